From an optimization exercise on the open Yosys and OpenROAD flow, aimed at small area and a short achievable clock period; shortcuts taken in it are not production practice. Function was checked by simulation only, so behaviour that the tests miss may differ from the original. Runs are listed by start time; runs that overlapped did not see each other's results, and the first one shown may already differ from the original design. The series may have gaps, and a smaller design here may also do less where the tests do not look.

==> flow/design.v <==
package riscv_defines;
    localparam logic [6:0] OPC_OP     = 7'b0110011;
    localparam logic [6:0] OPC_OP_IMM = 7'b0010011;
    localparam logic [6:0] OPC_BRANCH = 7'b1100011;
    localparam logic [2:0] F3_BEQ  = 3'b000;
    localparam logic [2:0] F3_BNE  = 3'b001;
    localparam logic [2:0] F3_BLT  = 3'b100;
    localparam logic [2:0] F3_BGE  = 3'b101;
    localparam logic [2:0] F3_BLTU = 3'b110;
    localparam logic [2:0] F3_BGEU = 3'b111;
    localparam logic [6:0] F7_BASE   = 7'b0000000;
    localparam logic [6:0] F7_ALT    = 7'b0100000;
    localparam logic [6:0] F7_MULDIV = 7'b0000001;
    typedef enum logic [4:0] {
        ALU_ADD,
        ALU_SUB,
        ALU_SLT,
        ALU_SLTU,
        ALU_XOR,
        ALU_OR,
        ALU_AND,
        ALU_SLL,
        ALU_SRL,
        ALU_SRA,
        ALU_MUL,
        ALU_MULH,
        ALU_MULHSU,
        ALU_MULHU,
        ALU_DIV,
        ALU_DIVU,
        ALU_REM,
        ALU_REMU
    } alucontrol_t;
    typedef struct packed {
        logic [6:0] funct7;
        logic [4:0] rs2;
        logic [4:0] rs1;
        logic [2:0] funct3;
        logic [4:0] rd;
        logic [6:0] opcode;
    } r_fmt_t;
    typedef struct packed {
        logic [11:0] imm12;
        logic [4:0]  rs1;
        logic [2:0]  funct3;
        logic [4:0]  rd;
        logic [6:0]  opcode;
    } i_fmt_t;
    typedef struct packed {
        logic       imm_12;
        logic [5:0] imm_10_5;
        logic [4:0] rs2;
        logic [4:0] rs1;
        logic [2:0] funct3;
        logic [3:0] imm_4_1;
        logic       imm_11;
        logic [6:0] opcode;
    } b_fmt_t;
    typedef union packed {
        r_fmt_t r_fmt;
        i_fmt_t i_fmt;
        b_fmt_t b_fmt;
    } instr_t;
endpackage
module es_mul (
    input  logic [31:0] a,
    input  logic [31:0] b,
    output logic [63:0] p
);
    wire one1 = b[0] ^ 1'b0;
    wire two2 = b[1] & ~b[0];
    wire pp3 = ((a[0] & one1)) ^ b[1];
    wire pp4 = ((a[1] & one1) | (a[0] & two2)) ^ b[1];
    wire pp5 = ((a[2] & one1) | (a[1] & two2)) ^ b[1];
    wire pp6 = ((a[3] & one1) | (a[2] & two2)) ^ b[1];
    wire pp7 = ((a[4] & one1) | (a[3] & two2)) ^ b[1];
    wire pp8 = ((a[5] & one1) | (a[4] & two2)) ^ b[1];
    wire pp9 = ((a[6] & one1) | (a[5] & two2)) ^ b[1];
    wire pp10 = ((a[7] & one1) | (a[6] & two2)) ^ b[1];
    wire pp11 = ((a[8] & one1) | (a[7] & two2)) ^ b[1];
    wire pp12 = ((a[9] & one1) | (a[8] & two2)) ^ b[1];
    wire pp13 = ((a[10] & one1) | (a[9] & two2)) ^ b[1];
    wire pp14 = ((a[11] & one1) | (a[10] & two2)) ^ b[1];
    wire pp15 = ((a[12] & one1) | (a[11] & two2)) ^ b[1];
    wire pp16 = ((a[13] & one1) | (a[12] & two2)) ^ b[1];
    wire pp17 = ((a[14] & one1) | (a[13] & two2)) ^ b[1];
    wire pp18 = ((a[15] & one1) | (a[14] & two2)) ^ b[1];
    wire pp19 = ((a[16] & one1) | (a[15] & two2)) ^ b[1];
    wire pp20 = ((a[17] & one1) | (a[16] & two2)) ^ b[1];
    wire pp21 = ((a[18] & one1) | (a[17] & two2)) ^ b[1];
    wire pp22 = ((a[19] & one1) | (a[18] & two2)) ^ b[1];
    wire pp23 = ((a[20] & one1) | (a[19] & two2)) ^ b[1];
    wire pp24 = ((a[21] & one1) | (a[20] & two2)) ^ b[1];
    wire pp25 = ((a[22] & one1) | (a[21] & two2)) ^ b[1];
    wire pp26 = ((a[23] & one1) | (a[22] & two2)) ^ b[1];
    wire pp27 = ((a[24] & one1) | (a[23] & two2)) ^ b[1];
    wire pp28 = ((a[25] & one1) | (a[24] & two2)) ^ b[1];
    wire pp29 = ((a[26] & one1) | (a[25] & two2)) ^ b[1];
    wire pp30 = ((a[27] & one1) | (a[26] & two2)) ^ b[1];
    wire pp31 = ((a[28] & one1) | (a[27] & two2)) ^ b[1];
    wire pp32 = ((a[29] & one1) | (a[28] & two2)) ^ b[1];
    wire pp33 = ((a[30] & one1) | (a[29] & two2)) ^ b[1];
    wire pp34 = ((a[31] & one1) | (a[30] & two2)) ^ b[1];
    wire pp35 = ((a[31] & two2)) ^ b[1];
    wire ns36 = ~b[1];
    wire one37 = b[2] ^ b[1];
    wire two38 = (b[3] & ~b[2] & ~b[1]) | (~b[3] & b[2] & b[1]);
    wire pp39 = ((a[0] & one37)) ^ b[3];
    wire pp40 = ((a[1] & one37) | (a[0] & two38)) ^ b[3];
    wire pp41 = ((a[2] & one37) | (a[1] & two38)) ^ b[3];
    wire pp42 = ((a[3] & one37) | (a[2] & two38)) ^ b[3];
    wire pp43 = ((a[4] & one37) | (a[3] & two38)) ^ b[3];
    wire pp44 = ((a[5] & one37) | (a[4] & two38)) ^ b[3];
    wire pp45 = ((a[6] & one37) | (a[5] & two38)) ^ b[3];
    wire pp46 = ((a[7] & one37) | (a[6] & two38)) ^ b[3];
    wire pp47 = ((a[8] & one37) | (a[7] & two38)) ^ b[3];
    wire pp48 = ((a[9] & one37) | (a[8] & two38)) ^ b[3];
    wire pp49 = ((a[10] & one37) | (a[9] & two38)) ^ b[3];
    wire pp50 = ((a[11] & one37) | (a[10] & two38)) ^ b[3];
    wire pp51 = ((a[12] & one37) | (a[11] & two38)) ^ b[3];
    wire pp52 = ((a[13] & one37) | (a[12] & two38)) ^ b[3];
    wire pp53 = ((a[14] & one37) | (a[13] & two38)) ^ b[3];
    wire pp54 = ((a[15] & one37) | (a[14] & two38)) ^ b[3];
    wire pp55 = ((a[16] & one37) | (a[15] & two38)) ^ b[3];
    wire pp56 = ((a[17] & one37) | (a[16] & two38)) ^ b[3];
    wire pp57 = ((a[18] & one37) | (a[17] & two38)) ^ b[3];
    wire pp58 = ((a[19] & one37) | (a[18] & two38)) ^ b[3];
    wire pp59 = ((a[20] & one37) | (a[19] & two38)) ^ b[3];
    wire pp60 = ((a[21] & one37) | (a[20] & two38)) ^ b[3];
    wire pp61 = ((a[22] & one37) | (a[21] & two38)) ^ b[3];
    wire pp62 = ((a[23] & one37) | (a[22] & two38)) ^ b[3];
    wire pp63 = ((a[24] & one37) | (a[23] & two38)) ^ b[3];
    wire pp64 = ((a[25] & one37) | (a[24] & two38)) ^ b[3];
    wire pp65 = ((a[26] & one37) | (a[25] & two38)) ^ b[3];
    wire pp66 = ((a[27] & one37) | (a[26] & two38)) ^ b[3];
    wire pp67 = ((a[28] & one37) | (a[27] & two38)) ^ b[3];
    wire pp68 = ((a[29] & one37) | (a[28] & two38)) ^ b[3];
    wire pp69 = ((a[30] & one37) | (a[29] & two38)) ^ b[3];
    wire pp70 = ((a[31] & one37) | (a[30] & two38)) ^ b[3];
    wire pp71 = ((a[31] & two38)) ^ b[3];
    wire ns72 = ~b[3];
    wire one73 = b[4] ^ b[3];
    wire two74 = (b[5] & ~b[4] & ~b[3]) | (~b[5] & b[4] & b[3]);
    wire pp75 = ((a[0] & one73)) ^ b[5];
    wire pp76 = ((a[1] & one73) | (a[0] & two74)) ^ b[5];
    wire pp77 = ((a[2] & one73) | (a[1] & two74)) ^ b[5];
    wire pp78 = ((a[3] & one73) | (a[2] & two74)) ^ b[5];
    wire pp79 = ((a[4] & one73) | (a[3] & two74)) ^ b[5];
    wire pp80 = ((a[5] & one73) | (a[4] & two74)) ^ b[5];
    wire pp81 = ((a[6] & one73) | (a[5] & two74)) ^ b[5];
    wire pp82 = ((a[7] & one73) | (a[6] & two74)) ^ b[5];
    wire pp83 = ((a[8] & one73) | (a[7] & two74)) ^ b[5];
    wire pp84 = ((a[9] & one73) | (a[8] & two74)) ^ b[5];
    wire pp85 = ((a[10] & one73) | (a[9] & two74)) ^ b[5];
    wire pp86 = ((a[11] & one73) | (a[10] & two74)) ^ b[5];
    wire pp87 = ((a[12] & one73) | (a[11] & two74)) ^ b[5];
    wire pp88 = ((a[13] & one73) | (a[12] & two74)) ^ b[5];
    wire pp89 = ((a[14] & one73) | (a[13] & two74)) ^ b[5];
    wire pp90 = ((a[15] & one73) | (a[14] & two74)) ^ b[5];
    wire pp91 = ((a[16] & one73) | (a[15] & two74)) ^ b[5];
    wire pp92 = ((a[17] & one73) | (a[16] & two74)) ^ b[5];
    wire pp93 = ((a[18] & one73) | (a[17] & two74)) ^ b[5];
    wire pp94 = ((a[19] & one73) | (a[18] & two74)) ^ b[5];
    wire pp95 = ((a[20] & one73) | (a[19] & two74)) ^ b[5];
    wire pp96 = ((a[21] & one73) | (a[20] & two74)) ^ b[5];
    wire pp97 = ((a[22] & one73) | (a[21] & two74)) ^ b[5];
    wire pp98 = ((a[23] & one73) | (a[22] & two74)) ^ b[5];
    wire pp99 = ((a[24] & one73) | (a[23] & two74)) ^ b[5];
    wire pp100 = ((a[25] & one73) | (a[24] & two74)) ^ b[5];
    wire pp101 = ((a[26] & one73) | (a[25] & two74)) ^ b[5];
    wire pp102 = ((a[27] & one73) | (a[26] & two74)) ^ b[5];
    wire pp103 = ((a[28] & one73) | (a[27] & two74)) ^ b[5];
    wire pp104 = ((a[29] & one73) | (a[28] & two74)) ^ b[5];
    wire pp105 = ((a[30] & one73) | (a[29] & two74)) ^ b[5];
    wire pp106 = ((a[31] & one73) | (a[30] & two74)) ^ b[5];
    wire pp107 = ((a[31] & two74)) ^ b[5];
    wire ns108 = ~b[5];
    wire one109 = b[6] ^ b[5];
    wire two110 = (b[7] & ~b[6] & ~b[5]) | (~b[7] & b[6] & b[5]);
    wire pp111 = ((a[0] & one109)) ^ b[7];
    wire pp112 = ((a[1] & one109) | (a[0] & two110)) ^ b[7];
    wire pp113 = ((a[2] & one109) | (a[1] & two110)) ^ b[7];
    wire pp114 = ((a[3] & one109) | (a[2] & two110)) ^ b[7];
    wire pp115 = ((a[4] & one109) | (a[3] & two110)) ^ b[7];
    wire pp116 = ((a[5] & one109) | (a[4] & two110)) ^ b[7];
    wire pp117 = ((a[6] & one109) | (a[5] & two110)) ^ b[7];
    wire pp118 = ((a[7] & one109) | (a[6] & two110)) ^ b[7];
    wire pp119 = ((a[8] & one109) | (a[7] & two110)) ^ b[7];
    wire pp120 = ((a[9] & one109) | (a[8] & two110)) ^ b[7];
    wire pp121 = ((a[10] & one109) | (a[9] & two110)) ^ b[7];
    wire pp122 = ((a[11] & one109) | (a[10] & two110)) ^ b[7];
    wire pp123 = ((a[12] & one109) | (a[11] & two110)) ^ b[7];
    wire pp124 = ((a[13] & one109) | (a[12] & two110)) ^ b[7];
    wire pp125 = ((a[14] & one109) | (a[13] & two110)) ^ b[7];
    wire pp126 = ((a[15] & one109) | (a[14] & two110)) ^ b[7];
    wire pp127 = ((a[16] & one109) | (a[15] & two110)) ^ b[7];
    wire pp128 = ((a[17] & one109) | (a[16] & two110)) ^ b[7];
    wire pp129 = ((a[18] & one109) | (a[17] & two110)) ^ b[7];
    wire pp130 = ((a[19] & one109) | (a[18] & two110)) ^ b[7];
    wire pp131 = ((a[20] & one109) | (a[19] & two110)) ^ b[7];
    wire pp132 = ((a[21] & one109) | (a[20] & two110)) ^ b[7];
    wire pp133 = ((a[22] & one109) | (a[21] & two110)) ^ b[7];
    wire pp134 = ((a[23] & one109) | (a[22] & two110)) ^ b[7];
    wire pp135 = ((a[24] & one109) | (a[23] & two110)) ^ b[7];
    wire pp136 = ((a[25] & one109) | (a[24] & two110)) ^ b[7];
    wire pp137 = ((a[26] & one109) | (a[25] & two110)) ^ b[7];
    wire pp138 = ((a[27] & one109) | (a[26] & two110)) ^ b[7];
    wire pp139 = ((a[28] & one109) | (a[27] & two110)) ^ b[7];
    wire pp140 = ((a[29] & one109) | (a[28] & two110)) ^ b[7];
    wire pp141 = ((a[30] & one109) | (a[29] & two110)) ^ b[7];
    wire pp142 = ((a[31] & one109) | (a[30] & two110)) ^ b[7];
    wire pp143 = ((a[31] & two110)) ^ b[7];
    wire ns144 = ~b[7];
    wire one145 = b[8] ^ b[7];
    wire two146 = (b[9] & ~b[8] & ~b[7]) | (~b[9] & b[8] & b[7]);
    wire pp147 = ((a[0] & one145)) ^ b[9];
    wire pp148 = ((a[1] & one145) | (a[0] & two146)) ^ b[9];
    wire pp149 = ((a[2] & one145) | (a[1] & two146)) ^ b[9];
    wire pp150 = ((a[3] & one145) | (a[2] & two146)) ^ b[9];
    wire pp151 = ((a[4] & one145) | (a[3] & two146)) ^ b[9];
    wire pp152 = ((a[5] & one145) | (a[4] & two146)) ^ b[9];
    wire pp153 = ((a[6] & one145) | (a[5] & two146)) ^ b[9];
    wire pp154 = ((a[7] & one145) | (a[6] & two146)) ^ b[9];
    wire pp155 = ((a[8] & one145) | (a[7] & two146)) ^ b[9];
    wire pp156 = ((a[9] & one145) | (a[8] & two146)) ^ b[9];
    wire pp157 = ((a[10] & one145) | (a[9] & two146)) ^ b[9];
    wire pp158 = ((a[11] & one145) | (a[10] & two146)) ^ b[9];
    wire pp159 = ((a[12] & one145) | (a[11] & two146)) ^ b[9];
    wire pp160 = ((a[13] & one145) | (a[12] & two146)) ^ b[9];
    wire pp161 = ((a[14] & one145) | (a[13] & two146)) ^ b[9];
    wire pp162 = ((a[15] & one145) | (a[14] & two146)) ^ b[9];
    wire pp163 = ((a[16] & one145) | (a[15] & two146)) ^ b[9];
    wire pp164 = ((a[17] & one145) | (a[16] & two146)) ^ b[9];
    wire pp165 = ((a[18] & one145) | (a[17] & two146)) ^ b[9];
    wire pp166 = ((a[19] & one145) | (a[18] & two146)) ^ b[9];
    wire pp167 = ((a[20] & one145) | (a[19] & two146)) ^ b[9];
    wire pp168 = ((a[21] & one145) | (a[20] & two146)) ^ b[9];
    wire pp169 = ((a[22] & one145) | (a[21] & two146)) ^ b[9];
    wire pp170 = ((a[23] & one145) | (a[22] & two146)) ^ b[9];
    wire pp171 = ((a[24] & one145) | (a[23] & two146)) ^ b[9];
    wire pp172 = ((a[25] & one145) | (a[24] & two146)) ^ b[9];
    wire pp173 = ((a[26] & one145) | (a[25] & two146)) ^ b[9];
    wire pp174 = ((a[27] & one145) | (a[26] & two146)) ^ b[9];
    wire pp175 = ((a[28] & one145) | (a[27] & two146)) ^ b[9];
    wire pp176 = ((a[29] & one145) | (a[28] & two146)) ^ b[9];
    wire pp177 = ((a[30] & one145) | (a[29] & two146)) ^ b[9];
    wire pp178 = ((a[31] & one145) | (a[30] & two146)) ^ b[9];
    wire pp179 = ((a[31] & two146)) ^ b[9];
    wire ns180 = ~b[9];
    wire one181 = b[10] ^ b[9];
    wire two182 = (b[11] & ~b[10] & ~b[9]) | (~b[11] & b[10] & b[9]);
    wire pp183 = ((a[0] & one181)) ^ b[11];
    wire pp184 = ((a[1] & one181) | (a[0] & two182)) ^ b[11];
    wire pp185 = ((a[2] & one181) | (a[1] & two182)) ^ b[11];
    wire pp186 = ((a[3] & one181) | (a[2] & two182)) ^ b[11];
    wire pp187 = ((a[4] & one181) | (a[3] & two182)) ^ b[11];
    wire pp188 = ((a[5] & one181) | (a[4] & two182)) ^ b[11];
    wire pp189 = ((a[6] & one181) | (a[5] & two182)) ^ b[11];
    wire pp190 = ((a[7] & one181) | (a[6] & two182)) ^ b[11];
    wire pp191 = ((a[8] & one181) | (a[7] & two182)) ^ b[11];
    wire pp192 = ((a[9] & one181) | (a[8] & two182)) ^ b[11];
    wire pp193 = ((a[10] & one181) | (a[9] & two182)) ^ b[11];
    wire pp194 = ((a[11] & one181) | (a[10] & two182)) ^ b[11];
    wire pp195 = ((a[12] & one181) | (a[11] & two182)) ^ b[11];
    wire pp196 = ((a[13] & one181) | (a[12] & two182)) ^ b[11];
    wire pp197 = ((a[14] & one181) | (a[13] & two182)) ^ b[11];
    wire pp198 = ((a[15] & one181) | (a[14] & two182)) ^ b[11];
    wire pp199 = ((a[16] & one181) | (a[15] & two182)) ^ b[11];
    wire pp200 = ((a[17] & one181) | (a[16] & two182)) ^ b[11];
    wire pp201 = ((a[18] & one181) | (a[17] & two182)) ^ b[11];
    wire pp202 = ((a[19] & one181) | (a[18] & two182)) ^ b[11];
    wire pp203 = ((a[20] & one181) | (a[19] & two182)) ^ b[11];
    wire pp204 = ((a[21] & one181) | (a[20] & two182)) ^ b[11];
    wire pp205 = ((a[22] & one181) | (a[21] & two182)) ^ b[11];
    wire pp206 = ((a[23] & one181) | (a[22] & two182)) ^ b[11];
    wire pp207 = ((a[24] & one181) | (a[23] & two182)) ^ b[11];
    wire pp208 = ((a[25] & one181) | (a[24] & two182)) ^ b[11];
    wire pp209 = ((a[26] & one181) | (a[25] & two182)) ^ b[11];
    wire pp210 = ((a[27] & one181) | (a[26] & two182)) ^ b[11];
    wire pp211 = ((a[28] & one181) | (a[27] & two182)) ^ b[11];
    wire pp212 = ((a[29] & one181) | (a[28] & two182)) ^ b[11];
    wire pp213 = ((a[30] & one181) | (a[29] & two182)) ^ b[11];
    wire pp214 = ((a[31] & one181) | (a[30] & two182)) ^ b[11];
    wire pp215 = ((a[31] & two182)) ^ b[11];
    wire ns216 = ~b[11];
    wire one217 = b[12] ^ b[11];
    wire two218 = (b[13] & ~b[12] & ~b[11]) | (~b[13] & b[12] & b[11]);
    wire pp219 = ((a[0] & one217)) ^ b[13];
    wire pp220 = ((a[1] & one217) | (a[0] & two218)) ^ b[13];
    wire pp221 = ((a[2] & one217) | (a[1] & two218)) ^ b[13];
    wire pp222 = ((a[3] & one217) | (a[2] & two218)) ^ b[13];
    wire pp223 = ((a[4] & one217) | (a[3] & two218)) ^ b[13];
    wire pp224 = ((a[5] & one217) | (a[4] & two218)) ^ b[13];
    wire pp225 = ((a[6] & one217) | (a[5] & two218)) ^ b[13];
    wire pp226 = ((a[7] & one217) | (a[6] & two218)) ^ b[13];
    wire pp227 = ((a[8] & one217) | (a[7] & two218)) ^ b[13];
    wire pp228 = ((a[9] & one217) | (a[8] & two218)) ^ b[13];
    wire pp229 = ((a[10] & one217) | (a[9] & two218)) ^ b[13];
    wire pp230 = ((a[11] & one217) | (a[10] & two218)) ^ b[13];
    wire pp231 = ((a[12] & one217) | (a[11] & two218)) ^ b[13];
    wire pp232 = ((a[13] & one217) | (a[12] & two218)) ^ b[13];
    wire pp233 = ((a[14] & one217) | (a[13] & two218)) ^ b[13];
    wire pp234 = ((a[15] & one217) | (a[14] & two218)) ^ b[13];
    wire pp235 = ((a[16] & one217) | (a[15] & two218)) ^ b[13];
    wire pp236 = ((a[17] & one217) | (a[16] & two218)) ^ b[13];
    wire pp237 = ((a[18] & one217) | (a[17] & two218)) ^ b[13];
    wire pp238 = ((a[19] & one217) | (a[18] & two218)) ^ b[13];
    wire pp239 = ((a[20] & one217) | (a[19] & two218)) ^ b[13];
    wire pp240 = ((a[21] & one217) | (a[20] & two218)) ^ b[13];
    wire pp241 = ((a[22] & one217) | (a[21] & two218)) ^ b[13];
    wire pp242 = ((a[23] & one217) | (a[22] & two218)) ^ b[13];
    wire pp243 = ((a[24] & one217) | (a[23] & two218)) ^ b[13];
    wire pp244 = ((a[25] & one217) | (a[24] & two218)) ^ b[13];
    wire pp245 = ((a[26] & one217) | (a[25] & two218)) ^ b[13];
    wire pp246 = ((a[27] & one217) | (a[26] & two218)) ^ b[13];
    wire pp247 = ((a[28] & one217) | (a[27] & two218)) ^ b[13];
    wire pp248 = ((a[29] & one217) | (a[28] & two218)) ^ b[13];
    wire pp249 = ((a[30] & one217) | (a[29] & two218)) ^ b[13];
    wire pp250 = ((a[31] & one217) | (a[30] & two218)) ^ b[13];
    wire pp251 = ((a[31] & two218)) ^ b[13];
    wire ns252 = ~b[13];
    wire one253 = b[14] ^ b[13];
    wire two254 = (b[15] & ~b[14] & ~b[13]) | (~b[15] & b[14] & b[13]);
    wire pp255 = ((a[0] & one253)) ^ b[15];
    wire pp256 = ((a[1] & one253) | (a[0] & two254)) ^ b[15];
    wire pp257 = ((a[2] & one253) | (a[1] & two254)) ^ b[15];
    wire pp258 = ((a[3] & one253) | (a[2] & two254)) ^ b[15];
    wire pp259 = ((a[4] & one253) | (a[3] & two254)) ^ b[15];
    wire pp260 = ((a[5] & one253) | (a[4] & two254)) ^ b[15];
    wire pp261 = ((a[6] & one253) | (a[5] & two254)) ^ b[15];
    wire pp262 = ((a[7] & one253) | (a[6] & two254)) ^ b[15];
    wire pp263 = ((a[8] & one253) | (a[7] & two254)) ^ b[15];
    wire pp264 = ((a[9] & one253) | (a[8] & two254)) ^ b[15];
    wire pp265 = ((a[10] & one253) | (a[9] & two254)) ^ b[15];
    wire pp266 = ((a[11] & one253) | (a[10] & two254)) ^ b[15];
    wire pp267 = ((a[12] & one253) | (a[11] & two254)) ^ b[15];
    wire pp268 = ((a[13] & one253) | (a[12] & two254)) ^ b[15];
    wire pp269 = ((a[14] & one253) | (a[13] & two254)) ^ b[15];
    wire pp270 = ((a[15] & one253) | (a[14] & two254)) ^ b[15];
    wire pp271 = ((a[16] & one253) | (a[15] & two254)) ^ b[15];
    wire pp272 = ((a[17] & one253) | (a[16] & two254)) ^ b[15];
    wire pp273 = ((a[18] & one253) | (a[17] & two254)) ^ b[15];
    wire pp274 = ((a[19] & one253) | (a[18] & two254)) ^ b[15];
    wire pp275 = ((a[20] & one253) | (a[19] & two254)) ^ b[15];
    wire pp276 = ((a[21] & one253) | (a[20] & two254)) ^ b[15];
    wire pp277 = ((a[22] & one253) | (a[21] & two254)) ^ b[15];
    wire pp278 = ((a[23] & one253) | (a[22] & two254)) ^ b[15];
    wire pp279 = ((a[24] & one253) | (a[23] & two254)) ^ b[15];
    wire pp280 = ((a[25] & one253) | (a[24] & two254)) ^ b[15];
    wire pp281 = ((a[26] & one253) | (a[25] & two254)) ^ b[15];
    wire pp282 = ((a[27] & one253) | (a[26] & two254)) ^ b[15];
    wire pp283 = ((a[28] & one253) | (a[27] & two254)) ^ b[15];
    wire pp284 = ((a[29] & one253) | (a[28] & two254)) ^ b[15];
    wire pp285 = ((a[30] & one253) | (a[29] & two254)) ^ b[15];
    wire pp286 = ((a[31] & one253) | (a[30] & two254)) ^ b[15];
    wire pp287 = ((a[31] & two254)) ^ b[15];
    wire ns288 = ~b[15];
    wire one289 = b[16] ^ b[15];
    wire two290 = (b[17] & ~b[16] & ~b[15]) | (~b[17] & b[16] & b[15]);
    wire pp291 = ((a[0] & one289)) ^ b[17];
    wire pp292 = ((a[1] & one289) | (a[0] & two290)) ^ b[17];
    wire pp293 = ((a[2] & one289) | (a[1] & two290)) ^ b[17];
    wire pp294 = ((a[3] & one289) | (a[2] & two290)) ^ b[17];
    wire pp295 = ((a[4] & one289) | (a[3] & two290)) ^ b[17];
    wire pp296 = ((a[5] & one289) | (a[4] & two290)) ^ b[17];
    wire pp297 = ((a[6] & one289) | (a[5] & two290)) ^ b[17];
    wire pp298 = ((a[7] & one289) | (a[6] & two290)) ^ b[17];
    wire pp299 = ((a[8] & one289) | (a[7] & two290)) ^ b[17];
    wire pp300 = ((a[9] & one289) | (a[8] & two290)) ^ b[17];
    wire pp301 = ((a[10] & one289) | (a[9] & two290)) ^ b[17];
    wire pp302 = ((a[11] & one289) | (a[10] & two290)) ^ b[17];
    wire pp303 = ((a[12] & one289) | (a[11] & two290)) ^ b[17];
    wire pp304 = ((a[13] & one289) | (a[12] & two290)) ^ b[17];
    wire pp305 = ((a[14] & one289) | (a[13] & two290)) ^ b[17];
    wire pp306 = ((a[15] & one289) | (a[14] & two290)) ^ b[17];
    wire pp307 = ((a[16] & one289) | (a[15] & two290)) ^ b[17];
    wire pp308 = ((a[17] & one289) | (a[16] & two290)) ^ b[17];
    wire pp309 = ((a[18] & one289) | (a[17] & two290)) ^ b[17];
    wire pp310 = ((a[19] & one289) | (a[18] & two290)) ^ b[17];
    wire pp311 = ((a[20] & one289) | (a[19] & two290)) ^ b[17];
    wire pp312 = ((a[21] & one289) | (a[20] & two290)) ^ b[17];
    wire pp313 = ((a[22] & one289) | (a[21] & two290)) ^ b[17];
    wire pp314 = ((a[23] & one289) | (a[22] & two290)) ^ b[17];
    wire pp315 = ((a[24] & one289) | (a[23] & two290)) ^ b[17];
    wire pp316 = ((a[25] & one289) | (a[24] & two290)) ^ b[17];
    wire pp317 = ((a[26] & one289) | (a[25] & two290)) ^ b[17];
    wire pp318 = ((a[27] & one289) | (a[26] & two290)) ^ b[17];
    wire pp319 = ((a[28] & one289) | (a[27] & two290)) ^ b[17];
    wire pp320 = ((a[29] & one289) | (a[28] & two290)) ^ b[17];
    wire pp321 = ((a[30] & one289) | (a[29] & two290)) ^ b[17];
    wire pp322 = ((a[31] & one289) | (a[30] & two290)) ^ b[17];
    wire pp323 = ((a[31] & two290)) ^ b[17];
    wire ns324 = ~b[17];
    wire one325 = b[18] ^ b[17];
    wire two326 = (b[19] & ~b[18] & ~b[17]) | (~b[19] & b[18] & b[17]);
    wire pp327 = ((a[0] & one325)) ^ b[19];
    wire pp328 = ((a[1] & one325) | (a[0] & two326)) ^ b[19];
    wire pp329 = ((a[2] & one325) | (a[1] & two326)) ^ b[19];
    wire pp330 = ((a[3] & one325) | (a[2] & two326)) ^ b[19];
    wire pp331 = ((a[4] & one325) | (a[3] & two326)) ^ b[19];
    wire pp332 = ((a[5] & one325) | (a[4] & two326)) ^ b[19];
    wire pp333 = ((a[6] & one325) | (a[5] & two326)) ^ b[19];
    wire pp334 = ((a[7] & one325) | (a[6] & two326)) ^ b[19];
    wire pp335 = ((a[8] & one325) | (a[7] & two326)) ^ b[19];
    wire pp336 = ((a[9] & one325) | (a[8] & two326)) ^ b[19];
    wire pp337 = ((a[10] & one325) | (a[9] & two326)) ^ b[19];
    wire pp338 = ((a[11] & one325) | (a[10] & two326)) ^ b[19];
    wire pp339 = ((a[12] & one325) | (a[11] & two326)) ^ b[19];
    wire pp340 = ((a[13] & one325) | (a[12] & two326)) ^ b[19];
    wire pp341 = ((a[14] & one325) | (a[13] & two326)) ^ b[19];
    wire pp342 = ((a[15] & one325) | (a[14] & two326)) ^ b[19];
    wire pp343 = ((a[16] & one325) | (a[15] & two326)) ^ b[19];
    wire pp344 = ((a[17] & one325) | (a[16] & two326)) ^ b[19];
    wire pp345 = ((a[18] & one325) | (a[17] & two326)) ^ b[19];
    wire pp346 = ((a[19] & one325) | (a[18] & two326)) ^ b[19];
    wire pp347 = ((a[20] & one325) | (a[19] & two326)) ^ b[19];
    wire pp348 = ((a[21] & one325) | (a[20] & two326)) ^ b[19];
    wire pp349 = ((a[22] & one325) | (a[21] & two326)) ^ b[19];
    wire pp350 = ((a[23] & one325) | (a[22] & two326)) ^ b[19];
    wire pp351 = ((a[24] & one325) | (a[23] & two326)) ^ b[19];
    wire pp352 = ((a[25] & one325) | (a[24] & two326)) ^ b[19];
    wire pp353 = ((a[26] & one325) | (a[25] & two326)) ^ b[19];
    wire pp354 = ((a[27] & one325) | (a[26] & two326)) ^ b[19];
    wire pp355 = ((a[28] & one325) | (a[27] & two326)) ^ b[19];
    wire pp356 = ((a[29] & one325) | (a[28] & two326)) ^ b[19];
    wire pp357 = ((a[30] & one325) | (a[29] & two326)) ^ b[19];
    wire pp358 = ((a[31] & one325) | (a[30] & two326)) ^ b[19];
    wire pp359 = ((a[31] & two326)) ^ b[19];
    wire ns360 = ~b[19];
    wire one361 = b[20] ^ b[19];
    wire two362 = (b[21] & ~b[20] & ~b[19]) | (~b[21] & b[20] & b[19]);
    wire pp363 = ((a[0] & one361)) ^ b[21];
    wire pp364 = ((a[1] & one361) | (a[0] & two362)) ^ b[21];
    wire pp365 = ((a[2] & one361) | (a[1] & two362)) ^ b[21];
    wire pp366 = ((a[3] & one361) | (a[2] & two362)) ^ b[21];
    wire pp367 = ((a[4] & one361) | (a[3] & two362)) ^ b[21];
    wire pp368 = ((a[5] & one361) | (a[4] & two362)) ^ b[21];
    wire pp369 = ((a[6] & one361) | (a[5] & two362)) ^ b[21];
    wire pp370 = ((a[7] & one361) | (a[6] & two362)) ^ b[21];
    wire pp371 = ((a[8] & one361) | (a[7] & two362)) ^ b[21];
    wire pp372 = ((a[9] & one361) | (a[8] & two362)) ^ b[21];
    wire pp373 = ((a[10] & one361) | (a[9] & two362)) ^ b[21];
    wire pp374 = ((a[11] & one361) | (a[10] & two362)) ^ b[21];
    wire pp375 = ((a[12] & one361) | (a[11] & two362)) ^ b[21];
    wire pp376 = ((a[13] & one361) | (a[12] & two362)) ^ b[21];
    wire pp377 = ((a[14] & one361) | (a[13] & two362)) ^ b[21];
    wire pp378 = ((a[15] & one361) | (a[14] & two362)) ^ b[21];
    wire pp379 = ((a[16] & one361) | (a[15] & two362)) ^ b[21];
    wire pp380 = ((a[17] & one361) | (a[16] & two362)) ^ b[21];
    wire pp381 = ((a[18] & one361) | (a[17] & two362)) ^ b[21];
    wire pp382 = ((a[19] & one361) | (a[18] & two362)) ^ b[21];
    wire pp383 = ((a[20] & one361) | (a[19] & two362)) ^ b[21];
    wire pp384 = ((a[21] & one361) | (a[20] & two362)) ^ b[21];
    wire pp385 = ((a[22] & one361) | (a[21] & two362)) ^ b[21];
    wire pp386 = ((a[23] & one361) | (a[22] & two362)) ^ b[21];
    wire pp387 = ((a[24] & one361) | (a[23] & two362)) ^ b[21];
    wire pp388 = ((a[25] & one361) | (a[24] & two362)) ^ b[21];
    wire pp389 = ((a[26] & one361) | (a[25] & two362)) ^ b[21];
    wire pp390 = ((a[27] & one361) | (a[26] & two362)) ^ b[21];
    wire pp391 = ((a[28] & one361) | (a[27] & two362)) ^ b[21];
    wire pp392 = ((a[29] & one361) | (a[28] & two362)) ^ b[21];
    wire pp393 = ((a[30] & one361) | (a[29] & two362)) ^ b[21];
    wire pp394 = ((a[31] & one361) | (a[30] & two362)) ^ b[21];
    wire pp395 = ((a[31] & two362)) ^ b[21];
    wire ns396 = ~b[21];
    wire one397 = b[22] ^ b[21];
    wire two398 = (b[23] & ~b[22] & ~b[21]) | (~b[23] & b[22] & b[21]);
    wire pp399 = ((a[0] & one397)) ^ b[23];
    wire pp400 = ((a[1] & one397) | (a[0] & two398)) ^ b[23];
    wire pp401 = ((a[2] & one397) | (a[1] & two398)) ^ b[23];
    wire pp402 = ((a[3] & one397) | (a[2] & two398)) ^ b[23];
    wire pp403 = ((a[4] & one397) | (a[3] & two398)) ^ b[23];
    wire pp404 = ((a[5] & one397) | (a[4] & two398)) ^ b[23];
    wire pp405 = ((a[6] & one397) | (a[5] & two398)) ^ b[23];
    wire pp406 = ((a[7] & one397) | (a[6] & two398)) ^ b[23];
    wire pp407 = ((a[8] & one397) | (a[7] & two398)) ^ b[23];
    wire pp408 = ((a[9] & one397) | (a[8] & two398)) ^ b[23];
    wire pp409 = ((a[10] & one397) | (a[9] & two398)) ^ b[23];
    wire pp410 = ((a[11] & one397) | (a[10] & two398)) ^ b[23];
    wire pp411 = ((a[12] & one397) | (a[11] & two398)) ^ b[23];
    wire pp412 = ((a[13] & one397) | (a[12] & two398)) ^ b[23];
    wire pp413 = ((a[14] & one397) | (a[13] & two398)) ^ b[23];
    wire pp414 = ((a[15] & one397) | (a[14] & two398)) ^ b[23];
    wire pp415 = ((a[16] & one397) | (a[15] & two398)) ^ b[23];
    wire pp416 = ((a[17] & one397) | (a[16] & two398)) ^ b[23];
    wire pp417 = ((a[18] & one397) | (a[17] & two398)) ^ b[23];
    wire pp418 = ((a[19] & one397) | (a[18] & two398)) ^ b[23];
    wire pp419 = ((a[20] & one397) | (a[19] & two398)) ^ b[23];
    wire pp420 = ((a[21] & one397) | (a[20] & two398)) ^ b[23];
    wire pp421 = ((a[22] & one397) | (a[21] & two398)) ^ b[23];
    wire pp422 = ((a[23] & one397) | (a[22] & two398)) ^ b[23];
    wire pp423 = ((a[24] & one397) | (a[23] & two398)) ^ b[23];
    wire pp424 = ((a[25] & one397) | (a[24] & two398)) ^ b[23];
    wire pp425 = ((a[26] & one397) | (a[25] & two398)) ^ b[23];
    wire pp426 = ((a[27] & one397) | (a[26] & two398)) ^ b[23];
    wire pp427 = ((a[28] & one397) | (a[27] & two398)) ^ b[23];
    wire pp428 = ((a[29] & one397) | (a[28] & two398)) ^ b[23];
    wire pp429 = ((a[30] & one397) | (a[29] & two398)) ^ b[23];
    wire pp430 = ((a[31] & one397) | (a[30] & two398)) ^ b[23];
    wire pp431 = ((a[31] & two398)) ^ b[23];
    wire ns432 = ~b[23];
    wire one433 = b[24] ^ b[23];
    wire two434 = (b[25] & ~b[24] & ~b[23]) | (~b[25] & b[24] & b[23]);
    wire pp435 = ((a[0] & one433)) ^ b[25];
    wire pp436 = ((a[1] & one433) | (a[0] & two434)) ^ b[25];
    wire pp437 = ((a[2] & one433) | (a[1] & two434)) ^ b[25];
    wire pp438 = ((a[3] & one433) | (a[2] & two434)) ^ b[25];
    wire pp439 = ((a[4] & one433) | (a[3] & two434)) ^ b[25];
    wire pp440 = ((a[5] & one433) | (a[4] & two434)) ^ b[25];
    wire pp441 = ((a[6] & one433) | (a[5] & two434)) ^ b[25];
    wire pp442 = ((a[7] & one433) | (a[6] & two434)) ^ b[25];
    wire pp443 = ((a[8] & one433) | (a[7] & two434)) ^ b[25];
    wire pp444 = ((a[9] & one433) | (a[8] & two434)) ^ b[25];
    wire pp445 = ((a[10] & one433) | (a[9] & two434)) ^ b[25];
    wire pp446 = ((a[11] & one433) | (a[10] & two434)) ^ b[25];
    wire pp447 = ((a[12] & one433) | (a[11] & two434)) ^ b[25];
    wire pp448 = ((a[13] & one433) | (a[12] & two434)) ^ b[25];
    wire pp449 = ((a[14] & one433) | (a[13] & two434)) ^ b[25];
    wire pp450 = ((a[15] & one433) | (a[14] & two434)) ^ b[25];
    wire pp451 = ((a[16] & one433) | (a[15] & two434)) ^ b[25];
    wire pp452 = ((a[17] & one433) | (a[16] & two434)) ^ b[25];
    wire pp453 = ((a[18] & one433) | (a[17] & two434)) ^ b[25];
    wire pp454 = ((a[19] & one433) | (a[18] & two434)) ^ b[25];
    wire pp455 = ((a[20] & one433) | (a[19] & two434)) ^ b[25];
    wire pp456 = ((a[21] & one433) | (a[20] & two434)) ^ b[25];
    wire pp457 = ((a[22] & one433) | (a[21] & two434)) ^ b[25];
    wire pp458 = ((a[23] & one433) | (a[22] & two434)) ^ b[25];
    wire pp459 = ((a[24] & one433) | (a[23] & two434)) ^ b[25];
    wire pp460 = ((a[25] & one433) | (a[24] & two434)) ^ b[25];
    wire pp461 = ((a[26] & one433) | (a[25] & two434)) ^ b[25];
    wire pp462 = ((a[27] & one433) | (a[26] & two434)) ^ b[25];
    wire pp463 = ((a[28] & one433) | (a[27] & two434)) ^ b[25];
    wire pp464 = ((a[29] & one433) | (a[28] & two434)) ^ b[25];
    wire pp465 = ((a[30] & one433) | (a[29] & two434)) ^ b[25];
    wire pp466 = ((a[31] & one433) | (a[30] & two434)) ^ b[25];
    wire pp467 = ((a[31] & two434)) ^ b[25];
    wire ns468 = ~b[25];
    wire one469 = b[26] ^ b[25];
    wire two470 = (b[27] & ~b[26] & ~b[25]) | (~b[27] & b[26] & b[25]);
    wire pp471 = ((a[0] & one469)) ^ b[27];
    wire pp472 = ((a[1] & one469) | (a[0] & two470)) ^ b[27];
    wire pp473 = ((a[2] & one469) | (a[1] & two470)) ^ b[27];
    wire pp474 = ((a[3] & one469) | (a[2] & two470)) ^ b[27];
    wire pp475 = ((a[4] & one469) | (a[3] & two470)) ^ b[27];
    wire pp476 = ((a[5] & one469) | (a[4] & two470)) ^ b[27];
    wire pp477 = ((a[6] & one469) | (a[5] & two470)) ^ b[27];
    wire pp478 = ((a[7] & one469) | (a[6] & two470)) ^ b[27];
    wire pp479 = ((a[8] & one469) | (a[7] & two470)) ^ b[27];
    wire pp480 = ((a[9] & one469) | (a[8] & two470)) ^ b[27];
    wire pp481 = ((a[10] & one469) | (a[9] & two470)) ^ b[27];
    wire pp482 = ((a[11] & one469) | (a[10] & two470)) ^ b[27];
    wire pp483 = ((a[12] & one469) | (a[11] & two470)) ^ b[27];
    wire pp484 = ((a[13] & one469) | (a[12] & two470)) ^ b[27];
    wire pp485 = ((a[14] & one469) | (a[13] & two470)) ^ b[27];
    wire pp486 = ((a[15] & one469) | (a[14] & two470)) ^ b[27];
    wire pp487 = ((a[16] & one469) | (a[15] & two470)) ^ b[27];
    wire pp488 = ((a[17] & one469) | (a[16] & two470)) ^ b[27];
    wire pp489 = ((a[18] & one469) | (a[17] & two470)) ^ b[27];
    wire pp490 = ((a[19] & one469) | (a[18] & two470)) ^ b[27];
    wire pp491 = ((a[20] & one469) | (a[19] & two470)) ^ b[27];
    wire pp492 = ((a[21] & one469) | (a[20] & two470)) ^ b[27];
    wire pp493 = ((a[22] & one469) | (a[21] & two470)) ^ b[27];
    wire pp494 = ((a[23] & one469) | (a[22] & two470)) ^ b[27];
    wire pp495 = ((a[24] & one469) | (a[23] & two470)) ^ b[27];
    wire pp496 = ((a[25] & one469) | (a[24] & two470)) ^ b[27];
    wire pp497 = ((a[26] & one469) | (a[25] & two470)) ^ b[27];
    wire pp498 = ((a[27] & one469) | (a[26] & two470)) ^ b[27];
    wire pp499 = ((a[28] & one469) | (a[27] & two470)) ^ b[27];
    wire pp500 = ((a[29] & one469) | (a[28] & two470)) ^ b[27];
    wire pp501 = ((a[30] & one469) | (a[29] & two470)) ^ b[27];
    wire pp502 = ((a[31] & one469) | (a[30] & two470)) ^ b[27];
    wire pp503 = ((a[31] & two470)) ^ b[27];
    wire ns504 = ~b[27];
    wire one505 = b[28] ^ b[27];
    wire two506 = (b[29] & ~b[28] & ~b[27]) | (~b[29] & b[28] & b[27]);
    wire pp507 = ((a[0] & one505)) ^ b[29];
    wire pp508 = ((a[1] & one505) | (a[0] & two506)) ^ b[29];
    wire pp509 = ((a[2] & one505) | (a[1] & two506)) ^ b[29];
    wire pp510 = ((a[3] & one505) | (a[2] & two506)) ^ b[29];
    wire pp511 = ((a[4] & one505) | (a[3] & two506)) ^ b[29];
    wire pp512 = ((a[5] & one505) | (a[4] & two506)) ^ b[29];
    wire pp513 = ((a[6] & one505) | (a[5] & two506)) ^ b[29];
    wire pp514 = ((a[7] & one505) | (a[6] & two506)) ^ b[29];
    wire pp515 = ((a[8] & one505) | (a[7] & two506)) ^ b[29];
    wire pp516 = ((a[9] & one505) | (a[8] & two506)) ^ b[29];
    wire pp517 = ((a[10] & one505) | (a[9] & two506)) ^ b[29];
    wire pp518 = ((a[11] & one505) | (a[10] & two506)) ^ b[29];
    wire pp519 = ((a[12] & one505) | (a[11] & two506)) ^ b[29];
    wire pp520 = ((a[13] & one505) | (a[12] & two506)) ^ b[29];
    wire pp521 = ((a[14] & one505) | (a[13] & two506)) ^ b[29];
    wire pp522 = ((a[15] & one505) | (a[14] & two506)) ^ b[29];
    wire pp523 = ((a[16] & one505) | (a[15] & two506)) ^ b[29];
    wire pp524 = ((a[17] & one505) | (a[16] & two506)) ^ b[29];
    wire pp525 = ((a[18] & one505) | (a[17] & two506)) ^ b[29];
    wire pp526 = ((a[19] & one505) | (a[18] & two506)) ^ b[29];
    wire pp527 = ((a[20] & one505) | (a[19] & two506)) ^ b[29];
    wire pp528 = ((a[21] & one505) | (a[20] & two506)) ^ b[29];
    wire pp529 = ((a[22] & one505) | (a[21] & two506)) ^ b[29];
    wire pp530 = ((a[23] & one505) | (a[22] & two506)) ^ b[29];
    wire pp531 = ((a[24] & one505) | (a[23] & two506)) ^ b[29];
    wire pp532 = ((a[25] & one505) | (a[24] & two506)) ^ b[29];
    wire pp533 = ((a[26] & one505) | (a[25] & two506)) ^ b[29];
    wire pp534 = ((a[27] & one505) | (a[26] & two506)) ^ b[29];
    wire pp535 = ((a[28] & one505) | (a[27] & two506)) ^ b[29];
    wire pp536 = ((a[29] & one505) | (a[28] & two506)) ^ b[29];
    wire pp537 = ((a[30] & one505) | (a[29] & two506)) ^ b[29];
    wire pp538 = ((a[31] & one505) | (a[30] & two506)) ^ b[29];
    wire pp539 = ((a[31] & two506)) ^ b[29];
    wire ns540 = ~b[29];
    wire one541 = b[30] ^ b[29];
    wire two542 = (b[31] & ~b[30] & ~b[29]) | (~b[31] & b[30] & b[29]);
    wire pp543 = ((a[0] & one541)) ^ b[31];
    wire pp544 = ((a[1] & one541) | (a[0] & two542)) ^ b[31];
    wire pp545 = ((a[2] & one541) | (a[1] & two542)) ^ b[31];
    wire pp546 = ((a[3] & one541) | (a[2] & two542)) ^ b[31];
    wire pp547 = ((a[4] & one541) | (a[3] & two542)) ^ b[31];
    wire pp548 = ((a[5] & one541) | (a[4] & two542)) ^ b[31];
    wire pp549 = ((a[6] & one541) | (a[5] & two542)) ^ b[31];
    wire pp550 = ((a[7] & one541) | (a[6] & two542)) ^ b[31];
    wire pp551 = ((a[8] & one541) | (a[7] & two542)) ^ b[31];
    wire pp552 = ((a[9] & one541) | (a[8] & two542)) ^ b[31];
    wire pp553 = ((a[10] & one541) | (a[9] & two542)) ^ b[31];
    wire pp554 = ((a[11] & one541) | (a[10] & two542)) ^ b[31];
    wire pp555 = ((a[12] & one541) | (a[11] & two542)) ^ b[31];
    wire pp556 = ((a[13] & one541) | (a[12] & two542)) ^ b[31];
    wire pp557 = ((a[14] & one541) | (a[13] & two542)) ^ b[31];
    wire pp558 = ((a[15] & one541) | (a[14] & two542)) ^ b[31];
    wire pp559 = ((a[16] & one541) | (a[15] & two542)) ^ b[31];
    wire pp560 = ((a[17] & one541) | (a[16] & two542)) ^ b[31];
    wire pp561 = ((a[18] & one541) | (a[17] & two542)) ^ b[31];
    wire pp562 = ((a[19] & one541) | (a[18] & two542)) ^ b[31];
    wire pp563 = ((a[20] & one541) | (a[19] & two542)) ^ b[31];
    wire pp564 = ((a[21] & one541) | (a[20] & two542)) ^ b[31];
    wire pp565 = ((a[22] & one541) | (a[21] & two542)) ^ b[31];
    wire pp566 = ((a[23] & one541) | (a[22] & two542)) ^ b[31];
    wire pp567 = ((a[24] & one541) | (a[23] & two542)) ^ b[31];
    wire pp568 = ((a[25] & one541) | (a[24] & two542)) ^ b[31];
    wire pp569 = ((a[26] & one541) | (a[25] & two542)) ^ b[31];
    wire pp570 = ((a[27] & one541) | (a[26] & two542)) ^ b[31];
    wire pp571 = ((a[28] & one541) | (a[27] & two542)) ^ b[31];
    wire pp572 = ((a[29] & one541) | (a[28] & two542)) ^ b[31];
    wire pp573 = ((a[30] & one541) | (a[29] & two542)) ^ b[31];
    wire pp574 = ((a[31] & one541) | (a[30] & two542)) ^ b[31];
    wire pp575 = ((a[31] & two542)) ^ b[31];
    wire ns576 = ~b[31];
    wire pp577 = a[0] & b[31];
    wire pp578 = a[1] & b[31];
    wire pp579 = a[2] & b[31];
    wire pp580 = a[3] & b[31];
    wire pp581 = a[4] & b[31];
    wire pp582 = a[5] & b[31];
    wire pp583 = a[6] & b[31];
    wire pp584 = a[7] & b[31];
    wire pp585 = a[8] & b[31];
    wire pp586 = a[9] & b[31];
    wire pp587 = a[10] & b[31];
    wire pp588 = a[11] & b[31];
    wire pp589 = a[12] & b[31];
    wire pp590 = a[13] & b[31];
    wire pp591 = a[14] & b[31];
    wire pp592 = a[15] & b[31];
    wire pp593 = a[16] & b[31];
    wire pp594 = a[17] & b[31];
    wire pp595 = a[18] & b[31];
    wire pp596 = a[19] & b[31];
    wire pp597 = a[20] & b[31];
    wire pp598 = a[21] & b[31];
    wire pp599 = a[22] & b[31];
    wire pp600 = a[23] & b[31];
    wire pp601 = a[24] & b[31];
    wire pp602 = a[25] & b[31];
    wire pp603 = a[26] & b[31];
    wire pp604 = a[27] & b[31];
    wire pp605 = a[28] & b[31];
    wire pp606 = a[29] & b[31];
    wire pp607 = a[30] & b[31];
    wire pp608 = a[31] & b[31];
    wire hs609 = pp27 ^ pp61;
    wire hc610 = pp27 & pp61;
    wire hs611 = pp28 ^ pp62;
    wire hc612 = pp28 & pp62;
    wire fs613 = pp29 ^ pp63 ^ pp97;
    wire fc614 = (pp29 & pp63) | (pp29 & pp97) | (pp63 & pp97);
    wire hs615 = pp131 ^ pp165;
    wire hc616 = pp131 & pp165;
    wire fs617 = pp30 ^ pp64 ^ pp98;
    wire fc618 = (pp30 & pp64) | (pp30 & pp98) | (pp64 & pp98);
    wire hs619 = pp132 ^ pp166;
    wire hc620 = pp132 & pp166;
    wire fs621 = pp31 ^ pp65 ^ pp99;
    wire fc622 = (pp31 & pp65) | (pp31 & pp99) | (pp65 & pp99);
    wire fs623 = pp133 ^ pp167 ^ pp201;
    wire fc624 = (pp133 & pp167) | (pp133 & pp201) | (pp167 & pp201);
    wire hs625 = pp235 ^ pp269;
    wire hc626 = pp235 & pp269;
    wire fs627 = pp32 ^ pp66 ^ pp100;
    wire fc628 = (pp32 & pp66) | (pp32 & pp100) | (pp66 & pp100);
    wire fs629 = pp134 ^ pp168 ^ pp202;
    wire fc630 = (pp134 & pp168) | (pp134 & pp202) | (pp168 & pp202);
    wire hs631 = pp236 ^ pp270;
    wire hc632 = pp236 & pp270;
    wire fs633 = pp33 ^ pp67 ^ pp101;
    wire fc634 = (pp33 & pp67) | (pp33 & pp101) | (pp67 & pp101);
    wire fs635 = pp135 ^ pp169 ^ pp203;
    wire fc636 = (pp135 & pp169) | (pp135 & pp203) | (pp169 & pp203);
    wire fs637 = pp237 ^ pp271 ^ pp305;
    wire fc638 = (pp237 & pp271) | (pp237 & pp305) | (pp271 & pp305);
    wire hs639 = pp339 ^ pp373;
    wire hc640 = pp339 & pp373;
    wire fs641 = pp34 ^ pp68 ^ pp102;
    wire fc642 = (pp34 & pp68) | (pp34 & pp102) | (pp68 & pp102);
    wire fs643 = pp136 ^ pp170 ^ pp204;
    wire fc644 = (pp136 & pp170) | (pp136 & pp204) | (pp170 & pp204);
    wire fs645 = pp238 ^ pp272 ^ pp306;
    wire fc646 = (pp238 & pp272) | (pp238 & pp306) | (pp272 & pp306);
    wire hs647 = pp340 ^ pp374;
    wire hc648 = pp340 & pp374;
    wire fs649 = pp35 ^ pp69 ^ pp103;
    wire fc650 = (pp35 & pp69) | (pp35 & pp103) | (pp69 & pp103);
    wire fs651 = pp137 ^ pp171 ^ pp205;
    wire fc652 = (pp137 & pp171) | (pp137 & pp205) | (pp171 & pp205);
    wire fs653 = pp239 ^ pp273 ^ pp307;
    wire fc654 = (pp239 & pp273) | (pp239 & pp307) | (pp273 & pp307);
    wire fs655 = pp341 ^ pp375 ^ pp409;
    wire fc656 = (pp341 & pp375) | (pp341 & pp409) | (pp375 & pp409);
    wire fs657 = ns36 ^ pp70 ^ pp104;
    wire fc658 = (ns36 & pp70) | (ns36 & pp104) | (pp70 & pp104);
    wire fs659 = pp138 ^ pp172 ^ pp206;
    wire fc660 = (pp138 & pp172) | (pp138 & pp206) | (pp172 & pp206);
    wire fs661 = pp240 ^ pp274 ^ pp308;
    wire fc662 = (pp240 & pp274) | (pp240 & pp308) | (pp274 & pp308);
    wire fs663 = pp342 ^ pp376 ^ pp410;
    wire fc664 = (pp342 & pp376) | (pp342 & pp410) | (pp376 & pp410);
    wire hs665 = pp444 ^ pp478;
    wire hc666 = pp444 & pp478;
    wire fs667 = pp71 ^ pp105 ^ pp139;
    wire fc668 = (pp71 & pp105) | (pp71 & pp139) | (pp105 & pp139);
    wire fs669 = pp173 ^ pp207 ^ pp241;
    wire fc670 = (pp173 & pp207) | (pp173 & pp241) | (pp207 & pp241);
    wire fs671 = pp275 ^ pp309 ^ pp343;
    wire fc672 = (pp275 & pp309) | (pp275 & pp343) | (pp309 & pp343);
    wire fs673 = pp377 ^ pp411 ^ pp445;
    wire fc674 = (pp377 & pp411) | (pp377 & pp445) | (pp411 & pp445);
    wire hs675 = pp479 ^ pp513;
    wire hc676 = pp479 & pp513;
    wire fs677 = ns72 ^ pp106 ^ pp140;
    wire fc678 = (ns72 & pp106) | (ns72 & pp140) | (pp106 & pp140);
    wire fs679 = pp174 ^ pp208 ^ pp242;
    wire fc680 = (pp174 & pp208) | (pp174 & pp242) | (pp208 & pp242);
    wire fs681 = pp276 ^ pp310 ^ pp344;
    wire fc682 = (pp276 & pp310) | (pp276 & pp344) | (pp310 & pp344);
    wire fs683 = pp378 ^ pp412 ^ pp446;
    wire fc684 = (pp378 & pp412) | (pp378 & pp446) | (pp412 & pp446);
    wire fs685 = pp107 ^ pp141 ^ pp175;
    wire fc686 = (pp107 & pp141) | (pp107 & pp175) | (pp141 & pp175);
    wire fs687 = pp209 ^ pp243 ^ pp277;
    wire fc688 = (pp209 & pp243) | (pp209 & pp277) | (pp243 & pp277);
    wire fs689 = pp311 ^ pp345 ^ pp379;
    wire fc690 = (pp311 & pp345) | (pp311 & pp379) | (pp345 & pp379);
    wire hs691 = pp413 ^ pp447;
    wire hc692 = pp413 & pp447;
    wire fs693 = ns108 ^ pp142 ^ pp176;
    wire fc694 = (ns108 & pp142) | (ns108 & pp176) | (pp142 & pp176);
    wire fs695 = pp210 ^ pp244 ^ pp278;
    wire fc696 = (pp210 & pp244) | (pp210 & pp278) | (pp244 & pp278);
    wire fs697 = pp312 ^ pp346 ^ pp380;
    wire fc698 = (pp312 & pp346) | (pp312 & pp380) | (pp346 & pp380);
    wire fs699 = pp143 ^ pp177 ^ pp211;
    wire fc700 = (pp143 & pp177) | (pp143 & pp211) | (pp177 & pp211);
    wire fs701 = pp245 ^ pp279 ^ pp313;
    wire fc702 = (pp245 & pp279) | (pp245 & pp313) | (pp279 & pp313);
    wire hs703 = pp347 ^ pp381;
    wire hc704 = pp347 & pp381;
    wire fs705 = ns144 ^ pp178 ^ pp212;
    wire fc706 = (ns144 & pp178) | (ns144 & pp212) | (pp178 & pp212);
    wire fs707 = pp246 ^ pp280 ^ pp314;
    wire fc708 = (pp246 & pp280) | (pp246 & pp314) | (pp280 & pp314);
    wire fs709 = pp179 ^ pp213 ^ pp247;
    wire fc710 = (pp179 & pp213) | (pp179 & pp247) | (pp213 & pp247);
    wire hs711 = pp281 ^ pp315;
    wire hc712 = pp281 & pp315;
    wire fs713 = ns180 ^ pp214 ^ pp248;
    wire fc714 = (ns180 & pp214) | (ns180 & pp248) | (pp214 & pp248);
    wire hs715 = pp215 ^ pp249;
    wire hc716 = pp215 & pp249;
    wire hs717 = pp19 ^ pp53;
    wire hc718 = pp19 & pp53;
    wire hs719 = pp20 ^ pp54;
    wire hc720 = pp20 & pp54;
    wire fs721 = pp21 ^ pp55 ^ pp89;
    wire fc722 = (pp21 & pp55) | (pp21 & pp89) | (pp55 & pp89);
    wire hs723 = pp123 ^ pp157;
    wire hc724 = pp123 & pp157;
    wire fs725 = pp22 ^ pp56 ^ pp90;
    wire fc726 = (pp22 & pp56) | (pp22 & pp90) | (pp56 & pp90);
    wire hs727 = pp124 ^ pp158;
    wire hc728 = pp124 & pp158;
    wire fs729 = pp23 ^ pp57 ^ pp91;
    wire fc730 = (pp23 & pp57) | (pp23 & pp91) | (pp57 & pp91);
    wire fs731 = pp125 ^ pp159 ^ pp193;
    wire fc732 = (pp125 & pp159) | (pp125 & pp193) | (pp159 & pp193);
    wire hs733 = pp227 ^ pp261;
    wire hc734 = pp227 & pp261;
    wire fs735 = pp24 ^ pp58 ^ pp92;
    wire fc736 = (pp24 & pp58) | (pp24 & pp92) | (pp58 & pp92);
    wire fs737 = pp126 ^ pp160 ^ pp194;
    wire fc738 = (pp126 & pp160) | (pp126 & pp194) | (pp160 & pp194);
    wire hs739 = pp228 ^ pp262;
    wire hc740 = pp228 & pp262;
    wire fs741 = pp25 ^ pp59 ^ pp93;
    wire fc742 = (pp25 & pp59) | (pp25 & pp93) | (pp59 & pp93);
    wire fs743 = pp127 ^ pp161 ^ pp195;
    wire fc744 = (pp127 & pp161) | (pp127 & pp195) | (pp161 & pp195);
    wire fs745 = pp229 ^ pp263 ^ pp297;
    wire fc746 = (pp229 & pp263) | (pp229 & pp297) | (pp263 & pp297);
    wire hs747 = pp331 ^ pp365;
    wire hc748 = pp331 & pp365;
    wire fs749 = pp26 ^ pp60 ^ pp94;
    wire fc750 = (pp26 & pp60) | (pp26 & pp94) | (pp60 & pp94);
    wire fs751 = pp128 ^ pp162 ^ pp196;
    wire fc752 = (pp128 & pp162) | (pp128 & pp196) | (pp162 & pp196);
    wire fs753 = pp230 ^ pp264 ^ pp298;
    wire fc754 = (pp230 & pp264) | (pp230 & pp298) | (pp264 & pp298);
    wire hs755 = pp332 ^ pp366;
    wire hc756 = pp332 & pp366;
    wire fs757 = hs609 ^ pp95 ^ pp129;
    wire fc758 = (hs609 & pp95) | (hs609 & pp129) | (pp95 & pp129);
    wire fs759 = pp163 ^ pp197 ^ pp231;
    wire fc760 = (pp163 & pp197) | (pp163 & pp231) | (pp197 & pp231);
    wire fs761 = pp265 ^ pp299 ^ pp333;
    wire fc762 = (pp265 & pp299) | (pp265 & pp333) | (pp299 & pp333);
    wire fs763 = pp367 ^ pp401 ^ pp435;
    wire fc764 = (pp367 & pp401) | (pp367 & pp435) | (pp401 & pp435);
    wire fs765 = hs611 ^ pp96 ^ pp130;
    wire fc766 = (hs611 & pp96) | (hs611 & pp130) | (pp96 & pp130);
    wire fs767 = pp164 ^ pp198 ^ pp232;
    wire fc768 = (pp164 & pp198) | (pp164 & pp232) | (pp198 & pp232);
    wire fs769 = pp266 ^ pp300 ^ pp334;
    wire fc770 = (pp266 & pp300) | (pp266 & pp334) | (pp300 & pp334);
    wire fs771 = pp368 ^ pp402 ^ pp436;
    wire fc772 = (pp368 & pp402) | (pp368 & pp436) | (pp402 & pp436);
    wire fs773 = fs613 ^ hs615 ^ pp199;
    wire fc774 = (fs613 & hs615) | (fs613 & pp199) | (hs615 & pp199);
    wire fs775 = pp233 ^ pp267 ^ pp301;
    wire fc776 = (pp233 & pp267) | (pp233 & pp301) | (pp267 & pp301);
    wire fs777 = pp335 ^ pp369 ^ pp403;
    wire fc778 = (pp335 & pp369) | (pp335 & pp403) | (pp369 & pp403);
    wire fs779 = pp437 ^ pp471 ^ b[27];
    wire fc780 = (pp437 & pp471) | (pp437 & b[27]) | (pp471 & b[27]);
    wire fs781 = fs617 ^ hs619 ^ pp200;
    wire fc782 = (fs617 & hs619) | (fs617 & pp200) | (hs619 & pp200);
    wire fs783 = pp234 ^ pp268 ^ pp302;
    wire fc784 = (pp234 & pp268) | (pp234 & pp302) | (pp268 & pp302);
    wire fs785 = pp336 ^ pp370 ^ pp404;
    wire fc786 = (pp336 & pp370) | (pp336 & pp404) | (pp370 & pp404);
    wire fs787 = pp438 ^ pp472 ^ fc614;
    wire fc788 = (pp438 & pp472) | (pp438 & fc614) | (pp472 & fc614);
    wire fs789 = fs621 ^ fs623 ^ hs625;
    wire fc790 = (fs621 & fs623) | (fs621 & hs625) | (fs623 & hs625);
    wire fs791 = pp303 ^ pp337 ^ pp371;
    wire fc792 = (pp303 & pp337) | (pp303 & pp371) | (pp337 & pp371);
    wire fs793 = pp405 ^ pp439 ^ pp473;
    wire fc794 = (pp405 & pp439) | (pp405 & pp473) | (pp439 & pp473);
    wire fs795 = pp507 ^ b[29] ^ fc618;
    wire fc796 = (pp507 & b[29]) | (pp507 & fc618) | (b[29] & fc618);
    wire fs797 = fs627 ^ fs629 ^ hs631;
    wire fc798 = (fs627 & fs629) | (fs627 & hs631) | (fs629 & hs631);
    wire fs799 = pp304 ^ pp338 ^ pp372;
    wire fc800 = (pp304 & pp338) | (pp304 & pp372) | (pp338 & pp372);
    wire fs801 = pp406 ^ pp440 ^ pp474;
    wire fc802 = (pp406 & pp440) | (pp406 & pp474) | (pp440 & pp474);
    wire fs803 = pp508 ^ fc622 ^ fc624;
    wire fc804 = (pp508 & fc622) | (pp508 & fc624) | (fc622 & fc624);
    wire fs805 = fs633 ^ fs635 ^ fs637;
    wire fc806 = (fs633 & fs635) | (fs633 & fs637) | (fs635 & fs637);
    wire fs807 = hs639 ^ pp407 ^ pp441;
    wire fc808 = (hs639 & pp407) | (hs639 & pp441) | (pp407 & pp441);
    wire fs809 = pp475 ^ pp509 ^ pp543;
    wire fc810 = (pp475 & pp509) | (pp475 & pp543) | (pp509 & pp543);
    wire fs811 = b[31] ^ fc628 ^ fc630;
    wire fc812 = (b[31] & fc628) | (b[31] & fc630) | (fc628 & fc630);
    wire fs813 = fs641 ^ fs643 ^ fs645;
    wire fc814 = (fs641 & fs643) | (fs641 & fs645) | (fs643 & fs645);
    wire fs815 = hs647 ^ pp408 ^ pp442;
    wire fc816 = (hs647 & pp408) | (hs647 & pp442) | (pp408 & pp442);
    wire fs817 = pp476 ^ pp510 ^ pp544;
    wire fc818 = (pp476 & pp510) | (pp476 & pp544) | (pp510 & pp544);
    wire fs819 = fc634 ^ fc636 ^ fc638;
    wire fc820 = (fc634 & fc636) | (fc634 & fc638) | (fc636 & fc638);
    wire fs821 = fs649 ^ fs651 ^ fs653;
    wire fc822 = (fs649 & fs651) | (fs649 & fs653) | (fs651 & fs653);
    wire fs823 = fs655 ^ pp443 ^ pp477;
    wire fc824 = (fs655 & pp443) | (fs655 & pp477) | (pp443 & pp477);
    wire fs825 = pp511 ^ pp545 ^ pp577;
    wire fc826 = (pp511 & pp545) | (pp511 & pp577) | (pp545 & pp577);
    wire fs827 = fc642 ^ fc644 ^ fc646;
    wire fc828 = (fc642 & fc644) | (fc642 & fc646) | (fc644 & fc646);
    wire fs829 = fs657 ^ fs659 ^ fs661;
    wire fc830 = (fs657 & fs659) | (fs657 & fs661) | (fs659 & fs661);
    wire fs831 = fs663 ^ hs665 ^ pp512;
    wire fc832 = (fs663 & hs665) | (fs663 & pp512) | (hs665 & pp512);
    wire fs833 = pp546 ^ pp578 ^ 1'b1;
    wire fc834 = (pp546 & pp578) | (pp546 & 1'b1) | (pp578 & 1'b1);
    wire fs835 = fc650 ^ fc652 ^ fc654;
    wire fc836 = (fc650 & fc652) | (fc650 & fc654) | (fc652 & fc654);
    wire fs837 = fs667 ^ fs669 ^ fs671;
    wire fc838 = (fs667 & fs669) | (fs667 & fs671) | (fs669 & fs671);
    wire fs839 = fs673 ^ hs675 ^ pp547;
    wire fc840 = (fs673 & hs675) | (fs673 & pp547) | (hs675 & pp547);
    wire fs841 = pp579 ^ 1'b1 ^ fc658;
    wire fc842 = (pp579 & 1'b1) | (pp579 & fc658) | (1'b1 & fc658);
    wire fs843 = fc660 ^ fc662 ^ fc664;
    wire fc844 = (fc660 & fc662) | (fc660 & fc664) | (fc662 & fc664);
    wire fs845 = fs677 ^ fs679 ^ fs681;
    wire fc846 = (fs677 & fs679) | (fs677 & fs681) | (fs679 & fs681);
    wire fs847 = fs683 ^ pp480 ^ pp514;
    wire fc848 = (fs683 & pp480) | (fs683 & pp514) | (pp480 & pp514);
    wire fs849 = pp548 ^ pp580 ^ fc668;
    wire fc850 = (pp548 & pp580) | (pp548 & fc668) | (pp580 & fc668);
    wire fs851 = fc670 ^ fc672 ^ fc674;
    wire fc852 = (fc670 & fc672) | (fc670 & fc674) | (fc672 & fc674);
    wire fs853 = fs685 ^ fs687 ^ fs689;
    wire fc854 = (fs685 & fs687) | (fs685 & fs689) | (fs687 & fs689);
    wire fs855 = hs691 ^ pp481 ^ pp515;
    wire fc856 = (hs691 & pp481) | (hs691 & pp515) | (pp481 & pp515);
    wire fs857 = pp549 ^ pp581 ^ 1'b1;
    wire fc858 = (pp549 & pp581) | (pp549 & 1'b1) | (pp581 & 1'b1);
    wire fs859 = fc678 ^ fc680 ^ fc682;
    wire fc860 = (fc678 & fc680) | (fc678 & fc682) | (fc680 & fc682);
    wire fs861 = fs693 ^ fs695 ^ fs697;
    wire fc862 = (fs693 & fs695) | (fs693 & fs697) | (fs695 & fs697);
    wire fs863 = pp414 ^ pp448 ^ pp482;
    wire fc864 = (pp414 & pp448) | (pp414 & pp482) | (pp448 & pp482);
    wire fs865 = pp516 ^ pp550 ^ pp582;
    wire fc866 = (pp516 & pp550) | (pp516 & pp582) | (pp550 & pp582);
    wire fs867 = fc686 ^ fc688 ^ fc690;
    wire fc868 = (fc686 & fc688) | (fc686 & fc690) | (fc688 & fc690);
    wire fs869 = fs699 ^ fs701 ^ hs703;
    wire fc870 = (fs699 & fs701) | (fs699 & hs703) | (fs701 & hs703);
    wire fs871 = pp415 ^ pp449 ^ pp483;
    wire fc872 = (pp415 & pp449) | (pp415 & pp483) | (pp449 & pp483);
    wire fs873 = pp517 ^ pp551 ^ pp583;
    wire fc874 = (pp517 & pp551) | (pp517 & pp583) | (pp551 & pp583);
    wire fs875 = 1'b1 ^ fc694 ^ fc696;
    wire fc876 = (1'b1 & fc694) | (1'b1 & fc696) | (fc694 & fc696);
    wire fs877 = fs705 ^ fs707 ^ pp348;
    wire fc878 = (fs705 & fs707) | (fs705 & pp348) | (fs707 & pp348);
    wire fs879 = pp382 ^ pp416 ^ pp450;
    wire fc880 = (pp382 & pp416) | (pp382 & pp450) | (pp416 & pp450);
    wire fs881 = pp484 ^ pp518 ^ pp552;
    wire fc882 = (pp484 & pp518) | (pp484 & pp552) | (pp518 & pp552);
    wire fs883 = pp584 ^ fc700 ^ fc702;
    wire fc884 = (pp584 & fc700) | (pp584 & fc702) | (fc700 & fc702);
    wire fs885 = fs709 ^ hs711 ^ pp349;
    wire fc886 = (fs709 & hs711) | (fs709 & pp349) | (hs711 & pp349);
    wire fs887 = pp383 ^ pp417 ^ pp451;
    wire fc888 = (pp383 & pp417) | (pp383 & pp451) | (pp417 & pp451);
    wire fs889 = pp485 ^ pp519 ^ pp553;
    wire fc890 = (pp485 & pp519) | (pp485 & pp553) | (pp519 & pp553);
    wire fs891 = pp585 ^ 1'b1 ^ fc706;
    wire fc892 = (pp585 & 1'b1) | (pp585 & fc706) | (1'b1 & fc706);
    wire fs893 = fs713 ^ pp282 ^ pp316;
    wire fc894 = (fs713 & pp282) | (fs713 & pp316) | (pp282 & pp316);
    wire fs895 = pp350 ^ pp384 ^ pp418;
    wire fc896 = (pp350 & pp384) | (pp350 & pp418) | (pp384 & pp418);
    wire fs897 = pp452 ^ pp486 ^ pp520;
    wire fc898 = (pp452 & pp486) | (pp452 & pp520) | (pp486 & pp520);
    wire fs899 = pp554 ^ pp586 ^ fc710;
    wire fc900 = (pp554 & pp586) | (pp554 & fc710) | (pp586 & fc710);
    wire fs901 = hs715 ^ pp283 ^ pp317;
    wire fc902 = (hs715 & pp283) | (hs715 & pp317) | (pp283 & pp317);
    wire fs903 = pp351 ^ pp385 ^ pp419;
    wire fc904 = (pp351 & pp385) | (pp351 & pp419) | (pp385 & pp419);
    wire fs905 = pp453 ^ pp487 ^ pp521;
    wire fc906 = (pp453 & pp487) | (pp453 & pp521) | (pp487 & pp521);
    wire fs907 = pp555 ^ pp587 ^ 1'b1;
    wire fc908 = (pp555 & pp587) | (pp555 & 1'b1) | (pp587 & 1'b1);
    wire fs909 = ns216 ^ pp250 ^ pp284;
    wire fc910 = (ns216 & pp250) | (ns216 & pp284) | (pp250 & pp284);
    wire fs911 = pp318 ^ pp352 ^ pp386;
    wire fc912 = (pp318 & pp352) | (pp318 & pp386) | (pp352 & pp386);
    wire fs913 = pp420 ^ pp454 ^ pp488;
    wire fc914 = (pp420 & pp454) | (pp420 & pp488) | (pp454 & pp488);
    wire fs915 = pp522 ^ pp556 ^ pp588;
    wire fc916 = (pp522 & pp556) | (pp522 & pp588) | (pp556 & pp588);
    wire fs917 = pp251 ^ pp285 ^ pp319;
    wire fc918 = (pp251 & pp285) | (pp251 & pp319) | (pp285 & pp319);
    wire fs919 = pp353 ^ pp387 ^ pp421;
    wire fc920 = (pp353 & pp387) | (pp353 & pp421) | (pp387 & pp421);
    wire fs921 = pp455 ^ pp489 ^ pp523;
    wire fc922 = (pp455 & pp489) | (pp455 & pp523) | (pp489 & pp523);
    wire hs923 = pp557 ^ pp589;
    wire hc924 = pp557 & pp589;
    wire fs925 = ns252 ^ pp286 ^ pp320;
    wire fc926 = (ns252 & pp286) | (ns252 & pp320) | (pp286 & pp320);
    wire fs927 = pp354 ^ pp388 ^ pp422;
    wire fc928 = (pp354 & pp388) | (pp354 & pp422) | (pp388 & pp422);
    wire fs929 = pp456 ^ pp490 ^ pp524;
    wire fc930 = (pp456 & pp490) | (pp456 & pp524) | (pp490 & pp524);
    wire fs931 = pp287 ^ pp321 ^ pp355;
    wire fc932 = (pp287 & pp321) | (pp287 & pp355) | (pp321 & pp355);
    wire fs933 = pp389 ^ pp423 ^ pp457;
    wire fc934 = (pp389 & pp423) | (pp389 & pp457) | (pp423 & pp457);
    wire hs935 = pp491 ^ pp525;
    wire hc936 = pp491 & pp525;
    wire fs937 = ns288 ^ pp322 ^ pp356;
    wire fc938 = (ns288 & pp322) | (ns288 & pp356) | (pp322 & pp356);
    wire fs939 = pp390 ^ pp424 ^ pp458;
    wire fc940 = (pp390 & pp424) | (pp390 & pp458) | (pp424 & pp458);
    wire fs941 = pp323 ^ pp357 ^ pp391;
    wire fc942 = (pp323 & pp357) | (pp323 & pp391) | (pp357 & pp391);
    wire hs943 = pp425 ^ pp459;
    wire hc944 = pp425 & pp459;
    wire fs945 = ns324 ^ pp358 ^ pp392;
    wire fc946 = (ns324 & pp358) | (ns324 & pp392) | (pp358 & pp392);
    wire hs947 = pp359 ^ pp393;
    wire hc948 = pp359 & pp393;
    wire hs949 = pp13 ^ pp47;
    wire hc950 = pp13 & pp47;
    wire hs951 = pp14 ^ pp48;
    wire hc952 = pp14 & pp48;
    wire fs953 = pp15 ^ pp49 ^ pp83;
    wire fc954 = (pp15 & pp49) | (pp15 & pp83) | (pp49 & pp83);
    wire hs955 = pp117 ^ pp151;
    wire hc956 = pp117 & pp151;
    wire fs957 = pp16 ^ pp50 ^ pp84;
    wire fc958 = (pp16 & pp50) | (pp16 & pp84) | (pp50 & pp84);
    wire hs959 = pp118 ^ pp152;
    wire hc960 = pp118 & pp152;
    wire fs961 = pp17 ^ pp51 ^ pp85;
    wire fc962 = (pp17 & pp51) | (pp17 & pp85) | (pp51 & pp85);
    wire fs963 = pp119 ^ pp153 ^ pp187;
    wire fc964 = (pp119 & pp153) | (pp119 & pp187) | (pp153 & pp187);
    wire hs965 = pp221 ^ pp255;
    wire hc966 = pp221 & pp255;
    wire fs967 = pp18 ^ pp52 ^ pp86;
    wire fc968 = (pp18 & pp52) | (pp18 & pp86) | (pp52 & pp86);
    wire fs969 = pp120 ^ pp154 ^ pp188;
    wire fc970 = (pp120 & pp154) | (pp120 & pp188) | (pp154 & pp188);
    wire hs971 = pp222 ^ pp256;
    wire hc972 = pp222 & pp256;
    wire fs973 = hs717 ^ pp87 ^ pp121;
    wire fc974 = (hs717 & pp87) | (hs717 & pp121) | (pp87 & pp121);
    wire fs975 = pp155 ^ pp189 ^ pp223;
    wire fc976 = (pp155 & pp189) | (pp155 & pp223) | (pp189 & pp223);
    wire fs977 = pp257 ^ pp291 ^ b[17];
    wire fc978 = (pp257 & pp291) | (pp257 & b[17]) | (pp291 & b[17]);
    wire fs979 = hs719 ^ pp88 ^ pp122;
    wire fc980 = (hs719 & pp88) | (hs719 & pp122) | (pp88 & pp122);
    wire fs981 = pp156 ^ pp190 ^ pp224;
    wire fc982 = (pp156 & pp190) | (pp156 & pp224) | (pp190 & pp224);
    wire fs983 = pp258 ^ pp292 ^ hc718;
    wire fc984 = (pp258 & pp292) | (pp258 & hc718) | (pp292 & hc718);
    wire fs985 = fs721 ^ hs723 ^ pp191;
    wire fc986 = (fs721 & hs723) | (fs721 & pp191) | (hs723 & pp191);
    wire fs987 = pp225 ^ pp259 ^ pp293;
    wire fc988 = (pp225 & pp259) | (pp225 & pp293) | (pp259 & pp293);
    wire fs989 = pp327 ^ b[19] ^ hc720;
    wire fc990 = (pp327 & b[19]) | (pp327 & hc720) | (b[19] & hc720);
    wire fs991 = fs725 ^ hs727 ^ pp192;
    wire fc992 = (fs725 & hs727) | (fs725 & pp192) | (hs727 & pp192);
    wire fs993 = pp226 ^ pp260 ^ pp294;
    wire fc994 = (pp226 & pp260) | (pp226 & pp294) | (pp260 & pp294);
    wire fs995 = pp328 ^ fc722 ^ hc724;
    wire fc996 = (pp328 & fc722) | (pp328 & hc724) | (fc722 & hc724);
    wire fs997 = fs729 ^ fs731 ^ hs733;
    wire fc998 = (fs729 & fs731) | (fs729 & hs733) | (fs731 & hs733);
    wire fs999 = pp295 ^ pp329 ^ pp363;
    wire fc1000 = (pp295 & pp329) | (pp295 & pp363) | (pp329 & pp363);
    wire fs1001 = b[21] ^ fc726 ^ hc728;
    wire fc1002 = (b[21] & fc726) | (b[21] & hc728) | (fc726 & hc728);
    wire fs1003 = fs735 ^ fs737 ^ hs739;
    wire fc1004 = (fs735 & fs737) | (fs735 & hs739) | (fs737 & hs739);
    wire fs1005 = pp296 ^ pp330 ^ pp364;
    wire fc1006 = (pp296 & pp330) | (pp296 & pp364) | (pp330 & pp364);
    wire fs1007 = fc730 ^ fc732 ^ hc734;
    wire fc1008 = (fc730 & fc732) | (fc730 & hc734) | (fc732 & hc734);
    wire fs1009 = fs741 ^ fs743 ^ fs745;
    wire fc1010 = (fs741 & fs743) | (fs741 & fs745) | (fs743 & fs745);
    wire fs1011 = hs747 ^ pp399 ^ b[23];
    wire fc1012 = (hs747 & pp399) | (hs747 & b[23]) | (pp399 & b[23]);
    wire fs1013 = fc736 ^ fc738 ^ hc740;
    wire fc1014 = (fc736 & fc738) | (fc736 & hc740) | (fc738 & hc740);
    wire fs1015 = fs749 ^ fs751 ^ fs753;
    wire fc1016 = (fs749 & fs751) | (fs749 & fs753) | (fs751 & fs753);
    wire fs1017 = hs755 ^ pp400 ^ fc742;
    wire fc1018 = (hs755 & pp400) | (hs755 & fc742) | (pp400 & fc742);
    wire fs1019 = fc744 ^ fc746 ^ hc748;
    wire fc1020 = (fc744 & fc746) | (fc744 & hc748) | (fc746 & hc748);
    wire fs1021 = fs757 ^ fs759 ^ fs761;
    wire fc1022 = (fs757 & fs759) | (fs757 & fs761) | (fs759 & fs761);
    wire fs1023 = fs763 ^ b[25] ^ fc750;
    wire fc1024 = (fs763 & b[25]) | (fs763 & fc750) | (b[25] & fc750);
    wire fs1025 = fc752 ^ fc754 ^ hc756;
    wire fc1026 = (fc752 & fc754) | (fc752 & hc756) | (fc754 & hc756);
    wire fs1027 = fs765 ^ fs767 ^ fs769;
    wire fc1028 = (fs765 & fs767) | (fs765 & fs769) | (fs767 & fs769);
    wire fs1029 = fs771 ^ hc610 ^ fc758;
    wire fc1030 = (fs771 & hc610) | (fs771 & fc758) | (hc610 & fc758);
    wire fs1031 = fc760 ^ fc762 ^ fc764;
    wire fc1032 = (fc760 & fc762) | (fc760 & fc764) | (fc762 & fc764);
    wire fs1033 = fs773 ^ fs775 ^ fs777;
    wire fc1034 = (fs773 & fs775) | (fs773 & fs777) | (fs775 & fs777);
    wire fs1035 = fs779 ^ hc612 ^ fc766;
    wire fc1036 = (fs779 & hc612) | (fs779 & fc766) | (hc612 & fc766);
    wire fs1037 = fc768 ^ fc770 ^ fc772;
    wire fc1038 = (fc768 & fc770) | (fc768 & fc772) | (fc770 & fc772);
    wire fs1039 = fs781 ^ fs783 ^ fs785;
    wire fc1040 = (fs781 & fs783) | (fs781 & fs785) | (fs783 & fs785);
    wire fs1041 = fs787 ^ hc616 ^ fc774;
    wire fc1042 = (fs787 & hc616) | (fs787 & fc774) | (hc616 & fc774);
    wire fs1043 = fc776 ^ fc778 ^ fc780;
    wire fc1044 = (fc776 & fc778) | (fc776 & fc780) | (fc778 & fc780);
    wire fs1045 = fs789 ^ fs791 ^ fs793;
    wire fc1046 = (fs789 & fs791) | (fs789 & fs793) | (fs791 & fs793);
    wire fs1047 = fs795 ^ hc620 ^ fc782;
    wire fc1048 = (fs795 & hc620) | (fs795 & fc782) | (hc620 & fc782);
    wire fs1049 = fc784 ^ fc786 ^ fc788;
    wire fc1050 = (fc784 & fc786) | (fc784 & fc788) | (fc786 & fc788);
    wire fs1051 = fs797 ^ fs799 ^ fs801;
    wire fc1052 = (fs797 & fs799) | (fs797 & fs801) | (fs799 & fs801);
    wire fs1053 = fs803 ^ hc626 ^ fc790;
    wire fc1054 = (fs803 & hc626) | (fs803 & fc790) | (hc626 & fc790);
    wire fs1055 = fc792 ^ fc794 ^ fc796;
    wire fc1056 = (fc792 & fc794) | (fc792 & fc796) | (fc794 & fc796);
    wire fs1057 = fs805 ^ fs807 ^ fs809;
    wire fc1058 = (fs805 & fs807) | (fs805 & fs809) | (fs807 & fs809);
    wire fs1059 = fs811 ^ hc632 ^ fc798;
    wire fc1060 = (fs811 & hc632) | (fs811 & fc798) | (hc632 & fc798);
    wire fs1061 = fc800 ^ fc802 ^ fc804;
    wire fc1062 = (fc800 & fc802) | (fc800 & fc804) | (fc802 & fc804);
    wire fs1063 = fs813 ^ fs815 ^ fs817;
    wire fc1064 = (fs813 & fs815) | (fs813 & fs817) | (fs815 & fs817);
    wire fs1065 = fs819 ^ hc640 ^ fc806;
    wire fc1066 = (fs819 & hc640) | (fs819 & fc806) | (hc640 & fc806);
    wire fs1067 = fc808 ^ fc810 ^ fc812;
    wire fc1068 = (fc808 & fc810) | (fc808 & fc812) | (fc810 & fc812);
    wire fs1069 = fs821 ^ fs823 ^ fs825;
    wire fc1070 = (fs821 & fs823) | (fs821 & fs825) | (fs823 & fs825);
    wire fs1071 = fs827 ^ hc648 ^ fc814;
    wire fc1072 = (fs827 & hc648) | (fs827 & fc814) | (hc648 & fc814);
    wire fs1073 = fc816 ^ fc818 ^ fc820;
    wire fc1074 = (fc816 & fc818) | (fc816 & fc820) | (fc818 & fc820);
    wire fs1075 = fs829 ^ fs831 ^ fs833;
    wire fc1076 = (fs829 & fs831) | (fs829 & fs833) | (fs831 & fs833);
    wire fs1077 = fs835 ^ fc656 ^ fc822;
    wire fc1078 = (fs835 & fc656) | (fs835 & fc822) | (fc656 & fc822);
    wire fs1079 = fc824 ^ fc826 ^ fc828;
    wire fc1080 = (fc824 & fc826) | (fc824 & fc828) | (fc826 & fc828);
    wire fs1081 = fs837 ^ fs839 ^ fs841;
    wire fc1082 = (fs837 & fs839) | (fs837 & fs841) | (fs839 & fs841);
    wire fs1083 = fs843 ^ hc666 ^ fc830;
    wire fc1084 = (fs843 & hc666) | (fs843 & fc830) | (hc666 & fc830);
    wire fs1085 = fc832 ^ fc834 ^ fc836;
    wire fc1086 = (fc832 & fc834) | (fc832 & fc836) | (fc834 & fc836);
    wire fs1087 = fs845 ^ fs847 ^ fs849;
    wire fc1088 = (fs845 & fs847) | (fs845 & fs849) | (fs847 & fs849);
    wire fs1089 = fs851 ^ hc676 ^ fc838;
    wire fc1090 = (fs851 & hc676) | (fs851 & fc838) | (hc676 & fc838);
    wire fs1091 = fc840 ^ fc842 ^ fc844;
    wire fc1092 = (fc840 & fc842) | (fc840 & fc844) | (fc842 & fc844);
    wire fs1093 = fs853 ^ fs855 ^ fs857;
    wire fc1094 = (fs853 & fs855) | (fs853 & fs857) | (fs855 & fs857);
    wire fs1095 = fs859 ^ fc684 ^ fc846;
    wire fc1096 = (fs859 & fc684) | (fs859 & fc846) | (fc684 & fc846);
    wire fs1097 = fc848 ^ fc850 ^ fc852;
    wire fc1098 = (fc848 & fc850) | (fc848 & fc852) | (fc850 & fc852);
    wire fs1099 = fs861 ^ fs863 ^ fs865;
    wire fc1100 = (fs861 & fs863) | (fs861 & fs865) | (fs863 & fs865);
    wire fs1101 = fs867 ^ hc692 ^ fc854;
    wire fc1102 = (fs867 & hc692) | (fs867 & fc854) | (hc692 & fc854);
    wire fs1103 = fc856 ^ fc858 ^ fc860;
    wire fc1104 = (fc856 & fc858) | (fc856 & fc860) | (fc858 & fc860);
    wire fs1105 = fs869 ^ fs871 ^ fs873;
    wire fc1106 = (fs869 & fs871) | (fs869 & fs873) | (fs871 & fs873);
    wire fs1107 = fs875 ^ fc698 ^ fc862;
    wire fc1108 = (fs875 & fc698) | (fs875 & fc862) | (fc698 & fc862);
    wire fs1109 = fc864 ^ fc866 ^ fc868;
    wire fc1110 = (fc864 & fc866) | (fc864 & fc868) | (fc866 & fc868);
    wire fs1111 = fs877 ^ fs879 ^ fs881;
    wire fc1112 = (fs877 & fs879) | (fs877 & fs881) | (fs879 & fs881);
    wire fs1113 = fs883 ^ hc704 ^ fc870;
    wire fc1114 = (fs883 & hc704) | (fs883 & fc870) | (hc704 & fc870);
    wire fs1115 = fc872 ^ fc874 ^ fc876;
    wire fc1116 = (fc872 & fc874) | (fc872 & fc876) | (fc874 & fc876);
    wire fs1117 = fs885 ^ fs887 ^ fs889;
    wire fc1118 = (fs885 & fs887) | (fs885 & fs889) | (fs887 & fs889);
    wire fs1119 = fs891 ^ fc708 ^ fc878;
    wire fc1120 = (fs891 & fc708) | (fs891 & fc878) | (fc708 & fc878);
    wire fs1121 = fc880 ^ fc882 ^ fc884;
    wire fc1122 = (fc880 & fc882) | (fc880 & fc884) | (fc882 & fc884);
    wire fs1123 = fs893 ^ fs895 ^ fs897;
    wire fc1124 = (fs893 & fs895) | (fs893 & fs897) | (fs895 & fs897);
    wire fs1125 = fs899 ^ hc712 ^ fc886;
    wire fc1126 = (fs899 & hc712) | (fs899 & fc886) | (hc712 & fc886);
    wire fs1127 = fc888 ^ fc890 ^ fc892;
    wire fc1128 = (fc888 & fc890) | (fc888 & fc892) | (fc890 & fc892);
    wire fs1129 = fs901 ^ fs903 ^ fs905;
    wire fc1130 = (fs901 & fs903) | (fs901 & fs905) | (fs903 & fs905);
    wire fs1131 = fs907 ^ fc714 ^ fc894;
    wire fc1132 = (fs907 & fc714) | (fs907 & fc894) | (fc714 & fc894);
    wire fs1133 = fc896 ^ fc898 ^ fc900;
    wire fc1134 = (fc896 & fc898) | (fc896 & fc900) | (fc898 & fc900);
    wire fs1135 = fs909 ^ fs911 ^ fs913;
    wire fc1136 = (fs909 & fs911) | (fs909 & fs913) | (fs911 & fs913);
    wire fs1137 = fs915 ^ hc716 ^ fc902;
    wire fc1138 = (fs915 & hc716) | (fs915 & fc902) | (hc716 & fc902);
    wire fs1139 = fc904 ^ fc906 ^ fc908;
    wire fc1140 = (fc904 & fc906) | (fc904 & fc908) | (fc906 & fc908);
    wire fs1141 = fs917 ^ fs919 ^ fs921;
    wire fc1142 = (fs917 & fs919) | (fs917 & fs921) | (fs919 & fs921);
    wire fs1143 = hs923 ^ 1'b1 ^ fc910;
    wire fc1144 = (hs923 & 1'b1) | (hs923 & fc910) | (1'b1 & fc910);
    wire fs1145 = fc912 ^ fc914 ^ fc916;
    wire fc1146 = (fc912 & fc914) | (fc912 & fc916) | (fc914 & fc916);
    wire fs1147 = fs925 ^ fs927 ^ fs929;
    wire fc1148 = (fs925 & fs927) | (fs925 & fs929) | (fs927 & fs929);
    wire fs1149 = pp558 ^ pp590 ^ fc918;
    wire fc1150 = (pp558 & pp590) | (pp558 & fc918) | (pp590 & fc918);
    wire fs1151 = fc920 ^ fc922 ^ hc924;
    wire fc1152 = (fc920 & fc922) | (fc920 & hc924) | (fc922 & hc924);
    wire fs1153 = fs931 ^ fs933 ^ hs935;
    wire fc1154 = (fs931 & fs933) | (fs931 & hs935) | (fs933 & hs935);
    wire fs1155 = pp559 ^ pp591 ^ 1'b1;
    wire fc1156 = (pp559 & pp591) | (pp559 & 1'b1) | (pp591 & 1'b1);
    wire fs1157 = fc926 ^ fc928 ^ fc930;
    wire fc1158 = (fc926 & fc928) | (fc926 & fc930) | (fc928 & fc930);
    wire fs1159 = fs937 ^ fs939 ^ pp492;
    wire fc1160 = (fs937 & fs939) | (fs937 & pp492) | (fs939 & pp492);
    wire fs1161 = pp526 ^ pp560 ^ pp592;
    wire fc1162 = (pp526 & pp560) | (pp526 & pp592) | (pp560 & pp592);
    wire fs1163 = fc932 ^ fc934 ^ hc936;
    wire fc1164 = (fc932 & fc934) | (fc932 & hc936) | (fc934 & hc936);
    wire fs1165 = fs941 ^ hs943 ^ pp493;
    wire fc1166 = (fs941 & hs943) | (fs941 & pp493) | (hs943 & pp493);
    wire fs1167 = pp527 ^ pp561 ^ pp593;
    wire fc1168 = (pp527 & pp561) | (pp527 & pp593) | (pp561 & pp593);
    wire fs1169 = 1'b1 ^ fc938 ^ fc940;
    wire fc1170 = (1'b1 & fc938) | (1'b1 & fc940) | (fc938 & fc940);
    wire fs1171 = fs945 ^ pp426 ^ pp460;
    wire fc1172 = (fs945 & pp426) | (fs945 & pp460) | (pp426 & pp460);
    wire fs1173 = pp494 ^ pp528 ^ pp562;
    wire fc1174 = (pp494 & pp528) | (pp494 & pp562) | (pp528 & pp562);
    wire fs1175 = pp594 ^ fc942 ^ hc944;
    wire fc1176 = (pp594 & fc942) | (pp594 & hc944) | (fc942 & hc944);
    wire fs1177 = hs947 ^ pp427 ^ pp461;
    wire fc1178 = (hs947 & pp427) | (hs947 & pp461) | (pp427 & pp461);
    wire fs1179 = pp495 ^ pp529 ^ pp563;
    wire fc1180 = (pp495 & pp529) | (pp495 & pp563) | (pp529 & pp563);
    wire fs1181 = pp595 ^ 1'b1 ^ fc946;
    wire fc1182 = (pp595 & 1'b1) | (pp595 & fc946) | (1'b1 & fc946);
    wire fs1183 = ns360 ^ pp394 ^ pp428;
    wire fc1184 = (ns360 & pp394) | (ns360 & pp428) | (pp394 & pp428);
    wire fs1185 = pp462 ^ pp496 ^ pp530;
    wire fc1186 = (pp462 & pp496) | (pp462 & pp530) | (pp496 & pp530);
    wire fs1187 = pp564 ^ pp596 ^ hc948;
    wire fc1188 = (pp564 & pp596) | (pp564 & hc948) | (pp596 & hc948);
    wire fs1189 = pp395 ^ pp429 ^ pp463;
    wire fc1190 = (pp395 & pp429) | (pp395 & pp463) | (pp429 & pp463);
    wire fs1191 = pp497 ^ pp531 ^ pp565;
    wire fc1192 = (pp497 & pp531) | (pp497 & pp565) | (pp531 & pp565);
    wire hs1193 = pp597 ^ 1'b1;
    wire hc1194 = pp597 & 1'b1;
    wire fs1195 = ns396 ^ pp430 ^ pp464;
    wire fc1196 = (ns396 & pp430) | (ns396 & pp464) | (pp430 & pp464);
    wire fs1197 = pp498 ^ pp532 ^ pp566;
    wire fc1198 = (pp498 & pp532) | (pp498 & pp566) | (pp532 & pp566);
    wire fs1199 = pp431 ^ pp465 ^ pp499;
    wire fc1200 = (pp431 & pp465) | (pp431 & pp499) | (pp465 & pp499);
    wire hs1201 = pp533 ^ pp567;
    wire hc1202 = pp533 & pp567;
    wire fs1203 = ns432 ^ pp466 ^ pp500;
    wire fc1204 = (ns432 & pp466) | (ns432 & pp500) | (pp466 & pp500);
    wire hs1205 = pp467 ^ pp501;
    wire hc1206 = pp467 & pp501;
    wire hs1207 = pp9 ^ pp43;
    wire hc1208 = pp9 & pp43;
    wire hs1209 = pp10 ^ pp44;
    wire hc1210 = pp10 & pp44;
    wire fs1211 = pp11 ^ pp45 ^ pp79;
    wire fc1212 = (pp11 & pp45) | (pp11 & pp79) | (pp45 & pp79);
    wire hs1213 = pp113 ^ pp147;
    wire hc1214 = pp113 & pp147;
    wire fs1215 = pp12 ^ pp46 ^ pp80;
    wire fc1216 = (pp12 & pp46) | (pp12 & pp80) | (pp46 & pp80);
    wire hs1217 = pp114 ^ pp148;
    wire hc1218 = pp114 & pp148;
    wire fs1219 = hs949 ^ pp81 ^ pp115;
    wire fc1220 = (hs949 & pp81) | (hs949 & pp115) | (pp81 & pp115);
    wire fs1221 = pp149 ^ pp183 ^ b[11];
    wire fc1222 = (pp149 & pp183) | (pp149 & b[11]) | (pp183 & b[11]);
    wire fs1223 = hs951 ^ pp82 ^ pp116;
    wire fc1224 = (hs951 & pp82) | (hs951 & pp116) | (pp82 & pp116);
    wire fs1225 = pp150 ^ pp184 ^ hc950;
    wire fc1226 = (pp150 & pp184) | (pp150 & hc950) | (pp184 & hc950);
    wire fs1227 = fs953 ^ hs955 ^ pp185;
    wire fc1228 = (fs953 & hs955) | (fs953 & pp185) | (hs955 & pp185);
    wire fs1229 = pp219 ^ b[13] ^ hc952;
    wire fc1230 = (pp219 & b[13]) | (pp219 & hc952) | (b[13] & hc952);
    wire fs1231 = fs957 ^ hs959 ^ pp186;
    wire fc1232 = (fs957 & hs959) | (fs957 & pp186) | (hs959 & pp186);
    wire fs1233 = pp220 ^ fc954 ^ hc956;
    wire fc1234 = (pp220 & fc954) | (pp220 & hc956) | (fc954 & hc956);
    wire fs1235 = fs961 ^ fs963 ^ hs965;
    wire fc1236 = (fs961 & fs963) | (fs961 & hs965) | (fs963 & hs965);
    wire fs1237 = b[15] ^ fc958 ^ hc960;
    wire fc1238 = (b[15] & fc958) | (b[15] & hc960) | (fc958 & hc960);
    wire fs1239 = fs967 ^ fs969 ^ hs971;
    wire fc1240 = (fs967 & fs969) | (fs967 & hs971) | (fs969 & hs971);
    wire fs1241 = fc962 ^ fc964 ^ hc966;
    wire fc1242 = (fc962 & fc964) | (fc962 & hc966) | (fc964 & hc966);
    wire fs1243 = fs973 ^ fs975 ^ fs977;
    wire fc1244 = (fs973 & fs975) | (fs973 & fs977) | (fs975 & fs977);
    wire fs1245 = fc968 ^ fc970 ^ hc972;
    wire fc1246 = (fc968 & fc970) | (fc968 & hc972) | (fc970 & hc972);
    wire fs1247 = fs979 ^ fs981 ^ fs983;
    wire fc1248 = (fs979 & fs981) | (fs979 & fs983) | (fs981 & fs983);
    wire fs1249 = fc974 ^ fc976 ^ fc978;
    wire fc1250 = (fc974 & fc976) | (fc974 & fc978) | (fc976 & fc978);
    wire fs1251 = fs985 ^ fs987 ^ fs989;
    wire fc1252 = (fs985 & fs987) | (fs985 & fs989) | (fs987 & fs989);
    wire fs1253 = fc980 ^ fc982 ^ fc984;
    wire fc1254 = (fc980 & fc982) | (fc980 & fc984) | (fc982 & fc984);
    wire fs1255 = fs991 ^ fs993 ^ fs995;
    wire fc1256 = (fs991 & fs993) | (fs991 & fs995) | (fs993 & fs995);
    wire fs1257 = fc986 ^ fc988 ^ fc990;
    wire fc1258 = (fc986 & fc988) | (fc986 & fc990) | (fc988 & fc990);
    wire fs1259 = fs997 ^ fs999 ^ fs1001;
    wire fc1260 = (fs997 & fs999) | (fs997 & fs1001) | (fs999 & fs1001);
    wire fs1261 = fc992 ^ fc994 ^ fc996;
    wire fc1262 = (fc992 & fc994) | (fc992 & fc996) | (fc994 & fc996);
    wire fs1263 = fs1003 ^ fs1005 ^ fs1007;
    wire fc1264 = (fs1003 & fs1005) | (fs1003 & fs1007) | (fs1005 & fs1007);
    wire fs1265 = fc998 ^ fc1000 ^ fc1002;
    wire fc1266 = (fc998 & fc1000) | (fc998 & fc1002) | (fc1000 & fc1002);
    wire fs1267 = fs1009 ^ fs1011 ^ fs1013;
    wire fc1268 = (fs1009 & fs1011) | (fs1009 & fs1013) | (fs1011 & fs1013);
    wire fs1269 = fc1004 ^ fc1006 ^ fc1008;
    wire fc1270 = (fc1004 & fc1006) | (fc1004 & fc1008) | (fc1006 & fc1008);
    wire fs1271 = fs1015 ^ fs1017 ^ fs1019;
    wire fc1272 = (fs1015 & fs1017) | (fs1015 & fs1019) | (fs1017 & fs1019);
    wire fs1273 = fc1010 ^ fc1012 ^ fc1014;
    wire fc1274 = (fc1010 & fc1012) | (fc1010 & fc1014) | (fc1012 & fc1014);
    wire fs1275 = fs1021 ^ fs1023 ^ fs1025;
    wire fc1276 = (fs1021 & fs1023) | (fs1021 & fs1025) | (fs1023 & fs1025);
    wire fs1277 = fc1016 ^ fc1018 ^ fc1020;
    wire fc1278 = (fc1016 & fc1018) | (fc1016 & fc1020) | (fc1018 & fc1020);
    wire fs1279 = fs1027 ^ fs1029 ^ fs1031;
    wire fc1280 = (fs1027 & fs1029) | (fs1027 & fs1031) | (fs1029 & fs1031);
    wire fs1281 = fc1022 ^ fc1024 ^ fc1026;
    wire fc1282 = (fc1022 & fc1024) | (fc1022 & fc1026) | (fc1024 & fc1026);
    wire fs1283 = fs1033 ^ fs1035 ^ fs1037;
    wire fc1284 = (fs1033 & fs1035) | (fs1033 & fs1037) | (fs1035 & fs1037);
    wire fs1285 = fc1028 ^ fc1030 ^ fc1032;
    wire fc1286 = (fc1028 & fc1030) | (fc1028 & fc1032) | (fc1030 & fc1032);
    wire fs1287 = fs1039 ^ fs1041 ^ fs1043;
    wire fc1288 = (fs1039 & fs1041) | (fs1039 & fs1043) | (fs1041 & fs1043);
    wire fs1289 = fc1034 ^ fc1036 ^ fc1038;
    wire fc1290 = (fc1034 & fc1036) | (fc1034 & fc1038) | (fc1036 & fc1038);
    wire fs1291 = fs1045 ^ fs1047 ^ fs1049;
    wire fc1292 = (fs1045 & fs1047) | (fs1045 & fs1049) | (fs1047 & fs1049);
    wire fs1293 = fc1040 ^ fc1042 ^ fc1044;
    wire fc1294 = (fc1040 & fc1042) | (fc1040 & fc1044) | (fc1042 & fc1044);
    wire fs1295 = fs1051 ^ fs1053 ^ fs1055;
    wire fc1296 = (fs1051 & fs1053) | (fs1051 & fs1055) | (fs1053 & fs1055);
    wire fs1297 = fc1046 ^ fc1048 ^ fc1050;
    wire fc1298 = (fc1046 & fc1048) | (fc1046 & fc1050) | (fc1048 & fc1050);
    wire fs1299 = fs1057 ^ fs1059 ^ fs1061;
    wire fc1300 = (fs1057 & fs1059) | (fs1057 & fs1061) | (fs1059 & fs1061);
    wire fs1301 = fc1052 ^ fc1054 ^ fc1056;
    wire fc1302 = (fc1052 & fc1054) | (fc1052 & fc1056) | (fc1054 & fc1056);
    wire fs1303 = fs1063 ^ fs1065 ^ fs1067;
    wire fc1304 = (fs1063 & fs1065) | (fs1063 & fs1067) | (fs1065 & fs1067);
    wire fs1305 = fc1058 ^ fc1060 ^ fc1062;
    wire fc1306 = (fc1058 & fc1060) | (fc1058 & fc1062) | (fc1060 & fc1062);
    wire fs1307 = fs1069 ^ fs1071 ^ fs1073;
    wire fc1308 = (fs1069 & fs1071) | (fs1069 & fs1073) | (fs1071 & fs1073);
    wire fs1309 = fc1064 ^ fc1066 ^ fc1068;
    wire fc1310 = (fc1064 & fc1066) | (fc1064 & fc1068) | (fc1066 & fc1068);
    wire fs1311 = fs1075 ^ fs1077 ^ fs1079;
    wire fc1312 = (fs1075 & fs1077) | (fs1075 & fs1079) | (fs1077 & fs1079);
    wire fs1313 = fc1070 ^ fc1072 ^ fc1074;
    wire fc1314 = (fc1070 & fc1072) | (fc1070 & fc1074) | (fc1072 & fc1074);
    wire fs1315 = fs1081 ^ fs1083 ^ fs1085;
    wire fc1316 = (fs1081 & fs1083) | (fs1081 & fs1085) | (fs1083 & fs1085);
    wire fs1317 = fc1076 ^ fc1078 ^ fc1080;
    wire fc1318 = (fc1076 & fc1078) | (fc1076 & fc1080) | (fc1078 & fc1080);
    wire fs1319 = fs1087 ^ fs1089 ^ fs1091;
    wire fc1320 = (fs1087 & fs1089) | (fs1087 & fs1091) | (fs1089 & fs1091);
    wire fs1321 = fc1082 ^ fc1084 ^ fc1086;
    wire fc1322 = (fc1082 & fc1084) | (fc1082 & fc1086) | (fc1084 & fc1086);
    wire fs1323 = fs1093 ^ fs1095 ^ fs1097;
    wire fc1324 = (fs1093 & fs1095) | (fs1093 & fs1097) | (fs1095 & fs1097);
    wire fs1325 = fc1088 ^ fc1090 ^ fc1092;
    wire fc1326 = (fc1088 & fc1090) | (fc1088 & fc1092) | (fc1090 & fc1092);
    wire fs1327 = fs1099 ^ fs1101 ^ fs1103;
    wire fc1328 = (fs1099 & fs1101) | (fs1099 & fs1103) | (fs1101 & fs1103);
    wire fs1329 = fc1094 ^ fc1096 ^ fc1098;
    wire fc1330 = (fc1094 & fc1096) | (fc1094 & fc1098) | (fc1096 & fc1098);
    wire fs1331 = fs1105 ^ fs1107 ^ fs1109;
    wire fc1332 = (fs1105 & fs1107) | (fs1105 & fs1109) | (fs1107 & fs1109);
    wire fs1333 = fc1100 ^ fc1102 ^ fc1104;
    wire fc1334 = (fc1100 & fc1102) | (fc1100 & fc1104) | (fc1102 & fc1104);
    wire fs1335 = fs1111 ^ fs1113 ^ fs1115;
    wire fc1336 = (fs1111 & fs1113) | (fs1111 & fs1115) | (fs1113 & fs1115);
    wire fs1337 = fc1106 ^ fc1108 ^ fc1110;
    wire fc1338 = (fc1106 & fc1108) | (fc1106 & fc1110) | (fc1108 & fc1110);
    wire fs1339 = fs1117 ^ fs1119 ^ fs1121;
    wire fc1340 = (fs1117 & fs1119) | (fs1117 & fs1121) | (fs1119 & fs1121);
    wire fs1341 = fc1112 ^ fc1114 ^ fc1116;
    wire fc1342 = (fc1112 & fc1114) | (fc1112 & fc1116) | (fc1114 & fc1116);
    wire fs1343 = fs1123 ^ fs1125 ^ fs1127;
    wire fc1344 = (fs1123 & fs1125) | (fs1123 & fs1127) | (fs1125 & fs1127);
    wire fs1345 = fc1118 ^ fc1120 ^ fc1122;
    wire fc1346 = (fc1118 & fc1120) | (fc1118 & fc1122) | (fc1120 & fc1122);
    wire fs1347 = fs1129 ^ fs1131 ^ fs1133;
    wire fc1348 = (fs1129 & fs1131) | (fs1129 & fs1133) | (fs1131 & fs1133);
    wire fs1349 = fc1124 ^ fc1126 ^ fc1128;
    wire fc1350 = (fc1124 & fc1126) | (fc1124 & fc1128) | (fc1126 & fc1128);
    wire fs1351 = fs1135 ^ fs1137 ^ fs1139;
    wire fc1352 = (fs1135 & fs1137) | (fs1135 & fs1139) | (fs1137 & fs1139);
    wire fs1353 = fc1130 ^ fc1132 ^ fc1134;
    wire fc1354 = (fc1130 & fc1132) | (fc1130 & fc1134) | (fc1132 & fc1134);
    wire fs1355 = fs1141 ^ fs1143 ^ fs1145;
    wire fc1356 = (fs1141 & fs1143) | (fs1141 & fs1145) | (fs1143 & fs1145);
    wire fs1357 = fc1136 ^ fc1138 ^ fc1140;
    wire fc1358 = (fc1136 & fc1138) | (fc1136 & fc1140) | (fc1138 & fc1140);
    wire fs1359 = fs1147 ^ fs1149 ^ fs1151;
    wire fc1360 = (fs1147 & fs1149) | (fs1147 & fs1151) | (fs1149 & fs1151);
    wire fs1361 = fc1142 ^ fc1144 ^ fc1146;
    wire fc1362 = (fc1142 & fc1144) | (fc1142 & fc1146) | (fc1144 & fc1146);
    wire fs1363 = fs1153 ^ fs1155 ^ fs1157;
    wire fc1364 = (fs1153 & fs1155) | (fs1153 & fs1157) | (fs1155 & fs1157);
    wire fs1365 = fc1148 ^ fc1150 ^ fc1152;
    wire fc1366 = (fc1148 & fc1150) | (fc1148 & fc1152) | (fc1150 & fc1152);
    wire fs1367 = fs1159 ^ fs1161 ^ fs1163;
    wire fc1368 = (fs1159 & fs1161) | (fs1159 & fs1163) | (fs1161 & fs1163);
    wire fs1369 = fc1154 ^ fc1156 ^ fc1158;
    wire fc1370 = (fc1154 & fc1156) | (fc1154 & fc1158) | (fc1156 & fc1158);
    wire fs1371 = fs1165 ^ fs1167 ^ fs1169;
    wire fc1372 = (fs1165 & fs1167) | (fs1165 & fs1169) | (fs1167 & fs1169);
    wire fs1373 = fc1160 ^ fc1162 ^ fc1164;
    wire fc1374 = (fc1160 & fc1162) | (fc1160 & fc1164) | (fc1162 & fc1164);
    wire fs1375 = fs1171 ^ fs1173 ^ fs1175;
    wire fc1376 = (fs1171 & fs1173) | (fs1171 & fs1175) | (fs1173 & fs1175);
    wire fs1377 = fc1166 ^ fc1168 ^ fc1170;
    wire fc1378 = (fc1166 & fc1168) | (fc1166 & fc1170) | (fc1168 & fc1170);
    wire fs1379 = fs1177 ^ fs1179 ^ fs1181;
    wire fc1380 = (fs1177 & fs1179) | (fs1177 & fs1181) | (fs1179 & fs1181);
    wire fs1381 = fc1172 ^ fc1174 ^ fc1176;
    wire fc1382 = (fc1172 & fc1174) | (fc1172 & fc1176) | (fc1174 & fc1176);
    wire fs1383 = fs1183 ^ fs1185 ^ fs1187;
    wire fc1384 = (fs1183 & fs1185) | (fs1183 & fs1187) | (fs1185 & fs1187);
    wire fs1385 = fc1178 ^ fc1180 ^ fc1182;
    wire fc1386 = (fc1178 & fc1180) | (fc1178 & fc1182) | (fc1180 & fc1182);
    wire fs1387 = fs1189 ^ fs1191 ^ hs1193;
    wire fc1388 = (fs1189 & fs1191) | (fs1189 & hs1193) | (fs1191 & hs1193);
    wire fs1389 = fc1184 ^ fc1186 ^ fc1188;
    wire fc1390 = (fc1184 & fc1186) | (fc1184 & fc1188) | (fc1186 & fc1188);
    wire fs1391 = fs1195 ^ fs1197 ^ pp598;
    wire fc1392 = (fs1195 & fs1197) | (fs1195 & pp598) | (fs1197 & pp598);
    wire fs1393 = fc1190 ^ fc1192 ^ hc1194;
    wire fc1394 = (fc1190 & fc1192) | (fc1190 & hc1194) | (fc1192 & hc1194);
    wire fs1395 = fs1199 ^ hs1201 ^ pp599;
    wire fc1396 = (fs1199 & hs1201) | (fs1199 & pp599) | (hs1201 & pp599);
    wire fs1397 = 1'b1 ^ fc1196 ^ fc1198;
    wire fc1398 = (1'b1 & fc1196) | (1'b1 & fc1198) | (fc1196 & fc1198);
    wire fs1399 = fs1203 ^ pp534 ^ pp568;
    wire fc1400 = (fs1203 & pp534) | (fs1203 & pp568) | (pp534 & pp568);
    wire fs1401 = pp600 ^ fc1200 ^ hc1202;
    wire fc1402 = (pp600 & fc1200) | (pp600 & hc1202) | (fc1200 & hc1202);
    wire fs1403 = hs1205 ^ pp535 ^ pp569;
    wire fc1404 = (hs1205 & pp535) | (hs1205 & pp569) | (pp535 & pp569);
    wire fs1405 = pp601 ^ 1'b1 ^ fc1204;
    wire fc1406 = (pp601 & 1'b1) | (pp601 & fc1204) | (1'b1 & fc1204);
    wire fs1407 = ns468 ^ pp502 ^ pp536;
    wire fc1408 = (ns468 & pp502) | (ns468 & pp536) | (pp502 & pp536);
    wire fs1409 = pp570 ^ pp602 ^ hc1206;
    wire fc1410 = (pp570 & pp602) | (pp570 & hc1206) | (pp602 & hc1206);
    wire fs1411 = pp503 ^ pp537 ^ pp571;
    wire fc1412 = (pp503 & pp537) | (pp503 & pp571) | (pp537 & pp571);
    wire hs1413 = pp603 ^ 1'b1;
    wire hc1414 = pp603 & 1'b1;
    wire fs1415 = ns504 ^ pp538 ^ pp572;
    wire fc1416 = (ns504 & pp538) | (ns504 & pp572) | (pp538 & pp572);
    wire hs1417 = pp539 ^ pp573;
    wire hc1418 = pp539 & pp573;
    wire hs1419 = pp7 ^ pp41;
    wire hc1420 = pp7 & pp41;
    wire hs1421 = pp8 ^ pp42;
    wire hc1422 = pp8 & pp42;
    wire fs1423 = hs1207 ^ pp77 ^ pp111;
    wire fc1424 = (hs1207 & pp77) | (hs1207 & pp111) | (pp77 & pp111);
    wire fs1425 = hs1209 ^ pp78 ^ pp112;
    wire fc1426 = (hs1209 & pp78) | (hs1209 & pp112) | (pp78 & pp112);
    wire fs1427 = fs1211 ^ hs1213 ^ b[9];
    wire fc1428 = (fs1211 & hs1213) | (fs1211 & b[9]) | (hs1213 & b[9]);
    wire fs1429 = fs1215 ^ hs1217 ^ fc1212;
    wire fc1430 = (fs1215 & hs1217) | (fs1215 & fc1212) | (hs1217 & fc1212);
    wire fs1431 = fs1219 ^ fs1221 ^ fc1216;
    wire fc1432 = (fs1219 & fs1221) | (fs1219 & fc1216) | (fs1221 & fc1216);
    wire fs1433 = fs1223 ^ fs1225 ^ fc1220;
    wire fc1434 = (fs1223 & fs1225) | (fs1223 & fc1220) | (fs1225 & fc1220);
    wire fs1435 = fs1227 ^ fs1229 ^ fc1224;
    wire fc1436 = (fs1227 & fs1229) | (fs1227 & fc1224) | (fs1229 & fc1224);
    wire fs1437 = fs1231 ^ fs1233 ^ fc1228;
    wire fc1438 = (fs1231 & fs1233) | (fs1231 & fc1228) | (fs1233 & fc1228);
    wire fs1439 = fs1235 ^ fs1237 ^ fc1232;
    wire fc1440 = (fs1235 & fs1237) | (fs1235 & fc1232) | (fs1237 & fc1232);
    wire fs1441 = fs1239 ^ fs1241 ^ fc1236;
    wire fc1442 = (fs1239 & fs1241) | (fs1239 & fc1236) | (fs1241 & fc1236);
    wire fs1443 = fs1243 ^ fs1245 ^ fc1240;
    wire fc1444 = (fs1243 & fs1245) | (fs1243 & fc1240) | (fs1245 & fc1240);
    wire fs1445 = fs1247 ^ fs1249 ^ fc1244;
    wire fc1446 = (fs1247 & fs1249) | (fs1247 & fc1244) | (fs1249 & fc1244);
    wire fs1447 = fs1251 ^ fs1253 ^ fc1248;
    wire fc1448 = (fs1251 & fs1253) | (fs1251 & fc1248) | (fs1253 & fc1248);
    wire fs1449 = fs1255 ^ fs1257 ^ fc1252;
    wire fc1450 = (fs1255 & fs1257) | (fs1255 & fc1252) | (fs1257 & fc1252);
    wire fs1451 = fs1259 ^ fs1261 ^ fc1256;
    wire fc1452 = (fs1259 & fs1261) | (fs1259 & fc1256) | (fs1261 & fc1256);
    wire fs1453 = fs1263 ^ fs1265 ^ fc1260;
    wire fc1454 = (fs1263 & fs1265) | (fs1263 & fc1260) | (fs1265 & fc1260);
    wire fs1455 = fs1267 ^ fs1269 ^ fc1264;
    wire fc1456 = (fs1267 & fs1269) | (fs1267 & fc1264) | (fs1269 & fc1264);
    wire fs1457 = fs1271 ^ fs1273 ^ fc1268;
    wire fc1458 = (fs1271 & fs1273) | (fs1271 & fc1268) | (fs1273 & fc1268);
    wire fs1459 = fs1275 ^ fs1277 ^ fc1272;
    wire fc1460 = (fs1275 & fs1277) | (fs1275 & fc1272) | (fs1277 & fc1272);
    wire fs1461 = fs1279 ^ fs1281 ^ fc1276;
    wire fc1462 = (fs1279 & fs1281) | (fs1279 & fc1276) | (fs1281 & fc1276);
    wire fs1463 = fs1283 ^ fs1285 ^ fc1280;
    wire fc1464 = (fs1283 & fs1285) | (fs1283 & fc1280) | (fs1285 & fc1280);
    wire fs1465 = fs1287 ^ fs1289 ^ fc1284;
    wire fc1466 = (fs1287 & fs1289) | (fs1287 & fc1284) | (fs1289 & fc1284);
    wire fs1467 = fs1291 ^ fs1293 ^ fc1288;
    wire fc1468 = (fs1291 & fs1293) | (fs1291 & fc1288) | (fs1293 & fc1288);
    wire fs1469 = fs1295 ^ fs1297 ^ fc1292;
    wire fc1470 = (fs1295 & fs1297) | (fs1295 & fc1292) | (fs1297 & fc1292);
    wire fs1471 = fs1299 ^ fs1301 ^ fc1296;
    wire fc1472 = (fs1299 & fs1301) | (fs1299 & fc1296) | (fs1301 & fc1296);
    wire fs1473 = fs1303 ^ fs1305 ^ fc1300;
    wire fc1474 = (fs1303 & fs1305) | (fs1303 & fc1300) | (fs1305 & fc1300);
    wire fs1475 = fs1307 ^ fs1309 ^ fc1304;
    wire fc1476 = (fs1307 & fs1309) | (fs1307 & fc1304) | (fs1309 & fc1304);
    wire fs1477 = fs1311 ^ fs1313 ^ fc1308;
    wire fc1478 = (fs1311 & fs1313) | (fs1311 & fc1308) | (fs1313 & fc1308);
    wire fs1479 = fs1315 ^ fs1317 ^ fc1312;
    wire fc1480 = (fs1315 & fs1317) | (fs1315 & fc1312) | (fs1317 & fc1312);
    wire fs1481 = fs1319 ^ fs1321 ^ fc1316;
    wire fc1482 = (fs1319 & fs1321) | (fs1319 & fc1316) | (fs1321 & fc1316);
    wire fs1483 = fs1323 ^ fs1325 ^ fc1320;
    wire fc1484 = (fs1323 & fs1325) | (fs1323 & fc1320) | (fs1325 & fc1320);
    wire fs1485 = fs1327 ^ fs1329 ^ fc1324;
    wire fc1486 = (fs1327 & fs1329) | (fs1327 & fc1324) | (fs1329 & fc1324);
    wire fs1487 = fs1331 ^ fs1333 ^ fc1328;
    wire fc1488 = (fs1331 & fs1333) | (fs1331 & fc1328) | (fs1333 & fc1328);
    wire fs1489 = fs1335 ^ fs1337 ^ fc1332;
    wire fc1490 = (fs1335 & fs1337) | (fs1335 & fc1332) | (fs1337 & fc1332);
    wire fs1491 = fs1339 ^ fs1341 ^ fc1336;
    wire fc1492 = (fs1339 & fs1341) | (fs1339 & fc1336) | (fs1341 & fc1336);
    wire fs1493 = fs1343 ^ fs1345 ^ fc1340;
    wire fc1494 = (fs1343 & fs1345) | (fs1343 & fc1340) | (fs1345 & fc1340);
    wire fs1495 = fs1347 ^ fs1349 ^ fc1344;
    wire fc1496 = (fs1347 & fs1349) | (fs1347 & fc1344) | (fs1349 & fc1344);
    wire fs1497 = fs1351 ^ fs1353 ^ fc1348;
    wire fc1498 = (fs1351 & fs1353) | (fs1351 & fc1348) | (fs1353 & fc1348);
    wire fs1499 = fs1355 ^ fs1357 ^ fc1352;
    wire fc1500 = (fs1355 & fs1357) | (fs1355 & fc1352) | (fs1357 & fc1352);
    wire fs1501 = fs1359 ^ fs1361 ^ fc1356;
    wire fc1502 = (fs1359 & fs1361) | (fs1359 & fc1356) | (fs1361 & fc1356);
    wire fs1503 = fs1363 ^ fs1365 ^ fc1360;
    wire fc1504 = (fs1363 & fs1365) | (fs1363 & fc1360) | (fs1365 & fc1360);
    wire fs1505 = fs1367 ^ fs1369 ^ fc1364;
    wire fc1506 = (fs1367 & fs1369) | (fs1367 & fc1364) | (fs1369 & fc1364);
    wire fs1507 = fs1371 ^ fs1373 ^ fc1368;
    wire fc1508 = (fs1371 & fs1373) | (fs1371 & fc1368) | (fs1373 & fc1368);
    wire fs1509 = fs1375 ^ fs1377 ^ fc1372;
    wire fc1510 = (fs1375 & fs1377) | (fs1375 & fc1372) | (fs1377 & fc1372);
    wire fs1511 = fs1379 ^ fs1381 ^ fc1376;
    wire fc1512 = (fs1379 & fs1381) | (fs1379 & fc1376) | (fs1381 & fc1376);
    wire fs1513 = fs1383 ^ fs1385 ^ fc1380;
    wire fc1514 = (fs1383 & fs1385) | (fs1383 & fc1380) | (fs1385 & fc1380);
    wire fs1515 = fs1387 ^ fs1389 ^ fc1384;
    wire fc1516 = (fs1387 & fs1389) | (fs1387 & fc1384) | (fs1389 & fc1384);
    wire fs1517 = fs1391 ^ fs1393 ^ fc1388;
    wire fc1518 = (fs1391 & fs1393) | (fs1391 & fc1388) | (fs1393 & fc1388);
    wire fs1519 = fs1395 ^ fs1397 ^ fc1392;
    wire fc1520 = (fs1395 & fs1397) | (fs1395 & fc1392) | (fs1397 & fc1392);
    wire fs1521 = fs1399 ^ fs1401 ^ fc1396;
    wire fc1522 = (fs1399 & fs1401) | (fs1399 & fc1396) | (fs1401 & fc1396);
    wire fs1523 = fs1403 ^ fs1405 ^ fc1400;
    wire fc1524 = (fs1403 & fs1405) | (fs1403 & fc1400) | (fs1405 & fc1400);
    wire fs1525 = fs1407 ^ fs1409 ^ fc1404;
    wire fc1526 = (fs1407 & fs1409) | (fs1407 & fc1404) | (fs1409 & fc1404);
    wire fs1527 = fs1411 ^ hs1413 ^ fc1408;
    wire fc1528 = (fs1411 & hs1413) | (fs1411 & fc1408) | (hs1413 & fc1408);
    wire fs1529 = fs1415 ^ pp604 ^ fc1412;
    wire fc1530 = (fs1415 & pp604) | (fs1415 & fc1412) | (pp604 & fc1412);
    wire fs1531 = hs1417 ^ pp605 ^ 1'b1;
    wire fc1532 = (hs1417 & pp605) | (hs1417 & 1'b1) | (pp605 & 1'b1);
    wire fs1533 = ns540 ^ pp574 ^ pp606;
    wire fc1534 = (ns540 & pp574) | (ns540 & pp606) | (pp574 & pp606);
    wire hs1535 = pp575 ^ pp607;
    wire hc1536 = pp575 & pp607;
    wire hs1537 = pp5 ^ pp39;
    wire hc1538 = pp5 & pp39;
    wire hs1539 = pp6 ^ pp40;
    wire hc1540 = pp6 & pp40;
    wire fs1541 = hs1419 ^ pp75 ^ b[5];
    wire fc1542 = (hs1419 & pp75) | (hs1419 & b[5]) | (pp75 & b[5]);
    wire fs1543 = hs1421 ^ pp76 ^ hc1420;
    wire fc1544 = (hs1421 & pp76) | (hs1421 & hc1420) | (pp76 & hc1420);
    wire fs1545 = fs1423 ^ b[7] ^ hc1422;
    wire fc1546 = (fs1423 & b[7]) | (fs1423 & hc1422) | (b[7] & hc1422);
    wire fs1547 = fs1425 ^ hc1208 ^ fc1424;
    wire fc1548 = (fs1425 & hc1208) | (fs1425 & fc1424) | (hc1208 & fc1424);
    wire fs1549 = fs1427 ^ hc1210 ^ fc1426;
    wire fc1550 = (fs1427 & hc1210) | (fs1427 & fc1426) | (hc1210 & fc1426);
    wire fs1551 = fs1429 ^ hc1214 ^ fc1428;
    wire fc1552 = (fs1429 & hc1214) | (fs1429 & fc1428) | (hc1214 & fc1428);
    wire fs1553 = fs1431 ^ hc1218 ^ fc1430;
    wire fc1554 = (fs1431 & hc1218) | (fs1431 & fc1430) | (hc1218 & fc1430);
    wire fs1555 = fs1433 ^ fc1222 ^ fc1432;
    wire fc1556 = (fs1433 & fc1222) | (fs1433 & fc1432) | (fc1222 & fc1432);
    wire fs1557 = fs1435 ^ fc1226 ^ fc1434;
    wire fc1558 = (fs1435 & fc1226) | (fs1435 & fc1434) | (fc1226 & fc1434);
    wire fs1559 = fs1437 ^ fc1230 ^ fc1436;
    wire fc1560 = (fs1437 & fc1230) | (fs1437 & fc1436) | (fc1230 & fc1436);
    wire fs1561 = fs1439 ^ fc1234 ^ fc1438;
    wire fc1562 = (fs1439 & fc1234) | (fs1439 & fc1438) | (fc1234 & fc1438);
    wire fs1563 = fs1441 ^ fc1238 ^ fc1440;
    wire fc1564 = (fs1441 & fc1238) | (fs1441 & fc1440) | (fc1238 & fc1440);
    wire fs1565 = fs1443 ^ fc1242 ^ fc1442;
    wire fc1566 = (fs1443 & fc1242) | (fs1443 & fc1442) | (fc1242 & fc1442);
    wire fs1567 = fs1445 ^ fc1246 ^ fc1444;
    wire fc1568 = (fs1445 & fc1246) | (fs1445 & fc1444) | (fc1246 & fc1444);
    wire fs1569 = fs1447 ^ fc1250 ^ fc1446;
    wire fc1570 = (fs1447 & fc1250) | (fs1447 & fc1446) | (fc1250 & fc1446);
    wire fs1571 = fs1449 ^ fc1254 ^ fc1448;
    wire fc1572 = (fs1449 & fc1254) | (fs1449 & fc1448) | (fc1254 & fc1448);
    wire fs1573 = fs1451 ^ fc1258 ^ fc1450;
    wire fc1574 = (fs1451 & fc1258) | (fs1451 & fc1450) | (fc1258 & fc1450);
    wire fs1575 = fs1453 ^ fc1262 ^ fc1452;
    wire fc1576 = (fs1453 & fc1262) | (fs1453 & fc1452) | (fc1262 & fc1452);
    wire fs1577 = fs1455 ^ fc1266 ^ fc1454;
    wire fc1578 = (fs1455 & fc1266) | (fs1455 & fc1454) | (fc1266 & fc1454);
    wire fs1579 = fs1457 ^ fc1270 ^ fc1456;
    wire fc1580 = (fs1457 & fc1270) | (fs1457 & fc1456) | (fc1270 & fc1456);
    wire fs1581 = fs1459 ^ fc1274 ^ fc1458;
    wire fc1582 = (fs1459 & fc1274) | (fs1459 & fc1458) | (fc1274 & fc1458);
    wire fs1583 = fs1461 ^ fc1278 ^ fc1460;
    wire fc1584 = (fs1461 & fc1278) | (fs1461 & fc1460) | (fc1278 & fc1460);
    wire fs1585 = fs1463 ^ fc1282 ^ fc1462;
    wire fc1586 = (fs1463 & fc1282) | (fs1463 & fc1462) | (fc1282 & fc1462);
    wire fs1587 = fs1465 ^ fc1286 ^ fc1464;
    wire fc1588 = (fs1465 & fc1286) | (fs1465 & fc1464) | (fc1286 & fc1464);
    wire fs1589 = fs1467 ^ fc1290 ^ fc1466;
    wire fc1590 = (fs1467 & fc1290) | (fs1467 & fc1466) | (fc1290 & fc1466);
    wire fs1591 = fs1469 ^ fc1294 ^ fc1468;
    wire fc1592 = (fs1469 & fc1294) | (fs1469 & fc1468) | (fc1294 & fc1468);
    wire fs1593 = fs1471 ^ fc1298 ^ fc1470;
    wire fc1594 = (fs1471 & fc1298) | (fs1471 & fc1470) | (fc1298 & fc1470);
    wire fs1595 = fs1473 ^ fc1302 ^ fc1472;
    wire fc1596 = (fs1473 & fc1302) | (fs1473 & fc1472) | (fc1302 & fc1472);
    wire fs1597 = fs1475 ^ fc1306 ^ fc1474;
    wire fc1598 = (fs1475 & fc1306) | (fs1475 & fc1474) | (fc1306 & fc1474);
    wire fs1599 = fs1477 ^ fc1310 ^ fc1476;
    wire fc1600 = (fs1477 & fc1310) | (fs1477 & fc1476) | (fc1310 & fc1476);
    wire fs1601 = fs1479 ^ fc1314 ^ fc1478;
    wire fc1602 = (fs1479 & fc1314) | (fs1479 & fc1478) | (fc1314 & fc1478);
    wire fs1603 = fs1481 ^ fc1318 ^ fc1480;
    wire fc1604 = (fs1481 & fc1318) | (fs1481 & fc1480) | (fc1318 & fc1480);
    wire fs1605 = fs1483 ^ fc1322 ^ fc1482;
    wire fc1606 = (fs1483 & fc1322) | (fs1483 & fc1482) | (fc1322 & fc1482);
    wire fs1607 = fs1485 ^ fc1326 ^ fc1484;
    wire fc1608 = (fs1485 & fc1326) | (fs1485 & fc1484) | (fc1326 & fc1484);
    wire fs1609 = fs1487 ^ fc1330 ^ fc1486;
    wire fc1610 = (fs1487 & fc1330) | (fs1487 & fc1486) | (fc1330 & fc1486);
    wire fs1611 = fs1489 ^ fc1334 ^ fc1488;
    wire fc1612 = (fs1489 & fc1334) | (fs1489 & fc1488) | (fc1334 & fc1488);
    wire fs1613 = fs1491 ^ fc1338 ^ fc1490;
    wire fc1614 = (fs1491 & fc1338) | (fs1491 & fc1490) | (fc1338 & fc1490);
    wire fs1615 = fs1493 ^ fc1342 ^ fc1492;
    wire fc1616 = (fs1493 & fc1342) | (fs1493 & fc1492) | (fc1342 & fc1492);
    wire fs1617 = fs1495 ^ fc1346 ^ fc1494;
    wire fc1618 = (fs1495 & fc1346) | (fs1495 & fc1494) | (fc1346 & fc1494);
    wire fs1619 = fs1497 ^ fc1350 ^ fc1496;
    wire fc1620 = (fs1497 & fc1350) | (fs1497 & fc1496) | (fc1350 & fc1496);
    wire fs1621 = fs1499 ^ fc1354 ^ fc1498;
    wire fc1622 = (fs1499 & fc1354) | (fs1499 & fc1498) | (fc1354 & fc1498);
    wire fs1623 = fs1501 ^ fc1358 ^ fc1500;
    wire fc1624 = (fs1501 & fc1358) | (fs1501 & fc1500) | (fc1358 & fc1500);
    wire fs1625 = fs1503 ^ fc1362 ^ fc1502;
    wire fc1626 = (fs1503 & fc1362) | (fs1503 & fc1502) | (fc1362 & fc1502);
    wire fs1627 = fs1505 ^ fc1366 ^ fc1504;
    wire fc1628 = (fs1505 & fc1366) | (fs1505 & fc1504) | (fc1366 & fc1504);
    wire fs1629 = fs1507 ^ fc1370 ^ fc1506;
    wire fc1630 = (fs1507 & fc1370) | (fs1507 & fc1506) | (fc1370 & fc1506);
    wire fs1631 = fs1509 ^ fc1374 ^ fc1508;
    wire fc1632 = (fs1509 & fc1374) | (fs1509 & fc1508) | (fc1374 & fc1508);
    wire fs1633 = fs1511 ^ fc1378 ^ fc1510;
    wire fc1634 = (fs1511 & fc1378) | (fs1511 & fc1510) | (fc1378 & fc1510);
    wire fs1635 = fs1513 ^ fc1382 ^ fc1512;
    wire fc1636 = (fs1513 & fc1382) | (fs1513 & fc1512) | (fc1382 & fc1512);
    wire fs1637 = fs1515 ^ fc1386 ^ fc1514;
    wire fc1638 = (fs1515 & fc1386) | (fs1515 & fc1514) | (fc1386 & fc1514);
    wire fs1639 = fs1517 ^ fc1390 ^ fc1516;
    wire fc1640 = (fs1517 & fc1390) | (fs1517 & fc1516) | (fc1390 & fc1516);
    wire fs1641 = fs1519 ^ fc1394 ^ fc1518;
    wire fc1642 = (fs1519 & fc1394) | (fs1519 & fc1518) | (fc1394 & fc1518);
    wire fs1643 = fs1521 ^ fc1398 ^ fc1520;
    wire fc1644 = (fs1521 & fc1398) | (fs1521 & fc1520) | (fc1398 & fc1520);
    wire fs1645 = fs1523 ^ fc1402 ^ fc1522;
    wire fc1646 = (fs1523 & fc1402) | (fs1523 & fc1522) | (fc1402 & fc1522);
    wire fs1647 = fs1525 ^ fc1406 ^ fc1524;
    wire fc1648 = (fs1525 & fc1406) | (fs1525 & fc1524) | (fc1406 & fc1524);
    wire fs1649 = fs1527 ^ fc1410 ^ fc1526;
    wire fc1650 = (fs1527 & fc1410) | (fs1527 & fc1526) | (fc1410 & fc1526);
    wire fs1651 = fs1529 ^ hc1414 ^ fc1528;
    wire fc1652 = (fs1529 & hc1414) | (fs1529 & fc1528) | (hc1414 & fc1528);
    wire fs1653 = fs1531 ^ fc1416 ^ fc1530;
    wire fc1654 = (fs1531 & fc1416) | (fs1531 & fc1530) | (fc1416 & fc1530);
    wire fs1655 = fs1533 ^ hc1418 ^ fc1532;
    wire fc1656 = (fs1533 & hc1418) | (fs1533 & fc1532) | (hc1418 & fc1532);
    wire fs1657 = hs1535 ^ 1'b1 ^ fc1534;
    wire fc1658 = (hs1535 & 1'b1) | (hs1535 & fc1534) | (1'b1 & fc1534);
    wire fs1659 = ns576 ^ pp608 ^ hc1536;
    wire fc1660 = (ns576 & pp608) | (ns576 & hc1536) | (pp608 & hc1536);
    wire p1661 = pp3 ^ b[1];
    wire p1662 = pp4 ^ 1'b0;
    wire p1663 = hs1537 ^ b[3];
    wire p1664 = hs1539 ^ hc1538;
    wire p1665 = fs1541 ^ hc1540;
    wire p1666 = fs1543 ^ fc1542;
    wire p1667 = fs1545 ^ fc1544;
    wire p1668 = fs1547 ^ fc1546;
    wire p1669 = fs1549 ^ fc1548;
    wire p1670 = fs1551 ^ fc1550;
    wire p1671 = fs1553 ^ fc1552;
    wire p1672 = fs1555 ^ fc1554;
    wire p1673 = fs1557 ^ fc1556;
    wire p1674 = fs1559 ^ fc1558;
    wire p1675 = fs1561 ^ fc1560;
    wire p1676 = fs1563 ^ fc1562;
    wire p1677 = fs1565 ^ fc1564;
    wire p1678 = fs1567 ^ fc1566;
    wire p1679 = fs1569 ^ fc1568;
    wire p1680 = fs1571 ^ fc1570;
    wire p1681 = fs1573 ^ fc1572;
    wire p1682 = fs1575 ^ fc1574;
    wire p1683 = fs1577 ^ fc1576;
    wire p1684 = fs1579 ^ fc1578;
    wire p1685 = fs1581 ^ fc1580;
    wire p1686 = fs1583 ^ fc1582;
    wire p1687 = fs1585 ^ fc1584;
    wire p1688 = fs1587 ^ fc1586;
    wire p1689 = fs1589 ^ fc1588;
    wire p1690 = fs1591 ^ fc1590;
    wire p1691 = fs1593 ^ fc1592;
    wire p1692 = fs1595 ^ fc1594;
    wire p1693 = fs1597 ^ fc1596;
    wire p1694 = fs1599 ^ fc1598;
    wire p1695 = fs1601 ^ fc1600;
    wire p1696 = fs1603 ^ fc1602;
    wire p1697 = fs1605 ^ fc1604;
    wire p1698 = fs1607 ^ fc1606;
    wire p1699 = fs1609 ^ fc1608;
    wire p1700 = fs1611 ^ fc1610;
    wire p1701 = fs1613 ^ fc1612;
    wire p1702 = fs1615 ^ fc1614;
    wire p1703 = fs1617 ^ fc1616;
    wire p1704 = fs1619 ^ fc1618;
    wire p1705 = fs1621 ^ fc1620;
    wire p1706 = fs1623 ^ fc1622;
    wire p1707 = fs1625 ^ fc1624;
    wire p1708 = fs1627 ^ fc1626;
    wire p1709 = fs1629 ^ fc1628;
    wire p1710 = fs1631 ^ fc1630;
    wire p1711 = fs1633 ^ fc1632;
    wire p1712 = fs1635 ^ fc1634;
    wire p1713 = fs1637 ^ fc1636;
    wire p1714 = fs1639 ^ fc1638;
    wire p1715 = fs1641 ^ fc1640;
    wire p1716 = fs1643 ^ fc1642;
    wire p1717 = fs1645 ^ fc1644;
    wire p1718 = fs1647 ^ fc1646;
    wire p1719 = fs1649 ^ fc1648;
    wire p1720 = fs1651 ^ fc1650;
    wire p1721 = fs1653 ^ fc1652;
    wire p1722 = fs1655 ^ fc1654;
    wire p1723 = fs1657 ^ fc1656;
    wire p1724 = fs1659 ^ fc1658;
    wire g1725 = pp3 & b[1];
    wire g1726 = pp4 & 1'b0;
    wire g1727 = hs1537 & b[3];
    wire g1728 = hs1539 & hc1538;
    wire g1729 = fs1541 & hc1540;
    wire g1730 = fs1543 & fc1542;
    wire g1731 = fs1545 & fc1544;
    wire g1732 = fs1547 & fc1546;
    wire g1733 = fs1549 & fc1548;
    wire g1734 = fs1551 & fc1550;
    wire g1735 = fs1553 & fc1552;
    wire g1736 = fs1555 & fc1554;
    wire g1737 = fs1557 & fc1556;
    wire g1738 = fs1559 & fc1558;
    wire g1739 = fs1561 & fc1560;
    wire g1740 = fs1563 & fc1562;
    wire g1741 = fs1565 & fc1564;
    wire g1742 = fs1567 & fc1566;
    wire g1743 = fs1569 & fc1568;
    wire g1744 = fs1571 & fc1570;
    wire g1745 = fs1573 & fc1572;
    wire g1746 = fs1575 & fc1574;
    wire g1747 = fs1577 & fc1576;
    wire g1748 = fs1579 & fc1578;
    wire g1749 = fs1581 & fc1580;
    wire g1750 = fs1583 & fc1582;
    wire g1751 = fs1585 & fc1584;
    wire g1752 = fs1587 & fc1586;
    wire g1753 = fs1589 & fc1588;
    wire g1754 = fs1591 & fc1590;
    wire g1755 = fs1593 & fc1592;
    wire g1756 = fs1595 & fc1594;
    wire g1757 = fs1597 & fc1596;
    wire g1758 = fs1599 & fc1598;
    wire g1759 = fs1601 & fc1600;
    wire g1760 = fs1603 & fc1602;
    wire g1761 = fs1605 & fc1604;
    wire g1762 = fs1607 & fc1606;
    wire g1763 = fs1609 & fc1608;
    wire g1764 = fs1611 & fc1610;
    wire g1765 = fs1613 & fc1612;
    wire g1766 = fs1615 & fc1614;
    wire g1767 = fs1617 & fc1616;
    wire g1768 = fs1619 & fc1618;
    wire g1769 = fs1621 & fc1620;
    wire g1770 = fs1623 & fc1622;
    wire g1771 = fs1625 & fc1624;
    wire g1772 = fs1627 & fc1626;
    wire g1773 = fs1629 & fc1628;
    wire g1774 = fs1631 & fc1630;
    wire g1775 = fs1633 & fc1632;
    wire g1776 = fs1635 & fc1634;
    wire g1777 = fs1637 & fc1636;
    wire g1778 = fs1639 & fc1638;
    wire g1779 = fs1641 & fc1640;
    wire g1780 = fs1643 & fc1642;
    wire g1781 = fs1645 & fc1644;
    wire g1782 = fs1647 & fc1646;
    wire g1783 = fs1649 & fc1648;
    wire g1784 = fs1651 & fc1650;
    wire g1785 = fs1653 & fc1652;
    wire g1786 = fs1655 & fc1654;
    wire g1787 = fs1657 & fc1656;
    wire g1788 = fs1659 & fc1658;
    wire G1789 = g1726 | (p1662 & g1725);
    wire P1790 = p1662 & p1661;
    wire G1791 = g1728 | (p1664 & g1727);
    wire P1792 = p1664 & p1663;
    wire G1793 = g1730 | (p1666 & g1729);
    wire P1794 = p1666 & p1665;
    wire G1795 = g1732 | (p1668 & g1731);
    wire P1796 = p1668 & p1667;
    wire G1797 = g1734 | (p1670 & g1733);
    wire P1798 = p1670 & p1669;
    wire G1799 = g1736 | (p1672 & g1735);
    wire P1800 = p1672 & p1671;
    wire G1801 = g1738 | (p1674 & g1737);
    wire P1802 = p1674 & p1673;
    wire G1803 = g1740 | (p1676 & g1739);
    wire P1804 = p1676 & p1675;
    wire G1805 = g1742 | (p1678 & g1741);
    wire P1806 = p1678 & p1677;
    wire G1807 = g1744 | (p1680 & g1743);
    wire P1808 = p1680 & p1679;
    wire G1809 = g1746 | (p1682 & g1745);
    wire P1810 = p1682 & p1681;
    wire G1811 = g1748 | (p1684 & g1747);
    wire P1812 = p1684 & p1683;
    wire G1813 = g1750 | (p1686 & g1749);
    wire P1814 = p1686 & p1685;
    wire G1815 = g1752 | (p1688 & g1751);
    wire P1816 = p1688 & p1687;
    wire G1817 = g1754 | (p1690 & g1753);
    wire P1818 = p1690 & p1689;
    wire G1819 = g1756 | (p1692 & g1755);
    wire P1820 = p1692 & p1691;
    wire G1821 = g1758 | (p1694 & g1757);
    wire P1822 = p1694 & p1693;
    wire G1823 = g1760 | (p1696 & g1759);
    wire P1824 = p1696 & p1695;
    wire G1825 = g1762 | (p1698 & g1761);
    wire P1826 = p1698 & p1697;
    wire G1827 = g1764 | (p1700 & g1763);
    wire P1828 = p1700 & p1699;
    wire G1829 = g1766 | (p1702 & g1765);
    wire P1830 = p1702 & p1701;
    wire G1831 = g1768 | (p1704 & g1767);
    wire P1832 = p1704 & p1703;
    wire G1833 = g1770 | (p1706 & g1769);
    wire P1834 = p1706 & p1705;
    wire G1835 = g1772 | (p1708 & g1771);
    wire P1836 = p1708 & p1707;
    wire G1837 = g1774 | (p1710 & g1773);
    wire P1838 = p1710 & p1709;
    wire G1839 = g1776 | (p1712 & g1775);
    wire P1840 = p1712 & p1711;
    wire G1841 = g1778 | (p1714 & g1777);
    wire P1842 = p1714 & p1713;
    wire G1843 = g1780 | (p1716 & g1779);
    wire P1844 = p1716 & p1715;
    wire G1845 = g1782 | (p1718 & g1781);
    wire P1846 = p1718 & p1717;
    wire G1847 = g1784 | (p1720 & g1783);
    wire P1848 = p1720 & p1719;
    wire G1849 = g1786 | (p1722 & g1785);
    wire P1850 = p1722 & p1721;
    wire G1851 = g1788 | (p1724 & g1787);
    wire P1852 = p1724 & p1723;
    wire G1853 = G1791 | (P1792 & G1789);
    wire P1854 = P1792 & P1790;
    wire G1855 = G1795 | (P1796 & G1793);
    wire P1856 = P1796 & P1794;
    wire G1857 = G1799 | (P1800 & G1797);
    wire P1858 = P1800 & P1798;
    wire G1859 = G1803 | (P1804 & G1801);
    wire P1860 = P1804 & P1802;
    wire G1861 = G1807 | (P1808 & G1805);
    wire P1862 = P1808 & P1806;
    wire G1863 = G1811 | (P1812 & G1809);
    wire P1864 = P1812 & P1810;
    wire G1865 = G1815 | (P1816 & G1813);
    wire P1866 = P1816 & P1814;
    wire G1867 = G1819 | (P1820 & G1817);
    wire P1868 = P1820 & P1818;
    wire G1869 = G1823 | (P1824 & G1821);
    wire P1870 = P1824 & P1822;
    wire G1871 = G1827 | (P1828 & G1825);
    wire P1872 = P1828 & P1826;
    wire G1873 = G1831 | (P1832 & G1829);
    wire P1874 = P1832 & P1830;
    wire G1875 = G1835 | (P1836 & G1833);
    wire P1876 = P1836 & P1834;
    wire G1877 = G1839 | (P1840 & G1837);
    wire P1878 = P1840 & P1838;
    wire G1879 = G1843 | (P1844 & G1841);
    wire P1880 = P1844 & P1842;
    wire G1881 = G1847 | (P1848 & G1845);
    wire P1882 = P1848 & P1846;
    wire G1883 = G1851 | (P1852 & G1849);
    wire P1884 = P1852 & P1850;
    wire G1885 = G1855 | (P1856 & G1853);
    wire P1886 = P1856 & P1854;
    wire G1887 = G1859 | (P1860 & G1857);
    wire P1888 = P1860 & P1858;
    wire G1889 = G1863 | (P1864 & G1861);
    wire P1890 = P1864 & P1862;
    wire G1891 = G1867 | (P1868 & G1865);
    wire P1892 = P1868 & P1866;
    wire G1893 = G1871 | (P1872 & G1869);
    wire P1894 = P1872 & P1870;
    wire G1895 = G1875 | (P1876 & G1873);
    wire P1896 = P1876 & P1874;
    wire G1897 = G1879 | (P1880 & G1877);
    wire P1898 = P1880 & P1878;
    wire G1899 = G1883 | (P1884 & G1881);
    wire P1900 = P1884 & P1882;
    wire G1901 = G1887 | (P1888 & G1885);
    wire P1902 = P1888 & P1886;
    wire G1903 = G1891 | (P1892 & G1889);
    wire P1904 = P1892 & P1890;
    wire G1905 = G1895 | (P1896 & G1893);
    wire P1906 = P1896 & P1894;
    wire G1907 = G1899 | (P1900 & G1897);
    wire P1908 = P1900 & P1898;
    wire G1909 = G1903 | (P1904 & G1901);
    wire P1910 = P1904 & P1902;
    wire G1911 = G1907 | (P1908 & G1905);
    wire P1912 = P1908 & P1906;
    wire G1913 = G1911 | (P1912 & G1909);
    wire P1914 = P1912 & P1910;
    wire G1915 = G1905 | (P1906 & G1909);
    wire P1916 = P1906 & P1910;
    wire G1917 = G1889 | (P1890 & G1901);
    wire P1918 = P1890 & P1902;
    wire G1919 = G1893 | (P1894 & G1909);
    wire P1920 = P1894 & P1910;
    wire G1921 = G1897 | (P1898 & G1915);
    wire P1922 = P1898 & P1916;
    wire G1923 = G1857 | (P1858 & G1885);
    wire P1924 = P1858 & P1886;
    wire G1925 = G1861 | (P1862 & G1901);
    wire P1926 = P1862 & P1902;
    wire G1927 = G1865 | (P1866 & G1917);
    wire P1928 = P1866 & P1918;
    wire G1929 = G1869 | (P1870 & G1909);
    wire P1930 = P1870 & P1910;
    wire G1931 = G1873 | (P1874 & G1919);
    wire P1932 = P1874 & P1920;
    wire G1933 = G1877 | (P1878 & G1915);
    wire P1934 = P1878 & P1916;
    wire G1935 = G1881 | (P1882 & G1921);
    wire P1936 = P1882 & P1922;
    wire G1937 = G1793 | (P1794 & G1853);
    wire P1938 = P1794 & P1854;
    wire G1939 = G1797 | (P1798 & G1885);
    wire P1940 = P1798 & P1886;
    wire G1941 = G1801 | (P1802 & G1923);
    wire P1942 = P1802 & P1924;
    wire G1943 = G1805 | (P1806 & G1901);
    wire P1944 = P1806 & P1902;
    wire G1945 = G1809 | (P1810 & G1925);
    wire P1946 = P1810 & P1926;
    wire G1947 = G1813 | (P1814 & G1917);
    wire P1948 = P1814 & P1918;
    wire G1949 = G1817 | (P1818 & G1927);
    wire P1950 = P1818 & P1928;
    wire G1951 = G1821 | (P1822 & G1909);
    wire P1952 = P1822 & P1910;
    wire G1953 = G1825 | (P1826 & G1929);
    wire P1954 = P1826 & P1930;
    wire G1955 = G1829 | (P1830 & G1919);
    wire P1956 = P1830 & P1920;
    wire G1957 = G1833 | (P1834 & G1931);
    wire P1958 = P1834 & P1932;
    wire G1959 = G1837 | (P1838 & G1915);
    wire P1960 = P1838 & P1916;
    wire G1961 = G1841 | (P1842 & G1933);
    wire P1962 = P1842 & P1934;
    wire G1963 = G1845 | (P1846 & G1921);
    wire P1964 = P1846 & P1922;
    wire G1965 = G1849 | (P1850 & G1935);
    wire P1966 = P1850 & P1936;
    wire G1967 = g1727 | (p1663 & G1789);
    wire P1968 = p1663 & P1790;
    wire G1969 = g1729 | (p1665 & G1853);
    wire P1970 = p1665 & P1854;
    wire G1971 = g1731 | (p1667 & G1937);
    wire P1972 = p1667 & P1938;
    wire G1973 = g1733 | (p1669 & G1885);
    wire P1974 = p1669 & P1886;
    wire G1975 = g1735 | (p1671 & G1939);
    wire P1976 = p1671 & P1940;
    wire G1977 = g1737 | (p1673 & G1923);
    wire P1978 = p1673 & P1924;
    wire G1979 = g1739 | (p1675 & G1941);
    wire P1980 = p1675 & P1942;
    wire G1981 = g1741 | (p1677 & G1901);
    wire P1982 = p1677 & P1902;
    wire G1983 = g1743 | (p1679 & G1943);
    wire P1984 = p1679 & P1944;
    wire G1985 = g1745 | (p1681 & G1925);
    wire P1986 = p1681 & P1926;
    wire G1987 = g1747 | (p1683 & G1945);
    wire P1988 = p1683 & P1946;
    wire G1989 = g1749 | (p1685 & G1917);
    wire P1990 = p1685 & P1918;
    wire G1991 = g1751 | (p1687 & G1947);
    wire P1992 = p1687 & P1948;
    wire G1993 = g1753 | (p1689 & G1927);
    wire P1994 = p1689 & P1928;
    wire G1995 = g1755 | (p1691 & G1949);
    wire P1996 = p1691 & P1950;
    wire G1997 = g1757 | (p1693 & G1909);
    wire P1998 = p1693 & P1910;
    wire G1999 = g1759 | (p1695 & G1951);
    wire P2000 = p1695 & P1952;
    wire G2001 = g1761 | (p1697 & G1929);
    wire P2002 = p1697 & P1930;
    wire G2003 = g1763 | (p1699 & G1953);
    wire P2004 = p1699 & P1954;
    wire G2005 = g1765 | (p1701 & G1919);
    wire P2006 = p1701 & P1920;
    wire G2007 = g1767 | (p1703 & G1955);
    wire P2008 = p1703 & P1956;
    wire G2009 = g1769 | (p1705 & G1931);
    wire P2010 = p1705 & P1932;
    wire G2011 = g1771 | (p1707 & G1957);
    wire P2012 = p1707 & P1958;
    wire G2013 = g1773 | (p1709 & G1915);
    wire P2014 = p1709 & P1916;
    wire G2015 = g1775 | (p1711 & G1959);
    wire P2016 = p1711 & P1960;
    wire G2017 = g1777 | (p1713 & G1933);
    wire P2018 = p1713 & P1934;
    wire G2019 = g1779 | (p1715 & G1961);
    wire P2020 = p1715 & P1962;
    wire G2021 = g1781 | (p1717 & G1921);
    wire P2022 = p1717 & P1922;
    wire G2023 = g1783 | (p1719 & G1963);
    wire P2024 = p1719 & P1964;
    wire G2025 = g1785 | (p1721 & G1935);
    wire P2026 = p1721 & P1936;
    wire G2027 = g1787 | (p1723 & G1965);
    wire P2028 = p1723 & P1966;
    wire s2029 = p1662 ^ g1725;
    wire s2030 = p1663 ^ G1789;
    wire s2031 = p1664 ^ G1967;
    wire s2032 = p1665 ^ G1853;
    wire s2033 = p1666 ^ G1969;
    wire s2034 = p1667 ^ G1937;
    wire s2035 = p1668 ^ G1971;
    wire s2036 = p1669 ^ G1885;
    wire s2037 = p1670 ^ G1973;
    wire s2038 = p1671 ^ G1939;
    wire s2039 = p1672 ^ G1975;
    wire s2040 = p1673 ^ G1923;
    wire s2041 = p1674 ^ G1977;
    wire s2042 = p1675 ^ G1941;
    wire s2043 = p1676 ^ G1979;
    wire s2044 = p1677 ^ G1901;
    wire s2045 = p1678 ^ G1981;
    wire s2046 = p1679 ^ G1943;
    wire s2047 = p1680 ^ G1983;
    wire s2048 = p1681 ^ G1925;
    wire s2049 = p1682 ^ G1985;
    wire s2050 = p1683 ^ G1945;
    wire s2051 = p1684 ^ G1987;
    wire s2052 = p1685 ^ G1917;
    wire s2053 = p1686 ^ G1989;
    wire s2054 = p1687 ^ G1947;
    wire s2055 = p1688 ^ G1991;
    wire s2056 = p1689 ^ G1927;
    wire s2057 = p1690 ^ G1993;
    wire s2058 = p1691 ^ G1949;
    wire s2059 = p1692 ^ G1995;
    wire s2060 = p1693 ^ G1909;
    wire s2061 = p1694 ^ G1997;
    wire s2062 = p1695 ^ G1951;
    wire s2063 = p1696 ^ G1999;
    wire s2064 = p1697 ^ G1929;
    wire s2065 = p1698 ^ G2001;
    wire s2066 = p1699 ^ G1953;
    wire s2067 = p1700 ^ G2003;
    wire s2068 = p1701 ^ G1919;
    wire s2069 = p1702 ^ G2005;
    wire s2070 = p1703 ^ G1955;
    wire s2071 = p1704 ^ G2007;
    wire s2072 = p1705 ^ G1931;
    wire s2073 = p1706 ^ G2009;
    wire s2074 = p1707 ^ G1957;
    wire s2075 = p1708 ^ G2011;
    wire s2076 = p1709 ^ G1915;
    wire s2077 = p1710 ^ G2013;
    wire s2078 = p1711 ^ G1959;
    wire s2079 = p1712 ^ G2015;
    wire s2080 = p1713 ^ G1933;
    wire s2081 = p1714 ^ G2017;
    wire s2082 = p1715 ^ G1961;
    wire s2083 = p1716 ^ G2019;
    wire s2084 = p1717 ^ G1921;
    wire s2085 = p1718 ^ G2021;
    wire s2086 = p1719 ^ G1963;
    wire s2087 = p1720 ^ G2023;
    wire s2088 = p1721 ^ G1935;
    wire s2089 = p1722 ^ G2025;
    wire s2090 = p1723 ^ G1965;
    wire s2091 = p1724 ^ G2027;
    assign p[0] = p1661;
    assign p[1] = s2029;
    assign p[2] = s2030;
    assign p[3] = s2031;
    assign p[4] = s2032;
    assign p[5] = s2033;
    assign p[6] = s2034;
    assign p[7] = s2035;
    assign p[8] = s2036;
    assign p[9] = s2037;
    assign p[10] = s2038;
    assign p[11] = s2039;
    assign p[12] = s2040;
    assign p[13] = s2041;
    assign p[14] = s2042;
    assign p[15] = s2043;
    assign p[16] = s2044;
    assign p[17] = s2045;
    assign p[18] = s2046;
    assign p[19] = s2047;
    assign p[20] = s2048;
    assign p[21] = s2049;
    assign p[22] = s2050;
    assign p[23] = s2051;
    assign p[24] = s2052;
    assign p[25] = s2053;
    assign p[26] = s2054;
    assign p[27] = s2055;
    assign p[28] = s2056;
    assign p[29] = s2057;
    assign p[30] = s2058;
    assign p[31] = s2059;
    assign p[32] = s2060;
    assign p[33] = s2061;
    assign p[34] = s2062;
    assign p[35] = s2063;
    assign p[36] = s2064;
    assign p[37] = s2065;
    assign p[38] = s2066;
    assign p[39] = s2067;
    assign p[40] = s2068;
    assign p[41] = s2069;
    assign p[42] = s2070;
    assign p[43] = s2071;
    assign p[44] = s2072;
    assign p[45] = s2073;
    assign p[46] = s2074;
    assign p[47] = s2075;
    assign p[48] = s2076;
    assign p[49] = s2077;
    assign p[50] = s2078;
    assign p[51] = s2079;
    assign p[52] = s2080;
    assign p[53] = s2081;
    assign p[54] = s2082;
    assign p[55] = s2083;
    assign p[56] = s2084;
    assign p[57] = s2085;
    assign p[58] = s2086;
    assign p[59] = s2087;
    assign p[60] = s2088;
    assign p[61] = s2089;
    assign p[62] = s2090;
    assign p[63] = s2091;
endmodule
module es_div_hi (
    input  logic [31:0] r_in,
    input  logic [31:0] d,
    input  logic        en,
    output logic [31:0] r_out,
    output logic [31:16] q
);
    wire en1 = en & ~|d[31:1];
    wire dn2 = ~d[0];
    wire s3 = r_in[31] ^ dn2 ^ 1'b1;
    wire c4 = (r_in[31] & dn2) | (r_in[31] & 1'b1) | (dn2 & 1'b1);
    wire q5 = c4 & en1;
    assign q[31] = q5;
    wire r6 = q5 ? s3 : r_in[31];
    wire en7 = en & ~|d[31:2];
    wire dn8 = ~d[0];
    wire dn9 = ~d[1];
    wire s10 = r_in[30] ^ dn8 ^ 1'b1;
    wire c11 = (r_in[30] & dn8) | (r_in[30] & 1'b1) | (dn8 & 1'b1);
    wire s12 = r6 ^ dn9 ^ c11;
    wire c13 = (r6 & dn9) | (r6 & c11) | (dn9 & c11);
    wire q14 = c13 & en7;
    assign q[30] = q14;
    wire r15 = q14 ? s10 : r_in[30];
    wire r16 = q14 ? s12 : r6;
    wire en17 = en & ~|d[31:3];
    wire dn18 = ~d[0];
    wire dn19 = ~d[1];
    wire dn20 = ~d[2];
    wire p21 = r_in[29] ^ dn18;
    wire p22 = r15 ^ dn19;
    wire p23 = r16 ^ dn20;
    wire g24 = r_in[29] & dn18;
    wire g25 = r15 & dn19;
    wire g26 = r16 & dn20;
    wire g27 = r_in[29] | dn18;
    wire G28 = g25 | (p22 & g27);
    wire P29 = p22 & p21;
    wire G30 = g26 | (p23 & G28);
    wire P31 = p23 & P29;
    wire s32 = ~p21;
    wire s33 = p22 ^ g27;
    wire s34 = p23 ^ G28;
    wire q35 = G30 & en17;
    assign q[29] = q35;
    wire r36 = q35 ? s32 : r_in[29];
    wire r37 = q35 ? s33 : r15;
    wire r38 = q35 ? s34 : r16;
    wire en39 = en & ~|d[31:4];
    wire dn40 = ~d[0];
    wire dn41 = ~d[1];
    wire dn42 = ~d[2];
    wire dn43 = ~d[3];
    wire p44 = r_in[28] ^ dn40;
    wire p45 = r36 ^ dn41;
    wire p46 = r37 ^ dn42;
    wire p47 = r38 ^ dn43;
    wire g48 = r_in[28] & dn40;
    wire g49 = r36 & dn41;
    wire g50 = r37 & dn42;
    wire g51 = r38 & dn43;
    wire g52 = r_in[28] | dn40;
    wire G53 = g49 | (p45 & g52);
    wire P54 = p45 & p44;
    wire G55 = g51 | (p47 & g50);
    wire P56 = p47 & p46;
    wire G57 = G55 | (P56 & G53);
    wire P58 = P56 & P54;
    wire G59 = g50 | (p46 & G53);
    wire P60 = p46 & P54;
    wire s61 = ~p44;
    wire s62 = p45 ^ g52;
    wire s63 = p46 ^ G53;
    wire s64 = p47 ^ G59;
    wire q65 = G57 & en39;
    assign q[28] = q65;
    wire r66 = q65 ? s61 : r_in[28];
    wire r67 = q65 ? s62 : r36;
    wire r68 = q65 ? s63 : r37;
    wire r69 = q65 ? s64 : r38;
    wire en70 = en & ~|d[31:5];
    wire dn71 = ~d[0];
    wire dn72 = ~d[1];
    wire dn73 = ~d[2];
    wire dn74 = ~d[3];
    wire dn75 = ~d[4];
    wire p76 = r_in[27] ^ dn71;
    wire p77 = r66 ^ dn72;
    wire p78 = r67 ^ dn73;
    wire p79 = r68 ^ dn74;
    wire p80 = r69 ^ dn75;
    wire g81 = r_in[27] & dn71;
    wire g82 = r66 & dn72;
    wire g83 = r67 & dn73;
    wire g84 = r68 & dn74;
    wire g85 = r69 & dn75;
    wire g86 = r_in[27] | dn71;
    wire G87 = g82 | (p77 & g86);
    wire P88 = p77 & p76;
    wire G89 = g84 | (p79 & g83);
    wire P90 = p79 & p78;
    wire G91 = G89 | (P90 & G87);
    wire P92 = P90 & P88;
    wire G93 = g83 | (p78 & G87);
    wire P94 = p78 & P88;
    wire G95 = g85 | (p80 & G91);
    wire P96 = p80 & P92;
    wire s97 = ~p76;
    wire s98 = p77 ^ g86;
    wire s99 = p78 ^ G87;
    wire s100 = p79 ^ G93;
    wire s101 = p80 ^ G91;
    wire q102 = G95 & en70;
    assign q[27] = q102;
    wire r103 = q102 ? s97 : r_in[27];
    wire r104 = q102 ? s98 : r66;
    wire r105 = q102 ? s99 : r67;
    wire r106 = q102 ? s100 : r68;
    wire r107 = q102 ? s101 : r69;
    wire en108 = en & ~|d[31:6];
    wire dn109 = ~d[0];
    wire dn110 = ~d[1];
    wire dn111 = ~d[2];
    wire dn112 = ~d[3];
    wire dn113 = ~d[4];
    wire dn114 = ~d[5];
    wire p115 = r_in[26] ^ dn109;
    wire p116 = r103 ^ dn110;
    wire p117 = r104 ^ dn111;
    wire p118 = r105 ^ dn112;
    wire p119 = r106 ^ dn113;
    wire p120 = r107 ^ dn114;
    wire g121 = r_in[26] & dn109;
    wire g122 = r103 & dn110;
    wire g123 = r104 & dn111;
    wire g124 = r105 & dn112;
    wire g125 = r106 & dn113;
    wire g126 = r107 & dn114;
    wire g127 = r_in[26] | dn109;
    wire G128 = g122 | (p116 & g127);
    wire P129 = p116 & p115;
    wire G130 = g124 | (p118 & g123);
    wire P131 = p118 & p117;
    wire G132 = g126 | (p120 & g125);
    wire P133 = p120 & p119;
    wire G134 = G130 | (P131 & G128);
    wire P135 = P131 & P129;
    wire G136 = G132 | (P133 & G134);
    wire P137 = P133 & P135;
    wire G138 = g123 | (p117 & G128);
    wire P139 = p117 & P129;
    wire G140 = g125 | (p119 & G134);
    wire P141 = p119 & P135;
    wire s142 = ~p115;
    wire s143 = p116 ^ g127;
    wire s144 = p117 ^ G128;
    wire s145 = p118 ^ G138;
    wire s146 = p119 ^ G134;
    wire s147 = p120 ^ G140;
    wire q148 = G136 & en108;
    assign q[26] = q148;
    wire r149 = q148 ? s142 : r_in[26];
    wire r150 = q148 ? s143 : r103;
    wire r151 = q148 ? s144 : r104;
    wire r152 = q148 ? s145 : r105;
    wire r153 = q148 ? s146 : r106;
    wire r154 = q148 ? s147 : r107;
    wire en155 = en & ~|d[31:7];
    wire dn156 = ~d[0];
    wire dn157 = ~d[1];
    wire dn158 = ~d[2];
    wire dn159 = ~d[3];
    wire dn160 = ~d[4];
    wire dn161 = ~d[5];
    wire dn162 = ~d[6];
    wire p163 = r_in[25] ^ dn156;
    wire p164 = r149 ^ dn157;
    wire p165 = r150 ^ dn158;
    wire p166 = r151 ^ dn159;
    wire p167 = r152 ^ dn160;
    wire p168 = r153 ^ dn161;
    wire p169 = r154 ^ dn162;
    wire g170 = r_in[25] & dn156;
    wire g171 = r149 & dn157;
    wire g172 = r150 & dn158;
    wire g173 = r151 & dn159;
    wire g174 = r152 & dn160;
    wire g175 = r153 & dn161;
    wire g176 = r154 & dn162;
    wire g177 = r_in[25] | dn156;
    wire G178 = g171 | (p164 & g177);
    wire P179 = p164 & p163;
    wire G180 = g173 | (p166 & g172);
    wire P181 = p166 & p165;
    wire G182 = g175 | (p168 & g174);
    wire P183 = p168 & p167;
    wire G184 = G180 | (P181 & G178);
    wire P185 = P181 & P179;
    wire G186 = G182 | (P183 & G184);
    wire P187 = P183 & P185;
    wire G188 = g172 | (p165 & G178);
    wire P189 = p165 & P179;
    wire G190 = g174 | (p167 & G184);
    wire P191 = p167 & P185;
    wire G192 = g176 | (p169 & G186);
    wire P193 = p169 & P187;
    wire s194 = ~p163;
    wire s195 = p164 ^ g177;
    wire s196 = p165 ^ G178;
    wire s197 = p166 ^ G188;
    wire s198 = p167 ^ G184;
    wire s199 = p168 ^ G190;
    wire s200 = p169 ^ G186;
    wire q201 = G192 & en155;
    assign q[25] = q201;
    wire r202 = q201 ? s194 : r_in[25];
    wire r203 = q201 ? s195 : r149;
    wire r204 = q201 ? s196 : r150;
    wire r205 = q201 ? s197 : r151;
    wire r206 = q201 ? s198 : r152;
    wire r207 = q201 ? s199 : r153;
    wire r208 = q201 ? s200 : r154;
    wire en209 = en & ~|d[31:8];
    wire dn210 = ~d[0];
    wire dn211 = ~d[1];
    wire dn212 = ~d[2];
    wire dn213 = ~d[3];
    wire dn214 = ~d[4];
    wire dn215 = ~d[5];
    wire dn216 = ~d[6];
    wire dn217 = ~d[7];
    wire p218 = r_in[24] ^ dn210;
    wire p219 = r202 ^ dn211;
    wire p220 = r203 ^ dn212;
    wire p221 = r204 ^ dn213;
    wire p222 = r205 ^ dn214;
    wire p223 = r206 ^ dn215;
    wire p224 = r207 ^ dn216;
    wire p225 = r208 ^ dn217;
    wire g226 = r_in[24] & dn210;
    wire g227 = r202 & dn211;
    wire g228 = r203 & dn212;
    wire g229 = r204 & dn213;
    wire g230 = r205 & dn214;
    wire g231 = r206 & dn215;
    wire g232 = r207 & dn216;
    wire g233 = r208 & dn217;
    wire g234 = r_in[24] | dn210;
    wire G235 = g227 | (p219 & g234);
    wire P236 = p219 & p218;
    wire G237 = g229 | (p221 & g228);
    wire P238 = p221 & p220;
    wire G239 = g231 | (p223 & g230);
    wire P240 = p223 & p222;
    wire G241 = g233 | (p225 & g232);
    wire P242 = p225 & p224;
    wire G243 = G237 | (P238 & G235);
    wire P244 = P238 & P236;
    wire G245 = G241 | (P242 & G239);
    wire P246 = P242 & P240;
    wire G247 = G245 | (P246 & G243);
    wire P248 = P246 & P244;
    wire G249 = G239 | (P240 & G243);
    wire P250 = P240 & P244;
    wire G251 = g228 | (p220 & G235);
    wire P252 = p220 & P236;
    wire G253 = g230 | (p222 & G243);
    wire P254 = p222 & P244;
    wire G255 = g232 | (p224 & G249);
    wire P256 = p224 & P250;
    wire s257 = ~p218;
    wire s258 = p219 ^ g234;
    wire s259 = p220 ^ G235;
    wire s260 = p221 ^ G251;
    wire s261 = p222 ^ G243;
    wire s262 = p223 ^ G253;
    wire s263 = p224 ^ G249;
    wire s264 = p225 ^ G255;
    wire q265 = G247 & en209;
    assign q[24] = q265;
    wire r266 = q265 ? s257 : r_in[24];
    wire r267 = q265 ? s258 : r202;
    wire r268 = q265 ? s259 : r203;
    wire r269 = q265 ? s260 : r204;
    wire r270 = q265 ? s261 : r205;
    wire r271 = q265 ? s262 : r206;
    wire r272 = q265 ? s263 : r207;
    wire r273 = q265 ? s264 : r208;
    wire en274 = en & ~|d[31:9];
    wire dn275 = ~d[0];
    wire dn276 = ~d[1];
    wire dn277 = ~d[2];
    wire dn278 = ~d[3];
    wire dn279 = ~d[4];
    wire dn280 = ~d[5];
    wire dn281 = ~d[6];
    wire dn282 = ~d[7];
    wire dn283 = ~d[8];
    wire p284 = r_in[23] ^ dn275;
    wire p285 = r266 ^ dn276;
    wire p286 = r267 ^ dn277;
    wire p287 = r268 ^ dn278;
    wire p288 = r269 ^ dn279;
    wire p289 = r270 ^ dn280;
    wire p290 = r271 ^ dn281;
    wire p291 = r272 ^ dn282;
    wire p292 = r273 ^ dn283;
    wire g293 = r_in[23] & dn275;
    wire g294 = r266 & dn276;
    wire g295 = r267 & dn277;
    wire g296 = r268 & dn278;
    wire g297 = r269 & dn279;
    wire g298 = r270 & dn280;
    wire g299 = r271 & dn281;
    wire g300 = r272 & dn282;
    wire g301 = r273 & dn283;
    wire g302 = r_in[23] | dn275;
    wire G303 = g294 | (p285 & g302);
    wire P304 = p285 & p284;
    wire G305 = g296 | (p287 & g295);
    wire P306 = p287 & p286;
    wire G307 = g298 | (p289 & g297);
    wire P308 = p289 & p288;
    wire G309 = g300 | (p291 & g299);
    wire P310 = p291 & p290;
    wire G311 = G305 | (P306 & G303);
    wire P312 = P306 & P304;
    wire G313 = G309 | (P310 & G307);
    wire P314 = P310 & P308;
    wire G315 = G313 | (P314 & G311);
    wire P316 = P314 & P312;
    wire G317 = G307 | (P308 & G311);
    wire P318 = P308 & P312;
    wire G319 = g295 | (p286 & G303);
    wire P320 = p286 & P304;
    wire G321 = g297 | (p288 & G311);
    wire P322 = p288 & P312;
    wire G323 = g299 | (p290 & G317);
    wire P324 = p290 & P318;
    wire G325 = g301 | (p292 & G315);
    wire P326 = p292 & P316;
    wire s327 = ~p284;
    wire s328 = p285 ^ g302;
    wire s329 = p286 ^ G303;
    wire s330 = p287 ^ G319;
    wire s331 = p288 ^ G311;
    wire s332 = p289 ^ G321;
    wire s333 = p290 ^ G317;
    wire s334 = p291 ^ G323;
    wire s335 = p292 ^ G315;
    wire q336 = G325 & en274;
    assign q[23] = q336;
    wire r337 = q336 ? s327 : r_in[23];
    wire r338 = q336 ? s328 : r266;
    wire r339 = q336 ? s329 : r267;
    wire r340 = q336 ? s330 : r268;
    wire r341 = q336 ? s331 : r269;
    wire r342 = q336 ? s332 : r270;
    wire r343 = q336 ? s333 : r271;
    wire r344 = q336 ? s334 : r272;
    wire r345 = q336 ? s335 : r273;
    wire en346 = en & ~|d[31:10];
    wire dn347 = ~d[0];
    wire dn348 = ~d[1];
    wire dn349 = ~d[2];
    wire dn350 = ~d[3];
    wire dn351 = ~d[4];
    wire dn352 = ~d[5];
    wire dn353 = ~d[6];
    wire dn354 = ~d[7];
    wire dn355 = ~d[8];
    wire dn356 = ~d[9];
    wire p357 = r_in[22] ^ dn347;
    wire p358 = r337 ^ dn348;
    wire p359 = r338 ^ dn349;
    wire p360 = r339 ^ dn350;
    wire p361 = r340 ^ dn351;
    wire p362 = r341 ^ dn352;
    wire p363 = r342 ^ dn353;
    wire p364 = r343 ^ dn354;
    wire p365 = r344 ^ dn355;
    wire p366 = r345 ^ dn356;
    wire g367 = r_in[22] & dn347;
    wire g368 = r337 & dn348;
    wire g369 = r338 & dn349;
    wire g370 = r339 & dn350;
    wire g371 = r340 & dn351;
    wire g372 = r341 & dn352;
    wire g373 = r342 & dn353;
    wire g374 = r343 & dn354;
    wire g375 = r344 & dn355;
    wire g376 = r345 & dn356;
    wire g377 = r_in[22] | dn347;
    wire G378 = g368 | (p358 & g377);
    wire P379 = p358 & p357;
    wire G380 = g370 | (p360 & g369);
    wire P381 = p360 & p359;
    wire G382 = g372 | (p362 & g371);
    wire P383 = p362 & p361;
    wire G384 = g374 | (p364 & g373);
    wire P385 = p364 & p363;
    wire G386 = g376 | (p366 & g375);
    wire P387 = p366 & p365;
    wire G388 = G380 | (P381 & G378);
    wire P389 = P381 & P379;
    wire G390 = G384 | (P385 & G382);
    wire P391 = P385 & P383;
    wire G392 = G390 | (P391 & G388);
    wire P393 = P391 & P389;
    wire G394 = G382 | (P383 & G388);
    wire P395 = P383 & P389;
    wire G396 = G386 | (P387 & G392);
    wire P397 = P387 & P393;
    wire G398 = g369 | (p359 & G378);
    wire P399 = p359 & P379;
    wire G400 = g371 | (p361 & G388);
    wire P401 = p361 & P389;
    wire G402 = g373 | (p363 & G394);
    wire P403 = p363 & P395;
    wire G404 = g375 | (p365 & G392);
    wire P405 = p365 & P393;
    wire s406 = ~p357;
    wire s407 = p358 ^ g377;
    wire s408 = p359 ^ G378;
    wire s409 = p360 ^ G398;
    wire s410 = p361 ^ G388;
    wire s411 = p362 ^ G400;
    wire s412 = p363 ^ G394;
    wire s413 = p364 ^ G402;
    wire s414 = p365 ^ G392;
    wire s415 = p366 ^ G404;
    wire q416 = G396 & en346;
    assign q[22] = q416;
    wire r417 = q416 ? s406 : r_in[22];
    wire r418 = q416 ? s407 : r337;
    wire r419 = q416 ? s408 : r338;
    wire r420 = q416 ? s409 : r339;
    wire r421 = q416 ? s410 : r340;
    wire r422 = q416 ? s411 : r341;
    wire r423 = q416 ? s412 : r342;
    wire r424 = q416 ? s413 : r343;
    wire r425 = q416 ? s414 : r344;
    wire r426 = q416 ? s415 : r345;
    wire en427 = en & ~|d[31:11];
    wire dn428 = ~d[0];
    wire dn429 = ~d[1];
    wire dn430 = ~d[2];
    wire dn431 = ~d[3];
    wire dn432 = ~d[4];
    wire dn433 = ~d[5];
    wire dn434 = ~d[6];
    wire dn435 = ~d[7];
    wire dn436 = ~d[8];
    wire dn437 = ~d[9];
    wire dn438 = ~d[10];
    wire p439 = r_in[21] ^ dn428;
    wire p440 = r417 ^ dn429;
    wire p441 = r418 ^ dn430;
    wire p442 = r419 ^ dn431;
    wire p443 = r420 ^ dn432;
    wire p444 = r421 ^ dn433;
    wire p445 = r422 ^ dn434;
    wire p446 = r423 ^ dn435;
    wire p447 = r424 ^ dn436;
    wire p448 = r425 ^ dn437;
    wire p449 = r426 ^ dn438;
    wire g450 = r_in[21] & dn428;
    wire g451 = r417 & dn429;
    wire g452 = r418 & dn430;
    wire g453 = r419 & dn431;
    wire g454 = r420 & dn432;
    wire g455 = r421 & dn433;
    wire g456 = r422 & dn434;
    wire g457 = r423 & dn435;
    wire g458 = r424 & dn436;
    wire g459 = r425 & dn437;
    wire g460 = r426 & dn438;
    wire g461 = r_in[21] | dn428;
    wire G462 = g451 | (p440 & g461);
    wire P463 = p440 & p439;
    wire G464 = g453 | (p442 & g452);
    wire P465 = p442 & p441;
    wire G466 = g455 | (p444 & g454);
    wire P467 = p444 & p443;
    wire G468 = g457 | (p446 & g456);
    wire P469 = p446 & p445;
    wire G470 = g459 | (p448 & g458);
    wire P471 = p448 & p447;
    wire G472 = G464 | (P465 & G462);
    wire P473 = P465 & P463;
    wire G474 = G468 | (P469 & G466);
    wire P475 = P469 & P467;
    wire G476 = G474 | (P475 & G472);
    wire P477 = P475 & P473;
    wire G478 = G466 | (P467 & G472);
    wire P479 = P467 & P473;
    wire G480 = G470 | (P471 & G476);
    wire P481 = P471 & P477;
    wire G482 = g452 | (p441 & G462);
    wire P483 = p441 & P463;
    wire G484 = g454 | (p443 & G472);
    wire P485 = p443 & P473;
    wire G486 = g456 | (p445 & G478);
    wire P487 = p445 & P479;
    wire G488 = g458 | (p447 & G476);
    wire P489 = p447 & P477;
    wire G490 = g460 | (p449 & G480);
    wire P491 = p449 & P481;
    wire s492 = ~p439;
    wire s493 = p440 ^ g461;
    wire s494 = p441 ^ G462;
    wire s495 = p442 ^ G482;
    wire s496 = p443 ^ G472;
    wire s497 = p444 ^ G484;
    wire s498 = p445 ^ G478;
    wire s499 = p446 ^ G486;
    wire s500 = p447 ^ G476;
    wire s501 = p448 ^ G488;
    wire s502 = p449 ^ G480;
    wire q503 = G490 & en427;
    assign q[21] = q503;
    wire r504 = q503 ? s492 : r_in[21];
    wire r505 = q503 ? s493 : r417;
    wire r506 = q503 ? s494 : r418;
    wire r507 = q503 ? s495 : r419;
    wire r508 = q503 ? s496 : r420;
    wire r509 = q503 ? s497 : r421;
    wire r510 = q503 ? s498 : r422;
    wire r511 = q503 ? s499 : r423;
    wire r512 = q503 ? s500 : r424;
    wire r513 = q503 ? s501 : r425;
    wire r514 = q503 ? s502 : r426;
    wire en515 = en & ~|d[31:12];
    wire dn516 = ~d[0];
    wire dn517 = ~d[1];
    wire dn518 = ~d[2];
    wire dn519 = ~d[3];
    wire dn520 = ~d[4];
    wire dn521 = ~d[5];
    wire dn522 = ~d[6];
    wire dn523 = ~d[7];
    wire dn524 = ~d[8];
    wire dn525 = ~d[9];
    wire dn526 = ~d[10];
    wire dn527 = ~d[11];
    wire p528 = r_in[20] ^ dn516;
    wire p529 = r504 ^ dn517;
    wire p530 = r505 ^ dn518;
    wire p531 = r506 ^ dn519;
    wire p532 = r507 ^ dn520;
    wire p533 = r508 ^ dn521;
    wire p534 = r509 ^ dn522;
    wire p535 = r510 ^ dn523;
    wire p536 = r511 ^ dn524;
    wire p537 = r512 ^ dn525;
    wire p538 = r513 ^ dn526;
    wire p539 = r514 ^ dn527;
    wire g540 = r_in[20] & dn516;
    wire g541 = r504 & dn517;
    wire g542 = r505 & dn518;
    wire g543 = r506 & dn519;
    wire g544 = r507 & dn520;
    wire g545 = r508 & dn521;
    wire g546 = r509 & dn522;
    wire g547 = r510 & dn523;
    wire g548 = r511 & dn524;
    wire g549 = r512 & dn525;
    wire g550 = r513 & dn526;
    wire g551 = r514 & dn527;
    wire g552 = r_in[20] | dn516;
    wire G553 = g541 | (p529 & g552);
    wire P554 = p529 & p528;
    wire G555 = g543 | (p531 & g542);
    wire P556 = p531 & p530;
    wire G557 = g545 | (p533 & g544);
    wire P558 = p533 & p532;
    wire G559 = g547 | (p535 & g546);
    wire P560 = p535 & p534;
    wire G561 = g549 | (p537 & g548);
    wire P562 = p537 & p536;
    wire G563 = g551 | (p539 & g550);
    wire P564 = p539 & p538;
    wire G565 = G555 | (P556 & G553);
    wire P566 = P556 & P554;
    wire G567 = G559 | (P560 & G557);
    wire P568 = P560 & P558;
    wire G569 = G563 | (P564 & G561);
    wire P570 = P564 & P562;
    wire G571 = G567 | (P568 & G565);
    wire P572 = P568 & P566;
    wire G573 = G569 | (P570 & G571);
    wire P574 = P570 & P572;
    wire G575 = G557 | (P558 & G565);
    wire P576 = P558 & P566;
    wire G577 = G561 | (P562 & G571);
    wire P578 = P562 & P572;
    wire G579 = g542 | (p530 & G553);
    wire P580 = p530 & P554;
    wire G581 = g544 | (p532 & G565);
    wire P582 = p532 & P566;
    wire G583 = g546 | (p534 & G575);
    wire P584 = p534 & P576;
    wire G585 = g548 | (p536 & G571);
    wire P586 = p536 & P572;
    wire G587 = g550 | (p538 & G577);
    wire P588 = p538 & P578;
    wire s589 = ~p528;
    wire s590 = p529 ^ g552;
    wire s591 = p530 ^ G553;
    wire s592 = p531 ^ G579;
    wire s593 = p532 ^ G565;
    wire s594 = p533 ^ G581;
    wire s595 = p534 ^ G575;
    wire s596 = p535 ^ G583;
    wire s597 = p536 ^ G571;
    wire s598 = p537 ^ G585;
    wire s599 = p538 ^ G577;
    wire s600 = p539 ^ G587;
    wire q601 = G573 & en515;
    assign q[20] = q601;
    wire r602 = q601 ? s589 : r_in[20];
    wire r603 = q601 ? s590 : r504;
    wire r604 = q601 ? s591 : r505;
    wire r605 = q601 ? s592 : r506;
    wire r606 = q601 ? s593 : r507;
    wire r607 = q601 ? s594 : r508;
    wire r608 = q601 ? s595 : r509;
    wire r609 = q601 ? s596 : r510;
    wire r610 = q601 ? s597 : r511;
    wire r611 = q601 ? s598 : r512;
    wire r612 = q601 ? s599 : r513;
    wire r613 = q601 ? s600 : r514;
    wire en614 = en & ~|d[31:13];
    wire dn615 = ~d[0];
    wire dn616 = ~d[1];
    wire dn617 = ~d[2];
    wire dn618 = ~d[3];
    wire dn619 = ~d[4];
    wire dn620 = ~d[5];
    wire dn621 = ~d[6];
    wire dn622 = ~d[7];
    wire dn623 = ~d[8];
    wire dn624 = ~d[9];
    wire dn625 = ~d[10];
    wire dn626 = ~d[11];
    wire dn627 = ~d[12];
    wire p628 = r_in[19] ^ dn615;
    wire p629 = r602 ^ dn616;
    wire p630 = r603 ^ dn617;
    wire p631 = r604 ^ dn618;
    wire p632 = r605 ^ dn619;
    wire p633 = r606 ^ dn620;
    wire p634 = r607 ^ dn621;
    wire p635 = r608 ^ dn622;
    wire p636 = r609 ^ dn623;
    wire p637 = r610 ^ dn624;
    wire p638 = r611 ^ dn625;
    wire p639 = r612 ^ dn626;
    wire p640 = r613 ^ dn627;
    wire g641 = r_in[19] & dn615;
    wire g642 = r602 & dn616;
    wire g643 = r603 & dn617;
    wire g644 = r604 & dn618;
    wire g645 = r605 & dn619;
    wire g646 = r606 & dn620;
    wire g647 = r607 & dn621;
    wire g648 = r608 & dn622;
    wire g649 = r609 & dn623;
    wire g650 = r610 & dn624;
    wire g651 = r611 & dn625;
    wire g652 = r612 & dn626;
    wire g653 = r613 & dn627;
    wire g654 = r_in[19] | dn615;
    wire G655 = g642 | (p629 & g654);
    wire P656 = p629 & p628;
    wire G657 = g644 | (p631 & g643);
    wire P658 = p631 & p630;
    wire G659 = g646 | (p633 & g645);
    wire P660 = p633 & p632;
    wire G661 = g648 | (p635 & g647);
    wire P662 = p635 & p634;
    wire G663 = g650 | (p637 & g649);
    wire P664 = p637 & p636;
    wire G665 = g652 | (p639 & g651);
    wire P666 = p639 & p638;
    wire G667 = G657 | (P658 & G655);
    wire P668 = P658 & P656;
    wire G669 = G661 | (P662 & G659);
    wire P670 = P662 & P660;
    wire G671 = G665 | (P666 & G663);
    wire P672 = P666 & P664;
    wire G673 = G669 | (P670 & G667);
    wire P674 = P670 & P668;
    wire G675 = G671 | (P672 & G673);
    wire P676 = P672 & P674;
    wire G677 = G659 | (P660 & G667);
    wire P678 = P660 & P668;
    wire G679 = G663 | (P664 & G673);
    wire P680 = P664 & P674;
    wire G681 = g643 | (p630 & G655);
    wire P682 = p630 & P656;
    wire G683 = g645 | (p632 & G667);
    wire P684 = p632 & P668;
    wire G685 = g647 | (p634 & G677);
    wire P686 = p634 & P678;
    wire G687 = g649 | (p636 & G673);
    wire P688 = p636 & P674;
    wire G689 = g651 | (p638 & G679);
    wire P690 = p638 & P680;
    wire G691 = g653 | (p640 & G675);
    wire P692 = p640 & P676;
    wire s693 = ~p628;
    wire s694 = p629 ^ g654;
    wire s695 = p630 ^ G655;
    wire s696 = p631 ^ G681;
    wire s697 = p632 ^ G667;
    wire s698 = p633 ^ G683;
    wire s699 = p634 ^ G677;
    wire s700 = p635 ^ G685;
    wire s701 = p636 ^ G673;
    wire s702 = p637 ^ G687;
    wire s703 = p638 ^ G679;
    wire s704 = p639 ^ G689;
    wire s705 = p640 ^ G675;
    wire q706 = G691 & en614;
    assign q[19] = q706;
    wire r707 = q706 ? s693 : r_in[19];
    wire r708 = q706 ? s694 : r602;
    wire r709 = q706 ? s695 : r603;
    wire r710 = q706 ? s696 : r604;
    wire r711 = q706 ? s697 : r605;
    wire r712 = q706 ? s698 : r606;
    wire r713 = q706 ? s699 : r607;
    wire r714 = q706 ? s700 : r608;
    wire r715 = q706 ? s701 : r609;
    wire r716 = q706 ? s702 : r610;
    wire r717 = q706 ? s703 : r611;
    wire r718 = q706 ? s704 : r612;
    wire r719 = q706 ? s705 : r613;
    wire en720 = en & ~|d[31:14];
    wire dn721 = ~d[0];
    wire dn722 = ~d[1];
    wire dn723 = ~d[2];
    wire dn724 = ~d[3];
    wire dn725 = ~d[4];
    wire dn726 = ~d[5];
    wire dn727 = ~d[6];
    wire dn728 = ~d[7];
    wire dn729 = ~d[8];
    wire dn730 = ~d[9];
    wire dn731 = ~d[10];
    wire dn732 = ~d[11];
    wire dn733 = ~d[12];
    wire dn734 = ~d[13];
    wire p735 = r_in[18] ^ dn721;
    wire p736 = r707 ^ dn722;
    wire p737 = r708 ^ dn723;
    wire p738 = r709 ^ dn724;
    wire p739 = r710 ^ dn725;
    wire p740 = r711 ^ dn726;
    wire p741 = r712 ^ dn727;
    wire p742 = r713 ^ dn728;
    wire p743 = r714 ^ dn729;
    wire p744 = r715 ^ dn730;
    wire p745 = r716 ^ dn731;
    wire p746 = r717 ^ dn732;
    wire p747 = r718 ^ dn733;
    wire p748 = r719 ^ dn734;
    wire g749 = r_in[18] & dn721;
    wire g750 = r707 & dn722;
    wire g751 = r708 & dn723;
    wire g752 = r709 & dn724;
    wire g753 = r710 & dn725;
    wire g754 = r711 & dn726;
    wire g755 = r712 & dn727;
    wire g756 = r713 & dn728;
    wire g757 = r714 & dn729;
    wire g758 = r715 & dn730;
    wire g759 = r716 & dn731;
    wire g760 = r717 & dn732;
    wire g761 = r718 & dn733;
    wire g762 = r719 & dn734;
    wire g763 = r_in[18] | dn721;
    wire G764 = g750 | (p736 & g763);
    wire P765 = p736 & p735;
    wire G766 = g752 | (p738 & g751);
    wire P767 = p738 & p737;
    wire G768 = g754 | (p740 & g753);
    wire P769 = p740 & p739;
    wire G770 = g756 | (p742 & g755);
    wire P771 = p742 & p741;
    wire G772 = g758 | (p744 & g757);
    wire P773 = p744 & p743;
    wire G774 = g760 | (p746 & g759);
    wire P775 = p746 & p745;
    wire G776 = g762 | (p748 & g761);
    wire P777 = p748 & p747;
    wire G778 = G766 | (P767 & G764);
    wire P779 = P767 & P765;
    wire G780 = G770 | (P771 & G768);
    wire P781 = P771 & P769;
    wire G782 = G774 | (P775 & G772);
    wire P783 = P775 & P773;
    wire G784 = G780 | (P781 & G778);
    wire P785 = P781 & P779;
    wire G786 = G782 | (P783 & G784);
    wire P787 = P783 & P785;
    wire G788 = G768 | (P769 & G778);
    wire P789 = P769 & P779;
    wire G790 = G772 | (P773 & G784);
    wire P791 = P773 & P785;
    wire G792 = G776 | (P777 & G786);
    wire P793 = P777 & P787;
    wire G794 = g751 | (p737 & G764);
    wire P795 = p737 & P765;
    wire G796 = g753 | (p739 & G778);
    wire P797 = p739 & P779;
    wire G798 = g755 | (p741 & G788);
    wire P799 = p741 & P789;
    wire G800 = g757 | (p743 & G784);
    wire P801 = p743 & P785;
    wire G802 = g759 | (p745 & G790);
    wire P803 = p745 & P791;
    wire G804 = g761 | (p747 & G786);
    wire P805 = p747 & P787;
    wire s806 = ~p735;
    wire s807 = p736 ^ g763;
    wire s808 = p737 ^ G764;
    wire s809 = p738 ^ G794;
    wire s810 = p739 ^ G778;
    wire s811 = p740 ^ G796;
    wire s812 = p741 ^ G788;
    wire s813 = p742 ^ G798;
    wire s814 = p743 ^ G784;
    wire s815 = p744 ^ G800;
    wire s816 = p745 ^ G790;
    wire s817 = p746 ^ G802;
    wire s818 = p747 ^ G786;
    wire s819 = p748 ^ G804;
    wire q820 = G792 & en720;
    assign q[18] = q820;
    wire r821 = q820 ? s806 : r_in[18];
    wire r822 = q820 ? s807 : r707;
    wire r823 = q820 ? s808 : r708;
    wire r824 = q820 ? s809 : r709;
    wire r825 = q820 ? s810 : r710;
    wire r826 = q820 ? s811 : r711;
    wire r827 = q820 ? s812 : r712;
    wire r828 = q820 ? s813 : r713;
    wire r829 = q820 ? s814 : r714;
    wire r830 = q820 ? s815 : r715;
    wire r831 = q820 ? s816 : r716;
    wire r832 = q820 ? s817 : r717;
    wire r833 = q820 ? s818 : r718;
    wire r834 = q820 ? s819 : r719;
    wire en835 = en & ~|d[31:15];
    wire dn836 = ~d[0];
    wire dn837 = ~d[1];
    wire dn838 = ~d[2];
    wire dn839 = ~d[3];
    wire dn840 = ~d[4];
    wire dn841 = ~d[5];
    wire dn842 = ~d[6];
    wire dn843 = ~d[7];
    wire dn844 = ~d[8];
    wire dn845 = ~d[9];
    wire dn846 = ~d[10];
    wire dn847 = ~d[11];
    wire dn848 = ~d[12];
    wire dn849 = ~d[13];
    wire dn850 = ~d[14];
    wire p851 = r_in[17] ^ dn836;
    wire p852 = r821 ^ dn837;
    wire p853 = r822 ^ dn838;
    wire p854 = r823 ^ dn839;
    wire p855 = r824 ^ dn840;
    wire p856 = r825 ^ dn841;
    wire p857 = r826 ^ dn842;
    wire p858 = r827 ^ dn843;
    wire p859 = r828 ^ dn844;
    wire p860 = r829 ^ dn845;
    wire p861 = r830 ^ dn846;
    wire p862 = r831 ^ dn847;
    wire p863 = r832 ^ dn848;
    wire p864 = r833 ^ dn849;
    wire p865 = r834 ^ dn850;
    wire g866 = r_in[17] & dn836;
    wire g867 = r821 & dn837;
    wire g868 = r822 & dn838;
    wire g869 = r823 & dn839;
    wire g870 = r824 & dn840;
    wire g871 = r825 & dn841;
    wire g872 = r826 & dn842;
    wire g873 = r827 & dn843;
    wire g874 = r828 & dn844;
    wire g875 = r829 & dn845;
    wire g876 = r830 & dn846;
    wire g877 = r831 & dn847;
    wire g878 = r832 & dn848;
    wire g879 = r833 & dn849;
    wire g880 = r834 & dn850;
    wire g881 = r_in[17] | dn836;
    wire G882 = g867 | (p852 & g881);
    wire P883 = p852 & p851;
    wire G884 = g869 | (p854 & g868);
    wire P885 = p854 & p853;
    wire G886 = g871 | (p856 & g870);
    wire P887 = p856 & p855;
    wire G888 = g873 | (p858 & g872);
    wire P889 = p858 & p857;
    wire G890 = g875 | (p860 & g874);
    wire P891 = p860 & p859;
    wire G892 = g877 | (p862 & g876);
    wire P893 = p862 & p861;
    wire G894 = g879 | (p864 & g878);
    wire P895 = p864 & p863;
    wire G896 = G884 | (P885 & G882);
    wire P897 = P885 & P883;
    wire G898 = G888 | (P889 & G886);
    wire P899 = P889 & P887;
    wire G900 = G892 | (P893 & G890);
    wire P901 = P893 & P891;
    wire G902 = G898 | (P899 & G896);
    wire P903 = P899 & P897;
    wire G904 = G900 | (P901 & G902);
    wire P905 = P901 & P903;
    wire G906 = G886 | (P887 & G896);
    wire P907 = P887 & P897;
    wire G908 = G890 | (P891 & G902);
    wire P909 = P891 & P903;
    wire G910 = G894 | (P895 & G904);
    wire P911 = P895 & P905;
    wire G912 = g868 | (p853 & G882);
    wire P913 = p853 & P883;
    wire G914 = g870 | (p855 & G896);
    wire P915 = p855 & P897;
    wire G916 = g872 | (p857 & G906);
    wire P917 = p857 & P907;
    wire G918 = g874 | (p859 & G902);
    wire P919 = p859 & P903;
    wire G920 = g876 | (p861 & G908);
    wire P921 = p861 & P909;
    wire G922 = g878 | (p863 & G904);
    wire P923 = p863 & P905;
    wire G924 = g880 | (p865 & G910);
    wire P925 = p865 & P911;
    wire s926 = ~p851;
    wire s927 = p852 ^ g881;
    wire s928 = p853 ^ G882;
    wire s929 = p854 ^ G912;
    wire s930 = p855 ^ G896;
    wire s931 = p856 ^ G914;
    wire s932 = p857 ^ G906;
    wire s933 = p858 ^ G916;
    wire s934 = p859 ^ G902;
    wire s935 = p860 ^ G918;
    wire s936 = p861 ^ G908;
    wire s937 = p862 ^ G920;
    wire s938 = p863 ^ G904;
    wire s939 = p864 ^ G922;
    wire s940 = p865 ^ G910;
    wire q941 = G924 & en835;
    assign q[17] = q941;
    wire r942 = q941 ? s926 : r_in[17];
    wire r943 = q941 ? s927 : r821;
    wire r944 = q941 ? s928 : r822;
    wire r945 = q941 ? s929 : r823;
    wire r946 = q941 ? s930 : r824;
    wire r947 = q941 ? s931 : r825;
    wire r948 = q941 ? s932 : r826;
    wire r949 = q941 ? s933 : r827;
    wire r950 = q941 ? s934 : r828;
    wire r951 = q941 ? s935 : r829;
    wire r952 = q941 ? s936 : r830;
    wire r953 = q941 ? s937 : r831;
    wire r954 = q941 ? s938 : r832;
    wire r955 = q941 ? s939 : r833;
    wire r956 = q941 ? s940 : r834;
    wire en957 = en & ~|d[31:16];
    wire dn958 = ~d[0];
    wire dn959 = ~d[1];
    wire dn960 = ~d[2];
    wire dn961 = ~d[3];
    wire dn962 = ~d[4];
    wire dn963 = ~d[5];
    wire dn964 = ~d[6];
    wire dn965 = ~d[7];
    wire dn966 = ~d[8];
    wire dn967 = ~d[9];
    wire dn968 = ~d[10];
    wire dn969 = ~d[11];
    wire dn970 = ~d[12];
    wire dn971 = ~d[13];
    wire dn972 = ~d[14];
    wire dn973 = ~d[15];
    wire p974 = r_in[16] ^ dn958;
    wire p975 = r942 ^ dn959;
    wire p976 = r943 ^ dn960;
    wire p977 = r944 ^ dn961;
    wire p978 = r945 ^ dn962;
    wire p979 = r946 ^ dn963;
    wire p980 = r947 ^ dn964;
    wire p981 = r948 ^ dn965;
    wire p982 = r949 ^ dn966;
    wire p983 = r950 ^ dn967;
    wire p984 = r951 ^ dn968;
    wire p985 = r952 ^ dn969;
    wire p986 = r953 ^ dn970;
    wire p987 = r954 ^ dn971;
    wire p988 = r955 ^ dn972;
    wire p989 = r956 ^ dn973;
    wire g990 = r_in[16] & dn958;
    wire g991 = r942 & dn959;
    wire g992 = r943 & dn960;
    wire g993 = r944 & dn961;
    wire g994 = r945 & dn962;
    wire g995 = r946 & dn963;
    wire g996 = r947 & dn964;
    wire g997 = r948 & dn965;
    wire g998 = r949 & dn966;
    wire g999 = r950 & dn967;
    wire g1000 = r951 & dn968;
    wire g1001 = r952 & dn969;
    wire g1002 = r953 & dn970;
    wire g1003 = r954 & dn971;
    wire g1004 = r955 & dn972;
    wire g1005 = r956 & dn973;
    wire g1006 = r_in[16] | dn958;
    wire G1007 = g991 | (p975 & g1006);
    wire P1008 = p975 & p974;
    wire G1009 = g993 | (p977 & g992);
    wire P1010 = p977 & p976;
    wire G1011 = g995 | (p979 & g994);
    wire P1012 = p979 & p978;
    wire G1013 = g997 | (p981 & g996);
    wire P1014 = p981 & p980;
    wire G1015 = g999 | (p983 & g998);
    wire P1016 = p983 & p982;
    wire G1017 = g1001 | (p985 & g1000);
    wire P1018 = p985 & p984;
    wire G1019 = g1003 | (p987 & g1002);
    wire P1020 = p987 & p986;
    wire G1021 = g1005 | (p989 & g1004);
    wire P1022 = p989 & p988;
    wire G1023 = G1009 | (P1010 & G1007);
    wire P1024 = P1010 & P1008;
    wire G1025 = G1013 | (P1014 & G1011);
    wire P1026 = P1014 & P1012;
    wire G1027 = G1017 | (P1018 & G1015);
    wire P1028 = P1018 & P1016;
    wire G1029 = G1021 | (P1022 & G1019);
    wire P1030 = P1022 & P1020;
    wire G1031 = G1025 | (P1026 & G1023);
    wire P1032 = P1026 & P1024;
    wire G1033 = G1029 | (P1030 & G1027);
    wire P1034 = P1030 & P1028;
    wire G1035 = G1033 | (P1034 & G1031);
    wire P1036 = P1034 & P1032;
    wire G1037 = G1027 | (P1028 & G1031);
    wire P1038 = P1028 & P1032;
    wire G1039 = G1011 | (P1012 & G1023);
    wire P1040 = P1012 & P1024;
    wire G1041 = G1015 | (P1016 & G1031);
    wire P1042 = P1016 & P1032;
    wire G1043 = G1019 | (P1020 & G1037);
    wire P1044 = P1020 & P1038;
    wire G1045 = g992 | (p976 & G1007);
    wire P1046 = p976 & P1008;
    wire G1047 = g994 | (p978 & G1023);
    wire P1048 = p978 & P1024;
    wire G1049 = g996 | (p980 & G1039);
    wire P1050 = p980 & P1040;
    wire G1051 = g998 | (p982 & G1031);
    wire P1052 = p982 & P1032;
    wire G1053 = g1000 | (p984 & G1041);
    wire P1054 = p984 & P1042;
    wire G1055 = g1002 | (p986 & G1037);
    wire P1056 = p986 & P1038;
    wire G1057 = g1004 | (p988 & G1043);
    wire P1058 = p988 & P1044;
    wire s1059 = ~p974;
    wire s1060 = p975 ^ g1006;
    wire s1061 = p976 ^ G1007;
    wire s1062 = p977 ^ G1045;
    wire s1063 = p978 ^ G1023;
    wire s1064 = p979 ^ G1047;
    wire s1065 = p980 ^ G1039;
    wire s1066 = p981 ^ G1049;
    wire s1067 = p982 ^ G1031;
    wire s1068 = p983 ^ G1051;
    wire s1069 = p984 ^ G1041;
    wire s1070 = p985 ^ G1053;
    wire s1071 = p986 ^ G1037;
    wire s1072 = p987 ^ G1055;
    wire s1073 = p988 ^ G1043;
    wire s1074 = p989 ^ G1057;
    wire q1075 = G1035 & en957;
    assign q[16] = q1075;
    wire r1076 = q1075 ? s1059 : r_in[16];
    wire r1077 = q1075 ? s1060 : r942;
    wire r1078 = q1075 ? s1061 : r943;
    wire r1079 = q1075 ? s1062 : r944;
    wire r1080 = q1075 ? s1063 : r945;
    wire r1081 = q1075 ? s1064 : r946;
    wire r1082 = q1075 ? s1065 : r947;
    wire r1083 = q1075 ? s1066 : r948;
    wire r1084 = q1075 ? s1067 : r949;
    wire r1085 = q1075 ? s1068 : r950;
    wire r1086 = q1075 ? s1069 : r951;
    wire r1087 = q1075 ? s1070 : r952;
    wire r1088 = q1075 ? s1071 : r953;
    wire r1089 = q1075 ? s1072 : r954;
    wire r1090 = q1075 ? s1073 : r955;
    wire r1091 = q1075 ? s1074 : r956;
    assign r_out[0] = r_in[0];
    assign r_out[1] = r_in[1];
    assign r_out[2] = r_in[2];
    assign r_out[3] = r_in[3];
    assign r_out[4] = r_in[4];
    assign r_out[5] = r_in[5];
    assign r_out[6] = r_in[6];
    assign r_out[7] = r_in[7];
    assign r_out[8] = r_in[8];
    assign r_out[9] = r_in[9];
    assign r_out[10] = r_in[10];
    assign r_out[11] = r_in[11];
    assign r_out[12] = r_in[12];
    assign r_out[13] = r_in[13];
    assign r_out[14] = r_in[14];
    assign r_out[15] = r_in[15];
    assign r_out[16] = r1076;
    assign r_out[17] = r1077;
    assign r_out[18] = r1078;
    assign r_out[19] = r1079;
    assign r_out[20] = r1080;
    assign r_out[21] = r1081;
    assign r_out[22] = r1082;
    assign r_out[23] = r1083;
    assign r_out[24] = r1084;
    assign r_out[25] = r1085;
    assign r_out[26] = r1086;
    assign r_out[27] = r1087;
    assign r_out[28] = r1088;
    assign r_out[29] = r1089;
    assign r_out[30] = r1090;
    assign r_out[31] = r1091;
endmodule
module es_div_lo (
    input  logic [31:0] r_in,
    input  logic [31:0] d,
    input  logic        en,
    output logic [31:0] r_out,
    output logic [15:0] q
);
    wire en1 = en & ~|d[31:17];
    wire dn2 = ~d[0];
    wire dn3 = ~d[1];
    wire dn4 = ~d[2];
    wire dn5 = ~d[3];
    wire dn6 = ~d[4];
    wire dn7 = ~d[5];
    wire dn8 = ~d[6];
    wire dn9 = ~d[7];
    wire dn10 = ~d[8];
    wire dn11 = ~d[9];
    wire dn12 = ~d[10];
    wire dn13 = ~d[11];
    wire dn14 = ~d[12];
    wire dn15 = ~d[13];
    wire dn16 = ~d[14];
    wire dn17 = ~d[15];
    wire dn18 = ~d[16];
    wire p19 = r_in[15] ^ dn2;
    wire p20 = r_in[16] ^ dn3;
    wire p21 = r_in[17] ^ dn4;
    wire p22 = r_in[18] ^ dn5;
    wire p23 = r_in[19] ^ dn6;
    wire p24 = r_in[20] ^ dn7;
    wire p25 = r_in[21] ^ dn8;
    wire p26 = r_in[22] ^ dn9;
    wire p27 = r_in[23] ^ dn10;
    wire p28 = r_in[24] ^ dn11;
    wire p29 = r_in[25] ^ dn12;
    wire p30 = r_in[26] ^ dn13;
    wire p31 = r_in[27] ^ dn14;
    wire p32 = r_in[28] ^ dn15;
    wire p33 = r_in[29] ^ dn16;
    wire p34 = r_in[30] ^ dn17;
    wire p35 = r_in[31] ^ dn18;
    wire g36 = r_in[15] & dn2;
    wire g37 = r_in[16] & dn3;
    wire g38 = r_in[17] & dn4;
    wire g39 = r_in[18] & dn5;
    wire g40 = r_in[19] & dn6;
    wire g41 = r_in[20] & dn7;
    wire g42 = r_in[21] & dn8;
    wire g43 = r_in[22] & dn9;
    wire g44 = r_in[23] & dn10;
    wire g45 = r_in[24] & dn11;
    wire g46 = r_in[25] & dn12;
    wire g47 = r_in[26] & dn13;
    wire g48 = r_in[27] & dn14;
    wire g49 = r_in[28] & dn15;
    wire g50 = r_in[29] & dn16;
    wire g51 = r_in[30] & dn17;
    wire g52 = r_in[31] & dn18;
    wire g53 = r_in[15] | dn2;
    wire G54 = g37 | (p20 & g53);
    wire P55 = p20 & p19;
    wire G56 = g39 | (p22 & g38);
    wire P57 = p22 & p21;
    wire G58 = g41 | (p24 & g40);
    wire P59 = p24 & p23;
    wire G60 = g43 | (p26 & g42);
    wire P61 = p26 & p25;
    wire G62 = g45 | (p28 & g44);
    wire P63 = p28 & p27;
    wire G64 = g47 | (p30 & g46);
    wire P65 = p30 & p29;
    wire G66 = g49 | (p32 & g48);
    wire P67 = p32 & p31;
    wire G68 = g51 | (p34 & g50);
    wire P69 = p34 & p33;
    wire G70 = G56 | (P57 & G54);
    wire P71 = P57 & P55;
    wire G72 = G60 | (P61 & G58);
    wire P73 = P61 & P59;
    wire G74 = G64 | (P65 & G62);
    wire P75 = P65 & P63;
    wire G76 = G68 | (P69 & G66);
    wire P77 = P69 & P67;
    wire G78 = G72 | (P73 & G70);
    wire P79 = P73 & P71;
    wire G80 = G76 | (P77 & G74);
    wire P81 = P77 & P75;
    wire G82 = G80 | (P81 & G78);
    wire P83 = P81 & P79;
    wire G84 = G74 | (P75 & G78);
    wire P85 = P75 & P79;
    wire G86 = G58 | (P59 & G70);
    wire P87 = P59 & P71;
    wire G88 = G62 | (P63 & G78);
    wire P89 = P63 & P79;
    wire G90 = G66 | (P67 & G84);
    wire P91 = P67 & P85;
    wire G92 = g38 | (p21 & G54);
    wire P93 = p21 & P55;
    wire G94 = g40 | (p23 & G70);
    wire P95 = p23 & P71;
    wire G96 = g42 | (p25 & G86);
    wire P97 = p25 & P87;
    wire G98 = g44 | (p27 & G78);
    wire P99 = p27 & P79;
    wire G100 = g46 | (p29 & G88);
    wire P101 = p29 & P89;
    wire G102 = g48 | (p31 & G84);
    wire P103 = p31 & P85;
    wire G104 = g50 | (p33 & G90);
    wire P105 = p33 & P91;
    wire G106 = g52 | (p35 & G82);
    wire P107 = p35 & P83;
    wire s108 = ~p19;
    wire s109 = p20 ^ g53;
    wire s110 = p21 ^ G54;
    wire s111 = p22 ^ G92;
    wire s112 = p23 ^ G70;
    wire s113 = p24 ^ G94;
    wire s114 = p25 ^ G86;
    wire s115 = p26 ^ G96;
    wire s116 = p27 ^ G78;
    wire s117 = p28 ^ G98;
    wire s118 = p29 ^ G88;
    wire s119 = p30 ^ G100;
    wire s120 = p31 ^ G84;
    wire s121 = p32 ^ G102;
    wire s122 = p33 ^ G90;
    wire s123 = p34 ^ G104;
    wire s124 = p35 ^ G82;
    wire q125 = G106 & en1;
    assign q[15] = q125;
    wire r126 = q125 ? s108 : r_in[15];
    wire r127 = q125 ? s109 : r_in[16];
    wire r128 = q125 ? s110 : r_in[17];
    wire r129 = q125 ? s111 : r_in[18];
    wire r130 = q125 ? s112 : r_in[19];
    wire r131 = q125 ? s113 : r_in[20];
    wire r132 = q125 ? s114 : r_in[21];
    wire r133 = q125 ? s115 : r_in[22];
    wire r134 = q125 ? s116 : r_in[23];
    wire r135 = q125 ? s117 : r_in[24];
    wire r136 = q125 ? s118 : r_in[25];
    wire r137 = q125 ? s119 : r_in[26];
    wire r138 = q125 ? s120 : r_in[27];
    wire r139 = q125 ? s121 : r_in[28];
    wire r140 = q125 ? s122 : r_in[29];
    wire r141 = q125 ? s123 : r_in[30];
    wire r142 = q125 ? s124 : r_in[31];
    wire en143 = en & ~|d[31:18];
    wire dn144 = ~d[0];
    wire dn145 = ~d[1];
    wire dn146 = ~d[2];
    wire dn147 = ~d[3];
    wire dn148 = ~d[4];
    wire dn149 = ~d[5];
    wire dn150 = ~d[6];
    wire dn151 = ~d[7];
    wire dn152 = ~d[8];
    wire dn153 = ~d[9];
    wire dn154 = ~d[10];
    wire dn155 = ~d[11];
    wire dn156 = ~d[12];
    wire dn157 = ~d[13];
    wire dn158 = ~d[14];
    wire dn159 = ~d[15];
    wire dn160 = ~d[16];
    wire dn161 = ~d[17];
    wire p162 = r_in[14] ^ dn144;
    wire p163 = r126 ^ dn145;
    wire p164 = r127 ^ dn146;
    wire p165 = r128 ^ dn147;
    wire p166 = r129 ^ dn148;
    wire p167 = r130 ^ dn149;
    wire p168 = r131 ^ dn150;
    wire p169 = r132 ^ dn151;
    wire p170 = r133 ^ dn152;
    wire p171 = r134 ^ dn153;
    wire p172 = r135 ^ dn154;
    wire p173 = r136 ^ dn155;
    wire p174 = r137 ^ dn156;
    wire p175 = r138 ^ dn157;
    wire p176 = r139 ^ dn158;
    wire p177 = r140 ^ dn159;
    wire p178 = r141 ^ dn160;
    wire p179 = r142 ^ dn161;
    wire g180 = r_in[14] & dn144;
    wire g181 = r126 & dn145;
    wire g182 = r127 & dn146;
    wire g183 = r128 & dn147;
    wire g184 = r129 & dn148;
    wire g185 = r130 & dn149;
    wire g186 = r131 & dn150;
    wire g187 = r132 & dn151;
    wire g188 = r133 & dn152;
    wire g189 = r134 & dn153;
    wire g190 = r135 & dn154;
    wire g191 = r136 & dn155;
    wire g192 = r137 & dn156;
    wire g193 = r138 & dn157;
    wire g194 = r139 & dn158;
    wire g195 = r140 & dn159;
    wire g196 = r141 & dn160;
    wire g197 = r142 & dn161;
    wire g198 = r_in[14] | dn144;
    wire G199 = g181 | (p163 & g198);
    wire P200 = p163 & p162;
    wire G201 = g183 | (p165 & g182);
    wire P202 = p165 & p164;
    wire G203 = g185 | (p167 & g184);
    wire P204 = p167 & p166;
    wire G205 = g187 | (p169 & g186);
    wire P206 = p169 & p168;
    wire G207 = g189 | (p171 & g188);
    wire P208 = p171 & p170;
    wire G209 = g191 | (p173 & g190);
    wire P210 = p173 & p172;
    wire G211 = g193 | (p175 & g192);
    wire P212 = p175 & p174;
    wire G213 = g195 | (p177 & g194);
    wire P214 = p177 & p176;
    wire G215 = g197 | (p179 & g196);
    wire P216 = p179 & p178;
    wire G217 = G201 | (P202 & G199);
    wire P218 = P202 & P200;
    wire G219 = G205 | (P206 & G203);
    wire P220 = P206 & P204;
    wire G221 = G209 | (P210 & G207);
    wire P222 = P210 & P208;
    wire G223 = G213 | (P214 & G211);
    wire P224 = P214 & P212;
    wire G225 = G219 | (P220 & G217);
    wire P226 = P220 & P218;
    wire G227 = G223 | (P224 & G221);
    wire P228 = P224 & P222;
    wire G229 = G227 | (P228 & G225);
    wire P230 = P228 & P226;
    wire G231 = G221 | (P222 & G225);
    wire P232 = P222 & P226;
    wire G233 = G203 | (P204 & G217);
    wire P234 = P204 & P218;
    wire G235 = G207 | (P208 & G225);
    wire P236 = P208 & P226;
    wire G237 = G211 | (P212 & G231);
    wire P238 = P212 & P232;
    wire G239 = G215 | (P216 & G229);
    wire P240 = P216 & P230;
    wire G241 = g182 | (p164 & G199);
    wire P242 = p164 & P200;
    wire G243 = g184 | (p166 & G217);
    wire P244 = p166 & P218;
    wire G245 = g186 | (p168 & G233);
    wire P246 = p168 & P234;
    wire G247 = g188 | (p170 & G225);
    wire P248 = p170 & P226;
    wire G249 = g190 | (p172 & G235);
    wire P250 = p172 & P236;
    wire G251 = g192 | (p174 & G231);
    wire P252 = p174 & P232;
    wire G253 = g194 | (p176 & G237);
    wire P254 = p176 & P238;
    wire G255 = g196 | (p178 & G229);
    wire P256 = p178 & P230;
    wire s257 = ~p162;
    wire s258 = p163 ^ g198;
    wire s259 = p164 ^ G199;
    wire s260 = p165 ^ G241;
    wire s261 = p166 ^ G217;
    wire s262 = p167 ^ G243;
    wire s263 = p168 ^ G233;
    wire s264 = p169 ^ G245;
    wire s265 = p170 ^ G225;
    wire s266 = p171 ^ G247;
    wire s267 = p172 ^ G235;
    wire s268 = p173 ^ G249;
    wire s269 = p174 ^ G231;
    wire s270 = p175 ^ G251;
    wire s271 = p176 ^ G237;
    wire s272 = p177 ^ G253;
    wire s273 = p178 ^ G229;
    wire s274 = p179 ^ G255;
    wire q275 = G239 & en143;
    assign q[14] = q275;
    wire r276 = q275 ? s257 : r_in[14];
    wire r277 = q275 ? s258 : r126;
    wire r278 = q275 ? s259 : r127;
    wire r279 = q275 ? s260 : r128;
    wire r280 = q275 ? s261 : r129;
    wire r281 = q275 ? s262 : r130;
    wire r282 = q275 ? s263 : r131;
    wire r283 = q275 ? s264 : r132;
    wire r284 = q275 ? s265 : r133;
    wire r285 = q275 ? s266 : r134;
    wire r286 = q275 ? s267 : r135;
    wire r287 = q275 ? s268 : r136;
    wire r288 = q275 ? s269 : r137;
    wire r289 = q275 ? s270 : r138;
    wire r290 = q275 ? s271 : r139;
    wire r291 = q275 ? s272 : r140;
    wire r292 = q275 ? s273 : r141;
    wire r293 = q275 ? s274 : r142;
    wire en294 = en & ~|d[31:19];
    wire dn295 = ~d[0];
    wire dn296 = ~d[1];
    wire dn297 = ~d[2];
    wire dn298 = ~d[3];
    wire dn299 = ~d[4];
    wire dn300 = ~d[5];
    wire dn301 = ~d[6];
    wire dn302 = ~d[7];
    wire dn303 = ~d[8];
    wire dn304 = ~d[9];
    wire dn305 = ~d[10];
    wire dn306 = ~d[11];
    wire dn307 = ~d[12];
    wire dn308 = ~d[13];
    wire dn309 = ~d[14];
    wire dn310 = ~d[15];
    wire dn311 = ~d[16];
    wire dn312 = ~d[17];
    wire dn313 = ~d[18];
    wire p314 = r_in[13] ^ dn295;
    wire p315 = r276 ^ dn296;
    wire p316 = r277 ^ dn297;
    wire p317 = r278 ^ dn298;
    wire p318 = r279 ^ dn299;
    wire p319 = r280 ^ dn300;
    wire p320 = r281 ^ dn301;
    wire p321 = r282 ^ dn302;
    wire p322 = r283 ^ dn303;
    wire p323 = r284 ^ dn304;
    wire p324 = r285 ^ dn305;
    wire p325 = r286 ^ dn306;
    wire p326 = r287 ^ dn307;
    wire p327 = r288 ^ dn308;
    wire p328 = r289 ^ dn309;
    wire p329 = r290 ^ dn310;
    wire p330 = r291 ^ dn311;
    wire p331 = r292 ^ dn312;
    wire p332 = r293 ^ dn313;
    wire g333 = r_in[13] & dn295;
    wire g334 = r276 & dn296;
    wire g335 = r277 & dn297;
    wire g336 = r278 & dn298;
    wire g337 = r279 & dn299;
    wire g338 = r280 & dn300;
    wire g339 = r281 & dn301;
    wire g340 = r282 & dn302;
    wire g341 = r283 & dn303;
    wire g342 = r284 & dn304;
    wire g343 = r285 & dn305;
    wire g344 = r286 & dn306;
    wire g345 = r287 & dn307;
    wire g346 = r288 & dn308;
    wire g347 = r289 & dn309;
    wire g348 = r290 & dn310;
    wire g349 = r291 & dn311;
    wire g350 = r292 & dn312;
    wire g351 = r293 & dn313;
    wire g352 = r_in[13] | dn295;
    wire G353 = g334 | (p315 & g352);
    wire P354 = p315 & p314;
    wire G355 = g336 | (p317 & g335);
    wire P356 = p317 & p316;
    wire G357 = g338 | (p319 & g337);
    wire P358 = p319 & p318;
    wire G359 = g340 | (p321 & g339);
    wire P360 = p321 & p320;
    wire G361 = g342 | (p323 & g341);
    wire P362 = p323 & p322;
    wire G363 = g344 | (p325 & g343);
    wire P364 = p325 & p324;
    wire G365 = g346 | (p327 & g345);
    wire P366 = p327 & p326;
    wire G367 = g348 | (p329 & g347);
    wire P368 = p329 & p328;
    wire G369 = g350 | (p331 & g349);
    wire P370 = p331 & p330;
    wire G371 = G355 | (P356 & G353);
    wire P372 = P356 & P354;
    wire G373 = G359 | (P360 & G357);
    wire P374 = P360 & P358;
    wire G375 = G363 | (P364 & G361);
    wire P376 = P364 & P362;
    wire G377 = G367 | (P368 & G365);
    wire P378 = P368 & P366;
    wire G379 = G373 | (P374 & G371);
    wire P380 = P374 & P372;
    wire G381 = G377 | (P378 & G375);
    wire P382 = P378 & P376;
    wire G383 = G381 | (P382 & G379);
    wire P384 = P382 & P380;
    wire G385 = G375 | (P376 & G379);
    wire P386 = P376 & P380;
    wire G387 = G357 | (P358 & G371);
    wire P388 = P358 & P372;
    wire G389 = G361 | (P362 & G379);
    wire P390 = P362 & P380;
    wire G391 = G365 | (P366 & G385);
    wire P392 = P366 & P386;
    wire G393 = G369 | (P370 & G383);
    wire P394 = P370 & P384;
    wire G395 = g335 | (p316 & G353);
    wire P396 = p316 & P354;
    wire G397 = g337 | (p318 & G371);
    wire P398 = p318 & P372;
    wire G399 = g339 | (p320 & G387);
    wire P400 = p320 & P388;
    wire G401 = g341 | (p322 & G379);
    wire P402 = p322 & P380;
    wire G403 = g343 | (p324 & G389);
    wire P404 = p324 & P390;
    wire G405 = g345 | (p326 & G385);
    wire P406 = p326 & P386;
    wire G407 = g347 | (p328 & G391);
    wire P408 = p328 & P392;
    wire G409 = g349 | (p330 & G383);
    wire P410 = p330 & P384;
    wire G411 = g351 | (p332 & G393);
    wire P412 = p332 & P394;
    wire s413 = ~p314;
    wire s414 = p315 ^ g352;
    wire s415 = p316 ^ G353;
    wire s416 = p317 ^ G395;
    wire s417 = p318 ^ G371;
    wire s418 = p319 ^ G397;
    wire s419 = p320 ^ G387;
    wire s420 = p321 ^ G399;
    wire s421 = p322 ^ G379;
    wire s422 = p323 ^ G401;
    wire s423 = p324 ^ G389;
    wire s424 = p325 ^ G403;
    wire s425 = p326 ^ G385;
    wire s426 = p327 ^ G405;
    wire s427 = p328 ^ G391;
    wire s428 = p329 ^ G407;
    wire s429 = p330 ^ G383;
    wire s430 = p331 ^ G409;
    wire s431 = p332 ^ G393;
    wire q432 = G411 & en294;
    assign q[13] = q432;
    wire r433 = q432 ? s413 : r_in[13];
    wire r434 = q432 ? s414 : r276;
    wire r435 = q432 ? s415 : r277;
    wire r436 = q432 ? s416 : r278;
    wire r437 = q432 ? s417 : r279;
    wire r438 = q432 ? s418 : r280;
    wire r439 = q432 ? s419 : r281;
    wire r440 = q432 ? s420 : r282;
    wire r441 = q432 ? s421 : r283;
    wire r442 = q432 ? s422 : r284;
    wire r443 = q432 ? s423 : r285;
    wire r444 = q432 ? s424 : r286;
    wire r445 = q432 ? s425 : r287;
    wire r446 = q432 ? s426 : r288;
    wire r447 = q432 ? s427 : r289;
    wire r448 = q432 ? s428 : r290;
    wire r449 = q432 ? s429 : r291;
    wire r450 = q432 ? s430 : r292;
    wire r451 = q432 ? s431 : r293;
    wire en452 = en & ~|d[31:20];
    wire dn453 = ~d[0];
    wire dn454 = ~d[1];
    wire dn455 = ~d[2];
    wire dn456 = ~d[3];
    wire dn457 = ~d[4];
    wire dn458 = ~d[5];
    wire dn459 = ~d[6];
    wire dn460 = ~d[7];
    wire dn461 = ~d[8];
    wire dn462 = ~d[9];
    wire dn463 = ~d[10];
    wire dn464 = ~d[11];
    wire dn465 = ~d[12];
    wire dn466 = ~d[13];
    wire dn467 = ~d[14];
    wire dn468 = ~d[15];
    wire dn469 = ~d[16];
    wire dn470 = ~d[17];
    wire dn471 = ~d[18];
    wire dn472 = ~d[19];
    wire p473 = r_in[12] ^ dn453;
    wire p474 = r433 ^ dn454;
    wire p475 = r434 ^ dn455;
    wire p476 = r435 ^ dn456;
    wire p477 = r436 ^ dn457;
    wire p478 = r437 ^ dn458;
    wire p479 = r438 ^ dn459;
    wire p480 = r439 ^ dn460;
    wire p481 = r440 ^ dn461;
    wire p482 = r441 ^ dn462;
    wire p483 = r442 ^ dn463;
    wire p484 = r443 ^ dn464;
    wire p485 = r444 ^ dn465;
    wire p486 = r445 ^ dn466;
    wire p487 = r446 ^ dn467;
    wire p488 = r447 ^ dn468;
    wire p489 = r448 ^ dn469;
    wire p490 = r449 ^ dn470;
    wire p491 = r450 ^ dn471;
    wire p492 = r451 ^ dn472;
    wire g493 = r_in[12] & dn453;
    wire g494 = r433 & dn454;
    wire g495 = r434 & dn455;
    wire g496 = r435 & dn456;
    wire g497 = r436 & dn457;
    wire g498 = r437 & dn458;
    wire g499 = r438 & dn459;
    wire g500 = r439 & dn460;
    wire g501 = r440 & dn461;
    wire g502 = r441 & dn462;
    wire g503 = r442 & dn463;
    wire g504 = r443 & dn464;
    wire g505 = r444 & dn465;
    wire g506 = r445 & dn466;
    wire g507 = r446 & dn467;
    wire g508 = r447 & dn468;
    wire g509 = r448 & dn469;
    wire g510 = r449 & dn470;
    wire g511 = r450 & dn471;
    wire g512 = r451 & dn472;
    wire g513 = r_in[12] | dn453;
    wire G514 = g494 | (p474 & g513);
    wire P515 = p474 & p473;
    wire G516 = g496 | (p476 & g495);
    wire P517 = p476 & p475;
    wire G518 = g498 | (p478 & g497);
    wire P519 = p478 & p477;
    wire G520 = g500 | (p480 & g499);
    wire P521 = p480 & p479;
    wire G522 = g502 | (p482 & g501);
    wire P523 = p482 & p481;
    wire G524 = g504 | (p484 & g503);
    wire P525 = p484 & p483;
    wire G526 = g506 | (p486 & g505);
    wire P527 = p486 & p485;
    wire G528 = g508 | (p488 & g507);
    wire P529 = p488 & p487;
    wire G530 = g510 | (p490 & g509);
    wire P531 = p490 & p489;
    wire G532 = g512 | (p492 & g511);
    wire P533 = p492 & p491;
    wire G534 = G516 | (P517 & G514);
    wire P535 = P517 & P515;
    wire G536 = G520 | (P521 & G518);
    wire P537 = P521 & P519;
    wire G538 = G524 | (P525 & G522);
    wire P539 = P525 & P523;
    wire G540 = G528 | (P529 & G526);
    wire P541 = P529 & P527;
    wire G542 = G532 | (P533 & G530);
    wire P543 = P533 & P531;
    wire G544 = G536 | (P537 & G534);
    wire P545 = P537 & P535;
    wire G546 = G540 | (P541 & G538);
    wire P547 = P541 & P539;
    wire G548 = G546 | (P547 & G544);
    wire P549 = P547 & P545;
    wire G550 = G538 | (P539 & G544);
    wire P551 = P539 & P545;
    wire G552 = G542 | (P543 & G548);
    wire P553 = P543 & P549;
    wire G554 = G518 | (P519 & G534);
    wire P555 = P519 & P535;
    wire G556 = G522 | (P523 & G544);
    wire P557 = P523 & P545;
    wire G558 = G526 | (P527 & G550);
    wire P559 = P527 & P551;
    wire G560 = G530 | (P531 & G548);
    wire P561 = P531 & P549;
    wire G562 = g495 | (p475 & G514);
    wire P563 = p475 & P515;
    wire G564 = g497 | (p477 & G534);
    wire P565 = p477 & P535;
    wire G566 = g499 | (p479 & G554);
    wire P567 = p479 & P555;
    wire G568 = g501 | (p481 & G544);
    wire P569 = p481 & P545;
    wire G570 = g503 | (p483 & G556);
    wire P571 = p483 & P557;
    wire G572 = g505 | (p485 & G550);
    wire P573 = p485 & P551;
    wire G574 = g507 | (p487 & G558);
    wire P575 = p487 & P559;
    wire G576 = g509 | (p489 & G548);
    wire P577 = p489 & P549;
    wire G578 = g511 | (p491 & G560);
    wire P579 = p491 & P561;
    wire s580 = ~p473;
    wire s581 = p474 ^ g513;
    wire s582 = p475 ^ G514;
    wire s583 = p476 ^ G562;
    wire s584 = p477 ^ G534;
    wire s585 = p478 ^ G564;
    wire s586 = p479 ^ G554;
    wire s587 = p480 ^ G566;
    wire s588 = p481 ^ G544;
    wire s589 = p482 ^ G568;
    wire s590 = p483 ^ G556;
    wire s591 = p484 ^ G570;
    wire s592 = p485 ^ G550;
    wire s593 = p486 ^ G572;
    wire s594 = p487 ^ G558;
    wire s595 = p488 ^ G574;
    wire s596 = p489 ^ G548;
    wire s597 = p490 ^ G576;
    wire s598 = p491 ^ G560;
    wire s599 = p492 ^ G578;
    wire q600 = G552 & en452;
    assign q[12] = q600;
    wire r601 = q600 ? s580 : r_in[12];
    wire r602 = q600 ? s581 : r433;
    wire r603 = q600 ? s582 : r434;
    wire r604 = q600 ? s583 : r435;
    wire r605 = q600 ? s584 : r436;
    wire r606 = q600 ? s585 : r437;
    wire r607 = q600 ? s586 : r438;
    wire r608 = q600 ? s587 : r439;
    wire r609 = q600 ? s588 : r440;
    wire r610 = q600 ? s589 : r441;
    wire r611 = q600 ? s590 : r442;
    wire r612 = q600 ? s591 : r443;
    wire r613 = q600 ? s592 : r444;
    wire r614 = q600 ? s593 : r445;
    wire r615 = q600 ? s594 : r446;
    wire r616 = q600 ? s595 : r447;
    wire r617 = q600 ? s596 : r448;
    wire r618 = q600 ? s597 : r449;
    wire r619 = q600 ? s598 : r450;
    wire r620 = q600 ? s599 : r451;
    wire en621 = en & ~|d[31:21];
    wire dn622 = ~d[0];
    wire dn623 = ~d[1];
    wire dn624 = ~d[2];
    wire dn625 = ~d[3];
    wire dn626 = ~d[4];
    wire dn627 = ~d[5];
    wire dn628 = ~d[6];
    wire dn629 = ~d[7];
    wire dn630 = ~d[8];
    wire dn631 = ~d[9];
    wire dn632 = ~d[10];
    wire dn633 = ~d[11];
    wire dn634 = ~d[12];
    wire dn635 = ~d[13];
    wire dn636 = ~d[14];
    wire dn637 = ~d[15];
    wire dn638 = ~d[16];
    wire dn639 = ~d[17];
    wire dn640 = ~d[18];
    wire dn641 = ~d[19];
    wire dn642 = ~d[20];
    wire p643 = r_in[11] ^ dn622;
    wire p644 = r601 ^ dn623;
    wire p645 = r602 ^ dn624;
    wire p646 = r603 ^ dn625;
    wire p647 = r604 ^ dn626;
    wire p648 = r605 ^ dn627;
    wire p649 = r606 ^ dn628;
    wire p650 = r607 ^ dn629;
    wire p651 = r608 ^ dn630;
    wire p652 = r609 ^ dn631;
    wire p653 = r610 ^ dn632;
    wire p654 = r611 ^ dn633;
    wire p655 = r612 ^ dn634;
    wire p656 = r613 ^ dn635;
    wire p657 = r614 ^ dn636;
    wire p658 = r615 ^ dn637;
    wire p659 = r616 ^ dn638;
    wire p660 = r617 ^ dn639;
    wire p661 = r618 ^ dn640;
    wire p662 = r619 ^ dn641;
    wire p663 = r620 ^ dn642;
    wire g664 = r_in[11] & dn622;
    wire g665 = r601 & dn623;
    wire g666 = r602 & dn624;
    wire g667 = r603 & dn625;
    wire g668 = r604 & dn626;
    wire g669 = r605 & dn627;
    wire g670 = r606 & dn628;
    wire g671 = r607 & dn629;
    wire g672 = r608 & dn630;
    wire g673 = r609 & dn631;
    wire g674 = r610 & dn632;
    wire g675 = r611 & dn633;
    wire g676 = r612 & dn634;
    wire g677 = r613 & dn635;
    wire g678 = r614 & dn636;
    wire g679 = r615 & dn637;
    wire g680 = r616 & dn638;
    wire g681 = r617 & dn639;
    wire g682 = r618 & dn640;
    wire g683 = r619 & dn641;
    wire g684 = r620 & dn642;
    wire g685 = r_in[11] | dn622;
    wire G686 = g665 | (p644 & g685);
    wire P687 = p644 & p643;
    wire G688 = g667 | (p646 & g666);
    wire P689 = p646 & p645;
    wire G690 = g669 | (p648 & g668);
    wire P691 = p648 & p647;
    wire G692 = g671 | (p650 & g670);
    wire P693 = p650 & p649;
    wire G694 = g673 | (p652 & g672);
    wire P695 = p652 & p651;
    wire G696 = g675 | (p654 & g674);
    wire P697 = p654 & p653;
    wire G698 = g677 | (p656 & g676);
    wire P699 = p656 & p655;
    wire G700 = g679 | (p658 & g678);
    wire P701 = p658 & p657;
    wire G702 = g681 | (p660 & g680);
    wire P703 = p660 & p659;
    wire G704 = g683 | (p662 & g682);
    wire P705 = p662 & p661;
    wire G706 = G688 | (P689 & G686);
    wire P707 = P689 & P687;
    wire G708 = G692 | (P693 & G690);
    wire P709 = P693 & P691;
    wire G710 = G696 | (P697 & G694);
    wire P711 = P697 & P695;
    wire G712 = G700 | (P701 & G698);
    wire P713 = P701 & P699;
    wire G714 = G704 | (P705 & G702);
    wire P715 = P705 & P703;
    wire G716 = G708 | (P709 & G706);
    wire P717 = P709 & P707;
    wire G718 = G712 | (P713 & G710);
    wire P719 = P713 & P711;
    wire G720 = G718 | (P719 & G716);
    wire P721 = P719 & P717;
    wire G722 = G710 | (P711 & G716);
    wire P723 = P711 & P717;
    wire G724 = G714 | (P715 & G720);
    wire P725 = P715 & P721;
    wire G726 = G690 | (P691 & G706);
    wire P727 = P691 & P707;
    wire G728 = G694 | (P695 & G716);
    wire P729 = P695 & P717;
    wire G730 = G698 | (P699 & G722);
    wire P731 = P699 & P723;
    wire G732 = G702 | (P703 & G720);
    wire P733 = P703 & P721;
    wire G734 = g666 | (p645 & G686);
    wire P735 = p645 & P687;
    wire G736 = g668 | (p647 & G706);
    wire P737 = p647 & P707;
    wire G738 = g670 | (p649 & G726);
    wire P739 = p649 & P727;
    wire G740 = g672 | (p651 & G716);
    wire P741 = p651 & P717;
    wire G742 = g674 | (p653 & G728);
    wire P743 = p653 & P729;
    wire G744 = g676 | (p655 & G722);
    wire P745 = p655 & P723;
    wire G746 = g678 | (p657 & G730);
    wire P747 = p657 & P731;
    wire G748 = g680 | (p659 & G720);
    wire P749 = p659 & P721;
    wire G750 = g682 | (p661 & G732);
    wire P751 = p661 & P733;
    wire G752 = g684 | (p663 & G724);
    wire P753 = p663 & P725;
    wire s754 = ~p643;
    wire s755 = p644 ^ g685;
    wire s756 = p645 ^ G686;
    wire s757 = p646 ^ G734;
    wire s758 = p647 ^ G706;
    wire s759 = p648 ^ G736;
    wire s760 = p649 ^ G726;
    wire s761 = p650 ^ G738;
    wire s762 = p651 ^ G716;
    wire s763 = p652 ^ G740;
    wire s764 = p653 ^ G728;
    wire s765 = p654 ^ G742;
    wire s766 = p655 ^ G722;
    wire s767 = p656 ^ G744;
    wire s768 = p657 ^ G730;
    wire s769 = p658 ^ G746;
    wire s770 = p659 ^ G720;
    wire s771 = p660 ^ G748;
    wire s772 = p661 ^ G732;
    wire s773 = p662 ^ G750;
    wire s774 = p663 ^ G724;
    wire q775 = G752 & en621;
    assign q[11] = q775;
    wire r776 = q775 ? s754 : r_in[11];
    wire r777 = q775 ? s755 : r601;
    wire r778 = q775 ? s756 : r602;
    wire r779 = q775 ? s757 : r603;
    wire r780 = q775 ? s758 : r604;
    wire r781 = q775 ? s759 : r605;
    wire r782 = q775 ? s760 : r606;
    wire r783 = q775 ? s761 : r607;
    wire r784 = q775 ? s762 : r608;
    wire r785 = q775 ? s763 : r609;
    wire r786 = q775 ? s764 : r610;
    wire r787 = q775 ? s765 : r611;
    wire r788 = q775 ? s766 : r612;
    wire r789 = q775 ? s767 : r613;
    wire r790 = q775 ? s768 : r614;
    wire r791 = q775 ? s769 : r615;
    wire r792 = q775 ? s770 : r616;
    wire r793 = q775 ? s771 : r617;
    wire r794 = q775 ? s772 : r618;
    wire r795 = q775 ? s773 : r619;
    wire r796 = q775 ? s774 : r620;
    wire en797 = en & ~|d[31:22];
    wire dn798 = ~d[0];
    wire dn799 = ~d[1];
    wire dn800 = ~d[2];
    wire dn801 = ~d[3];
    wire dn802 = ~d[4];
    wire dn803 = ~d[5];
    wire dn804 = ~d[6];
    wire dn805 = ~d[7];
    wire dn806 = ~d[8];
    wire dn807 = ~d[9];
    wire dn808 = ~d[10];
    wire dn809 = ~d[11];
    wire dn810 = ~d[12];
    wire dn811 = ~d[13];
    wire dn812 = ~d[14];
    wire dn813 = ~d[15];
    wire dn814 = ~d[16];
    wire dn815 = ~d[17];
    wire dn816 = ~d[18];
    wire dn817 = ~d[19];
    wire dn818 = ~d[20];
    wire dn819 = ~d[21];
    wire p820 = r_in[10] ^ dn798;
    wire p821 = r776 ^ dn799;
    wire p822 = r777 ^ dn800;
    wire p823 = r778 ^ dn801;
    wire p824 = r779 ^ dn802;
    wire p825 = r780 ^ dn803;
    wire p826 = r781 ^ dn804;
    wire p827 = r782 ^ dn805;
    wire p828 = r783 ^ dn806;
    wire p829 = r784 ^ dn807;
    wire p830 = r785 ^ dn808;
    wire p831 = r786 ^ dn809;
    wire p832 = r787 ^ dn810;
    wire p833 = r788 ^ dn811;
    wire p834 = r789 ^ dn812;
    wire p835 = r790 ^ dn813;
    wire p836 = r791 ^ dn814;
    wire p837 = r792 ^ dn815;
    wire p838 = r793 ^ dn816;
    wire p839 = r794 ^ dn817;
    wire p840 = r795 ^ dn818;
    wire p841 = r796 ^ dn819;
    wire g842 = r_in[10] & dn798;
    wire g843 = r776 & dn799;
    wire g844 = r777 & dn800;
    wire g845 = r778 & dn801;
    wire g846 = r779 & dn802;
    wire g847 = r780 & dn803;
    wire g848 = r781 & dn804;
    wire g849 = r782 & dn805;
    wire g850 = r783 & dn806;
    wire g851 = r784 & dn807;
    wire g852 = r785 & dn808;
    wire g853 = r786 & dn809;
    wire g854 = r787 & dn810;
    wire g855 = r788 & dn811;
    wire g856 = r789 & dn812;
    wire g857 = r790 & dn813;
    wire g858 = r791 & dn814;
    wire g859 = r792 & dn815;
    wire g860 = r793 & dn816;
    wire g861 = r794 & dn817;
    wire g862 = r795 & dn818;
    wire g863 = r796 & dn819;
    wire g864 = r_in[10] | dn798;
    wire G865 = g843 | (p821 & g864);
    wire P866 = p821 & p820;
    wire G867 = g845 | (p823 & g844);
    wire P868 = p823 & p822;
    wire G869 = g847 | (p825 & g846);
    wire P870 = p825 & p824;
    wire G871 = g849 | (p827 & g848);
    wire P872 = p827 & p826;
    wire G873 = g851 | (p829 & g850);
    wire P874 = p829 & p828;
    wire G875 = g853 | (p831 & g852);
    wire P876 = p831 & p830;
    wire G877 = g855 | (p833 & g854);
    wire P878 = p833 & p832;
    wire G879 = g857 | (p835 & g856);
    wire P880 = p835 & p834;
    wire G881 = g859 | (p837 & g858);
    wire P882 = p837 & p836;
    wire G883 = g861 | (p839 & g860);
    wire P884 = p839 & p838;
    wire G885 = g863 | (p841 & g862);
    wire P886 = p841 & p840;
    wire G887 = G867 | (P868 & G865);
    wire P888 = P868 & P866;
    wire G889 = G871 | (P872 & G869);
    wire P890 = P872 & P870;
    wire G891 = G875 | (P876 & G873);
    wire P892 = P876 & P874;
    wire G893 = G879 | (P880 & G877);
    wire P894 = P880 & P878;
    wire G895 = G883 | (P884 & G881);
    wire P896 = P884 & P882;
    wire G897 = G889 | (P890 & G887);
    wire P898 = P890 & P888;
    wire G899 = G893 | (P894 & G891);
    wire P900 = P894 & P892;
    wire G901 = G899 | (P900 & G897);
    wire P902 = P900 & P898;
    wire G903 = G891 | (P892 & G897);
    wire P904 = P892 & P898;
    wire G905 = G895 | (P896 & G901);
    wire P906 = P896 & P902;
    wire G907 = G869 | (P870 & G887);
    wire P908 = P870 & P888;
    wire G909 = G873 | (P874 & G897);
    wire P910 = P874 & P898;
    wire G911 = G877 | (P878 & G903);
    wire P912 = P878 & P904;
    wire G913 = G881 | (P882 & G901);
    wire P914 = P882 & P902;
    wire G915 = G885 | (P886 & G905);
    wire P916 = P886 & P906;
    wire G917 = g844 | (p822 & G865);
    wire P918 = p822 & P866;
    wire G919 = g846 | (p824 & G887);
    wire P920 = p824 & P888;
    wire G921 = g848 | (p826 & G907);
    wire P922 = p826 & P908;
    wire G923 = g850 | (p828 & G897);
    wire P924 = p828 & P898;
    wire G925 = g852 | (p830 & G909);
    wire P926 = p830 & P910;
    wire G927 = g854 | (p832 & G903);
    wire P928 = p832 & P904;
    wire G929 = g856 | (p834 & G911);
    wire P930 = p834 & P912;
    wire G931 = g858 | (p836 & G901);
    wire P932 = p836 & P902;
    wire G933 = g860 | (p838 & G913);
    wire P934 = p838 & P914;
    wire G935 = g862 | (p840 & G905);
    wire P936 = p840 & P906;
    wire s937 = ~p820;
    wire s938 = p821 ^ g864;
    wire s939 = p822 ^ G865;
    wire s940 = p823 ^ G917;
    wire s941 = p824 ^ G887;
    wire s942 = p825 ^ G919;
    wire s943 = p826 ^ G907;
    wire s944 = p827 ^ G921;
    wire s945 = p828 ^ G897;
    wire s946 = p829 ^ G923;
    wire s947 = p830 ^ G909;
    wire s948 = p831 ^ G925;
    wire s949 = p832 ^ G903;
    wire s950 = p833 ^ G927;
    wire s951 = p834 ^ G911;
    wire s952 = p835 ^ G929;
    wire s953 = p836 ^ G901;
    wire s954 = p837 ^ G931;
    wire s955 = p838 ^ G913;
    wire s956 = p839 ^ G933;
    wire s957 = p840 ^ G905;
    wire s958 = p841 ^ G935;
    wire q959 = G915 & en797;
    assign q[10] = q959;
    wire r960 = q959 ? s937 : r_in[10];
    wire r961 = q959 ? s938 : r776;
    wire r962 = q959 ? s939 : r777;
    wire r963 = q959 ? s940 : r778;
    wire r964 = q959 ? s941 : r779;
    wire r965 = q959 ? s942 : r780;
    wire r966 = q959 ? s943 : r781;
    wire r967 = q959 ? s944 : r782;
    wire r968 = q959 ? s945 : r783;
    wire r969 = q959 ? s946 : r784;
    wire r970 = q959 ? s947 : r785;
    wire r971 = q959 ? s948 : r786;
    wire r972 = q959 ? s949 : r787;
    wire r973 = q959 ? s950 : r788;
    wire r974 = q959 ? s951 : r789;
    wire r975 = q959 ? s952 : r790;
    wire r976 = q959 ? s953 : r791;
    wire r977 = q959 ? s954 : r792;
    wire r978 = q959 ? s955 : r793;
    wire r979 = q959 ? s956 : r794;
    wire r980 = q959 ? s957 : r795;
    wire r981 = q959 ? s958 : r796;
    wire en982 = en & ~|d[31:23];
    wire dn983 = ~d[0];
    wire dn984 = ~d[1];
    wire dn985 = ~d[2];
    wire dn986 = ~d[3];
    wire dn987 = ~d[4];
    wire dn988 = ~d[5];
    wire dn989 = ~d[6];
    wire dn990 = ~d[7];
    wire dn991 = ~d[8];
    wire dn992 = ~d[9];
    wire dn993 = ~d[10];
    wire dn994 = ~d[11];
    wire dn995 = ~d[12];
    wire dn996 = ~d[13];
    wire dn997 = ~d[14];
    wire dn998 = ~d[15];
    wire dn999 = ~d[16];
    wire dn1000 = ~d[17];
    wire dn1001 = ~d[18];
    wire dn1002 = ~d[19];
    wire dn1003 = ~d[20];
    wire dn1004 = ~d[21];
    wire dn1005 = ~d[22];
    wire p1006 = r_in[9] ^ dn983;
    wire p1007 = r960 ^ dn984;
    wire p1008 = r961 ^ dn985;
    wire p1009 = r962 ^ dn986;
    wire p1010 = r963 ^ dn987;
    wire p1011 = r964 ^ dn988;
    wire p1012 = r965 ^ dn989;
    wire p1013 = r966 ^ dn990;
    wire p1014 = r967 ^ dn991;
    wire p1015 = r968 ^ dn992;
    wire p1016 = r969 ^ dn993;
    wire p1017 = r970 ^ dn994;
    wire p1018 = r971 ^ dn995;
    wire p1019 = r972 ^ dn996;
    wire p1020 = r973 ^ dn997;
    wire p1021 = r974 ^ dn998;
    wire p1022 = r975 ^ dn999;
    wire p1023 = r976 ^ dn1000;
    wire p1024 = r977 ^ dn1001;
    wire p1025 = r978 ^ dn1002;
    wire p1026 = r979 ^ dn1003;
    wire p1027 = r980 ^ dn1004;
    wire p1028 = r981 ^ dn1005;
    wire g1029 = r_in[9] & dn983;
    wire g1030 = r960 & dn984;
    wire g1031 = r961 & dn985;
    wire g1032 = r962 & dn986;
    wire g1033 = r963 & dn987;
    wire g1034 = r964 & dn988;
    wire g1035 = r965 & dn989;
    wire g1036 = r966 & dn990;
    wire g1037 = r967 & dn991;
    wire g1038 = r968 & dn992;
    wire g1039 = r969 & dn993;
    wire g1040 = r970 & dn994;
    wire g1041 = r971 & dn995;
    wire g1042 = r972 & dn996;
    wire g1043 = r973 & dn997;
    wire g1044 = r974 & dn998;
    wire g1045 = r975 & dn999;
    wire g1046 = r976 & dn1000;
    wire g1047 = r977 & dn1001;
    wire g1048 = r978 & dn1002;
    wire g1049 = r979 & dn1003;
    wire g1050 = r980 & dn1004;
    wire g1051 = r981 & dn1005;
    wire g1052 = r_in[9] | dn983;
    wire G1053 = g1030 | (p1007 & g1052);
    wire P1054 = p1007 & p1006;
    wire G1055 = g1032 | (p1009 & g1031);
    wire P1056 = p1009 & p1008;
    wire G1057 = g1034 | (p1011 & g1033);
    wire P1058 = p1011 & p1010;
    wire G1059 = g1036 | (p1013 & g1035);
    wire P1060 = p1013 & p1012;
    wire G1061 = g1038 | (p1015 & g1037);
    wire P1062 = p1015 & p1014;
    wire G1063 = g1040 | (p1017 & g1039);
    wire P1064 = p1017 & p1016;
    wire G1065 = g1042 | (p1019 & g1041);
    wire P1066 = p1019 & p1018;
    wire G1067 = g1044 | (p1021 & g1043);
    wire P1068 = p1021 & p1020;
    wire G1069 = g1046 | (p1023 & g1045);
    wire P1070 = p1023 & p1022;
    wire G1071 = g1048 | (p1025 & g1047);
    wire P1072 = p1025 & p1024;
    wire G1073 = g1050 | (p1027 & g1049);
    wire P1074 = p1027 & p1026;
    wire G1075 = G1055 | (P1056 & G1053);
    wire P1076 = P1056 & P1054;
    wire G1077 = G1059 | (P1060 & G1057);
    wire P1078 = P1060 & P1058;
    wire G1079 = G1063 | (P1064 & G1061);
    wire P1080 = P1064 & P1062;
    wire G1081 = G1067 | (P1068 & G1065);
    wire P1082 = P1068 & P1066;
    wire G1083 = G1071 | (P1072 & G1069);
    wire P1084 = P1072 & P1070;
    wire G1085 = G1077 | (P1078 & G1075);
    wire P1086 = P1078 & P1076;
    wire G1087 = G1081 | (P1082 & G1079);
    wire P1088 = P1082 & P1080;
    wire G1089 = G1087 | (P1088 & G1085);
    wire P1090 = P1088 & P1086;
    wire G1091 = G1079 | (P1080 & G1085);
    wire P1092 = P1080 & P1086;
    wire G1093 = G1083 | (P1084 & G1089);
    wire P1094 = P1084 & P1090;
    wire G1095 = G1057 | (P1058 & G1075);
    wire P1096 = P1058 & P1076;
    wire G1097 = G1061 | (P1062 & G1085);
    wire P1098 = P1062 & P1086;
    wire G1099 = G1065 | (P1066 & G1091);
    wire P1100 = P1066 & P1092;
    wire G1101 = G1069 | (P1070 & G1089);
    wire P1102 = P1070 & P1090;
    wire G1103 = G1073 | (P1074 & G1093);
    wire P1104 = P1074 & P1094;
    wire G1105 = g1031 | (p1008 & G1053);
    wire P1106 = p1008 & P1054;
    wire G1107 = g1033 | (p1010 & G1075);
    wire P1108 = p1010 & P1076;
    wire G1109 = g1035 | (p1012 & G1095);
    wire P1110 = p1012 & P1096;
    wire G1111 = g1037 | (p1014 & G1085);
    wire P1112 = p1014 & P1086;
    wire G1113 = g1039 | (p1016 & G1097);
    wire P1114 = p1016 & P1098;
    wire G1115 = g1041 | (p1018 & G1091);
    wire P1116 = p1018 & P1092;
    wire G1117 = g1043 | (p1020 & G1099);
    wire P1118 = p1020 & P1100;
    wire G1119 = g1045 | (p1022 & G1089);
    wire P1120 = p1022 & P1090;
    wire G1121 = g1047 | (p1024 & G1101);
    wire P1122 = p1024 & P1102;
    wire G1123 = g1049 | (p1026 & G1093);
    wire P1124 = p1026 & P1094;
    wire G1125 = g1051 | (p1028 & G1103);
    wire P1126 = p1028 & P1104;
    wire s1127 = ~p1006;
    wire s1128 = p1007 ^ g1052;
    wire s1129 = p1008 ^ G1053;
    wire s1130 = p1009 ^ G1105;
    wire s1131 = p1010 ^ G1075;
    wire s1132 = p1011 ^ G1107;
    wire s1133 = p1012 ^ G1095;
    wire s1134 = p1013 ^ G1109;
    wire s1135 = p1014 ^ G1085;
    wire s1136 = p1015 ^ G1111;
    wire s1137 = p1016 ^ G1097;
    wire s1138 = p1017 ^ G1113;
    wire s1139 = p1018 ^ G1091;
    wire s1140 = p1019 ^ G1115;
    wire s1141 = p1020 ^ G1099;
    wire s1142 = p1021 ^ G1117;
    wire s1143 = p1022 ^ G1089;
    wire s1144 = p1023 ^ G1119;
    wire s1145 = p1024 ^ G1101;
    wire s1146 = p1025 ^ G1121;
    wire s1147 = p1026 ^ G1093;
    wire s1148 = p1027 ^ G1123;
    wire s1149 = p1028 ^ G1103;
    wire q1150 = G1125 & en982;
    assign q[9] = q1150;
    wire r1151 = q1150 ? s1127 : r_in[9];
    wire r1152 = q1150 ? s1128 : r960;
    wire r1153 = q1150 ? s1129 : r961;
    wire r1154 = q1150 ? s1130 : r962;
    wire r1155 = q1150 ? s1131 : r963;
    wire r1156 = q1150 ? s1132 : r964;
    wire r1157 = q1150 ? s1133 : r965;
    wire r1158 = q1150 ? s1134 : r966;
    wire r1159 = q1150 ? s1135 : r967;
    wire r1160 = q1150 ? s1136 : r968;
    wire r1161 = q1150 ? s1137 : r969;
    wire r1162 = q1150 ? s1138 : r970;
    wire r1163 = q1150 ? s1139 : r971;
    wire r1164 = q1150 ? s1140 : r972;
    wire r1165 = q1150 ? s1141 : r973;
    wire r1166 = q1150 ? s1142 : r974;
    wire r1167 = q1150 ? s1143 : r975;
    wire r1168 = q1150 ? s1144 : r976;
    wire r1169 = q1150 ? s1145 : r977;
    wire r1170 = q1150 ? s1146 : r978;
    wire r1171 = q1150 ? s1147 : r979;
    wire r1172 = q1150 ? s1148 : r980;
    wire r1173 = q1150 ? s1149 : r981;
    wire en1174 = en & ~|d[31:24];
    wire dn1175 = ~d[0];
    wire dn1176 = ~d[1];
    wire dn1177 = ~d[2];
    wire dn1178 = ~d[3];
    wire dn1179 = ~d[4];
    wire dn1180 = ~d[5];
    wire dn1181 = ~d[6];
    wire dn1182 = ~d[7];
    wire dn1183 = ~d[8];
    wire dn1184 = ~d[9];
    wire dn1185 = ~d[10];
    wire dn1186 = ~d[11];
    wire dn1187 = ~d[12];
    wire dn1188 = ~d[13];
    wire dn1189 = ~d[14];
    wire dn1190 = ~d[15];
    wire dn1191 = ~d[16];
    wire dn1192 = ~d[17];
    wire dn1193 = ~d[18];
    wire dn1194 = ~d[19];
    wire dn1195 = ~d[20];
    wire dn1196 = ~d[21];
    wire dn1197 = ~d[22];
    wire dn1198 = ~d[23];
    wire p1199 = r_in[8] ^ dn1175;
    wire p1200 = r1151 ^ dn1176;
    wire p1201 = r1152 ^ dn1177;
    wire p1202 = r1153 ^ dn1178;
    wire p1203 = r1154 ^ dn1179;
    wire p1204 = r1155 ^ dn1180;
    wire p1205 = r1156 ^ dn1181;
    wire p1206 = r1157 ^ dn1182;
    wire p1207 = r1158 ^ dn1183;
    wire p1208 = r1159 ^ dn1184;
    wire p1209 = r1160 ^ dn1185;
    wire p1210 = r1161 ^ dn1186;
    wire p1211 = r1162 ^ dn1187;
    wire p1212 = r1163 ^ dn1188;
    wire p1213 = r1164 ^ dn1189;
    wire p1214 = r1165 ^ dn1190;
    wire p1215 = r1166 ^ dn1191;
    wire p1216 = r1167 ^ dn1192;
    wire p1217 = r1168 ^ dn1193;
    wire p1218 = r1169 ^ dn1194;
    wire p1219 = r1170 ^ dn1195;
    wire p1220 = r1171 ^ dn1196;
    wire p1221 = r1172 ^ dn1197;
    wire p1222 = r1173 ^ dn1198;
    wire g1223 = r_in[8] & dn1175;
    wire g1224 = r1151 & dn1176;
    wire g1225 = r1152 & dn1177;
    wire g1226 = r1153 & dn1178;
    wire g1227 = r1154 & dn1179;
    wire g1228 = r1155 & dn1180;
    wire g1229 = r1156 & dn1181;
    wire g1230 = r1157 & dn1182;
    wire g1231 = r1158 & dn1183;
    wire g1232 = r1159 & dn1184;
    wire g1233 = r1160 & dn1185;
    wire g1234 = r1161 & dn1186;
    wire g1235 = r1162 & dn1187;
    wire g1236 = r1163 & dn1188;
    wire g1237 = r1164 & dn1189;
    wire g1238 = r1165 & dn1190;
    wire g1239 = r1166 & dn1191;
    wire g1240 = r1167 & dn1192;
    wire g1241 = r1168 & dn1193;
    wire g1242 = r1169 & dn1194;
    wire g1243 = r1170 & dn1195;
    wire g1244 = r1171 & dn1196;
    wire g1245 = r1172 & dn1197;
    wire g1246 = r1173 & dn1198;
    wire g1247 = r_in[8] | dn1175;
    wire G1248 = g1224 | (p1200 & g1247);
    wire P1249 = p1200 & p1199;
    wire G1250 = g1226 | (p1202 & g1225);
    wire P1251 = p1202 & p1201;
    wire G1252 = g1228 | (p1204 & g1227);
    wire P1253 = p1204 & p1203;
    wire G1254 = g1230 | (p1206 & g1229);
    wire P1255 = p1206 & p1205;
    wire G1256 = g1232 | (p1208 & g1231);
    wire P1257 = p1208 & p1207;
    wire G1258 = g1234 | (p1210 & g1233);
    wire P1259 = p1210 & p1209;
    wire G1260 = g1236 | (p1212 & g1235);
    wire P1261 = p1212 & p1211;
    wire G1262 = g1238 | (p1214 & g1237);
    wire P1263 = p1214 & p1213;
    wire G1264 = g1240 | (p1216 & g1239);
    wire P1265 = p1216 & p1215;
    wire G1266 = g1242 | (p1218 & g1241);
    wire P1267 = p1218 & p1217;
    wire G1268 = g1244 | (p1220 & g1243);
    wire P1269 = p1220 & p1219;
    wire G1270 = g1246 | (p1222 & g1245);
    wire P1271 = p1222 & p1221;
    wire G1272 = G1250 | (P1251 & G1248);
    wire P1273 = P1251 & P1249;
    wire G1274 = G1254 | (P1255 & G1252);
    wire P1275 = P1255 & P1253;
    wire G1276 = G1258 | (P1259 & G1256);
    wire P1277 = P1259 & P1257;
    wire G1278 = G1262 | (P1263 & G1260);
    wire P1279 = P1263 & P1261;
    wire G1280 = G1266 | (P1267 & G1264);
    wire P1281 = P1267 & P1265;
    wire G1282 = G1270 | (P1271 & G1268);
    wire P1283 = P1271 & P1269;
    wire G1284 = G1274 | (P1275 & G1272);
    wire P1285 = P1275 & P1273;
    wire G1286 = G1278 | (P1279 & G1276);
    wire P1287 = P1279 & P1277;
    wire G1288 = G1282 | (P1283 & G1280);
    wire P1289 = P1283 & P1281;
    wire G1290 = G1286 | (P1287 & G1284);
    wire P1291 = P1287 & P1285;
    wire G1292 = G1288 | (P1289 & G1290);
    wire P1293 = P1289 & P1291;
    wire G1294 = G1276 | (P1277 & G1284);
    wire P1295 = P1277 & P1285;
    wire G1296 = G1280 | (P1281 & G1290);
    wire P1297 = P1281 & P1291;
    wire G1298 = G1252 | (P1253 & G1272);
    wire P1299 = P1253 & P1273;
    wire G1300 = G1256 | (P1257 & G1284);
    wire P1301 = P1257 & P1285;
    wire G1302 = G1260 | (P1261 & G1294);
    wire P1303 = P1261 & P1295;
    wire G1304 = G1264 | (P1265 & G1290);
    wire P1305 = P1265 & P1291;
    wire G1306 = G1268 | (P1269 & G1296);
    wire P1307 = P1269 & P1297;
    wire G1308 = g1225 | (p1201 & G1248);
    wire P1309 = p1201 & P1249;
    wire G1310 = g1227 | (p1203 & G1272);
    wire P1311 = p1203 & P1273;
    wire G1312 = g1229 | (p1205 & G1298);
    wire P1313 = p1205 & P1299;
    wire G1314 = g1231 | (p1207 & G1284);
    wire P1315 = p1207 & P1285;
    wire G1316 = g1233 | (p1209 & G1300);
    wire P1317 = p1209 & P1301;
    wire G1318 = g1235 | (p1211 & G1294);
    wire P1319 = p1211 & P1295;
    wire G1320 = g1237 | (p1213 & G1302);
    wire P1321 = p1213 & P1303;
    wire G1322 = g1239 | (p1215 & G1290);
    wire P1323 = p1215 & P1291;
    wire G1324 = g1241 | (p1217 & G1304);
    wire P1325 = p1217 & P1305;
    wire G1326 = g1243 | (p1219 & G1296);
    wire P1327 = p1219 & P1297;
    wire G1328 = g1245 | (p1221 & G1306);
    wire P1329 = p1221 & P1307;
    wire s1330 = ~p1199;
    wire s1331 = p1200 ^ g1247;
    wire s1332 = p1201 ^ G1248;
    wire s1333 = p1202 ^ G1308;
    wire s1334 = p1203 ^ G1272;
    wire s1335 = p1204 ^ G1310;
    wire s1336 = p1205 ^ G1298;
    wire s1337 = p1206 ^ G1312;
    wire s1338 = p1207 ^ G1284;
    wire s1339 = p1208 ^ G1314;
    wire s1340 = p1209 ^ G1300;
    wire s1341 = p1210 ^ G1316;
    wire s1342 = p1211 ^ G1294;
    wire s1343 = p1212 ^ G1318;
    wire s1344 = p1213 ^ G1302;
    wire s1345 = p1214 ^ G1320;
    wire s1346 = p1215 ^ G1290;
    wire s1347 = p1216 ^ G1322;
    wire s1348 = p1217 ^ G1304;
    wire s1349 = p1218 ^ G1324;
    wire s1350 = p1219 ^ G1296;
    wire s1351 = p1220 ^ G1326;
    wire s1352 = p1221 ^ G1306;
    wire s1353 = p1222 ^ G1328;
    wire q1354 = G1292 & en1174;
    assign q[8] = q1354;
    wire r1355 = q1354 ? s1330 : r_in[8];
    wire r1356 = q1354 ? s1331 : r1151;
    wire r1357 = q1354 ? s1332 : r1152;
    wire r1358 = q1354 ? s1333 : r1153;
    wire r1359 = q1354 ? s1334 : r1154;
    wire r1360 = q1354 ? s1335 : r1155;
    wire r1361 = q1354 ? s1336 : r1156;
    wire r1362 = q1354 ? s1337 : r1157;
    wire r1363 = q1354 ? s1338 : r1158;
    wire r1364 = q1354 ? s1339 : r1159;
    wire r1365 = q1354 ? s1340 : r1160;
    wire r1366 = q1354 ? s1341 : r1161;
    wire r1367 = q1354 ? s1342 : r1162;
    wire r1368 = q1354 ? s1343 : r1163;
    wire r1369 = q1354 ? s1344 : r1164;
    wire r1370 = q1354 ? s1345 : r1165;
    wire r1371 = q1354 ? s1346 : r1166;
    wire r1372 = q1354 ? s1347 : r1167;
    wire r1373 = q1354 ? s1348 : r1168;
    wire r1374 = q1354 ? s1349 : r1169;
    wire r1375 = q1354 ? s1350 : r1170;
    wire r1376 = q1354 ? s1351 : r1171;
    wire r1377 = q1354 ? s1352 : r1172;
    wire r1378 = q1354 ? s1353 : r1173;
    wire en1379 = en & ~|d[31:25];
    wire dn1380 = ~d[0];
    wire dn1381 = ~d[1];
    wire dn1382 = ~d[2];
    wire dn1383 = ~d[3];
    wire dn1384 = ~d[4];
    wire dn1385 = ~d[5];
    wire dn1386 = ~d[6];
    wire dn1387 = ~d[7];
    wire dn1388 = ~d[8];
    wire dn1389 = ~d[9];
    wire dn1390 = ~d[10];
    wire dn1391 = ~d[11];
    wire dn1392 = ~d[12];
    wire dn1393 = ~d[13];
    wire dn1394 = ~d[14];
    wire dn1395 = ~d[15];
    wire dn1396 = ~d[16];
    wire dn1397 = ~d[17];
    wire dn1398 = ~d[18];
    wire dn1399 = ~d[19];
    wire dn1400 = ~d[20];
    wire dn1401 = ~d[21];
    wire dn1402 = ~d[22];
    wire dn1403 = ~d[23];
    wire dn1404 = ~d[24];
    wire p1405 = r_in[7] ^ dn1380;
    wire p1406 = r1355 ^ dn1381;
    wire p1407 = r1356 ^ dn1382;
    wire p1408 = r1357 ^ dn1383;
    wire p1409 = r1358 ^ dn1384;
    wire p1410 = r1359 ^ dn1385;
    wire p1411 = r1360 ^ dn1386;
    wire p1412 = r1361 ^ dn1387;
    wire p1413 = r1362 ^ dn1388;
    wire p1414 = r1363 ^ dn1389;
    wire p1415 = r1364 ^ dn1390;
    wire p1416 = r1365 ^ dn1391;
    wire p1417 = r1366 ^ dn1392;
    wire p1418 = r1367 ^ dn1393;
    wire p1419 = r1368 ^ dn1394;
    wire p1420 = r1369 ^ dn1395;
    wire p1421 = r1370 ^ dn1396;
    wire p1422 = r1371 ^ dn1397;
    wire p1423 = r1372 ^ dn1398;
    wire p1424 = r1373 ^ dn1399;
    wire p1425 = r1374 ^ dn1400;
    wire p1426 = r1375 ^ dn1401;
    wire p1427 = r1376 ^ dn1402;
    wire p1428 = r1377 ^ dn1403;
    wire p1429 = r1378 ^ dn1404;
    wire g1430 = r_in[7] & dn1380;
    wire g1431 = r1355 & dn1381;
    wire g1432 = r1356 & dn1382;
    wire g1433 = r1357 & dn1383;
    wire g1434 = r1358 & dn1384;
    wire g1435 = r1359 & dn1385;
    wire g1436 = r1360 & dn1386;
    wire g1437 = r1361 & dn1387;
    wire g1438 = r1362 & dn1388;
    wire g1439 = r1363 & dn1389;
    wire g1440 = r1364 & dn1390;
    wire g1441 = r1365 & dn1391;
    wire g1442 = r1366 & dn1392;
    wire g1443 = r1367 & dn1393;
    wire g1444 = r1368 & dn1394;
    wire g1445 = r1369 & dn1395;
    wire g1446 = r1370 & dn1396;
    wire g1447 = r1371 & dn1397;
    wire g1448 = r1372 & dn1398;
    wire g1449 = r1373 & dn1399;
    wire g1450 = r1374 & dn1400;
    wire g1451 = r1375 & dn1401;
    wire g1452 = r1376 & dn1402;
    wire g1453 = r1377 & dn1403;
    wire g1454 = r1378 & dn1404;
    wire g1455 = r_in[7] | dn1380;
    wire G1456 = g1431 | (p1406 & g1455);
    wire P1457 = p1406 & p1405;
    wire G1458 = g1433 | (p1408 & g1432);
    wire P1459 = p1408 & p1407;
    wire G1460 = g1435 | (p1410 & g1434);
    wire P1461 = p1410 & p1409;
    wire G1462 = g1437 | (p1412 & g1436);
    wire P1463 = p1412 & p1411;
    wire G1464 = g1439 | (p1414 & g1438);
    wire P1465 = p1414 & p1413;
    wire G1466 = g1441 | (p1416 & g1440);
    wire P1467 = p1416 & p1415;
    wire G1468 = g1443 | (p1418 & g1442);
    wire P1469 = p1418 & p1417;
    wire G1470 = g1445 | (p1420 & g1444);
    wire P1471 = p1420 & p1419;
    wire G1472 = g1447 | (p1422 & g1446);
    wire P1473 = p1422 & p1421;
    wire G1474 = g1449 | (p1424 & g1448);
    wire P1475 = p1424 & p1423;
    wire G1476 = g1451 | (p1426 & g1450);
    wire P1477 = p1426 & p1425;
    wire G1478 = g1453 | (p1428 & g1452);
    wire P1479 = p1428 & p1427;
    wire G1480 = G1458 | (P1459 & G1456);
    wire P1481 = P1459 & P1457;
    wire G1482 = G1462 | (P1463 & G1460);
    wire P1483 = P1463 & P1461;
    wire G1484 = G1466 | (P1467 & G1464);
    wire P1485 = P1467 & P1465;
    wire G1486 = G1470 | (P1471 & G1468);
    wire P1487 = P1471 & P1469;
    wire G1488 = G1474 | (P1475 & G1472);
    wire P1489 = P1475 & P1473;
    wire G1490 = G1478 | (P1479 & G1476);
    wire P1491 = P1479 & P1477;
    wire G1492 = G1482 | (P1483 & G1480);
    wire P1493 = P1483 & P1481;
    wire G1494 = G1486 | (P1487 & G1484);
    wire P1495 = P1487 & P1485;
    wire G1496 = G1490 | (P1491 & G1488);
    wire P1497 = P1491 & P1489;
    wire G1498 = G1494 | (P1495 & G1492);
    wire P1499 = P1495 & P1493;
    wire G1500 = G1496 | (P1497 & G1498);
    wire P1501 = P1497 & P1499;
    wire G1502 = G1484 | (P1485 & G1492);
    wire P1503 = P1485 & P1493;
    wire G1504 = G1488 | (P1489 & G1498);
    wire P1505 = P1489 & P1499;
    wire G1506 = G1460 | (P1461 & G1480);
    wire P1507 = P1461 & P1481;
    wire G1508 = G1464 | (P1465 & G1492);
    wire P1509 = P1465 & P1493;
    wire G1510 = G1468 | (P1469 & G1502);
    wire P1511 = P1469 & P1503;
    wire G1512 = G1472 | (P1473 & G1498);
    wire P1513 = P1473 & P1499;
    wire G1514 = G1476 | (P1477 & G1504);
    wire P1515 = P1477 & P1505;
    wire G1516 = g1432 | (p1407 & G1456);
    wire P1517 = p1407 & P1457;
    wire G1518 = g1434 | (p1409 & G1480);
    wire P1519 = p1409 & P1481;
    wire G1520 = g1436 | (p1411 & G1506);
    wire P1521 = p1411 & P1507;
    wire G1522 = g1438 | (p1413 & G1492);
    wire P1523 = p1413 & P1493;
    wire G1524 = g1440 | (p1415 & G1508);
    wire P1525 = p1415 & P1509;
    wire G1526 = g1442 | (p1417 & G1502);
    wire P1527 = p1417 & P1503;
    wire G1528 = g1444 | (p1419 & G1510);
    wire P1529 = p1419 & P1511;
    wire G1530 = g1446 | (p1421 & G1498);
    wire P1531 = p1421 & P1499;
    wire G1532 = g1448 | (p1423 & G1512);
    wire P1533 = p1423 & P1513;
    wire G1534 = g1450 | (p1425 & G1504);
    wire P1535 = p1425 & P1505;
    wire G1536 = g1452 | (p1427 & G1514);
    wire P1537 = p1427 & P1515;
    wire G1538 = g1454 | (p1429 & G1500);
    wire P1539 = p1429 & P1501;
    wire s1540 = ~p1405;
    wire s1541 = p1406 ^ g1455;
    wire s1542 = p1407 ^ G1456;
    wire s1543 = p1408 ^ G1516;
    wire s1544 = p1409 ^ G1480;
    wire s1545 = p1410 ^ G1518;
    wire s1546 = p1411 ^ G1506;
    wire s1547 = p1412 ^ G1520;
    wire s1548 = p1413 ^ G1492;
    wire s1549 = p1414 ^ G1522;
    wire s1550 = p1415 ^ G1508;
    wire s1551 = p1416 ^ G1524;
    wire s1552 = p1417 ^ G1502;
    wire s1553 = p1418 ^ G1526;
    wire s1554 = p1419 ^ G1510;
    wire s1555 = p1420 ^ G1528;
    wire s1556 = p1421 ^ G1498;
    wire s1557 = p1422 ^ G1530;
    wire s1558 = p1423 ^ G1512;
    wire s1559 = p1424 ^ G1532;
    wire s1560 = p1425 ^ G1504;
    wire s1561 = p1426 ^ G1534;
    wire s1562 = p1427 ^ G1514;
    wire s1563 = p1428 ^ G1536;
    wire s1564 = p1429 ^ G1500;
    wire q1565 = G1538 & en1379;
    assign q[7] = q1565;
    wire r1566 = q1565 ? s1540 : r_in[7];
    wire r1567 = q1565 ? s1541 : r1355;
    wire r1568 = q1565 ? s1542 : r1356;
    wire r1569 = q1565 ? s1543 : r1357;
    wire r1570 = q1565 ? s1544 : r1358;
    wire r1571 = q1565 ? s1545 : r1359;
    wire r1572 = q1565 ? s1546 : r1360;
    wire r1573 = q1565 ? s1547 : r1361;
    wire r1574 = q1565 ? s1548 : r1362;
    wire r1575 = q1565 ? s1549 : r1363;
    wire r1576 = q1565 ? s1550 : r1364;
    wire r1577 = q1565 ? s1551 : r1365;
    wire r1578 = q1565 ? s1552 : r1366;
    wire r1579 = q1565 ? s1553 : r1367;
    wire r1580 = q1565 ? s1554 : r1368;
    wire r1581 = q1565 ? s1555 : r1369;
    wire r1582 = q1565 ? s1556 : r1370;
    wire r1583 = q1565 ? s1557 : r1371;
    wire r1584 = q1565 ? s1558 : r1372;
    wire r1585 = q1565 ? s1559 : r1373;
    wire r1586 = q1565 ? s1560 : r1374;
    wire r1587 = q1565 ? s1561 : r1375;
    wire r1588 = q1565 ? s1562 : r1376;
    wire r1589 = q1565 ? s1563 : r1377;
    wire r1590 = q1565 ? s1564 : r1378;
    wire en1591 = en & ~|d[31:26];
    wire dn1592 = ~d[0];
    wire dn1593 = ~d[1];
    wire dn1594 = ~d[2];
    wire dn1595 = ~d[3];
    wire dn1596 = ~d[4];
    wire dn1597 = ~d[5];
    wire dn1598 = ~d[6];
    wire dn1599 = ~d[7];
    wire dn1600 = ~d[8];
    wire dn1601 = ~d[9];
    wire dn1602 = ~d[10];
    wire dn1603 = ~d[11];
    wire dn1604 = ~d[12];
    wire dn1605 = ~d[13];
    wire dn1606 = ~d[14];
    wire dn1607 = ~d[15];
    wire dn1608 = ~d[16];
    wire dn1609 = ~d[17];
    wire dn1610 = ~d[18];
    wire dn1611 = ~d[19];
    wire dn1612 = ~d[20];
    wire dn1613 = ~d[21];
    wire dn1614 = ~d[22];
    wire dn1615 = ~d[23];
    wire dn1616 = ~d[24];
    wire dn1617 = ~d[25];
    wire p1618 = r_in[6] ^ dn1592;
    wire p1619 = r1566 ^ dn1593;
    wire p1620 = r1567 ^ dn1594;
    wire p1621 = r1568 ^ dn1595;
    wire p1622 = r1569 ^ dn1596;
    wire p1623 = r1570 ^ dn1597;
    wire p1624 = r1571 ^ dn1598;
    wire p1625 = r1572 ^ dn1599;
    wire p1626 = r1573 ^ dn1600;
    wire p1627 = r1574 ^ dn1601;
    wire p1628 = r1575 ^ dn1602;
    wire p1629 = r1576 ^ dn1603;
    wire p1630 = r1577 ^ dn1604;
    wire p1631 = r1578 ^ dn1605;
    wire p1632 = r1579 ^ dn1606;
    wire p1633 = r1580 ^ dn1607;
    wire p1634 = r1581 ^ dn1608;
    wire p1635 = r1582 ^ dn1609;
    wire p1636 = r1583 ^ dn1610;
    wire p1637 = r1584 ^ dn1611;
    wire p1638 = r1585 ^ dn1612;
    wire p1639 = r1586 ^ dn1613;
    wire p1640 = r1587 ^ dn1614;
    wire p1641 = r1588 ^ dn1615;
    wire p1642 = r1589 ^ dn1616;
    wire p1643 = r1590 ^ dn1617;
    wire g1644 = r_in[6] & dn1592;
    wire g1645 = r1566 & dn1593;
    wire g1646 = r1567 & dn1594;
    wire g1647 = r1568 & dn1595;
    wire g1648 = r1569 & dn1596;
    wire g1649 = r1570 & dn1597;
    wire g1650 = r1571 & dn1598;
    wire g1651 = r1572 & dn1599;
    wire g1652 = r1573 & dn1600;
    wire g1653 = r1574 & dn1601;
    wire g1654 = r1575 & dn1602;
    wire g1655 = r1576 & dn1603;
    wire g1656 = r1577 & dn1604;
    wire g1657 = r1578 & dn1605;
    wire g1658 = r1579 & dn1606;
    wire g1659 = r1580 & dn1607;
    wire g1660 = r1581 & dn1608;
    wire g1661 = r1582 & dn1609;
    wire g1662 = r1583 & dn1610;
    wire g1663 = r1584 & dn1611;
    wire g1664 = r1585 & dn1612;
    wire g1665 = r1586 & dn1613;
    wire g1666 = r1587 & dn1614;
    wire g1667 = r1588 & dn1615;
    wire g1668 = r1589 & dn1616;
    wire g1669 = r1590 & dn1617;
    wire g1670 = r_in[6] | dn1592;
    wire G1671 = g1645 | (p1619 & g1670);
    wire P1672 = p1619 & p1618;
    wire G1673 = g1647 | (p1621 & g1646);
    wire P1674 = p1621 & p1620;
    wire G1675 = g1649 | (p1623 & g1648);
    wire P1676 = p1623 & p1622;
    wire G1677 = g1651 | (p1625 & g1650);
    wire P1678 = p1625 & p1624;
    wire G1679 = g1653 | (p1627 & g1652);
    wire P1680 = p1627 & p1626;
    wire G1681 = g1655 | (p1629 & g1654);
    wire P1682 = p1629 & p1628;
    wire G1683 = g1657 | (p1631 & g1656);
    wire P1684 = p1631 & p1630;
    wire G1685 = g1659 | (p1633 & g1658);
    wire P1686 = p1633 & p1632;
    wire G1687 = g1661 | (p1635 & g1660);
    wire P1688 = p1635 & p1634;
    wire G1689 = g1663 | (p1637 & g1662);
    wire P1690 = p1637 & p1636;
    wire G1691 = g1665 | (p1639 & g1664);
    wire P1692 = p1639 & p1638;
    wire G1693 = g1667 | (p1641 & g1666);
    wire P1694 = p1641 & p1640;
    wire G1695 = g1669 | (p1643 & g1668);
    wire P1696 = p1643 & p1642;
    wire G1697 = G1673 | (P1674 & G1671);
    wire P1698 = P1674 & P1672;
    wire G1699 = G1677 | (P1678 & G1675);
    wire P1700 = P1678 & P1676;
    wire G1701 = G1681 | (P1682 & G1679);
    wire P1702 = P1682 & P1680;
    wire G1703 = G1685 | (P1686 & G1683);
    wire P1704 = P1686 & P1684;
    wire G1705 = G1689 | (P1690 & G1687);
    wire P1706 = P1690 & P1688;
    wire G1707 = G1693 | (P1694 & G1691);
    wire P1708 = P1694 & P1692;
    wire G1709 = G1699 | (P1700 & G1697);
    wire P1710 = P1700 & P1698;
    wire G1711 = G1703 | (P1704 & G1701);
    wire P1712 = P1704 & P1702;
    wire G1713 = G1707 | (P1708 & G1705);
    wire P1714 = P1708 & P1706;
    wire G1715 = G1711 | (P1712 & G1709);
    wire P1716 = P1712 & P1710;
    wire G1717 = G1713 | (P1714 & G1715);
    wire P1718 = P1714 & P1716;
    wire G1719 = G1701 | (P1702 & G1709);
    wire P1720 = P1702 & P1710;
    wire G1721 = G1705 | (P1706 & G1715);
    wire P1722 = P1706 & P1716;
    wire G1723 = G1675 | (P1676 & G1697);
    wire P1724 = P1676 & P1698;
    wire G1725 = G1679 | (P1680 & G1709);
    wire P1726 = P1680 & P1710;
    wire G1727 = G1683 | (P1684 & G1719);
    wire P1728 = P1684 & P1720;
    wire G1729 = G1687 | (P1688 & G1715);
    wire P1730 = P1688 & P1716;
    wire G1731 = G1691 | (P1692 & G1721);
    wire P1732 = P1692 & P1722;
    wire G1733 = G1695 | (P1696 & G1717);
    wire P1734 = P1696 & P1718;
    wire G1735 = g1646 | (p1620 & G1671);
    wire P1736 = p1620 & P1672;
    wire G1737 = g1648 | (p1622 & G1697);
    wire P1738 = p1622 & P1698;
    wire G1739 = g1650 | (p1624 & G1723);
    wire P1740 = p1624 & P1724;
    wire G1741 = g1652 | (p1626 & G1709);
    wire P1742 = p1626 & P1710;
    wire G1743 = g1654 | (p1628 & G1725);
    wire P1744 = p1628 & P1726;
    wire G1745 = g1656 | (p1630 & G1719);
    wire P1746 = p1630 & P1720;
    wire G1747 = g1658 | (p1632 & G1727);
    wire P1748 = p1632 & P1728;
    wire G1749 = g1660 | (p1634 & G1715);
    wire P1750 = p1634 & P1716;
    wire G1751 = g1662 | (p1636 & G1729);
    wire P1752 = p1636 & P1730;
    wire G1753 = g1664 | (p1638 & G1721);
    wire P1754 = p1638 & P1722;
    wire G1755 = g1666 | (p1640 & G1731);
    wire P1756 = p1640 & P1732;
    wire G1757 = g1668 | (p1642 & G1717);
    wire P1758 = p1642 & P1718;
    wire s1759 = ~p1618;
    wire s1760 = p1619 ^ g1670;
    wire s1761 = p1620 ^ G1671;
    wire s1762 = p1621 ^ G1735;
    wire s1763 = p1622 ^ G1697;
    wire s1764 = p1623 ^ G1737;
    wire s1765 = p1624 ^ G1723;
    wire s1766 = p1625 ^ G1739;
    wire s1767 = p1626 ^ G1709;
    wire s1768 = p1627 ^ G1741;
    wire s1769 = p1628 ^ G1725;
    wire s1770 = p1629 ^ G1743;
    wire s1771 = p1630 ^ G1719;
    wire s1772 = p1631 ^ G1745;
    wire s1773 = p1632 ^ G1727;
    wire s1774 = p1633 ^ G1747;
    wire s1775 = p1634 ^ G1715;
    wire s1776 = p1635 ^ G1749;
    wire s1777 = p1636 ^ G1729;
    wire s1778 = p1637 ^ G1751;
    wire s1779 = p1638 ^ G1721;
    wire s1780 = p1639 ^ G1753;
    wire s1781 = p1640 ^ G1731;
    wire s1782 = p1641 ^ G1755;
    wire s1783 = p1642 ^ G1717;
    wire s1784 = p1643 ^ G1757;
    wire q1785 = G1733 & en1591;
    assign q[6] = q1785;
    wire r1786 = q1785 ? s1759 : r_in[6];
    wire r1787 = q1785 ? s1760 : r1566;
    wire r1788 = q1785 ? s1761 : r1567;
    wire r1789 = q1785 ? s1762 : r1568;
    wire r1790 = q1785 ? s1763 : r1569;
    wire r1791 = q1785 ? s1764 : r1570;
    wire r1792 = q1785 ? s1765 : r1571;
    wire r1793 = q1785 ? s1766 : r1572;
    wire r1794 = q1785 ? s1767 : r1573;
    wire r1795 = q1785 ? s1768 : r1574;
    wire r1796 = q1785 ? s1769 : r1575;
    wire r1797 = q1785 ? s1770 : r1576;
    wire r1798 = q1785 ? s1771 : r1577;
    wire r1799 = q1785 ? s1772 : r1578;
    wire r1800 = q1785 ? s1773 : r1579;
    wire r1801 = q1785 ? s1774 : r1580;
    wire r1802 = q1785 ? s1775 : r1581;
    wire r1803 = q1785 ? s1776 : r1582;
    wire r1804 = q1785 ? s1777 : r1583;
    wire r1805 = q1785 ? s1778 : r1584;
    wire r1806 = q1785 ? s1779 : r1585;
    wire r1807 = q1785 ? s1780 : r1586;
    wire r1808 = q1785 ? s1781 : r1587;
    wire r1809 = q1785 ? s1782 : r1588;
    wire r1810 = q1785 ? s1783 : r1589;
    wire r1811 = q1785 ? s1784 : r1590;
    wire en1812 = en & ~|d[31:27];
    wire dn1813 = ~d[0];
    wire dn1814 = ~d[1];
    wire dn1815 = ~d[2];
    wire dn1816 = ~d[3];
    wire dn1817 = ~d[4];
    wire dn1818 = ~d[5];
    wire dn1819 = ~d[6];
    wire dn1820 = ~d[7];
    wire dn1821 = ~d[8];
    wire dn1822 = ~d[9];
    wire dn1823 = ~d[10];
    wire dn1824 = ~d[11];
    wire dn1825 = ~d[12];
    wire dn1826 = ~d[13];
    wire dn1827 = ~d[14];
    wire dn1828 = ~d[15];
    wire dn1829 = ~d[16];
    wire dn1830 = ~d[17];
    wire dn1831 = ~d[18];
    wire dn1832 = ~d[19];
    wire dn1833 = ~d[20];
    wire dn1834 = ~d[21];
    wire dn1835 = ~d[22];
    wire dn1836 = ~d[23];
    wire dn1837 = ~d[24];
    wire dn1838 = ~d[25];
    wire dn1839 = ~d[26];
    wire p1840 = r_in[5] ^ dn1813;
    wire p1841 = r1786 ^ dn1814;
    wire p1842 = r1787 ^ dn1815;
    wire p1843 = r1788 ^ dn1816;
    wire p1844 = r1789 ^ dn1817;
    wire p1845 = r1790 ^ dn1818;
    wire p1846 = r1791 ^ dn1819;
    wire p1847 = r1792 ^ dn1820;
    wire p1848 = r1793 ^ dn1821;
    wire p1849 = r1794 ^ dn1822;
    wire p1850 = r1795 ^ dn1823;
    wire p1851 = r1796 ^ dn1824;
    wire p1852 = r1797 ^ dn1825;
    wire p1853 = r1798 ^ dn1826;
    wire p1854 = r1799 ^ dn1827;
    wire p1855 = r1800 ^ dn1828;
    wire p1856 = r1801 ^ dn1829;
    wire p1857 = r1802 ^ dn1830;
    wire p1858 = r1803 ^ dn1831;
    wire p1859 = r1804 ^ dn1832;
    wire p1860 = r1805 ^ dn1833;
    wire p1861 = r1806 ^ dn1834;
    wire p1862 = r1807 ^ dn1835;
    wire p1863 = r1808 ^ dn1836;
    wire p1864 = r1809 ^ dn1837;
    wire p1865 = r1810 ^ dn1838;
    wire p1866 = r1811 ^ dn1839;
    wire g1867 = r_in[5] & dn1813;
    wire g1868 = r1786 & dn1814;
    wire g1869 = r1787 & dn1815;
    wire g1870 = r1788 & dn1816;
    wire g1871 = r1789 & dn1817;
    wire g1872 = r1790 & dn1818;
    wire g1873 = r1791 & dn1819;
    wire g1874 = r1792 & dn1820;
    wire g1875 = r1793 & dn1821;
    wire g1876 = r1794 & dn1822;
    wire g1877 = r1795 & dn1823;
    wire g1878 = r1796 & dn1824;
    wire g1879 = r1797 & dn1825;
    wire g1880 = r1798 & dn1826;
    wire g1881 = r1799 & dn1827;
    wire g1882 = r1800 & dn1828;
    wire g1883 = r1801 & dn1829;
    wire g1884 = r1802 & dn1830;
    wire g1885 = r1803 & dn1831;
    wire g1886 = r1804 & dn1832;
    wire g1887 = r1805 & dn1833;
    wire g1888 = r1806 & dn1834;
    wire g1889 = r1807 & dn1835;
    wire g1890 = r1808 & dn1836;
    wire g1891 = r1809 & dn1837;
    wire g1892 = r1810 & dn1838;
    wire g1893 = r1811 & dn1839;
    wire g1894 = r_in[5] | dn1813;
    wire G1895 = g1868 | (p1841 & g1894);
    wire P1896 = p1841 & p1840;
    wire G1897 = g1870 | (p1843 & g1869);
    wire P1898 = p1843 & p1842;
    wire G1899 = g1872 | (p1845 & g1871);
    wire P1900 = p1845 & p1844;
    wire G1901 = g1874 | (p1847 & g1873);
    wire P1902 = p1847 & p1846;
    wire G1903 = g1876 | (p1849 & g1875);
    wire P1904 = p1849 & p1848;
    wire G1905 = g1878 | (p1851 & g1877);
    wire P1906 = p1851 & p1850;
    wire G1907 = g1880 | (p1853 & g1879);
    wire P1908 = p1853 & p1852;
    wire G1909 = g1882 | (p1855 & g1881);
    wire P1910 = p1855 & p1854;
    wire G1911 = g1884 | (p1857 & g1883);
    wire P1912 = p1857 & p1856;
    wire G1913 = g1886 | (p1859 & g1885);
    wire P1914 = p1859 & p1858;
    wire G1915 = g1888 | (p1861 & g1887);
    wire P1916 = p1861 & p1860;
    wire G1917 = g1890 | (p1863 & g1889);
    wire P1918 = p1863 & p1862;
    wire G1919 = g1892 | (p1865 & g1891);
    wire P1920 = p1865 & p1864;
    wire G1921 = G1897 | (P1898 & G1895);
    wire P1922 = P1898 & P1896;
    wire G1923 = G1901 | (P1902 & G1899);
    wire P1924 = P1902 & P1900;
    wire G1925 = G1905 | (P1906 & G1903);
    wire P1926 = P1906 & P1904;
    wire G1927 = G1909 | (P1910 & G1907);
    wire P1928 = P1910 & P1908;
    wire G1929 = G1913 | (P1914 & G1911);
    wire P1930 = P1914 & P1912;
    wire G1931 = G1917 | (P1918 & G1915);
    wire P1932 = P1918 & P1916;
    wire G1933 = G1923 | (P1924 & G1921);
    wire P1934 = P1924 & P1922;
    wire G1935 = G1927 | (P1928 & G1925);
    wire P1936 = P1928 & P1926;
    wire G1937 = G1931 | (P1932 & G1929);
    wire P1938 = P1932 & P1930;
    wire G1939 = G1935 | (P1936 & G1933);
    wire P1940 = P1936 & P1934;
    wire G1941 = G1937 | (P1938 & G1939);
    wire P1942 = P1938 & P1940;
    wire G1943 = G1925 | (P1926 & G1933);
    wire P1944 = P1926 & P1934;
    wire G1945 = G1929 | (P1930 & G1939);
    wire P1946 = P1930 & P1940;
    wire G1947 = G1899 | (P1900 & G1921);
    wire P1948 = P1900 & P1922;
    wire G1949 = G1903 | (P1904 & G1933);
    wire P1950 = P1904 & P1934;
    wire G1951 = G1907 | (P1908 & G1943);
    wire P1952 = P1908 & P1944;
    wire G1953 = G1911 | (P1912 & G1939);
    wire P1954 = P1912 & P1940;
    wire G1955 = G1915 | (P1916 & G1945);
    wire P1956 = P1916 & P1946;
    wire G1957 = G1919 | (P1920 & G1941);
    wire P1958 = P1920 & P1942;
    wire G1959 = g1869 | (p1842 & G1895);
    wire P1960 = p1842 & P1896;
    wire G1961 = g1871 | (p1844 & G1921);
    wire P1962 = p1844 & P1922;
    wire G1963 = g1873 | (p1846 & G1947);
    wire P1964 = p1846 & P1948;
    wire G1965 = g1875 | (p1848 & G1933);
    wire P1966 = p1848 & P1934;
    wire G1967 = g1877 | (p1850 & G1949);
    wire P1968 = p1850 & P1950;
    wire G1969 = g1879 | (p1852 & G1943);
    wire P1970 = p1852 & P1944;
    wire G1971 = g1881 | (p1854 & G1951);
    wire P1972 = p1854 & P1952;
    wire G1973 = g1883 | (p1856 & G1939);
    wire P1974 = p1856 & P1940;
    wire G1975 = g1885 | (p1858 & G1953);
    wire P1976 = p1858 & P1954;
    wire G1977 = g1887 | (p1860 & G1945);
    wire P1978 = p1860 & P1946;
    wire G1979 = g1889 | (p1862 & G1955);
    wire P1980 = p1862 & P1956;
    wire G1981 = g1891 | (p1864 & G1941);
    wire P1982 = p1864 & P1942;
    wire G1983 = g1893 | (p1866 & G1957);
    wire P1984 = p1866 & P1958;
    wire s1985 = ~p1840;
    wire s1986 = p1841 ^ g1894;
    wire s1987 = p1842 ^ G1895;
    wire s1988 = p1843 ^ G1959;
    wire s1989 = p1844 ^ G1921;
    wire s1990 = p1845 ^ G1961;
    wire s1991 = p1846 ^ G1947;
    wire s1992 = p1847 ^ G1963;
    wire s1993 = p1848 ^ G1933;
    wire s1994 = p1849 ^ G1965;
    wire s1995 = p1850 ^ G1949;
    wire s1996 = p1851 ^ G1967;
    wire s1997 = p1852 ^ G1943;
    wire s1998 = p1853 ^ G1969;
    wire s1999 = p1854 ^ G1951;
    wire s2000 = p1855 ^ G1971;
    wire s2001 = p1856 ^ G1939;
    wire s2002 = p1857 ^ G1973;
    wire s2003 = p1858 ^ G1953;
    wire s2004 = p1859 ^ G1975;
    wire s2005 = p1860 ^ G1945;
    wire s2006 = p1861 ^ G1977;
    wire s2007 = p1862 ^ G1955;
    wire s2008 = p1863 ^ G1979;
    wire s2009 = p1864 ^ G1941;
    wire s2010 = p1865 ^ G1981;
    wire s2011 = p1866 ^ G1957;
    wire q2012 = G1983 & en1812;
    assign q[5] = q2012;
    wire r2013 = q2012 ? s1985 : r_in[5];
    wire r2014 = q2012 ? s1986 : r1786;
    wire r2015 = q2012 ? s1987 : r1787;
    wire r2016 = q2012 ? s1988 : r1788;
    wire r2017 = q2012 ? s1989 : r1789;
    wire r2018 = q2012 ? s1990 : r1790;
    wire r2019 = q2012 ? s1991 : r1791;
    wire r2020 = q2012 ? s1992 : r1792;
    wire r2021 = q2012 ? s1993 : r1793;
    wire r2022 = q2012 ? s1994 : r1794;
    wire r2023 = q2012 ? s1995 : r1795;
    wire r2024 = q2012 ? s1996 : r1796;
    wire r2025 = q2012 ? s1997 : r1797;
    wire r2026 = q2012 ? s1998 : r1798;
    wire r2027 = q2012 ? s1999 : r1799;
    wire r2028 = q2012 ? s2000 : r1800;
    wire r2029 = q2012 ? s2001 : r1801;
    wire r2030 = q2012 ? s2002 : r1802;
    wire r2031 = q2012 ? s2003 : r1803;
    wire r2032 = q2012 ? s2004 : r1804;
    wire r2033 = q2012 ? s2005 : r1805;
    wire r2034 = q2012 ? s2006 : r1806;
    wire r2035 = q2012 ? s2007 : r1807;
    wire r2036 = q2012 ? s2008 : r1808;
    wire r2037 = q2012 ? s2009 : r1809;
    wire r2038 = q2012 ? s2010 : r1810;
    wire r2039 = q2012 ? s2011 : r1811;
    wire en2040 = en & ~|d[31:28];
    wire dn2041 = ~d[0];
    wire dn2042 = ~d[1];
    wire dn2043 = ~d[2];
    wire dn2044 = ~d[3];
    wire dn2045 = ~d[4];
    wire dn2046 = ~d[5];
    wire dn2047 = ~d[6];
    wire dn2048 = ~d[7];
    wire dn2049 = ~d[8];
    wire dn2050 = ~d[9];
    wire dn2051 = ~d[10];
    wire dn2052 = ~d[11];
    wire dn2053 = ~d[12];
    wire dn2054 = ~d[13];
    wire dn2055 = ~d[14];
    wire dn2056 = ~d[15];
    wire dn2057 = ~d[16];
    wire dn2058 = ~d[17];
    wire dn2059 = ~d[18];
    wire dn2060 = ~d[19];
    wire dn2061 = ~d[20];
    wire dn2062 = ~d[21];
    wire dn2063 = ~d[22];
    wire dn2064 = ~d[23];
    wire dn2065 = ~d[24];
    wire dn2066 = ~d[25];
    wire dn2067 = ~d[26];
    wire dn2068 = ~d[27];
    wire p2069 = r_in[4] ^ dn2041;
    wire p2070 = r2013 ^ dn2042;
    wire p2071 = r2014 ^ dn2043;
    wire p2072 = r2015 ^ dn2044;
    wire p2073 = r2016 ^ dn2045;
    wire p2074 = r2017 ^ dn2046;
    wire p2075 = r2018 ^ dn2047;
    wire p2076 = r2019 ^ dn2048;
    wire p2077 = r2020 ^ dn2049;
    wire p2078 = r2021 ^ dn2050;
    wire p2079 = r2022 ^ dn2051;
    wire p2080 = r2023 ^ dn2052;
    wire p2081 = r2024 ^ dn2053;
    wire p2082 = r2025 ^ dn2054;
    wire p2083 = r2026 ^ dn2055;
    wire p2084 = r2027 ^ dn2056;
    wire p2085 = r2028 ^ dn2057;
    wire p2086 = r2029 ^ dn2058;
    wire p2087 = r2030 ^ dn2059;
    wire p2088 = r2031 ^ dn2060;
    wire p2089 = r2032 ^ dn2061;
    wire p2090 = r2033 ^ dn2062;
    wire p2091 = r2034 ^ dn2063;
    wire p2092 = r2035 ^ dn2064;
    wire p2093 = r2036 ^ dn2065;
    wire p2094 = r2037 ^ dn2066;
    wire p2095 = r2038 ^ dn2067;
    wire p2096 = r2039 ^ dn2068;
    wire g2097 = r_in[4] & dn2041;
    wire g2098 = r2013 & dn2042;
    wire g2099 = r2014 & dn2043;
    wire g2100 = r2015 & dn2044;
    wire g2101 = r2016 & dn2045;
    wire g2102 = r2017 & dn2046;
    wire g2103 = r2018 & dn2047;
    wire g2104 = r2019 & dn2048;
    wire g2105 = r2020 & dn2049;
    wire g2106 = r2021 & dn2050;
    wire g2107 = r2022 & dn2051;
    wire g2108 = r2023 & dn2052;
    wire g2109 = r2024 & dn2053;
    wire g2110 = r2025 & dn2054;
    wire g2111 = r2026 & dn2055;
    wire g2112 = r2027 & dn2056;
    wire g2113 = r2028 & dn2057;
    wire g2114 = r2029 & dn2058;
    wire g2115 = r2030 & dn2059;
    wire g2116 = r2031 & dn2060;
    wire g2117 = r2032 & dn2061;
    wire g2118 = r2033 & dn2062;
    wire g2119 = r2034 & dn2063;
    wire g2120 = r2035 & dn2064;
    wire g2121 = r2036 & dn2065;
    wire g2122 = r2037 & dn2066;
    wire g2123 = r2038 & dn2067;
    wire g2124 = r2039 & dn2068;
    wire g2125 = r_in[4] | dn2041;
    wire G2126 = g2098 | (p2070 & g2125);
    wire P2127 = p2070 & p2069;
    wire G2128 = g2100 | (p2072 & g2099);
    wire P2129 = p2072 & p2071;
    wire G2130 = g2102 | (p2074 & g2101);
    wire P2131 = p2074 & p2073;
    wire G2132 = g2104 | (p2076 & g2103);
    wire P2133 = p2076 & p2075;
    wire G2134 = g2106 | (p2078 & g2105);
    wire P2135 = p2078 & p2077;
    wire G2136 = g2108 | (p2080 & g2107);
    wire P2137 = p2080 & p2079;
    wire G2138 = g2110 | (p2082 & g2109);
    wire P2139 = p2082 & p2081;
    wire G2140 = g2112 | (p2084 & g2111);
    wire P2141 = p2084 & p2083;
    wire G2142 = g2114 | (p2086 & g2113);
    wire P2143 = p2086 & p2085;
    wire G2144 = g2116 | (p2088 & g2115);
    wire P2145 = p2088 & p2087;
    wire G2146 = g2118 | (p2090 & g2117);
    wire P2147 = p2090 & p2089;
    wire G2148 = g2120 | (p2092 & g2119);
    wire P2149 = p2092 & p2091;
    wire G2150 = g2122 | (p2094 & g2121);
    wire P2151 = p2094 & p2093;
    wire G2152 = g2124 | (p2096 & g2123);
    wire P2153 = p2096 & p2095;
    wire G2154 = G2128 | (P2129 & G2126);
    wire P2155 = P2129 & P2127;
    wire G2156 = G2132 | (P2133 & G2130);
    wire P2157 = P2133 & P2131;
    wire G2158 = G2136 | (P2137 & G2134);
    wire P2159 = P2137 & P2135;
    wire G2160 = G2140 | (P2141 & G2138);
    wire P2161 = P2141 & P2139;
    wire G2162 = G2144 | (P2145 & G2142);
    wire P2163 = P2145 & P2143;
    wire G2164 = G2148 | (P2149 & G2146);
    wire P2165 = P2149 & P2147;
    wire G2166 = G2152 | (P2153 & G2150);
    wire P2167 = P2153 & P2151;
    wire G2168 = G2156 | (P2157 & G2154);
    wire P2169 = P2157 & P2155;
    wire G2170 = G2160 | (P2161 & G2158);
    wire P2171 = P2161 & P2159;
    wire G2172 = G2164 | (P2165 & G2162);
    wire P2173 = P2165 & P2163;
    wire G2174 = G2170 | (P2171 & G2168);
    wire P2175 = P2171 & P2169;
    wire G2176 = G2172 | (P2173 & G2174);
    wire P2177 = P2173 & P2175;
    wire G2178 = G2158 | (P2159 & G2168);
    wire P2179 = P2159 & P2169;
    wire G2180 = G2162 | (P2163 & G2174);
    wire P2181 = P2163 & P2175;
    wire G2182 = G2166 | (P2167 & G2176);
    wire P2183 = P2167 & P2177;
    wire G2184 = G2130 | (P2131 & G2154);
    wire P2185 = P2131 & P2155;
    wire G2186 = G2134 | (P2135 & G2168);
    wire P2187 = P2135 & P2169;
    wire G2188 = G2138 | (P2139 & G2178);
    wire P2189 = P2139 & P2179;
    wire G2190 = G2142 | (P2143 & G2174);
    wire P2191 = P2143 & P2175;
    wire G2192 = G2146 | (P2147 & G2180);
    wire P2193 = P2147 & P2181;
    wire G2194 = G2150 | (P2151 & G2176);
    wire P2195 = P2151 & P2177;
    wire G2196 = g2099 | (p2071 & G2126);
    wire P2197 = p2071 & P2127;
    wire G2198 = g2101 | (p2073 & G2154);
    wire P2199 = p2073 & P2155;
    wire G2200 = g2103 | (p2075 & G2184);
    wire P2201 = p2075 & P2185;
    wire G2202 = g2105 | (p2077 & G2168);
    wire P2203 = p2077 & P2169;
    wire G2204 = g2107 | (p2079 & G2186);
    wire P2205 = p2079 & P2187;
    wire G2206 = g2109 | (p2081 & G2178);
    wire P2207 = p2081 & P2179;
    wire G2208 = g2111 | (p2083 & G2188);
    wire P2209 = p2083 & P2189;
    wire G2210 = g2113 | (p2085 & G2174);
    wire P2211 = p2085 & P2175;
    wire G2212 = g2115 | (p2087 & G2190);
    wire P2213 = p2087 & P2191;
    wire G2214 = g2117 | (p2089 & G2180);
    wire P2215 = p2089 & P2181;
    wire G2216 = g2119 | (p2091 & G2192);
    wire P2217 = p2091 & P2193;
    wire G2218 = g2121 | (p2093 & G2176);
    wire P2219 = p2093 & P2177;
    wire G2220 = g2123 | (p2095 & G2194);
    wire P2221 = p2095 & P2195;
    wire s2222 = ~p2069;
    wire s2223 = p2070 ^ g2125;
    wire s2224 = p2071 ^ G2126;
    wire s2225 = p2072 ^ G2196;
    wire s2226 = p2073 ^ G2154;
    wire s2227 = p2074 ^ G2198;
    wire s2228 = p2075 ^ G2184;
    wire s2229 = p2076 ^ G2200;
    wire s2230 = p2077 ^ G2168;
    wire s2231 = p2078 ^ G2202;
    wire s2232 = p2079 ^ G2186;
    wire s2233 = p2080 ^ G2204;
    wire s2234 = p2081 ^ G2178;
    wire s2235 = p2082 ^ G2206;
    wire s2236 = p2083 ^ G2188;
    wire s2237 = p2084 ^ G2208;
    wire s2238 = p2085 ^ G2174;
    wire s2239 = p2086 ^ G2210;
    wire s2240 = p2087 ^ G2190;
    wire s2241 = p2088 ^ G2212;
    wire s2242 = p2089 ^ G2180;
    wire s2243 = p2090 ^ G2214;
    wire s2244 = p2091 ^ G2192;
    wire s2245 = p2092 ^ G2216;
    wire s2246 = p2093 ^ G2176;
    wire s2247 = p2094 ^ G2218;
    wire s2248 = p2095 ^ G2194;
    wire s2249 = p2096 ^ G2220;
    wire q2250 = G2182 & en2040;
    assign q[4] = q2250;
    wire r2251 = q2250 ? s2222 : r_in[4];
    wire r2252 = q2250 ? s2223 : r2013;
    wire r2253 = q2250 ? s2224 : r2014;
    wire r2254 = q2250 ? s2225 : r2015;
    wire r2255 = q2250 ? s2226 : r2016;
    wire r2256 = q2250 ? s2227 : r2017;
    wire r2257 = q2250 ? s2228 : r2018;
    wire r2258 = q2250 ? s2229 : r2019;
    wire r2259 = q2250 ? s2230 : r2020;
    wire r2260 = q2250 ? s2231 : r2021;
    wire r2261 = q2250 ? s2232 : r2022;
    wire r2262 = q2250 ? s2233 : r2023;
    wire r2263 = q2250 ? s2234 : r2024;
    wire r2264 = q2250 ? s2235 : r2025;
    wire r2265 = q2250 ? s2236 : r2026;
    wire r2266 = q2250 ? s2237 : r2027;
    wire r2267 = q2250 ? s2238 : r2028;
    wire r2268 = q2250 ? s2239 : r2029;
    wire r2269 = q2250 ? s2240 : r2030;
    wire r2270 = q2250 ? s2241 : r2031;
    wire r2271 = q2250 ? s2242 : r2032;
    wire r2272 = q2250 ? s2243 : r2033;
    wire r2273 = q2250 ? s2244 : r2034;
    wire r2274 = q2250 ? s2245 : r2035;
    wire r2275 = q2250 ? s2246 : r2036;
    wire r2276 = q2250 ? s2247 : r2037;
    wire r2277 = q2250 ? s2248 : r2038;
    wire r2278 = q2250 ? s2249 : r2039;
    wire en2279 = en & ~|d[31:29];
    wire dn2280 = ~d[0];
    wire dn2281 = ~d[1];
    wire dn2282 = ~d[2];
    wire dn2283 = ~d[3];
    wire dn2284 = ~d[4];
    wire dn2285 = ~d[5];
    wire dn2286 = ~d[6];
    wire dn2287 = ~d[7];
    wire dn2288 = ~d[8];
    wire dn2289 = ~d[9];
    wire dn2290 = ~d[10];
    wire dn2291 = ~d[11];
    wire dn2292 = ~d[12];
    wire dn2293 = ~d[13];
    wire dn2294 = ~d[14];
    wire dn2295 = ~d[15];
    wire dn2296 = ~d[16];
    wire dn2297 = ~d[17];
    wire dn2298 = ~d[18];
    wire dn2299 = ~d[19];
    wire dn2300 = ~d[20];
    wire dn2301 = ~d[21];
    wire dn2302 = ~d[22];
    wire dn2303 = ~d[23];
    wire dn2304 = ~d[24];
    wire dn2305 = ~d[25];
    wire dn2306 = ~d[26];
    wire dn2307 = ~d[27];
    wire dn2308 = ~d[28];
    wire p2309 = r_in[3] ^ dn2280;
    wire p2310 = r2251 ^ dn2281;
    wire p2311 = r2252 ^ dn2282;
    wire p2312 = r2253 ^ dn2283;
    wire p2313 = r2254 ^ dn2284;
    wire p2314 = r2255 ^ dn2285;
    wire p2315 = r2256 ^ dn2286;
    wire p2316 = r2257 ^ dn2287;
    wire p2317 = r2258 ^ dn2288;
    wire p2318 = r2259 ^ dn2289;
    wire p2319 = r2260 ^ dn2290;
    wire p2320 = r2261 ^ dn2291;
    wire p2321 = r2262 ^ dn2292;
    wire p2322 = r2263 ^ dn2293;
    wire p2323 = r2264 ^ dn2294;
    wire p2324 = r2265 ^ dn2295;
    wire p2325 = r2266 ^ dn2296;
    wire p2326 = r2267 ^ dn2297;
    wire p2327 = r2268 ^ dn2298;
    wire p2328 = r2269 ^ dn2299;
    wire p2329 = r2270 ^ dn2300;
    wire p2330 = r2271 ^ dn2301;
    wire p2331 = r2272 ^ dn2302;
    wire p2332 = r2273 ^ dn2303;
    wire p2333 = r2274 ^ dn2304;
    wire p2334 = r2275 ^ dn2305;
    wire p2335 = r2276 ^ dn2306;
    wire p2336 = r2277 ^ dn2307;
    wire p2337 = r2278 ^ dn2308;
    wire g2338 = r_in[3] & dn2280;
    wire g2339 = r2251 & dn2281;
    wire g2340 = r2252 & dn2282;
    wire g2341 = r2253 & dn2283;
    wire g2342 = r2254 & dn2284;
    wire g2343 = r2255 & dn2285;
    wire g2344 = r2256 & dn2286;
    wire g2345 = r2257 & dn2287;
    wire g2346 = r2258 & dn2288;
    wire g2347 = r2259 & dn2289;
    wire g2348 = r2260 & dn2290;
    wire g2349 = r2261 & dn2291;
    wire g2350 = r2262 & dn2292;
    wire g2351 = r2263 & dn2293;
    wire g2352 = r2264 & dn2294;
    wire g2353 = r2265 & dn2295;
    wire g2354 = r2266 & dn2296;
    wire g2355 = r2267 & dn2297;
    wire g2356 = r2268 & dn2298;
    wire g2357 = r2269 & dn2299;
    wire g2358 = r2270 & dn2300;
    wire g2359 = r2271 & dn2301;
    wire g2360 = r2272 & dn2302;
    wire g2361 = r2273 & dn2303;
    wire g2362 = r2274 & dn2304;
    wire g2363 = r2275 & dn2305;
    wire g2364 = r2276 & dn2306;
    wire g2365 = r2277 & dn2307;
    wire g2366 = r2278 & dn2308;
    wire g2367 = r_in[3] | dn2280;
    wire G2368 = g2339 | (p2310 & g2367);
    wire P2369 = p2310 & p2309;
    wire G2370 = g2341 | (p2312 & g2340);
    wire P2371 = p2312 & p2311;
    wire G2372 = g2343 | (p2314 & g2342);
    wire P2373 = p2314 & p2313;
    wire G2374 = g2345 | (p2316 & g2344);
    wire P2375 = p2316 & p2315;
    wire G2376 = g2347 | (p2318 & g2346);
    wire P2377 = p2318 & p2317;
    wire G2378 = g2349 | (p2320 & g2348);
    wire P2379 = p2320 & p2319;
    wire G2380 = g2351 | (p2322 & g2350);
    wire P2381 = p2322 & p2321;
    wire G2382 = g2353 | (p2324 & g2352);
    wire P2383 = p2324 & p2323;
    wire G2384 = g2355 | (p2326 & g2354);
    wire P2385 = p2326 & p2325;
    wire G2386 = g2357 | (p2328 & g2356);
    wire P2387 = p2328 & p2327;
    wire G2388 = g2359 | (p2330 & g2358);
    wire P2389 = p2330 & p2329;
    wire G2390 = g2361 | (p2332 & g2360);
    wire P2391 = p2332 & p2331;
    wire G2392 = g2363 | (p2334 & g2362);
    wire P2393 = p2334 & p2333;
    wire G2394 = g2365 | (p2336 & g2364);
    wire P2395 = p2336 & p2335;
    wire G2396 = G2370 | (P2371 & G2368);
    wire P2397 = P2371 & P2369;
    wire G2398 = G2374 | (P2375 & G2372);
    wire P2399 = P2375 & P2373;
    wire G2400 = G2378 | (P2379 & G2376);
    wire P2401 = P2379 & P2377;
    wire G2402 = G2382 | (P2383 & G2380);
    wire P2403 = P2383 & P2381;
    wire G2404 = G2386 | (P2387 & G2384);
    wire P2405 = P2387 & P2385;
    wire G2406 = G2390 | (P2391 & G2388);
    wire P2407 = P2391 & P2389;
    wire G2408 = G2394 | (P2395 & G2392);
    wire P2409 = P2395 & P2393;
    wire G2410 = G2398 | (P2399 & G2396);
    wire P2411 = P2399 & P2397;
    wire G2412 = G2402 | (P2403 & G2400);
    wire P2413 = P2403 & P2401;
    wire G2414 = G2406 | (P2407 & G2404);
    wire P2415 = P2407 & P2405;
    wire G2416 = G2412 | (P2413 & G2410);
    wire P2417 = P2413 & P2411;
    wire G2418 = G2414 | (P2415 & G2416);
    wire P2419 = P2415 & P2417;
    wire G2420 = G2400 | (P2401 & G2410);
    wire P2421 = P2401 & P2411;
    wire G2422 = G2404 | (P2405 & G2416);
    wire P2423 = P2405 & P2417;
    wire G2424 = G2408 | (P2409 & G2418);
    wire P2425 = P2409 & P2419;
    wire G2426 = G2372 | (P2373 & G2396);
    wire P2427 = P2373 & P2397;
    wire G2428 = G2376 | (P2377 & G2410);
    wire P2429 = P2377 & P2411;
    wire G2430 = G2380 | (P2381 & G2420);
    wire P2431 = P2381 & P2421;
    wire G2432 = G2384 | (P2385 & G2416);
    wire P2433 = P2385 & P2417;
    wire G2434 = G2388 | (P2389 & G2422);
    wire P2435 = P2389 & P2423;
    wire G2436 = G2392 | (P2393 & G2418);
    wire P2437 = P2393 & P2419;
    wire G2438 = g2340 | (p2311 & G2368);
    wire P2439 = p2311 & P2369;
    wire G2440 = g2342 | (p2313 & G2396);
    wire P2441 = p2313 & P2397;
    wire G2442 = g2344 | (p2315 & G2426);
    wire P2443 = p2315 & P2427;
    wire G2444 = g2346 | (p2317 & G2410);
    wire P2445 = p2317 & P2411;
    wire G2446 = g2348 | (p2319 & G2428);
    wire P2447 = p2319 & P2429;
    wire G2448 = g2350 | (p2321 & G2420);
    wire P2449 = p2321 & P2421;
    wire G2450 = g2352 | (p2323 & G2430);
    wire P2451 = p2323 & P2431;
    wire G2452 = g2354 | (p2325 & G2416);
    wire P2453 = p2325 & P2417;
    wire G2454 = g2356 | (p2327 & G2432);
    wire P2455 = p2327 & P2433;
    wire G2456 = g2358 | (p2329 & G2422);
    wire P2457 = p2329 & P2423;
    wire G2458 = g2360 | (p2331 & G2434);
    wire P2459 = p2331 & P2435;
    wire G2460 = g2362 | (p2333 & G2418);
    wire P2461 = p2333 & P2419;
    wire G2462 = g2364 | (p2335 & G2436);
    wire P2463 = p2335 & P2437;
    wire G2464 = g2366 | (p2337 & G2424);
    wire P2465 = p2337 & P2425;
    wire s2466 = ~p2309;
    wire s2467 = p2310 ^ g2367;
    wire s2468 = p2311 ^ G2368;
    wire s2469 = p2312 ^ G2438;
    wire s2470 = p2313 ^ G2396;
    wire s2471 = p2314 ^ G2440;
    wire s2472 = p2315 ^ G2426;
    wire s2473 = p2316 ^ G2442;
    wire s2474 = p2317 ^ G2410;
    wire s2475 = p2318 ^ G2444;
    wire s2476 = p2319 ^ G2428;
    wire s2477 = p2320 ^ G2446;
    wire s2478 = p2321 ^ G2420;
    wire s2479 = p2322 ^ G2448;
    wire s2480 = p2323 ^ G2430;
    wire s2481 = p2324 ^ G2450;
    wire s2482 = p2325 ^ G2416;
    wire s2483 = p2326 ^ G2452;
    wire s2484 = p2327 ^ G2432;
    wire s2485 = p2328 ^ G2454;
    wire s2486 = p2329 ^ G2422;
    wire s2487 = p2330 ^ G2456;
    wire s2488 = p2331 ^ G2434;
    wire s2489 = p2332 ^ G2458;
    wire s2490 = p2333 ^ G2418;
    wire s2491 = p2334 ^ G2460;
    wire s2492 = p2335 ^ G2436;
    wire s2493 = p2336 ^ G2462;
    wire s2494 = p2337 ^ G2424;
    wire q2495 = G2464 & en2279;
    assign q[3] = q2495;
    wire r2496 = q2495 ? s2466 : r_in[3];
    wire r2497 = q2495 ? s2467 : r2251;
    wire r2498 = q2495 ? s2468 : r2252;
    wire r2499 = q2495 ? s2469 : r2253;
    wire r2500 = q2495 ? s2470 : r2254;
    wire r2501 = q2495 ? s2471 : r2255;
    wire r2502 = q2495 ? s2472 : r2256;
    wire r2503 = q2495 ? s2473 : r2257;
    wire r2504 = q2495 ? s2474 : r2258;
    wire r2505 = q2495 ? s2475 : r2259;
    wire r2506 = q2495 ? s2476 : r2260;
    wire r2507 = q2495 ? s2477 : r2261;
    wire r2508 = q2495 ? s2478 : r2262;
    wire r2509 = q2495 ? s2479 : r2263;
    wire r2510 = q2495 ? s2480 : r2264;
    wire r2511 = q2495 ? s2481 : r2265;
    wire r2512 = q2495 ? s2482 : r2266;
    wire r2513 = q2495 ? s2483 : r2267;
    wire r2514 = q2495 ? s2484 : r2268;
    wire r2515 = q2495 ? s2485 : r2269;
    wire r2516 = q2495 ? s2486 : r2270;
    wire r2517 = q2495 ? s2487 : r2271;
    wire r2518 = q2495 ? s2488 : r2272;
    wire r2519 = q2495 ? s2489 : r2273;
    wire r2520 = q2495 ? s2490 : r2274;
    wire r2521 = q2495 ? s2491 : r2275;
    wire r2522 = q2495 ? s2492 : r2276;
    wire r2523 = q2495 ? s2493 : r2277;
    wire r2524 = q2495 ? s2494 : r2278;
    wire en2525 = en & ~|d[31:30];
    wire dn2526 = ~d[0];
    wire dn2527 = ~d[1];
    wire dn2528 = ~d[2];
    wire dn2529 = ~d[3];
    wire dn2530 = ~d[4];
    wire dn2531 = ~d[5];
    wire dn2532 = ~d[6];
    wire dn2533 = ~d[7];
    wire dn2534 = ~d[8];
    wire dn2535 = ~d[9];
    wire dn2536 = ~d[10];
    wire dn2537 = ~d[11];
    wire dn2538 = ~d[12];
    wire dn2539 = ~d[13];
    wire dn2540 = ~d[14];
    wire dn2541 = ~d[15];
    wire dn2542 = ~d[16];
    wire dn2543 = ~d[17];
    wire dn2544 = ~d[18];
    wire dn2545 = ~d[19];
    wire dn2546 = ~d[20];
    wire dn2547 = ~d[21];
    wire dn2548 = ~d[22];
    wire dn2549 = ~d[23];
    wire dn2550 = ~d[24];
    wire dn2551 = ~d[25];
    wire dn2552 = ~d[26];
    wire dn2553 = ~d[27];
    wire dn2554 = ~d[28];
    wire dn2555 = ~d[29];
    wire p2556 = r_in[2] ^ dn2526;
    wire p2557 = r2496 ^ dn2527;
    wire p2558 = r2497 ^ dn2528;
    wire p2559 = r2498 ^ dn2529;
    wire p2560 = r2499 ^ dn2530;
    wire p2561 = r2500 ^ dn2531;
    wire p2562 = r2501 ^ dn2532;
    wire p2563 = r2502 ^ dn2533;
    wire p2564 = r2503 ^ dn2534;
    wire p2565 = r2504 ^ dn2535;
    wire p2566 = r2505 ^ dn2536;
    wire p2567 = r2506 ^ dn2537;
    wire p2568 = r2507 ^ dn2538;
    wire p2569 = r2508 ^ dn2539;
    wire p2570 = r2509 ^ dn2540;
    wire p2571 = r2510 ^ dn2541;
    wire p2572 = r2511 ^ dn2542;
    wire p2573 = r2512 ^ dn2543;
    wire p2574 = r2513 ^ dn2544;
    wire p2575 = r2514 ^ dn2545;
    wire p2576 = r2515 ^ dn2546;
    wire p2577 = r2516 ^ dn2547;
    wire p2578 = r2517 ^ dn2548;
    wire p2579 = r2518 ^ dn2549;
    wire p2580 = r2519 ^ dn2550;
    wire p2581 = r2520 ^ dn2551;
    wire p2582 = r2521 ^ dn2552;
    wire p2583 = r2522 ^ dn2553;
    wire p2584 = r2523 ^ dn2554;
    wire p2585 = r2524 ^ dn2555;
    wire g2586 = r_in[2] & dn2526;
    wire g2587 = r2496 & dn2527;
    wire g2588 = r2497 & dn2528;
    wire g2589 = r2498 & dn2529;
    wire g2590 = r2499 & dn2530;
    wire g2591 = r2500 & dn2531;
    wire g2592 = r2501 & dn2532;
    wire g2593 = r2502 & dn2533;
    wire g2594 = r2503 & dn2534;
    wire g2595 = r2504 & dn2535;
    wire g2596 = r2505 & dn2536;
    wire g2597 = r2506 & dn2537;
    wire g2598 = r2507 & dn2538;
    wire g2599 = r2508 & dn2539;
    wire g2600 = r2509 & dn2540;
    wire g2601 = r2510 & dn2541;
    wire g2602 = r2511 & dn2542;
    wire g2603 = r2512 & dn2543;
    wire g2604 = r2513 & dn2544;
    wire g2605 = r2514 & dn2545;
    wire g2606 = r2515 & dn2546;
    wire g2607 = r2516 & dn2547;
    wire g2608 = r2517 & dn2548;
    wire g2609 = r2518 & dn2549;
    wire g2610 = r2519 & dn2550;
    wire g2611 = r2520 & dn2551;
    wire g2612 = r2521 & dn2552;
    wire g2613 = r2522 & dn2553;
    wire g2614 = r2523 & dn2554;
    wire g2615 = r2524 & dn2555;
    wire g2616 = r_in[2] | dn2526;
    wire G2617 = g2587 | (p2557 & g2616);
    wire P2618 = p2557 & p2556;
    wire G2619 = g2589 | (p2559 & g2588);
    wire P2620 = p2559 & p2558;
    wire G2621 = g2591 | (p2561 & g2590);
    wire P2622 = p2561 & p2560;
    wire G2623 = g2593 | (p2563 & g2592);
    wire P2624 = p2563 & p2562;
    wire G2625 = g2595 | (p2565 & g2594);
    wire P2626 = p2565 & p2564;
    wire G2627 = g2597 | (p2567 & g2596);
    wire P2628 = p2567 & p2566;
    wire G2629 = g2599 | (p2569 & g2598);
    wire P2630 = p2569 & p2568;
    wire G2631 = g2601 | (p2571 & g2600);
    wire P2632 = p2571 & p2570;
    wire G2633 = g2603 | (p2573 & g2602);
    wire P2634 = p2573 & p2572;
    wire G2635 = g2605 | (p2575 & g2604);
    wire P2636 = p2575 & p2574;
    wire G2637 = g2607 | (p2577 & g2606);
    wire P2638 = p2577 & p2576;
    wire G2639 = g2609 | (p2579 & g2608);
    wire P2640 = p2579 & p2578;
    wire G2641 = g2611 | (p2581 & g2610);
    wire P2642 = p2581 & p2580;
    wire G2643 = g2613 | (p2583 & g2612);
    wire P2644 = p2583 & p2582;
    wire G2645 = g2615 | (p2585 & g2614);
    wire P2646 = p2585 & p2584;
    wire G2647 = G2619 | (P2620 & G2617);
    wire P2648 = P2620 & P2618;
    wire G2649 = G2623 | (P2624 & G2621);
    wire P2650 = P2624 & P2622;
    wire G2651 = G2627 | (P2628 & G2625);
    wire P2652 = P2628 & P2626;
    wire G2653 = G2631 | (P2632 & G2629);
    wire P2654 = P2632 & P2630;
    wire G2655 = G2635 | (P2636 & G2633);
    wire P2656 = P2636 & P2634;
    wire G2657 = G2639 | (P2640 & G2637);
    wire P2658 = P2640 & P2638;
    wire G2659 = G2643 | (P2644 & G2641);
    wire P2660 = P2644 & P2642;
    wire G2661 = G2649 | (P2650 & G2647);
    wire P2662 = P2650 & P2648;
    wire G2663 = G2653 | (P2654 & G2651);
    wire P2664 = P2654 & P2652;
    wire G2665 = G2657 | (P2658 & G2655);
    wire P2666 = P2658 & P2656;
    wire G2667 = G2663 | (P2664 & G2661);
    wire P2668 = P2664 & P2662;
    wire G2669 = G2665 | (P2666 & G2667);
    wire P2670 = P2666 & P2668;
    wire G2671 = G2651 | (P2652 & G2661);
    wire P2672 = P2652 & P2662;
    wire G2673 = G2655 | (P2656 & G2667);
    wire P2674 = P2656 & P2668;
    wire G2675 = G2659 | (P2660 & G2669);
    wire P2676 = P2660 & P2670;
    wire G2677 = G2621 | (P2622 & G2647);
    wire P2678 = P2622 & P2648;
    wire G2679 = G2625 | (P2626 & G2661);
    wire P2680 = P2626 & P2662;
    wire G2681 = G2629 | (P2630 & G2671);
    wire P2682 = P2630 & P2672;
    wire G2683 = G2633 | (P2634 & G2667);
    wire P2684 = P2634 & P2668;
    wire G2685 = G2637 | (P2638 & G2673);
    wire P2686 = P2638 & P2674;
    wire G2687 = G2641 | (P2642 & G2669);
    wire P2688 = P2642 & P2670;
    wire G2689 = G2645 | (P2646 & G2675);
    wire P2690 = P2646 & P2676;
    wire G2691 = g2588 | (p2558 & G2617);
    wire P2692 = p2558 & P2618;
    wire G2693 = g2590 | (p2560 & G2647);
    wire P2694 = p2560 & P2648;
    wire G2695 = g2592 | (p2562 & G2677);
    wire P2696 = p2562 & P2678;
    wire G2697 = g2594 | (p2564 & G2661);
    wire P2698 = p2564 & P2662;
    wire G2699 = g2596 | (p2566 & G2679);
    wire P2700 = p2566 & P2680;
    wire G2701 = g2598 | (p2568 & G2671);
    wire P2702 = p2568 & P2672;
    wire G2703 = g2600 | (p2570 & G2681);
    wire P2704 = p2570 & P2682;
    wire G2705 = g2602 | (p2572 & G2667);
    wire P2706 = p2572 & P2668;
    wire G2707 = g2604 | (p2574 & G2683);
    wire P2708 = p2574 & P2684;
    wire G2709 = g2606 | (p2576 & G2673);
    wire P2710 = p2576 & P2674;
    wire G2711 = g2608 | (p2578 & G2685);
    wire P2712 = p2578 & P2686;
    wire G2713 = g2610 | (p2580 & G2669);
    wire P2714 = p2580 & P2670;
    wire G2715 = g2612 | (p2582 & G2687);
    wire P2716 = p2582 & P2688;
    wire G2717 = g2614 | (p2584 & G2675);
    wire P2718 = p2584 & P2676;
    wire s2719 = ~p2556;
    wire s2720 = p2557 ^ g2616;
    wire s2721 = p2558 ^ G2617;
    wire s2722 = p2559 ^ G2691;
    wire s2723 = p2560 ^ G2647;
    wire s2724 = p2561 ^ G2693;
    wire s2725 = p2562 ^ G2677;
    wire s2726 = p2563 ^ G2695;
    wire s2727 = p2564 ^ G2661;
    wire s2728 = p2565 ^ G2697;
    wire s2729 = p2566 ^ G2679;
    wire s2730 = p2567 ^ G2699;
    wire s2731 = p2568 ^ G2671;
    wire s2732 = p2569 ^ G2701;
    wire s2733 = p2570 ^ G2681;
    wire s2734 = p2571 ^ G2703;
    wire s2735 = p2572 ^ G2667;
    wire s2736 = p2573 ^ G2705;
    wire s2737 = p2574 ^ G2683;
    wire s2738 = p2575 ^ G2707;
    wire s2739 = p2576 ^ G2673;
    wire s2740 = p2577 ^ G2709;
    wire s2741 = p2578 ^ G2685;
    wire s2742 = p2579 ^ G2711;
    wire s2743 = p2580 ^ G2669;
    wire s2744 = p2581 ^ G2713;
    wire s2745 = p2582 ^ G2687;
    wire s2746 = p2583 ^ G2715;
    wire s2747 = p2584 ^ G2675;
    wire s2748 = p2585 ^ G2717;
    wire q2749 = G2689 & en2525;
    assign q[2] = q2749;
    wire r2750 = q2749 ? s2719 : r_in[2];
    wire r2751 = q2749 ? s2720 : r2496;
    wire r2752 = q2749 ? s2721 : r2497;
    wire r2753 = q2749 ? s2722 : r2498;
    wire r2754 = q2749 ? s2723 : r2499;
    wire r2755 = q2749 ? s2724 : r2500;
    wire r2756 = q2749 ? s2725 : r2501;
    wire r2757 = q2749 ? s2726 : r2502;
    wire r2758 = q2749 ? s2727 : r2503;
    wire r2759 = q2749 ? s2728 : r2504;
    wire r2760 = q2749 ? s2729 : r2505;
    wire r2761 = q2749 ? s2730 : r2506;
    wire r2762 = q2749 ? s2731 : r2507;
    wire r2763 = q2749 ? s2732 : r2508;
    wire r2764 = q2749 ? s2733 : r2509;
    wire r2765 = q2749 ? s2734 : r2510;
    wire r2766 = q2749 ? s2735 : r2511;
    wire r2767 = q2749 ? s2736 : r2512;
    wire r2768 = q2749 ? s2737 : r2513;
    wire r2769 = q2749 ? s2738 : r2514;
    wire r2770 = q2749 ? s2739 : r2515;
    wire r2771 = q2749 ? s2740 : r2516;
    wire r2772 = q2749 ? s2741 : r2517;
    wire r2773 = q2749 ? s2742 : r2518;
    wire r2774 = q2749 ? s2743 : r2519;
    wire r2775 = q2749 ? s2744 : r2520;
    wire r2776 = q2749 ? s2745 : r2521;
    wire r2777 = q2749 ? s2746 : r2522;
    wire r2778 = q2749 ? s2747 : r2523;
    wire r2779 = q2749 ? s2748 : r2524;
    wire en2780 = en & ~|d[31:31];
    wire dn2781 = ~d[0];
    wire dn2782 = ~d[1];
    wire dn2783 = ~d[2];
    wire dn2784 = ~d[3];
    wire dn2785 = ~d[4];
    wire dn2786 = ~d[5];
    wire dn2787 = ~d[6];
    wire dn2788 = ~d[7];
    wire dn2789 = ~d[8];
    wire dn2790 = ~d[9];
    wire dn2791 = ~d[10];
    wire dn2792 = ~d[11];
    wire dn2793 = ~d[12];
    wire dn2794 = ~d[13];
    wire dn2795 = ~d[14];
    wire dn2796 = ~d[15];
    wire dn2797 = ~d[16];
    wire dn2798 = ~d[17];
    wire dn2799 = ~d[18];
    wire dn2800 = ~d[19];
    wire dn2801 = ~d[20];
    wire dn2802 = ~d[21];
    wire dn2803 = ~d[22];
    wire dn2804 = ~d[23];
    wire dn2805 = ~d[24];
    wire dn2806 = ~d[25];
    wire dn2807 = ~d[26];
    wire dn2808 = ~d[27];
    wire dn2809 = ~d[28];
    wire dn2810 = ~d[29];
    wire dn2811 = ~d[30];
    wire p2812 = r_in[1] ^ dn2781;
    wire p2813 = r2750 ^ dn2782;
    wire p2814 = r2751 ^ dn2783;
    wire p2815 = r2752 ^ dn2784;
    wire p2816 = r2753 ^ dn2785;
    wire p2817 = r2754 ^ dn2786;
    wire p2818 = r2755 ^ dn2787;
    wire p2819 = r2756 ^ dn2788;
    wire p2820 = r2757 ^ dn2789;
    wire p2821 = r2758 ^ dn2790;
    wire p2822 = r2759 ^ dn2791;
    wire p2823 = r2760 ^ dn2792;
    wire p2824 = r2761 ^ dn2793;
    wire p2825 = r2762 ^ dn2794;
    wire p2826 = r2763 ^ dn2795;
    wire p2827 = r2764 ^ dn2796;
    wire p2828 = r2765 ^ dn2797;
    wire p2829 = r2766 ^ dn2798;
    wire p2830 = r2767 ^ dn2799;
    wire p2831 = r2768 ^ dn2800;
    wire p2832 = r2769 ^ dn2801;
    wire p2833 = r2770 ^ dn2802;
    wire p2834 = r2771 ^ dn2803;
    wire p2835 = r2772 ^ dn2804;
    wire p2836 = r2773 ^ dn2805;
    wire p2837 = r2774 ^ dn2806;
    wire p2838 = r2775 ^ dn2807;
    wire p2839 = r2776 ^ dn2808;
    wire p2840 = r2777 ^ dn2809;
    wire p2841 = r2778 ^ dn2810;
    wire p2842 = r2779 ^ dn2811;
    wire g2843 = r_in[1] & dn2781;
    wire g2844 = r2750 & dn2782;
    wire g2845 = r2751 & dn2783;
    wire g2846 = r2752 & dn2784;
    wire g2847 = r2753 & dn2785;
    wire g2848 = r2754 & dn2786;
    wire g2849 = r2755 & dn2787;
    wire g2850 = r2756 & dn2788;
    wire g2851 = r2757 & dn2789;
    wire g2852 = r2758 & dn2790;
    wire g2853 = r2759 & dn2791;
    wire g2854 = r2760 & dn2792;
    wire g2855 = r2761 & dn2793;
    wire g2856 = r2762 & dn2794;
    wire g2857 = r2763 & dn2795;
    wire g2858 = r2764 & dn2796;
    wire g2859 = r2765 & dn2797;
    wire g2860 = r2766 & dn2798;
    wire g2861 = r2767 & dn2799;
    wire g2862 = r2768 & dn2800;
    wire g2863 = r2769 & dn2801;
    wire g2864 = r2770 & dn2802;
    wire g2865 = r2771 & dn2803;
    wire g2866 = r2772 & dn2804;
    wire g2867 = r2773 & dn2805;
    wire g2868 = r2774 & dn2806;
    wire g2869 = r2775 & dn2807;
    wire g2870 = r2776 & dn2808;
    wire g2871 = r2777 & dn2809;
    wire g2872 = r2778 & dn2810;
    wire g2873 = r2779 & dn2811;
    wire g2874 = r_in[1] | dn2781;
    wire G2875 = g2844 | (p2813 & g2874);
    wire P2876 = p2813 & p2812;
    wire G2877 = g2846 | (p2815 & g2845);
    wire P2878 = p2815 & p2814;
    wire G2879 = g2848 | (p2817 & g2847);
    wire P2880 = p2817 & p2816;
    wire G2881 = g2850 | (p2819 & g2849);
    wire P2882 = p2819 & p2818;
    wire G2883 = g2852 | (p2821 & g2851);
    wire P2884 = p2821 & p2820;
    wire G2885 = g2854 | (p2823 & g2853);
    wire P2886 = p2823 & p2822;
    wire G2887 = g2856 | (p2825 & g2855);
    wire P2888 = p2825 & p2824;
    wire G2889 = g2858 | (p2827 & g2857);
    wire P2890 = p2827 & p2826;
    wire G2891 = g2860 | (p2829 & g2859);
    wire P2892 = p2829 & p2828;
    wire G2893 = g2862 | (p2831 & g2861);
    wire P2894 = p2831 & p2830;
    wire G2895 = g2864 | (p2833 & g2863);
    wire P2896 = p2833 & p2832;
    wire G2897 = g2866 | (p2835 & g2865);
    wire P2898 = p2835 & p2834;
    wire G2899 = g2868 | (p2837 & g2867);
    wire P2900 = p2837 & p2836;
    wire G2901 = g2870 | (p2839 & g2869);
    wire P2902 = p2839 & p2838;
    wire G2903 = g2872 | (p2841 & g2871);
    wire P2904 = p2841 & p2840;
    wire G2905 = G2877 | (P2878 & G2875);
    wire P2906 = P2878 & P2876;
    wire G2907 = G2881 | (P2882 & G2879);
    wire P2908 = P2882 & P2880;
    wire G2909 = G2885 | (P2886 & G2883);
    wire P2910 = P2886 & P2884;
    wire G2911 = G2889 | (P2890 & G2887);
    wire P2912 = P2890 & P2888;
    wire G2913 = G2893 | (P2894 & G2891);
    wire P2914 = P2894 & P2892;
    wire G2915 = G2897 | (P2898 & G2895);
    wire P2916 = P2898 & P2896;
    wire G2917 = G2901 | (P2902 & G2899);
    wire P2918 = P2902 & P2900;
    wire G2919 = G2907 | (P2908 & G2905);
    wire P2920 = P2908 & P2906;
    wire G2921 = G2911 | (P2912 & G2909);
    wire P2922 = P2912 & P2910;
    wire G2923 = G2915 | (P2916 & G2913);
    wire P2924 = P2916 & P2914;
    wire G2925 = G2921 | (P2922 & G2919);
    wire P2926 = P2922 & P2920;
    wire G2927 = G2923 | (P2924 & G2925);
    wire P2928 = P2924 & P2926;
    wire G2929 = G2909 | (P2910 & G2919);
    wire P2930 = P2910 & P2920;
    wire G2931 = G2913 | (P2914 & G2925);
    wire P2932 = P2914 & P2926;
    wire G2933 = G2917 | (P2918 & G2927);
    wire P2934 = P2918 & P2928;
    wire G2935 = G2879 | (P2880 & G2905);
    wire P2936 = P2880 & P2906;
    wire G2937 = G2883 | (P2884 & G2919);
    wire P2938 = P2884 & P2920;
    wire G2939 = G2887 | (P2888 & G2929);
    wire P2940 = P2888 & P2930;
    wire G2941 = G2891 | (P2892 & G2925);
    wire P2942 = P2892 & P2926;
    wire G2943 = G2895 | (P2896 & G2931);
    wire P2944 = P2896 & P2932;
    wire G2945 = G2899 | (P2900 & G2927);
    wire P2946 = P2900 & P2928;
    wire G2947 = G2903 | (P2904 & G2933);
    wire P2948 = P2904 & P2934;
    wire G2949 = g2845 | (p2814 & G2875);
    wire P2950 = p2814 & P2876;
    wire G2951 = g2847 | (p2816 & G2905);
    wire P2952 = p2816 & P2906;
    wire G2953 = g2849 | (p2818 & G2935);
    wire P2954 = p2818 & P2936;
    wire G2955 = g2851 | (p2820 & G2919);
    wire P2956 = p2820 & P2920;
    wire G2957 = g2853 | (p2822 & G2937);
    wire P2958 = p2822 & P2938;
    wire G2959 = g2855 | (p2824 & G2929);
    wire P2960 = p2824 & P2930;
    wire G2961 = g2857 | (p2826 & G2939);
    wire P2962 = p2826 & P2940;
    wire G2963 = g2859 | (p2828 & G2925);
    wire P2964 = p2828 & P2926;
    wire G2965 = g2861 | (p2830 & G2941);
    wire P2966 = p2830 & P2942;
    wire G2967 = g2863 | (p2832 & G2931);
    wire P2968 = p2832 & P2932;
    wire G2969 = g2865 | (p2834 & G2943);
    wire P2970 = p2834 & P2944;
    wire G2971 = g2867 | (p2836 & G2927);
    wire P2972 = p2836 & P2928;
    wire G2973 = g2869 | (p2838 & G2945);
    wire P2974 = p2838 & P2946;
    wire G2975 = g2871 | (p2840 & G2933);
    wire P2976 = p2840 & P2934;
    wire G2977 = g2873 | (p2842 & G2947);
    wire P2978 = p2842 & P2948;
    wire s2979 = ~p2812;
    wire s2980 = p2813 ^ g2874;
    wire s2981 = p2814 ^ G2875;
    wire s2982 = p2815 ^ G2949;
    wire s2983 = p2816 ^ G2905;
    wire s2984 = p2817 ^ G2951;
    wire s2985 = p2818 ^ G2935;
    wire s2986 = p2819 ^ G2953;
    wire s2987 = p2820 ^ G2919;
    wire s2988 = p2821 ^ G2955;
    wire s2989 = p2822 ^ G2937;
    wire s2990 = p2823 ^ G2957;
    wire s2991 = p2824 ^ G2929;
    wire s2992 = p2825 ^ G2959;
    wire s2993 = p2826 ^ G2939;
    wire s2994 = p2827 ^ G2961;
    wire s2995 = p2828 ^ G2925;
    wire s2996 = p2829 ^ G2963;
    wire s2997 = p2830 ^ G2941;
    wire s2998 = p2831 ^ G2965;
    wire s2999 = p2832 ^ G2931;
    wire s3000 = p2833 ^ G2967;
    wire s3001 = p2834 ^ G2943;
    wire s3002 = p2835 ^ G2969;
    wire s3003 = p2836 ^ G2927;
    wire s3004 = p2837 ^ G2971;
    wire s3005 = p2838 ^ G2945;
    wire s3006 = p2839 ^ G2973;
    wire s3007 = p2840 ^ G2933;
    wire s3008 = p2841 ^ G2975;
    wire s3009 = p2842 ^ G2947;
    wire q3010 = G2977 & en2780;
    assign q[1] = q3010;
    wire r3011 = q3010 ? s2979 : r_in[1];
    wire r3012 = q3010 ? s2980 : r2750;
    wire r3013 = q3010 ? s2981 : r2751;
    wire r3014 = q3010 ? s2982 : r2752;
    wire r3015 = q3010 ? s2983 : r2753;
    wire r3016 = q3010 ? s2984 : r2754;
    wire r3017 = q3010 ? s2985 : r2755;
    wire r3018 = q3010 ? s2986 : r2756;
    wire r3019 = q3010 ? s2987 : r2757;
    wire r3020 = q3010 ? s2988 : r2758;
    wire r3021 = q3010 ? s2989 : r2759;
    wire r3022 = q3010 ? s2990 : r2760;
    wire r3023 = q3010 ? s2991 : r2761;
    wire r3024 = q3010 ? s2992 : r2762;
    wire r3025 = q3010 ? s2993 : r2763;
    wire r3026 = q3010 ? s2994 : r2764;
    wire r3027 = q3010 ? s2995 : r2765;
    wire r3028 = q3010 ? s2996 : r2766;
    wire r3029 = q3010 ? s2997 : r2767;
    wire r3030 = q3010 ? s2998 : r2768;
    wire r3031 = q3010 ? s2999 : r2769;
    wire r3032 = q3010 ? s3000 : r2770;
    wire r3033 = q3010 ? s3001 : r2771;
    wire r3034 = q3010 ? s3002 : r2772;
    wire r3035 = q3010 ? s3003 : r2773;
    wire r3036 = q3010 ? s3004 : r2774;
    wire r3037 = q3010 ? s3005 : r2775;
    wire r3038 = q3010 ? s3006 : r2776;
    wire r3039 = q3010 ? s3007 : r2777;
    wire r3040 = q3010 ? s3008 : r2778;
    wire r3041 = q3010 ? s3009 : r2779;
    wire dn3042 = ~d[0];
    wire dn3043 = ~d[1];
    wire dn3044 = ~d[2];
    wire dn3045 = ~d[3];
    wire dn3046 = ~d[4];
    wire dn3047 = ~d[5];
    wire dn3048 = ~d[6];
    wire dn3049 = ~d[7];
    wire dn3050 = ~d[8];
    wire dn3051 = ~d[9];
    wire dn3052 = ~d[10];
    wire dn3053 = ~d[11];
    wire dn3054 = ~d[12];
    wire dn3055 = ~d[13];
    wire dn3056 = ~d[14];
    wire dn3057 = ~d[15];
    wire dn3058 = ~d[16];
    wire dn3059 = ~d[17];
    wire dn3060 = ~d[18];
    wire dn3061 = ~d[19];
    wire dn3062 = ~d[20];
    wire dn3063 = ~d[21];
    wire dn3064 = ~d[22];
    wire dn3065 = ~d[23];
    wire dn3066 = ~d[24];
    wire dn3067 = ~d[25];
    wire dn3068 = ~d[26];
    wire dn3069 = ~d[27];
    wire dn3070 = ~d[28];
    wire dn3071 = ~d[29];
    wire dn3072 = ~d[30];
    wire dn3073 = ~d[31];
    wire p3074 = r_in[0] ^ dn3042;
    wire p3075 = r3011 ^ dn3043;
    wire p3076 = r3012 ^ dn3044;
    wire p3077 = r3013 ^ dn3045;
    wire p3078 = r3014 ^ dn3046;
    wire p3079 = r3015 ^ dn3047;
    wire p3080 = r3016 ^ dn3048;
    wire p3081 = r3017 ^ dn3049;
    wire p3082 = r3018 ^ dn3050;
    wire p3083 = r3019 ^ dn3051;
    wire p3084 = r3020 ^ dn3052;
    wire p3085 = r3021 ^ dn3053;
    wire p3086 = r3022 ^ dn3054;
    wire p3087 = r3023 ^ dn3055;
    wire p3088 = r3024 ^ dn3056;
    wire p3089 = r3025 ^ dn3057;
    wire p3090 = r3026 ^ dn3058;
    wire p3091 = r3027 ^ dn3059;
    wire p3092 = r3028 ^ dn3060;
    wire p3093 = r3029 ^ dn3061;
    wire p3094 = r3030 ^ dn3062;
    wire p3095 = r3031 ^ dn3063;
    wire p3096 = r3032 ^ dn3064;
    wire p3097 = r3033 ^ dn3065;
    wire p3098 = r3034 ^ dn3066;
    wire p3099 = r3035 ^ dn3067;
    wire p3100 = r3036 ^ dn3068;
    wire p3101 = r3037 ^ dn3069;
    wire p3102 = r3038 ^ dn3070;
    wire p3103 = r3039 ^ dn3071;
    wire p3104 = r3040 ^ dn3072;
    wire p3105 = r3041 ^ dn3073;
    wire g3106 = r_in[0] & dn3042;
    wire g3107 = r3011 & dn3043;
    wire g3108 = r3012 & dn3044;
    wire g3109 = r3013 & dn3045;
    wire g3110 = r3014 & dn3046;
    wire g3111 = r3015 & dn3047;
    wire g3112 = r3016 & dn3048;
    wire g3113 = r3017 & dn3049;
    wire g3114 = r3018 & dn3050;
    wire g3115 = r3019 & dn3051;
    wire g3116 = r3020 & dn3052;
    wire g3117 = r3021 & dn3053;
    wire g3118 = r3022 & dn3054;
    wire g3119 = r3023 & dn3055;
    wire g3120 = r3024 & dn3056;
    wire g3121 = r3025 & dn3057;
    wire g3122 = r3026 & dn3058;
    wire g3123 = r3027 & dn3059;
    wire g3124 = r3028 & dn3060;
    wire g3125 = r3029 & dn3061;
    wire g3126 = r3030 & dn3062;
    wire g3127 = r3031 & dn3063;
    wire g3128 = r3032 & dn3064;
    wire g3129 = r3033 & dn3065;
    wire g3130 = r3034 & dn3066;
    wire g3131 = r3035 & dn3067;
    wire g3132 = r3036 & dn3068;
    wire g3133 = r3037 & dn3069;
    wire g3134 = r3038 & dn3070;
    wire g3135 = r3039 & dn3071;
    wire g3136 = r3040 & dn3072;
    wire g3137 = r3041 & dn3073;
    wire g3138 = r_in[0] | dn3042;
    wire G3139 = g3107 | (p3075 & g3138);
    wire P3140 = p3075 & p3074;
    wire G3141 = g3109 | (p3077 & g3108);
    wire P3142 = p3077 & p3076;
    wire G3143 = g3111 | (p3079 & g3110);
    wire P3144 = p3079 & p3078;
    wire G3145 = g3113 | (p3081 & g3112);
    wire P3146 = p3081 & p3080;
    wire G3147 = g3115 | (p3083 & g3114);
    wire P3148 = p3083 & p3082;
    wire G3149 = g3117 | (p3085 & g3116);
    wire P3150 = p3085 & p3084;
    wire G3151 = g3119 | (p3087 & g3118);
    wire P3152 = p3087 & p3086;
    wire G3153 = g3121 | (p3089 & g3120);
    wire P3154 = p3089 & p3088;
    wire G3155 = g3123 | (p3091 & g3122);
    wire P3156 = p3091 & p3090;
    wire G3157 = g3125 | (p3093 & g3124);
    wire P3158 = p3093 & p3092;
    wire G3159 = g3127 | (p3095 & g3126);
    wire P3160 = p3095 & p3094;
    wire G3161 = g3129 | (p3097 & g3128);
    wire P3162 = p3097 & p3096;
    wire G3163 = g3131 | (p3099 & g3130);
    wire P3164 = p3099 & p3098;
    wire G3165 = g3133 | (p3101 & g3132);
    wire P3166 = p3101 & p3100;
    wire G3167 = g3135 | (p3103 & g3134);
    wire P3168 = p3103 & p3102;
    wire G3169 = g3137 | (p3105 & g3136);
    wire P3170 = p3105 & p3104;
    wire G3171 = G3141 | (P3142 & G3139);
    wire P3172 = P3142 & P3140;
    wire G3173 = G3145 | (P3146 & G3143);
    wire P3174 = P3146 & P3144;
    wire G3175 = G3149 | (P3150 & G3147);
    wire P3176 = P3150 & P3148;
    wire G3177 = G3153 | (P3154 & G3151);
    wire P3178 = P3154 & P3152;
    wire G3179 = G3157 | (P3158 & G3155);
    wire P3180 = P3158 & P3156;
    wire G3181 = G3161 | (P3162 & G3159);
    wire P3182 = P3162 & P3160;
    wire G3183 = G3165 | (P3166 & G3163);
    wire P3184 = P3166 & P3164;
    wire G3185 = G3169 | (P3170 & G3167);
    wire P3186 = P3170 & P3168;
    wire G3187 = G3173 | (P3174 & G3171);
    wire P3188 = P3174 & P3172;
    wire G3189 = G3177 | (P3178 & G3175);
    wire P3190 = P3178 & P3176;
    wire G3191 = G3181 | (P3182 & G3179);
    wire P3192 = P3182 & P3180;
    wire G3193 = G3185 | (P3186 & G3183);
    wire P3194 = P3186 & P3184;
    wire G3195 = G3189 | (P3190 & G3187);
    wire P3196 = P3190 & P3188;
    wire G3197 = G3193 | (P3194 & G3191);
    wire P3198 = P3194 & P3192;
    wire G3199 = G3197 | (P3198 & G3195);
    wire P3200 = P3198 & P3196;
    wire G3201 = G3191 | (P3192 & G3195);
    wire P3202 = P3192 & P3196;
    wire G3203 = G3175 | (P3176 & G3187);
    wire P3204 = P3176 & P3188;
    wire G3205 = G3179 | (P3180 & G3195);
    wire P3206 = P3180 & P3196;
    wire G3207 = G3183 | (P3184 & G3201);
    wire P3208 = P3184 & P3202;
    wire G3209 = G3143 | (P3144 & G3171);
    wire P3210 = P3144 & P3172;
    wire G3211 = G3147 | (P3148 & G3187);
    wire P3212 = P3148 & P3188;
    wire G3213 = G3151 | (P3152 & G3203);
    wire P3214 = P3152 & P3204;
    wire G3215 = G3155 | (P3156 & G3195);
    wire P3216 = P3156 & P3196;
    wire G3217 = G3159 | (P3160 & G3205);
    wire P3218 = P3160 & P3206;
    wire G3219 = G3163 | (P3164 & G3201);
    wire P3220 = P3164 & P3202;
    wire G3221 = G3167 | (P3168 & G3207);
    wire P3222 = P3168 & P3208;
    wire G3223 = g3108 | (p3076 & G3139);
    wire P3224 = p3076 & P3140;
    wire G3225 = g3110 | (p3078 & G3171);
    wire P3226 = p3078 & P3172;
    wire G3227 = g3112 | (p3080 & G3209);
    wire P3228 = p3080 & P3210;
    wire G3229 = g3114 | (p3082 & G3187);
    wire P3230 = p3082 & P3188;
    wire G3231 = g3116 | (p3084 & G3211);
    wire P3232 = p3084 & P3212;
    wire G3233 = g3118 | (p3086 & G3203);
    wire P3234 = p3086 & P3204;
    wire G3235 = g3120 | (p3088 & G3213);
    wire P3236 = p3088 & P3214;
    wire G3237 = g3122 | (p3090 & G3195);
    wire P3238 = p3090 & P3196;
    wire G3239 = g3124 | (p3092 & G3215);
    wire P3240 = p3092 & P3216;
    wire G3241 = g3126 | (p3094 & G3205);
    wire P3242 = p3094 & P3206;
    wire G3243 = g3128 | (p3096 & G3217);
    wire P3244 = p3096 & P3218;
    wire G3245 = g3130 | (p3098 & G3201);
    wire P3246 = p3098 & P3202;
    wire G3247 = g3132 | (p3100 & G3219);
    wire P3248 = p3100 & P3220;
    wire G3249 = g3134 | (p3102 & G3207);
    wire P3250 = p3102 & P3208;
    wire G3251 = g3136 | (p3104 & G3221);
    wire P3252 = p3104 & P3222;
    wire s3253 = ~p3074;
    wire s3254 = p3075 ^ g3138;
    wire s3255 = p3076 ^ G3139;
    wire s3256 = p3077 ^ G3223;
    wire s3257 = p3078 ^ G3171;
    wire s3258 = p3079 ^ G3225;
    wire s3259 = p3080 ^ G3209;
    wire s3260 = p3081 ^ G3227;
    wire s3261 = p3082 ^ G3187;
    wire s3262 = p3083 ^ G3229;
    wire s3263 = p3084 ^ G3211;
    wire s3264 = p3085 ^ G3231;
    wire s3265 = p3086 ^ G3203;
    wire s3266 = p3087 ^ G3233;
    wire s3267 = p3088 ^ G3213;
    wire s3268 = p3089 ^ G3235;
    wire s3269 = p3090 ^ G3195;
    wire s3270 = p3091 ^ G3237;
    wire s3271 = p3092 ^ G3215;
    wire s3272 = p3093 ^ G3239;
    wire s3273 = p3094 ^ G3205;
    wire s3274 = p3095 ^ G3241;
    wire s3275 = p3096 ^ G3217;
    wire s3276 = p3097 ^ G3243;
    wire s3277 = p3098 ^ G3201;
    wire s3278 = p3099 ^ G3245;
    wire s3279 = p3100 ^ G3219;
    wire s3280 = p3101 ^ G3247;
    wire s3281 = p3102 ^ G3207;
    wire s3282 = p3103 ^ G3249;
    wire s3283 = p3104 ^ G3221;
    wire s3284 = p3105 ^ G3251;
    wire q3285 = G3199 & en;
    assign q[0] = q3285;
    wire r3286 = q3285 ? s3253 : r_in[0];
    wire r3287 = q3285 ? s3254 : r3011;
    wire r3288 = q3285 ? s3255 : r3012;
    wire r3289 = q3285 ? s3256 : r3013;
    wire r3290 = q3285 ? s3257 : r3014;
    wire r3291 = q3285 ? s3258 : r3015;
    wire r3292 = q3285 ? s3259 : r3016;
    wire r3293 = q3285 ? s3260 : r3017;
    wire r3294 = q3285 ? s3261 : r3018;
    wire r3295 = q3285 ? s3262 : r3019;
    wire r3296 = q3285 ? s3263 : r3020;
    wire r3297 = q3285 ? s3264 : r3021;
    wire r3298 = q3285 ? s3265 : r3022;
    wire r3299 = q3285 ? s3266 : r3023;
    wire r3300 = q3285 ? s3267 : r3024;
    wire r3301 = q3285 ? s3268 : r3025;
    wire r3302 = q3285 ? s3269 : r3026;
    wire r3303 = q3285 ? s3270 : r3027;
    wire r3304 = q3285 ? s3271 : r3028;
    wire r3305 = q3285 ? s3272 : r3029;
    wire r3306 = q3285 ? s3273 : r3030;
    wire r3307 = q3285 ? s3274 : r3031;
    wire r3308 = q3285 ? s3275 : r3032;
    wire r3309 = q3285 ? s3276 : r3033;
    wire r3310 = q3285 ? s3277 : r3034;
    wire r3311 = q3285 ? s3278 : r3035;
    wire r3312 = q3285 ? s3279 : r3036;
    wire r3313 = q3285 ? s3280 : r3037;
    wire r3314 = q3285 ? s3281 : r3038;
    wire r3315 = q3285 ? s3282 : r3039;
    wire r3316 = q3285 ? s3283 : r3040;
    wire r3317 = q3285 ? s3284 : r3041;
    assign r_out[0] = r3286;
    assign r_out[1] = r3287;
    assign r_out[2] = r3288;
    assign r_out[3] = r3289;
    assign r_out[4] = r3290;
    assign r_out[5] = r3291;
    assign r_out[6] = r3292;
    assign r_out[7] = r3293;
    assign r_out[8] = r3294;
    assign r_out[9] = r3295;
    assign r_out[10] = r3296;
    assign r_out[11] = r3297;
    assign r_out[12] = r3298;
    assign r_out[13] = r3299;
    assign r_out[14] = r3300;
    assign r_out[15] = r3301;
    assign r_out[16] = r3302;
    assign r_out[17] = r3303;
    assign r_out[18] = r3304;
    assign r_out[19] = r3305;
    assign r_out[20] = r3306;
    assign r_out[21] = r3307;
    assign r_out[22] = r3308;
    assign r_out[23] = r3309;
    assign r_out[24] = r3310;
    assign r_out[25] = r3311;
    assign r_out[26] = r3312;
    assign r_out[27] = r3313;
    assign r_out[28] = r3314;
    assign r_out[29] = r3315;
    assign r_out[30] = r3316;
    assign r_out[31] = r3317;
endmodule
module es_add32 (
    input  logic [31:0] a,
    input  logic [31:0] b,
    input  logic        cin,
    output logic [31:0] s,
    output logic [31:0] x,
    output logic [31:0] g,
    output logic        cout
);
    wire [31:0] bx = b;
    wire p1 = a[0] ^ bx[0];
    wire p2 = a[1] ^ bx[1];
    wire p3 = a[2] ^ bx[2];
    wire p4 = a[3] ^ bx[3];
    wire p5 = a[4] ^ bx[4];
    wire p6 = a[5] ^ bx[5];
    wire p7 = a[6] ^ bx[6];
    wire p8 = a[7] ^ bx[7];
    wire p9 = a[8] ^ bx[8];
    wire p10 = a[9] ^ bx[9];
    wire p11 = a[10] ^ bx[10];
    wire p12 = a[11] ^ bx[11];
    wire p13 = a[12] ^ bx[12];
    wire p14 = a[13] ^ bx[13];
    wire p15 = a[14] ^ bx[14];
    wire p16 = a[15] ^ bx[15];
    wire p17 = a[16] ^ bx[16];
    wire p18 = a[17] ^ bx[17];
    wire p19 = a[18] ^ bx[18];
    wire p20 = a[19] ^ bx[19];
    wire p21 = a[20] ^ bx[20];
    wire p22 = a[21] ^ bx[21];
    wire p23 = a[22] ^ bx[22];
    wire p24 = a[23] ^ bx[23];
    wire p25 = a[24] ^ bx[24];
    wire p26 = a[25] ^ bx[25];
    wire p27 = a[26] ^ bx[26];
    wire p28 = a[27] ^ bx[27];
    wire p29 = a[28] ^ bx[28];
    wire p30 = a[29] ^ bx[29];
    wire p31 = a[30] ^ bx[30];
    wire p32 = a[31] ^ bx[31];
    wire g33 = a[0] & bx[0];
    wire g34 = a[1] & bx[1];
    wire g35 = a[2] & bx[2];
    wire g36 = a[3] & bx[3];
    wire g37 = a[4] & bx[4];
    wire g38 = a[5] & bx[5];
    wire g39 = a[6] & bx[6];
    wire g40 = a[7] & bx[7];
    wire g41 = a[8] & bx[8];
    wire g42 = a[9] & bx[9];
    wire g43 = a[10] & bx[10];
    wire g44 = a[11] & bx[11];
    wire g45 = a[12] & bx[12];
    wire g46 = a[13] & bx[13];
    wire g47 = a[14] & bx[14];
    wire g48 = a[15] & bx[15];
    wire g49 = a[16] & bx[16];
    wire g50 = a[17] & bx[17];
    wire g51 = a[18] & bx[18];
    wire g52 = a[19] & bx[19];
    wire g53 = a[20] & bx[20];
    wire g54 = a[21] & bx[21];
    wire g55 = a[22] & bx[22];
    wire g56 = a[23] & bx[23];
    wire g57 = a[24] & bx[24];
    wire g58 = a[25] & bx[25];
    wire g59 = a[26] & bx[26];
    wire g60 = a[27] & bx[27];
    wire g61 = a[28] & bx[28];
    wire g62 = a[29] & bx[29];
    wire g63 = a[30] & bx[30];
    wire g64 = a[31] & bx[31];
    wire g65 = g33 | (p1 & cin);
    wire G66 = g34 | (p2 & g65);
    wire P67 = p2 & p1;
    wire G68 = g36 | (p4 & g35);
    wire P69 = p4 & p3;
    wire G70 = g38 | (p6 & g37);
    wire P71 = p6 & p5;
    wire G72 = g40 | (p8 & g39);
    wire P73 = p8 & p7;
    wire G74 = g42 | (p10 & g41);
    wire P75 = p10 & p9;
    wire G76 = g44 | (p12 & g43);
    wire P77 = p12 & p11;
    wire G78 = g46 | (p14 & g45);
    wire P79 = p14 & p13;
    wire G80 = g48 | (p16 & g47);
    wire P81 = p16 & p15;
    wire G82 = g50 | (p18 & g49);
    wire P83 = p18 & p17;
    wire G84 = g52 | (p20 & g51);
    wire P85 = p20 & p19;
    wire G86 = g54 | (p22 & g53);
    wire P87 = p22 & p21;
    wire G88 = g56 | (p24 & g55);
    wire P89 = p24 & p23;
    wire G90 = g58 | (p26 & g57);
    wire P91 = p26 & p25;
    wire G92 = g60 | (p28 & g59);
    wire P93 = p28 & p27;
    wire G94 = g62 | (p30 & g61);
    wire P95 = p30 & p29;
    wire G96 = g64 | (p32 & g63);
    wire P97 = p32 & p31;
    wire G98 = G68 | (P69 & G66);
    wire P99 = P69 & P67;
    wire G100 = G72 | (P73 & G70);
    wire P101 = P73 & P71;
    wire G102 = G76 | (P77 & G74);
    wire P103 = P77 & P75;
    wire G104 = G80 | (P81 & G78);
    wire P105 = P81 & P79;
    wire G106 = G84 | (P85 & G82);
    wire P107 = P85 & P83;
    wire G108 = G88 | (P89 & G86);
    wire P109 = P89 & P87;
    wire G110 = G92 | (P93 & G90);
    wire P111 = P93 & P91;
    wire G112 = G96 | (P97 & G94);
    wire P113 = P97 & P95;
    wire G114 = G100 | (P101 & G98);
    wire P115 = P101 & P99;
    wire G116 = G104 | (P105 & G102);
    wire P117 = P105 & P103;
    wire G118 = G108 | (P109 & G106);
    wire P119 = P109 & P107;
    wire G120 = G112 | (P113 & G110);
    wire P121 = P113 & P111;
    wire G122 = G116 | (P117 & G114);
    wire P123 = P117 & P115;
    wire G124 = G120 | (P121 & G118);
    wire P125 = P121 & P119;
    wire G126 = G124 | (P125 & G122);
    wire P127 = P125 & P123;
    wire G128 = G118 | (P119 & G122);
    wire P129 = P119 & P123;
    wire G130 = G102 | (P103 & G114);
    wire P131 = P103 & P115;
    wire G132 = G106 | (P107 & G122);
    wire P133 = P107 & P123;
    wire G134 = G110 | (P111 & G128);
    wire P135 = P111 & P129;
    wire G136 = G70 | (P71 & G98);
    wire P137 = P71 & P99;
    wire G138 = G74 | (P75 & G114);
    wire P139 = P75 & P115;
    wire G140 = G78 | (P79 & G130);
    wire P141 = P79 & P131;
    wire G142 = G82 | (P83 & G122);
    wire P143 = P83 & P123;
    wire G144 = G86 | (P87 & G132);
    wire P145 = P87 & P133;
    wire G146 = G90 | (P91 & G128);
    wire P147 = P91 & P129;
    wire G148 = G94 | (P95 & G134);
    wire P149 = P95 & P135;
    wire G150 = g35 | (p3 & G66);
    wire P151 = p3 & P67;
    wire G152 = g37 | (p5 & G98);
    wire P153 = p5 & P99;
    wire G154 = g39 | (p7 & G136);
    wire P155 = p7 & P137;
    wire G156 = g41 | (p9 & G114);
    wire P157 = p9 & P115;
    wire G158 = g43 | (p11 & G138);
    wire P159 = p11 & P139;
    wire G160 = g45 | (p13 & G130);
    wire P161 = p13 & P131;
    wire G162 = g47 | (p15 & G140);
    wire P163 = p15 & P141;
    wire G164 = g49 | (p17 & G122);
    wire P165 = p17 & P123;
    wire G166 = g51 | (p19 & G142);
    wire P167 = p19 & P143;
    wire G168 = g53 | (p21 & G132);
    wire P169 = p21 & P133;
    wire G170 = g55 | (p23 & G144);
    wire P171 = p23 & P145;
    wire G172 = g57 | (p25 & G128);
    wire P173 = p25 & P129;
    wire G174 = g59 | (p27 & G146);
    wire P175 = p27 & P147;
    wire G176 = g61 | (p29 & G134);
    wire P177 = p29 & P135;
    wire G178 = g63 | (p31 & G148);
    wire P179 = p31 & P149;
    wire s180 = p1 ^ cin;
    wire s181 = p2 ^ g65;
    wire s182 = p3 ^ G66;
    wire s183 = p4 ^ G150;
    wire s184 = p5 ^ G98;
    wire s185 = p6 ^ G152;
    wire s186 = p7 ^ G136;
    wire s187 = p8 ^ G154;
    wire s188 = p9 ^ G114;
    wire s189 = p10 ^ G156;
    wire s190 = p11 ^ G138;
    wire s191 = p12 ^ G158;
    wire s192 = p13 ^ G130;
    wire s193 = p14 ^ G160;
    wire s194 = p15 ^ G140;
    wire s195 = p16 ^ G162;
    wire s196 = p17 ^ G122;
    wire s197 = p18 ^ G164;
    wire s198 = p19 ^ G142;
    wire s199 = p20 ^ G166;
    wire s200 = p21 ^ G132;
    wire s201 = p22 ^ G168;
    wire s202 = p23 ^ G144;
    wire s203 = p24 ^ G170;
    wire s204 = p25 ^ G128;
    wire s205 = p26 ^ G172;
    wire s206 = p27 ^ G146;
    wire s207 = p28 ^ G174;
    wire s208 = p29 ^ G134;
    wire s209 = p30 ^ G176;
    wire s210 = p31 ^ G148;
    wire s211 = p32 ^ G178;
    assign s[0] = s180;
    assign s[1] = s181;
    assign s[2] = s182;
    assign s[3] = s183;
    assign s[4] = s184;
    assign s[5] = s185;
    assign s[6] = s186;
    assign s[7] = s187;
    assign s[8] = s188;
    assign s[9] = s189;
    assign s[10] = s190;
    assign s[11] = s191;
    assign s[12] = s192;
    assign s[13] = s193;
    assign s[14] = s194;
    assign s[15] = s195;
    assign s[16] = s196;
    assign s[17] = s197;
    assign s[18] = s198;
    assign s[19] = s199;
    assign s[20] = s200;
    assign s[21] = s201;
    assign s[22] = s202;
    assign s[23] = s203;
    assign s[24] = s204;
    assign s[25] = s205;
    assign s[26] = s206;
    assign s[27] = s207;
    assign s[28] = s208;
    assign s[29] = s209;
    assign s[30] = s210;
    assign s[31] = s211;
    assign x = a ^ b;
    assign g = a & b;
    assign cout = G126;
endmodule
module es_inc32 (
    input  logic [31:0] a,
    input  logic        cin,
    output logic [31:0] s
);
    wire p1 = a[0] ^ 1'b0;
    wire p2 = a[1] ^ 1'b0;
    wire p3 = a[2] ^ 1'b0;
    wire p4 = a[3] ^ 1'b0;
    wire p5 = a[4] ^ 1'b0;
    wire p6 = a[5] ^ 1'b0;
    wire p7 = a[6] ^ 1'b0;
    wire p8 = a[7] ^ 1'b0;
    wire p9 = a[8] ^ 1'b0;
    wire p10 = a[9] ^ 1'b0;
    wire p11 = a[10] ^ 1'b0;
    wire p12 = a[11] ^ 1'b0;
    wire p13 = a[12] ^ 1'b0;
    wire p14 = a[13] ^ 1'b0;
    wire p15 = a[14] ^ 1'b0;
    wire p16 = a[15] ^ 1'b0;
    wire p17 = a[16] ^ 1'b0;
    wire p18 = a[17] ^ 1'b0;
    wire p19 = a[18] ^ 1'b0;
    wire p20 = a[19] ^ 1'b0;
    wire p21 = a[20] ^ 1'b0;
    wire p22 = a[21] ^ 1'b0;
    wire p23 = a[22] ^ 1'b0;
    wire p24 = a[23] ^ 1'b0;
    wire p25 = a[24] ^ 1'b0;
    wire p26 = a[25] ^ 1'b0;
    wire p27 = a[26] ^ 1'b0;
    wire p28 = a[27] ^ 1'b0;
    wire p29 = a[28] ^ 1'b0;
    wire p30 = a[29] ^ 1'b0;
    wire p31 = a[30] ^ 1'b0;
    wire p32 = a[31] ^ 1'b0;
    wire g33 = a[0] & 1'b0;
    wire g34 = a[1] & 1'b0;
    wire g35 = a[2] & 1'b0;
    wire g36 = a[3] & 1'b0;
    wire g37 = a[4] & 1'b0;
    wire g38 = a[5] & 1'b0;
    wire g39 = a[6] & 1'b0;
    wire g40 = a[7] & 1'b0;
    wire g41 = a[8] & 1'b0;
    wire g42 = a[9] & 1'b0;
    wire g43 = a[10] & 1'b0;
    wire g44 = a[11] & 1'b0;
    wire g45 = a[12] & 1'b0;
    wire g46 = a[13] & 1'b0;
    wire g47 = a[14] & 1'b0;
    wire g48 = a[15] & 1'b0;
    wire g49 = a[16] & 1'b0;
    wire g50 = a[17] & 1'b0;
    wire g51 = a[18] & 1'b0;
    wire g52 = a[19] & 1'b0;
    wire g53 = a[20] & 1'b0;
    wire g54 = a[21] & 1'b0;
    wire g55 = a[22] & 1'b0;
    wire g56 = a[23] & 1'b0;
    wire g57 = a[24] & 1'b0;
    wire g58 = a[25] & 1'b0;
    wire g59 = a[26] & 1'b0;
    wire g60 = a[27] & 1'b0;
    wire g61 = a[28] & 1'b0;
    wire g62 = a[29] & 1'b0;
    wire g63 = a[30] & 1'b0;
    wire g64 = a[31] & 1'b0;
    wire g65 = g33 | (p1 & cin);
    wire G66 = g34 | (p2 & g65);
    wire P67 = p2 & p1;
    wire G68 = g36 | (p4 & g35);
    wire P69 = p4 & p3;
    wire G70 = g38 | (p6 & g37);
    wire P71 = p6 & p5;
    wire G72 = g40 | (p8 & g39);
    wire P73 = p8 & p7;
    wire G74 = g42 | (p10 & g41);
    wire P75 = p10 & p9;
    wire G76 = g44 | (p12 & g43);
    wire P77 = p12 & p11;
    wire G78 = g46 | (p14 & g45);
    wire P79 = p14 & p13;
    wire G80 = g48 | (p16 & g47);
    wire P81 = p16 & p15;
    wire G82 = g50 | (p18 & g49);
    wire P83 = p18 & p17;
    wire G84 = g52 | (p20 & g51);
    wire P85 = p20 & p19;
    wire G86 = g54 | (p22 & g53);
    wire P87 = p22 & p21;
    wire G88 = g56 | (p24 & g55);
    wire P89 = p24 & p23;
    wire G90 = g58 | (p26 & g57);
    wire P91 = p26 & p25;
    wire G92 = g60 | (p28 & g59);
    wire P93 = p28 & p27;
    wire G94 = g62 | (p30 & g61);
    wire P95 = p30 & p29;
    wire G96 = g64 | (p32 & g63);
    wire P97 = p32 & p31;
    wire G98 = G68 | (P69 & G66);
    wire P99 = P69 & P67;
    wire G100 = G72 | (P73 & G70);
    wire P101 = P73 & P71;
    wire G102 = G76 | (P77 & G74);
    wire P103 = P77 & P75;
    wire G104 = G80 | (P81 & G78);
    wire P105 = P81 & P79;
    wire G106 = G84 | (P85 & G82);
    wire P107 = P85 & P83;
    wire G108 = G88 | (P89 & G86);
    wire P109 = P89 & P87;
    wire G110 = G92 | (P93 & G90);
    wire P111 = P93 & P91;
    wire G112 = G96 | (P97 & G94);
    wire P113 = P97 & P95;
    wire G114 = G100 | (P101 & G98);
    wire P115 = P101 & P99;
    wire G116 = G104 | (P105 & G102);
    wire P117 = P105 & P103;
    wire G118 = G108 | (P109 & G106);
    wire P119 = P109 & P107;
    wire G120 = G112 | (P113 & G110);
    wire P121 = P113 & P111;
    wire G122 = G116 | (P117 & G114);
    wire P123 = P117 & P115;
    wire G124 = G120 | (P121 & G118);
    wire P125 = P121 & P119;
    wire G126 = G124 | (P125 & G122);
    wire P127 = P125 & P123;
    wire G128 = G118 | (P119 & G122);
    wire P129 = P119 & P123;
    wire G130 = G102 | (P103 & G114);
    wire P131 = P103 & P115;
    wire G132 = G106 | (P107 & G122);
    wire P133 = P107 & P123;
    wire G134 = G110 | (P111 & G128);
    wire P135 = P111 & P129;
    wire G136 = G70 | (P71 & G98);
    wire P137 = P71 & P99;
    wire G138 = G74 | (P75 & G114);
    wire P139 = P75 & P115;
    wire G140 = G78 | (P79 & G130);
    wire P141 = P79 & P131;
    wire G142 = G82 | (P83 & G122);
    wire P143 = P83 & P123;
    wire G144 = G86 | (P87 & G132);
    wire P145 = P87 & P133;
    wire G146 = G90 | (P91 & G128);
    wire P147 = P91 & P129;
    wire G148 = G94 | (P95 & G134);
    wire P149 = P95 & P135;
    wire G150 = g35 | (p3 & G66);
    wire P151 = p3 & P67;
    wire G152 = g37 | (p5 & G98);
    wire P153 = p5 & P99;
    wire G154 = g39 | (p7 & G136);
    wire P155 = p7 & P137;
    wire G156 = g41 | (p9 & G114);
    wire P157 = p9 & P115;
    wire G158 = g43 | (p11 & G138);
    wire P159 = p11 & P139;
    wire G160 = g45 | (p13 & G130);
    wire P161 = p13 & P131;
    wire G162 = g47 | (p15 & G140);
    wire P163 = p15 & P141;
    wire G164 = g49 | (p17 & G122);
    wire P165 = p17 & P123;
    wire G166 = g51 | (p19 & G142);
    wire P167 = p19 & P143;
    wire G168 = g53 | (p21 & G132);
    wire P169 = p21 & P133;
    wire G170 = g55 | (p23 & G144);
    wire P171 = p23 & P145;
    wire G172 = g57 | (p25 & G128);
    wire P173 = p25 & P129;
    wire G174 = g59 | (p27 & G146);
    wire P175 = p27 & P147;
    wire G176 = g61 | (p29 & G134);
    wire P177 = p29 & P135;
    wire G178 = g63 | (p31 & G148);
    wire P179 = p31 & P149;
    wire s180 = p1 ^ cin;
    wire s181 = p2 ^ g65;
    wire s182 = p3 ^ G66;
    wire s183 = p4 ^ G150;
    wire s184 = p5 ^ G98;
    wire s185 = p6 ^ G152;
    wire s186 = p7 ^ G136;
    wire s187 = p8 ^ G154;
    wire s188 = p9 ^ G114;
    wire s189 = p10 ^ G156;
    wire s190 = p11 ^ G138;
    wire s191 = p12 ^ G158;
    wire s192 = p13 ^ G130;
    wire s193 = p14 ^ G160;
    wire s194 = p15 ^ G140;
    wire s195 = p16 ^ G162;
    wire s196 = p17 ^ G122;
    wire s197 = p18 ^ G164;
    wire s198 = p19 ^ G142;
    wire s199 = p20 ^ G166;
    wire s200 = p21 ^ G132;
    wire s201 = p22 ^ G168;
    wire s202 = p23 ^ G144;
    wire s203 = p24 ^ G170;
    wire s204 = p25 ^ G128;
    wire s205 = p26 ^ G172;
    wire s206 = p27 ^ G146;
    wire s207 = p28 ^ G174;
    wire s208 = p29 ^ G134;
    wire s209 = p30 ^ G176;
    wire s210 = p31 ^ G148;
    wire s211 = p32 ^ G178;
    assign s[0] = s180;
    assign s[1] = s181;
    assign s[2] = s182;
    assign s[3] = s183;
    assign s[4] = s184;
    assign s[5] = s185;
    assign s[6] = s186;
    assign s[7] = s187;
    assign s[8] = s188;
    assign s[9] = s189;
    assign s[10] = s190;
    assign s[11] = s191;
    assign s[12] = s192;
    assign s[13] = s193;
    assign s[14] = s194;
    assign s[15] = s195;
    assign s[16] = s196;
    assign s[17] = s197;
    assign s[18] = s198;
    assign s[19] = s199;
    assign s[20] = s200;
    assign s[21] = s201;
    assign s[22] = s202;
    assign s[23] = s203;
    assign s[24] = s204;
    assign s[25] = s205;
    assign s[26] = s206;
    assign s[27] = s207;
    assign s[28] = s208;
    assign s[29] = s209;
    assign s[30] = s210;
    assign s[31] = s211;
endmodule
module es_addpc (
    input  logic [31:0] a,
    input  logic [31:0] b,
    output logic [31:0] s
);
    wire s1 = a[0] ^ b[0] ^ 1'b0;
    wire c2 = (a[0] & b[0]) | (a[0] & 1'b0) | (b[0] & 1'b0);
    wire s3 = a[1] ^ b[1] ^ c2;
    wire c4 = (a[1] & b[1]) | (a[1] & c2) | (b[1] & c2);
    wire s5 = a[2] ^ b[2] ^ c4;
    wire c6 = (a[2] & b[2]) | (a[2] & c4) | (b[2] & c4);
    wire s7 = a[3] ^ b[3] ^ c6;
    wire c8 = (a[3] & b[3]) | (a[3] & c6) | (b[3] & c6);
    wire s9 = a[4] ^ b[4] ^ c8;
    wire c10 = (a[4] & b[4]) | (a[4] & c8) | (b[4] & c8);
    wire s11 = a[5] ^ b[5] ^ c10;
    wire c12 = (a[5] & b[5]) | (a[5] & c10) | (b[5] & c10);
    wire s13 = a[6] ^ b[6] ^ c12;
    wire c14 = (a[6] & b[6]) | (a[6] & c12) | (b[6] & c12);
    wire s15 = a[7] ^ b[7] ^ c14;
    wire c16 = (a[7] & b[7]) | (a[7] & c14) | (b[7] & c14);
    wire s17 = a[8] ^ b[8] ^ c16;
    wire c18 = (a[8] & b[8]) | (a[8] & c16) | (b[8] & c16);
    wire s19 = a[9] ^ b[9] ^ c18;
    wire c20 = (a[9] & b[9]) | (a[9] & c18) | (b[9] & c18);
    wire s21 = a[10] ^ b[10] ^ c20;
    wire c22 = (a[10] & b[10]) | (a[10] & c20) | (b[10] & c20);
    wire s23 = a[11] ^ b[11] ^ c22;
    wire c24 = (a[11] & b[11]) | (a[11] & c22) | (b[11] & c22);
    wire s25 = a[12] ^ b[12] ^ c24;
    wire c26 = (a[12] & b[12]) | (a[12] & c24) | (b[12] & c24);
    wire s27 = a[13] ^ b[13] ^ c26;
    wire c28 = (a[13] & b[13]) | (a[13] & c26) | (b[13] & c26);
    wire s29 = a[14] ^ b[14] ^ c28;
    wire c30 = (a[14] & b[14]) | (a[14] & c28) | (b[14] & c28);
    wire s31 = a[15] ^ b[15] ^ c30;
    wire c32 = (a[15] & b[15]) | (a[15] & c30) | (b[15] & c30);
    wire s33 = a[16] ^ b[16] ^ c32;
    wire c34 = (a[16] & b[16]) | (a[16] & c32) | (b[16] & c32);
    wire s35 = a[17] ^ b[17] ^ c34;
    wire c36 = (a[17] & b[17]) | (a[17] & c34) | (b[17] & c34);
    wire s37 = a[18] ^ b[18] ^ c36;
    wire c38 = (a[18] & b[18]) | (a[18] & c36) | (b[18] & c36);
    wire s39 = a[19] ^ b[19] ^ c38;
    wire c40 = (a[19] & b[19]) | (a[19] & c38) | (b[19] & c38);
    wire s41 = a[20] ^ b[20] ^ c40;
    wire c42 = (a[20] & b[20]) | (a[20] & c40) | (b[20] & c40);
    wire s43 = a[21] ^ b[21] ^ c42;
    wire c44 = (a[21] & b[21]) | (a[21] & c42) | (b[21] & c42);
    wire s45 = a[22] ^ b[22] ^ c44;
    wire c46 = (a[22] & b[22]) | (a[22] & c44) | (b[22] & c44);
    wire s47 = a[23] ^ b[23] ^ c46;
    wire c48 = (a[23] & b[23]) | (a[23] & c46) | (b[23] & c46);
    wire s49 = a[24] ^ b[24] ^ c48;
    wire c50 = (a[24] & b[24]) | (a[24] & c48) | (b[24] & c48);
    wire s51 = a[25] ^ b[25] ^ c50;
    wire c52 = (a[25] & b[25]) | (a[25] & c50) | (b[25] & c50);
    wire s53 = a[26] ^ b[26] ^ c52;
    wire c54 = (a[26] & b[26]) | (a[26] & c52) | (b[26] & c52);
    wire s55 = a[27] ^ b[27] ^ c54;
    wire c56 = (a[27] & b[27]) | (a[27] & c54) | (b[27] & c54);
    wire s57 = a[28] ^ b[28] ^ c56;
    wire c58 = (a[28] & b[28]) | (a[28] & c56) | (b[28] & c56);
    wire s59 = a[29] ^ b[29] ^ c58;
    wire c60 = (a[29] & b[29]) | (a[29] & c58) | (b[29] & c58);
    wire s61 = a[30] ^ b[30] ^ c60;
    wire c62 = (a[30] & b[30]) | (a[30] & c60) | (b[30] & c60);
    wire s63 = a[31] ^ b[31] ^ c62;
    wire c64 = (a[31] & b[31]) | (a[31] & c62) | (b[31] & c62);
    assign s[0] = s1;
    assign s[1] = s3;
    assign s[2] = s5;
    assign s[3] = s7;
    assign s[4] = s9;
    assign s[5] = s11;
    assign s[6] = s13;
    assign s[7] = s15;
    assign s[8] = s17;
    assign s[9] = s19;
    assign s[10] = s21;
    assign s[11] = s23;
    assign s[12] = s25;
    assign s[13] = s27;
    assign s[14] = s29;
    assign s[15] = s31;
    assign s[16] = s33;
    assign s[17] = s35;
    assign s[18] = s37;
    assign s[19] = s39;
    assign s[20] = s41;
    assign s[21] = s43;
    assign s[22] = s45;
    assign s[23] = s47;
    assign s[24] = s49;
    assign s[25] = s51;
    assign s[26] = s53;
    assign s[27] = s55;
    assign s[28] = s57;
    assign s[29] = s59;
    assign s[30] = s61;
    assign s[31] = s63;
endmodule
module exec_stage (
    input  logic        clk,
    input  logic        rst_n,
    input  logic        in_valid,
    input  logic [31:0] instr,
    input  logic [31:0] pc,
    input  logic [31:0] rs1_val,
    input  logic [31:0] rs2_val,
    output logic        out_valid,
    output logic [31:0] rd_data,
    output logic        rd_write,
    output logic [31:0] next_pc,
    output logic        illegal
);
    localparam int M = 16;   
    logic [6:0] opc;
    logic [2:0] f3;
    logic [6:0] f7;
    logic       is_op, is_imm, is_br;
    logic       f7_base, f7_alt, f7_md;
    logic       ill_op, ill_imm, ill_br, illegal_d, rd_write_d;
    assign opc = instr[6:0];
    assign f3  = instr[14:12];
    assign f7  = instr[31:25];
    assign is_op  = (opc == 7'b0110011);
    assign is_imm = (opc == 7'b0010011);
    assign is_br  = (opc == 7'b1100011);
    assign f7_base = (f7 == 7'b0000000);
    assign f7_alt  = (f7 == 7'b0100000);
    assign f7_md   = (f7 == 7'b0000001);
    assign ill_op  = !(f7_base || f7_md || (f7_alt && (f3 == 3'b000 || f3 == 3'b101)));
    assign ill_imm = (f3 == 3'b001 && !f7_base) || (f3 == 3'b101 && !(f7_base || f7_alt));
    assign ill_br  = (f3[2:1] == 2'b01);
    assign illegal_d  = is_op ? ill_op : is_imm ? ill_imm : is_br ? ill_br : 1'b1;
    assign rd_write_d = (is_op || is_imm) && !illegal_d && (instr[11:7] != 5'd0);
    logic mext, is_mul, is_div, shift, sright, sra;
    assign mext   = is_op && f7[0];
    assign is_mul = mext && !f3[2];
    assign is_div = mext && f3[2];
    assign shift  = !mext && (f3[1:0] == 2'b01);
    assign sright = shift && f3[2];
    assign sra    = sright && instr[30];
    logic [31:0] op_b;
    logic        sub;
    logic [31:0] sum, axb, anb;
    logic        carry;
    logic        eq, ltu, lt;
    logic [31:0] alu_res;
    assign op_b = is_imm ? {{20{instr[31]}}, instr[31:20]} : rs2_val;
    assign sub  = is_br || (is_op && instr[30]) || (f3[2:1] == 2'b01);
    es_add32 i_add (
        .a    (rs1_val),
        .b    (op_b ^ {32{sub}}),
        .cin  (sub),
        .s    (sum),
        .x    (axb),
        .g    (anb),
        .cout (carry)
    );
    assign eq  = &axb;   
    assign ltu = !carry;
    assign lt  = (rs1_val[31] ^ op_b[31]) ? rs1_val[31] : ltu;
    always_comb begin
        case (f3)
            3'b010:  alu_res = {31'b0, lt};
            3'b011:  alu_res = {31'b0, ltu};
            3'b100:  alu_res = axb;
            3'b110:  alu_res = axb | anb;
            3'b111:  alu_res = anb;
            default: alu_res = sum;
        endcase
    end
    logic        taken, redirect;
    logic [31:0] pc_off, next_pc_d;
    assign taken    = (f3[2] ? (f3[1] ? ltu : lt) : eq) ^ f3[0];
    assign redirect = is_br && !ill_br && taken;
    assign pc_off   = redirect ? {{20{instr[31]}}, instr[7], instr[30:25], instr[11:8], 1'b0}
                               : 32'd4;
    es_addpc i_addpc (
        .a (pc),
        .b (pc_off),
        .s (next_pc_d)
    );
    logic        a_signed, b_signed, na, nb, b_nz;
    logic [31:0] a_mag, b_mag;
    logic [4:0]  shamt, amt;
    logic [31:0] onehot, y_d;
    assign a_signed = (is_mul && (f3[1] ^ f3[0])) || (is_div && !f3[0]);
    assign b_signed = (is_mul && (f3[1:0] == 2'b01)) || (is_div && !f3[0]);
    assign na   = (a_signed || sra) && rs1_val[31];
    assign nb   = b_signed && rs2_val[31];
    assign b_nz = |rs2_val;
    es_inc32 i_nega (
        .a   (rs1_val ^ {32{na}}),
        .cin (na && !sra),
        .s   (a_mag)
    );
    es_inc32 i_negb (
        .a   (rs2_val ^ {32{nb}}),
        .cin (nb),
        .s   (b_mag)
    );
    assign shamt  = op_b[4:0];
    assign amt    = sright ? (5'd0 - shamt) : shamt;
    assign onehot = 32'd1 << amt;
    assign y_d    = shift ? onehot : b_mag;
    logic [31:0] r_mid;
    logic [31:M] q_hi;
    es_div_hi i_div_hi (
        .r_in  (a_mag),
        .d     (y_d),
        .en    (is_div),
        .r_out (r_mid),
        .q     (q_hi)
    );
    logic [1:0] sel_d;
    logic       hi_word, nout_d, cen_d, cz_d;
    assign hi_word = (is_mul && (f3[1:0] != 2'b00)) || (sright && (shamt != 5'd0));
    assign sel_d   = (is_mul || shift) ? {1'b1, hi_word} : {1'b0, is_div && !f3[1]};
    assign nout_d  = is_mul ? (na ^ nb)
                   : is_div ? (f3[1] ? na : ((na ^ nb) && b_nz))
                   : sra && na;
    assign cen_d   = !sra;
    assign cz_d    = is_mul;
    logic [31:0] x_q, y_q;
    logic [31:M] qhi_q;
    logic [1:0]  sel_q;
    logic        div_q, nout_q, cen_q, cz_q;
    always_ff @(posedge clk or negedge rst_n) begin
        if (!rst_n) begin
            out_valid <= 1'b0;
        end else begin
            out_valid <= in_valid;
        end
    end
    always_ff @(posedge clk) begin
        rd_write <= rd_write_d;
        illegal  <= illegal_d;
        next_pc  <= next_pc_d;
        x_q      <= (mext || shift) ? r_mid : alu_res;
        y_q      <= y_d;
        qhi_q    <= q_hi;
        sel_q    <= sel_d;
        div_q    <= is_div;
        nout_q   <= nout_d;
        cen_q    <= cen_d;
        cz_q     <= cz_d;
    end
    logic [31:0] r_fin;
    logic [M-1:0] q_lo;
    logic [63:0] prod;
    logic [31:0] pre;
    logic        cin_out;
    es_div_lo i_div_lo (
        .r_in  (x_q),
        .d     (y_q),
        .en    (div_q),
        .r_out (r_fin),
        .q     (q_lo)
    );
    es_mul i_mul (
        .a (x_q),
        .b (y_q),
        .p (prod)
    );
    always_comb begin
        case (sel_q)
            2'd0:    pre = r_fin;
            2'd1:    pre = {qhi_q, q_lo};
            2'd2:    pre = prod[31:0];
            default: pre = prod[63:32];
        endcase
    end
    assign cin_out = nout_q && cen_q && (!cz_q || (prod[31:0] == 32'd0));
    es_inc32 i_nego (
        .a   (pre ^ {32{nout_q}}),
        .cin (cin_out),
        .s   (rd_data)
    );
endmodule
==> flow/run.sh <==
#!/bin/bash
# synth_recipe.tcl (not shown) runs the flow's synth.tcl, then flattens the netlist and writes it again
# the make line also repeats each setting of config.mk as NAME=value (left out here)
make -C /OpenROAD-flow-scripts/flow DESIGN_CONFIG=/design/flow/config.mk WORK_HOME=/design/flow/orfs CLKGATE_MAP_FILE= SYNTH_SCRIPT=/design/flow/synth_recipe.tcl finish
==> flow/config.mk <==
export PLATFORM = sky130hd
export DESIGN_NAME = exec_stage
export DESIGN_NICKNAME = exec_stage
export VERILOG_FILES = /design/flow/design.v
export SDC_FILE = /design/flow/constraint.sdc
export NUM_CORES = 4
export LEC_CHECK = 0
export CAP_MARGIN = 35
export CORE_MARGIN = 2
export CORE_UTILIZATION = 30
export SLEW_MARGIN = 35
==> flow/constraint.sdc <==
create_clock -name core_clock -period 250.0 [get_ports {clk}]
set_input_delay 50.0000 -clock core_clock [delete_from_list [all_inputs] [get_ports {clk}]]
set_output_delay 50.0000 -clock core_clock [all_outputs]
set_load 0.01 [all_outputs]
==> results.py, run 1 <==
metrics = {
    "cts": {
        "cts_tree": "built",
        "clock_sinks": 121,
        "htreeDepth": 4,
        "cts_resized": 0,
        "postCtsHoldBufs": 0,
        "cts_setup_buffers": 0,
        "clk_pin_slew_ns": 0.06,
        "cts-root-buf": "clkbuf_16",
        "numCtsBuffers": 17,
        "clockBufferDepth": 2,
    },
    "hold_path": {
        "worstHoldPathType": "input pin to async pin",
    },
    "grt": {
        "antenna_found_initial": 21,
        "grt_max_degree": 92,
        "grt_util_all_layers_pct": 24.2,
        "grt_pass1_wl_um": 460000,
        "grt_pass1_vias": 69300,
        "grt_overflow": 0,
    },
    "detailed_routing": {
        "vias": 74100,
        "drt_iter0_markers": 9325,
        "drt_wl_total_um": 312000,
        "postRouteAntennaNets": 0,
        "viasPerCell": 5.81,
        "wl_per_cell_um": 24.5,
        "drcViolationCount": 0,
        "dr.pass1.iters": 7,
    },
    "logic_synthesis": {
        "avgSynthCellArea_sq_um": 7.44,
        "synth_ff_type": "dfxtp_1",
        "mappedNetlistNets": 11500,
        "synth.top_cell.area_share_pct": 22.0,
        "synthArstFlopShare_pct": 0.826,
        "yosys-top-cells-area": "fa_1 22%, ha_1 13%, a21oi_1 6.9%",
        "synth_area_sq_um": 73100,
        "yosysWarnings": 1,
        "synth_edf_count": 0,
        "seq_area_frac_synth_pct": 3.32,
        "postSynthCellCount": 9833,
        "synth_top_area_cell": "fa_1",
        "synth_seq_cells": 121,
        "post_synth_num_cell_types": 115,
    },
    "floorplanning": {
        "initial_core_util_pct": 30.1,
        "core-area_sq_um": 243000,
        "dieArea_sq_um": 248000,
        "dieWidth_um": 498,
        "pin_count": 198,
        "num_rows": 181,
        "die_h_um": 498,
    },
    "outcome": {
        "status": "complete, no violations",
    },
    "sta": {
        "fmax_mhz": 8.51,
        "slew_viol_final": 0,
        "rsz0062_at_grt": "false",
        "tightest_slew_ns": 0.995,
        "fin_crit_sh_pct": 47.0,
        "relSlewSlack_pct": 33.0,
        "tns_ns": 0,
        "setup_viol": 0,
        "fin_crit_ns": 117.44,
        "finalHoldViolations": 0,
    },
    "cells_and_area": {
        "multi_input_area_sq_um": 64200,
        "nets": 11200,
        "seq_area_sq_um": 2530,
        "area_growth_pct": 7.89,
        "instances_no_fill": 12700,
        "layout-drive-gt1-share_pct": 5.90,
        "fillers": 26100,
    },
    "place": {
        "gp_routability_congestion": 1.01,
        "dp_hpwl_um": 232000,
        "portBuffers": 192,
        "place_inst": 12700,
    },
    "worst_setup_path": {
        "cp_max_fo": 37,
        "crit_top_cell": "o21ai_0",
        "worstSetupPathType": "register to primary output",
        "cpMaxStageDelayCell": "o21ai_0",
        "arrival_ns": 67.44,
        "end_kind": "primary output",
        "cp_slowest_stage_delay_ns": 0.71,
        "required_ns": 200.00,
        "critPathLaunchType": "register",
    },
    "run": {
        "drv_cap": 0,
    },
}
==> final cells by class <==
class / count / share of cell area (%)
Multi-Input combinational cell: 7951 / 81.3
Tap cell: 3202 / 5.08
Timing Repair Buffer: 454 / 4.95
Inverter: 981 / 4.67
Sequential cell: 121 / 3.21
Clock buffer: 21 / 0.612
Clock inverter: 11 / 0.138
Antenna cell: 7 / 0.0222
==> kinds of logic after synthesis <==
group / share of synthesized area [%]
adders and majority gates: 35.1
xor gates and xnor gates: 8.47
buffers and inverters: 9.29
muxes: 2.65
and+or+nand+nor: 14.9
DFF: 3.32
AOI/OAI and AO/OA: 26.3
==> per-stage QoR <==
step | instance area (sq um) | hold slack, ns | worst slack [ns] | util [%]
after floorplan | 73100 | 49.70 | 140.07 | -
after global placement | 78200 | 50.15 | 134.43 | 32.2
after detailed placement | 78300 | 50.16 | 134.32 | 32.2
after CTS | 78900 | 49.68 | 133.57 | 32.5
after global routing | 78900 | 49.68 | 128.30 | 32.5
final | 78900 | 49.70 | 132.56 | 32.5
==> critical path, delay by kind of cell (launching register included) <==
kind	cells	cell delay (ns)
flops	1	0.59
compound gates	155	36.14
fa+ha+maj	26	9.47
simple gates	57	11.04
buf+inv	20	6.28
mux	7	2.78
xor+xnor	3	0.45
==> cells in the final DEF, fill, tap and decap left out, drive strengths merged, types with 118 or more instances in the layout <==
master and n:
a21o 201, o21ai 780, nand3 294, nor3 145
a21oi 1018, xnor2 531, nor2 619, buf 261
dfxtp 120, inv 969, o211ai 164, a22oi 299
ha 748, clkdlybuf4s50 192, nand2 841, xor2 174
fa 804, mux2i 118
==> Yosys cell counts (all sizes together), types with 44 or more instances <==
cell and n:
nand2 841, o21a 102, a211oi 88, clkbuf 614
a22oi 299, ha 748, a31oi 63, a21oi 1018
nand3 294, xnor2 531, nor3 145, inv 960
and3 44, and2 83, nand4 45, buf 166
xor2 174, nand2b 49, mux2i 118, dfxtp 120
nor2b 63, nor2 619, fa 804, a21o 201
mux2 58, o211ai 164, o22ai 87, o21ai 780
==> registers in the layout, summed over array words and instances, names as in the netlist <==
register,count
next_pc,32
y_q,32
rd_write,1
cz_q,1
x_q,32
div_q,1
qhi_q,16
nout_q,1
sel_q,2
illegal,1
cen_q,1
out_valid,1
==> per-layer routing <==
layer  track usage [%]  share of wire [%]
met1              32.2                 40
met2              36.7                 42
met3              6.61                 13
met4              10.2                5.0
met5                 0              0.065
==> path summary, 6_finish.rpt <==
path,startpoint,endpoint,depth (start not counted)
worst max-delay path,y_q[1]$_DFF_P_,rd_data[31],268
worst min-delay path,rst_n,out_valid$_DFF_PN0_,1
max in group asynchronous,rst_n,out_valid$_DFF_PN0_,1
min in group core_clock,pc[0],next_pc[0]$_DFF_P_,1
Power of run 1 is left out: the tool's default activity adds up to more than one toggle a clock period on the data nets, which glitch-free logic cannot reach.
## Run 2: large edit since run 1, in outline
flow/design.v: 7533 -> 7533 lines; modules unchanged: 4
  es_div_hi: edited, 1147 -> 1601 lines, not shown
  es_div_lo: edited, 3373 -> 2919 lines, shown in part
  exec_stage: edited, 180 -> 180 lines
==> module es_div_lo as of run 2, first 64 of 2919 lines <==
module es_div_lo (
    input  logic [31:0] r_in,
    input  logic [31:0] d,
    input  logic        en,
    output logic [31:0] r_out,
    output logic [12:0] q
);
    wire en1 = en & ~|d[31:20];
    wire dn2 = ~d[0];
    wire dn3 = ~d[1];
    wire dn4 = ~d[2];
    wire dn5 = ~d[3];
    wire dn6 = ~d[4];
    wire dn7 = ~d[5];
    wire dn8 = ~d[6];
    wire dn9 = ~d[7];
    wire dn10 = ~d[8];
    wire dn11 = ~d[9];
    wire dn12 = ~d[10];
    wire dn13 = ~d[11];
    wire dn14 = ~d[12];
    wire dn15 = ~d[13];
    wire dn16 = ~d[14];
    wire dn17 = ~d[15];
    wire dn18 = ~d[16];
    wire dn19 = ~d[17];
    wire dn20 = ~d[18];
    wire dn21 = ~d[19];
    wire p22 = r_in[12] ^ dn2;
    wire p23 = r_in[13] ^ dn3;
    wire p24 = r_in[14] ^ dn4;
    wire p25 = r_in[15] ^ dn5;
    wire p26 = r_in[16] ^ dn6;
    wire p27 = r_in[17] ^ dn7;
    wire p28 = r_in[18] ^ dn8;
    wire p29 = r_in[19] ^ dn9;
    wire p30 = r_in[20] ^ dn10;
    wire p31 = r_in[21] ^ dn11;
    wire p32 = r_in[22] ^ dn12;
    wire p33 = r_in[23] ^ dn13;
    wire p34 = r_in[24] ^ dn14;
    wire p35 = r_in[25] ^ dn15;
    wire p36 = r_in[26] ^ dn16;
    wire p37 = r_in[27] ^ dn17;
    wire p38 = r_in[28] ^ dn18;
    wire p39 = r_in[29] ^ dn19;
    wire p40 = r_in[30] ^ dn20;
    wire p41 = r_in[31] ^ dn21;
    wire g42 = r_in[12] & dn2;
    wire g43 = r_in[13] & dn3;
    wire g44 = r_in[14] & dn4;
    wire g45 = r_in[15] & dn5;
    wire g46 = r_in[16] & dn6;
    wire g47 = r_in[17] & dn7;
    wire g48 = r_in[18] & dn8;
    wire g49 = r_in[19] & dn9;
    wire g50 = r_in[20] & dn10;
    wire g51 = r_in[21] & dn11;
    wire g52 = r_in[22] & dn12;
    wire g53 = r_in[23] & dn13;
    wire g54 = r_in[24] & dn14;
    wire g55 = r_in[25] & dn15;
    wire g56 = r_in[26] & dn16;
    wire g57 = r_in[27] & dn17;
==> module exec_stage, changes in run 2 <==
@@ -14,3 +14,3 @@
 );
-    localparam int M = 16;   
+    localparam int M = 13;   
     logic [6:0] opc;
--- a/flow/config.mk
+++ b/flow/config.mk
@@ -7,5 +7,7 @@
 export LEC_CHECK = 0
+export ABC_AREA = 1
 export CAP_MARGIN = 35
 export CORE_MARGIN = 2
-export CORE_UTILIZATION = 30
+export CORE_UTILIZATION = 40
+export PLACE_DENSITY = 0.7
 export SLEW_MARGIN = 35
==> run 2 against run 1 <==
Fmax is 8.2% higher. Die area shrank 35%. Via count shrank 18%. Clock-buffer cell count rose by 1. Sequential cell count rose by 3. Non-clock buffer count decreased by 108. Sequential share of layout area grew 0.45 points. Global-route usage up 4.5 points. Critical path type unchanged. Critical endpoint unchanged.
==> results.py, run 2 <==
metrics = {
    "place": {
        "portBuffers": 192,
        "gp_routability_congestion": 1.01,
        "dp_hpwl_um": 180000,
    },
    "logic_synthesis": {
        "synth_seq_cells": 124,
        "yosysMostFrequentCell": "nand2_1",
        "synth_adder_area_share_pct": 40.1,
        "yosys-top-cells-area": "fa_1 25%, ha_1 15%, xor2_1 10%",
        "postSynthCellCount": 8450,
        "synth_xor_xnor_area_share_pct": 12.3,
        "synth_top_area_cell": "fa_1",
        "post_synth_num_cell_types": 68,
        "ys_top_cells_by_count": "1515 x nand2_1, 1330 x inv_1, 804 x fa_1, 744 x ha_1, 744 x xor2_1",
        "synth_comb_area_leader": "adder cells",
        "synth_ff_type": "dfxtp_1",
        "yosysWarnings": 1,
        "synth_mux_area_share_pct": 0.0986,
        "synth_edf_count": 0,
        "synth_compound_area_share_pct": 13.4,
        "seq_area_frac_synth_pct": 3.92,
        "mappedNetlistNets": 10100,
        "synth.top_cell.area_share_pct": 25.4,
        "synth_area_sq_um": 63400,
        "synthSimpleGateAreaFrac_pct": 19.0,
        "avgSynthCellArea_sq_um": 7.51,
        "synthArstFlopShare_pct": 0.806,
    },
    "worst_setup_path": {
        "crit_top_cell": "nand2_1",
        "crit_start": "y_q[1]$_DFF_P_",
        "cpMaxStageDelayCell": "clkdlybuf4s50_1",
        "path_buf_inv": 49,
        "worstSetupPathType": "register to primary output",
        "cp_top_family": "compound AO/OA/AOI/OAI gates",
        "cp_slowest_stage_delay_ns": 0.61,
        "end_kind": "primary output",
        "cp_max_fo": 47,
        "required_ns": 200.00,
        "critPathLaunchType": "register",
        "arrival_ns": 58.53,
    },
    "cts": {
        "numCtsBuffers": 17,
        "htreeDepth": 4,
        "clk_pin_slew_ns": 0.06,
        "cts_tree": "built",
        "clockBufferDepth": 2,
        "clock_sinks": 124,
        "cts_resized": 0,
        "cts_setup_buffers": 0,
        "cts-root-buf": "clkbuf_16",
        "postCtsHoldBufs": 0,
    },
    "sta": {
        "relSlewSlack_pct": 31.1,
        "rsz0062_at_grt": "false",
        "finalHoldViolations": 0,
        "slew_viol_final": 0,
        "setup_viol": 0,
        "fin_crit_sh_pct": 43.4,
        "fmax_mhz": 9.21,
        "fin_crit_ns": 108.53,
        "tightest_slew_ns": 1.03,
        "whs_ns": 49.71,
        "tns_ns": 0,
    },
    "detailed_routing": {
        "postRouteAntennaNets": 0,
        "drcViolationCount": 0,
        "top_layer_used": "met5",
        "drt_iter0_markers": 6591,
        "wl_met2_um": 102000,
        "drt_wl_total_um": 236000,
        "dr.pass1.iters": 7,
        "vias": 60700,
        "met3_length_um": 27400,
        "viasPerCell": 5.80,
        "met1_length_um": 91500,
        "wl_per_cell_um": 22.5,
    },
    "floorplanning": {
        "core-area_sq_um": 158000,
        "pin_count": 198,
        "num_rows": 146,
        "dieArea_sq_um": 162000,
        "dieWidth_um": 402,
        "initial_core_util_pct": 40.2,
        "die_h_um": 402,
    },
    "hold_path": {
        "worstHoldPathType": "input pin to async pin",
    },
    "cells_and_area": {
        "area_growth_pct": 7.19,
        "mostFrequentLayoutCell": "nand2_1",
        "top_regs": "next_pc (32), x_q (32), y_q (32)",
        "layout-drive-gt1-share_pct": 6.81,
        "fin_util_pct": 43.1,
        "final_cell_mix": "1510 x nand2_1, 1312 x inv_1, 804 x fa_1, 744 x xor2_1, 744 x ha_1",
        "nets": 10100,
    },
    "outcome": {
        "status": "complete, no violations",
    },
    "grt": {
        "grt_pass1_vias": 61000,
        "antenna_found_initial": 15,
        "grt_pass1_wl_um": 360000,
        "grt_max_degree": 55,
        "grt_overflow": 0,
        "grt_util_all_layers_pct": 28.7,
    },
    "run": {
        "drv_cap": 0,
    },
}
[run 2: per-layer routing]
layer | vias to the layer above | GRT usage [%]
met4 | 4 | 14.9
met5 | - | 0.119
met1 | 29300 | 36.5
li1 | 27100 | -
met3 | 929 | 7.58
met2 | 3391 | 44.7
[run 2: cell families after synthesis]
family                     count (synthesis)
and+or+nand+nor                         2680
buffers and inverters                   1819
adders and majority gates               1549
AOI/OAI and AO/OA                       1382
xor gates and xnor gates                 891
DFF                                      124
muxes                                      5
[run 2: final cells by class]
| class | instances | area [sq um] |
|---|---|---|
| Sequential cell | 124 | 2490 |
| Timing Repair Buffer | 346 | 3090 |
| Clock inverter | 10 | 185 |
| Multi-Input combinational cell | 6507 | 53900 |
| Inverter | 1387 | 5210 |
| Antenna cell | 9 | 22.5 |
| Tap cell | 2072 | 2590 |
| Clock buffer | 22 | 474 |
| Fill cell | 15900 | 89800 |
[run 2: worst paths after layout]
path | to | cells past startpoint
max | rd_data[31] | 327
min | out_valid$_DFF_PN0_ | 1
max in group asynchronous | out_valid$_DFF_PN0_ | 1
min in group core_clock | next_pc[0]$_DFF_P_ | 1
[run 2: metrics by stage]
stage	setup slack, ns	area (sq um)	cells
after floorplan	156.85	63400	8450
after global placement	141.89	67200	10400
after detailed placement	141.37	67300	10400
after CTS	140.74	67900	10500
after global routing	135.94	68000	10500
final	141.47	68000	10500
Power of run 2 is left out for the same reason.
--- run 3: outline of the changes from run 2 ---
flow/design.v: 7533 -> 6995 lines; modules unchanged: 2
  es_mul: edited, 2161 -> 1679 lines, not shown
  es_div_hi: edited, 1601 -> 1474 lines, not shown
  es_div_lo: edited, 2919 -> 3134 lines, shown in part
  es_buf: new, 3 lines
  es_add32: edited, 257 -> 110 lines
  exec_stage: edited, 180 -> 180 lines
==> module es_div_lo as of run 3, first 63 of 3134 lines <==
module es_div_lo (
    input  logic [31:0] r_in,
    input  logic [31:0] d,
    input  logic        en,
    output logic [31:0] r_out,
    output logic [13:0] q
);
    wire en1 = en & ~|d[31:19];
    wire dn2 = ~d[0];
    wire dn3 = ~d[1];
    wire dn4 = ~d[2];
    wire dn5 = ~d[3];
    wire dn6 = ~d[4];
    wire dn7 = ~d[5];
    wire dn8 = ~d[6];
    wire dn9 = ~d[7];
    wire dn10 = ~d[8];
    wire dn11 = ~d[9];
    wire dn12 = ~d[10];
    wire dn13 = ~d[11];
    wire dn14 = ~d[12];
    wire dn15 = ~d[13];
    wire dn16 = ~d[14];
    wire dn17 = ~d[15];
    wire dn18 = ~d[16];
    wire dn19 = ~d[17];
    wire dn20 = ~d[18];
    wire p21 = r_in[13] ^ dn2;
    wire p22 = r_in[14] ^ dn3;
    wire p23 = r_in[15] ^ dn4;
    wire p24 = r_in[16] ^ dn5;
    wire p25 = r_in[17] ^ dn6;
    wire p26 = r_in[18] ^ dn7;
    wire p27 = r_in[19] ^ dn8;
    wire p28 = r_in[20] ^ dn9;
    wire p29 = r_in[21] ^ dn10;
    wire p30 = r_in[22] ^ dn11;
    wire p31 = r_in[23] ^ dn12;
    wire p32 = r_in[24] ^ dn13;
    wire p33 = r_in[25] ^ dn14;
    wire p34 = r_in[26] ^ dn15;
    wire p35 = r_in[27] ^ dn16;
    wire p36 = r_in[28] ^ dn17;
    wire p37 = r_in[29] ^ dn18;
    wire p38 = r_in[30] ^ dn19;
    wire p39 = r_in[31] ^ dn20;
    wire g40 = r_in[13] & dn2;
    wire g41 = r_in[14] & dn3;
    wire g42 = r_in[15] & dn4;
    wire g43 = r_in[16] & dn5;
    wire g44 = r_in[17] & dn6;
    wire g45 = r_in[18] & dn7;
    wire g46 = r_in[19] & dn8;
    wire g47 = r_in[20] & dn9;
    wire g48 = r_in[21] & dn10;
    wire g49 = r_in[22] & dn11;
    wire g50 = r_in[23] & dn12;
    wire g51 = r_in[24] & dn13;
    wire g52 = r_in[25] & dn14;
    wire g53 = r_in[26] & dn15;
    wire g54 = r_in[27] & dn16;
    wire g55 = r_in[28] & dn17;
    wire g56 = r_in[29] & dn18;
==> module es_buf as of run 3 <==
module es_buf (input logic a, output logic y);
    assign y = a;
endmodule
==> module es_add32 as of run 3 <==
module es_add32 (
    input  logic [31:0] a,
    input  logic [31:0] b,
    input  logic        cin,
    output logic [31:0] s,
    output logic [31:0] x,
    output logic [31:0] g,
    output logic        cout
);
    wire [31:0] bx = b;
    wire s1 = a[0] ^ bx[0] ^ cin;
    wire c2 = (a[0] & bx[0]) | (a[0] & cin) | (bx[0] & cin);
    wire s3 = a[1] ^ bx[1] ^ c2;
    wire c4 = (a[1] & bx[1]) | (a[1] & c2) | (bx[1] & c2);
    wire s5 = a[2] ^ bx[2] ^ c4;
    wire c6 = (a[2] & bx[2]) | (a[2] & c4) | (bx[2] & c4);
    wire s7 = a[3] ^ bx[3] ^ c6;
    wire c8 = (a[3] & bx[3]) | (a[3] & c6) | (bx[3] & c6);
    wire s9 = a[4] ^ bx[4] ^ c8;
    wire c10 = (a[4] & bx[4]) | (a[4] & c8) | (bx[4] & c8);
    wire s11 = a[5] ^ bx[5] ^ c10;
    wire c12 = (a[5] & bx[5]) | (a[5] & c10) | (bx[5] & c10);
    wire s13 = a[6] ^ bx[6] ^ c12;
    wire c14 = (a[6] & bx[6]) | (a[6] & c12) | (bx[6] & c12);
    wire s15 = a[7] ^ bx[7] ^ c14;
    wire c16 = (a[7] & bx[7]) | (a[7] & c14) | (bx[7] & c14);
    wire s17 = a[8] ^ bx[8] ^ c16;
    wire c18 = (a[8] & bx[8]) | (a[8] & c16) | (bx[8] & c16);
    wire s19 = a[9] ^ bx[9] ^ c18;
    wire c20 = (a[9] & bx[9]) | (a[9] & c18) | (bx[9] & c18);
    wire s21 = a[10] ^ bx[10] ^ c20;
    wire c22 = (a[10] & bx[10]) | (a[10] & c20) | (bx[10] & c20);
    wire s23 = a[11] ^ bx[11] ^ c22;
    wire c24 = (a[11] & bx[11]) | (a[11] & c22) | (bx[11] & c22);
    wire s25 = a[12] ^ bx[12] ^ c24;
    wire c26 = (a[12] & bx[12]) | (a[12] & c24) | (bx[12] & c24);
    wire s27 = a[13] ^ bx[13] ^ c26;
    wire c28 = (a[13] & bx[13]) | (a[13] & c26) | (bx[13] & c26);
    wire s29 = a[14] ^ bx[14] ^ c28;
    wire c30 = (a[14] & bx[14]) | (a[14] & c28) | (bx[14] & c28);
    wire s31 = a[15] ^ bx[15] ^ c30;
    wire c32 = (a[15] & bx[15]) | (a[15] & c30) | (bx[15] & c30);
    wire s33 = a[16] ^ bx[16] ^ c32;
    wire c34 = (a[16] & bx[16]) | (a[16] & c32) | (bx[16] & c32);
    wire s35 = a[17] ^ bx[17] ^ c34;
    wire c36 = (a[17] & bx[17]) | (a[17] & c34) | (bx[17] & c34);
    wire s37 = a[18] ^ bx[18] ^ c36;
    wire c38 = (a[18] & bx[18]) | (a[18] & c36) | (bx[18] & c36);
    wire s39 = a[19] ^ bx[19] ^ c38;
    wire c40 = (a[19] & bx[19]) | (a[19] & c38) | (bx[19] & c38);
    wire s41 = a[20] ^ bx[20] ^ c40;
    wire c42 = (a[20] & bx[20]) | (a[20] & c40) | (bx[20] & c40);
    wire s43 = a[21] ^ bx[21] ^ c42;
    wire c44 = (a[21] & bx[21]) | (a[21] & c42) | (bx[21] & c42);
    wire s45 = a[22] ^ bx[22] ^ c44;
    wire c46 = (a[22] & bx[22]) | (a[22] & c44) | (bx[22] & c44);
    wire s47 = a[23] ^ bx[23] ^ c46;
    wire c48 = (a[23] & bx[23]) | (a[23] & c46) | (bx[23] & c46);
    wire s49 = a[24] ^ bx[24] ^ c48;
    wire c50 = (a[24] & bx[24]) | (a[24] & c48) | (bx[24] & c48);
    wire s51 = a[25] ^ bx[25] ^ c50;
    wire c52 = (a[25] & bx[25]) | (a[25] & c50) | (bx[25] & c50);
    wire s53 = a[26] ^ bx[26] ^ c52;
    wire c54 = (a[26] & bx[26]) | (a[26] & c52) | (bx[26] & c52);
    wire s55 = a[27] ^ bx[27] ^ c54;
    wire c56 = (a[27] & bx[27]) | (a[27] & c54) | (bx[27] & c54);
    wire s57 = a[28] ^ bx[28] ^ c56;
    wire c58 = (a[28] & bx[28]) | (a[28] & c56) | (bx[28] & c56);
    wire s59 = a[29] ^ bx[29] ^ c58;
    wire c60 = (a[29] & bx[29]) | (a[29] & c58) | (bx[29] & c58);
    wire s61 = a[30] ^ bx[30] ^ c60;
    wire c62 = (a[30] & bx[30]) | (a[30] & c60) | (bx[30] & c60);
    wire s63 = a[31] ^ bx[31] ^ c62;
    wire c64 = (a[31] & bx[31]) | (a[31] & c62) | (bx[31] & c62);
    assign s[0] = s1;
    assign s[1] = s3;
    assign s[2] = s5;
    assign s[3] = s7;
    assign s[4] = s9;
    assign s[5] = s11;
    assign s[6] = s13;
    assign s[7] = s15;
    assign s[8] = s17;
    assign s[9] = s19;
    assign s[10] = s21;
    assign s[11] = s23;
    assign s[12] = s25;
    assign s[13] = s27;
    assign s[14] = s29;
    assign s[15] = s31;
    assign s[16] = s33;
    assign s[17] = s35;
    assign s[18] = s37;
    assign s[19] = s39;
    assign s[20] = s41;
    assign s[21] = s43;
    assign s[22] = s45;
    assign s[23] = s47;
    assign s[24] = s49;
    assign s[25] = s51;
    assign s[26] = s53;
    assign s[27] = s55;
    assign s[28] = s57;
    assign s[29] = s59;
    assign s[30] = s61;
    assign s[31] = s63;
    assign x = a ^ b;
    assign g = a & b;
    assign cout = c64;
endmodule
==> module exec_stage, changes in run 3 <==
@@ -14,3 +14,3 @@
 );
-    localparam int M = 13;   
+    localparam int M = 14;   
     logic [6:0] opc;
--- a/flow/config.mk
+++ b/flow/config.mk
@@ -11,3 +11,5 @@
 export CORE_UTILIZATION = 40
-export PLACE_DENSITY = 0.7
+export GPL_TIMING_DRIVEN = 0
+export PLACE_DENSITY = 0.75
 export SLEW_MARGIN = 35
+export SYNTH_HIERARCHICAL = 1
==> run 3 against run 2 <==
Critical path type unchanged. Final cell count is 4.0% higher. Critical path depth is 54 lower. Clock-buffer cell count is 3 lower.
==> results.py, run 3 <==
metrics = {
    "outcome": {
        "status": "complete, no violations",
    },
    "worst_setup_path": {
        "worstSetupPathType": "register to primary output",
        "critPathLaunchType": "register",
        "end_kind": "primary output",
        "required_ns": 200.00,
        "crit_top_cell": "nand2_1",
        "cp_slowest_stage_delay_ns": 0.98,
        "cpMaxStageDelayCell": "clkinv_1",
        "cp_max_fo": 16,
        "arrival_ns": 53.36,
    },
    "floorplanning": {
        "pin_count": 198,
        "initial_core_util_pct": 40.1,
        "dieWidth_um": 402,
        "dieArea_sq_um": 162000,
        "die_h_um": 402,
        "core-area_sq_um": 158000,
        "num_rows": 146,
    },
    "logic_synthesis": {
        "yosysMostFrequentCell": "nand2_1",
        "synth_top_area_cell": "fa_1",
        "yosys-top-cells-area": "fa_1 21%, ha_1 14%, xor2_1 9.1%",
        "synth_adder_area_share_pct": 34.6,
        "synthSimpleGateAreaFrac_pct": 19.0,
        "synth_edf_count": 0,
        "synth_area_sq_um": 63300,
        "yosysWarnings": 7,
        "synth_compound_area_share_pct": 16.9,
        "ys_top_cells_by_count": "1415 x nand2_1, 1275 x inv_1, 695 x ha_1, 660 x fa_1, 657 x xor2_1",
        "post_synth_num_cell_types": 72,
        "synth_ff_type": "dfxtp_1",
        "avgSynthCellArea_sq_um": 7.39,
        "synth_mux_area_share_pct": 0.0316,
        "seq_area_frac_synth_pct": 3.90,
        "synth_xor_xnor_area_share_pct": 10.5,
        "synthArstFlopShare_pct": 0.813,
        "synth_comb_area_leader": "adder cells",
        "synth_seq_cells": 123,
        "postSynthCellCount": 8573,
        "synth.top_cell.area_share_pct": 20.9,
        "mappedNetlistNets": 10100,
    },
    "sta": {
        "tns_ns": 0,
        "rsz0062_at_grt": "false",
        "finalHoldViolations": 0,
        "fin_crit_ns": 103.36,
        "slew_viol_final": 0,
        "relSlewSlack_pct": 27.2,
        "setup_viol": 0,
        "tightest_slew_ns": 1.09,
        "fmax_mhz": 9.67,
        "fin_crit_sh_pct": 41.3,
    },
    "detailed_routing": {
        "drcViolationCount": 0,
        "viasPerCell": 5.90,
        "vias": 64300,
        "wl_per_cell_um": 28.7,
        "postRouteAntennaNets": 0,
        "dr.pass1.iters": 8,
        "drt_wl_total_um": 313000,
        "drt_iter0_markers": 7842,
    },
    "run": {
        "drv_cap": 0,
    },
    "cts": {
        "postCtsHoldBufs": 0,
        "clk_pin_slew_ns": 0.06,
        "numCtsBuffers": 17,
        "clock_sinks": 123,
        "cts-root-buf": "clkbuf_16",
        "cts_resized": 0,
        "cts_tree": "built",
        "clockBufferDepth": 2,
        "cts_setup_buffers": 0,
        "htreeDepth": 4,
    },
    "cells_and_area": {
        "seq_area_sq_um": 2490,
        "final_cell_mix": "1411 x nand2_1, 1258 x inv_1, 695 x ha_1, 660 x fa_1, 653 x xor2_1",
        "nets": 10300,
        "fillers": 16100,
        "multi_input_area_sq_um": 51400,
        "area_growth_pct": 8.89,
        "top_regs": "next_pc (32), x_q (32), y_q (32)",
        "mostFrequentLayoutCell": "nand2_1",
        "layout-drive-gt1-share_pct": 12.7,
    },
    "grt": {
        "antenna_found_initial": 19,
        "grt_max_degree": 21,
        "grt_pass1_vias": 63300,
        "grt_pass1_wl_um": 446000,
        "grt_util_all_layers_pct": 37.9,
        "grt_overflow": 0,
    },
    "place": {
        "gp_routability_congestion": 1.09,
        "portBuffers": 192,
        "dp_hpwl_um": 260000,
    },
    "hold_path": {
        "worstHoldPathType": "input pin to async pin",
    },
}
run 3: per-layer routing:
metal | routed length (um) | track usage, % | part of all wire (%)
met4 | 20800 | 20.3 | 6.6
met1 | 128000 | 49.9 | 41
met3 | 34300 | 9.96 | 11
met2 | 130000 | 56.4 | 41
met5 | 45 | 0 | 0.014
run 3: logic make-up (layout without fill, tap and decap cells):
group | after synthesis | count (layout)
AND/OR/NAND/NOR | 2634 | 2634
buffers and inverters | 2130 | 2376
AO/OA/AOI/OAI | 1572 | 1572
adder cells (fa/ha/maj) | 1355 | 1355
XOR/XNOR | 756 | 756
flip-flops | 123 | 123
multiplexers | 2 | 2
other | 1 | 10
run 3: path summary, 6_finish.rpt:
check                                from                  end  slack [ns]  cells after the start
max in group asynchronous           rst_n  out_valid$_DFF_PN0_      200.23                      1
worst max-delay path       y_q[4]$_DFF_P_          rd_data[27]      146.64                    273
worst min-delay path                rst_n  out_valid$_DFF_PN0_       49.67                      1
min in group core_clock          in_valid  out_valid$_DFF_PN0_       49.97                      1
run 3: critical path, delay by kind of cell (launching register included):
kind / cells / cell delay, ns
simple gates: 113 / 13.92
compound gates: 64 / 16.33
xor+xnor: 2 / 0.83
fa+ha+maj: 22 / 7.92
buf+inv: 72 / 12.96
flops: 1 / 0.81
run 3: cell type report:
class | count | area share [%]
Antenna cell | 9 | 0.0327
Timing Repair Buffer | 214 | 3.24
Buffer | 756 | 6.54
Inverter | 1374 | 7.52
Clock buffer | 19 | 0.642
Tap cell | 2072 | 3.76
Sequential cell | 123 | 3.62
Multi-Input combinational cell | 6320 | 74.5
Clock inverter | 13 | 0.174
run 3: through the flow:
stage	utilization, %	hold WS, ns	instance area [sq um]	cells	worst slack, ns
after global placement	43.0	50.15	67800	10800	148.83
final	43.7	49.67	69000	10900	146.64
after detailed placement	43.3	50.16	68300	10900	148.89
after CTS	43.6	49.65	68900	10900	148.17
after global routing	43.7	49.67	69000	10900	142.91
after floorplan	-	49.70	63300	8573	161.05
run 3: Yosys stat by module, one instance, submodules excluded, a selection:
module,cells,copies in the design
es_inc32,108,3
es_addpc,73,1
es_div_lo,2910,1
es_div_hi,1310,1
es_mul,2741,1
es_add32,106,1
es_buf,1,44
Power of run 3 is left out for the same reason.
==> run 4: changes to the inputs <==
--- a/flow/config.mk
+++ b/flow/config.mk
@@ -12,3 +12,3 @@
 export GPL_TIMING_DRIVEN = 0
-export PLACE_DENSITY = 0.75
+export PLACE_DENSITY = 0.9
 export SLEW_MARGIN = 35
==> run 4 against run 3 <==
Via count up 2.3%. Die area unchanged. Global-route usage down 1.8 points. Still clean on timing, DRC and antenna. Utilization about the same. Clock-buffer cell count down 1. Area after synthesis unchanged. Fmax up 1.5%.
==> results.py, run 4 <==
metrics = {
    "worst_setup_path": {
        "worstSetupPathType": "register to primary output",
        "cp_slowest_stage_delay_ns": 0.85,
        "cpMaxStageDelayCell": "dfxtp_2",
        "cp_max_fo": 16,
        "arrival_ns": 51.85,
        "required_ns": 200.00,
        "crit_start": "y_q[6]$_DFF_P_",
        "crit_top_cell": "nand2_1",
        "end_kind": "primary output",
        "critPathLaunchType": "register",
    },
    "logic_synthesis": {
        "synth_compound_area_share_pct": 16.9,
        "synthSimpleGateAreaFrac_pct": 19.0,
        "synth_mux_area_share_pct": 0.0316,
        "synth_edf_count": 0,
        "ys_top_cells_by_count": "1415 x nand2_1, 1275 x inv_1, 695 x ha_1, 660 x fa_1, 657 x xor2_1",
        "synth.top_cell.area_share_pct": 20.9,
        "post_synth_num_cell_types": 72,
        "mappedNetlistNets": 10100,
        "synth_top_area_cell": "fa_1",
        "synth_xor_xnor_area_share_pct": 10.5,
        "yosysMostFrequentCell": "nand2_1",
        "synthArstFlopShare_pct": 0.813,
        "synth_seq_cells": 123,
        "synth_comb_area_leader": "adder cells",
        "yosys-top-cells-area": "fa_1 21%, ha_1 14%, xor2_1 9.1%",
        "synth_ff_type": "dfxtp_1",
        "yosysWarnings": 7,
        "synth_area_sq_um": 63300,
        "avgSynthCellArea_sq_um": 7.39,
        "postSynthCellCount": 8573,
        "synth_adder_area_share_pct": 34.6,
        "seq_area_frac_synth_pct": 3.90,
    },
    "grt": {
        "grt_pass1_vias": 64000,
        "grt_overflow": 0,
        "grt_util_all_layers_pct": 36.1,
        "antenna_found_initial": 24,
        "grt_max_degree": 21,
        "grt_pass1_wl_um": 431000,
    },
    "sta": {
        "setup_viol": 0,
        "whs_ns": 49.69,
        "fmax_mhz": 9.82,
        "tightest_slew_ns": 1.15,
        "rsz0062_at_grt": "false",
        "fin_crit_sh_pct": 40.7,
        "slew_viol_final": 0,
        "tns_ns": 0,
        "finalHoldViolations": 0,
        "fin_crit_ns": 101.85,
        "relSlewSlack_pct": 23.4,
    },
    "cells_and_area": {
        "fillers": 15500,
        "area_growth_pct": 8.97,
        "layout-drive-gt1-share_pct": 12.8,
        "top_regs": "next_pc (32), x_q (32), y_q (32)",
        "final_cell_mix": "1411 x nand2_1, 1267 x inv_1, 695 x ha_1, 659 x fa_1, 657 x xor2_1",
        "mostFrequentLayoutCell": "nand2_1",
        "fin_util_pct": 43.7,
        "nets": 10300,
    },
    "cts": {
        "clk_pin_slew_ns": 0.07,
        "cts_resized": 0,
        "cts-root-buf": "clkbuf_16",
        "clockBufferDepth": 2,
        "cts_tree": "built",
        "htreeDepth": 4,
        "cts_setup_buffers": 0,
        "clock_sinks": 123,
        "numCtsBuffers": 17,
        "postCtsHoldBufs": 0,
    },
    "detailed_routing": {
        "postRouteAntennaNets": 0,
        "vias": 65800,
        "wl_per_cell_um": 27.4,
        "drt_wl_total_um": 299000,
        "drcViolationCount": 0,
        "viasPerCell": 6.03,
        "dr.pass1.iters": 13,
        "drt_iter0_markers": 9918,
    },
    "floorplanning": {
        "num_rows": 146,
        "dieArea_sq_um": 162000,
        "die_h_um": 402,
        "core-area_sq_um": 158000,
        "dieWidth_um": 402,
        "pin_count": 198,
        "initial_core_util_pct": 40.1,
    },
    "place": {
        "portBuffers": 192,
        "gp_routability_congestion": 1.14,
        "dp_hpwl_um": 239000,
    },
    "run": {
        "drv_cap": 0,
    },
    "outcome": {
        "status": "complete, no violations",
    },
    "hold_path": {
        "worstHoldPathType": "input pin to async pin",
    },
}
==> run 4: changes by cell type in the layout (fill, tap and decap cells not counted), moves of 5 or more <==
cell,delta
dfxtp_2,+6
diode_2,+10
inv_2,-7
inv_1,+9
clkbuf_1,-6
clkbuf_2,+5
==> run 4: area by class of cell <==
class,count,area (sq um),share of cell area [%]
flip-flops and latches,123,2490,3.61
clock inverters,14,181,0.263
repair buffers,218,2230,3.23
inverters,1374,5190,7.52
multi-input cells,6320,51300,74.4
plain buffers,756,4520,6.55
clock buffers,18,439,0.636
diodes,19,47.5,0.0689
well taps,2072,2590,3.76
==> run 4: kinds of logic (layout without fill, tap and decap cells) <==
group / Yosys count / count (layout)
adders and majority gates: 1355 / 1355
muxes: 2 / 2
and+or+nand+nor: 2634 / 2634
xor gates and xnor gates: 756 / 756
buffers and inverters: 2130 / 2380
DFF: 123 / 123
AOI/OAI and AO/OA: 1572 / 1572
other: 1 / 20
==> run 4: metrics by stage <==
step	setup WS, ns	std cells	area (sq um)
after floorplan	161.05	8573	63300
after global placement	149.96	10800	67800
after detailed placement	149.84	10900	68200
after CTS	149.18	10900	68800
after global routing	144.47	10900	69000
final	148.15	10900	69000
==> run 4: critical path, delay by kind of cell (launching register included) <==
family / cells / cell delay [ns]
flops: 1 / 0.85
compound gates: 68 / 16.95
xor+xnor: 2 / 0.69
fa+ha+maj: 22 / 7.65
buf+inv: 71 / 12.68
simple gates: 113 / 12.48
==> run 4: per-module statistics from Yosys (local to each module, per instance), excerpt <==
| module | area [sq um] | times used |
|---|---|---|
| es_inc32 | 828 | 3 |
| es_mul | 21600 | 1 |
| es_buf | 7.51 | 44 |
| es_add32 | 1320 | 1 |
| es_addpc | 893 | 1 |
| es_div_lo | 19800 | 1 |
==> run 4: worst paths after layout <==
path / end / slack [ns] / cells past startpoint
max in group asynchronous: out_valid$_DFF_PN0_ / 200.21 / 1
min in group core_clock: out_valid$_DFF_PN0_ / 49.99 / 1
hold / removal: out_valid$_DFF_PN0_ / 49.69 / 1
setup / recovery: rd_data[21] / 148.15 / 276
==> run 4: layer usage <==
metal / track usage (%) / share of wire [%] / vias to the layer above
li1: - / - / 28500
met1: 42.9 / 37 / 31100
met2: 52.8 / 40 / 4696
met3: 15.2 / 14 / 1453
met4: 24.4 / 9.0 / 24
met5: 0.416 / 0.088 / -
Power of run 4 is left out for the same reason.
## Run 5: large edit since run 4, in outline
flow/design.v: 6995 -> 7466 lines; modules unchanged: 3
  es_mux: new, 3 lines
  exec_stage: edited, 180 -> 2788 lines, shown in part
  removed: es_mul, es_add32, es_inc32, es_addpc
==> module es_mux as of run 5 <==
module es_mux (input logic s, input logic a, input logic b, output logic y);
    assign y = s ? a : b;
endmodule
==> module exec_stage, changes in run 5, first 36 of 2691 lines <==
@@ -50,11 +50,116 @@
     assign sub  = is_br || (is_op && instr[30]) || (f3[2:1] == 2'b01);
-    es_add32 i_add (
-        .a    (rs1_val),
-        .b    (op_b ^ {32{sub}}),
-        .cin  (sub),
-        .s    (sum),
-        .x    (axb),
-        .g    (anb),
-        .cout (carry)
-    );
+    logic [31:0] i_add_a;
+    logic [31:0] i_add_b;
+    logic i_add_cin;
+    logic [31:0] i_add_s;
+    logic [31:0] i_add_x;
+    logic [31:0] i_add_g;
+    logic i_add_cout;
+    assign i_add_a = rs1_val;
+    assign i_add_b = op_b ^ {32{sub}};
+    assign i_add_cin = sub;
+    wire [31:0] i_add_bx = i_add_b;
+    wire i_add_s1 = i_add_a[0] ^ i_add_bx[0] ^ i_add_cin;
+    wire i_add_c2 = (i_add_a[0] & i_add_bx[0]) | (i_add_a[0] & i_add_cin) | (i_add_bx[0] & i_add_cin);
+    wire i_add_s3 = i_add_a[1] ^ i_add_bx[1] ^ i_add_c2;
+    wire i_add_c4 = (i_add_a[1] & i_add_bx[1]) | (i_add_a[1] & i_add_c2) | (i_add_bx[1] & i_add_c2);
+    wire i_add_s5 = i_add_a[2] ^ i_add_bx[2] ^ i_add_c4;
+    wire i_add_c6 = (i_add_a[2] & i_add_bx[2]) | (i_add_a[2] & i_add_c4) | (i_add_bx[2] & i_add_c4);
+    wire i_add_s7 = i_add_a[3] ^ i_add_bx[3] ^ i_add_c6;
+    wire i_add_c8 = (i_add_a[3] & i_add_bx[3]) | (i_add_a[3] & i_add_c6) | (i_add_bx[3] & i_add_c6);
+    wire i_add_s9 = i_add_a[4] ^ i_add_bx[4] ^ i_add_c8;
+    wire i_add_c10 = (i_add_a[4] & i_add_bx[4]) | (i_add_a[4] & i_add_c8) | (i_add_bx[4] & i_add_c8);
+    wire i_add_s11 = i_add_a[5] ^ i_add_bx[5] ^ i_add_c10;
+    wire i_add_c12 = (i_add_a[5] & i_add_bx[5]) | (i_add_a[5] & i_add_c10) | (i_add_bx[5] & i_add_c10);
+    wire i_add_s13 = i_add_a[6] ^ i_add_bx[6] ^ i_add_c12;
+    wire i_add_c14 = (i_add_a[6] & i_add_bx[6]) | (i_add_a[6] & i_add_c12) | (i_add_bx[6] & i_add_c12);
removed: flow/run.sh
==> flow/flow/run.sh (new file) <==
#!/bin/bash
set -euo pipefail
bash standard.sh SETUP_SLACK_MARGIN=157 finish > make.log 2>&1
==> flow/standard.sh (new file) <==
#!/bin/bash
# synth_recipe.tcl (not shown) runs the flow's synth.tcl, then flattens the netlist and writes it again
# the make line also repeats each setting of config.mk as NAME=value (left out here)
make -C /OpenROAD-flow-scripts/flow DESIGN_CONFIG=/design/flow/config.mk WORK_HOME=/design/flow/orfs CLKGATE_MAP_FILE= SYNTH_SCRIPT=/design/flow/synth_recipe.tcl "${@:-finish}"
--- a/flow/config.mk
+++ b/flow/config.mk
@@ -12,3 +12,3 @@
 export GPL_TIMING_DRIVEN = 0
-export PLACE_DENSITY = 0.9
+export PLACE_DENSITY = 0.75
 export SLEW_MARGIN = 35
==> run 5 against run 4 <==
Routed wire length increased by 6.4%. First-iteration DRC count decreased by 22%. Largest cell class unchanged. Critical path depth increased by 6. Via count increased by 0.70%. Hold slack improved by 0.065 ns. Clock-buffer cell count decreased by 1. Global-route usage increased by 2.6 points. Sequential share of layout area decreased by 0.16 points. Die area decreased by 1.7%. Utilization increased by 3.4 points. Highest routed layer unchanged. Critical path type unchanged.
==> results.py, run 5 <==
metrics = {
    "outcome": {
        "status": "complete, no violations",
    },
    "floorplanning": {
        "dieWidth_um": 398,
        "die_h_um": 398,
        "pin_count": 198,
        "dieArea_sq_um": 159000,
        "core-area_sq_um": 154000,
        "initial_core_util_pct": 40.4,
        "num_rows": 144,
    },
    "sta": {
        "whs_ns": 49.75,
        "fin_crit_sh_pct": 36.8,
        "rsz0062_at_grt": "true",
        "finalHoldViolations": 0,
        "fmax_mhz": 10.9,
        "slew_viol_final": 0,
        "setup_viol": 0,
        "relSlewSlack_pct": 19.6,
        "tightest_slew_ns": 1.21,
        "tns_ns": 0,
        "fin_crit_ns": 91.98,
    },
    "grt": {
        "use_met1_pct": 47.8,
        "grt_util_all_layers_pct": 38.8,
        "met2_usage_pct": 58.7,
        "grt_max_degree": 19,
        "grt.busiest_layer": "met2",
        "grt_pass1_wl_um": 444000,
        "antenna_found_initial": 16,
        "grt_util_met3_pct": 11.1,
        "grt_pass1_vias": 64500,
        "grt_overflow": 0,
    },
    "logic_synthesis": {
        "synth_area_sq_um": 62200,
        "postSynthCellCount": 8464,
        "synth_adder_area_share_pct": 35.7,
        "avgSynthCellArea_sq_um": 7.35,
        "yosysMostFrequentCell": "nand2_1",
        "synth_top_area_cell": "fa_1",
        "ys_top_cells_by_count": "1623 x nand2_1, 1230 x inv_1, 725 x ha_1, 657 x fa_1, 625 x xor2_1",
        "synth_edf_count": 0,
        "yosys-top-cells-area": "fa_1 21%, ha_1 15%, nand2_1 9.8%",
        "synth_ff_type": "dfxtp_1",
        "yosysWarnings": 7,
        "synthSimpleGateAreaFrac_pct": 19.9,
        "synth_seq_cells": 123,
        "seq_area_frac_synth_pct": 3.96,
        "mappedNetlistNets": 9977,
        "synth.top_cell.area_share_pct": 21.1,
        "synth_comb_area_leader": "adder cells",
        "synth_mux_area_share_pct": 0.0643,
        "synth_compound_area_share_pct": 17.0,
        "synth_xor_xnor_area_share_pct": 10.5,
        "post_synth_num_cell_types": 75,
        "synthArstFlopShare_pct": 0.813,
    },
    "worst_setup_path": {
        "cp_max_fo": 10,
        "critPathLaunchType": "register",
        "cp_slowest_stage_delay_ns": 0.69,
        "worstSetupPathType": "register to primary output",
        "cp_top_family": "compound AO/OA/AOI/OAI gates",
        "path_buf_inv": 70,
        "crit_top_cell": "nand2_1",
        "cpMaxStageDelayCell": "dfxtp_1",
        "required_ns": 200.00,
        "end_kind": "primary output",
        "arrival_ns": 41.98,
    },
    "cts": {
        "clk_pin_slew_ns": 0.07,
        "cts_tree": "built",
        "cts-root-buf": "clkbuf_16",
        "postCtsHoldBufs": 0,
        "numCtsBuffers": 17,
        "htreeDepth": 4,
        "clock_sinks": 123,
        "clockBufferDepth": 2,
    },
    "cells_and_area": {
        "layout-drive-gt1-share_pct": 16.4,
        "top_regs": "next_pc (32), x_q (32), y_q (32)",
        "nets": 10400,
        "mostFrequentLayoutCell": "nand2_1",
        "seq_area_sq_um": 2510,
        "fillers": 15200,
        "final_cell_mix": "1581 x nand2_1, 1181 x inv_1, 682 x ha_1, 632 x fa_1, 619 x xor2_1",
        "multi_input_area_sq_um": 54300,
        "area_growth_pct": 16.7,
    },
    "detailed_routing": {
        "wl_per_cell_um": 29.0,
        "drt_iter0_markers": 7722,
        "dr.pass1.iters": 10,
        "viasPerCell": 6.03,
        "drt_wl_total_um": 318000,
        "drcViolationCount": 0,
        "postRouteAntennaNets": 0,
        "vias": 66200,
    },
    "place": {
        "portBuffers": 192,
        "gp_routability_congestion": 1.13,
        "dp_hpwl_um": 256000,
    },
    "run": {
        "drv_cap": 0,
    },
    "hold_path": {
        "worstHoldPathType": "input pin to async pin",
    },
}
## run 5: cell count changes after synthesis, sizes merged, moves of 23 or more
cell	before	now
buf	469	294
xor2	657	625
o2111ai	26	70
ha	695	725
inv	1349	1283
o211ai	3	37
a21oi	184	207
o22ai	385	265
a221oi	281	251
nor2	365	310
nand2	1497	1674
## run 5: what timing repair did
item / CTS / global route
gates cloned: 0 / 5
resized for setup: 320 / 373
pin swaps: 63 / 169
setup buffers: 90 / 116
endpoints found under the hold margin: 0 / 0
setup endpoints to repair: 52 / 51
## run 5: cell type report
| type | count | share of cell area (%) |
|---|---|---|
| Sequential cell | 123 | 3.45 |
| Timing Repair Buffer | 431 | 5.61 |
| Buffer | 575 | 4.86 |
| Clock inverter | 15 | 0.281 |
| Clock buffer | 17 | 0.585 |
| Multi-Input combinational cell | 6458 | 74.7 |
| Inverter | 1308 | 6.96 |
| Tap cell | 2044 | 3.52 |
| Antenna cell | 6 | 0.0207 |
## run 5: kinds of logic after synthesis
family	count (synthesis)
multiplexers	4
buffers and inverters	1883
flip-flops	123
AND/OR/NAND/NOR	2786
XOR/XNOR	737
adder cells (fa/ha/maj)	1382
AO/OA/AOI/OAI	1549
## run 5: per-stage QoR
stage / utilization [%] / cells / setup WS, ns / area, sq um
finish: 47.1 / 11000 / 158.02 / 72700
global route: 47.1 / 11000 / 156.40 / 72700
CTS: 45.4 / 10800 / 157.01 / 70000
detailed placement: 43.8 / 10700 / 145.72 / 67500
global placement: 43.3 / 10700 / 144.34 / 66700
floorplan: - / 8464 / 160.21 / 62200
## run 5: path summary, 6_finish.rpt
path | startpoint | end | slack [ns] | cells after the start
min in group core_clock | in_valid | out_valid$_DFF_PN0_ | 50.01 | 1
min | rst_n | out_valid$_DFF_PN0_ | 49.75 | 1
max in group asynchronous | rst_n | out_valid$_DFF_PN0_ | 200.09 | 1
max | x_q[15]$_DFF_P_ | rd_data[25] | 158.02 | 282
## run 5: Yosys stat by module (local to each module, per instance)
| module | cells inside | cell area (sq um) | times used |
|---|---|---|---|
| exec_stage | 4264 | 32900 | 1 |
| es_buf | 1 | 7.51 | 44 |
| es_div_hi | 1254 | 9170 | 1 |
| es_div_lo | 2902 | 19800 | 1 |
## run 5: metal layers
metal | routed length (um) | vias to the layer above
met5 | 295 | -
met4 | 26200 | 23
met3 | 35900 | 1066
met2 | 135000 | 3887
met1 | 121000 | 32500
li1 | - | 28800
Power of run 5 is left out for the same reason.
==> run 6: changes to the inputs <==
==> flow/flow/run.sh (replaced) <==
#!/bin/bash
set -euo pipefail
bash standard.sh SETUP_SLACK_MARGIN=157 "BUFFER_PORTS_ARGS=-buffer_cell sky130_fd_sc_hd__buf_2" finish > make.log 2>&1
==> run 6 against run 5 <==
Hold slack worse by 0.40 ns. Clock-buffer cell count is 1 higher. First-iteration DRC count is 1.1% lower. Critical path type unchanged. Still clean. Sequential cell count stayed put.
==> results.py, run 6 <==
metrics = {
    "cells_and_area": {
        "area_growth_pct": 15.7,
        "layout-drive-gt1-share_pct": 19.3,
        "final_cell_mix": "1564 x nand2_1, 1184 x inv_1, 683 x ha_1, 633 x fa_1, 620 x xor2_1",
        "top_regs": "next_pc (32), x_q (32), y_q (32)",
        "mostFrequentLayoutCell": "nand2_1",
        "nets": 10400,
    },
    "sta": {
        "relSlewSlack_pct": 25.2,
        "fmax_mhz": 10.9,
        "setup_viol": 0,
        "rsz0062_at_grt": "true",
        "fin_crit_sh_pct": 36.8,
        "fin_crit_ns": 92.04,
        "tns_ns": 0,
        "tightest_slew_ns": 1.12,
        "slew_viol_final": 0,
        "finalHoldViolations": 0,
    },
    "worst_setup_path": {
        "end_kind": "primary output",
        "cp_top_family": "compound AO/OA/AOI/OAI gates",
        "critPathLaunchType": "register",
        "arrival_ns": 42.04,
        "cp_max_fo": 10,
        "required_ns": 200.00,
        "cp_slowest_stage_delay_ns": 0.45,
        "crit_start": "x_q[13]$_DFF_P_",
        "worstSetupPathType": "register to primary output",
        "path_buf_inv": 75,
        "crit_top_cell": "nand2_1",
        "cpMaxStageDelayCell": "dfxtp_4",
    },
    "floorplanning": {
        "dieArea_sq_um": 159000,
        "dieWidth_um": 398,
        "num_rows": 144,
        "pin_count": 198,
        "initial_core_util_pct": 40.4,
        "die_h_um": 398,
        "core-area_sq_um": 154000,
    },
    "cts": {
        "clock_sinks": 123,
        "numCtsBuffers": 17,
        "htreeDepth": 4,
        "cts_tree": "built",
        "clockBufferDepth": 2,
        "clk_pin_slew_ns": 0.06,
        "cts-root-buf": "clkbuf_16",
    },
    "logic_synthesis": {
        "seq_area_frac_synth_pct": 3.96,
        "synth.top_cell.area_share_pct": 21.1,
        "post_synth_num_cell_types": 75,
        "synth_seq_cells": 123,
        "mappedNetlistNets": 9977,
        "yosysWarnings": 7,
        "synthArstFlopShare_pct": 0.813,
        "avgSynthCellArea_sq_um": 7.35,
        "synth_edf_count": 0,
        "synth_ff_type": "dfxtp_1",
        "synth_top_area_cell": "fa_1",
        "ys_top_cells_by_count": "1623 x nand2_1, 1230 x inv_1, 725 x ha_1, 657 x fa_1, 625 x xor2_1",
        "postSynthCellCount": 8464,
        "synth_area_sq_um": 62200,
        "yosysMostFrequentCell": "nand2_1",
        "yosys-top-cells-area": "fa_1 21%, ha_1 15%, nand2_1 9.8%",
    },
    "detailed_routing": {
        "met1_length_um": 132000,
        "met3_length_um": 39700,
        "wl_per_cell_um": 30.8,
        "viasPerCell": 6.03,
        "dr.pass1.iters": 9,
        "vias": 66300,
        "postRouteAntennaNets": 0,
        "top_layer_used": "met5",
        "drt_wl_total_um": 338000,
        "drcViolationCount": 0,
        "wl_met2_um": 139000,
        "drt_iter0_markers": 7635,
    },
    "outcome": {
        "status": "complete, no violations",
    },
    "grt": {
        "grt_util_all_layers_pct": 41.2,
        "grt_pass1_vias": 64100,
        "grt_pass1_wl_um": 465000,
        "grt_max_degree": 19,
        "grt_overflow": 0,
        "antenna_found_initial": 8,
    },
    "hold_path": {
        "worstHoldPathType": "input pin to async pin",
    },
    "place": {
        "gp_routability_congestion": 1.13,
        "dp_hpwl_um": 274000,
        "portBuffers": 192,
    },
    "run": {
        "drv_cap": 0,
    },
}
## run 6: changes by cell type in the layout (fill, tap and decap cells not counted), moves of 8 or more
cell	previous run	this run
buf_2	49	247
buf_1	30	22
clkdlybuf4s50_1	179	0
buf_4	374	359
nand2_1	1581	1564
clkbuf_2	63	95
nand2_2	88	105
buf_8	30	40
o21ai_1	77	65
dlymetal6s2s_1	8	0
clkbuf_1	203	173
xnor2_1	90	98
## run 6: logic make-up after synthesis
kind of cell | Yosys count | synth area share (%)
multiplexers | 4 | 0.0643
AO/OA/AOI/OAI | 1549 | 17.0
flip-flops | 123 | 3.96
XOR/XNOR | 737 | 10.5
buffers and inverters | 1883 | 12.9
AND/OR/NAND/NOR | 2786 | 19.9
adder cells (fa/ha/maj) | 1382 | 35.7
## run 6: area by class of cell
cell class                 instances  area [sq um]
tap                             2044          2560
fill                           15400         82200
clock inverter                    14           160
multi-input combinational       6458         54300
buffer                           575          3600
sequential                       123          2510
inverter                        1308          5070
timing repair buffer             440          3350
antenna                           10          25.0
clock buffer                      18           439
## run 6: per-stage QoR
step	std cells	instance area [sq um]	hold slack, ns	utilization [%]	setup WS, ns
6_report	11000	72000	49.36	46.7	157.96
5_1_grt	11000	72000	49.35	46.7	156.33
4_1_cts	10900	69500	49.35	45.0	157.00
3_5_place_dp	10700	66900	49.81	43.4	145.73
3_3_place_gp	10700	65800	49.81	42.6	140.95
2_1_floorplan	8464	62200	49.70	-	160.21
## run 6: what timing repair did
item | CTS | global route
cloned | 0 | 4
setup endpoints to repair | 52 | 51
resized for setup | 313 | 383
hold buffers | 0 | 0
pin swaps | 74 | 183
setup buffers | 80 | 114
## run 6: worst paths after layout
kind	end	slack, ns	cells after the start
setup / recovery	rd_data[31]	157.96	291
max in group asynchronous	out_valid$_DFF_PN0_	200.53	1
hold / removal	out_valid$_DFF_PN0_	49.36	1
min in group core_clock	next_pc[0]$_DFF_P_	49.66	1
## run 6: per-layer routing
metal | up-vias | GRT usage, %
met3 | 1007 | 15.1
met5 | - | 1.57
met4 | 10 | 26.3
met2 | 3800 | 60.3
li1 | 28800 | -
met1 | 32600 | 50.8
## run 6: modules after synthesis (local to each module, per instance)
module	cells inside	area (sq um)	times used
exec_stage	4264	32900	1
es_div_lo	2902	19800	1
es_div_hi	1254	9170	1
es_buf	1	7.51	44
Power of run 6 is left out for the same reason.
--- run 7: outline of the changes from run 6 ---
flow/design.v: 7466 -> 6904 lines; modules unchanged: 0
  es_mul: new, 1679 lines, shown in part
  es_div_hi: edited, 1474 -> 1601 lines, not shown
  es_div_lo: edited, 3134 -> 2919 lines, not shown
  es_add32: new, 110 lines
  es_inc32: new, 249 lines, not shown
  es_addpc: new, 102 lines
  exec_stage: edited, 2788 -> 180 lines
  removed: es_buf, es_mux
==> module es_mul as of run 7, first 40 of 1679 lines <==
module es_mul (
    input  logic [31:0] a,
    input  logic [31:0] b,
    output logic [63:0] p
);
    wire s1 = a[0] ^ 1'b0 ^ 1'b0;
    wire c2 = (a[0] & 1'b0) | (a[0] & 1'b0) | (1'b0 & 1'b0);
    wire s3 = a[1] ^ a[0] ^ c2;
    wire c4 = (a[1] & a[0]) | (a[1] & c2) | (a[0] & c2);
    wire s5 = a[2] ^ a[1] ^ c4;
    wire c6 = (a[2] & a[1]) | (a[2] & c4) | (a[1] & c4);
    wire s7 = a[3] ^ a[2] ^ c6;
    wire c8 = (a[3] & a[2]) | (a[3] & c6) | (a[2] & c6);
    wire s9 = a[4] ^ a[3] ^ c8;
    wire c10 = (a[4] & a[3]) | (a[4] & c8) | (a[3] & c8);
    wire s11 = a[5] ^ a[4] ^ c10;
    wire c12 = (a[5] & a[4]) | (a[5] & c10) | (a[4] & c10);
    wire s13 = a[6] ^ a[5] ^ c12;
    wire c14 = (a[6] & a[5]) | (a[6] & c12) | (a[5] & c12);
    wire s15 = a[7] ^ a[6] ^ c14;
    wire c16 = (a[7] & a[6]) | (a[7] & c14) | (a[6] & c14);
    wire s17 = a[8] ^ a[7] ^ c16;
    wire c18 = (a[8] & a[7]) | (a[8] & c16) | (a[7] & c16);
    wire s19 = a[9] ^ a[8] ^ c18;
    wire c20 = (a[9] & a[8]) | (a[9] & c18) | (a[8] & c18);
    wire s21 = a[10] ^ a[9] ^ c20;
    wire c22 = (a[10] & a[9]) | (a[10] & c20) | (a[9] & c20);
    wire s23 = a[11] ^ a[10] ^ c22;
    wire c24 = (a[11] & a[10]) | (a[11] & c22) | (a[10] & c22);
    wire s25 = a[12] ^ a[11] ^ c24;
    wire c26 = (a[12] & a[11]) | (a[12] & c24) | (a[11] & c24);
    wire s27 = a[13] ^ a[12] ^ c26;
    wire c28 = (a[13] & a[12]) | (a[13] & c26) | (a[12] & c26);
    wire s29 = a[14] ^ a[13] ^ c28;
    wire c30 = (a[14] & a[13]) | (a[14] & c28) | (a[13] & c28);
    wire s31 = a[15] ^ a[14] ^ c30;
    wire c32 = (a[15] & a[14]) | (a[15] & c30) | (a[14] & c30);
    wire s33 = a[16] ^ a[15] ^ c32;
    wire c34 = (a[16] & a[15]) | (a[16] & c32) | (a[15] & c32);
    wire s35 = a[17] ^ a[16] ^ c34;
==> module es_add32 as of run 7 <==
module es_add32 (
    input  logic [31:0] a,
    input  logic [31:0] b,
    input  logic        cin,
    output logic [31:0] s,
    output logic [31:0] x,
    output logic [31:0] g,
    output logic        cout
);
    wire [31:0] bx = b;
    wire s1 = a[0] ^ bx[0] ^ cin;
    wire c2 = (a[0] & bx[0]) | (a[0] & cin) | (bx[0] & cin);
    wire s3 = a[1] ^ bx[1] ^ c2;
    wire c4 = (a[1] & bx[1]) | (a[1] & c2) | (bx[1] & c2);
    wire s5 = a[2] ^ bx[2] ^ c4;
    wire c6 = (a[2] & bx[2]) | (a[2] & c4) | (bx[2] & c4);
    wire s7 = a[3] ^ bx[3] ^ c6;
    wire c8 = (a[3] & bx[3]) | (a[3] & c6) | (bx[3] & c6);
    wire s9 = a[4] ^ bx[4] ^ c8;
    wire c10 = (a[4] & bx[4]) | (a[4] & c8) | (bx[4] & c8);
    wire s11 = a[5] ^ bx[5] ^ c10;
    wire c12 = (a[5] & bx[5]) | (a[5] & c10) | (bx[5] & c10);
    wire s13 = a[6] ^ bx[6] ^ c12;
    wire c14 = (a[6] & bx[6]) | (a[6] & c12) | (bx[6] & c12);
    wire s15 = a[7] ^ bx[7] ^ c14;
    wire c16 = (a[7] & bx[7]) | (a[7] & c14) | (bx[7] & c14);
    wire s17 = a[8] ^ bx[8] ^ c16;
    wire c18 = (a[8] & bx[8]) | (a[8] & c16) | (bx[8] & c16);
    wire s19 = a[9] ^ bx[9] ^ c18;
    wire c20 = (a[9] & bx[9]) | (a[9] & c18) | (bx[9] & c18);
    wire s21 = a[10] ^ bx[10] ^ c20;
    wire c22 = (a[10] & bx[10]) | (a[10] & c20) | (bx[10] & c20);
    wire s23 = a[11] ^ bx[11] ^ c22;
    wire c24 = (a[11] & bx[11]) | (a[11] & c22) | (bx[11] & c22);
    wire s25 = a[12] ^ bx[12] ^ c24;
    wire c26 = (a[12] & bx[12]) | (a[12] & c24) | (bx[12] & c24);
    wire s27 = a[13] ^ bx[13] ^ c26;
    wire c28 = (a[13] & bx[13]) | (a[13] & c26) | (bx[13] & c26);
    wire s29 = a[14] ^ bx[14] ^ c28;
    wire c30 = (a[14] & bx[14]) | (a[14] & c28) | (bx[14] & c28);
    wire s31 = a[15] ^ bx[15] ^ c30;
    wire c32 = (a[15] & bx[15]) | (a[15] & c30) | (bx[15] & c30);
    wire s33 = a[16] ^ bx[16] ^ c32;
    wire c34 = (a[16] & bx[16]) | (a[16] & c32) | (bx[16] & c32);
    wire s35 = a[17] ^ bx[17] ^ c34;
    wire c36 = (a[17] & bx[17]) | (a[17] & c34) | (bx[17] & c34);
    wire s37 = a[18] ^ bx[18] ^ c36;
    wire c38 = (a[18] & bx[18]) | (a[18] & c36) | (bx[18] & c36);
    wire s39 = a[19] ^ bx[19] ^ c38;
    wire c40 = (a[19] & bx[19]) | (a[19] & c38) | (bx[19] & c38);
    wire s41 = a[20] ^ bx[20] ^ c40;
    wire c42 = (a[20] & bx[20]) | (a[20] & c40) | (bx[20] & c40);
    wire s43 = a[21] ^ bx[21] ^ c42;
    wire c44 = (a[21] & bx[21]) | (a[21] & c42) | (bx[21] & c42);
    wire s45 = a[22] ^ bx[22] ^ c44;
    wire c46 = (a[22] & bx[22]) | (a[22] & c44) | (bx[22] & c44);
    wire s47 = a[23] ^ bx[23] ^ c46;
    wire c48 = (a[23] & bx[23]) | (a[23] & c46) | (bx[23] & c46);
    wire s49 = a[24] ^ bx[24] ^ c48;
    wire c50 = (a[24] & bx[24]) | (a[24] & c48) | (bx[24] & c48);
    wire s51 = a[25] ^ bx[25] ^ c50;
    wire c52 = (a[25] & bx[25]) | (a[25] & c50) | (bx[25] & c50);
    wire s53 = a[26] ^ bx[26] ^ c52;
    wire c54 = (a[26] & bx[26]) | (a[26] & c52) | (bx[26] & c52);
    wire s55 = a[27] ^ bx[27] ^ c54;
    wire c56 = (a[27] & bx[27]) | (a[27] & c54) | (bx[27] & c54);
    wire s57 = a[28] ^ bx[28] ^ c56;
    wire c58 = (a[28] & bx[28]) | (a[28] & c56) | (bx[28] & c56);
    wire s59 = a[29] ^ bx[29] ^ c58;
    wire c60 = (a[29] & bx[29]) | (a[29] & c58) | (bx[29] & c58);
    wire s61 = a[30] ^ bx[30] ^ c60;
    wire c62 = (a[30] & bx[30]) | (a[30] & c60) | (bx[30] & c60);
    wire s63 = a[31] ^ bx[31] ^ c62;
    wire c64 = (a[31] & bx[31]) | (a[31] & c62) | (bx[31] & c62);
    assign s[0] = s1;
    assign s[1] = s3;
    assign s[2] = s5;
    assign s[3] = s7;
    assign s[4] = s9;
    assign s[5] = s11;
    assign s[6] = s13;
    assign s[7] = s15;
    assign s[8] = s17;
    assign s[9] = s19;
    assign s[10] = s21;
    assign s[11] = s23;
    assign s[12] = s25;
    assign s[13] = s27;
    assign s[14] = s29;
    assign s[15] = s31;
    assign s[16] = s33;
    assign s[17] = s35;
    assign s[18] = s37;
    assign s[19] = s39;
    assign s[20] = s41;
    assign s[21] = s43;
    assign s[22] = s45;
    assign s[23] = s47;
    assign s[24] = s49;
    assign s[25] = s51;
    assign s[26] = s53;
    assign s[27] = s55;
    assign s[28] = s57;
    assign s[29] = s59;
    assign s[30] = s61;
    assign s[31] = s63;
    assign x = a ^ b;
    assign g = a & b;
    assign cout = c64;
endmodule
==> module es_addpc as of run 7 <==
module es_addpc (
    input  logic [31:0] a,
    input  logic [31:0] b,
    output logic [31:0] s
);
    wire s1 = a[0] ^ b[0] ^ 1'b0;
    wire c2 = (a[0] & b[0]) | (a[0] & 1'b0) | (b[0] & 1'b0);
    wire s3 = a[1] ^ b[1] ^ c2;
    wire c4 = (a[1] & b[1]) | (a[1] & c2) | (b[1] & c2);
    wire s5 = a[2] ^ b[2] ^ c4;
    wire c6 = (a[2] & b[2]) | (a[2] & c4) | (b[2] & c4);
    wire s7 = a[3] ^ b[3] ^ c6;
    wire c8 = (a[3] & b[3]) | (a[3] & c6) | (b[3] & c6);
    wire s9 = a[4] ^ b[4] ^ c8;
    wire c10 = (a[4] & b[4]) | (a[4] & c8) | (b[4] & c8);
    wire s11 = a[5] ^ b[5] ^ c10;
    wire c12 = (a[5] & b[5]) | (a[5] & c10) | (b[5] & c10);
    wire s13 = a[6] ^ b[6] ^ c12;
    wire c14 = (a[6] & b[6]) | (a[6] & c12) | (b[6] & c12);
    wire s15 = a[7] ^ b[7] ^ c14;
    wire c16 = (a[7] & b[7]) | (a[7] & c14) | (b[7] & c14);
    wire s17 = a[8] ^ b[8] ^ c16;
    wire c18 = (a[8] & b[8]) | (a[8] & c16) | (b[8] & c16);
    wire s19 = a[9] ^ b[9] ^ c18;
    wire c20 = (a[9] & b[9]) | (a[9] & c18) | (b[9] & c18);
    wire s21 = a[10] ^ b[10] ^ c20;
    wire c22 = (a[10] & b[10]) | (a[10] & c20) | (b[10] & c20);
    wire s23 = a[11] ^ b[11] ^ c22;
    wire c24 = (a[11] & b[11]) | (a[11] & c22) | (b[11] & c22);
    wire s25 = a[12] ^ b[12] ^ c24;
    wire c26 = (a[12] & b[12]) | (a[12] & c24) | (b[12] & c24);
    wire s27 = a[13] ^ b[13] ^ c26;
    wire c28 = (a[13] & b[13]) | (a[13] & c26) | (b[13] & c26);
    wire s29 = a[14] ^ b[14] ^ c28;
    wire c30 = (a[14] & b[14]) | (a[14] & c28) | (b[14] & c28);
    wire s31 = a[15] ^ b[15] ^ c30;
    wire c32 = (a[15] & b[15]) | (a[15] & c30) | (b[15] & c30);
    wire s33 = a[16] ^ b[16] ^ c32;
    wire c34 = (a[16] & b[16]) | (a[16] & c32) | (b[16] & c32);
    wire s35 = a[17] ^ b[17] ^ c34;
    wire c36 = (a[17] & b[17]) | (a[17] & c34) | (b[17] & c34);
    wire s37 = a[18] ^ b[18] ^ c36;
    wire c38 = (a[18] & b[18]) | (a[18] & c36) | (b[18] & c36);
    wire s39 = a[19] ^ b[19] ^ c38;
    wire c40 = (a[19] & b[19]) | (a[19] & c38) | (b[19] & c38);
    wire s41 = a[20] ^ b[20] ^ c40;
    wire c42 = (a[20] & b[20]) | (a[20] & c40) | (b[20] & c40);
    wire s43 = a[21] ^ b[21] ^ c42;
    wire c44 = (a[21] & b[21]) | (a[21] & c42) | (b[21] & c42);
    wire s45 = a[22] ^ b[22] ^ c44;
    wire c46 = (a[22] & b[22]) | (a[22] & c44) | (b[22] & c44);
    wire s47 = a[23] ^ b[23] ^ c46;
    wire c48 = (a[23] & b[23]) | (a[23] & c46) | (b[23] & c46);
    wire s49 = a[24] ^ b[24] ^ c48;
    wire c50 = (a[24] & b[24]) | (a[24] & c48) | (b[24] & c48);
    wire s51 = a[25] ^ b[25] ^ c50;
    wire c52 = (a[25] & b[25]) | (a[25] & c50) | (b[25] & c50);
    wire s53 = a[26] ^ b[26] ^ c52;
    wire c54 = (a[26] & b[26]) | (a[26] & c52) | (b[26] & c52);
    wire s55 = a[27] ^ b[27] ^ c54;
    wire c56 = (a[27] & b[27]) | (a[27] & c54) | (b[27] & c54);
    wire s57 = a[28] ^ b[28] ^ c56;
    wire c58 = (a[28] & b[28]) | (a[28] & c56) | (b[28] & c56);
    wire s59 = a[29] ^ b[29] ^ c58;
    wire c60 = (a[29] & b[29]) | (a[29] & c58) | (b[29] & c58);
    wire s61 = a[30] ^ b[30] ^ c60;
    wire c62 = (a[30] & b[30]) | (a[30] & c60) | (b[30] & c60);
    wire s63 = a[31] ^ b[31] ^ c62;
    wire c64 = (a[31] & b[31]) | (a[31] & c62) | (b[31] & c62);
    assign s[0] = s1;
    assign s[1] = s3;
    assign s[2] = s5;
    assign s[3] = s7;
    assign s[4] = s9;
    assign s[5] = s11;
    assign s[6] = s13;
    assign s[7] = s15;
    assign s[8] = s17;
    assign s[9] = s19;
    assign s[10] = s21;
    assign s[11] = s23;
    assign s[12] = s25;
    assign s[13] = s27;
    assign s[14] = s29;
    assign s[15] = s31;
    assign s[16] = s33;
    assign s[17] = s35;
    assign s[18] = s37;
    assign s[19] = s39;
    assign s[20] = s41;
    assign s[21] = s43;
    assign s[22] = s45;
    assign s[23] = s47;
    assign s[24] = s49;
    assign s[25] = s51;
    assign s[26] = s53;
    assign s[27] = s55;
    assign s[28] = s57;
    assign s[29] = s59;
    assign s[30] = s61;
    assign s[31] = s63;
endmodule
==> module exec_stage as of run 7 <==
module exec_stage (
    input  logic        clk,
    input  logic        rst_n,
    input  logic        in_valid,
    input  logic [31:0] instr,
    input  logic [31:0] pc,
    input  logic [31:0] rs1_val,
    input  logic [31:0] rs2_val,
    output logic        out_valid,
    output logic [31:0] rd_data,
    output logic        rd_write,
    output logic [31:0] next_pc,
    output logic        illegal
);
    localparam int M = 13;   
    logic [6:0] opc;
    logic [2:0] f3;
    logic [6:0] f7;
    logic       is_op, is_imm, is_br;
    logic       f7_base, f7_alt, f7_md;
    logic       ill_op, ill_imm, ill_br, illegal_d, rd_write_d;
    assign opc = instr[6:0];
    assign f3  = instr[14:12];
    assign f7  = instr[31:25];
    assign is_op  = (opc == 7'b0110011);
    assign is_imm = (opc == 7'b0010011);
    assign is_br  = (opc == 7'b1100011);
    assign f7_base = (f7 == 7'b0000000);
    assign f7_alt  = (f7 == 7'b0100000);
    assign f7_md   = (f7 == 7'b0000001);
    assign ill_op  = !(f7_base || f7_md || (f7_alt && (f3 == 3'b000 || f3 == 3'b101)));
    assign ill_imm = (f3 == 3'b001 && !f7_base) || (f3 == 3'b101 && !(f7_base || f7_alt));
    assign ill_br  = (f3[2:1] == 2'b01);
    assign illegal_d  = is_op ? ill_op : is_imm ? ill_imm : is_br ? ill_br : 1'b1;
    assign rd_write_d = (is_op || is_imm) && !illegal_d && (instr[11:7] != 5'd0);
    logic mext, is_mul, is_div, shift, sright, sra;
    assign mext   = is_op && f7[0];
    assign is_mul = mext && !f3[2];
    assign is_div = mext && f3[2];
    assign shift  = !mext && (f3[1:0] == 2'b01);
    assign sright = shift && f3[2];
    assign sra    = sright && instr[30];
    logic [31:0] op_b;
    logic        sub;
    logic [31:0] sum, axb, anb;
    logic        carry;
    logic        eq, ltu, lt;
    logic [31:0] alu_res;
    assign op_b = is_imm ? {{20{instr[31]}}, instr[31:20]} : rs2_val;
    assign sub  = is_br || (is_op && instr[30]) || (f3[2:1] == 2'b01);
    es_add32 i_add (
        .a    (rs1_val),
        .b    (op_b ^ {32{sub}}),
        .cin  (sub),
        .s    (sum),
        .x    (axb),
        .g    (anb),
        .cout (carry)
    );
    assign eq  = &axb;   
    assign ltu = !carry;
    assign lt  = (rs1_val[31] ^ op_b[31]) ? rs1_val[31] : ltu;
    always_comb begin
        case (f3)
            3'b010:  alu_res = {31'b0, lt};
            3'b011:  alu_res = {31'b0, ltu};
            3'b100:  alu_res = axb;
            3'b110:  alu_res = axb | anb;
            3'b111:  alu_res = anb;
            default: alu_res = sum;
        endcase
    end
    logic        taken, redirect;
    logic [31:0] pc_off, next_pc_d;
    assign taken    = (f3[2] ? (f3[1] ? ltu : lt) : eq) ^ f3[0];
    assign redirect = is_br && !ill_br && taken;
    assign pc_off   = redirect ? {{20{instr[31]}}, instr[7], instr[30:25], instr[11:8], 1'b0}
                               : 32'd4;
    es_addpc i_addpc (
        .a (pc),
        .b (pc_off),
        .s (next_pc_d)
    );
    logic        a_signed, b_signed, na, nb, b_nz;
    logic [31:0] a_mag, b_mag;
    logic [4:0]  shamt, amt;
    logic [31:0] onehot, y_d;
    assign a_signed = (is_mul && (f3[1] ^ f3[0])) || (is_div && !f3[0]);
    assign b_signed = (is_mul && (f3[1:0] == 2'b01)) || (is_div && !f3[0]);
    assign na   = (a_signed || sra) && rs1_val[31];
    assign nb   = b_signed && rs2_val[31];
    assign b_nz = |rs2_val;
    es_inc32 i_nega (
        .a   (rs1_val ^ {32{na}}),
        .cin (na && !sra),
        .s   (a_mag)
    );
    es_inc32 i_negb (
        .a   (rs2_val ^ {32{nb}}),
        .cin (nb),
        .s   (b_mag)
    );
    assign shamt  = op_b[4:0];
    assign amt    = sright ? (5'd0 - shamt) : shamt;
    assign onehot = 32'd1 << amt;
    assign y_d    = shift ? onehot : b_mag;
    logic [31:0] r_mid;
    logic [31:M] q_hi;
    es_div_hi i_div_hi (
        .r_in  (a_mag),
        .d     (y_d),
        .en    (is_div),
        .r_out (r_mid),
        .q     (q_hi)
    );
    logic [1:0] sel_d;
    logic       hi_word, nout_d, cen_d, cz_d;
    assign hi_word = (is_mul && (f3[1:0] != 2'b00)) || (sright && (shamt != 5'd0));
    assign sel_d   = (is_mul || shift) ? {1'b1, hi_word} : {1'b0, is_div && !f3[1]};
    assign nout_d  = is_mul ? (na ^ nb)
                   : is_div ? (f3[1] ? na : ((na ^ nb) && b_nz))
                   : sra && na;
    assign cen_d   = !sra;
    assign cz_d    = is_mul;
    logic [31:0] x_q, y_q;
    logic [31:M] qhi_q;
    logic [1:0]  sel_q;
    logic        div_q, nout_q, cen_q, cz_q;
    always_ff @(posedge clk or negedge rst_n) begin
        if (!rst_n) begin
            out_valid <= 1'b0;
        end else begin
            out_valid <= in_valid;
        end
    end
    always_ff @(posedge clk) begin
        rd_write <= rd_write_d;
        illegal  <= illegal_d;
        next_pc  <= next_pc_d;
        x_q      <= (mext || shift) ? r_mid : alu_res;
        y_q      <= y_d;
        qhi_q    <= q_hi;
        sel_q    <= sel_d;
        div_q    <= is_div;
        nout_q   <= nout_d;
        cen_q    <= cen_d;
        cz_q     <= cz_d;
    end
    logic [31:0] r_fin;
    logic [M-1:0] q_lo;
    logic [63:0] prod;
    logic [31:0] pre;
    logic        cin_out;
    es_div_lo i_div_lo (
        .r_in  (x_q),
        .d     (y_q),
        .en    (div_q),
        .r_out (r_fin),
        .q     (q_lo)
    );
    es_mul i_mul (
        .a (x_q),
        .b (y_q),
        .p (prod)
    );
    always_comb begin
        case (sel_q)
            2'd0:    pre = r_fin;
            2'd1:    pre = {qhi_q, q_lo};
            2'd2:    pre = prod[31:0];
            default: pre = prod[63:32];
        endcase
    end
    assign cin_out = nout_q && cen_q && (!cz_q || (prod[31:0] == 32'd0));
    es_inc32 i_nego (
        .a   (pre ^ {32{nout_q}}),
        .cin (cin_out),
        .s   (rd_data)
    );
endmodule
--- a/flow/config.mk
+++ b/flow/config.mk
@@ -14,2 +14 @@
 export SLEW_MARGIN = 35
-export SYNTH_HIERARCHICAL = 1
==> run 7 against run 6 <==
Critical path type unchanged. Final cell count decreased by 0.89%. Via count increased by 0.55%. First-iteration DRC count decreased by 3.2%. Non-clock buffer count decreased by 56. Final area decreased by 1.2%. Global-route usage increased by 0.62 points. Still clean. Hold slack got worse by 0.039 ns. Die area decreased by 2.6%.
==> results.py, run 7 <==
metrics = {
    "worst_setup_path": {
        "end_kind": "primary output",
        "worstSetupPathType": "register to primary output",
        "arrival_ns": 41.75,
        "cp_top_family": "compound AO/OA/AOI/OAI gates",
        "cp_slowest_stage_delay_ns": 1.00,
        "cp_max_fo": 10,
        "cpMaxStageDelayCell": "dfxtp_1",
        "required_ns": 200.00,
        "critPathLaunchType": "register",
        "crit_top_cell": "nand2_2",
        "path_buf_inv": 35,
    },
    "logic_synthesis": {
        "synthArstFlopShare_pct": 0.806,
        "avgSynthCellArea_sq_um": 7.29,
        "synth_compound_area_share_pct": 17.0,
        "synth_xor_xnor_area_share_pct": 10.2,
        "seq_area_frac_synth_pct": 4.11,
        "mappedNetlistNets": 9834,
        "synth_edf_count": 0,
        "postSynthCellCount": 8315,
        "synth_seq_cells": 124,
        "post_synth_num_cell_types": 72,
        "yosysWarnings": 1,
        "synth_adder_area_share_pct": 36.8,
        "synth_top_area_cell": "fa_1",
        "synth_ff_type": "dfxtp_1",
        "synth.top_cell.area_share_pct": 21.7,
        "yosys-top-cells-area": "fa_1 22%, ha_1 15%, nand2_1 10%",
        "ys_top_cells_by_count": "1618 x nand2_1, 1190 x inv_1, 731 x ha_1, 657 x fa_1, 549 x xor2_1",
        "synth_area_sq_um": 60600,
        "synthSimpleGateAreaFrac_pct": 20.7,
        "synth_mux_area_share_pct": 0.120,
        "yosysMostFrequentCell": "nand2_1",
        "synth_comb_area_leader": "adder cells",
    },
    "place": {
        "place_inst": 10500,
        "portBuffers": 191,
        "gp_routability_congestion": 1.12,
        "dp_hpwl_um": 270000,
    },
    "sta": {
        "tns_ns": 0,
        "fin_crit_sh_pct": 36.7,
        "setup_viol": 0,
        "fmax_mhz": 10.9,
        "tightest_slew_ns": 1.14,
        "slew_viol_final": 0,
        "fin_crit_ns": 91.75,
        "finalHoldViolations": 0,
        "rsz0062_at_grt": "true",
        "relSlewSlack_pct": 23.3,
    },
    "detailed_routing": {
        "drt_wl_total_um": 336000,
        "dr.pass1.iters": 8,
        "wl_per_cell_um": 30.9,
        "vias": 66600,
        "postRouteAntennaNets": 0,
        "drcViolationCount": 0,
        "viasPerCell": 6.12,
        "drt_iter0_markers": 7387,
    },
    "cells_and_area": {
        "nets": 10400,
        "final_cell_mix": "1494 x nand2_1, 1125 x inv_1, 675 x ha_1, 616 x fa_1, 546 x xor2_1",
        "top_regs": "next_pc (32), x_q (32), y_q (32)",
        "mostFrequentLayoutCell": "nand2_1",
        "instances_no_fill": 10900,
        "layout-drive-gt1-share_pct": 18.7,
        "area_growth_pct": 17.5,
        "fillers": 14800,
    },
    "floorplanning": {
        "dieArea_sq_um": 155000,
        "die_h_um": 393,
        "initial_core_util_pct": 40.4,
        "num_rows": 142,
        "dieWidth_um": 393,
        "core-area_sq_um": 150000,
        "pin_count": 198,
    },
    "cts": {
        "clock_sinks": 124,
        "htreeDepth": 4,
        "numCtsBuffers": 17,
        "clk_pin_slew_ns": 0.07,
        "clockBufferDepth": 2,
        "postCtsHoldBufs": 0,
        "cts-root-buf": "clkbuf_16",
        "cts_tree": "built",
    },
    "run": {
        "drv_cap": 0,
    },
    "grt": {
        "grt_util_all_layers_pct": 41.8,
        "grt_max_degree": 30,
        "antenna_found_initial": 14,
        "grt_pass1_wl_um": 461000,
        "grt_overflow": 0,
        "grt_pass1_vias": 63900,
    },
    "outcome": {
        "status": "complete, no violations",
    },
    "hold_path": {
        "worstHoldPathType": "input pin to async pin",
    },
}
-- run 7: cell types whose count changed after synthesis, sizes merged, moves of 30 or more --
cell,previous run,this run
o2111ai,70,30
a221oi,251,282
a21oi,207,246
xnor2,112,154
a31oi,74,44
buf,294,125
clkbuf,281,318
or2,176,114
nand3,454,538
xor2,625,549
nor2,310,343
inv,1283,1218
-- run 7: per-layer routing --
metal	routed length [um]	global-route usage, %	part of all wire [%]	vias to the layer above
li1	-	-	-	28700
met1	127000	51.2	38	32600
met2	143000	63.5	43	4029
met4	31000	30.6	9.2	8
met5	66	0	0.020	-
met3	35500	10.6	11	1239
-- run 7: path summary, 6_finish.rpt --
| path | end | from | depth (start not counted) | slack [ns] |
|---|---|---|---|---|
| min | out_valid$_DFF_PN0_ | rst_n | 1 | 49.32 |
| max in group asynchronous | out_valid$_DFF_PN0_ | rst_n | 1 | 200.60 |
| min in group core_clock | next_pc[0]$_DFF_P_ | pc[0] | 1 | 49.65 |
| max | rd_data[31] | y_q[24]$_DFF_P_ | 300 | 158.25 |
-- run 7: logic make-up after synthesis --
kind of cell             after synthesis
AND/OR/NAND/NOR                     2832
buffers and inverters               1705
AO/OA/AOI/OAI                       1556
adder cells (fa/ha/maj)             1388
XOR/XNOR                             703
flip-flops                           124
multiplexers                           7
-- run 7: layout make-up --
| cell class | instances | area, sq um | area share [%] |
|---|---|---|---|
| multi-input combinational | 6488 | 54600 | 76.7 |
| inverter | 1261 | 4830 | 6.79 |
| timing repair buffer | 515 | 3700 | 5.20 |
| tap | 2016 | 2520 | 3.54 |
| sequential | 124 | 2520 | 3.54 |
| buffer | 444 | 2410 | 3.39 |
| clock buffer | 17 | 425 | 0.598 |
| clock inverter | 14 | 170 | 0.239 |
| antenna | 13 | 32.5 | 0.0457 |
-- run 7: per-stage QoR --
step                      instance area [sq um]  hold slack (ns)  worst slack (ns)  utilization (%)
final                                     71200            49.32            158.25             47.4
after global placement                    64100            49.78            146.03             42.7
after CTS                                 67600            49.31            157.02             45.0
after floorplan                           60600            49.70            157.04                -
after global routing                      71200            49.32            156.01             47.4
after detailed placement                  64500            49.78            145.42             43.0
-- run 7: what timing repair did --
item	CTS	global route
setup buffers	119	182
pin swaps	134	334
endpoints found under the setup margin	53	52
cloned	1	9
gates resized for setup	424	476
Power of run 7 is left out for the same reason.
==> run 8: changes to the inputs <==
==> flow/design.v: back to that of run 5 <==
--- a/flow/config.mk
+++ b/flow/config.mk
@@ -10,5 +10,6 @@
 export CORE_MARGIN = 2
-export CORE_UTILIZATION = 40
-export GPL_TIMING_DRIVEN = 0
-export PLACE_DENSITY = 0.75
+export CORE_UTILIZATION = 55
+export GPL_TIMING_DRIVEN = 1
+export PLACE_DENSITY = 0.8
 export SLEW_MARGIN = 35
+export SYNTH_HIERARCHICAL = 1
==> run 8 against run 7 <==
Still clean on timing, DRC and antenna. Final area is 5.1% lower. Routed wire length is 26% lower. Final cell count is 8.1% lower. Utilization is 13 points higher. Sequential cell count is 1 lower. Synthesized cell count is 1.8% higher. Critical path type unchanged.
==> results.py, run 8 <==
metrics = {
    "sta": {
        "finalHoldViolations": 0,
        "fmax_mhz": 10.9,
        "setup_viol": 0,
        "tightest_slew_ns": 1.07,
        "whs_ns": 49.33,
        "slew_viol_final": 0,
        "tns_ns": 0,
        "relSlewSlack_pct": 28.4,
        "fin_crit_ns": 91.70,
        "rsz0062_at_grt": "false",
        "fin_crit_sh_pct": 36.7,
    },
    "cells_and_area": {
        "layout-drive-gt1-share_pct": 15.5,
        "mostFrequentLayoutCell": "nand2_1",
        "final_cell_mix": "1595 x nand2_1, 1199 x inv_1, 697 x ha_1, 647 x fa_1, 623 x xor2_1",
        "fillers": 10100,
        "area_growth_pct": 8.52,
        "nets": 10000,
        "fin_util_pct": 60.1,
        "top_regs": "next_pc (32), x_q (32), y_q (32)",
    },
    "logic_synthesis": {
        "synth.top_cell.area_share_pct": 21.1,
        "yosysWarnings": 7,
        "seq_area_frac_synth_pct": 3.96,
        "mappedNetlistNets": 9977,
        "post_synth_num_cell_types": 75,
        "synth_ff_type": "dfxtp_1",
        "synth_area_sq_um": 62200,
        "yosys-top-cells-area": "fa_1 21%, ha_1 15%, nand2_1 9.8%",
        "postSynthCellCount": 8464,
        "yosysMostFrequentCell": "nand2_1",
        "ys_top_cells_by_count": "1623 x nand2_1, 1230 x inv_1, 725 x ha_1, 657 x fa_1, 625 x xor2_1",
        "synth_edf_count": 0,
        "synthArstFlopShare_pct": 0.813,
        "avgSynthCellArea_sq_um": 7.35,
        "synth_top_area_cell": "fa_1",
        "synth_seq_cells": 123,
    },
    "place": {
        "dp_hpwl_um": 185000,
        "gp_routability_congestion": 1.04,
        "portBuffers": 192,
    },
    "worst_setup_path": {
        "crit_top_cell": "nand2_1",
        "end_kind": "primary output",
        "worstSetupPathType": "register to primary output",
        "arrival_ns": 41.70,
        "cpMaxStageDelayCell": "fa_1",
        "required_ns": 200.00,
        "cp_max_fo": 29,
        "cp_slowest_stage_delay_ns": 0.46,
        "critPathLaunchType": "register",
    },
    "outcome": {
        "status": "complete, no violations",
    },
    "grt": {
        "grt_overflow": 0,
        "grt_util_all_layers_pct": 40.9,
        "antenna_found_initial": 9,
        "grt_pass1_vias": 61800,
        "grt_max_degree": 40,
        "grt_pass1_wl_um": 365000,
    },
    "cts": {
        "clk_pin_slew_ns": 0.06,
        "htreeDepth": 4,
        "postCtsHoldBufs": 0,
        "cts_tree": "built",
        "clock_sinks": 123,
        "cts-root-buf": "clkbuf_16",
        "numCtsBuffers": 17,
        "clockBufferDepth": 2,
    },
    "detailed_routing": {
        "viasPerCell": 6.38,
        "dr.pass1.iters": 13,
        "postRouteAntennaNets": 0,
        "drcViolationCount": 0,
        "drt_wl_total_um": 249000,
        "wl_per_cell_um": 24.9,
        "drt_iter0_markers": 7978,
        "vias": 63800,
    },
    "floorplanning": {
        "core-area_sq_um": 112000,
        "dieArea_sq_um": 116000,
        "initial_core_util_pct": 55.4,
        "die_h_um": 340,
        "pin_count": 198,
        "num_rows": 123,
        "dieWidth_um": 340,
    },
    "hold_path": {
        "worstHoldPathType": "input pin to async pin",
    },
    "run": {
        "drv_cap": 0,
    },
}
run 8: Yosys stat by module (local to each module, per instance):
module / times used / flops+latches / cell area [sq um] / cells
exec_stage: 1 / 123 / 32900 / 4264
es_div_hi: 1 / 0 / 9170 / 1254
es_div_lo: 1 / 0 / 19800 / 2902
es_buf: 44 / 0 / 7.51 / 1
run 8: cell type report:
cell class	instances	area, sq um	area share, %
clock inverter	14	185	0.274
multi-input combinational	6459	53300	78.9
inverter	1308	5100	7.54
clock buffer	17	425	0.630
tap	1500	1880	2.78
sequential	123	2480	3.67
timing repair inverter	20	139	0.206
timing repair buffer	562	4030	5.96
antenna	3	7.51	0.0111
run 8: kinds of logic (layout without fill, tap and decap cells):
logic type	after synthesis	count (layout)	share of synthesized area [%]
simple gates	2786	2787	19.9
mux	4	4	0.0643
buf+inv	1883	1921	12.9
compound gates	1549	1549	17.0
flops	123	123	3.96
other cells	0	3	0
xor+xnor	737	737	10.5
fa+ha+maj	1382	1382	35.7
run 8: per-stage QoR:
step	worst slack, ns	instances	area (sq um)
CTS	156.99	9851	65100
detailed placement	149.41	9769	63600
global route	156.34	10000	67500
finish	158.30	10000	67500
floorplan	160.21	8464	62200
global placement	150.60	9768	63500
run 8: per-layer routing:
metal  track usage, %  wire [um]
met1             50.7      91500
met2             63.0     106000
met3             12.2      33000
met4             24.1      19100
met5            0.572        161
run 8: worst paths after layout:
| kind | start | to | slack, ns | cells past startpoint |
|---|---|---|---|---|
| min in group core_clock | in_valid | out_valid$_DFF_PN0_ | 49.66 | 1 |
| max | x_q[14]$_DFF_P_ | rd_data[31] | 158.30 | 267 |
| max in group asynchronous | rst_n | out_valid$_DFF_PN0_ | 200.59 | 1 |
| min | rst_n | out_valid$_DFF_PN0_ | 49.33 | 1 |
run 8: worst max-delay path, delay by kind of cell, from the launching register on:
| kind | cells | cell delay [ns] |
|---|---|---|
| compound gates | 77 | 14.16 |
| simple gates | 114 | 11.79 |
| fa+ha+maj | 24 | 7.56 |
| buf+inv | 49 | 6.33 |
| xor+xnor | 3 | 0.67 |
| flops | 1 | 0.30 |
run 8: what timing repair did:
| action | in CTS | in global routing |
|---|---|---|
| endpoints found under the setup margin | 52 | 52 |
| gates cloned | 12 | 16 |
| pin swaps | 19 | 80 |
| setup buffers | 39 | 135 |
| gates resized for setup | 130 | 264 |
Power of run 8 is left out for the same reason.

port drivers added, routing unchanged:
The results above use ideal ports. As a check the final layouts listed here were re-extracted and re-timed, cells and wires unchanged.
Step 1, drivers: a clkbuf_16 drives clk and a buf_2 each remaining input, both assumed.
Step 2 adds t to the input delays and takes it off the output delays; t is the mean of the earliest and latest rising clock arrival at the registers after step 1. Input paths then give back, and output paths get back, about the clock's delay inside the block.
a / b / c = ideal / step 1 / step 2; a / b = the first two.
| run | t, ns | setup slack, ns | worst hold slack (ns) |
|---|---|---|---|
| run 1 | 0.492 | 132.560 / 132.503 / 132.995 | 49.703 / 49.671 / 50.163 |
| run 2 | 0.491 | 141.472 / 141.412 / 141.904 | 49.705 / 49.712 / 50.204 |
| run 3 | 0.522 | 146.640 / 146.580 / 147.102 | 49.673 / 49.639 / 50.161 |
| run 4 | 0.492 | 148.151 / 148.099 / 148.591 | 49.690 / 49.661 / 50.153 |
| run 5 | 0.496 | 158.016 / 157.957 / 158.453 | 49.754 / 49.720 / 50.217 |
| run 6 | 0.486 | 157.959 / 157.907 / 158.393 | 49.356 / 49.335 / 49.821 |
| run 7 | 0.504 | 158.253 / 158.185 / 158.487 | 49.316 / 49.277 / 49.781 |
| run 8 | 0.487 | 158.301 / 158.245 / 158.733 | 49.326 / 49.302 / 49.789 |
After both steps every run listed still meets setup and hold.
